This design comes from an exercise in tuning for small area, a short achievable clock period and few clock cycles per item on the open sky130 flow, not from production work.
Where RTL was checked, it was by simulation tests only, not by an equivalence proof against the original.
Order is by start time. A run may have started before the one above it ended, and the first run may already hold edits.
Not every run is shown, and edits may drop behaviour that the tests do not exercise.
Only the layout flow was run in runs 2, 3, 5 to 8, 12 to 17, 19, 29 and 31; the RTL was not checked for function there.
Power figures rest on the tool's default switching activity, not on a simulated workload.

===== run.sh =====
#!/bin/bash
# synth_recipe.tcl (not shown) runs the flow's synth.tcl, then flattens the netlist and writes it again
# the make line also repeats each setting of config.mk as NAME=value (left out here)
make -C /OpenROAD-flow-scripts/flow DESIGN_CONFIG=/design/flow/config.mk WORK_HOME=/design/flow/orfs CLKGATE_MAP_FILE= SYNTH_SCRIPT=/design/flow/synth_recipe.tcl finish

===== config.mk =====
export PLATFORM = sky130hd
export DESIGN_NAME = stepper_ramp_pwm_rate_generator_top
export DESIGN_NICKNAME = stepper_ramp_pwm_rate_generator_top
export VERILOG_FILES = /design/flow/design.v
export SDC_FILE = /design/flow/constraint.sdc
export NUM_CORES = 4
export LEC_CHECK = 0
export CAP_MARGIN = 20
export CORE_MARGIN = 2
export CORE_UTILIZATION = 40
export SLEW_MARGIN = 20

===== constraint.sdc =====
create_clock -name core_clock -period 8.0 [get_ports {clk}]
set_input_delay 1.6000 -clock core_clock [delete_from_list [all_inputs] [get_ports {clk}]]
set_output_delay 1.6000 -clock core_clock [all_outputs]
set_load 0.01 [all_outputs]

===== design.v =====
`default_nettype none
package srpg_pkg;
    localparam int DIV_FRAC_BITS_DEF = 4;
    localparam int CLK_W             = 28;
    localparam int DIVISOR_W         = 32;
    localparam int DIV_INT_MAX       = 255;
    localparam int WRAP_MIN          = 10;
    localparam int WRAP_MAX          = 65535;
    typedef enum logic [1:0] {
        OP_START = 2'd0,
        OP_TICK  = 2'd1,
        OP_STOP  = 2'd2
    } opcode_t;
    typedef enum logic [1:0] {
        REG_MAX_RATE      = 2'd0,
        REG_RAMP_STEP     = 2'd1,
        REG_RAMP_INTERVAL = 2'd2,
        REG_SYS_CLOCK     = 2'd3
    } reg_index_t;
    typedef struct packed {
        logic        forward;
        logic [15:0] requested_rate;
        logic [31:0] now_ms;
        logic [1:0]  opcode;
    } item_t;
    typedef struct packed {
        logic [15:0] max_rate;
        logic [15:0] ramp_step;
        logic [15:0] ramp_interval_ms;
    } ramp_cfg_t;
    typedef struct packed {
        logic [15:0] rate;
        logic        direction;
        logic        reprog;
    } ramp_status_t;
endpackage
`default_nettype wire
`default_nettype none
module srpg_div #(
    parameter int DIVIDEND_W = 32,
    parameter int DIVISOR_W  = 32
) (
    input  wire logic                  clk,
    input  wire logic                  rst_n,
    input  wire logic                  start,
    input  wire logic [DIVIDEND_W-1:0] dividend,
    input  wire logic [DIVISOR_W-1:0]  divisor,
    output logic                       done,
    output logic [DIVIDEND_W-1:0]      quotient
);
    localparam int CNT_W = $clog2(DIVIDEND_W);
    logic                  busy_reg;
    logic                  done_reg;
    logic [CNT_W-1:0]      cnt_reg;
    logic [DIVISOR_W-1:0]  den_reg;
    logic [DIVISOR_W-1:0]  rem_reg;
    logic [DIVIDEND_W-1:0] quo_reg;
    logic [DIVISOR_W:0]    shifted;
    logic [DIVISOR_W+1:0]  diff;
    logic                  ge;
    always_comb
    begin
        shifted = {rem_reg, quo_reg[DIVIDEND_W-1]};
        diff    = {1'b0, shifted} - {2'b00, den_reg};
        ge      = ~diff[DIVISOR_W+1];
    end
    always_ff @(posedge clk or negedge rst_n)
    begin
        if (!rst_n)
        begin
            busy_reg <= 1'b0;
            done_reg <= 1'b0;
            cnt_reg  <= '0;
        end
        else
        begin
            done_reg <= 1'b0;
            if (start)
            begin
                busy_reg <= 1'b1;
                cnt_reg  <= '0;
            end
            else if (busy_reg)
            begin
                cnt_reg <= cnt_reg + CNT_W'(1);
                if (cnt_reg == CNT_W'(DIVIDEND_W - 1))
                begin
                    busy_reg <= 1'b0;
                    done_reg <= 1'b1;
                end
            end
        end
    end
    always_ff @(posedge clk)
    begin
        if (start)
        begin
            den_reg <= divisor;
            rem_reg <= '0;
            quo_reg <= dividend;
        end
        else if (busy_reg)
        begin
            rem_reg <= ge ? diff[DIVISOR_W-1:0] : shifted[DIVISOR_W-1:0];
            quo_reg <= {quo_reg[DIVIDEND_W-2:0], ge};
        end
    end
    assign done     = done_reg;
    assign quotient = quo_reg;
endmodule
`default_nettype wire
`default_nettype none
module srpg_ramp (
    input  wire logic                 clk,
    input  wire logic                 rst_n,
    input  wire logic                 accept,
    input  wire srpg_pkg::item_t      item,
    input  wire srpg_pkg::ramp_cfg_t  cfg,
    output srpg_pkg::ramp_status_t    status
);
    logic        running_reg;
    logic [15:0] cur_reg;
    logic [15:0] tgt_reg;
    logic [31:0] last_reg;
    logic        dir_reg;
    logic        reprog_reg;
    logic [15:0] req_clamp;
    logic [15:0] step_clamp;
    logic [15:0] start_rate;
    logic [31:0] elapsed;
    logic        due;
    logic [16:0] sum;
    logic [15:0] tick_rate;
    logic        can_tick;
    always_comb
    begin
        req_clamp  = (item.requested_rate < cfg.max_rate) ? item.requested_rate : cfg.max_rate;
        step_clamp = (cfg.ramp_step < cfg.max_rate) ? cfg.ramp_step : cfg.max_rate;
        start_rate = (step_clamp > req_clamp) ? req_clamp : step_clamp;
        elapsed    = item.now_ms - last_reg;
        due        = ~elapsed[31] && (elapsed >= {16'd0, cfg.ramp_interval_ms});
        sum        = {1'b0, cur_reg} + {1'b0, cfg.ramp_step};
        tick_rate  = (sum > {1'b0, tgt_reg}) ? tgt_reg : sum[15:0];
        can_tick   = running_reg && (cur_reg < tgt_reg) && due;
    end
    always_ff @(posedge clk or negedge rst_n)
    begin
        if (!rst_n)
        begin
            running_reg <= 1'b0;
            cur_reg     <= '0;
            tgt_reg     <= '0;
            last_reg    <= '0;
            dir_reg     <= 1'b0;
            reprog_reg  <= 1'b0;
        end
        else if (accept)
        begin
            case (item.opcode)
                srpg_pkg::OP_START:
                begin
                    running_reg <= 1'b1;
                    dir_reg     <= item.forward;
                    tgt_reg     <= req_clamp;
                    cur_reg     <= start_rate;
                    last_reg    <= item.now_ms;
                    reprog_reg  <= 1'b1;
                end
                srpg_pkg::OP_TICK:
                begin
                    reprog_reg <= can_tick;
                    if (can_tick)
                    begin
                        cur_reg  <= tick_rate;
                        last_reg <= item.now_ms;
                    end
                end
                srpg_pkg::OP_STOP:
                begin
                    running_reg <= 1'b0;
                    cur_reg     <= '0;
                    tgt_reg     <= '0;
                    reprog_reg  <= 1'b1;
                end
                default:
                begin
                    reprog_reg <= 1'b0;
                end
            endcase
        end
    end
    assign status.rate      = cur_reg;
    assign status.direction = dir_reg;
    assign status.reprog    = reprog_reg;
endmodule
`default_nettype wire
`default_nettype none
module stepper_ramp_pwm_rate_generator_top #(
    parameter int DIV_FRAC_BITS = srpg_pkg::DIV_FRAC_BITS_DEF
) (
    input  wire logic        clk,
    input  wire logic        rst_n,
    input  wire logic        cfg_we,
    input  wire logic [1:0]  cfg_addr,
    input  wire logic [27:0] cfg_wdata,
    input  wire logic        s_tvalid,
    output logic             s_tready,
    input  wire logic [55:0] s_tdata,
    output logic             m_tvalid,
    input  wire logic        m_tready,
    output logic [63:0]      m_tdata
);
    localparam int DW       = srpg_pkg::CLK_W + DIV_FRAC_BITS;
    localparam int DIVW     = 8 + DIV_FRAC_BITS;
    localparam int ONE      = 1 << DIV_FRAC_BITS;
    localparam int DIV_MAX  = srpg_pkg::DIV_INT_MAX * ONE;
    typedef enum logic [2:0] {
        ST_IDLE,
        ST_PREP,
        ST_DIV1,
        ST_MUL,
        ST_LAUNCH2,
        ST_DIV2,
        ST_DONE
    } state_t;
    state_t state_reg;
    logic [15:0] max_rate_reg;
    logic [15:0] ramp_step_reg;
    logic [15:0] ramp_interval_reg;
    logic [27:0] sys_clock_reg;
    logic [15:0]      eff_reg;
    logic             zero_reg;
    logic [DIVW-1:0]  div_reg;
    logic [31:0]      prod_reg;
    logic             m_tvalid_reg;
    logic [63:0]      m_tdata_reg;
    srpg_pkg::item_t        item;
    srpg_pkg::ramp_cfg_t    ramp_cfg;
    srpg_pkg::ramp_status_t ramp_st;
    logic         accept;
    logic [15:0]          eff_c;
    logic                 div_start;
    logic [DW-1:0]        dividend;
    logic [srpg_pkg::DIVISOR_W-1:0] divisor;
    logic                 div_done;
    logic [DW-1:0]        quo;
    logic [DIVW-1:0] div_clamped;
    logic [DW-1:0]   quo_m1;
    logic [15:0]     wrap_c;
    logic [31:0]     div_ext;
    assign item     = s_tdata[50:0];
    assign s_tready = (state_reg == ST_IDLE);
    assign accept   = s_tvalid && s_tready;
    assign ramp_cfg.max_rate         = max_rate_reg;
    assign ramp_cfg.ramp_step        = ramp_step_reg;
    assign ramp_cfg.ramp_interval_ms = ramp_interval_reg;
    always_ff @(posedge clk or negedge rst_n)
    begin
        if (!rst_n)
        begin
            max_rate_reg      <= 16'd65535;
            ramp_step_reg     <= 16'd100;
            ramp_interval_reg <= 16'd10;
            sys_clock_reg     <= 28'd125000000;
        end
        else if (cfg_we)
        begin
            case (cfg_addr)
                srpg_pkg::REG_MAX_RATE:      max_rate_reg      <= cfg_wdata[15:0];
                srpg_pkg::REG_RAMP_STEP:     ramp_step_reg     <= cfg_wdata[15:0];
                srpg_pkg::REG_RAMP_INTERVAL: ramp_interval_reg <= cfg_wdata[15:0];
                srpg_pkg::REG_SYS_CLOCK:     sys_clock_reg     <= cfg_wdata;
                default:           max_rate_reg      <= max_rate_reg;
            endcase
        end
    end
    srpg_ramp u_ramp (
        .clk    (clk),
        .rst_n  (rst_n),
        .accept (accept),
        .item   (item),
        .cfg    (ramp_cfg),
        .status (ramp_st)
    );
    srpg_div #(
        .DIVIDEND_W (DW),
        .DIVISOR_W  (srpg_pkg::DIVISOR_W)
    ) u_div (
        .clk      (clk),
        .rst_n    (rst_n),
        .start    (div_start),
        .dividend (dividend),
        .divisor  (divisor),
        .done     (div_done),
        .quotient (quo)
    );
    always_comb
    begin
        eff_c     = (ramp_st.rate < max_rate_reg) ? ramp_st.rate : max_rate_reg;
        div_start = ((state_reg == ST_PREP) && (eff_c != 16'd0)) || (state_reg == ST_LAUNCH2);
        dividend  = DW'(sys_clock_reg) << DIV_FRAC_BITS;
        if (state_reg == ST_LAUNCH2)
            divisor = prod_reg;
        else
            divisor = {eff_c, 16'd0} - {16'd0, eff_c};
        if (quo < DW'(ONE))
            div_clamped = DIVW'(ONE);
        else if (quo > DW'(DIV_MAX))
            div_clamped = DIVW'(DIV_MAX);
        else
            div_clamped = quo[DIVW-1:0];
        quo_m1 = quo - DW'(1);
        if (quo < DW'(srpg_pkg::WRAP_MIN + 1))
            wrap_c = 16'(srpg_pkg::WRAP_MIN);
        else if (quo_m1 > DW'(srpg_pkg::WRAP_MAX))
            wrap_c = 16'(srpg_pkg::WRAP_MAX);
        else
            wrap_c = quo_m1[15:0];
        div_ext = 32'(div_reg);
    end
    always_ff @(posedge clk or negedge rst_n)
    begin
        if (!rst_n)
        begin
            state_reg    <= ST_IDLE;
            m_tvalid_reg <= 1'b0;
        end
        else
        begin
            if (m_tvalid_reg && m_tready && (state_reg != ST_DONE))
                m_tvalid_reg <= 1'b0;
            case (state_reg)
                ST_IDLE:
                begin
                    if (accept)
                        state_reg <= ST_PREP;
                end
                ST_PREP:
                begin
                    eff_reg  <= eff_c;
                    zero_reg <= (eff_c == 16'd0);
                    state_reg <= (eff_c == 16'd0) ? ST_DONE : ST_DIV1;
                end
                ST_DIV1:
                begin
                    if (div_done)
                    begin
                        div_reg   <= div_clamped;
                        state_reg <= ST_MUL;
                    end
                end
                ST_MUL:
                begin
                    prod_reg  <= 32'(div_reg) * 32'(eff_reg);
                    state_reg <= ST_LAUNCH2;
                end
                ST_LAUNCH2:
                begin
                    state_reg <= ST_DIV2;
                end
                ST_DIV2:
                begin
                    if (div_done)
                        state_reg <= ST_DONE;
                end
                ST_DONE:
                begin
                    if (!m_tvalid_reg || m_tready)
                    begin
                        m_tvalid_reg <= 1'b1;
                        if (zero_reg)
                            m_tdata_reg <= {2'b00, ramp_st.reprog, ramp_st.direction,
                                            ramp_st.rate, 15'd0, 16'd0, 12'd0, 1'b0};
                        else
                            m_tdata_reg <= {2'b00, ramp_st.reprog, ramp_st.direction,
                                            ramp_st.rate, wrap_c[15:1], wrap_c,
                                            div_ext[11:0], 1'b1};
                        state_reg <= ST_IDLE;
                    end
                end
                default:
                begin
                    state_reg <= ST_IDLE;
                end
            endcase
        end
    end
    assign m_tvalid = m_tvalid_reg;
    assign m_tdata  = m_tdata_reg;
endmodule
`default_nettype wire

==> results of run 1 <==
-- stage by stage --
stage	cell area, um^2	utilization (%)	setup WS (ns)	std cells	hold WS, ns
floorplan	28700	-	1.94	3017	0.419
global placement	31000	43.5	0.952	4006	0.427
detailed placement	31000	43.5	1.12	4006	0.442
CTS	32300	45.4	1.29	4083	0.454
global route	32300	45.4	0.783	4083	0.478
finish	32300	45.4	1.30	4083	0.457
-- per-layer routing --
layer  vias up  part of all wire [%]  GRT usage (%)
li1      10555                     -              -
met1     10674                    46           29.2
met2       540                    47           34.6
met3       114                   4.7           2.46
met4         0                   2.5           5.52
met5         -                     0              0
-- cells in the final DEF, fill, tap and decap left out, drive strengths merged, types with 13 or more instances in the layout --
cell type      synthesis  layout
a211oi                28      28
a21o                  60      60
a21oi                147     147
a31oi                 43      43
and2                  84      84
buf                   35      30
clkbuf               104      57
clkdlybuf4s50          0     148
clkinv                 1      17
dfrtp                120     120
dfstp                 34      34
dfxtp                 36      36
edfxtp               164     164
fa                   143     143
ha                   264     264
inv                  347     348
mux2                 139     139
mux2i                 60      60
nand2                373     373
nand2b                20      20
nand3                 52      52
nand4                 28      28
nor2                 131     131
nor2b                 30      30
nor3                  53      53
nor4                  13      13
o211ai                17      17
o21a                  16      16
o21ai                176     176
o21bai                19      19
or2                   20      20
or3                   17      17
xnor2                 80      80
xor2                  28      28
-- logic make-up after synthesis --
logic type / Yosys count / synth area share, %
compound gates: 592 / 13.1
mux: 199 / 7.67
xor+xnor: 108 / 3.30
fa+ha+maj: 407 / 21.5
simple gates: 868 / 14.4
other cells: 1 / 0.0131
buf+inv: 487 / 6.77
flops: 354 / 33.3
-- layout make-up --
class	count	area share, %
well taps	950	3.68
clock inverters	20	0.495
inverters	348	4.04
flip-flops and latches	354	29.5
repair buffers	178	5.29
clock buffers	57	3.58
multi-input cells	2176	53.4
-- path summary, 6_finish.rpt --
path,from,end,slack (ns)
worst max-delay path,div_reg[4],prod_reg[27],1.30
worst min-delay path,u_ramp.dir_reg,m_tdata[60],0.46
worst max register to register,div_reg[4],prod_reg[27],1.30
worst min register to register,u_ramp.dir_reg,m_tdata[60],0.46
max in group asynchronous,rst_n,u_div.busy_reg,5.02
min in group asynchronous,rst_n,u_ramp.dir_reg,0.99
==> summary.md, run 1 <==
| Metric | Value |
|---|---|
| Result of the run | timing/DRC/antenna clean |
| Path class of the lowest-slack min-delay path | reg -> reg |
| Wire length of the first global-routing pass | approximately 120000 um |
| Fmax | between 0.1 and 0.15 GHz |
| Most used flip-flop cell after synthesis | sky130_fd_sc_hd__edfxtp_1 |
| CTS tree | built |
| Clock-pin transition on the worst setup and hold timing paths | ~0.06 ns |
| Ys Warns | 3 |
| Footprint of the multi-input gates | around 0.017 mm^2 |
| Most numerous cell on the critical path | sky130_fd_sc_hd__fa_1 |
| Post-synthesis register bit count | roughly 350 |
| Sequence of cells on the critical path | nand2_1 > fa_1 > fa_1 > fa_1 > inv_1 > fa_1 > inv_1 > fa_1 > inv_1 > ha_1 > a21o_1 > a21o_1 > a21oi_1 > o211a_1 > o31ai_1 > o311ai_0 > a21boi_0 > o21a_1 > o21bai_1 > a31oi_1 > xnor2_1 |
| Placed wire-length estimate after detailed placement | approximately 58000 um |
| Element type at the critical path start | flop |
| # Post-CTS Setup Buffers | 0 |
| Slew Viols, Final | 0 |
| Final worst clock skew | about 0.024 ns |
| Commonest cells in the netlist | sky130_fd_sc_hd__nand2_1, sky130_fd_sc_hd__inv_1, sky130_fd_sc_hd__ha_1 |
| Length of the first detailed-routing pass in iterations | 5 |
| Largest net degree at the start of global routing | between 100 and 150 |
| GRT Overall Usage | a little over a fifth |
| First DRT Iteration DRCs | 1420 |
| Top Family by Delay on Critical Path | adder cells |
| Final Hold Vio Count | 0 |
| Final Critical Period | 6.70 ns |
| Critical path type | reg -> reg |
| Antenna-violating nets left | 0 |
| Area delta synth->final | 12.8% |
| DRC violation count after routing | 0 |
| Clock Path Buffers | 3 |
| Number of sinks driven by the clock tree | between 300 and 400 |
| Most area-consuming cells after synthesis | sky130_fd_sc_hd__edfxtp_1, sky130_fd_sc_hd__ha_1, sky130_fd_sc_hd__dfrtp_1 |
| Inserted Clock Buffers | 42 |
| Residual overflow from global routing | 0 |
| Max stage delay on crit path | 0.91 ns |
| Setup Total Neg Slack | 0 ns |
| Final setup violation count | 0 |
| Last weighted congestion value of the routability-driven placer | 0.926 |
| Clk Latency, worst-skew pair | roughly 0.57 ns |
| Antenna diode count | 0 |
| Slew at the pin with the worst max-slew slack | 1.10 ns |
| Hold buffers post-CTS | 0 |
| Die area | approximately 0.074 mm^2 |
| Async S/R FF share, synth | between 40% and 50% |
| Die width | roughly 270 um |
| Number of global-route vias before repair | around 22000 |
| Depth of the worst register-to-register path | 21 |
| EDFF count, synth | 164 |
| I/O pin count | 157 |
| Vias per Instance | between 5 and 6 |
| Share of the yosys chip area belonging to registers | between 30% and 40% |
| Layout filler cell count | slightly below 7000 |
| Synthesized instance count | 3016 |
| Area leader, netlist | sky130_fd_sc_hd__edfxtp_1 |
| Number of cells traversed by the worst hold path | 0 |
| Number of violations of the max-capacitance limit | 0 |
| Average instance area after synthesis | 9.51 um^2 |
| Die span in y | ~270 um |
| RSZ-0062 raised after global routing | false |
| Distinct cells, synth | between 80 and 90 |
| Arr. time, crit path | roughly 7.0 ns |
| Core ar. | 0.0712 mm^2 |
| Kind of capture point of the worst setup path | flop |
| Maximum fanout along the worst path | 17 |
| Count leader, synth | sky130_fd_sc_hd__nand2_1 |
| Standard-cell row count | a little under 100 |
| Antenna violations before repair | 1 |
| Routed wire length | around 77000 um |
| Relative max-transition margin | around a quarter |
| Share of layout cells above drive strength 1 | about a tenth |
| Buffers and inverters on the worst path | 3 |
| Initial Util | 40.2% |
| Total vias in the final route | 21883 |
| H-tree lvl count | 2 |
| Post-cts gate resize count | 0 |
| Combined flip-flop and latch cell area | between 0.009 and 0.01 mm^2 |
| WP depth | 21 |
| Number of nets in the final layout | 3598 |
| Root buf cell | sky130_fd_sc_hd__clkbuf_16 |
| Crit share post-route | a little over four fifths |
| Combined area of all synthesized cells | 0.0287 mm^2 |
| Critical path data required time | roughly 8.3 ns |
| Count of input and output buffers | 149 |
| Slowest cell on crit path | sky130_fd_sc_hd__edfxtp_1 |
| Post-synth top area share | between 15 and 20% |
| Flip-flop count of the largest register after layout | 47 |
| Average wire length per cell after detail routing | 18.8 um |
Testbench counts, summed over its fixed seeds: cycles 100,052, items 2,000.
Power of run 1 is not shown: the default activity estimate is doubtful for this run.
==> inputs of run 2 (changes only) <==
==> design.v (replaced) <==
`default_nettype none
package srpg_pkg;
    localparam int DIV_FRAC_BITS_DEF = 4;
    localparam int CLK_W             = 28;
    localparam int DIVISOR_W         = 32;
    localparam int DIV_INT_MAX       = 255;
    localparam int WRAP_MIN          = 10;
    localparam int WRAP_MAX          = 65535;
    typedef enum logic [1:0] {
        OP_START = 2'd0,
        OP_TICK  = 2'd1,
        OP_STOP  = 2'd2
    } opcode_t;
    typedef enum logic [1:0] {
        REG_MAX_RATE      = 2'd0,
        REG_RAMP_STEP     = 2'd1,
        REG_RAMP_INTERVAL = 2'd2,
        REG_SYS_CLOCK     = 2'd3
    } reg_index_t;
    typedef struct packed {
        logic        forward;
        logic [15:0] requested_rate;
        logic [31:0] now_ms;
        logic [1:0]  opcode;
    } item_t;
    typedef struct packed {
        logic [15:0] max_rate;
        logic [15:0] ramp_step;
        logic [15:0] ramp_interval_ms;
    } ramp_cfg_t;
    typedef struct packed {
        logic [15:0] rate;
        logic        direction;
        logic        reprog;
    } ramp_status_t;
endpackage
`default_nettype wire
`default_nettype none
`default_nettype wire
`default_nettype none
`default_nettype wire
`default_nettype none
module stepper_ramp_pwm_rate_generator_top #(
    parameter int K = 2
) (
    input  wire logic        clk,
    input  wire logic        rst_n,
    input  wire logic        cfg_we,
    input  wire logic [1:0]  cfg_addr,
    input  wire logic [27:0] cfg_wdata,
    input  wire logic        s_tvalid,
    output logic             s_tready,
    input  wire logic [55:0] s_tdata,
    output logic             m_tvalid,
    input  wire logic        m_tready,
    output logic [63:0]      m_tdata
);
    localparam int NCYC = (28 + K - 1) / K;    
    localparam int T    = NCYC * K;            
    localparam int CW   = $clog2(NCYC);
    logic [15:0] max_rate_reg;
    logic [15:0] ramp_step_reg;
    logic [15:0] ramp_interval_reg;
    logic [27:0] sys_clock_reg;
    always_ff @(posedge clk or negedge rst_n)
    begin
        if (!rst_n)
        begin
            max_rate_reg      <= 16'd65535;
            ramp_step_reg     <= 16'd100;
            ramp_interval_reg <= 16'd10;
            sys_clock_reg     <= 28'd125000000;
        end
        else if (cfg_we)
        begin
            case (cfg_addr)
                2'd0:    max_rate_reg      <= cfg_wdata[15:0];
                2'd1:    ramp_step_reg     <= cfg_wdata[15:0];
                2'd2:    ramp_interval_reg <= cfg_wdata[15:0];
                default: sys_clock_reg     <= cfg_wdata;
            endcase
        end
    end
    logic [1:0]  in_op;
    logic [31:0] in_now;
    logic [15:0] in_req;
    logic        in_fwd;
    assign in_op  = s_tdata[1:0];
    assign in_now = s_tdata[33:2];
    assign in_req = s_tdata[49:34];
    assign in_fwd = s_tdata[50];
    logic        running_reg;
    logic [15:0] cur_reg;
    logic [15:0] tgt_reg;
    logic [31:0] last_reg;
    logic        dir_reg;
    logic        reprog_reg;
    logic        pre_ok;       
    logic        f_tick;       
    logic        f_req_lt;     
    logic        f_step_gt;    
    logic        f_sum_gt;     
    logic        f_tick_gt;    
    logic        f_cur_gt;     
    logic [15:0] step_clamp;
    logic [31:0] elapsed;
    logic [16:0] sum;
    logic [15:0] tick_rate;
    always_comb
    begin
        step_clamp = (ramp_step_reg < max_rate_reg) ? ramp_step_reg : max_rate_reg;
        elapsed    = in_now - last_reg;
        sum        = {1'b0, cur_reg} + {1'b0, ramp_step_reg};
        tick_rate  = f_sum_gt ? tgt_reg : sum[15:0];
    end
    logic accept;
    always_ff @(posedge clk or negedge rst_n)
    begin
        if (!rst_n)
            pre_ok <= 1'b0;
        else
            pre_ok <= s_tvalid && !accept;
    end
    logic [15:0] tick_pre;
    always_comb
        tick_pre = (sum > {1'b0, tgt_reg}) ? tgt_reg : sum[15:0];
    always_ff @(posedge clk)
    begin
        f_tick    <= running_reg && (cur_reg < tgt_reg) && !elapsed[31]
                     && (elapsed >= {16'd0, ramp_interval_reg});
        f_req_lt  <= in_req < max_rate_reg;
        f_step_gt <= step_clamp > in_req;
        f_sum_gt  <= sum > {1'b0, tgt_reg};
        f_tick_gt <= tick_pre > max_rate_reg;
        f_cur_gt  <= cur_reg > max_rate_reg;
    end
    logic [15:0] req_clamp;
    logic [15:0] start_rate;
    logic [15:0] eff_next;
    always_comb
    begin
        req_clamp  = f_req_lt ? in_req : max_rate_reg;
        start_rate = (f_req_lt && f_step_gt) ? in_req : step_clamp;
        case (in_op)
            2'd0:    eff_next = start_rate;
            2'd1:    eff_next = f_tick ? (f_tick_gt ? max_rate_reg : tick_rate)
                                       : (f_cur_gt ? max_rate_reg : cur_reg);
            2'd2:    eff_next = 16'd0;
            default: eff_next = f_cur_gt ? max_rate_reg : cur_reg;
        endcase
    end
    always_ff @(posedge clk or negedge rst_n)
    begin
        if (!rst_n)
        begin
            running_reg <= 1'b0;
            cur_reg     <= '0;
            tgt_reg     <= '0;
            last_reg    <= '0;
            dir_reg     <= 1'b0;
            reprog_reg  <= 1'b0;
        end
        else if (accept)
        begin
            case (in_op)
                2'd0:
                begin
                    running_reg <= 1'b1;
                    dir_reg     <= in_fwd;
                    tgt_reg     <= req_clamp;
                    cur_reg     <= start_rate;
                    last_reg    <= in_now;
                    reprog_reg  <= 1'b1;
                end
                2'd1:
                begin
                    reprog_reg <= f_tick;
                    if (f_tick)
                    begin
                        cur_reg  <= tick_rate;
                        last_reg <= in_now;
                    end
                end
                2'd2:
                begin
                    running_reg <= 1'b0;
                    cur_reg     <= '0;
                    tgt_reg     <= '0;
                    reprog_reg  <= 1'b1;
                end
                default:
                begin
                    reprog_reg <= 1'b0;
                end
            endcase
        end
    end
    logic          busy_reg;
    logic          fin_reg;
    logic [CW-1:0] cnt_reg;
    logic [15:0]   den_reg;
    logic [15:0]   rem_reg;
    logic [T-1:0]  quo_reg;
    logic [15:0]   rem_c;
    logic [T-1:0]  quo_c;
    logic [16:0]   sh;
    logic [17:0]   df;
    always_comb
    begin
        rem_c = rem_reg;
        quo_c = quo_reg;
        for (int i = 0; i < K; i++)
        begin
            sh    = {rem_c, quo_c[T-1]};
            df    = {1'b0, sh} - {2'b00, den_reg};
            quo_c = {quo_c[T-2:0], ~df[17]};
            rem_c = df[17] ? sh[15:0] : df[15:0];
        end
    end
    logic [31:0] dividend;
    assign dividend = {sys_clock_reg, 4'b0000};
    always_ff @(posedge clk)
    begin
        if (accept)
        begin
            den_reg <= eff_next;
            rem_reg <= 16'(dividend[31:T]);
            quo_reg <= dividend[T-1:0];
        end
        else
        begin
            rem_reg <= rem_c;
            quo_reg <= quo_c;
        end
    end
    logic        ovf;
    logic        zero;
    logic [11:0] qx;
    logic [15:0] qr;
    logic        cc;
    logic [12:0] dv;
    logic        lo;
    logic        hi;
    logic [15:0] qw;
    logic [15:0] wlow;
    logic [11:0] div_o;
    logic [15:0] wrap_o;
    always_comb
    begin
        zero  = (den_reg == 16'd0);
        ovf   = (den_reg[15:4] == 12'd0) && (sys_clock_reg[27:24] >= den_reg[3:0]);
        qx    = quo_reg[27:16];
        qr    = quo_reg[15:0];
        cc    = qr >= {4'hF, ~qx};
        dv    = {1'b0, qx} + {12'd0, cc};
        lo    = !ovf && (dv < 13'd16);
        hi    = ovf || (dv > 13'd4080);
        qw    = quo_reg[19:4];
        wlow  = (qw < 16'd11) ? 16'd10 : qw - 16'd1;
        div_o = lo ? 12'd16 : (hi ? 12'd4080 : dv[11:0]);
        if (lo)
            wrap_o = wlow;
        else if (hi || !cc)
            wrap_o = 16'd65535;
        else
            wrap_o = 16'd65534;
    end
    logic        mv_reg;
    logic        o_en;
    logic [11:0] o_div;
    logic [15:0] o_wrap;
    logic [15:0] o_rate;
    logic        o_dir;
    logic        o_rep;
    logic        cap;
    assign cap      = fin_reg && (!mv_reg || m_tready);
    assign s_tready = pre_ok && !busy_reg && !mv_reg;
    assign accept   = s_tvalid && s_tready;
    always_ff @(posedge clk or negedge rst_n)
    begin
        if (!rst_n)
        begin
            busy_reg <= 1'b0;
            fin_reg  <= 1'b0;
            cnt_reg  <= '0;
            mv_reg   <= 1'b0;
        end
        else
        begin
            if (accept)
            begin
                busy_reg <= 1'b1;
                cnt_reg  <= '0;
            end
            else if (busy_reg)
            begin
                cnt_reg <= cnt_reg + CW'(1);
                if (cnt_reg == CW'(NCYC - 1))
                begin
                    busy_reg <= 1'b0;
                    fin_reg  <= 1'b1;
                end
            end
            if (cap)
            begin
                fin_reg <= 1'b0;
                mv_reg  <= 1'b1;
            end
            else if (m_tready)
                mv_reg  <= 1'b0;
        end
    end
    always_ff @(posedge clk)
    begin
        if (cap)
        begin
            o_en   <= !zero;
            o_div  <= zero ? 12'd0 : div_o;
            o_wrap <= zero ? 16'd0 : wrap_o;
            o_rate <= cur_reg;
            o_dir  <= dir_reg;
            o_rep  <= reprog_reg;
        end
    end
    assign m_tvalid = mv_reg;
    assign m_tdata  = {2'b00, o_rep, o_dir, o_rate, o_wrap[15:1], o_wrap,
                       o_div, o_en};
endmodule
`default_nettype wire
==> run 2 against run 1 <==
Still clean on timing, DRC and antenna. Via count fell by 29%. Setup slack improved by 0.19 ns. Die area decreased by 33%. Fmax grew 2.9%. First-iteration DRC count decreased by 37%. Worst hold slack got worse by 0.0098 ns. Largest cell class unchanged. Count of clock-buffer cells in the layout down 4. Clock skew decreased by 0.0056 ns. Flip-flop and latch count shrank 90. Utilization increased by 1.3 points. Global-route usage increased by 0.44 points. Critical path depth did not move.
==> summary.md, run 2 <==
| Metric | Value |
|---|---|
| Result of the run | timing/DRC/antenna clean |
| PwrDens | 424 mW/mm^2 |
| Arr. time, crit path | between 6 and 7 ns |
| Post-synthesis register bit count | 264 |
| # Post-CTS Setup Buffers | 0 |
| Kind of capture point of the worst setup path | flop |
| Slowest cell on crit path | sky130_fd_sc_hd__or4_1 |
| Hold buffers post-CTS | 0 |
| Routed wire length | between 50000 and 60000 um |
| Share of the yosys chip area belonging to registers | around a third |
| Setup slack, reg-to-reg | 1.79 ns |
| GRT Overall Usage | approximately 21% |
| RSZ-0062 raised after global routing | false |
| Number of nets in the final layout | about 2500 |
| Final worst clock skew | approximately 0.019 ns |
| Antenna-violating nets left | 0 |
| Die area | between 0.04 and 0.05 mm^2 |
| Number of global-route vias before repair | approximately 15000 |
| Buffers and inverters on the worst path | 3 |
| Path class of the lowest-slack min-delay path | reg -> reg |
| Number of standard cells in the layout, taps in and fillers out | approximately 2800 |
| Post-layout worst setup margin | between 1 and 1.5 ns |
| Layout filler cell count | around 4600 |
| Root buf cell | sky130_fd_sc_hd__clkbuf_16 |
| Relative max-transition margin | 33.5% |
| Total vias in the final route | between 15000 and 20000 |
| DRC violation count after routing | 0 |
| Most common library cell in the layout ignoring fill and taps | sky130_fd_sc_hd__ha_1 |
| Antenna violations before repair | 2 |
| Area delta synth->final | 15.7% |
| Most area-consuming cells after synthesis | sky130_fd_sc_hd__dfrtp_1, sky130_fd_sc_hd__ha_1, sky130_fd_sc_hd__edfxtp_1 |
| Average instance area after synthesis | around 9.1 um^2 |
| Element type at the critical path start | input pin |
| Clk Latency, worst-skew pair | 0.55 ns |
| Length of the first detailed-routing pass in iterations | 5 |
| Lkg Pwr | around 9.6 nW |
| Standard-cell row count | 80 |
| Async S/R FF share, synth | between 50% and 60% |
| Clock Path Buffers | 3 |
| Share of layout cells above drive strength 1 | roughly a tenth |
| Wire length of the first global-routing pass | between 80000 and 90000 um |
| Commonest cells in the netlist | sky130_fd_sc_hd__ha_1, sky130_fd_sc_hd__nand2_1, sky130_fd_sc_hd__o21ai_0 |
| Last weighted congestion value of the routability-driven placer | between 0.9 and 1 |
| Top Family by Delay on Critical Path | simple AND/OR/NAND/NOR gates |
| H-tree lvl count | 2 |
| Vias per Instance | 5.49 |
| Critical path type | in -> reg |
| Max stage delay on crit path | 0.55 ns |
| Slew at the pin with the worst max-slew slack | 0.985 ns |
| Most used flip-flop cell after synthesis | sky130_fd_sc_hd__dfrtp_1 |
| Flip-flop count of the largest register after layout | 32 |
| Ys Warns | 1 |
| Count of placed standard cells including taps | between 2000 and 3000 |
| CTS tree | built |
| Inserted Clock Buffers | 34 |
| Post-cts gate resize count | 0 |
| Area leader, netlist | sky130_fd_sc_hd__dfrtp_1 |
| Post-route worst hold slack | between 0.4 and 0.5 ns |
| Count leader, synth | sky130_fd_sc_hd__ha_1 |
| Initial Util | between 40% and 50% |
| Final Critical Period | around 6.5 ns |
| Final setup violation count | 0 |
| Die span in y | 223 um |
| Count of input and output buffers | ~150 |
| Largest net degree at the start of global routing | between 90 and 100 |
| Number of sinks driven by the clock tree | between 200 and 300 |
| Crit share post-route | between 80% and 90% |
| Final design area excluding fillers | approximately 0.022 mm^2 |
| Post-synth top area share | 15.3% |
| Setup Total Neg Slack | 0 ns |
| Number of violations of the max-capacitance limit | 0 |
| Slew Viols, Final | 0 |
| Worst setup timing slack at the placement stage | about 1.0 ns |
| VDD IR-drop max | around 0.17 mV |
| Core ar. | roughly 0.047 mm^2 |
| Clock-pin transition on the worst setup and hold timing paths | 0.06 ns |
| Critical path data required time | around 8.4 ns |
| EDFF count, synth | between 60 and 70 |
| Synthesized instance count | ~2100 |
| Placed wire-length estimate after detailed placement | 41000 um |
| Combined area of all synthesized cells | 0.0191 mm^2 |
| Placed cell area | ~0.021 mm^2 |
| I/O pin count | between 150 and 200 |
| Final Hold Vio Count | 0 |
| Fmax | 0.154 GHz |
| Average wire length per cell after detail routing | 18.8 um |
| Residual overflow from global routing | 0 |
| Sequence of cells on the critical path | clkdlybuf4s50_1 > inv_1 > ha_1 > inv_1 > fa_1 > a211oi_1 > o21ai_0 > a41oi_1 > o21ai_0 > xor2_1 > ha_1 > a21oi_1 > o221ai_1 > nor4_1 > o2111ai_1 > or4_1 > nor4_1 > nand4_1 > or4_1 > nor4_2 > a31oi_1 |
| Die width | approximately 220 um |
| Distinct cells, synth | 76 |
| Maximum fanout along the worst path | 4 |
| Commonest non-fill, non-tap cells in the layout | sky130_fd_sc_hd__ha_1, sky130_fd_sc_hd__nand2_1, sky130_fd_sc_hd__o21ai_0, sky130_fd_sc_hd__inv_1, sky130_fd_sc_hd__clkdlybuf4s50_1 |
| First DRT Iteration DRCs | 889 |
-- run 2: cell count changes in the layout (fill, tap and decap cells not counted), sizes merged, moves of 15 or more --
cell    delta
inv      -180
mux2      -45
fa       -139
a31oi     -23
ha        -34
nand2    -154
xnor2     -25
and2      -69
a21oi     -21
nor3      -20
buf       -15
edfxtp   -101
a21o      -19
-- run 2: cells by family after synthesis --
kind of cell             synth area share [%]
AO/OA/AOI/OAI                            16.5
XOR/XNOR                                 3.80
adder cells (fa/ha/maj)                  15.5
buffers and inverters                    5.99
flip-flops                               35.1
multiplexers                             8.99
other                                  0.0196
AND/OR/NAND/NOR                          14.2
-- run 2: report_power, final --
part	switching [mW]	total, mW	internal, mW
registers	0.487	2.34	1.86
logic	3.03	5.53	2.50
clock network	0.603	1.52	0.916
-- run 2: final timing paths --
path,startpoint,to,cells after the start
min in group asynchronous,rst_n,last_reg[16],1
max in group asynchronous,rst_n,dir_reg,2
hold / removal,dir_reg,o_dir,0
setup reg to reg,ramp_step_reg[0],f_tick_gt,30
setup / recovery,s_tdata[2],f_tick,21
hold reg to reg,dir_reg,o_dir,0
-- run 2: stage by stage --
step,power [mW],util [%]
finish,9.39,46.6
global route,10.3,46.6
CTS,9.41,46.6
detailed placement,7.83,44.3
global placement,7.69,44.3
floorplan,6.49,-
-- run 2: cell type report --
cell class	count	area [um^2]	area share (%)
diodes	1	2.50	0.0113
clock buffers	53	1020	4.63
clock inverters	9	90.1	0.407
inverters	168	631	2.85
multi-input cells	1567	11300	51.1
flip-flops and latches	264	6720	30.3
well taps	615	769	3.48
repair buffers	163	1600	7.22
-- run 2: worst reg2reg max path, delay by kind of cell (launching register included) --
kind            cells  cell delay [ns]
fa+ha+maj           4             0.94
xor+xnor            1             0.36
compound gates     15             2.80
flops               1             0.44
simple gates        7             0.84
mux                 1             0.38
buf+inv             2             0.33
-- run 2: metal layers --
layer  global-route usage, %  vias to the layer above  wire (um)
met4                    8.75                        0       1990
met5                       0                        -          0
met1                    27.5                     7420      23500
li1                        -                     7676          -
met3                    3.24                      105       2830
met2                    36.0                      396      25200
==> inputs of run 3 (changes only) <==
--- a/design.v
+++ b/design.v
@@ -43,3 +43,3 @@
 module stepper_ramp_pwm_rate_generator_top #(
-    parameter int K = 2
+    parameter int K = 4
 ) (
==> run 3 against run 2 <==
Now fails the layout checks on setup timing. Routed wire length up 14%. Non-clock buffer count grew 209. Flip-flop and latch count is 1 lower. Register-to-register slack lost 2.5 ns. Fmax shrank 25%. Clock skew is 0.00058 ns higher. Via count is 15% higher. Critical path type is now reg -> reg. Critical endpoint is now rem_reg[11].
==> summary.md, run 3 <==
| Metric | Value |
|---|---|
| RSZ-0062 raised after global routing | true |
| Critical path data required time | 8.41 ns |
| DRC violation count after routing | 0 |
| Utilization after layout | about half |
| Residual overflow from global routing | 0 |
| Routed wire length | 61200 um |
| Placed cell area | around 0.024 mm^2 |
| Most area-consuming cells after synthesis | sky130_fd_sc_hd__ha_1, sky130_fd_sc_hd__dfrtp_1, sky130_fd_sc_hd__edfxtp_1 |
| Top Usage Layer GRT | met2 |
| Flip-flop count of the largest register after layout | 32 |
| Clock Path Buffers | 3 |
| CTS tree | built |
| Fraction of met1 tracks used by global routing | about 30% |
| Global routing met3 resource utilization | between 3 and 4% |
| Path class of the lowest-slack min-delay path | reg -> reg |
| Number of nets in the final layout | approximately 2900 |
| GR met2 Demand/Resource | a little under two fifths |
| Slowest cell on crit path | sky130_fd_sc_hd__edfxtp_1 |
| Final Critical Period | 8.74 ns |
| Total vias in the final route | 17881 |
| Layout filler cell count | 4771 |
| Antenna violations before repair | 3 |
| Antenna-violating nets left | 0 |
| Post-layout worst setup margin | -0.741 ns |
| Largest net degree at the start of global routing | 80 |
| Crit share post-route | 109% |
| Number of global-route vias before repair | around 18000 |
| Final design area excluding fillers | approximately 0.026 mm^2 |
| Post-synthesis register bit count | 263 |
| Final Hold Vio Count | 0 |
| Count leader, synth | sky130_fd_sc_hd__ha_1 |
| Async S/R FF share, synth | a little under three fifths |
| Slew at the pin with the worst max-slew slack | roughly 1.1 ns |
| Commonest non-fill, non-tap cells in the layout | sky130_fd_sc_hd__ha_1, sky130_fd_sc_hd__nand2_1, sky130_fd_sc_hd__buf_4, sky130_fd_sc_hd__o21ai_0, sky130_fd_sc_hd__inv_1 |
| Clock-pin transition on the worst setup and hold timing paths | ~0.06 ns |
| Max stage delay on crit path | 0.42 ns |
| Buffers and inverters on the worst path | 8 |
| Synthesized instance count | between 2000 and 2500 |
| Kind of capture point of the worst setup path | flop |
| Final worst clock skew | 0.0192 ns |
| Most used flip-flop cell after synthesis | sky130_fd_sc_hd__dfrtp_1 |
| Commonest cells in the netlist | sky130_fd_sc_hd__ha_1, sky130_fd_sc_hd__nand2_1, sky130_fd_sc_hd__o21ai_0 |
| Root buf cell | sky130_fd_sc_hd__clkbuf_16 |
| I/O pin count | 157 |
| Arr. time, crit path | between 9 and 10 ns |
| Share of layout cells above drive strength 1 | between 20% and 30% |
| Share of the yosys chip area belonging to registers | about a third |
| Core ar. | ~0.05 mm^2 |
| Relative max-transition margin | 27.6% |
| Top Family by Delay on Critical Path | compound AO/OA/AOI/OAI gates |
| Slew Viols, Final | 0 |
| Ys Warns | 1 |
| Die area | about 0.054 mm^2 |
| Average instance area after synthesis | just over 9 um^2 |
| GRT Overall Usage | between 20% and 30% |
| Initial Util | 40.4% |
| First DRT Iteration DRCs | ~1100 |
| Die width | approximately 230 um |
| Post-synth top area share | 15.8% |
| Critical path type | reg -> reg |
| Fmax | about 0.11 GHz |
| Number of sinks driven by the clock tree | around 260 |
| Layout check failures | setup timing |
| Distinct cells, synth | 81 |
| Placed wire-length estimate after detailed placement | around 48000 um |
| Antenna diode count | 0 |
| Wire length of the first global-routing pass | between 90000 and 100000 um |
| Last weighted congestion value of the routability-driven placer | ~0.93 |
| Combined area of all synthesized cells | ~0.021 mm^2 |
| EDFF count, synth | 63 |
| Standard-cell row count | 83 |
| Die span in y | roughly 230 um |
| Area delta synth->final | 26.2% |
| Clk Latency, worst-skew pair | 0.55 ns |
| H-tree lvl count | 2 |
| Result of the run | failed layout checks |
| Number of violations of the max-capacitance limit | 0 |
| Length of the first detailed-routing pass in iterations | 5 |
| Average wire length per cell after detail routing | ~19 um |
| Inserted Clock Buffers | 34 |
| Area leader, netlist | sky130_fd_sc_hd__ha_1 |
| Maximum fanout along the worst path | 8 |
| Most common library cell in the layout ignoring fill and taps | sky130_fd_sc_hd__ha_1 |
| Count of input and output buffers | about 150 |
| Element type at the critical path start | flop |
| Vias per Instance | roughly 5.5 |
| Final setup violation count | 17 |
run 3: cell count changes after synthesis, sizes merged, moves of 9 or more:
cell | before | now
mux2 | 94 | 133
nor2 | 125 | 112
ha | 230 | 262
mux2i | 66 | 83
a21o | 41 | 70
nand4 | 30 | 20
buf | 39 | 30
xnor2 | 55 | 71
o21a | 19 | 40
run 3: layout make-up:
type / count / area (um^2) / area share [%]
clock buffers: 46 / 987 / 3.78
clock inverters: 16 / 258 / 0.986
inverters: 161 / 607 / 2.32
multi-input cells: 1734 / 13500 / 51.7
flip-flops and latches: 263 / 6690 / 25.6
well taps: 680 / 851 / 3.26
repair buffers: 372 / 3240 / 12.4
run 3: per-layer routing:
metal / part of all wire [%] / wire length (um)
met2: 47 / 28900
met5: 0.057 / 35
met1: 46 / 28100
met3: 4.6 / 2800
met4: 2.2 / 1350
run 3: path summary, 6_finish.rpt:
| check | startpoint | endpoint | slack, ns | cells after the start |
|---|---|---|---|---|
| setup reg to reg | den_reg[1] | rem_reg[11] | -0.74 | 44 |
| max in group asynchronous | rst_n | sys_clock_reg[19] | 5.48 | 2 |
| setup / recovery | den_reg[1] | rem_reg[11] | -0.74 | 44 |
| hold reg to reg | dir_reg | o_dir | 0.45 | 0 |
| min in group asynchronous | rst_n | last_reg[18] | 1.08 | 1 |
| hold / removal | dir_reg | o_dir | 0.45 | 0 |
run 3: kinds of logic (layout without fill, tap and decap cells):
family | Yosys count | after routing | share of synthesized area (%)
flip-flops | 263 | 263 | 32.3
AND/OR/NAND/NOR | 578 | 578 | 13.3
XOR/XNOR | 100 | 100 | 4.23
buffers and inverters | 251 | 595 | 4.95
other | 1 | 2 | 0.0181
multiplexers | 216 | 216 | 11.3
adder cells (fa/ha/maj) | 268 | 268 | 16.4
AO/OA/AOI/OAI | 570 | 570 | 17.6
run 3: stage by stage:
| step | setup WS, ns | std cells | hold slack, ns | setup TNS, ns |
|---|---|---|---|---|
| floorplan | -0.834 | 2248 | 0.419 | -12.66 |
| global placement | -1.36 | 3183 | 0.434 | -21.55 |
| detailed placement | -1.43 | 3183 | 0.431 | -22.57 |
| CTS | -0.767 | 3267 | 0.452 | -11.75 |
| global route | -1.15 | 3272 | 0.467 | -17.88 |
| finish | -0.741 | 3272 | 0.449 | -11.26 |
run 3: what timing repair did:
item | CTS | global route
gates cloned | 1 | 0
hold buffers | 0 | 0
resized for setup | 50 | 20
endpoints found under the setup margin | 17 | 17
setup buffers | 21 | 5
pin swaps | 21 | 13
Power of run 3 is not shown: default switching activity piles up to over one toggle a cycle in this logic, so the estimate is an artifact.
==> inputs of run 4 (changes only) <==
--- a/design.v
+++ b/design.v
@@ -42,5 +42,3 @@
 `default_nettype none
-module stepper_ramp_pwm_rate_generator_top #(
-    parameter int K = 4
-) (
+module stepper_ramp_pwm_rate_generator_top (
     input  wire logic        clk,
@@ -57,5 +55,2 @@
 );
-    localparam int NCYC = (28 + K - 1) / K;    
-    localparam int T    = NCYC * K;            
-    localparam int CW   = $clog2(NCYC);
     logic [15:0] max_rate_reg;
@@ -92,2 +87,3 @@
     logic        running_reg;
+    logic        below_reg;    
     logic [15:0] cur_reg;
@@ -100,16 +96,23 @@
     logic        f_req_lt;     
-    logic        f_step_gt;    
-    logic        f_sum_gt;     
+    logic        f_sc_lt;      
+    logic        f_sum_ge;     
     logic        f_tick_gt;    
     logic        f_cur_gt;     
+    logic        step_lt_max;
     logic [15:0] step_clamp;
-    logic [31:0] elapsed;
     logic [16:0] sum;
-    logic [15:0] tick_rate;
+    logic [31:0] due_lo;       
+    logic [31:0] due_hi;       
+    logic        due;
     always_comb
     begin
-        step_clamp = (ramp_step_reg < max_rate_reg) ? ramp_step_reg : max_rate_reg;
-        elapsed    = in_now - last_reg;
-        sum        = {1'b0, cur_reg} + {1'b0, ramp_step_reg};
-        tick_rate  = f_sum_gt ? tgt_reg : sum[15:0];
+        step_lt_max = ramp_step_reg < max_rate_reg;
+        step_clamp  = step_lt_max ? ramp_step_reg : max_rate_reg;
+        sum         = {1'b0, cur_reg} + {1'b0, ramp_step_reg};
+        due_lo      = last_reg + {16'd0, ramp_interval_reg};
+        due_hi      = {~last_reg[31], last_reg[30:0]};
+        if (due_lo <= due_hi)
+            due = (in_now >= due_lo) && (in_now < due_hi);
+        else
+            due = (in_now >= due_lo) || (in_now < due_hi);
     end
@@ -123,13 +126,9 @@
     end
-    logic [15:0] tick_pre;
-    always_comb
-        tick_pre = (sum > {1'b0, tgt_reg}) ? tgt_reg : sum[15:0];
     always_ff @(posedge clk)
     begin
-        f_tick    <= running_reg && (cur_reg < tgt_reg) && !elapsed[31]
-                     && (elapsed >= {16'd0, ramp_interval_reg});
+        f_tick    <= running_reg && below_reg && due;
         f_req_lt  <= in_req < max_rate_reg;
-        f_step_gt <= step_clamp > in_req;
-        f_sum_gt  <= sum > {1'b0, tgt_reg};
-        f_tick_gt <= tick_pre > max_rate_reg;
+        f_sc_lt   <= step_clamp < in_req;
+        f_sum_ge  <= sum >= {1'b0, tgt_reg};
+        f_tick_gt <= (sum > {1'b0, max_rate_reg}) && (tgt_reg > max_rate_reg);
         f_cur_gt  <= cur_reg > max_rate_reg;
@@ -138,2 +137,3 @@
     logic [15:0] start_rate;
+    logic [15:0] tick_rate;
     logic [15:0] eff_next;
@@ -142,3 +142,4 @@
         req_clamp  = f_req_lt ? in_req : max_rate_reg;
-        start_rate = (f_req_lt && f_step_gt) ? in_req : step_clamp;
+        start_rate = (f_req_lt && !f_sc_lt) ? in_req : step_clamp;
+        tick_rate  = f_sum_ge ? tgt_reg : sum[15:0];
         case (in_op)
@@ -156,2 +157,3 @@
             running_reg <= 1'b0;
+            below_reg   <= 1'b0;
             cur_reg     <= '0;
@@ -168,2 +170,3 @@
                     running_reg <= 1'b1;
+                    below_reg   <= f_req_lt ? f_sc_lt : step_lt_max;
                     dir_reg     <= in_fwd;
@@ -179,4 +182,5 @@
                     begin
-                        cur_reg  <= tick_rate;
-                        last_reg <= in_now;
+                        below_reg <= !f_sum_ge;
+                        cur_reg   <= tick_rate;
+                        last_reg  <= in_now;
                     end
@@ -186,2 +190,3 @@
                     running_reg <= 1'b0;
+                    below_reg   <= 1'b0;
                     cur_reg     <= '0;
@@ -197,12 +202,30 @@
     end
-    logic          busy_reg;
-    logic          fin_reg;
-    logic [CW-1:0] cnt_reg;
-    logic [15:0]   den_reg;
-    logic [15:0]   rem_reg;
-    logic [T-1:0]  quo_reg;
-    logic [15:0]   rem_c;
-    logic [T-1:0]  quo_c;
-    logic [16:0]   sh;
-    logic [17:0]   df;
+    logic        jmp_reg;      
+    logic        busy_reg;
+    logic        fin_reg;
+    logic [3:0]  cnt_reg;      
+    logic [15:0] den_reg;
+    logic [15:0] rem_reg;
+    logic [27:0] quo_reg;
+    logic [1:0]  nb_reg;       
+    logic        hold;         
+    logic [31:0] dividend;
+    assign dividend = {sys_clock_reg, 4'b0000};
+    logic        zero;
+    logic        ovf;
+    logic        fit24;
+    logic        fit20;
+    logic        fit16;
+    always_comb
+    begin
+        zero  = (den_reg == 16'd0);
+        ovf   = (den_reg[15:4] == 12'd0) && (sys_clock_reg[27:24] >= den_reg[3:0]);
+        fit24 = (den_reg[15:8] != 8'd0) || (sys_clock_reg[27:20] < den_reg[7:0]);
+        fit20 = (den_reg[15:12] != 4'd0) || (sys_clock_reg[27:16] < den_reg[11:0]);
+        fit16 = sys_clock_reg[27:12] < den_reg;
+    end
+    logic [15:0] rem_c;
+    logic [1:0]  qb_c;
+    logic [16:0] sh;
+    logic [17:0] df;
     always_comb
@@ -210,20 +233,44 @@
         rem_c = rem_reg;
-        quo_c = quo_reg;
-        for (int i = 0; i < K; i++)
+        for (int i = 1; i >= 0; i--)
         begin
-            sh    = {rem_c, quo_c[T-1]};
-            df    = {1'b0, sh} - {2'b00, den_reg};
-            quo_c = {quo_c[T-2:0], ~df[17]};
-            rem_c = df[17] ? sh[15:0] : df[15:0];
+            sh       = {rem_c, nb_reg[i]};
+            df       = {1'b0, sh} - {2'b00, den_reg};
+            qb_c[i]  = ~df[17];
+            rem_c    = df[17] ? sh[15:0] : df[15:0];
         end
     end
-    logic [31:0] dividend;
-    assign dividend = {sys_clock_reg, 4'b0000};
+    logic [3:0]  cnt_next;
+    logic [15:0] rem_jmp;
+    always_comb
+    begin
+        if (fit16)
+        begin
+            cnt_next = 4'd7;
+            rem_jmp  = sys_clock_reg[27:12];
+        end
+        else if (fit20)
+        begin
+            cnt_next = 4'd9;
+            rem_jmp  = {4'd0, sys_clock_reg[27:16]};
+        end
+        else if (fit24)
+        begin
+            cnt_next = 4'd11;
+            rem_jmp  = {8'd0, sys_clock_reg[27:20]};
+        end
+        else
+        begin
+            cnt_next = 4'd13;
+            rem_jmp  = {12'd0, sys_clock_reg[27:24]};
+        end
+        if (!jmp_reg)
+            cnt_next = cnt_reg - 4'd1;
+    end
     always_ff @(posedge clk)
     begin
-        if (accept)
+        nb_reg <= dividend[{cnt_next, 1'b1} -: 2];
+        if (jmp_reg)
         begin
-            den_reg <= eff_next;
-            rem_reg <= 16'(dividend[31:T]);
-            quo_reg <= dividend[T-1:0];
+            rem_reg <= rem_jmp;
+            quo_reg <= '0;
         end
@@ -232,14 +279,15 @@
             rem_reg <= rem_c;
-            quo_reg <= quo_c;
+            if (!hold)
+                quo_reg <= {quo_reg[25:0], qb_c};
         end
+        if (accept)
+            den_reg <= eff_next;
     end
-    logic        ovf;
-    logic        zero;
     logic [11:0] qx;
     logic [15:0] qr;
+    logic [15:0] qw;
     logic        cc;
-    logic [12:0] dv;
+    logic [11:0] dv;
     logic        lo;
     logic        hi;
-    logic [15:0] qw;
     logic [15:0] wlow;
@@ -249,13 +297,11 @@
     begin
-        zero  = (den_reg == 16'd0);
-        ovf   = (den_reg[15:4] == 12'd0) && (sys_clock_reg[27:24] >= den_reg[3:0]);
         qx    = quo_reg[27:16];
         qr    = quo_reg[15:0];
-        cc    = qr >= {4'hF, ~qx};
-        dv    = {1'b0, qx} + {12'd0, cc};
-        lo    = !ovf && (dv < 13'd16);
-        hi    = ovf || (dv > 13'd4080);
         qw    = quo_reg[19:4];
+        cc    = qr >= {4'hF, ~qx};
+        dv    = qx + {11'd0, cc};
+        lo    = !ovf && (qx[11:4] == 8'd0) && !((qx[3:0] == 4'hF) && cc);
+        hi    = ovf || (qx > 12'd4080) || ((qx == 12'd4080) && cc);
         wlow  = (qw < 16'd11) ? 16'd10 : qw - 16'd1;
-        div_o = lo ? 12'd16 : (hi ? 12'd4080 : dv[11:0]);
+        div_o = lo ? 12'd16 : (hi ? 12'd4080 : dv);
         if (lo)
@@ -276,3 +322,4 @@
     assign cap      = fin_reg && (!mv_reg || m_tready);
-    assign s_tready = pre_ok && !busy_reg && !mv_reg;
+    assign hold     = fin_reg && !cap;
+    assign s_tready = pre_ok && !mv_reg && !jmp_reg && !busy_reg;
     assign accept   = s_tvalid && s_tready;
@@ -282,2 +329,3 @@
         begin
+            jmp_reg  <= 1'b0;
             busy_reg <= 1'b0;
@@ -289,23 +337,22 @@
         begin
-            if (accept)
+            jmp_reg <= accept;
+            cnt_reg <= cnt_next;
+            if (jmp_reg)
             begin
-                busy_reg <= 1'b1;
-                cnt_reg  <= '0;
+                busy_reg <= !(zero || ovf);
+                fin_reg  <= zero || ovf;
             end
-            else if (busy_reg)
+            else if (busy_reg && (cnt_reg == 4'd0))
             begin
-                cnt_reg <= cnt_reg + CW'(1);
-                if (cnt_reg == CW'(NCYC - 1))
-                begin
-                    busy_reg <= 1'b0;
-                    fin_reg  <= 1'b1;
-                end
+                busy_reg <= 1'b0;
+                fin_reg  <= 1'b1;
             end
-            if (cap)
+            else if (cap)
             begin
-                fin_reg <= 1'b0;
-                mv_reg  <= 1'b1;
+                fin_reg  <= 1'b0;
             end
+            if (cap)
+                mv_reg <= 1'b1;
             else if (m_tready)
-                mv_reg  <= 1'b0;
+                mv_reg <= 1'b0;
         end
==> run 4 against run 3 <==
The run now finishes clean. Final cell count fell by 5.5%. Worst hold slack worse by 0.0078 ns. Utilization fell by 4.2 points. Non-clock buffer count down 207. Clock skew is 0.0024 ns higher. Fmax grew 62%. Register-to-register slack better by 3.4 ns. Sequential share of layout area increased by 2.1 points. Count of clock-buffer cells in the layout grew 1. Setup slack better by 3.4 ns. Global-route usage rose by 0.22 points. Critical path type unchanged. Critical endpoint is now rem_reg[15].
==> summary.md, run 4 <==
| Metric | Value |
|---|---|
| Mux cell area share after synthesis | between 10% and 20% |
| Setup Total Neg Slack | 0 ns |
| Commonest non-fill, non-tap cells in the layout | sky130_fd_sc_hd__ha_1, sky130_fd_sc_hd__nand2_1, sky130_fd_sc_hd__inv_1, sky130_fd_sc_hd__a21oi_1, sky130_fd_sc_hd__o21ai_0 |
| Most used flip-flop cell after synthesis | sky130_fd_sc_hd__dfrtp_1 |
| Total vias in the final route | about 18000 |
| Number of nets in the final layout | ~2800 |
| Path class of the lowest-slack min-delay path | reg -> reg |
| Initial Util | between 40% and 50% |
| Count leader, synth | sky130_fd_sc_hd__ha_1 |
| Fmax | between 0.15 and 0.2 GHz |
| Ys Warns | 1 |
| Last weighted congestion value of the routability-driven placer | 0.929 |
| Worst setup timing slack at the placement stage | 2.60 ns |
| Number of violations of the max-capacitance limit | 0 |
| Wire length of the first global-routing pass | about 100000 um |
| Layout filler cell count | 4947 |
| Element type at the critical path start | flop |
| Maximum fanout along the worst path | 19 |
| Area delta synth->final | 15.6% |
| Most area-consuming cells after synthesis | sky130_fd_sc_hd__ha_1, sky130_fd_sc_hd__dfrtp_1, sky130_fd_sc_hd__edfxtp_1 |
| Average instance area after synthesis | between 9 and 10 um^2 |
| Async S/R FF share, synth | 57.1% |
| Footprint of the multi-input gates | 0.0134 mm^2 |
| Arr. time, crit path | a little under 6 ns |
| Relative max-transition margin | 29.4% |
| Average wire length per cell after detail routing | roughly 20 um |
| Inserted Clock Buffers | 35 |
| Slew at the pin with the worst max-slew slack | around 1.1 ns |
| Commonest cells in the netlist | sky130_fd_sc_hd__ha_1, sky130_fd_sc_hd__nand2_1, sky130_fd_sc_hd__inv_1 |
| Cell Int Power | 5.86 mW |
| Share of total power consumed by net switching | 44.6% |
| Simple-gate area share of the yosys netlist | between 10% and 20% |
| Final worst clock skew | between 0.02 and 0.025 ns |
| Post-layout worst setup margin | 2.62 ns |
| GRT Overall Usage | 22.8% |
| First DRT Iteration DRCs | ~1200 |
| Post-synth top area share | 17.9% |
| Die area | between 0.05 and 0.06 mm^2 |
| Number of global-route vias before repair | between 15000 and 20000 |
| Adder-cell share of the synthesized area | 18.2% |
| Number of standard cells in the layout, taps in and fillers out | around 3000 |
| Area leader, netlist | sky130_fd_sc_hd__ha_1 |
| Distinct cells, synth | 87 |
| DRC violation count after routing | 0 |
| Top sig layer | met5 |
| Synthesized instance count | ~2300 |
| Kind of capture point of the worst setup path | flop |
| Share of the yosys chip area belonging to registers | 32.0% |
| Part of the total power dissipated in the clock network | between 15 and 20% |
| Final Hold Vio Count | 0 |
| Depth of the worst register-to-register path | 17 |
| Largest net degree at the start of global routing | 97 |
| # Post-CTS Setup Buffers | 0 |
| Lkg Pwr | between 10 and 15 nW |
| Routed wire length | roughly 63000 um |
| Xor/xnor share of the synthesized area | between 3 and 4% |
| Number of sinks driven by the clock tree | 268 |
| Final Critical Period | about 5.4 ns |
| Post-cts gate resize count | 0 |
| Post-synthesis register bit count | between 200 and 300 |
| Met2 WL post-DR | roughly 28000 um |
| Root buf cell | sky130_fd_sc_hd__clkbuf_16 |
| Dominant combinational cell family by area after synthesis | compound AO/OA/AOI/OAI gates |
| Number of cells traversed by the worst hold path | 0 |
| Most common library cell in the layout ignoring fill and taps | sky130_fd_sc_hd__ha_1 |
| Crit share post-route | 67.3% |
| Length of routed met3 wiring | ~3200 um |
| Result of the run | timing/DRC/antenna clean |
| Post-route worst hold slack | 0.441 ns |
| Share of layout cells above drive strength 1 | between 10% and 20% |
| Die span in y | about 230 um |
| Hold buffers post-CTS | 0 |
| VDD IR-drop max | ~0.16 mV |
| Count of input and output buffers | about 150 |
| Combined flip-flop and latch cell area | between 0.006 and 0.007 mm^2 |
| RSZ-0062 raised after global routing | false |
| Count of placed standard cells including taps | 3025 |
| Length of routed wiring on met1 | ~29000 um |
| Length of the first detailed-routing pass in iterations | 5 |
| H-tree lvl count | 2 |
| CTS tree | built |
| Clk Latency, worst-skew pair | about 0.56 ns |
| Slew Viols, Final | 0 |
| Combined area of all synthesized cells | between 0.02 and 0.025 mm^2 |
| Placed wire-length estimate after detailed placement | between 40000 and 50000 um |
| Critical path type | reg -> reg |
| EDFF count, synth | 63 |
| Final setup violation count | 0 |
| Standard-cell row count | 84 |
| Flip-flop count of the largest register after layout | 32 |
| Portion of total power attributed to combinational logic | between 50% and 60% |
| Switching component of the power | 4.72 mW |
| Vias per Instance | between 5 and 6 |
| Critical path data required time | 8.43 ns |
| Residual overflow from global routing | 0 |
| PwrDens | about 430 mW/mm^2 |
| I/O pin count | 157 |
| Utilization after layout | 46.7% |
| Clock Path Buffers | 3 |
| Core ar. | about 0.053 mm^2 |
| Die width | about 230 um |
| Antenna-violating nets left | 0 |
| Antenna violations before repair | 6 |
| Sequential Power Share | about a quarter |
| Complex-gate fraction of the synthesized area | a little under a fifth |
| Clock-pin transition on the worst setup and hold timing paths | 0.06 ns |
run 4: worst max-delay path, stage by stage (launching register included):
cell and delay (ns):
sky130_fd_sc_hd__edfxtp_1 0.39, sky130_fd_sc_hd__inv_1 0.35, sky130_fd_sc_hd__ha_1 0.31, sky130_fd_sc_hd__nand2b_1 0.11
sky130_fd_sc_hd__a211oi_2 0.13, sky130_fd_sc_hd__o41a_1 0.43, sky130_fd_sc_hd__o211ai_2 0.39, sky130_fd_sc_hd__and2_1 0.42
sky130_fd_sc_hd__mux2_2 0.40, sky130_fd_sc_hd__ha_1 0.37, sky130_fd_sc_hd__o2111ai_1 0.21, sky130_fd_sc_hd__a311oi_1 0.59
sky130_fd_sc_hd__nor4_1 0.11, sky130_fd_sc_hd__o21ai_0 0.29, sky130_fd_sc_hd__a21oi_2 0.05, sky130_fd_sc_hd__buf_4 0.24
sky130_fd_sc_hd__and3_1 0.20, sky130_fd_sc_hd__a211o_1 0.26
run 4: cells by family (layout without fill, tap and decap cells):
group           after synthesis  in the layout
other cells                   1              4
simple gates                537            537
compound gates              610            610
flops                       268            268
buf+inv                     262            401
mux                         195            195
fa+ha+maj                   307            307
xor+xnor                     81             81
run 4: area by class of cell:
cell class	instances	area share (%)
Timing Repair Buffer	165	6.57
Sequential cell	268	27.7
Antenna cell	2	0.0204
Multi-Input combinational cell	1732	54.5
Clock buffer	47	4.09
Tap cell	688	3.51
Clock inverter	17	0.948
Inverter	172	2.63
run 4: power by group through the flow:
stage,Sequential [mW],Clock [mW],Combinational (mW)
floorplan,2.31,0,4.80
global placement,2.56,0,6.05
detailed placement,2.57,0,6.22
CTS,2.55,1.75,6.27
global route,2.61,1.80,7.08
finish,2.55,1.71,6.32
run 4: path summary, 6_finish.rpt:
kind | slack (ns) | startpoint | to
setup / recovery | 2.62 | den_reg[1] | rem_reg[15]
hold / removal | 0.44 | dir_reg | o_dir
setup reg to reg | 2.62 | den_reg[1] | rem_reg[15]
hold reg to reg | 0.44 | dir_reg | o_dir
max in group asynchronous | 5.39 | rst_n | dir_reg
min in group asynchronous | 1.14 | rst_n | pre_ok
run 4: per-stage QoR:
step           area [um^2]  power (mW)
5_1_grt              24500        11.5
4_1_cts              24500        10.6
2_1_floorplan        21200        7.11
6_report             24500        10.6
3_3_place_gp         23300        8.61
3_5_place_dp         23300        8.79
run 4: per-layer routing:
layer | GRT usage (%) | vias up
met5 | 0 | -
met4 | 9.61 | 6
met3 | 3.00 | 148
met2 | 36.6 | 530
met1 | 30.9 | 8522
li1 | - | 8582
Testbench counts for the RTL of run 4, summed over its fixed seeds: cycles 19,052, items 2,000.
==> inputs of run 5 (changes only) <==
--- a/design.v
+++ b/design.v
@@ -93,3 +93,5 @@
     logic        reprog_reg;
+    logic [2:0]  vis_reg;      
     logic        pre_ok;       
+    logic        f_need;       
     logic        f_tick;       
@@ -98,4 +100,2 @@
     logic        f_sum_ge;     
-    logic        f_tick_gt;    
-    logic        f_cur_gt;     
     logic        step_lt_max;
@@ -103,5 +103,2 @@
     logic [16:0] sum;
-    logic [31:0] due_lo;       
-    logic [31:0] due_hi;       
-    logic        due;
     always_comb
@@ -111,8 +108,2 @@
         sum         = {1'b0, cur_reg} + {1'b0, ramp_step_reg};
-        due_lo      = last_reg + {16'd0, ramp_interval_reg};
-        due_hi      = {~last_reg[31], last_reg[30:0]};
-        if (due_lo <= due_hi)
-            due = (in_now >= due_lo) && (in_now < due_hi);
-        else
-            due = (in_now >= due_lo) || (in_now < due_hi);
     end
@@ -122,9 +113,51 @@
         if (!rst_n)
-            pre_ok <= 1'b0;
+            vis_reg <= '0;
+        else if (s_tvalid && !accept)
+            vis_reg <= (vis_reg == 3'd5) ? vis_reg : vis_reg + 3'd1;
         else
-            pre_ok <= s_tvalid && !accept;
+            vis_reg <= '0;
+    end
+    assign pre_ok = (vis_reg != 3'd0);
+    logic [7:0]  el_reg;
+    logic        el_bw_reg;
+    logic        el_ge_reg;
+    logic        el_sg_reg;
+    logic [8:0]  el_c;
+    logic [7:0]  el_now;
+    logic [7:0]  el_last;
+    logic [7:0]  el_a;
+    logic [7:0]  el_b;
+    logic        el_cin;
+    logic [8:0]  el_ge_c;
+    always_comb
+    begin
+        case (vis_reg[1:0])
+            2'd0:    begin el_now = in_now[7:0];   el_last = last_reg[7:0];   end
+            2'd1:    begin el_now = in_now[15:8];  el_last = last_reg[15:8];  end
+            2'd2:    begin el_now = in_now[23:16]; el_last = last_reg[23:16]; end
+            default: begin el_now = in_now[31:24]; el_last = last_reg[31:24]; end
+        endcase
+        el_c = {1'b0, el_now} - {1'b0, el_last} - {8'd0, el_bw_reg && (vis_reg != 3'd0)};
+        el_a   = (vis_reg == 3'd4) ? {1'b0, el_reg[6:0]} : el_reg;
+        el_b   = (vis_reg == 3'd1) ? ramp_interval_reg[7:0]
+               : (vis_reg == 3'd2) ? ramp_interval_reg[15:8] : 8'd0;
+        el_cin = (vis_reg == 3'd1) ? 1'b1 : el_ge_reg;
+        el_ge_c = {1'b0, el_a} + {1'b0, ~el_b} + {8'd0, el_cin};
+    end
+    always_ff @(posedge clk)
+    begin
+        if (vis_reg <= 3'd3)
+        begin
+            el_reg    <= el_c[7:0];
+            el_bw_reg <= el_c[8];
+        end
+        if ((vis_reg >= 3'd1) && (vis_reg <= 3'd4))
+            el_ge_reg <= el_ge_c[8];
+        if (vis_reg == 3'd4)
+            el_sg_reg <= el_reg[7];
     end
+    assign f_tick = f_need && (vis_reg == 3'd5) && el_ge_reg && !el_sg_reg;
     always_ff @(posedge clk)
     begin
-        f_tick    <= running_reg && below_reg && due;
+        f_need    <= (in_op == 2'd1) && running_reg && below_reg;
         f_req_lt  <= in_req < max_rate_reg;
@@ -132,4 +165,2 @@
         f_sum_ge  <= sum >= {1'b0, tgt_reg};
-        f_tick_gt <= (sum > {1'b0, max_rate_reg}) && (tgt_reg > max_rate_reg);
-        f_cur_gt  <= cur_reg > max_rate_reg;
     end
@@ -138,3 +169,3 @@
     logic [15:0] tick_rate;
-    logic [15:0] eff_next;
+    logic [15:0] rate_next;
     always_comb
@@ -145,9 +176,18 @@
         case (in_op)
-            2'd0:    eff_next = start_rate;
-            2'd1:    eff_next = f_tick ? (f_tick_gt ? max_rate_reg : tick_rate)
-                                       : (f_cur_gt ? max_rate_reg : cur_reg);
-            2'd2:    eff_next = 16'd0;
-            default: eff_next = f_cur_gt ? max_rate_reg : cur_reg;
+            2'd0:    rate_next = start_rate;
+            2'd1:    rate_next = f_tick ? tick_rate : cur_reg;
+            2'd2:    rate_next = 16'd0;
+            default: rate_next = cur_reg;
         endcase
     end
+    logic        mwr_reg;      
+    always_ff @(posedge clk or negedge rst_n)
+    begin
+        if (!rst_n)
+            mwr_reg <= 1'b0;
+        else if (cfg_we && (cfg_addr == 2'd0) && running_reg)
+            mwr_reg <= 1'b1;
+        else if (accept && !in_op[0])
+            mwr_reg <= 1'b0;
+    end
     always_ff @(posedge clk or negedge rst_n)
@@ -173,3 +213,2 @@
                     tgt_reg     <= req_clamp;
-                    cur_reg     <= start_rate;
                     last_reg    <= in_now;
@@ -183,3 +222,2 @@
                         below_reg <= !f_sum_ge;
-                        cur_reg   <= tick_rate;
                         last_reg  <= in_now;
@@ -191,3 +229,2 @@
                     below_reg   <= 1'b0;
-                    cur_reg     <= '0;
                     tgt_reg     <= '0;
@@ -200,2 +237,3 @@
             endcase
+            cur_reg <= rate_next;
         end
@@ -203,2 +241,3 @@
     logic        jmp_reg;      
+    logic        clp_reg;      
     logic        busy_reg;
@@ -224,3 +263,3 @@
         fit20 = (den_reg[15:12] != 4'd0) || (sys_clock_reg[27:16] < den_reg[11:0]);
-        fit16 = sys_clock_reg[27:12] < den_reg;
+        fit16 = (clp_reg ? max_rate_reg : sys_clock_reg[27:12]) < den_reg;
     end
@@ -265,3 +304,3 @@
         end
-        if (!jmp_reg)
+        if (!jmp_reg || clp_reg)
             cnt_next = cnt_reg - 4'd1;
@@ -271,3 +310,3 @@
         nb_reg <= dividend[{cnt_next, 1'b1} -: 2];
-        if (jmp_reg)
+        if (jmp_reg && !clp_reg)
         begin
@@ -283,3 +322,5 @@
         if (accept)
-            den_reg <= eff_next;
+            den_reg <= rate_next;
+        else if (clp_reg && fit16)
+            den_reg <= max_rate_reg;
     end
@@ -323,3 +364,4 @@
     assign hold     = fin_reg && !cap;
-    assign s_tready = pre_ok && !mv_reg && !jmp_reg && !busy_reg;
+    assign s_tready = pre_ok && !mv_reg && !jmp_reg && !busy_reg
+                      && (!f_need || (vis_reg == 3'd5));
     assign accept   = s_tvalid && s_tready;
@@ -330,2 +372,3 @@
             jmp_reg  <= 1'b0;
+            clp_reg  <= 1'b0;
             busy_reg <= 1'b0;
@@ -337,5 +380,6 @@
         begin
-            jmp_reg <= accept;
+            jmp_reg <= accept || clp_reg;
+            clp_reg <= accept && in_op[0] && mwr_reg;
             cnt_reg <= cnt_next;
-            if (jmp_reg)
+            if (jmp_reg && !clp_reg)
             begin
==> run 5 against run 4 <==
Synthesized cell count is 15% lower. Clock skew is 0.0013 ns lower. Critical path depth is 2 higher. Sequential share of layout area is 5.3 points higher. Via count is 16% lower. Non-clock buffer count is 1 lower. Synthesized area is 12% lower. Total power is 11% lower. Combinational power is 17% lower. Setup slack worse by 0.090 ns.
==> summary.md, run 5 <==
| Metric | Value |
|---|---|
| Antenna violations before repair | 0 |
| Placed wire-length estimate after detailed placement | around 40000 um |
| Final Hold Vio Count | 0 |
| Buffers and inverters on the worst path | 2 |
| Area delta synth->final | 16.7% |
| Final worst clock skew | 0.0204 ns |
| EDFF count, synth | between 70 and 80 |
| Clk Latency, worst-skew pair | approximately 0.54 ns |
| Commonest non-fill, non-tap cells in the layout | sky130_fd_sc_hd__nand2_1, sky130_fd_sc_hd__ha_1, sky130_fd_sc_hd__clkdlybuf4s50_1, sky130_fd_sc_hd__o21ai_0, sky130_fd_sc_hd__a21oi_1 |
| Top Family by Delay on Critical Path | compound AO/OA/AOI/OAI gates |
| Synthesized instance count | between 1500 and 2000 |
| Flip-flop count of the largest register after layout | 32 |
| Fmax | 0.183 GHz |
| # Post-CTS Setup Buffers | 0 |
| WP depth | 19 |
| Slew Viols, Final | 0 |
| Largest net degree at the start of global routing | slightly above 90 |
| Number of violations of the max-capacitance limit | 0 |
| Area leader, netlist | sky130_fd_sc_hd__dfrtp_1 |
| Relative max-transition margin | about a quarter |
| Ys Warns | 1 |
| Standard-cell row count | 79 |
| Die width | 220 um |
| Initial Util | between 40% and 50% |
| Number of nets in the final layout | about 2300 |
| Post-synth top area share | between 15 and 20% |
| Lkg Pwr | approximately 9.4 nW |
| Clock-pin transition on the worst setup and hold timing paths | around 0.06 ns |
| First DRT Iteration DRCs | 1016 |
| Kind of capture point of the worst setup path | flop |
| Commonest cells in the netlist | sky130_fd_sc_hd__nand2_1, sky130_fd_sc_hd__ha_1, sky130_fd_sc_hd__o21ai_0 |
| Critical path type | reg -> reg |
| Setup Total Neg Slack | 0 ns |
| Result of the run | timing/DRC/antenna clean |
| Share of the yosys chip area belonging to registers | between 30% and 40% |
| Slew at the pin with the worst max-slew slack | roughly 1.1 ns |
| Post-route worst hold slack | about 0.45 ns |
| RSZ-0062 raised after global routing | false |
| Max stage delay on crit path | 0.52 ns |
| Crit share post-route | 68.4% |
| Clock Path Buffers | 3 |
| Antenna-violating nets left | 0 |
| Inserted Clock Buffers | 34 |
| Arr. time, crit path | a little under 6 ns |
| VDD IR-drop max | roughly 0.23 mV |
| Length of the first detailed-routing pass in iterations | 8 |
| Routed wire length | about 53000 um |
| Final Critical Period | around 5.5 ns |
| Post-synthesis register bit count | ~280 |
| Number of cells traversed by the worst hold path | 0 |
| Number of global-route vias before repair | approximately 15000 |
| Post-cts gate resize count | 0 |
| Number of sinks driven by the clock tree | around 280 |
| Average wire length per cell after detail routing | between 15 and 20 um |
| Combined area of all synthesized cells | 0.0187 mm^2 |
| PwrDens | 434 mW/mm^2 |
| Maximum fanout along the worst path | 18 |
| Last weighted congestion value of the routability-driven placer | a little over 0.9 |
| Async S/R FF share, synth | between 50% and 60% |
| Wire length of the first global-routing pass | 81900 um |
| Final setup violation count | 0 |
| Share of layout cells above drive strength 1 | roughly 12% |
| Average instance area after synthesis | 9.67 um^2 |
| Residual overflow from global routing | 0 |
| CTS tree | built |
| Element type at the critical path start | flop |
| Root buf cell | sky130_fd_sc_hd__clkbuf_16 |
| Total vias in the final route | between 10000 and 15000 |
| I/O pin count | between 150 and 200 |
| H-tree lvl count | 2 |
| Distinct cells, synth | roughly 80 |
| Sequence of cells on the critical path | inv_1 > ha_1 > nor2b_1 > o31a_1 > o311ai_2 > a21oi_1 > nor4_4 > mux2_2 > inv_1 > ha_1 > nor2b_1 > o31a_1 > o2111ai_1 > a211o_1 > o221a_2 > o21a_1 > o21ai_0 > a21oi_1 > a31oi_1 |
| Critical path data required time | about 8.4 ns |
| Count of input and output buffers | roughly 150 |
| Path class of the lowest-slack min-delay path | reg -> reg |
| Vias per Instance | 5.57 |
| Most used flip-flop cell after synthesis | sky130_fd_sc_hd__dfrtp_1 |
| Die span in y | 220 um |
| Count leader, synth | sky130_fd_sc_hd__nand2_1 |
| DRC violation count after routing | 0 |
| Most area-consuming cells after synthesis | sky130_fd_sc_hd__dfrtp_1, sky130_fd_sc_hd__ha_1, sky130_fd_sc_hd__edfxtp_1 |
| Slowest cell on crit path | sky130_fd_sc_hd__o21a_1 |
| Hold buffers post-CTS | 0 |
| GRT Overall Usage | a little over a fifth |
| Depth of the worst register-to-register path | 19 |
| Die area | between 0.04 and 0.05 mm^2 |
| Core ar. | 0.0464 mm^2 |
| Most common library cell in the layout ignoring fill and taps | sky130_fd_sc_hd__nand2_1 |
[run 5: changes by cell type in the layout (fill, tap and decap cells not counted), moves of 15 or more]
| cell | previous run | this run |
|---|---|---|
| sky130_fd_sc_hd__ha_1 | 303 | 193 |
| sky130_fd_sc_hd__nand2_1 | 178 | 237 |
| sky130_fd_sc_hd__inv_1 | 172 | 115 |
| sky130_fd_sc_hd__a21oi_1 | 158 | 126 |
| sky130_fd_sc_hd__nand4_1 | 44 | 14 |
| sky130_fd_sc_hd__o21ai_0 | 151 | 129 |
| sky130_fd_sc_hd__mux2i_1 | 75 | 57 |
| sky130_fd_sc_hd__nor2_1 | 110 | 93 |
| sky130_fd_sc_hd__xnor2_1 | 59 | 43 |
| sky130_fd_sc_hd__a222oi_1 | 0 | 15 |
| sky130_fd_sc_hd__nor3_1 | 36 | 21 |
| sky130_fd_sc_hd__o211ai_1 | 25 | 10 |
[run 5: cell families (layout without fill, tap and decap cells)]
logic type	count (synthesis)	in the layout	share of synthesized area (%)
xor gates and xnor gates	70	70	3.28
buffers and inverters	212	341	4.80
and+or+nand+nor	491	491	12.0
adders and majority gates	199	199	13.6
DFF	281	281	38.5
muxes	183	183	10.7
AOI/OAI and AO/OA	495	495	17.2
other	1	3	0.0201
[run 5: worst paths after layout]
kind | start | to | slack (ns)
worst max-delay path | den_reg[1] | rem_reg[9] | 2.53
worst min-delay path | dir_reg | o_dir | 0.45
worst max register to register | den_reg[1] | rem_reg[9] | 2.53
worst min register to register | dir_reg | o_dir | 0.45
max in group asynchronous | rst_n | below_reg | 5.39
min in group asynchronous | rst_n | sys_clock_reg[18] | 1.14
[run 5: area by class of cell]
cell class | instances | area [um^2]
flip-flops and latches | 281 | 7190
clock inverters | 14 | 161
clock buffers | 47 | 1010
fillers | 4330 | 24600
diodes | 1 | 2.50
repair buffers | 164 | 1610
inverters | 116 | 435
multi-input cells | 1440 | 10600
well taps | 607 | 759
[run 5: through the flow]
step                      setup WS [ns]  instance area, um^2  std cells  power, mW  utilization (%)
final                              2.53                21800       2670       9.46             47.0
after global routing               2.01                21800       2669       10.3             47.0
after CTS                          2.49                21800       2669       9.49             47.0
after detailed placement           2.50                20600       2608       7.82             44.5
after global placement             2.53                20600       2608       7.68             44.5
after floorplan                    3.40                18700       1933       6.54                -
[run 5: power breakdown]
| part | total, mW | switching [mW] | leakage (nW) | internal (mW) |
|---|---|---|---|---|
| Clock | 1.62 | 0.635 | 0.572 | 0.988 |
| Combinational | 5.24 | 2.87 | 5.87 | 2.37 |
| Sequential | 2.60 | 0.491 | 3.00 | 2.11 |
| Total | 9.46 | 4.00 | 9.43 | 5.46 |
[run 5: metal layers]
layer  up-vias  wire, um  global-route usage [%]
met2       324     25900                    37.5
met5         -         0                       0
met3        81      2390                    3.86
met4         0      1210                    5.75
li1       7195         -                       -
met1      7284     23300                    28.2
==> inputs of run 6 (changes only) <==
--- a/config.mk
+++ b/config.mk
@@ -7,2 +7,3 @@
 export LEC_CHECK = 0
+export ABC_CLOCK_PERIOD_IN_PS = 4500
 export CAP_MARGIN = 20
@@ -10,2 +11,3 @@
 export CORE_UTILIZATION = 40
+export SETUP_SLACK_MARGIN = 3.5
 export SLEW_MARGIN = 20
==> run 6 against run 5 <==
Clock skew is 0.0077 ns lower. Fmax increased by 20%. Synthesized cell count did not move. Critical path depth up 1. Sequential share of layout area shrank 0.57 points. Combinational power up 15%. Synthesized area stayed put. Clock power decreased by 7%. Via count rose by 1.7%. Cell area is 1.8% higher. Highest routed layer is now met5.
==> summary.md, run 6 <==
| Metric | Value |
|---|---|
| Antenna-violating nets left | 0 |
| Path class of the lowest-slack min-delay path | reg -> reg |
| Commonest cells in the netlist | sky130_fd_sc_hd__nand2_1, sky130_fd_sc_hd__ha_1, sky130_fd_sc_hd__o21ai_0 |
| Worst R2R Start | den_reg[10] |
| First DRT Iteration DRCs | a little over 1000 |
| Average wire length per cell after detail routing | 20.1 um |
| Final worst clock skew | 0.0127 ns |
| Combined area of all synthesized cells | about 0.019 mm^2 |
| VDD IR-drop max | around 0.25 mV |
| Worst setup timing slack at the placement stage | ~2.6 ns |
| Count of placed standard cells including taps | about 2600 |
| Area leader, netlist | sky130_fd_sc_hd__dfrtp_1 |
| EDFF count, synth | 74 |
| CTS tree | built |
| Element type at the critical path start | flop |
| Layout filler cell count | about 4300 |
| Count leader, synth | sky130_fd_sc_hd__nand2_1 |
| DRC violation count after routing | 0 |
| Hold buffers post-CTS | 0 |
| Antenna diode count | 0 |
| Crit share post-route | a little under three fifths |
| H-tree lvl count | 2 |
| Fmax | about 0.22 GHz |
| Area delta synth->final | 18.7% |
| Hold Crit Start | dir_reg |
| Initial Util | roughly 40% |
| Mux cell area share after synthesis | 10.7% |
| Die area | 0.0484 mm^2 |
| Post-synth top area share | 16.5% |
| Setup Total Neg Slack | 0 ns |
| Final Hold Vio Count | 0 |
| Simple-gate area share of the yosys netlist | a little under an eighth |
| Core ar. | ~0.046 mm^2 |
| Maximum fanout along the worst path | 7 |
| Post-synthesis register bit count | approximately 280 |
| Dominant combinational cell family by area after synthesis | compound AO/OA/AOI/OAI gates |
| Antenna violations before repair | 1 |
| Most used flip-flop cell after synthesis | sky130_fd_sc_hd__dfrtp_1 |
| Number of standard cells in the layout, taps in and fillers out | 2696 |
| Utilization after layout | between 40% and 50% |
| Number of nets in the final layout | 2354 |
| Post-layout worst setup margin | 3.46 ns |
| Arr. time, crit path | approximately 5.0 ns |
| Standard-cell row count | between 70 and 80 |
| Clk Latency, worst-skew pair | approximately 0.54 ns |
| Die width | 220 um |
| Most common library cell in the layout ignoring fill and taps | sky130_fd_sc_hd__nand2_1 |
| Final setup violation count | 0 |
| Lkg Pwr | roughly 9.6 nW |
| Synthesized instance count | between 1500 and 2000 |
| PwrDens | ~460 mW/mm^2 |
| Placed wire-length estimate after detailed placement | roughly 40000 um |
| Adder-cell share of the synthesized area | a little over an eighth |
| Slew Viols, Final | 0 |
| Clock Path Buffers | 3 |
| RSZ-0062 raised after global routing | true |
| Kind of capture point of the worst setup path | flop |
| Xor/xnor share of the synthesized area | around 3.3% |
| Root buf cell | sky130_fd_sc_hd__clkbuf_16 |
| Vias per Instance | 5.61 |
| Wire length of the first global-routing pass | roughly 84000 um |
| Share of the yosys chip area belonging to registers | 38.5% |
| Slew at the pin with the worst max-slew slack | ~1.1 ns |
| Length of the first detailed-routing pass in iterations | 8 |
| Clock-pin transition on the worst setup and hold timing paths | 0.06 ns |
| Die span in y | 220 um |
| Final Critical Period | 4.54 ns |
| Share of layout cells above drive strength 1 | between 10% and 20% |
| Routed wire length | ~54000 um |
| Post-route worst hold slack | approximately 0.45 ns |
| Last weighted congestion value of the routability-driven placer | 0.927 |
| GRT Overall Usage | roughly 22% |
| Async S/R FF share, synth | a little under three fifths |
| Relative max-transition margin | between 20% and 30% |
| Most area-consuming cells after synthesis | sky130_fd_sc_hd__dfrtp_1, sky130_fd_sc_hd__ha_1, sky130_fd_sc_hd__edfxtp_1 |
| Number of violations of the max-capacitance limit | 0 |
| Critical path data required time | 8.41 ns |
| Residual overflow from global routing | 0 |
| Commonest non-fill, non-tap cells in the layout | sky130_fd_sc_hd__nand2_1, sky130_fd_sc_hd__ha_1, sky130_fd_sc_hd__clkdlybuf4s50_1, sky130_fd_sc_hd__mux2_2, sky130_fd_sc_hd__dfrtp_1 |
| Average instance area after synthesis | between 9 and 10 um^2 |
| Result of the run | timing/DRC/antenna clean |
| Distinct cells, synth | 81 |
| I/O pin count | 157 |
| Flip-flop count of the largest register after layout | 32 |
| Ys Warns | 1 |
| Complex-gate fraction of the synthesized area | 17.2% |
| Inserted Clock Buffers | 34 |
| Number of global-route vias before repair | 14995 |
| Critical path type | reg -> reg |
| Count of input and output buffers | 149 |
| Number of sinks driven by the clock tree | between 200 and 300 |
| Setup crit start | den_reg[10] |
| Largest net degree at the start of global routing | 90 |
| Total vias in the final route | approximately 15000 |
run 6: changes by cell type in the layout (fill, tap and decap cells not counted), moves of 4 or more:
cell	change
sky130_fd_sc_hd__a21oi_1	-9
sky130_fd_sc_hd__a21oi_2	+8
sky130_fd_sc_hd__buf_4	+19
sky130_fd_sc_hd__clkbuf_1	+5
sky130_fd_sc_hd__clkinv_2	+4
sky130_fd_sc_hd__ha_1	-6
sky130_fd_sc_hd__ha_4	+4
sky130_fd_sc_hd__inv_1	-6
sky130_fd_sc_hd__inv_2	+4
sky130_fd_sc_hd__o21ai_0	-7
sky130_fd_sc_hd__o21ai_1	+4
run 6: timing repair:
action / CTS / global route
cloned: 3 / 1
pin swaps: 13 / 20
resized for setup: 28 / 36
hold endpoints to repair: 0 / 0
setup endpoints to repair: 18 / 18
setup buffers: 12 / 10
run 6: final timing paths:
kind | to | cells past startpoint | slack (ns)
worst max-delay path | rem_reg[0] | 20 | 3.46
worst min-delay path | o_dir | 0 | 0.45
worst max register to register | rem_reg[0] | 20 | 3.46
max in group asynchronous | tgt_reg[0] | 2 | 5.36
worst min register to register | o_dir | 0 | 0.45
min in group asynchronous | sys_clock_reg[18] | 1 | 1.13
run 6: layer usage:
layer	global-route usage, %	up-vias	part of all wire (%)
li1	-	7238	-
met1	30.1	7402	45
met2	37.3	385	48
met3	2.87	109	4.1
met4	8.01	2	3.3
met5	0	-	0.024
run 6: where the power goes:
part	total [mW]	switching (mW)	internal, mW	leakage, nW
combinational	6.00	3.23	2.77	6.05
sequential	2.62	0.508	2.11	3.00
clock	1.50	0.614	0.883	0.528
total	10.1	4.35	5.76	9.57
run 6: area by class of cell:
class	count	area, um^2	share of cell area [%]
flip-flops and latches	281	7190	32.4
multi-input cells	1443	10900	49.1
inverters	116	440	1.99
repair buffers	188	1830	8.23
clock buffers	50	982	4.43
clock inverters	11	81.3	0.367
well taps	607	759	3.42
run 6: cell families after synthesis:
logic type | count (synthesis)
DFF | 281
other | 1
xor gates and xnor gates | 70
AOI/OAI and AO/OA | 495
and+or+nand+nor | 491
buffers and inverters | 212
adders and majority gates | 199
muxes | 183
run 6: metrics by stage:
step           area [um^2]  power (mW)
6_report             22200        10.1
5_1_grt              22200        11.0
4_1_cts              21900        9.77
3_5_place_dp         20600        7.84
3_3_place_gp         20600        7.69
2_1_floorplan        18700        6.54
run 6: worst max-delay path, stage by stage, from the launching register on:
cell	delay, ns
sky130_fd_sc_hd__edfxtp_1	0.37
sky130_fd_sc_hd__inv_1	0.21
sky130_fd_sc_hd__ha_1	0.34
sky130_fd_sc_hd__a21o_1	0.19
sky130_fd_sc_hd__a21o_1	0.17
sky130_fd_sc_hd__a2bb2oi_1	0.27
sky130_fd_sc_hd__a21oi_2	0.13
sky130_fd_sc_hd__nor4_4	0.24
sky130_fd_sc_hd__buf_4	0.21
sky130_fd_sc_hd__mux2_4	0.31
sky130_fd_sc_hd__inv_2	0.08
sky130_fd_sc_hd__ha_4	0.19
sky130_fd_sc_hd__nor2b_4	0.12
sky130_fd_sc_hd__o31a_1	0.32
sky130_fd_sc_hd__o2111ai_2	0.22
sky130_fd_sc_hd__a211o_1	0.22
sky130_fd_sc_hd__o221a_4	0.28
sky130_fd_sc_hd__o21ai_4	0.09
sky130_fd_sc_hd__buf_6	0.19
sky130_fd_sc_hd__o211ai_1	0.15
sky130_fd_sc_hd__o21ai_1	0.10
==> inputs of run 7 (changes only) <==
--- a/design.v
+++ b/design.v
@@ -242,2 +242,7 @@
     logic        clp_reg;      
+    logic        pl_reg;       
+    logic        jump;         
+    logic        load;         
+    logic        z_reg;        
+    logic        ov_reg;       
     logic        busy_reg;
@@ -304,3 +309,3 @@
         end
-        if (!jmp_reg || clp_reg)
+        if (!jump)
             cnt_next = cnt_reg - 4'd1;
@@ -310,3 +315,3 @@
         nb_reg <= dividend[{cnt_next, 1'b1} -: 2];
-        if (jmp_reg && !clp_reg)
+        if (jump)
         begin
@@ -314,2 +319,4 @@
             quo_reg <= '0;
+            z_reg   <= zero;
+            ov_reg  <= ovf;
         end
@@ -321,3 +328,3 @@
         end
-        if (accept)
+        if (load)
             den_reg <= rate_next;
@@ -343,4 +350,4 @@
         dv    = qx + {11'd0, cc};
-        lo    = !ovf && (qx[11:4] == 8'd0) && !((qx[3:0] == 4'hF) && cc);
-        hi    = ovf || (qx > 12'd4080) || ((qx == 12'd4080) && cc);
+        lo    = !ov_reg && (qx[11:4] == 8'd0) && !((qx[3:0] == 4'hF) && cc);
+        hi    = ov_reg || (qx > 12'd4080) || ((qx == 12'd4080) && cc);
         wlow  = (qw < 16'd11) ? 16'd10 : qw - 16'd1;
@@ -362,7 +369,12 @@
     logic        cap;
+    logic        ready_in;     
+    assign ready_in = pre_ok && (!f_need || (vis_reg == 3'd5));
     assign cap      = fin_reg && (!mv_reg || m_tready);
     assign hold     = fin_reg && !cap;
-    assign s_tready = pre_ok && !mv_reg && !jmp_reg && !busy_reg
-                      && (!f_need || (vis_reg == 3'd5));
+    assign s_tready = ready_in && (pl_reg || (!busy_reg && !jmp_reg))
+                      && !(fin_reg && mv_reg);
     assign accept   = s_tvalid && s_tready;
+    assign load     = (accept && !pl_reg)
+                      || (s_tvalid && ready_in && busy_reg && (cnt_reg == 4'd0) && !pl_reg);
+    assign jump     = jmp_reg && !clp_reg && (!pl_reg || accept) && !hold;
     always_ff @(posedge clk or negedge rst_n)
@@ -373,2 +385,3 @@
             clp_reg  <= 1'b0;
+            pl_reg   <= 1'b0;
             busy_reg <= 1'b0;
@@ -380,6 +393,21 @@
         begin
-            jmp_reg <= accept || clp_reg;
-            clp_reg <= accept && in_op[0] && mwr_reg;
+            if (load)
+            begin
+                jmp_reg <= 1'b1;
+                clp_reg <= in_op[0] && mwr_reg;
+            end
+            else
+            begin
+                if (jump)
+                    jmp_reg <= 1'b0;
+                clp_reg <= 1'b0;
+            end
+            if (load && !accept)
+                pl_reg <= 1'b1;
+            else if (accept)
+                pl_reg <= 1'b0;
             cnt_reg <= cnt_next;
-            if (jmp_reg && !clp_reg)
+            if (cap)
+                fin_reg  <= 1'b0;
+            if (jump)
             begin
@@ -393,6 +421,2 @@
             end
-            else if (cap)
-            begin
-                fin_reg  <= 1'b0;
-            end
             if (cap)
@@ -407,5 +431,5 @@
         begin
-            o_en   <= !zero;
-            o_div  <= zero ? 12'd0 : div_o;
-            o_wrap <= zero ? 16'd0 : wrap_o;
+            o_en   <= !z_reg;
+            o_div  <= z_reg ? 12'd0 : div_o;
+            o_wrap <= z_reg ? 16'd0 : wrap_o;
             o_rate <= cur_reg;
--- a/config.mk
+++ b/config.mk
@@ -7,3 +7,3 @@
 export LEC_CHECK = 0
-export ABC_CLOCK_PERIOD_IN_PS = 4500
+export ABC_CLOCK_PERIOD_IN_PS = 4000
 export CAP_MARGIN = 20
@@ -11,3 +11,3 @@
 export CORE_UTILIZATION = 40
-export SETUP_SLACK_MARGIN = 3.5
+export SETUP_SLACK_MARGIN = 4.0
 export SLEW_MARGIN = 20
==> run 7 against run 6 <==
Die area is 2.5% higher. Clock skew is 0.0091 ns higher. Cell area is 4.3% higher. Routed wire length is 4.6% higher. Utilization is 0.81 points higher. Worst hold slack worse by 0.0074 ns. Count of clock-buffer cells in the layout is 1 higher. Fmax is 4.3% lower. Setup slack worse by 0.20 ns. Largest cell class unchanged.
==> summary.md, run 7 <==
| Metric | Value |
|---|---|
| Slew Viols, Final | 0 |
| Share of the yosys chip area belonging to registers | around two fifths |
| Average instance area after synthesis | around 9.6 um^2 |
| Flip-flop count of the largest register after layout | 32 |
| Average wire length per cell after detail routing | 20.3 um |
| Die span in y | approximately 220 um |
| CTS tree | built |
| I/O pin count | 157 |
| Antenna-violating nets left | 0 |
| Placed wire-length estimate after detailed placement | about 42000 um |
| Most used flip-flop cell after synthesis | sky130_fd_sc_hd__dfrtp_1 |
| Commonest non-fill, non-tap cells in the layout | sky130_fd_sc_hd__nand2_1, sky130_fd_sc_hd__ha_1, sky130_fd_sc_hd__clkdlybuf4s50_1, sky130_fd_sc_hd__mux2_2, sky130_fd_sc_hd__a21oi_1 |
| Top sig layer | met4 |
| Path class of the lowest-slack min-delay path | reg -> reg |
| Relative max-transition margin | 30.1% |
| Setup Total Neg Slack | 0 ns |
| Ys Warns | 1 |
| Arr. time, crit path | around 5.2 ns |
| Final worst clock skew | around 0.022 ns |
| Length of the first detailed-routing pass in iterations | 5 |
| DRC violation count after routing | 0 |
| Core ar. | 0.0475 mm^2 |
| Length of routed wiring on met1 | 24800 um |
| Number of global-route vias before repair | roughly 16000 |
| Most area-consuming cells after synthesis | sky130_fd_sc_hd__dfrtp_1, sky130_fd_sc_hd__ha_1, sky130_fd_sc_hd__edfxtp_1 |
| Length of routed met3 wiring | 3070 um |
| Antenna violations before repair | 1 |
| Critical path type | reg -> reg |
| Element type at the critical path start | flop |
| Crit share post-route | between 50% and 60% |
| Final Critical Period | roughly 4.7 ns |
| Hold endpoint | o_dir |
| Wire length of the first global-routing pass | around 88000 um |
| Commonest cells in the netlist | sky130_fd_sc_hd__nand2_1, sky130_fd_sc_hd__ha_1, sky130_fd_sc_hd__mux2_2 |
| Capture point of the worst reg-to-reg path | rem_reg[6] |
| Async S/R FF share, synth | between 50 and 60% |
| GRT Overall Usage | between 20% and 30% |
| Most common library cell in the layout ignoring fill and taps | sky130_fd_sc_hd__nand2_1 |
| Number of sinks driven by the clock tree | ~280 |
| Vias per Instance | roughly 5.7 |
| Fmax | between 0.2 and 0.25 GHz |
| H-tree lvl count | 2 |
| Critical path data required time | roughly 8.4 ns |
| Die width | 223 um |
| Count of input and output buffers | about 150 |
| Number of violations of the max-capacitance limit | 0 |
| Inserted Clock Buffers | 37 |
| Root buf cell | sky130_fd_sc_hd__clkbuf_16 |
| Utilization after layout | 48.6% |
| Clock Path Buffers | 3 |
| Clock-pin transition on the worst setup and hold timing paths | ~0.060 ns |
| Result of the run | timing/DRC/antenna clean |
| Initial Util | between 40% and 50% |
| Kind of capture point of the worst setup path | flop |
| Met2 WL post-DR | about 27000 um |
| Die area | ~0.05 mm^2 |
| Final Hold Vio Count | 0 |
| Slew at the pin with the worst max-slew slack | between 1 and 1.5 ns |
| Number of nets in the final layout | roughly 2400 |
| Final setup violation count | 0 |
| Post-synthesis register bit count | 284 |
| EDFF count, synth | 76 |
| Antenna diode count | 0 |
| Worst R2R Start | den_reg[4] |
| Last weighted congestion value of the routability-driven placer | between 0.9 and 1 |
| Total vias in the final route | 15814 |
| Standard-cell row count | 80 |
| Combined area of all synthesized cells | 0.0192 mm^2 |
| Largest net degree at the start of global routing | 85 |
| Hold buffers post-CTS | 0 |
| RSZ-0062 raised after global routing | true |
| Maximum fanout along the worst path | 5 |
| Number of cells traversed by the worst hold path | 0 |
| Depth of the worst register-to-register path | 22 |
| Clk Latency, worst-skew pair | between 0.5 and 0.6 ns |
| Distinct cells, synth | 80 |
| Count leader, synth | sky130_fd_sc_hd__nand2_1 |
| Residual overflow from global routing | 0 |
| First DRT Iteration DRCs | approximately 1200 |
| Area delta synth->final | 20.8% |
| Synthesized instance count | ~2000 |
| Share of layout cells above drive strength 1 | between 10% and 20% |
| Hold Crit Start | dir_reg |
| Routed wire length | around 57000 um |
| Area leader, netlist | sky130_fd_sc_hd__dfrtp_1 |
| Setup slack, reg-to-reg | 3.25 ns |
| Post-synth top area share | approximately 16% |
## run 7: changes by cell type after synthesis, sizes merged, moves of 9 or more
cell	delta
nor2	+18
nand2	-11
o21a	+13
mux2	+16
a21o	-10
xor2	-9
nor2b	+12
## run 7: cells by family after synthesis
kind of cell	count (synthesis)	synth area share, %
XOR/XNOR	59	2.70
other	1	0.0196
AO/OA/AOI/OAI	515	17.4
multiplexers	199	11.3
adder cells (fa/ha/maj)	199	13.2
AND/OR/NAND/NOR	522	12.5
buffers and inverters	222	4.86
flip-flops	284	38.0
## run 7: worst max path at each step
stage                           from     endpoint  slack, ns
final                     den_reg[4]   rem_reg[6]       3.25
after global placement    den_reg[1]   rem_reg[1]       2.15
after detailed placement  den_reg[1]   rem_reg[1]       2.11
after global routing      den_reg[4]  rem_reg[13]       2.96
after floorplan           den_reg[1]  rem_reg[11]       3.73
after CTS                 den_reg[4]  rem_reg[11]       3.32
## run 7: critical path, cell delays in order, from the launching register on
cell	delay, ns
sky130_fd_sc_hd__edfxtp_1	0.39
sky130_fd_sc_hd__clkinvlp_4	0.19
sky130_fd_sc_hd__ha_4	0.32
sky130_fd_sc_hd__o211a_1	0.19
sky130_fd_sc_hd__o31ai_4	0.09
sky130_fd_sc_hd__a211o_1	0.30
sky130_fd_sc_hd__a21oi_2	0.18
sky130_fd_sc_hd__o21ai_2	0.11
sky130_fd_sc_hd__a21oi_4	0.28
sky130_fd_sc_hd__buf_6	0.14
sky130_fd_sc_hd__mux2_4	0.31
sky130_fd_sc_hd__ha_4	0.23
sky130_fd_sc_hd__a211oi_4	0.24
sky130_fd_sc_hd__o21bai_2	0.11
sky130_fd_sc_hd__or3_4	0.33
sky130_fd_sc_hd__o211ai_1	0.25
sky130_fd_sc_hd__a41oi_2	0.16
sky130_fd_sc_hd__nand2_2	0.12
sky130_fd_sc_hd__buf_4	0.13
sky130_fd_sc_hd__nand3b_1	0.09
sky130_fd_sc_hd__buf_4	0.23
sky130_fd_sc_hd__mux2i_1	0.14
sky130_fd_sc_hd__mux2i_1	0.09
## run 7: layer usage
layer	track usage, %	vias to the layer above
met2	37.3	446
met3	4.15	111
met4	9.16	0
li1	-	7551
met1	29.4	7706
met5	0	-
## run 7: repair_timing
item	in CTS	in global routing
pin swaps	19	12
endpoints found under the hold margin	0	0
cloned	5	0
endpoints found under the setup margin	74	44
gates resized for setup	43	28
setup buffers	32	13
## run 7: cell type report
class,count,area (um^2)
multi-input cells,1499,11300
repair buffers,209,2030
flip-flops and latches,284,7280
clock buffers,51,1090
inverters,121,484
clock inverters,17,134
fillers,4365,24400
well taps,615,769
## run 7: stage by stage
step / hold WS, ns / area, um^2 / setup WS (ns) / instances
after floorplan: 0.418 / 19300 / 3.73 / 2002
after global placement: 0.437 / 21200 / 2.15 / 2677
after detailed placement: 0.433 / 21200 / 2.11 / 2677
after CTS: 0.448 / 22900 / 3.32 / 2782
after global routing: 0.466 / 23100 / 2.96 / 2796
final: 0.448 / 23100 / 3.25 / 2796
Power of run 7 is not shown: the default activity estimate is doubtful for this run.
==> inputs of run 8 (changes only) <==
--- a/config.mk
+++ b/config.mk
@@ -7,3 +7,3 @@
 export LEC_CHECK = 0
-export ABC_CLOCK_PERIOD_IN_PS = 4000
+export ABC_CLOCK_PERIOD_IN_PS = 3500
 export CAP_MARGIN = 20
@@ -11,3 +11,3 @@
 export CORE_UTILIZATION = 40
-export SETUP_SLACK_MARGIN = 4.0
+export SETUP_SLACK_MARGIN = 4.5
 export SLEW_MARGIN = 20
==> run 8 against run 7 <==
Cell area rose by 4.4%. Sequential share of layout area decreased by 1.3 points. First-iteration DRC count up 4.4%. Critical path type unchanged. Largest cell class unchanged. Still clean. Flip-flop and latch count is the same. Critical endpoint is now rem_reg[11]. Global-route usage up 0.56 points.
==> summary.md, run 8 <==
| Metric | Value |
|---|---|
| Slew at the pin with the worst max-slew slack | about 1.1 ns |
| Length of the first detailed-routing pass in iterations | 6 |
| Commonest non-fill, non-tap cells in the layout | sky130_fd_sc_hd__nand2_1, sky130_fd_sc_hd__ha_1, sky130_fd_sc_hd__mux2_2, sky130_fd_sc_hd__clkdlybuf4s50_1, sky130_fd_sc_hd__a21oi_1 |
| Relative max-transition margin | a little under a quarter |
| Most used flip-flop cell after synthesis | sky130_fd_sc_hd__dfrtp_1 |
| Most area-consuming cells after synthesis | sky130_fd_sc_hd__dfrtp_1, sky130_fd_sc_hd__ha_1, sky130_fd_sc_hd__edfxtp_1 |
| Top Family by Delay on Critical Path | compound AO/OA/AOI/OAI gates |
| Die area | slightly below 0.05 mm^2 |
| Max stage delay on crit path | between 0.3 and 0.4 ns |
| Initial Util | 40.3% |
| Share of layout cells above drive strength 1 | 22.8% |
| Total vias in the final route | about 16000 |
| Utilization after layout | between 50% and 60% |
| Async S/R FF share, synth | a little under three fifths |
| Area leader, netlist | sky130_fd_sc_hd__dfrtp_1 |
| H-tree lvl count | 2 |
| I/O pin count | between 150 and 200 |
| Clock-pin transition on the worst setup and hold timing paths | roughly 0.06 ns |
| Synthesized instance count | between 2000 and 2500 |
| Commonest cells in the netlist | sky130_fd_sc_hd__nand2_1, sky130_fd_sc_hd__ha_1, sky130_fd_sc_hd__mux2_2 |
| Inserted Clock Buffers | 36 |
| Vias per Instance | 5.69 |
| Buffers and inverters on the worst path | 4 |
| Final Critical Period | approximately 4.7 ns |
| Die width | approximately 220 um |
| Number of global-route vias before repair | between 15000 and 20000 |
| Distinct cells, synth | 80 |
| Clock Path Buffers | 3 |
| Fmax | 0.211 GHz |
| Wire length of the first global-routing pass | approximately 90000 um |
| Slowest cell on crit path | sky130_fd_sc_hd__edfxtp_1 |
| Ys Warns | 1 |
| Combined area of all synthesized cells | between 0.015 and 0.02 mm^2 |
| Hold buffers post-CTS | 0 |
| Root buf cell | sky130_fd_sc_hd__clkbuf_16 |
| Kind of capture point of the worst setup path | flop |
| Average wire length per cell after detail routing | around 21 um |
| Path class of the lowest-slack min-delay path | reg -> reg |
| Maximum fanout along the worst path | 9 |
| Number of nets in the final layout | about 2500 |
| Post-synth top area share | between 10% and 20% |
| Die span in y | approximately 220 um |
| Flip-flop count of the largest register after layout | 32 |
| Post-layout worst setup margin | 3.26 ns |
| Sequence of cells on the critical path | clkinvlp_4 > ha_4 > o211a_1 > o31ai_4 > a211o_1 > a21oi_2 > o21ai_2 > a21oi_4 > buf_12 > buf_6 > mux2_4 > ha_4 > a211oi_4 > o21bai_2 > or3_1 > o211ai_1 > a41oi_2 > nand2_2 > nand3b_1 > buf_6 > a311o_1 |
| GRT Overall Usage | approximately 23% |
| CTS tree | built |
| Antenna-violating nets left | 0 |
| Share of the yosys chip area belonging to registers | between 30% and 40% |
| Slew Viols, Final | 0 |
| Standard-cell row count | 80 |
| Antenna violations before repair | 0 |
| Number of sinks driven by the clock tree | 284 |
| Area delta synth->final | 26.1% |
| Critical path data required time | around 8.4 ns |
| Clk Latency, worst-skew pair | about 0.55 ns |
| Most common library cell in the layout ignoring fill and taps | sky130_fd_sc_hd__nand2_1 |
| Number of violations of the max-capacitance limit | 0 |
| Placed wire-length estimate after detailed placement | roughly 42000 um |
| Element type at the critical path start | flop |
| Core ar. | 0.0475 mm^2 |
| Average instance area after synthesis | around 9.6 um^2 |
| Antenna diode count | 0 |
| Post-route worst hold slack | approximately 0.45 ns |
| Result of the run | timing/DRC/antenna clean |
| Post-synthesis register bit count | approximately 280 |
| RSZ-0062 raised after global routing | true |
| Final worst clock skew | between 0.015 and 0.02 ns |
| Count of input and output buffers | around 150 |
| Critical path type | reg -> reg |
| Final setup violation count | 0 |
| Residual overflow from global routing | 0 |
| Count leader, synth | sky130_fd_sc_hd__nand2_1 |
| Routed wire length | 58800 um |
| Worst setup timing slack at the placement stage | around 2.1 ns |
| Final Hold Vio Count | 0 |
| DRC violation count after routing | 0 |
| Last weighted congestion value of the routability-driven placer | roughly 0.95 |
| First DRT Iteration DRCs | between 1000 and 1500 |
| Crit share post-route | 59.2% |
| Setup Total Neg Slack | 0 ns |
| Arr. time, crit path | between 5 and 6 ns |
| Largest net degree at the start of global routing | ~110 |
| EDFF count, synth | 76 |
==> run 8: layer usage <==
layer  wire length [um]  part of all wire, %  global-route usage, %
met2              28600                   49                   39.2
met5                  0                    0                      0
met3               3020                  5.1                   3.05
met1              24900                   42                   30.1
met4               2220                  3.8                   9.35
==> run 8: layout make-up <==
class,count,area (um^2)
clock buffer,52,1030
timing repair buffer,269,2590
multi-input combinational,1499,11800
sequential,284,7290
tap,615,769
timing repair inverter,1,5.00
fill,4235,23400
inverter,121,489
clock inverter,13,153
==> run 8: worst paths after layout <==
path	from	endpoint	slack, ns	depth (start not counted)
min	dir_reg	o_dir	0.45	0
max reg2reg	den_reg[4]	rem_reg[11]	3.26	21
min reg2reg	dir_reg	o_dir	0.45	0
max	den_reg[4]	rem_reg[11]	3.26	21
min in group asynchronous	rst_n	sys_clock_reg[18]	1.14	1
max in group asynchronous	rst_n	clp_reg	5.42	2
==> run 8: repair_timing <==
| action | CTS | global route |
|---|---|---|
| setup buffers | 75 | 31 |
| cloned | 4 | 2 |
| gates resized for setup | 113 | 96 |
| pin swaps | 60 | 62 |
| setup endpoints to repair | 153 | 47 |
==> run 8: cells by family (layout without fill, tap and decap cells) <==
group / after synthesis / count (layout) / synth area share [%]
AO/OA/AOI/OAI: 515 / 516 / 17.4
XOR/XNOR: 59 / 59 / 2.70
adder cells (fa/ha/maj): 199 / 199 / 13.2
buffers and inverters: 222 / 456 / 4.86
flip-flops: 284 / 284 / 38.0
multiplexers: 199 / 199 / 11.3
other: 1 / 2 / 0.0196
AND/OR/NAND/NOR: 522 / 524 / 12.5
==> run 8: per-stage QoR <==
step | area [um^2] | instances
global route | 24100 | 2854
floorplan | 19400 | 2002
global placement | 21200 | 2676
finish | 24100 | 2854
CTS | 23500 | 2821
detailed placement | 21300 | 2677
Power of run 8 is not shown: the default activity estimate is doubtful for this run.
==> inputs of run 9 (changes only) <==
--- a/design.v
+++ b/design.v
@@ -249,7 +249,8 @@
     logic        fin_reg;
-    logic [3:0]  cnt_reg;      
+    logic [2:0]  cnt_reg;      
     logic [15:0] den_reg;
+    logic [17:0] den3_reg;     
     logic [15:0] rem_reg;
     logic [27:0] quo_reg;
-    logic [1:0]  nb_reg;       
+    logic [3:0]  nb_reg;       
     logic        hold;         
@@ -271,5 +272,7 @@
     logic [15:0] rem_c;
-    logic [1:0]  qb_c;
-    logic [16:0] sh;
-    logic [17:0] df;
+    logic [3:0]  qb_c;
+    logic [17:0] sh;
+    logic [18:0] d1;
+    logic [18:0] d2;
+    logic [18:0] d3;
     always_comb
@@ -279,9 +282,29 @@
         begin
-            sh       = {rem_c, nb_reg[i]};
-            df       = {1'b0, sh} - {2'b00, den_reg};
-            qb_c[i]  = ~df[17];
-            rem_c    = df[17] ? sh[15:0] : df[15:0];
+            sh = {rem_c, nb_reg[2*i+1], nb_reg[2*i]};
+            d1 = {1'b0, sh} - {3'b000, den_reg};
+            d2 = {1'b0, sh} - {2'b00, den_reg, 1'b0};
+            d3 = {1'b0, sh} - {1'b0, den3_reg};
+            if (!d3[18])
+            begin
+                qb_c[2*i+1 -: 2] = 2'd3;
+                rem_c            = d3[15:0];
+            end
+            else if (!d2[18])
+            begin
+                qb_c[2*i+1 -: 2] = 2'd2;
+                rem_c            = d2[15:0];
+            end
+            else if (!d1[18])
+            begin
+                qb_c[2*i+1 -: 2] = 2'd1;
+                rem_c            = d1[15:0];
+            end
+            else
+            begin
+                qb_c[2*i+1 -: 2] = 2'd0;
+                rem_c            = sh[15:0];
+            end
         end
     end
-    logic [3:0]  cnt_next;
+    logic [2:0]  cnt_next;
     logic [15:0] rem_jmp;
@@ -291,3 +314,3 @@
         begin
-            cnt_next = 4'd7;
+            cnt_next = 3'd3;
             rem_jmp  = sys_clock_reg[27:12];
@@ -296,3 +319,3 @@
         begin
-            cnt_next = 4'd9;
+            cnt_next = 3'd4;
             rem_jmp  = {4'd0, sys_clock_reg[27:16]};
@@ -301,3 +324,3 @@
         begin
-            cnt_next = 4'd11;
+            cnt_next = 3'd5;
             rem_jmp  = {8'd0, sys_clock_reg[27:20]};
@@ -306,3 +329,3 @@
         begin
-            cnt_next = 4'd13;
+            cnt_next = 3'd6;
             rem_jmp  = {12'd0, sys_clock_reg[27:24]};
@@ -310,3 +333,3 @@
         if (!jump)
-            cnt_next = cnt_reg - 4'd1;
+            cnt_next = cnt_reg - 3'd1;
     end
@@ -314,3 +337,5 @@
     begin
-        nb_reg <= dividend[{cnt_next, 1'b1} -: 2];
+        nb_reg <= dividend[{cnt_next, 2'b11} -: 4];
+        if (jmp_reg)
+            den3_reg <= {2'b00, den_reg} + {1'b0, den_reg, 1'b0};
         if (jump)
@@ -326,3 +351,3 @@
             if (!hold)
-                quo_reg <= {quo_reg[25:0], qb_c};
+                quo_reg <= {quo_reg[23:0], qb_c};
         end
@@ -377,3 +402,3 @@
     assign load     = (accept && !pl_reg)
-                      || (s_tvalid && ready_in && busy_reg && (cnt_reg == 4'd0) && !pl_reg);
+                      || (s_tvalid && ready_in && busy_reg && (cnt_reg == 3'd0) && !pl_reg);
     assign jump     = jmp_reg && !clp_reg && (!pl_reg || accept) && !hold;
@@ -416,3 +441,3 @@
             end
-            else if (busy_reg && (cnt_reg == 4'd0))
+            else if (busy_reg && (cnt_reg == 3'd0))
             begin
--- a/config.mk
+++ b/config.mk
@@ -7,3 +7,3 @@
 export LEC_CHECK = 0
-export ABC_CLOCK_PERIOD_IN_PS = 3500
+export ABC_CLOCK_PERIOD_IN_PS = 5000
 export CAP_MARGIN = 20
@@ -11,3 +11,3 @@
 export CORE_UTILIZATION = 40
-export SETUP_SLACK_MARGIN = 4.5
+export SETUP_SLACK_MARGIN = 3.0
 export SLEW_MARGIN = 20
==> run 9 against run 8 <==
Non-clock buffer count shrank 7. Setup slack worse by 0.53 ns. First-iteration DRC count is 21% higher. Die area is 23% higher. Still clean on timing, DRC and antenna. Flip-flop and latch count increased by 19.
==> summary.md, run 9 <==
| Metric | Value |
|---|---|
| Placed cell area | 0.0258 mm^2 |
| Crit share post-route | about 66% |
| Path class of the lowest-slack min-delay path | reg -> reg |
| Number of violations of the max-capacitance limit | 0 |
| Slew at the pin with the worst max-slew slack | between 1 and 1.5 ns |
| Mux cell area share after synthesis | between 8 and 9% |
| Number of cells traversed by the worst hold path | 0 |
| Commonest cells in the netlist | sky130_fd_sc_hd__ha_1, sky130_fd_sc_hd__nand2_1, sky130_fd_sc_hd__a21oi_1, sky130_fd_sc_hd__inv_1, sky130_fd_sc_hd__o21ai_0 |
| First DRT Iteration DRCs | 1511 |
| Kind of capture point of the worst setup path | flop |
| Ys Warns | 1 |
| Largest net degree at the start of global routing | 60 |
| Hold Crit Start | dir_reg |
| Worst R2R Start | den_reg[1] |
| Most used flip-flop cell after synthesis | sky130_fd_sc_hd__dfrtp_1 |
| Complex-gate fraction of the synthesized area | between 10% and 20% |
| Die width | around 250 um |
| Relative max-transition margin | 25.1% |
| Antenna-violating nets left | 0 |
| Number of global-route vias before repair | between 20000 and 25000 |
| Fmax | about 0.19 GHz |
| Dominant combinational cell family by area after synthesis | compound AO/OA/AOI/OAI gates |
| Simple-gate area share of the yosys netlist | between 10 and 15% |
| Arr. time, crit path | about 5.7 ns |
| Initial Util | 40.6% |
| Final design area excluding fillers | around 0.029 mm^2 |
| Routed wire length | between 70000 and 80000 um |
| Result of the run | timing/DRC/antenna clean |
| Antenna diode count | 0 |
| Length of the first detailed-routing pass in iterations | 7 |
| Combined area of all synthesized cells | 0.0236 mm^2 |
| Flip-flop count of the largest register after layout | 32 |
| Number of nets in the final layout | roughly 3100 |
| Count leader, synth | sky130_fd_sc_hd__ha_1 |
| Average instance area after synthesis | 9.35 um^2 |
| Post-synthesis register bit count | 303 |
| Setup Total Neg Slack | 0 ns |
| Final Critical Period | 5.27 ns |
| Distinct cells, synth | between 90 and 100 |
| Post-synth top area share | ~15% |
| Adder-cell share of the synthesized area | 16.1% |
| Vias per Instance | ~5.8 |
| Antenna violations before repair | 0 |
| Total vias in the final route | between 20000 and 25000 |
| Die area | just over 0.06 mm^2 |
| H-tree lvl count | 2 |
| Most common library cell in the layout ignoring fill and taps | sky130_fd_sc_hd__ha_1 |
| Critical path type | reg -> reg |
| Element type at the critical path start | flop |
| Synthesized instance count | approximately 2500 |
| Average wire length per cell after detail routing | between 20 and 25 um |
| Area delta synth->final | 21.0% |
| Clock-pin transition on the worst setup and hold timing paths | 0.05 ns |
| Residual overflow from global routing | 0 |
| Area leader, netlist | sky130_fd_sc_hd__ha_1 |
| Capture point of the worst reg-to-reg path | rem_reg[10] |
| Clock Path Buffers | 3 |
| Critical path data required time | around 8.5 ns |
| Xor/xnor share of the synthesized area | 4.38% |
| Count of input and output buffers | between 100 and 150 |
| I/O pin count | roughly 160 |
| Commonest non-fill, non-tap cells in the layout | sky130_fd_sc_hd__ha_1, sky130_fd_sc_hd__nand2_1, sky130_fd_sc_hd__a21oi_1, sky130_fd_sc_hd__inv_1, sky130_fd_sc_hd__clkdlybuf4s50_1 |
| Maximum fanout along the worst path | 5 |
| Standard-cell row count | 88 |
| RSZ-0062 raised after global routing | true |
| Slew Viols, Final | 0 |
| Root buf cell | sky130_fd_sc_hd__clkbuf_16 |
| Most area-consuming cells after synthesis | sky130_fd_sc_hd__ha_1, sky130_fd_sc_hd__dfrtp_1, sky130_fd_sc_hd__edfxtp_1 |
| Last weighted congestion value of the routability-driven placer | around 0.93 |
| Depth of the worst register-to-register path | 22 |
| Placed wire-length estimate after detailed placement | about 55000 um |
| Wire length of the first global-routing pass | 112000 um |
| Core ar. | around 0.058 mm^2 |
| DRC violation count after routing | 0 |
| Inserted Clock Buffers | 37 |
| Clk Latency, worst-skew pair | just under 0.6 ns |
| Hold endpoint | o_dir |
| CTS tree | built |
| Share of layout cells above drive strength 1 | between 10% and 20% |
| Final setup violation count | 0 |
| Final worst clock skew | 0.0342 ns |
| Die span in y | between 200 and 250 um |
| GRT Overall Usage | roughly a quarter |
| EDFF count, synth | 94 |
| Number of sinks driven by the clock tree | 303 |
| Final Hold Vio Count | 0 |
| Setup slack, reg-to-reg | between 2 and 3 ns |
| Share of the yosys chip area belonging to registers | 33.2% |
| Async S/R FF share, synth | 51.8% |
==> run 9: cell type report <==
cell class	count	area, um^2
flip-flops and latches	303	7840
fillers	5208	29500
multi-input cells	1940	15400
well taps	765	957
repair buffers	262	2400
clock buffers	56	1120
inverters	174	689
clock inverters	12	124
==> run 9: repair_timing <==
action / in CTS / in global routing
resized for setup: 97 / 61
setup buffers: 51 / 36
hold buffers: 0 / 0
setup endpoints to repair: 18 / 22
pin swaps: 36 / 34
gates cloned: 2 / 1
==> run 9: per-layer routing <==
layer,wire (um),global-route usage [%],vias up
met4,2400,7.96,0
met5,0,0,-
met1,32600,31.7,9877
met3,3850,2.82,122
met2,34500,39.4,647
li1,-,-,9638
==> run 9: metrics by stage <==
stage	setup slack, ns	util [%]	hold WS, ns	cells
floorplan	2.62	-	0.418	2523
global placement	1.27	44.5	0.429	3353
detailed placement	1.16	44.5	0.433	3354
CTS	2.76	48.1	0.446	3475
global route	2.59	49.2	0.463	3512
finish	2.73	49.2	0.446	3512
==> run 9: kinds of logic after synthesis <==
logic type | after synthesis
AO/OA/AOI/OAI | 699
XOR/XNOR | 118
adder cells (fa/ha/maj) | 297
buffers and inverters | 282
flip-flops | 303
multiplexers | 179
other | 1
AND/OR/NAND/NOR | 643
==> run 9: critical path, cell delays in order (launching register included) <==
cell and delay (ns):
sky130_fd_sc_hd__edfxtp_1 0.41, sky130_fd_sc_hd__clkinvlp_4 0.24, sky130_fd_sc_hd__ha_4 0.27, sky130_fd_sc_hd__nor2b_4 0.12
sky130_fd_sc_hd__o31a_1 0.34, sky130_fd_sc_hd__nor3_4 0.33, sky130_fd_sc_hd__nor4_4 0.06, sky130_fd_sc_hd__or2_4 0.29
sky130_fd_sc_hd__o21ai_2 0.14, sky130_fd_sc_hd__o21ai_2 0.07, sky130_fd_sc_hd__o21a_4 0.23, sky130_fd_sc_hd__ha_4 0.21
sky130_fd_sc_hd__nor2b_4 0.12, sky130_fd_sc_hd__o31a_1 0.28, sky130_fd_sc_hd__or3_4 0.36, sky130_fd_sc_hd__a31oi_4 0.25
sky130_fd_sc_hd__o22ai_4 0.12, sky130_fd_sc_hd__o41ai_4 0.20, sky130_fd_sc_hd__buf_4 0.19, sky130_fd_sc_hd__o311ai_4 0.12
sky130_fd_sc_hd__or3_4 0.39, sky130_fd_sc_hd__buf_12 0.15, sky130_fd_sc_hd__o311ai_2 0.28
==> run 9: worst max path at each step <==
| stage | slack, ns | start | depth (start not counted) | endpoint |
|---|---|---|---|---|
| global route | 2.59 | den_reg[12] | 22 | rem_reg[10] |
| floorplan | 2.62 | den_reg[1] | 22 | rem_reg[3] |
| finish | 2.73 | den_reg[1] | 22 | rem_reg[10] |
| CTS | 2.76 | den_reg[1] | 22 | rem_reg[15] |
| global placement | 1.27 | den_reg[1] | 21 | rem_reg[15] |
| detailed placement | 1.16 | den_reg[1] | 21 | rem_reg[15] |
Testbench counts for the RTL of run 9, summed over its fixed seeds: cycles 10,418, items 2,000.
Power of run 9 is not shown: default switching activity piles up to over one toggle a cycle in this logic, so the estimate is an artifact.
==> inputs of run 10 (changes only) <==
--- a/config.mk
+++ b/config.mk
@@ -7,3 +7,3 @@
 export LEC_CHECK = 0
-export ABC_CLOCK_PERIOD_IN_PS = 5000
+export ABC_CLOCK_PERIOD_IN_PS = 4500
 export CAP_MARGIN = 20
@@ -11,3 +11,3 @@
 export CORE_UTILIZATION = 40
-export SETUP_SLACK_MARGIN = 3.0
+export SETUP_SLACK_MARGIN = 3.5
 export SLEW_MARGIN = 20
==> run 10 against run 9 <==
Critical path type unchanged. Cell area increased by 1.1%. Clock skew decreased by 0.011 ns. Synthesized cell count unchanged. Count of clock-buffer cells in the layout increased by 4. Synthesized area unchanged. Fmax decreased by 0.74%. Setup slack got worse by 0.040 ns.
==> summary.md, run 10 <==
| Metric | Value |
|---|---|
| Result of the run | timing/DRC/antenna clean |
| Final Critical Period | 5.31 ns |
| Root buf cell | sky130_fd_sc_hd__clkbuf_16 |
| Residual overflow from global routing | 0 |
| Clock-pin transition on the worst setup and hold timing paths | 0.06 ns |
| Kind of capture point of the worst setup path | flop |
| Fmax | approximately 0.19 GHz |
| Vias per Instance | 5.75 |
| Die area | around 0.061 mm^2 |
| Share of layout cells above drive strength 1 | 19.0% |
| Number of sinks driven by the clock tree | 303 |
| Synthesized instance count | ~2500 |
| I/O pin count | 157 |
| GR met2 Demand/Resource | 39.8% |
| CTS tree | built |
| Antenna-violating nets left | 0 |
| Number of standard cells in the layout, taps in and fillers out | approximately 3500 |
| Count leader, synth | sky130_fd_sc_hd__ha_1 |
| EDFF count, synth | 94 |
| Largest net degree at the start of global routing | a little under 60 |
| Standard-cell row count | 88 |
| Count of input and output buffers | ~150 |
| Xor/xnor share of the synthesized area | 4.38% |
| Placed wire-length estimate after detailed placement | about 55000 um |
| Clk Latency, worst-skew pair | between 0.5 and 0.6 ns |
| Placed cell area | ~0.026 mm^2 |
| Post-route worst hold slack | between 0.4 and 0.5 ns |
| Number of violations of the max-capacitance limit | 0 |
| Most common library cell in the layout ignoring fill and taps | sky130_fd_sc_hd__ha_1 |
| Slew Viols, Final | 0 |
| Slew at the pin with the worst max-slew slack | roughly 1.2 ns |
| Flip-flop count of the largest register after layout | 32 |
| Die width | roughly 250 um |
| Top Usage Layer GRT | met2 |
| Mux cell area share after synthesis | around 8.5% |
| Routed wire length | 74100 um |
| Most used flip-flop cell after synthesis | sky130_fd_sc_hd__dfrtp_1 |
| Final design area excluding fillers | between 0.02 and 0.03 mm^2 |
| Post-synth top area share | roughly 15% |
| Antenna diode count | 0 |
| Element type at the critical path start | flop |
| Setup Total Neg Slack | 0 ns |
| Final Hold Vio Count | 0 |
| Final worst clock skew | around 0.023 ns |
| GRT Overall Usage | 23.8% |
| Initial Util | about two fifths |
| Combined area of all synthesized cells | approximately 0.024 mm^2 |
| Number of nets in the final layout | between 3000 and 4000 |
| Area delta synth->final | 22.3% |
| Count of placed standard cells including taps | approximately 3400 |
| Core ar. | 0.0580 mm^2 |
| Clock Path Buffers | 3 |
| Average wire length per cell after detail routing | approximately 21 um |
| Critical path data required time | between 8 and 9 ns |
| Async S/R FF share, synth | between 50% and 60% |
| Antenna violations before repair | 0 |
| Hold buffers post-CTS | 0 |
| Arr. time, crit path | approximately 5.7 ns |
| RSZ-0062 raised after global routing | true |
| Relative max-transition margin | approximately 20% |
| First DRT Iteration DRCs | between 1500 and 2000 |
| Final setup violation count | 0 |
| Length of the first detailed-routing pass in iterations | 9 |
| Area leader, netlist | sky130_fd_sc_hd__ha_1 |
| Last weighted congestion value of the routability-driven placer | 0.937 |
| H-tree lvl count | 2 |
| DRC violation count after routing | 0 |
| Dominant combinational cell family by area after synthesis | compound AO/OA/AOI/OAI gates |
| Distinct cells, synth | just under 100 |
| Inserted Clock Buffers | 38 |
| Commonest non-fill, non-tap cells in the layout | sky130_fd_sc_hd__ha_1, sky130_fd_sc_hd__nand2_1, sky130_fd_sc_hd__a21oi_1, sky130_fd_sc_hd__inv_1, sky130_fd_sc_hd__clkdlybuf4s50_1 |
| Fraction of met1 tracks used by global routing | between 30 and 40% |
| Ys Warns | 1 |
| Number of global-route vias before repair | slightly above 20000 |
| Maximum fanout along the worst path | 8 |
| Critical path type | reg -> reg |
| Complex-gate fraction of the synthesized area | 19.8% |
| Global routing met3 resource utilization | under 10% |
| Crit share post-route | 66.3% |
| Path class of the lowest-slack min-delay path | reg -> reg |
| Adder-cell share of the synthesized area | 16.1% |
| Total vias in the final route | between 20000 and 25000 |
| Die span in y | between 200 and 250 um |
| Simple-gate area share of the yosys netlist | about an eighth |
| Wire length of the first global-routing pass | about 110000 um |
| Most area-consuming cells after synthesis | sky130_fd_sc_hd__ha_1, sky130_fd_sc_hd__dfrtp_1, sky130_fd_sc_hd__edfxtp_1 |
| Setup slack, reg-to-reg | ~2.7 ns |
| Commonest cells in the netlist | sky130_fd_sc_hd__ha_1, sky130_fd_sc_hd__nand2_1, sky130_fd_sc_hd__a21oi_1, sky130_fd_sc_hd__inv_1, sky130_fd_sc_hd__o21ai_0 |
| Post-synthesis register bit count | just over 300 |
| Share of the yosys chip area belonging to registers | between 30 and 40% |
| Average instance area after synthesis | between 9 and 10 um^2 |
==> run 10: changes by cell type in the layout (fill, tap and decap cells not counted), sizes merged <==
| cell | before | now |
|---|---|---|
| a21o | 65 | 66 |
| clkbuf | 56 | 61 |
| buf | 114 | 130 |
| bufbuf | 0 | 1 |
| clkinvlp | 13 | 8 |
| inv | 164 | 167 |
| bufinv | 1 | 2 |
| clkinv | 8 | 7 |
==> run 10: timing repair <==
action / CTS / global route
pin swaps: 54 / 48
resized for setup: 117 / 56
setup endpoints to repair: 23 / 22
cloned: 2 / 2
setup buffers: 69 / 33
==> run 10: worst max-delay path, cell delays in order (launching register included) <==
cell,delay (ns)
sky130_fd_sc_hd__edfxtp_1,0.34
sky130_fd_sc_hd__buf_6,0.13
sky130_fd_sc_hd__ha_4,0.14
sky130_fd_sc_hd__inv_2,0.04
sky130_fd_sc_hd__fa_2,0.39
sky130_fd_sc_hd__a21o_1,0.18
sky130_fd_sc_hd__a31o_2,0.24
sky130_fd_sc_hd__nand4_1,0.12
sky130_fd_sc_hd__a21oi_2,0.10
sky130_fd_sc_hd__or2_4,0.32
sky130_fd_sc_hd__nand2_4,0.12
sky130_fd_sc_hd__o21ai_2,0.05
sky130_fd_sc_hd__o21a_2,0.24
sky130_fd_sc_hd__ha_4,0.22
sky130_fd_sc_hd__nor2b_4,0.12
sky130_fd_sc_hd__o31a_1,0.32
sky130_fd_sc_hd__or3_4,0.36
sky130_fd_sc_hd__a31oi_4,0.26
sky130_fd_sc_hd__o22ai_4,0.12
sky130_fd_sc_hd__o41ai_4,0.42
sky130_fd_sc_hd__buf_4,0.19
sky130_fd_sc_hd__o31ai_1,0.10
sky130_fd_sc_hd__a32o_1,0.28
sky130_fd_sc_hd__a221oi_2,0.21
sky130_fd_sc_hd__o311ai_1,0.14
==> run 10: layout make-up <==
class	count	area, um^2
Fill cell	5308	29200
Multi-Input combinational cell	1941	15400
Sequential cell	303	7840
Timing Repair Buffer	280	2600
Clock buffer	60	1200
Tap cell	765	957
Inverter	174	686
Clock inverter	10	120
==> run 10: worst paths after layout <==
path                            start           to  depth (start not counted)
max in group asynchronous       rst_n      clp_reg                          2
setup reg to reg           den_reg[0]  rem_reg[10]                         24
setup / recovery           den_reg[0]  rem_reg[10]                         24
min in group asynchronous       rst_n  last_reg[4]                          1
hold / removal                dir_reg        o_dir                          0
hold reg to reg               dir_reg        o_dir                          0
==> run 10: cell families (layout without fill, tap and decap cells) <==
family | Yosys count | after routing
xor+xnor | 118 | 118
mux | 179 | 179
fa+ha+maj | 297 | 297
flops | 303 | 303
other cells | 1 | 2
simple gates | 643 | 645
compound gates | 699 | 700
buf+inv | 282 | 524
==> run 10: layer usage <==
metal  vias to the layer above  wire (um)  share of wire (%)
met3                       153       3790                5.1
li1                       9666          -                  -
met2                       602      35000                 47
met5                         -          0                  0
met1                      9907      32400                 44
met4                         0       3000                4.0
==> run 10: metrics by stage <==
stage	setup slack, ns	utilization [%]
6_report	2.69	49.7
5_1_grt	2.49	49.7
4_1_cts	2.77	48.7
3_5_place_dp	1.29	44.5
3_3_place_gp	1.33	44.5
2_1_floorplan	2.62	-
Power of run 10 is left out for the same reason.
==> inputs of run 11 (changes only) <==
--- a/config.mk
+++ b/config.mk
@@ -10,3 +10,3 @@
 export CORE_MARGIN = 2
-export CORE_UTILIZATION = 40
+export CORE_UTILIZATION = 60
 export SETUP_SLACK_MARGIN = 3.5
==> run 11 against run 10 <==
Final cell count down 7.9%. Non-clock buffer count down 25. Routed wire length down 6.7%. Critical path type unchanged.
==> summary.md, run 11 <==
| Metric | Value |
|---|---|
| Result of the run | timing/DRC/antenna clean |
| Number of global-route vias before repair | 19780 |
| Antenna violations before repair | 0 |
| EDFF count, synth | 94 |
| First DRT Iteration DRCs | around 1600 |
| I/O pin count | 157 |
| Fmax | approximately 0.18 GHz |
| Synthesized instance count | 2522 |
| Final worst clock skew | approximately 0.013 ns |
| Arr. time, crit path | roughly 6 ns |
| Root buf cell | sky130_fd_sc_hd__clkbuf_16 |
| Core ar. | 0.0387 mm^2 |
| Slowest cell on crit path | sky130_fd_sc_hd__edfxtp_1 |
| Most common library cell in the layout ignoring fill and taps | sky130_fd_sc_hd__ha_1 |
| Critical path type | reg -> reg |
| Antenna diode count | 0 |
| Inserted Clock Buffers | 35 |
| Routed wire length | 69200 um |
| Most used flip-flop cell after synthesis | sky130_fd_sc_hd__dfrtp_1 |
| Share of the yosys chip area belonging to registers | about 33% |
| Post-synthesis register bit count | 303 |
| Residual overflow from global routing | 0 |
| Length of the first detailed-routing pass in iterations | 9 |
| Post-route worst hold slack | about 0.44 ns |
| Share of layout cells above drive strength 1 | 17.1% |
| Standard-cell row count | 72 |
| Clock-pin transition on the worst setup and hold timing paths | 0.06 ns |
| Die width | between 200 and 250 um |
| Die span in y | just over 200 um |
| Sequence of cells on the critical path | clkinvlp_4 > ha_4 > nor2b_4 > o31a_1 > nor3_4 > nor4_4 > or2_4 > o21ai_1 > o21ai_2 > o21a_2 > ha_4 > nor2b_4 > o31a_1 > or3_4 > a31oi_4 > o22ai_4 > o41ai_4 > buf_4 > o31ai_1 > a32o_1 > a221oi_2 > o311ai_1 |
| Distinct cells, synth | a little under 100 |
| Total vias in the final route | between 20000 and 25000 |
| Number of sinks driven by the clock tree | around 300 |
| Placed wire-length estimate after detailed placement | approximately 50000 um |
| Combined area of all synthesized cells | between 0.02 and 0.025 mm^2 |
| Relative max-transition margin | 19.5% |
| Flip-flop count of the largest register after layout | 32 |
| Wire length of the first global-routing pass | roughly 110000 um |
| DRC violation count after routing | 0 |
| CTS tree | built |
| Vias per Instance | ~6.2 |
| Area leader, netlist | sky130_fd_sc_hd__ha_1 |
| Area delta synth->final | 18.8% |
| Clk Latency, worst-skew pair | roughly 0.56 ns |
| Commonest non-fill, non-tap cells in the layout | sky130_fd_sc_hd__ha_1, sky130_fd_sc_hd__nand2_1, sky130_fd_sc_hd__a21oi_1, sky130_fd_sc_hd__inv_1, sky130_fd_sc_hd__clkdlybuf4s50_1 |
| Slew Viols, Final | 0 |
| Crit share post-route | between 60% and 70% |
| Slew at the pin with the worst max-slew slack | ~1.2 ns |
| Largest net degree at the start of global routing | 94 |
| Die area | between 0.04 and 0.05 mm^2 |
| Clock Path Buffers | 3 |
| Average wire length per cell after detail routing | 21.3 um |
| Antenna-violating nets left | 0 |
| Critical path data required time | roughly 8.4 ns |
| Async S/R FF share, synth | between 50% and 60% |
| Last weighted congestion value of the routability-driven placer | 0.934 |
| Path class of the lowest-slack min-delay path | reg -> reg |
| GRT Overall Usage | between 30 and 40% |
| Commonest cells in the netlist | sky130_fd_sc_hd__ha_1, sky130_fd_sc_hd__nand2_1, sky130_fd_sc_hd__a21oi_1, sky130_fd_sc_hd__inv_1, sky130_fd_sc_hd__o21ai_0 |
| H-tree lvl count | 2 |
| Final Critical Period | ~5.5 ns |
| Post-synth top area share | between 10% and 20% |
| Count leader, synth | sky130_fd_sc_hd__ha_1 |
| Max stage delay on crit path | approximately 0.43 ns |
| Layout filler cell count | about 2900 |
| Ys Warns | 1 |
| Most area-consuming cells after synthesis | sky130_fd_sc_hd__ha_1, sky130_fd_sc_hd__dfrtp_1, sky130_fd_sc_hd__edfxtp_1 |
| Maximum fanout along the worst path | 8 |
| RSZ-0062 raised after global routing | true |
| Number of violations of the max-capacitance limit | 0 |
| Utilization after layout | between 70% and 80% |
| Initial Util | ~60% |
| Number of nets in the final layout | 3096 |
| Kind of capture point of the worst setup path | flop |
| Element type at the critical path start | flop |
| Average instance area after synthesis | just over 9 um^2 |
| Final setup violation count | 0 |
| Hold buffers post-CTS | 0 |
| Count of input and output buffers | approximately 150 |
| Setup Total Neg Slack | 0 ns |
| Final Hold Vio Count | 0 |
## run 11: worst max-delay path: cells and delay by family, from the launching register on
kind,cells,cell delay [ns]
AO/OA/AOI/OAI,12,2.61
adder cells (fa/ha/maj),2,0.48
AND/OR/NAND/NOR,6,1.37
buffers and inverters,2,0.42
flip-flops,1,0.43
## run 11: kinds of logic (layout without fill, tap and decap cells)
family,Yosys count,in the layout,synth area share (%)
multiplexers,179,179,8.53
adder cells (fa/ha/maj),297,297,16.1
AND/OR/NAND/NOR,643,644,13.0
XOR/XNOR,118,118,4.38
flip-flops,303,303,33.2
AO/OA/AOI/OAI,699,699,19.8
buffers and inverters,282,493,4.92
other,1,2,0.0159
## run 11: worst paths after layout
check                      startpoint          endpoint  slack (ns)  depth (start not counted)
setup / recovery           den_reg[1]       rem_reg[10]        2.54                         22
hold / removal              el_reg[7]         el_sg_reg        0.44                          0
setup reg to reg           den_reg[1]       rem_reg[10]        2.54                         22
hold reg to reg             el_reg[7]         el_sg_reg        0.44                          0
max in group asynchronous       rst_n  sys_clock_reg[5]        5.40                          2
min in group asynchronous       rst_n       tgt_reg[12]        1.10                          1
## run 11: routing by layer
metal / global-route usage [%] / part of all wire (%)
met1: 41.9 / 42
met2: 57.1 / 49
met3: 3.37 / 5.4
met4: 14.1 / 4.0
met5: 0 / 0
## run 11: what timing repair did
action                     in CTS  in global routing
pin swaps                      33                 36
setup buffers                  41                 41
setup endpoints to repair      22                 23
gates cloned                    1                  1
gates resized for setup        78                 56
## run 11: per-stage QoR
step	cells	instance area, um^2	worst slack, ns
after floorplan	2523	23700	2.62
after global placement	3105	25500	1.47
after detailed placement	3105	25500	1.28
after CTS	3211	27400	2.70
after global routing	3253	28000	2.41
final	3253	28000	2.54
## run 11: area by class of cell
class / count / area [um^2] / share of cell area [%]
Clock buffer: 54 / 1120 / 4.01
Clock inverter: 10 / 120 / 0.429
Inverter: 174 / 697 / 2.49
Multi-Input combinational cell: 1939 / 15200 / 54.3
Sequential cell: 303 / 7840 / 28.0
Tap cell: 518 / 648 / 2.32
Timing Repair Buffer: 255 / 2370 / 8.46
Power of run 11 is left out for the same reason.
==> inputs of run 12 (changes only) <==
--- a/design.v
+++ b/design.v
@@ -115,3 +115,3 @@
         else if (s_tvalid && !accept)
-            vis_reg <= (vis_reg == 3'd5) ? vis_reg : vis_reg + 3'd1;
+            vis_reg <= (vis_reg == 3'd4) ? vis_reg : vis_reg + 3'd1;
         else
@@ -120,3 +120,2 @@
     assign pre_ok = (vis_reg != 3'd0);
-    logic [7:0]  el_reg;
     logic        el_bw_reg;
@@ -139,7 +138,7 @@
         endcase
-        el_c = {1'b0, el_now} - {1'b0, el_last} - {8'd0, el_bw_reg && (vis_reg != 3'd0)};
-        el_a   = (vis_reg == 3'd4) ? {1'b0, el_reg[6:0]} : el_reg;
-        el_b   = (vis_reg == 3'd1) ? ramp_interval_reg[7:0]
-               : (vis_reg == 3'd2) ? ramp_interval_reg[15:8] : 8'd0;
-        el_cin = (vis_reg == 3'd1) ? 1'b1 : el_ge_reg;
+        el_c    = {1'b0, el_now} - {1'b0, el_last} - {8'd0, el_bw_reg && (vis_reg != 3'd0)};
+        el_a    = (vis_reg == 3'd3) ? {1'b0, el_c[6:0]} : el_c[7:0];
+        el_b    = (vis_reg == 3'd0) ? ramp_interval_reg[7:0]
+                : (vis_reg == 3'd1) ? ramp_interval_reg[15:8] : 8'd0;
+        el_cin  = (vis_reg == 3'd0) ? 1'b1 : el_ge_reg;
         el_ge_c = {1'b0, el_a} + {1'b0, ~el_b} + {8'd0, el_cin};
@@ -150,11 +149,9 @@
         begin
-            el_reg    <= el_c[7:0];
             el_bw_reg <= el_c[8];
-        end
-        if ((vis_reg >= 3'd1) && (vis_reg <= 3'd4))
             el_ge_reg <= el_ge_c[8];
-        if (vis_reg == 3'd4)
-            el_sg_reg <= el_reg[7];
+        end
+        if (vis_reg == 3'd3)
+            el_sg_reg <= el_c[7];
     end
-    assign f_tick = f_need && (vis_reg == 3'd5) && el_ge_reg && !el_sg_reg;
+    assign f_tick = f_need && (vis_reg == 3'd4) && el_ge_reg && !el_sg_reg;
     always_ff @(posedge clk)
@@ -344,4 +341,2 @@
             quo_reg <= '0;
-            z_reg   <= zero;
-            ov_reg  <= ovf;
         end
@@ -353,2 +348,7 @@
         end
+        if (jump || zfast)
+        begin
+            z_reg   <= zero || zfast;
+            ov_reg  <= ovf;
+        end
         if (load)
@@ -395,9 +395,14 @@
     logic        ready_in;     
-    assign ready_in = pre_ok && (!f_need || (vis_reg == 3'd5));
+    logic        need_c;
+    logic        zero_c;
+    logic        zfast;
+    assign need_c   = (in_op == 2'd0) || ((in_op == 2'd1) && running_reg && below_reg);
+    assign zero_c   = (in_op == 2'd2) || ((in_op != 2'd0) && !f_tick && (cur_reg == 16'd0));
+    assign ready_in = !need_c || (pre_ok && (!f_need || (vis_reg == 3'd4)));
     assign cap      = fin_reg && (!mv_reg || m_tready);
     assign hold     = fin_reg && !cap;
-    assign s_tready = ready_in && (pl_reg || (!busy_reg && !jmp_reg))
-                      && !(fin_reg && mv_reg);
+    assign s_tready = ready_in && (pl_reg || (!busy_reg && !jmp_reg)) && !hold;
     assign accept   = s_tvalid && s_tready;
-    assign load     = (accept && !pl_reg)
+    assign zfast    = accept && !pl_reg && zero_c;
+    assign load     = (accept && !pl_reg && !zero_c)
                       || (s_tvalid && ready_in && busy_reg && (cnt_reg == 3'd0) && !pl_reg);
@@ -441,2 +446,4 @@
             end
+            else if (zfast)
+                fin_reg  <= 1'b1;
             else if (busy_reg && (cnt_reg == 3'd0))
--- a/config.mk
+++ b/config.mk
@@ -7,7 +7,7 @@
 export LEC_CHECK = 0
-export ABC_CLOCK_PERIOD_IN_PS = 4500
+export ABC_CLOCK_PERIOD_IN_PS = 5000
 export CAP_MARGIN = 20
 export CORE_MARGIN = 2
-export CORE_UTILIZATION = 60
-export SETUP_SLACK_MARGIN = 3.5
+export CORE_UTILIZATION = 40
+export SETUP_SLACK_MARGIN = 3.0
 export SLEW_MARGIN = 20
==> run 12 against run 11 <==
Still clean. Count of clock-buffer cells in the layout decreased by 9. Via count increased by 1.5%. Utilization decreased by 23 points. Routed wire length increased by 10%. Final cell count increased by 9.4%. Worst hold slack improved by 0.012 ns. Critical path depth unchanged. Setup slack improved by 0.27 ns. Global-route usage decreased by 8.5 points. Sequential share of layout area decreased by 1.7 points. Critical endpoint is now rem_reg[5].
==> summary.md, run 12 <==
| Metric | Value |
|---|---|
| Result of the run | timing/DRC/antenna clean |
| Synthesized instance count | 2550 |
| Depth of the worst register-to-register path | 22 |
| Root buf cell | sky130_fd_sc_hd__clkbuf_16 |
| I/O pin count | about 160 |
| Commonest cells in the netlist | sky130_fd_sc_hd__ha_1, sky130_fd_sc_hd__nand2_1, sky130_fd_sc_hd__a21oi_1 |
| Wire length of the first global-routing pass | about 120000 um |
| Routed wire length | around 76000 um |
| Slew at the pin with the worst max-slew slack | approximately 1.2 ns |
| Slew Viols, Final | 0 |
| Path class of the lowest-slack min-delay path | reg -> reg |
| Worst R2R Start | den_reg[6] |
| Area delta synth->final | 22.3% |
| Share of layout cells above drive strength 1 | about a fifth |
| Arr. time, crit path | 5.61 ns |
| Die width | approximately 250 um |
| Final setup violation count | 0 |
| Relative max-transition margin | 17.7% |
| Antenna-violating nets left | 0 |
| Setup Total Neg Slack | 0 ns |
| Share of the yosys chip area belonging to registers | roughly a third |
| Critical path data required time | between 8 and 9 ns |
| Standard-cell row count | 89 |
| Post-layout worst setup margin | roughly 2.8 ns |
| Clock Path Buffers | 3 |
| Final Critical Period | 5.20 ns |
| Last weighted congestion value of the routability-driven placer | slightly above 0.9 |
| CTS tree | built |
| Area leader, netlist | sky130_fd_sc_hd__ha_1 |
| First DRT Iteration DRCs | ~1600 |
| Die area | between 0.06 and 0.07 mm^2 |
| Placed cell area | 0.0257 mm^2 |
| Count of input and output buffers | roughly 150 |
| Slowest cell on crit path | sky130_fd_sc_hd__edfxtp_1 |
| Maximum fanout along the worst path | 7 |
| Crit share post-route | 64.9% |
| Distinct cells, synth | between 100 and 150 |
| Largest net degree at the start of global routing | 101 |
| Worst setup timing slack at the placement stage | about 1.5 ns |
| Number of sinks driven by the clock tree | about 300 |
| Average wire length per cell after detail routing | between 20 and 25 um |
| RSZ-0062 raised after global routing | true |
| Most area-consuming cells after synthesis | sky130_fd_sc_hd__ha_1, sky130_fd_sc_hd__dfrtp_1, sky130_fd_sc_hd__edfxtp_1 |
| Number of nets in the final layout | roughly 3100 |
| DRC violation count after routing | 0 |
| Antenna violations before repair | 1 |
| Critical path type | reg -> reg |
| Initial Util | 40.2% |
| Core ar. | ~0.06 mm^2 |
| Capture point of the worst reg-to-reg path | rem_reg[5] |
| Number of global-route vias before repair | between 20000 and 25000 |
| Sequence of cells on the critical path | clkinvlp_4 > buf_4 > ha_1 > or3_4 > nand4b_4 > nand2_4 > o21ai_4 > nor2_4 > mux2_2 > mux2i_4 > buf_4 > ha_4 > nor2b_1 > o31a_1 > o21bai_4 > a21o_1 > o31a_4 > or2_4 > nor2_1 > a221o_1 > a221oi_2 > o211ai_1 |
| Most common library cell in the layout ignoring fill and taps | sky130_fd_sc_hd__ha_1 |
| Clock-pin transition on the worst setup and hold timing paths | 0.06 ns |
| Most used flip-flop cell after synthesis | sky130_fd_sc_hd__dfrtp_1 |
| Residual overflow from global routing | 0 |
| Ys Warns | 1 |
| Fmax | just under 0.2 GHz |
| Element type at the critical path start | flop |
| Vias per Instance | 5.79 |
| Most numerous cell on the critical path | sky130_fd_sc_hd__buf_4 |
| Length of the first detailed-routing pass in iterations | 8 |
| Async S/R FF share, synth | a little over half |
| Hold Crit Start | dir_reg |
| Setup crit start | den_reg[6] |
| Max stage delay on crit path | between 0.4 and 0.5 ns |
| Hold buffers post-CTS | 0 |
| Post-synth top area share | between 10% and 20% |
| Die span in y | 247 um |
| Count leader, synth | sky130_fd_sc_hd__ha_1 |
| GRT Overall Usage | approximately a quarter |
| Placed wire-length estimate after detailed placement | around 57000 um |
| Average instance area after synthesis | 9.26 um^2 |
| Inserted Clock Buffers | 38 |
| Combined area of all synthesized cells | roughly 0.024 mm^2 |
| Final design area excluding fillers | ~0.029 mm^2 |
| Post-synthesis register bit count | between 200 and 300 |
| Number of violations of the max-capacitance limit | 0 |
| Clk Latency, worst-skew pair | between 0.5 and 0.6 ns |
| Kind of capture point of the worst setup path | flop |
| Final Hold Vio Count | 0 |
| Commonest non-fill, non-tap cells in the layout | sky130_fd_sc_hd__ha_1, sky130_fd_sc_hd__nand2_1, sky130_fd_sc_hd__a21oi_1, sky130_fd_sc_hd__inv_1, sky130_fd_sc_hd__o21ai_0 |
| Endpoint of the most critical setup path | rem_reg[5] |
| H-tree lvl count | 2 |
| Final worst clock skew | around 0.019 ns |
| Flip-flop count of the largest register after layout | 32 |
| Setup slack, reg-to-reg | ~2.8 ns |
| EDFF count, synth | 86 |
| Total vias in the final route | 20593 |
## run 12: cell count changes in the layout (fill, tap and decap cells not counted), moves of 9 or more
cell                       change
sky130_fd_sc_hd__a21oi_2      +13
sky130_fd_sc_hd__nand2b_1     +10
sky130_fd_sc_hd__and3_1       -10
sky130_fd_sc_hd__nand2_1       -9
sky130_fd_sc_hd__buf_4        +14
## run 12: cells by family after synthesis
logic type	after synthesis	share of synthesized area [%]
mux	188	8.75
compound gates	728	20.6
simple gates	647	13.1
buf+inv	273	4.81
other cells	1	0.0159
flops	295	32.2
xor+xnor	122	4.53
fa+ha+maj	296	16.0
## run 12: repair_timing
item	CTS	global route
setup endpoints to repair	54	40
setup buffers	65	33
gates resized for setup	115	80
cloned	2	1
pin swaps	36	27
## run 12: area by class of cell
cell class / count / area, um^2
inverter: 165 / 653
multi-input combinational: 1984 / 15800
tap: 773 / 967
antenna: 1 / 2.50
sequential: 295 / 7590
fill: 5372 / 29800
clock inverter: 24 / 353
timing repair buffer: 271 / 2510
clock buffer: 45 / 1030
## run 12: worst min-delay path by stage
stage                       end  depth (start not counted)
final                     o_dir                          0
after global routing      o_dir                          0
after CTS                 o_dir                          0
after detailed placement  o_dir                          0
after global placement    o_dir                          0
after floorplan           o_dir                          0
## run 12: worst max-delay path: cells and delay by family, from the launching register on
family                   cells  cell delay, ns
multiplexers                 2            0.53
flip-flops                   1            0.42
AO/OA/AOI/OAI                8            1.74
AND/OR/NAND/NOR              7            1.25
buffers and inverters        3            0.64
adder cells (fa/ha/maj)      2            0.44
## run 12: routing by layer
metal  global-route usage (%)  wire length (um)
met1                     31.4             32800
met2                     42.1             37200
met3                     2.87              3340
met4                     8.77              2730
met5                        0                 0
## run 12: metrics by stage
| step | hold slack, ns | util, % | cells |
|---|---|---|---|
| after floorplan | 0.419 | - | 2551 |
| after global placement | 0.431 | 43.9 | 3386 |
| after detailed placement | 0.442 | 43.9 | 3386 |
| after CTS | 0.456 | 48.0 | 3522 |
| after global routing | 0.470 | 49.2 | 3557 |
| final | 0.457 | 49.2 | 3558 |
Power of run 12 is left out for the same reason.
==> inputs of run 13 (changes only) <==
--- a/config.mk
+++ b/config.mk
@@ -7,3 +7,2 @@
 export LEC_CHECK = 0
-export ABC_CLOCK_PERIOD_IN_PS = 5000
 export CAP_MARGIN = 20
@@ -11,3 +10,2 @@
 export CORE_UTILIZATION = 40
-export SETUP_SLACK_MARGIN = 3.0
 export SLEW_MARGIN = 20
==> run 13 against run 12 <==
Fmax fell by 22%. Utilization shrank 3.0 points. Non-clock buffer count fell by 97. Critical endpoint is now rem_reg[0]. Global-route usage fell by 0.64 points. Register-to-register slack lost 1.5 ns. Count of clock-buffer cells in the layout up 12.
==> summary.md, run 13 <==
| Metric | Value |
|---|---|
| Synthesized instance count | approximately 2600 |
| Arr. time, crit path | approximately 7.1 ns |
| Hold buffers post-CTS | 0 |
| Final Critical Period | 6.67 ns |
| Last weighted congestion value of the routability-driven placer | between 0.9 and 1 |
| Average wire length per cell after detail routing | around 21 um |
| Final setup violation count | 0 |
| Die span in y | 247 um |
| Ys Warns | 1 |
| Placed wire-length estimate after detailed placement | about 57000 um |
| Share of layout cells above drive strength 1 | a little under an eighth |
| Length of the first detailed-routing pass in iterations | 6 |
| Setup Total Neg Slack | 0 ns |
| Path class of the lowest-slack min-delay path | reg -> reg |
| Clock-pin transition on the worst setup and hold timing paths | around 0.060 ns |
| Utilization after layout | a little under half |
| Die area | 0.0610 mm^2 |
| Number of cells traversed by the worst hold path | 0 |
| Distinct cells, synth | approximately 100 |
| Final worst clock skew | about 0.020 ns |
| Slew at the pin with the worst max-slew slack | ~0.97 ns |
| # Post-CTS Setup Buffers | 0 |
| Die width | about 250 um |
| Most used flip-flop cell after synthesis | sky130_fd_sc_hd__dfrtp_1 |
| CTS tree | built |
| Wire length of the first global-routing pass | about 110000 um |
| Routed wire length | 73000 um |
| Core ar. | between 0.05 and 0.06 mm^2 |
| Clock Path Buffers | 3 |
| WP depth | 20 |
| Average instance area after synthesis | a little over 9 um^2 |
| EDFF count, synth | 86 |
| Number of sinks driven by the clock tree | just under 300 |
| Total vias in the final route | roughly 20000 |
| Most common library cell in the layout ignoring fill and taps | sky130_fd_sc_hd__ha_1 |
| Result of the run | timing/DRC/antenna clean |
| Root buf cell | sky130_fd_sc_hd__clkbuf_16 |
| Share of the yosys chip area belonging to registers | about a third |
| Most area-consuming cells after synthesis | sky130_fd_sc_hd__ha_1, sky130_fd_sc_hd__dfrtp_1, sky130_fd_sc_hd__edfxtp_1 |
| Buffers and inverters on the worst path | 2 |
| Critical path type | reg -> reg |
| Largest net degree at the start of global routing | 99 |
| Area leader, netlist | sky130_fd_sc_hd__ha_1 |
| Top Family by Delay on Critical Path | compound AO/OA/AOI/OAI gates |
| Relative max-transition margin | between 30% and 40% |
| Layout filler cell count | between 5000 and 6000 |
| Residual overflow from global routing | 0 |
| Antenna violations before repair | 0 |
| Standard-cell row count | slightly below 90 |
| Slew Viols, Final | 0 |
| Flip-flop count of the largest register after layout | 32 |
| Count of input and output buffers | about 150 |
| Combined area of all synthesized cells | ~0.024 mm^2 |
| DRC violation count after routing | 0 |
| Async S/R FF share, synth | a little over half |
| Number of global-route vias before repair | 20074 |
| GRT Overall Usage | between 20% and 30% |
| Initial Util | approximately 40% |
| Post-synth top area share | 15.2% |
| Depth of the worst register-to-register path | 20 |
| Post-synthesis register bit count | 295 |
| Commonest cells in the netlist | sky130_fd_sc_hd__ha_1, sky130_fd_sc_hd__nand2_1, sky130_fd_sc_hd__a21oi_1 |
| Crit share post-route | a little over four fifths |
| Element type at the critical path start | flop |
| RSZ-0062 raised after global routing | false |
| Sequence of cells on the critical path | inv_1 > ha_1 > and4_1 > nand4_1 > a31oi_2 > a21oi_1 > buf_4 > nor2_1 > mux2_2 > mux2i_1 > ha_1 > nor2b_1 > o31a_1 > o221ai_1 > o311ai_0 > a31oi_1 > and2_1 > a31oi_4 > nand2_1 > a211oi_2 |
| Critical path data required time | 8.48 ns |
| Maximum fanout along the worst path | 15 |
| Count leader, synth | sky130_fd_sc_hd__ha_1 |
| Fmax | 0.150 GHz |
| Area delta synth->final | 14.8% |
| Slowest cell on crit path | sky130_fd_sc_hd__o311ai_0 |
| Vias per Instance | between 5 and 6 |
| Post-cts gate resize count | 0 |
| Inserted Clock Buffers | 38 |
| Number of violations of the max-capacitance limit | 0 |
| Kind of capture point of the worst setup path | flop |
| H-tree lvl count | 2 |
| Most numerous cell on the critical path | sky130_fd_sc_hd__ha_1 |
| Max stage delay on crit path | roughly 0.55 ns |
| Antenna-violating nets left | 0 |
| Commonest non-fill, non-tap cells in the layout | sky130_fd_sc_hd__ha_1, sky130_fd_sc_hd__nand2_1, sky130_fd_sc_hd__a21oi_1, sky130_fd_sc_hd__o21ai_0, sky130_fd_sc_hd__inv_1 |
| Antenna diode count | 0 |
| Post-route worst hold slack | roughly 0.46 ns |
| First DRT Iteration DRCs | ~1500 |
| Clk Latency, worst-skew pair | around 0.57 ns |
| I/O pin count | 157 |
| Number of nets in the final layout | a little over 3000 |
| Final Hold Vio Count | 0 |
## run 13: cell counts after synthesis
No cell type changed its count.
## run 13: worst paths after layout
check / slack, ns / start / to
worst max-delay path: 1.33 / den_reg[6] / rem_reg[0]
worst min-delay path: 0.46 / reprog_reg / o_rep
worst max register to register: 1.33 / den_reg[6] / rem_reg[0]
worst min register to register: 0.46 / reprog_reg / o_rep
max in group asynchronous: 5.46 / rst_n / jmp_reg
min in group asynchronous: 1.11 / rst_n / last_reg[28]
## run 13: per-stage QoR
stage	std cells	setup WS (ns)	area (um^2)
detailed placement	3389	1.38	25800
CTS	3459	1.35	27100
floorplan	2551	2.92	23600
global route	3460	0.992	27100
finish	3460	1.33	27100
global placement	3389	1.49	25800
## run 13: worst reg2reg max path, delay by kind of cell (launching register included)
kind / cells / cell delay, ns
buf+inv: 2 / 0.65
fa+ha+maj: 2 / 0.56
compound gates: 8 / 2.50
simple gates: 6 / 1.56
flops: 1 / 0.44
mux: 2 / 0.87
## run 13: logic make-up (layout without fill, tap and decap cells)
| kind of cell | Yosys count | after routing | share of synthesized area, % |
|---|---|---|---|
| flip-flops | 295 | 295 | 32.2 |
| buffers and inverters | 273 | 409 | 4.81 |
| multiplexers | 188 | 188 | 8.75 |
| XOR/XNOR | 122 | 122 | 4.53 |
| adder cells (fa/ha/maj) | 296 | 296 | 16.0 |
| other | 1 | 2 | 0.0159 |
| AO/OA/AOI/OAI | 728 | 728 | 20.6 |
| AND/OR/NAND/NOR | 647 | 647 | 13.1 |
## run 13: cell type report
| type | instances | area (um^2) | area share [%] |
|---|---|---|---|
| Timing Repair Buffer | 174 | 1700 | 6.27 |
| Sequential cell | 295 | 7590 | 28.0 |
| Multi-Input combinational cell | 1983 | 14900 | 55.0 |
| Clock inverter | 13 | 148 | 0.545 |
| Inverter | 165 | 619 | 2.28 |
| Tap cell | 773 | 967 | 3.57 |
| Clock buffer | 57 | 1160 | 4.26 |
## run 13: per-layer routing
layer	part of all wire (%)	track usage, %	wire (um)
met5	0	0	0
met4	3.6	8.61	2640
met3	4.4	2.60	3240
met2	49	41.4	35900
met1	43	30.3	31300
Power of run 13 is left out for the same reason.
==> inputs of run 14 (changes only) <==
--- a/design.v
+++ b/design.v
@@ -194,6 +194,3 @@
             running_reg <= 1'b0;
-            below_reg   <= 1'b0;
             cur_reg     <= '0;
-            tgt_reg     <= '0;
-            last_reg    <= '0;
             dir_reg     <= 1'b0;
@@ -207,6 +204,3 @@
                     running_reg <= 1'b1;
-                    below_reg   <= f_req_lt ? f_sc_lt : step_lt_max;
                     dir_reg     <= in_fwd;
-                    tgt_reg     <= req_clamp;
-                    last_reg    <= in_now;
                     reprog_reg  <= 1'b1;
@@ -216,7 +210,2 @@
                     reprog_reg <= f_tick;
-                    if (f_tick)
-                    begin
-                        below_reg <= !f_sum_ge;
-                        last_reg  <= in_now;
-                    end
                 end
@@ -225,4 +214,2 @@
                     running_reg <= 1'b0;
-                    below_reg   <= 1'b0;
-                    tgt_reg     <= '0;
                     reprog_reg  <= 1'b1;
@@ -237,2 +224,16 @@
     end
+    always_ff @(posedge clk)
+    begin
+        if (accept && (in_op == 2'd0))
+        begin
+            below_reg <= f_req_lt ? f_sc_lt : step_lt_max;
+            tgt_reg   <= req_clamp;
+            last_reg  <= in_now;
+        end
+        else if (accept && f_tick)
+        begin
+            below_reg <= !f_sum_ge;
+            last_reg  <= in_now;
+        end
+    end
     logic        jmp_reg;      
@@ -244,5 +245,9 @@
     logic        ov_reg;       
+    logic        lowm_reg;     
+    logic        full_reg;     
     logic        busy_reg;
+    logic        chk_reg;      
     logic        fin_reg;
     logic [2:0]  cnt_reg;      
+    logic [2:0]  last_grp;     
     logic [15:0] den_reg;
@@ -252,2 +257,4 @@
     logic [3:0]  nb_reg;       
+    logic        top_f;        
+    logic        done;         
     logic        hold;         
@@ -255,2 +262,4 @@
     assign dividend = {sys_clock_reg, 4'b0000};
+    assign last_grp = lowm_reg ? 3'd1 : (full_reg ? 3'd0 : 3'd3);
+    assign top_f    = (quo_reg[3:0] == 4'hf);
     logic        zero;
@@ -350,5 +359,9 @@
         begin
-            z_reg   <= zero || zfast;
-            ov_reg  <= ovf;
+            z_reg    <= zero || zfast;
+            ov_reg   <= ovf;
+            lowm_reg <= fit16 || fit20;
+            full_reg <= 1'b0;
         end
+        else if (chk_reg && top_f)
+            full_reg <= 1'b1;
         if (load)
@@ -358,10 +371,8 @@
     end
-    logic [11:0] qx;
-    logic [15:0] qr;
     logic [15:0] qw;
+    logic [15:0] wlow;
+    logic [11:0] qx;
     logic        cc;
-    logic [11:0] dv;
-    logic        lo;
+    logic [12:0] dv;
     logic        hi;
-    logic [15:0] wlow;
     logic [11:0] div_o;
@@ -370,17 +381,18 @@
     begin
-        qx    = quo_reg[27:16];
-        qr    = quo_reg[15:0];
-        qw    = quo_reg[19:4];
-        cc    = qr >= {4'hF, ~qx};
-        dv    = qx + {11'd0, cc};
-        lo    = !ov_reg && (qx[11:4] == 8'd0) && !((qx[3:0] == 4'hF) && cc);
-        hi    = ov_reg || (qx > 12'd4080) || ((qx == 12'd4080) && cc);
+        qw    = quo_reg[15:0];
         wlow  = (qw < 16'd11) ? 16'd10 : qw - 16'd1;
-        div_o = lo ? 12'd16 : (hi ? 12'd4080 : dv);
-        if (lo)
+        qx    = full_reg ? quo_reg[27:16] : quo_reg[15:4];
+        cc    = full_reg && (quo_reg[11:0] >= ~qx);
+        dv    = {1'b0, qx} + {12'd0, cc};
+        hi    = ov_reg || (dv > 13'd4080);
+        if (lowm_reg)
+        begin
+            div_o  = 12'd16;
             wrap_o = wlow;
-        else if (hi || !cc)
-            wrap_o = 16'd65535;
+        end
         else
-            wrap_o = 16'd65534;
+        begin
+            div_o  = hi ? 12'd4080 : dv[11:0];
+            wrap_o = (hi || !cc) ? 16'd65535 : 16'd65534;
+        end
     end
@@ -401,5 +413,7 @@
     assign ready_in = !need_c || (pre_ok && (!f_need || (vis_reg == 3'd4)));
-    assign cap      = fin_reg && (!mv_reg || m_tready);
-    assign hold     = fin_reg && !cap;
-    assign s_tready = ready_in && (pl_reg || (!busy_reg && !jmp_reg)) && !hold;
+    assign done     = fin_reg || (chk_reg && !top_f);
+    assign cap      = done && (!mv_reg || m_tready);
+    assign hold     = done && !cap;
+    assign s_tready = ready_in && !hold
+                      && (pl_reg || (!busy_reg && !jmp_reg && !(chk_reg && top_f)));
     assign accept   = s_tvalid && s_tready;
@@ -407,3 +421,4 @@
     assign load     = (accept && !pl_reg && !zero_c)
-                      || (s_tvalid && ready_in && busy_reg && (cnt_reg == 3'd0) && !pl_reg);
+                      || (s_tvalid && ready_in && !pl_reg && busy_reg
+                          && (cnt_reg == last_grp) && (lowm_reg || full_reg));
     assign jump     = jmp_reg && !clp_reg && (!pl_reg || accept) && !hold;
@@ -417,2 +432,3 @@
             busy_reg <= 1'b0;
+            chk_reg  <= 1'b0;
             fin_reg  <= 1'b0;
@@ -439,4 +455,7 @@
             cnt_reg <= cnt_next;
+            chk_reg <= 1'b0;
             if (cap)
-                fin_reg  <= 1'b0;
+                fin_reg <= 1'b0;
+            else if (chk_reg && !top_f)
+                fin_reg <= 1'b1;
             if (jump)
@@ -448,6 +467,11 @@
                 fin_reg  <= 1'b1;
-            else if (busy_reg && (cnt_reg == 3'd0))
+            else if (chk_reg && top_f)
+                busy_reg <= 1'b1;
+            else if (busy_reg && (cnt_reg == last_grp))
             begin
                 busy_reg <= 1'b0;
-                fin_reg  <= 1'b1;
+                if (lowm_reg || full_reg)
+                    fin_reg <= 1'b1;
+                else
+                    chk_reg <= 1'b1;
             end
--- a/config.mk
+++ b/config.mk
@@ -7,2 +7,3 @@
 export LEC_CHECK = 0
+export ABC_CLOCK_PERIOD_IN_PS = 5000
 export CAP_MARGIN = 20
@@ -10,2 +11,3 @@
 export CORE_UTILIZATION = 40
+export SETUP_SLACK_MARGIN = 3.0
 export SLEW_MARGIN = 20
==> run 14 against run 13 <==
First-iteration DRC count down 9.8%. Count of clock-buffer cells in the layout down 12. Critical path type unchanged. Via count down 0.36%.
==> summary.md, run 14 <==
| Metric | Value |
|---|---|
| Setup Total Neg Slack | 0 ns |
| Vias per Instance | roughly 5.7 |
| Wire length of the first global-routing pass | approximately 110000 um |
| Length of the first detailed-routing pass in iterations | 9 |
| Most common library cell in the layout ignoring fill and taps | sky130_fd_sc_hd__ha_1 |
| Path class of the lowest-slack min-delay path | reg -> reg |
| Largest net degree at the start of global routing | 61 |
| Kind of capture point of the worst setup path | flop |
| Maximum fanout along the worst path | 5 |
| Ys Warns | 1 |
| Die width | ~250 um |
| Die span in y | ~250 um |
| Post-layout worst setup margin | 2.55 ns |
| Die area | about 0.060 mm^2 |
| Area leader, netlist | sky130_fd_sc_hd__edfxtp_1 |
| Clock Path Buffers | 3 |
| Slew Viols, Final | 0 |
| Crit share post-route | roughly two thirds |
| Critical path data required time | 8.41 ns |
| Synthesized instance count | 2515 |
| Clock-pin transition on the worst setup and hold timing paths | 0.06 ns |
| Flip-flop count of the largest register after layout | 32 |
| GRT Overall Usage | a little under a quarter |
| Worst setup timing slack at the placement stage | between 1 and 1.5 ns |
| RSZ-0062 raised after global routing | true |
| DRC violation count after routing | 0 |
| Arr. time, crit path | between 5 and 6 ns |
| Number of nets in the final layout | between 3000 and 4000 |
| Share of the yosys chip area belonging to registers | between 30% and 40% |
| Area delta synth->final | 21.9% |
| Average instance area after synthesis | just over 9 um^2 |
| I/O pin count | about 160 |
| Share of layout cells above drive strength 1 | around 17% |
| Post-synth top area share | between 10% and 20% |
| Last weighted congestion value of the routability-driven placer | 0.909 |
| CTS tree | built |
| First DRT Iteration DRCs | 1335 |
| Async S/R FF share, synth | between 30% and 40% |
| Total vias in the final route | about 20000 |
| Hold buffers post-CTS | 0 |
| Final worst clock skew | 0.0213 ns |
| Number of standard cells in the layout, taps in and fillers out | around 3500 |
| Layout filler cell count | 5261 |
| Core ar. | approximately 0.058 mm^2 |
| Number of violations of the max-capacitance limit | 0 |
| Average wire length per cell after detail routing | 20.1 um |
| Residual overflow from global routing | 0 |
| Critical path type | reg -> reg |
| Commonest cells in the netlist | sky130_fd_sc_hd__ha_1, sky130_fd_sc_hd__nand2_1, sky130_fd_sc_hd__o21ai_0 |
| Post-synthesis register bit count | ~300 |
| Count of input and output buffers | between 100 and 150 |
| Element type at the critical path start | flop |
| Inserted Clock Buffers | 36 |
| Clk Latency, worst-skew pair | roughly 0.56 ns |
| Distinct cells, synth | approximately 90 |
| Antenna-violating nets left | 0 |
| Antenna violations before repair | 1 |
| Relative max-transition margin | 31.2% |
| Routed wire length | roughly 70000 um |
| Count leader, synth | sky130_fd_sc_hd__ha_1 |
| Most used flip-flop cell after synthesis | sky130_fd_sc_hd__edfxtp_1 |
| Placed wire-length estimate after detailed placement | 53100 um |
| Count of placed standard cells including taps | approximately 3400 |
| Combined area of all synthesized cells | about 0.023 mm^2 |
| Standard-cell row count | 88 |
| Number of global-route vias before repair | between 15000 and 20000 |
| Commonest non-fill, non-tap cells in the layout | sky130_fd_sc_hd__ha_1, sky130_fd_sc_hd__nand2_1, sky130_fd_sc_hd__o21ai_0, sky130_fd_sc_hd__nor2_1, sky130_fd_sc_hd__a21oi_1 |
| Most area-consuming cells after synthesis | sky130_fd_sc_hd__edfxtp_1, sky130_fd_sc_hd__ha_1, sky130_fd_sc_hd__dfrtp_1 |
| EDFF count, synth | roughly 140 |
| Slowest cell on crit path | sky130_fd_sc_hd__a222oi_1 |
| Max stage delay on crit path | between 0.4 and 0.5 ns |
| Initial Util | roughly two fifths |
| Fmax | between 0.15 and 0.2 GHz |
| Number of sinks driven by the clock tree | around 300 |
| Result of the run | timing/DRC/antenna clean |
| Slew at the pin with the worst max-slew slack | roughly 1.0 ns |
| H-tree lvl count | 2 |
| Final setup violation count | 0 |
| Final Hold Vio Count | 0 |
| Root buf cell | sky130_fd_sc_hd__clkbuf_16 |
| Final Critical Period | approximately 5.5 ns |
==> run 14: changes by cell type in the layout (fill, tap and decap cells not counted), sizes merged, moves of 16 or more <==
cell / delta
buf: +99
nor2: +33
a21oi: -19
edfxtp: +50
mux2: -27
o21ai: +16
a21o: +25
dfrtp: -48
==> run 14: logic make-up after synthesis <==
group	Yosys count	synth area share [%]
AO/OA/AOI/OAI	721	20.3
AND/OR/NAND/NOR	672	13.5
flip-flops	298	34.0
adder cells (fa/ha/maj)	291	16.0
buffers and inverters	263	4.66
multiplexers	157	7.34
XOR/XNOR	112	4.21
other	1	0.0161
==> run 14: final cells by class <==
type,instances,area [um^2],area share (%)
sequential,298,7920,27.9
tap,765,957,3.37
multi-input combinational,1955,15000,53.0
clock inverter,21,226,0.799
inverter,157,616,2.17
clock buffer,45,1080,3.82
timing repair buffer,273,2530,8.91
timing repair inverter,1,5.00,0.0176
antenna,1,2.50,0.00882
==> run 14: per-layer routing <==
| metal | global-route usage (%) | up-vias | share of wire [%] |
|---|---|---|---|
| li1 | - | 9649 | - |
| met1 | 29.7 | 9732 | 44 |
| met2 | 38.2 | 557 | 47 |
| met3 | 3.33 | 152 | 5.3 |
| met4 | 9.42 | 0 | 4.1 |
| met5 | 0 | - | 0 |
==> run 14: critical path, delay by kind of cell (launching register included) <==
kind	cells	cell delay (ns)
compound gates	12	2.69
fa+ha+maj	2	0.61
buf+inv	5	0.67
simple gates	7	0.89
flops	1	0.43
==> run 14: path summary, 6_finish.rpt <==
| check | slack (ns) | to | cells after the start | from |
|---|---|---|---|---|
| worst max-delay path | 2.55 | rem_reg[9] | 26 | den_reg[2] |
| worst min-delay path | 0.45 | o_dir | 0 | dir_reg |
| worst max register to register | 2.55 | rem_reg[9] | 26 | den_reg[2] |
| worst min register to register | 0.45 | o_dir | 0 | dir_reg |
| max in group asynchronous | 5.65 | cnt_reg[1] | 2 | rst_n |
| min in group asynchronous | 1.07 | reprog_reg | 1 | rst_n |
==> run 14: repair_timing <==
action / in CTS / in global routing
gates cloned: 0 / 2
pin swaps: 48 / 58
gates resized for setup: 84 / 80
hold endpoints to repair: 0 / 0
setup endpoints to repair: 32 / 33
setup buffers: 57 / 40
==> run 14: metrics by stage <==
stage	hold slack, ns	util [%]	area [um^2]
after floorplan	0.421	-	23400
after CTS	0.455	48.1	27700
final	0.452	49.3	28400
after global placement	0.438	44.4	25600
after detailed placement	0.436	44.4	25600
after global routing	0.468	49.3	28400
Power of run 14 is left out for the same reason.
==> inputs of run 15 (changes only) <==
--- a/config.mk
+++ b/config.mk
@@ -7,3 +7,3 @@
 export LEC_CHECK = 0
-export ABC_CLOCK_PERIOD_IN_PS = 5000
+export ABC_CLOCK_PERIOD_IN_PS = 4500
 export CAP_MARGIN = 20
@@ -11,3 +11,3 @@
 export CORE_UTILIZATION = 40
-export SETUP_SLACK_MARGIN = 3.0
+export SETUP_SLACK_MARGIN = 3.5
 export SLEW_MARGIN = 20
==> run 15 against run 14 <==
Synthesized area stayed put. Highest routed layer unchanged. Final cell count rose by 0.20%. Fmax is 2.4% lower. Routed wire length up 1.5%. Sequential share of layout area decreased by 0.15 points. First-iteration DRC count fell by 1.3%. Cell area is 0.57% higher. Count of clock-buffer cells in the layout grew 5. Via count rose by 0.27%.
==> summary.md, run 15 <==
| Metric | Value |
|---|---|
| Clock-pin transition on the worst setup and hold timing paths | around 0.060 ns |
| Length of the first detailed-routing pass in iterations | 9 |
| Complex-gate fraction of the synthesized area | between 20% and 30% |
| Vias per Instance | around 5.7 |
| Synthesized instance count | between 2000 and 3000 |
| I/O pin count | about 160 |
| Combined flip-flop and latch cell area | roughly 0.008 mm^2 |
| Footprint of the multi-input gates | 0.0151 mm^2 |
| Commonest non-fill, non-tap cells in the layout | sky130_fd_sc_hd__ha_1, sky130_fd_sc_hd__nand2_1, sky130_fd_sc_hd__nor2_1, sky130_fd_sc_hd__o21ai_0, sky130_fd_sc_hd__a21oi_1 |
| Core ar. | 0.0576 mm^2 |
| Placed wire-length estimate after detailed placement | 53300 um |
| Total vias in the final route | ~20000 |
| Relative max-transition margin | just under 30% |
| Dominant combinational cell family by area after synthesis | compound AO/OA/AOI/OAI gates |
| Wire length of the first global-routing pass | ~110000 um |
| H-tree lvl count | 2 |
| Adder-cell share of the synthesized area | between 15 and 20% |
| Worst R2R Start | den_reg[1] |
| CTS tree | built |
| Final Critical Period | 5.59 ns |
| Initial Util | 40.4% |
| Number of sinks driven by the clock tree | 298 |
| Area leader, netlist | sky130_fd_sc_hd__edfxtp_1 |
| Post-synthesis register bit count | about 300 |
| Number of cells traversed by the worst hold path | 0 |
| GRT Overall Usage | 23.4% |
| Root buf cell | sky130_fd_sc_hd__clkbuf_16 |
| Average wire length per cell after detail routing | 20.4 um |
| Fmax | around 0.18 GHz |
| Count leader, synth | sky130_fd_sc_hd__ha_1 |
| Depth of the worst register-to-register path | 27 |
| Capture point of the worst reg-to-reg path | rem_reg[9] |
| Die width | 245 um |
| Maximum fanout along the worst path | 4 |
| Simple-gate area share of the yosys netlist | 13.5% |
| Residual overflow from global routing | 0 |
| Ys Warns | 1 |
| Largest net degree at the start of global routing | 70 |
| Final Hold Vio Count | 0 |
| EDFF count, synth | about 140 |
| Number of nets in the final layout | about 3100 |
| Inserted Clock Buffers | 36 |
| Antenna-violating nets left | 0 |
| Standard-cell row count | 88 |
| Arr. time, crit path | approximately 6 ns |
| Slew at the pin with the worst max-slew slack | around 1.1 ns |
| Die span in y | 245 um |
| RSZ-0062 raised after global routing | true |
| Number of violations of the max-capacitance limit | 0 |
| Crit share post-route | between 60 and 70% |
| Xor/xnor share of the synthesized area | 4.21% |
| Last weighted congestion value of the routability-driven placer | 0.908 |
| Layout filler cell count | roughly 5300 |
| Hold Crit Start | reprog_reg |
| Most common library cell in the layout ignoring fill and taps | sky130_fd_sc_hd__ha_1 |
| Endpoint of the most critical setup path | rem_reg[9] |
| Routed wire length | around 72000 um |
| Flip-flop count of the largest register after layout | 32 |
| Average instance area after synthesis | between 9 and 10 um^2 |
| Mux cell area share after synthesis | between 7 and 8% |
| Final setup violation count | 0 |
| Antenna violations before repair | 3 |
| Area delta synth->final | 22.6% |
| Share of the yosys chip area belonging to registers | between 30% and 40% |
| Most area-consuming cells after synthesis | sky130_fd_sc_hd__edfxtp_1, sky130_fd_sc_hd__ha_1, sky130_fd_sc_hd__dfrtp_1 |
| Commonest cells in the netlist | sky130_fd_sc_hd__ha_1, sky130_fd_sc_hd__nand2_1, sky130_fd_sc_hd__o21ai_0 |
| Clock Path Buffers | 3 |
| Kind of capture point of the worst setup path | flop |
| Share of layout cells above drive strength 1 | between 10% and 20% |
| Slew Viols, Final | 0 |
| Post-layout worst setup margin | 2.41 ns |
| Combined area of all synthesized cells | around 0.023 mm^2 |
| DRC violation count after routing | 0 |
| Worst setup timing slack at the placement stage | roughly 1.4 ns |
| First DRT Iteration DRCs | around 1300 |
| Die area | 0.0601 mm^2 |
| Distinct cells, synth | 89 |
| Count of input and output buffers | roughly 150 |
| Setup Total Neg Slack | 0 ns |
| Most used flip-flop cell after synthesis | sky130_fd_sc_hd__edfxtp_1 |
| Async S/R FF share, synth | about 37% |
| Post-synth top area share | about 18% |
| Critical path data required time | approximately 8.4 ns |
| Result of the run | timing/DRC/antenna clean |
| Setup slack, reg-to-reg | about 2.4 ns |
| Number of global-route vias before repair | between 20000 and 25000 |
| Path class of the lowest-slack min-delay path | reg -> reg |
| Element type at the critical path start | flop |
| Setup crit start | den_reg[1] |
| Clk Latency, worst-skew pair | 0.56 ns |
| Final worst clock skew | a little under 0.02 ns |
| Critical path type | reg -> reg |
## run 15: layer usage
metal  GRT usage, %  wire, um  up-vias
met1           30.5     31200     9735
met4           9.45      2880        0
li1               -         -     9662
met5              0         0        -
met3           2.88      3880      150
met2           39.4     33900      598
## run 15: worst min path at each step
stage,slack (ns),to
final,0.44,o_rep
after global routing,0.46,o_rep
after CTS,0.44,o_rep
after detailed placement,0.44,o_dir
after global placement,0.44,o_dir
after floorplan,0.42,o_dir
## run 15: logic make-up after synthesis
group / count (synthesis)
other cells: 1
compound gates: 721
flops: 298
simple gates: 672
buf+inv: 263
mux: 157
xor+xnor: 112
fa+ha+maj: 291
## run 15: critical path, cell delays in order, from the launching register on
cell and delay (ns):
sky130_fd_sc_hd__edfxtp_1 0.40, sky130_fd_sc_hd__clkinvlp_4 0.20, sky130_fd_sc_hd__buf_6 0.16, sky130_fd_sc_hd__fa_2 0.35
sky130_fd_sc_hd__a21o_1 0.20, sky130_fd_sc_hd__a311o_1 0.32, sky130_fd_sc_hd__nand4_1 0.11, sky130_fd_sc_hd__nand3_2 0.10
sky130_fd_sc_hd__o31ai_4 0.30, sky130_fd_sc_hd__buf_6 0.16, sky130_fd_sc_hd__buf_12 0.10, sky130_fd_sc_hd__nand2b_4 0.12
sky130_fd_sc_hd__o21ai_2 0.06, sky130_fd_sc_hd__o21ai_2 0.19, sky130_fd_sc_hd__inv_2 0.10, sky130_fd_sc_hd__ha_4 0.22
sky130_fd_sc_hd__nor2b_4 0.12, sky130_fd_sc_hd__o31a_1 0.35, sky130_fd_sc_hd__o311ai_4 0.34, sky130_fd_sc_hd__a21oi_2 0.12
sky130_fd_sc_hd__nand4_1 0.08, sky130_fd_sc_hd__and4_1 0.20, sky130_fd_sc_hd__a21o_1 0.14, sky130_fd_sc_hd__and2_4 0.16
sky130_fd_sc_hd__buf_6 0.10, sky130_fd_sc_hd__o22ai_2 0.07, sky130_fd_sc_hd__a222oi_1 0.47, sky130_fd_sc_hd__o211ai_1 0.19
## run 15: layout make-up
class	instances	area share, %
inverters	157	2.13
well taps	765	3.36
clock buffers	50	3.86
flip-flops and latches	298	27.8
multi-input cells	1955	53.1
repair buffers	280	9.22
clock inverters	16	0.544
diodes	2	0.0175
## run 15: repair_timing
action | CTS | global route
endpoints found under the setup margin | 35 | 35
gates cloned | 2 | 0
pin swaps | 43 | 70
hold endpoints to repair | 0 | 0
gates resized for setup | 93 | 116
setup buffers | 52 | 49
hold buffers | 0 | 0
## run 15: through the flow
stage | std cells | util, % | instance area (um^2) | hold WS [ns]
floorplan | 2516 | - | 23400 | 0.421
global placement | 3352 | 44.4 | 25600 | 0.435
detailed placement | 3352 | 44.4 | 25600 | 0.438
CTS | 3472 | 48.0 | 27700 | 0.442
global route | 3522 | 49.5 | 28500 | 0.458
finish | 3523 | 49.5 | 28500 | 0.444
Power of run 15 is left out for the same reason.
==> inputs of run 16 (changes only) <==
--- a/design.v
+++ b/design.v
@@ -93,3 +93,3 @@
     logic        reprog_reg;
-    logic [2:0]  vis_reg;      
+    logic [1:0]  vis_reg;      
     logic        pre_ok;       
@@ -115,3 +115,3 @@
         else if (s_tvalid && !accept)
-            vis_reg <= (vis_reg == 3'd4) ? vis_reg : vis_reg + 3'd1;
+            vis_reg <= (vis_reg == 2'd2) ? vis_reg : vis_reg + 2'd1;
         else
@@ -119,3 +119,3 @@
     end
-    assign pre_ok = (vis_reg != 3'd0);
+    assign pre_ok = (vis_reg != 2'd0);
     logic        el_bw_reg;
@@ -123,23 +123,9 @@
     logic        el_sg_reg;
-    logic [8:0]  el_c;
-    logic [7:0]  el_now;
-    logic [7:0]  el_last;
-    logic [7:0]  el_a;
-    logic [7:0]  el_b;
-    logic        el_cin;
-    logic [8:0]  el_ge_c;
+    logic [16:0] el_c;
     always_comb
     begin
-        case (vis_reg[1:0])
-            2'd0:    begin el_now = in_now[7:0];   el_last = last_reg[7:0];   end
-            2'd1:    begin el_now = in_now[15:8];  el_last = last_reg[15:8];  end
-            2'd2:    begin el_now = in_now[23:16]; el_last = last_reg[23:16]; end
-            default: begin el_now = in_now[31:24]; el_last = last_reg[31:24]; end
-        endcase
-        el_c    = {1'b0, el_now} - {1'b0, el_last} - {8'd0, el_bw_reg && (vis_reg != 3'd0)};
-        el_a    = (vis_reg == 3'd3) ? {1'b0, el_c[6:0]} : el_c[7:0];
-        el_b    = (vis_reg == 3'd0) ? ramp_interval_reg[7:0]
-                : (vis_reg == 3'd1) ? ramp_interval_reg[15:8] : 8'd0;
-        el_cin  = (vis_reg == 3'd0) ? 1'b1 : el_ge_reg;
-        el_ge_c = {1'b0, el_a} + {1'b0, ~el_b} + {8'd0, el_cin};
+        if (vis_reg == 2'd0)
+            el_c = {1'b0, in_now[15:0]} - {1'b0, last_reg[15:0]};
+        else
+            el_c = {1'b0, in_now[31:16]} - {1'b0, last_reg[31:16]} - {16'd0, el_bw_reg};
     end
@@ -147,11 +133,14 @@
     begin
-        if (vis_reg <= 3'd3)
+        if (vis_reg == 2'd0)
         begin
-            el_bw_reg <= el_c[8];
-            el_ge_reg <= el_ge_c[8];
+            el_bw_reg <= el_c[16];
+            el_ge_reg <= el_c[15:0] >= ramp_interval_reg;
+        end
+        else if (vis_reg == 2'd1)
+        begin
+            el_ge_reg <= el_ge_reg || (el_c[14:0] != 15'd0);
+            el_sg_reg <= el_c[15];
         end
-        if (vis_reg == 3'd3)
-            el_sg_reg <= el_c[7];
     end
-    assign f_tick = f_need && (vis_reg == 3'd4) && el_ge_reg && !el_sg_reg;
+    assign f_tick = f_need && (vis_reg == 2'd2) && el_ge_reg && !el_sg_reg;
     always_ff @(posedge clk)
@@ -245,2 +234,4 @@
     logic        ov_reg;       
+    logic        dcl_pend;     
+    logic        dcl_reg;      
     logic        lowm_reg;     
@@ -258,2 +249,5 @@
     logic        top_f;        
+    logic        f_c4;
+    logic [16:0] f_sum;
+    logic [15:0] den_run;      
     logic        done;         
@@ -262,4 +256,7 @@
     assign dividend = {sys_clock_reg, 4'b0000};
-    assign last_grp = lowm_reg ? 3'd1 : (full_reg ? 3'd0 : 3'd3);
-    assign top_f    = (quo_reg[3:0] == 4'hf);
+    assign last_grp = lowm_reg ? 3'd1 : (full_reg ? 3'd0 : 3'd4);
+    assign den_run  = dcl_reg ? max_rate_reg : cur_reg;
+    assign f_c4     = ({1'b0, sys_clock_reg[11:8]} + {1'b0, den_run[3:0]}) >= 5'd16;
+    assign f_sum    = {1'b0, rem_reg} + {5'd0, den_run[15:4]} + {16'd0, f_c4};
+    assign top_f    = (f_sum >= {1'b0, den_run});
     logic        zero;
@@ -344,3 +341,3 @@
         nb_reg <= dividend[{cnt_next, 2'b11} -: 4];
-        if (jmp_reg)
+        if (jmp_reg && !(chk_reg && top_f))
             den3_reg <= {2'b00, den_reg} + {1'b0, den_reg, 1'b0};
@@ -359,2 +356,3 @@
         begin
+            dcl_reg  <= dcl_pend;
             z_reg    <= zero || zfast;
@@ -366,3 +364,5 @@
             full_reg <= 1'b1;
-        if (load)
+        if (chk_reg && top_f)
+            den_reg <= den_run;
+        else if (load)
             den_reg <= rate_next;
@@ -370,2 +370,6 @@
             den_reg <= max_rate_reg;
+        if (load)
+            dcl_pend <= 1'b0;
+        else if (clp_reg && fit16)
+            dcl_pend <= 1'b1;
     end
@@ -383,3 +387,3 @@
         wlow  = (qw < 16'd11) ? 16'd10 : qw - 16'd1;
-        qx    = full_reg ? quo_reg[27:16] : quo_reg[15:4];
+        qx    = full_reg ? quo_reg[27:16] : quo_reg[11:0];
         cc    = full_reg && (quo_reg[11:0] >= ~qx);
@@ -412,3 +416,3 @@
     assign zero_c   = (in_op == 2'd2) || ((in_op != 2'd0) && !f_tick && (cur_reg == 16'd0));
-    assign ready_in = !need_c || (pre_ok && (!f_need || (vis_reg == 3'd4)));
+    assign ready_in = !need_c || (pre_ok && (!f_need || (vis_reg == 2'd2)));
     assign done     = fin_reg || (chk_reg && !top_f);
@@ -416,4 +420,4 @@
     assign hold     = done && !cap;
-    assign s_tready = ready_in && !hold
-                      && (pl_reg || (!busy_reg && !jmp_reg && !(chk_reg && top_f)));
+    assign s_tready = ready_in && !hold && !(chk_reg && top_f)
+                      && (pl_reg || (!busy_reg && !jmp_reg));
     assign accept   = s_tvalid && s_tready;
@@ -422,3 +426,3 @@
                       || (s_tvalid && ready_in && !pl_reg && busy_reg
-                          && (cnt_reg == last_grp) && (lowm_reg || full_reg));
+                          && (cnt_reg == last_grp));
     assign jump     = jmp_reg && !clp_reg && (!pl_reg || accept) && !hold;
@@ -454,2 +458,8 @@
                 pl_reg <= 1'b0;
+            if (chk_reg && top_f)
+            begin
+                jmp_reg <= 1'b0;
+                clp_reg <= 1'b0;
+                pl_reg  <= 1'b0;
+            end
             cnt_reg <= cnt_next;
--- a/config.mk
+++ b/config.mk
@@ -7,3 +7,3 @@
 export LEC_CHECK = 0
-export ABC_CLOCK_PERIOD_IN_PS = 4500
+export ABC_CLOCK_PERIOD_IN_PS = 5000
 export CAP_MARGIN = 20
@@ -11,3 +11,5 @@
 export CORE_UTILIZATION = 40
-export SETUP_SLACK_MARGIN = 3.5
+export CTS_BUF_LIST = sky130_fd_sc_hd__clkbuf_4 sky130_fd_sc_hd__clkbuf_8
+export CTS_CLUSTER_SIZE = 30
+export SETUP_SLACK_MARGIN = 3.0
 export SLEW_MARGIN = 20
==> run 16 against run 15 <==
The layout now fails its checks (setup timing). Global-route usage increased by 1.4 points. Routed wire length increased by 20%. Register-to-register slack got worse by 2.3 ns. Synthesized area increased by 11%. Sequential share of layout area decreased by 2.4 points. Fmax decreased by 31%. Synthesized cell count increased by 11%. First-iteration DRC count increased by 19%. Final cell count increased by 12%. Via count increased by 12%. Non-clock buffer count increased by 7. Critical path depth increased by 3. Critical path type is now reg -> out. Critical endpoint is now s_tready. Largest cell class unchanged. Highest routed layer unchanged.
==> summary.md, run 16 <==
| Metric | Value |
|---|---|
| Path class of the lowest-slack min-delay path | reg -> reg |
| EDFF count, synth | 137 |
| Number of violations of the max-capacitance limit | 0 |
| Flip-flop count of the largest register after layout | 32 |
| First DRT Iteration DRCs | between 1500 and 2000 |
| Buffers and inverters on the worst path | 5 |
| Setup slack, reg-to-reg | 0.07 ns |
| Count leader, synth | sky130_fd_sc_hd__ha_1 |
| Kind of capture point of the worst setup path | output port |
| Xor/xnor share of the synthesized area | 5.20% |
| Most common library cell in the layout ignoring fill and taps | sky130_fd_sc_hd__ha_1 |
| Count of placed standard cells including taps | about 3700 |
| Area delta synth->final | 21.6% |
| Commonest cells in the netlist | sky130_fd_sc_hd__ha_1, sky130_fd_sc_hd__inv_1, sky130_fd_sc_hd__a21oi_1 |
| Arr. time, crit path | 6.44 ns |
| Die width | ~260 um |
| Combined area of all synthesized cells | around 0.026 mm^2 |
| GRT Overall Usage | 24.8% |
| Final worst clock skew | around 0.031 ns |
| Slew Viols, Final | 0 |
| Standard-cell row count | a little over 90 |
| Maximum fanout along the worst path | 4 |
| Slowest cell on crit path | sky130_fd_sc_hd__fa_2 |
| Most area-consuming cells after synthesis | sky130_fd_sc_hd__ha_1, sky130_fd_sc_hd__edfxtp_1, sky130_fd_sc_hd__dfrtp_1 |
| Post-layout worst setup margin | -0.0369 ns |
| Die area | around 0.066 mm^2 |
| Initial Util | 40.2% |
| Critical path data required time | approximately 6.4 ns |
| Last weighted congestion value of the routability-driven placer | between 0.9 and 1 |
| Antenna violations before repair | 0 |
| Adder-cell share of the synthesized area | roughly 18% |
| Commonest non-fill, non-tap cells in the layout | sky130_fd_sc_hd__ha_1, sky130_fd_sc_hd__inv_1, sky130_fd_sc_hd__a21oi_1, sky130_fd_sc_hd__nand2_1, sky130_fd_sc_hd__o21ai_0 |
| Final Hold Vio Count | 0 |
| RSZ-0062 raised after global routing | true |
| CTS tree | built |
| Layout check failures | setup timing |
| Placed wire-length estimate after detailed placement | 64200 um |
| Most numerous cell on the critical path | sky130_fd_sc_hd__a21oi_2 |
| Critical path type | reg -> out |
| Number of global-route vias before repair | 22175 |
| Area leader, netlist | sky130_fd_sc_hd__ha_1 |
| Element type at the critical path start | flop |
| Number of cells traversed by the worst hold path | 0 |
| Result of the run | failed layout checks |
| Share of layout cells above drive strength 1 | between 10% and 20% |
| Core ar. | about 0.064 mm^2 |
| Antenna-violating nets left | 0 |
| Complex-gate fraction of the synthesized area | 20.0% |
| I/O pin count | roughly 160 |
| Average instance area after synthesis | about 9.2 um^2 |
| Ys Warns | 1 |
| Top Family by Delay on Critical Path | compound AO/OA/AOI/OAI gates |
| Slew at the pin with the worst max-slew slack | approximately 1.1 ns |
| Capture point of the worst reg-to-reg path | vis_reg[1] |
| Placed cell area | 0.0284 mm^2 |
| Final design area excluding fillers | between 0.03 and 0.04 mm^2 |
| Post-synthesis register bit count | 299 |
| Length of the first detailed-routing pass in iterations | 5 |
| Final setup violation count | 1 |
| Residual overflow from global routing | 0 |
| Die span in y | roughly 260 um |
| Number of sinks driven by the clock tree | 299 |
| Worst R2R Start | dcl_reg |
| Clk Latency, worst-skew pair | between 0.6 and 0.7 ns |
| Final Critical Period | 8.04 ns |
| Async S/R FF share, synth | between 30% and 40% |
| Count of input and output buffers | between 100 and 150 |
| Post-synth top area share | 17.0% |
| Mux cell area share after synthesis | under 10% |
| Synthesized instance count | ~2800 |
| Relative max-transition margin | roughly a quarter |
| H-tree lvl count | 2 |
| Routed wire length | 86000 um |
| Distinct cells, synth | 84 |
| Wire length of the first global-routing pass | around 130000 um |
| Hold endpoint | dcl_reg |
| Root buf cell | sky130_fd_sc_hd__clkbuf_8 |
| Simple-gate area share of the yosys netlist | a little under an eighth |
| Vias per Instance | roughly 5.7 |
| Crit share post-route | 100% |
| Depth of the worst register-to-register path | 50 |
| Inserted Clock Buffers | 54 |
| Largest net degree at the start of global routing | 84 |
| Number of nets in the final layout | between 3000 and 4000 |
| Fmax | between 0.1 and 0.15 GHz |
| Most used flip-flop cell after synthesis | sky130_fd_sc_hd__edfxtp_1 |
| Clock Path Buffers | 3 |
| Dominant combinational cell family by area after synthesis | compound AO/OA/AOI/OAI gates |
| Number of standard cells in the layout, taps in and fillers out | about 3900 |
| Max stage delay on crit path | between 0.3 and 0.4 ns |
| DRC violation count after routing | 0 |
| Total vias in the final route | 22530 |
| Share of the yosys chip area belonging to registers | a little under a third |
| Average wire length per cell after detail routing | around 22 um |
| Hold Crit Start | dcl_pend |
| Clock-pin transition on the worst setup and hold timing paths | around 0.060 ns |
run 16: worst max path at each step:
stage,from,to,slack (ns),cells after the start
2_1_floorplan,dcl_reg,s_tready,1.27,29
3_3_place_gp,dcl_reg,s_tready,0.26,24
3_5_place_dp,dcl_reg,s_tready,0.08,24
4_1_cts,dcl_reg,vis_reg[0],0.03,49
5_1_grt,dcl_reg,s_tready,-0.28,30
6_report,dcl_reg,s_tready,-0.04,30
run 16: timing repair:
item | CTS | global route
pin swaps | 24 | 49
hold buffers | 0 | 0
gates resized for setup | 77 | 122
cloned | 4 | 5
setup buffers | 69 | 27
endpoints found under the setup margin | 241 | 249
run 16: per-layer routing:
layer	GRT usage, %	vias to the layer above	routed length, um
li1	-	10706	-
met1	32.0	10924	36800
met2	42.2	716	40800
met3	3.19	184	4650
met4	9.81	0	3710
met5	0	-	0
run 16: cell families after synthesis:
group	Yosys count
adders and majority gates	364
DFF	299
buffers and inverters	348
and+or+nand+nor	642
muxes	207
other	1
xor gates and xnor gates	153
AOI/OAI and AO/OA	784
run 16: area by class of cell:
class / count / area [um^2]
Tap cell: 855 / 1070
Timing Repair Buffer: 287 / 2990
Sequential cell: 299 / 7940
Clock buffer: 86 / 1080
Clock inverter: 14 / 133
Antenna cell: 1 / 2.50
Multi-Input combinational cell: 2156 / 17200
Inverter: 248 / 937
Fill cell: 5910 / 32800
run 16: worst reg2reg max path, delay by kind of cell, from the launching register on:
kind            cells  cell delay, ns
compound gates     18            3.46
buf+inv            23            2.42
fa+ha+maj           3            0.83
simple gates        4            0.43
flops               1            0.34
mux                 1            0.25
xor+xnor            1            0.08
run 16: per-stage QoR:
stage                     worst slack [ns]  hold WS (ns)  util, %  TNS (ns)
after global placement               0.261         0.427     44.3         0
final                              -0.0369         0.437     48.9   -0.0369
after CTS                           0.0283         0.429     47.7         0
after detailed placement            0.0790         0.427     44.3         0
after global routing                -0.284         0.444     48.9    -0.603
after floorplan                       1.27         0.409        -         0
Power of run 16 is left out for the same reason.
==> inputs of run 17 (changes only) <==
--- a/design.v
+++ b/design.v
@@ -249,5 +249,2 @@
     logic        top_f;        
-    logic        f_c4;
-    logic [16:0] f_sum;
-    logic [15:0] den_run;      
     logic        done;         
@@ -256,7 +253,4 @@
     assign dividend = {sys_clock_reg, 4'b0000};
-    assign last_grp = lowm_reg ? 3'd1 : (full_reg ? 3'd0 : 3'd4);
-    assign den_run  = dcl_reg ? max_rate_reg : cur_reg;
-    assign f_c4     = ({1'b0, sys_clock_reg[11:8]} + {1'b0, den_run[3:0]}) >= 5'd16;
-    assign f_sum    = {1'b0, rem_reg} + {5'd0, den_run[15:4]} + {16'd0, f_c4};
-    assign top_f    = (f_sum >= {1'b0, den_run});
+    assign last_grp = lowm_reg ? 3'd1 : (full_reg ? 3'd0 : 3'd3);
+    assign top_f    = (quo_reg[3:0] == 4'hf);
     logic        zero;
@@ -335,3 +329,5 @@
         end
-        if (!jump)
+        if (chk_reg && top_f)
+            cnt_next = cnt_reg;
+        else if (!jump)
             cnt_next = cnt_reg - 3'd1;
@@ -348,3 +344,3 @@
         end
-        else
+        else if (!(chk_reg && top_f))
         begin
@@ -365,3 +361,3 @@
         if (chk_reg && top_f)
-            den_reg <= den_run;
+            den_reg <= dcl_reg ? max_rate_reg : cur_reg;
         else if (load)
@@ -387,3 +383,3 @@
         wlow  = (qw < 16'd11) ? 16'd10 : qw - 16'd1;
-        qx    = full_reg ? quo_reg[27:16] : quo_reg[11:0];
+        qx    = full_reg ? quo_reg[27:16] : quo_reg[15:4];
         cc    = full_reg && (quo_reg[11:0] >= ~qx);
==> run 17 against run 16 <==
Now clean on timing, DRC and antenna. Setup slack improved by 2.5 ns. Clock skew is 0.0089 ns higher. Die area shrank 3.5%. Worst hold slack lost 0.0098 ns. Critical path depth down 8. Synthesized cell count shrank 4.2%. Routed wire length down 11%. First-iteration DRC count decreased by 24%. Final cell count fell by 4.3%. Utilization down 0.52 points. Non-clock buffer count fell by 34. Critical endpoint is now rem_reg[14]. Highest routed layer is now met5.
==> summary.md, run 17 <==
| Metric | Value |
|---|---|
| Result of the run | timing/DRC/antenna clean |
| Number of violations of the max-capacitance limit | 0 |
| H-tree lvl count | 2 |
| Placed wire-length estimate after detailed placement | 58100 um |
| Total vias in the final route | ~21000 |
| Commonest cells in the netlist | sky130_fd_sc_hd__ha_1, sky130_fd_sc_hd__nand2_1, sky130_fd_sc_hd__inv_1 |
| Post-layout worst setup margin | between 2 and 2.5 ns |
| Buffers and inverters on the worst path | 3 |
| First DRT Iteration DRCs | 1195 |
| Most common library cell in the layout ignoring fill and taps | sky130_fd_sc_hd__ha_1 |
| Sequence of cells on the critical path | clkinvlp_4 > ha_1 > a21oi_1 > nand2_1 > a211o_1 > o311a_4 > nand2_4 > mux2_4 > mux2_4 > inv_4 > ha_4 > nor2b_4 > o31a_1 > o211ai_1 > a21oi_1 > o21ai_2 > a21oi_2 > o41a_1 > o21ai_4 > buf_12 > o31ai_2 > a41o_1 |
| Last weighted congestion value of the routability-driven placer | 0.939 |
| Maximum fanout along the worst path | 8 |
| Slew Viols, Final | 0 |
| Antenna violations before repair | 4 |
| Placed cell area | 0.0273 mm^2 |
| Die span in y | roughly 250 um |
| Worst setup timing slack at the placement stage | between 1 and 1.5 ns |
| Async S/R FF share, synth | between 30 and 40% |
| Clock-pin transition on the worst setup and hold timing paths | roughly 0.07 ns |
| Vias per Instance | 5.68 |
| Number of global-route vias before repair | ~21000 |
| Utilization after layout | 48.3% |
| Crit share post-route | between 60% and 70% |
| Most area-consuming cells after synthesis | sky130_fd_sc_hd__edfxtp_1, sky130_fd_sc_hd__ha_1, sky130_fd_sc_hd__dfrtp_1 |
| Commonest non-fill, non-tap cells in the layout | sky130_fd_sc_hd__ha_1, sky130_fd_sc_hd__nand2_1, sky130_fd_sc_hd__inv_1, sky130_fd_sc_hd__a21oi_1, sky130_fd_sc_hd__nor2_1 |
| Critical path data required time | ~8.4 ns |
| Distinct cells, synth | between 90 and 100 |
| Routed wire length | roughly 77000 um |
| Hold buffers post-CTS | 0 |
| Arr. time, crit path | slightly below 6 ns |
| Top Family by Delay on Critical Path | compound AO/OA/AOI/OAI gates |
| Average wire length per cell after detail routing | 20.3 um |
| CTS tree | built |
| Final design area excluding fillers | a little under 0.03 mm^2 |
| Average instance area after synthesis | 9.27 um^2 |
| Fmax | 0.180 GHz |
| Final setup violation count | 0 |
| Slew at the pin with the worst max-slew slack | approximately 0.95 ns |
| Area delta synth->final | 19.8% |
| EDFF count, synth | 153 |
| Combined area of all synthesized cells | 0.0249 mm^2 |
| Kind of capture point of the worst setup path | flop |
| Slowest cell on crit path | sky130_fd_sc_hd__o41a_1 |
| Ys Warns | 1 |
| Critical path type | reg -> reg |
| Die width | about 250 um |
| Final Critical Period | 5.56 ns |
| Path class of the lowest-slack min-delay path | reg -> reg |
| Clk Latency, worst-skew pair | 0.66 ns |
| GRT Overall Usage | a little under a quarter |
| Most used flip-flop cell after synthesis | sky130_fd_sc_hd__edfxtp_1 |
| Wire length of the first global-routing pass | approximately 120000 um |
| Max stage delay on crit path | approximately 0.49 ns |
| Root buf cell | sky130_fd_sc_hd__clkbuf_8 |
| Element type at the critical path start | flop |
| Number of nets in the final layout | 3316 |
| Core ar. | around 0.06 mm^2 |
| DRC violation count after routing | 0 |
| Relative max-transition margin | a little under two fifths |
| Flip-flop count of the largest register after layout | 32 |
| Largest net degree at the start of global routing | roughly 80 |
| Standard-cell row count | 91 |
| Number of sinks driven by the clock tree | roughly 300 |
| Length of the first detailed-routing pass in iterations | 5 |
| Share of the yosys chip area belonging to registers | 32.6% |
| Setup Total Neg Slack | 0 ns |
| Final Hold Vio Count | 0 |
| Post-synth top area share | approximately 18% |
| Residual overflow from global routing | 0 |
| I/O pin count | between 150 and 200 |
| Post-synthesis register bit count | between 200 and 300 |
| Area leader, netlist | sky130_fd_sc_hd__edfxtp_1 |
| Initial Util | between 40% and 50% |
| Die area | 0.0641 mm^2 |
| Antenna-violating nets left | 0 |
| Inserted Clock Buffers | 52 |
| Count leader, synth | sky130_fd_sc_hd__ha_1 |
| Share of layout cells above drive strength 1 | between 10% and 20% |
| Final worst clock skew | 0.0401 ns |
| Count of input and output buffers | approximately 150 |
| Synthesized instance count | approximately 2700 |
| RSZ-0062 raised after global routing | true |
| Clock Path Buffers | 3 |
[run 17: cell families after synthesis]
kind of cell	synth area share [%]
AOI/OAI and AO/OA	19.8
and+or+nand+nor	13.1
adders and majority gates	17.0
buffers and inverters	5.18
DFF	32.6
muxes	7.44
xor gates and xnor gates	4.90
other	0.0151
[run 17: metrics by stage]
| step | instances | hold WS [ns] |
|---|---|---|
| final | 3775 | 0.428 |
| after global routing | 3775 | 0.441 |
| after CTS | 3726 | 0.426 |
| after detailed placement | 3593 | 0.431 |
| after global placement | 3591 | 0.424 |
| after floorplan | 2681 | 0.409 |
[run 17: final timing paths]
path	startpoint	depth (start not counted)	slack, ns	to
min in group asynchronous	rst_n	1	0.88	ramp_interval_reg[13]
max	den_reg[13]	22	2.44	rem_reg[14]
max in group asynchronous	rst_n	3	5.94	max_rate_reg[2]
min reg2reg	dir_reg	0	0.43	o_dir
min	dir_reg	0	0.43	o_dir
max reg2reg	den_reg[13]	22	2.44	rem_reg[14]
[run 17: cell type report]
type | instances | area (um^2)
Timing Repair Buffer | 253 | 2400
Tap cell | 837 | 1050
Clock buffer | 83 | 1010
Fill cell | 5777 | 31800
Inverter | 221 | 873
Clock inverter | 15 | 143
Antenna cell | 1 | 2.50
Sequential cell | 299 | 8100
Multi-Input combinational cell | 2066 | 16200
[run 17: routing by layer]
layer | vias up | GRT usage, % | part of all wire (%)
li1 | 10281 | - | -
met5 | - | 0 | 0.034
met3 | 135 | 2.83 | 5.0
met4 | 4 | 7.34 | 2.8
met1 | 10412 | 31.3 | 46
met2 | 605 | 38.2 | 47
[run 17: timing repair]
action	CTS	global route
setup buffers	32	46
pin swaps	21	40
resized for setup	71	86
setup endpoints to repair	39	31
gates cloned	3	1
[run 17: worst reg2reg max path, delay by kind of cell, from the launching register on]
family | cells | cell delay [ns]
and+or+nand+nor | 3 | 0.39
DFF | 1 | 0.43
AOI/OAI and AO/OA | 12 | 2.83
buffers and inverters | 3 | 0.46
muxes | 2 | 0.59
adders and majority gates | 2 | 0.63
Power of run 17 is left out for the same reason.
==> inputs of run 18 (changes only) <==
--- a/design.v
+++ b/design.v
@@ -245,2 +245,11 @@
     logic [17:0] den3_reg;     
+    logic [15:0] den_next;
+    logic [1:0]  lp_reg;       
+    logic [1:0]  lc_reg;       
+    logic [1:0]  lcode;        
+    logic        spec_reg;     
+    logic        sload;        
+    logic        rst_reg;      
+    logic        hit;          
+    logic [15:0] rem_spec;
     logic [15:0] rem_reg;
@@ -307,18 +316,38 @@
     logic [15:0] rem_jmp;
+    function automatic logic [15:0] rem_at(input logic [1:0] code, input logic [27:0] sc);
+        case (code)
+            2'd0:    rem_at = sc[27:12];
+            2'd1:    rem_at = {4'd0, sc[27:16]};
+            2'd2:    rem_at = {8'd0, sc[27:20]};
+            default: rem_at = {12'd0, sc[27:24]};
+        endcase
+    endfunction
     always_comb
     begin
-        if (fit16)
-        begin
-            cnt_next = 3'd3;
-            rem_jmp  = sys_clock_reg[27:12];
-        end
-        else if (fit20)
-        begin
-            cnt_next = 3'd4;
-            rem_jmp  = {4'd0, sys_clock_reg[27:16]};
-        end
-        else if (fit24)
+        lcode    = fit16 ? 2'd0 : (fit20 ? 2'd1 : (fit24 ? 2'd2 : 2'd3));
+        rem_jmp  = rem_at(lcode, sys_clock_reg);
+        rem_spec = rem_at(lp_reg, sys_clock_reg);
+        hit      = spec_reg && (lcode == lp_reg);
+        if (sload)
+            cnt_next = {1'b0, lp_reg} + 3'd3;
+        else if (jump && !hit)
+            cnt_next = {1'b0, lcode} + 3'd3;
+        else
+            cnt_next = cnt_reg - 3'd1;
+        if (chk_reg && top_f)
+            den_next = dcl_reg ? max_rate_reg : cur_reg;
+        else if (load)
+            den_next = rate_next;
+        else if (clp_reg && fit16)
+            den_next = max_rate_reg;
+        else
+            den_next = den_reg;
+    end
+    assign sload = load;
+    always_ff @(posedge clk or negedge rst_n)
+    begin
+        if (!rst_n)
         begin
-            cnt_next = 3'd5;
-            rem_jmp  = {8'd0, sys_clock_reg[27:20]};
+            lp_reg   <= 2'd1;
+            spec_reg <= 1'b0;
         end
@@ -326,9 +355,6 @@
         begin
-            cnt_next = 3'd6;
-            rem_jmp  = {12'd0, sys_clock_reg[27:24]};
+            spec_reg <= sload;
+            if (jump && !(zero || ovf))
+                lp_reg <= lcode;
         end
-        if (chk_reg && top_f)
-            cnt_next = cnt_reg;
-        else if (!jump)
-            cnt_next = cnt_reg - 3'd1;
     end
@@ -336,19 +362,17 @@
     begin
-        nb_reg <= dividend[{cnt_next, 2'b11} -: 4];
-        if (jmp_reg && !(chk_reg && top_f))
-            den3_reg <= {2'b00, den_reg} + {1'b0, den_reg, 1'b0};
-        if (jump)
-        begin
+        nb_reg   <= dividend[{cnt_next, 2'b11} -: 4];
+        den_reg  <= den_next;
+        den3_reg <= {2'b00, den_next} + {1'b0, den_next, 1'b0};
+        if (sload)
+            rem_reg <= rem_spec;
+        else if (jump && !hit)
             rem_reg <= rem_jmp;
-            quo_reg <= '0;
-        end
-        else if (!(chk_reg && top_f))
-        begin
+        else
             rem_reg <= rem_c;
-            if (!hold)
-                quo_reg <= {quo_reg[23:0], qb_c};
-        end
+        if (!hold)
+            quo_reg <= {quo_reg[23:0], qb_c};
         if (jump || zfast)
         begin
-            dcl_reg  <= dcl_pend;
+            if (!rst_reg)
+                dcl_reg <= dcl_pend;
             z_reg    <= zero || zfast;
@@ -356,12 +380,5 @@
             lowm_reg <= fit16 || fit20;
-            full_reg <= 1'b0;
+            full_reg <= rst_reg;
+            lc_reg   <= lcode;
         end
-        else if (chk_reg && top_f)
-            full_reg <= 1'b1;
-        if (chk_reg && top_f)
-            den_reg <= dcl_reg ? max_rate_reg : cur_reg;
-        else if (load)
-            den_reg <= rate_next;
-        else if (clp_reg && fit16)
-            den_reg <= max_rate_reg;
         if (load)
@@ -379,8 +396,14 @@
     logic [15:0] wrap_o;
+    logic [27:0] qm;           
     always_comb
     begin
-        qw    = quo_reg[15:0];
+        qm    = quo_reg;
+        if (!full_reg && !lc_reg[0])
+            qm[15:12] = 4'd0;
+        if (lc_reg != 2'd3)
+            qm[27:24] = 4'd0;
+        qw    = qm[15:0];
         wlow  = (qw < 16'd11) ? 16'd10 : qw - 16'd1;
-        qx    = full_reg ? quo_reg[27:16] : quo_reg[15:4];
-        cc    = full_reg && (quo_reg[11:0] >= ~qx);
+        qx    = full_reg ? qm[27:16] : qm[15:4];
+        cc    = full_reg && (qm[11:0] >= ~qx);
         dv    = {1'b0, qx} + {12'd0, cc};
@@ -431,2 +454,3 @@
             pl_reg   <= 1'b0;
+            rst_reg  <= 1'b0;
             busy_reg <= 1'b0;
@@ -456,6 +480,9 @@
             begin
-                jmp_reg <= 1'b0;
+                jmp_reg <= 1'b1;
                 clp_reg <= 1'b0;
                 pl_reg  <= 1'b0;
+                rst_reg <= 1'b1;
             end
+            else if (jump)
+                rst_reg <= 1'b0;
             cnt_reg <= cnt_next;
@@ -473,4 +500,2 @@
                 fin_reg  <= 1'b1;
-            else if (chk_reg && top_f)
-                busy_reg <= 1'b1;
             else if (busy_reg && (cnt_reg == last_grp))
==> run 18 against run 17 <==
Largest cell class unchanged. Via count is 15% higher. Global-route usage is 5.0 points higher. Routed wire length is 28% higher. Count of clock-buffer cells in the layout is 3 lower. Critical path depth is 3 higher. Cell area is 11% higher. Fmax is 0.43% higher. Sequential share of layout area is 2.7 points lower. Flip-flop and latch count is 5 higher. Die area is 4.3% higher. Synthesized area is 4.4% higher.
==> summary.md, run 18 <==
| Metric | Value |
|---|---|
| Most used flip-flop cell after synthesis | sky130_fd_sc_hd__edfxtp_1 |
| Die area | 0.0669 mm^2 |
| Most common library cell in the layout ignoring fill and taps | sky130_fd_sc_hd__ha_1 |
| Die span in y | ~260 um |
| Path class of the lowest-slack min-delay path | reg -> reg |
| Crit share post-route | 69.2% |
| Number of global-route vias before repair | 23715 |
| Arr. time, crit path | between 6 and 7 ns |
| Root buf cell | sky130_fd_sc_hd__clkbuf_8 |
| Number of sinks driven by the clock tree | ~300 |
| Buffers and inverters on the worst path | 7 |
| First DRT Iteration DRCs | 2050 |
| Post-synthesis register bit count | 304 |
| Length of the first detailed-routing pass in iterations | 6 |
| Maximum fanout along the worst path | 5 |
| Fmax | between 0.15 and 0.2 GHz |
| Depth of the worst register-to-register path | 25 |
| Critical path data required time | 8.56 ns |
| Inserted Clock Buffers | 58 |
| Average wire length per cell after detail routing | ~24 um |
| Slew Viols, Final | 0 |
| Die width | 259 um |
| Commonest cells in the netlist | sky130_fd_sc_hd__ha_1, sky130_fd_sc_hd__inv_1, sky130_fd_sc_hd__nand2_1 |
| WP depth | 25 |
| Hold buffers post-CTS | 0 |
| Placed wire-length estimate after detailed placement | just over 70000 um |
| Initial Util | about 40% |
| Flip-flop count of the largest register after layout | 32 |
| Wire length of the first global-routing pass | approximately 140000 um |
| Most area-consuming cells after synthesis | sky130_fd_sc_hd__edfxtp_1, sky130_fd_sc_hd__ha_1, sky130_fd_sc_hd__dfrtp_1 |
| Critical path type | reg -> reg |
| Final Critical Period | 5.54 ns |
| Kind of capture point of the worst setup path | flop |
| RSZ-0062 raised after global routing | true |
| Last weighted congestion value of the routability-driven placer | 0.980 |
| Endpoint of the most critical setup path | rem_reg[13] |
| Antenna diode count | 0 |
| Commonest non-fill, non-tap cells in the layout | sky130_fd_sc_hd__ha_1, sky130_fd_sc_hd__nand2_1, sky130_fd_sc_hd__inv_1, sky130_fd_sc_hd__o21ai_0, sky130_fd_sc_hd__buf_4 |
| Setup Total Neg Slack | 0 ns |
| Average instance area after synthesis | roughly 8.9 um^2 |
| Distinct cells, synth | 108 |
| Element type at the critical path start | flop |
| H-tree lvl count | 2 |
| Count of input and output buffers | 149 |
| Setup crit start | den_reg[9] |
| I/O pin count | between 150 and 200 |
| Ys Warns | 1 |
| Count leader, synth | sky130_fd_sc_hd__ha_1 |
| Hold Crit Start | quo_reg[21] |
| Top Family by Delay on Critical Path | compound AO/OA/AOI/OAI gates |
| GRT Overall Usage | between 20% and 30% |
| Post-route worst hold slack | between 0.4 and 0.5 ns |
| Clk Latency, worst-skew pair | roughly 0.68 ns |
| Max stage delay on crit path | around 0.44 ns |
| Combined flip-flop and latch cell area | 0.00806 mm^2 |
| Footprint of the multi-input gates | 0.0180 mm^2 |
| Residual overflow from global routing | 0 |
| Number of nets in the final layout | between 3000 and 4000 |
| Layout filler cell count | 5974 |
| Synthesized instance count | 2901 |
| Final worst clock skew | between 0.03 and 0.04 ns |
| Vias per Instance | around 6 |
| Area delta synth->final | 27.1% |
| Routed wire length | slightly below 100000 um |
| Largest net degree at the start of global routing | 66 |
| Clock-pin transition on the worst setup and hold timing paths | ~0.06 ns |
| Core ar. | 0.0642 mm^2 |
| Slowest cell on crit path | sky130_fd_sc_hd__a221o_1 |
| Final Hold Vio Count | 0 |
| CTS tree | built |
| Capture point of the worst reg-to-reg path | rem_reg[13] |
| Clock Path Buffers | 3 |
| Async S/R FF share, synth | a little under two fifths |
| Standard-cell row count | 93 |
| Final setup violation count | 0 |
| Relative max-transition margin | a little under a quarter |
| Total vias in the final route | ~25000 |
| Area leader, netlist | sky130_fd_sc_hd__edfxtp_1 |
| Worst R2R Start | den_reg[9] |
| Number of violations of the max-capacitance limit | 0 |
| Combined area of all synthesized cells | 0.0259 mm^2 |
| Share of the yosys chip area belonging to registers | between 30% and 40% |
| Setup slack, reg-to-reg | 2.46 ns |
| Antenna-violating nets left | 0 |
| Post-synth top area share | ~16% |
| DRC violation count after routing | 0 |
| Slew at the pin with the worst max-slew slack | 1.14 ns |
| EDFF count, synth | 134 |
| Share of layout cells above drive strength 1 | a little under a quarter |
| Antenna violations before repair | 4 |
| Result of the run | timing/DRC/antenna clean |
==> run 18: changes by cell type in the layout (fill, tap and decap cells not counted), sizes merged, moves of 18 or more <==
cell / change
inv: +24
edfxtp: -19
a31oi: +31
dfxtp: +20
buf: +112
nor2: -25
mux2: -20
o221ai: -18
o21ai: +43
nand3: +18
mux2i: -19
==> run 18: final cells by class <==
cell class                 instances  area share, %
clock buffer                      80           3.09
clock inverter                    29           1.07
inverter                         247           3.05
multi-input combinational       2233           54.8
sequential                       304           24.5
tap                              855           3.25
timing repair buffer             366           10.3
timing repair inverter             1         0.0152
==> run 18: routing by layer <==
metal / GRT usage, % / wire length [um] / vias to the layer above
li1: - / - / 11374
met3: 5.33 / 6860 / 286
met5: 0 / 57 / -
met4: 11.6 / 4560 / 8
met1: 36.3 / 41000 / 12045
met2: 46.1 / 45400 / 1016
==> run 18: worst min path at each step <==
stage,slack [ns],cells past startpoint,endpoint
6_report,0.45,0,quo_reg[25]
5_1_grt,0.46,0,o_dir
4_1_cts,0.44,0,quo_reg[25]
3_5_place_dp,0.43,0,dcl_reg
3_3_place_gp,0.42,0,dcl_reg
2_1_floorplan,0.41,0,dcl_reg
==> run 18: per-stage QoR <==
stage,utilization (%),area (um^2),worst slack [ns],cells
2_1_floorplan,-,26300,2.77,2902
3_3_place_gp,44.5,28600,1.36,3828
3_5_place_dp,44.5,28600,1.29,3828
4_1_cts,49.6,31900,2.48,4057
5_1_grt,51.3,33000,2.33,4115
6_report,51.3,33000,2.46,4115
==> run 18: repair_timing <==
item	in CTS	in global routing
gates resized for setup	202	124
cloned	5	1
pin swaps	95	86
setup buffers	115	56
setup endpoints to repair	39	43
==> run 18: kinds of logic (layout without fill, tap and decap cells) <==
family                     after synthesis  after routing  share of synthesized area [%]
adders and majority gates              329            329                           16.2
DFF                                    304            304                           31.0
xor gates and xnor gates               130            130                           4.39
other                                    1              2                         0.0145
muxes                                  131            131                           5.51
buffers and inverters                  367            723                           5.77
AOI/OAI and AO/OA                      880            880                           22.6
and+or+nand+nor                        759            761                           14.6
Testbench counts for the RTL of run 18, summed over its fixed seeds: cycles 6,290, items 2,000.
Power of run 18 is left out for the same reason.
==> inputs of run 19 (changes only) <==
--- a/design.v
+++ b/design.v
@@ -245,11 +245,2 @@
     logic [17:0] den3_reg;     
-    logic [15:0] den_next;
-    logic [1:0]  lp_reg;       
-    logic [1:0]  lc_reg;       
-    logic [1:0]  lcode;        
-    logic        spec_reg;     
-    logic        sload;        
-    logic        rst_reg;      
-    logic        hit;          
-    logic [15:0] rem_spec;
     logic [15:0] rem_reg;
@@ -258,2 +249,3 @@
     logic        top_f;        
+    logic        rst_reg;      
     logic        done;         
@@ -316,38 +308,18 @@
     logic [15:0] rem_jmp;
-    function automatic logic [15:0] rem_at(input logic [1:0] code, input logic [27:0] sc);
-        case (code)
-            2'd0:    rem_at = sc[27:12];
-            2'd1:    rem_at = {4'd0, sc[27:16]};
-            2'd2:    rem_at = {8'd0, sc[27:20]};
-            default: rem_at = {12'd0, sc[27:24]};
-        endcase
-    endfunction
     always_comb
     begin
-        lcode    = fit16 ? 2'd0 : (fit20 ? 2'd1 : (fit24 ? 2'd2 : 2'd3));
-        rem_jmp  = rem_at(lcode, sys_clock_reg);
-        rem_spec = rem_at(lp_reg, sys_clock_reg);
-        hit      = spec_reg && (lcode == lp_reg);
-        if (sload)
-            cnt_next = {1'b0, lp_reg} + 3'd3;
-        else if (jump && !hit)
-            cnt_next = {1'b0, lcode} + 3'd3;
-        else
-            cnt_next = cnt_reg - 3'd1;
-        if (chk_reg && top_f)
-            den_next = dcl_reg ? max_rate_reg : cur_reg;
-        else if (load)
-            den_next = rate_next;
-        else if (clp_reg && fit16)
-            den_next = max_rate_reg;
-        else
-            den_next = den_reg;
-    end
-    assign sload = load;
-    always_ff @(posedge clk or negedge rst_n)
-    begin
-        if (!rst_n)
+        if (fit16)
+        begin
+            cnt_next = 3'd3;
+            rem_jmp  = sys_clock_reg[27:12];
+        end
+        else if (fit20)
+        begin
+            cnt_next = 3'd4;
+            rem_jmp  = {4'd0, sys_clock_reg[27:16]};
+        end
+        else if (fit24)
         begin
-            lp_reg   <= 2'd1;
-            spec_reg <= 1'b0;
+            cnt_next = 3'd5;
+            rem_jmp  = {8'd0, sys_clock_reg[27:20]};
         end
@@ -355,6 +327,7 @@
         begin
-            spec_reg <= sload;
-            if (jump && !(zero || ovf))
-                lp_reg <= lcode;
+            cnt_next = 3'd6;
+            rem_jmp  = {12'd0, sys_clock_reg[27:24]};
         end
+        if (!jump)
+            cnt_next = cnt_reg - 3'd1;
     end
@@ -362,13 +335,16 @@
     begin
-        nb_reg   <= dividend[{cnt_next, 2'b11} -: 4];
-        den_reg  <= den_next;
-        den3_reg <= {2'b00, den_next} + {1'b0, den_next, 1'b0};
-        if (sload)
-            rem_reg <= rem_spec;
-        else if (jump && !hit)
+        nb_reg <= dividend[{cnt_next, 2'b11} -: 4];
+        if (jmp_reg)
+            den3_reg <= {2'b00, den_reg} + {1'b0, den_reg, 1'b0};
+        if (jump)
+        begin
             rem_reg <= rem_jmp;
+            quo_reg <= '0;
+        end
         else
+        begin
             rem_reg <= rem_c;
-        if (!hold)
-            quo_reg <= {quo_reg[23:0], qb_c};
+            if (!hold)
+                quo_reg <= {quo_reg[23:0], qb_c};
+        end
         if (jump || zfast)
@@ -381,4 +357,9 @@
             full_reg <= rst_reg;
-            lc_reg   <= lcode;
         end
+        if (chk_reg && top_f)
+            den_reg <= dcl_reg ? max_rate_reg : cur_reg;
+        else if (load)
+            den_reg <= rate_next;
+        else if (clp_reg && fit16)
+            den_reg <= max_rate_reg;
         if (load)
@@ -396,14 +377,8 @@
     logic [15:0] wrap_o;
-    logic [27:0] qm;           
     always_comb
     begin
-        qm    = quo_reg;
-        if (!full_reg && !lc_reg[0])
-            qm[15:12] = 4'd0;
-        if (lc_reg != 2'd3)
-            qm[27:24] = 4'd0;
-        qw    = qm[15:0];
+        qw    = quo_reg[15:0];
         wlow  = (qw < 16'd11) ? 16'd10 : qw - 16'd1;
-        qx    = full_reg ? qm[27:16] : qm[15:4];
-        cc    = full_reg && (qm[11:0] >= ~qx);
+        qx    = full_reg ? quo_reg[27:16] : quo_reg[15:4];
+        cc    = full_reg && (quo_reg[11:0] >= ~qx);
         dv    = {1'b0, qx} + {12'd0, cc};
==> run 19 against run 18 <==
Via count down 12%. Final cell count down 7.8%. Worst hold slack worse by 0.0053 ns. Flip-flop and latch count down 4. Largest cell class unchanged.
==> summary.md, run 19 <==
| Metric | Value |
|---|---|
| Most used flip-flop cell after synthesis | sky130_fd_sc_hd__edfxtp_1 |
| Worst R2R Start | den_reg[1] |
| Hold buffers post-CTS | 0 |
| Crit share post-route | 67.1% |
| Placed wire-length estimate after detailed placement | roughly 58000 um |
| Critical path type | reg -> reg |
| CTS tree | built |
| Wire length of the first global-routing pass | around 120000 um |
| Residual overflow from global routing | 0 |
| Number of nets in the final layout | around 3400 |
| Number of sinks driven by the clock tree | 300 |
| Flip-flop count of the largest register after layout | 32 |
| Root buf cell | sky130_fd_sc_hd__clkbuf_8 |
| Ys Warns | 1 |
| Most common library cell in the layout ignoring fill and taps | sky130_fd_sc_hd__ha_1 |
| Final setup violation count | 0 |
| Length of the first detailed-routing pass in iterations | 5 |
| Distinct cells, synth | approximately 100 |
| Clk Latency, worst-skew pair | about 0.67 ns |
| Capture point of the worst reg-to-reg path | rem_reg[14] |
| Antenna-violating nets left | 0 |
| Share of the yosys chip area belonging to registers | approximately a third |
| Die area | approximately 0.063 mm^2 |
| Last weighted congestion value of the routability-driven placer | approximately 0.93 |
| Post-synthesis register bit count | 300 |
| Setup crit start | den_reg[1] |
| Number of cells traversed by the worst hold path | 0 |
| Vias per Instance | about 5.7 |
| Share of layout cells above drive strength 1 | between 20% and 30% |
| Number of global-route vias before repair | 21036 |
| Initial Util | between 40% and 50% |
| Arr. time, crit path | roughly 6 ns |
| Setup Total Neg Slack | 0 ns |
| Post-route worst hold slack | 0.442 ns |
| Area delta synth->final | 24.2% |
| Final Critical Period | 5.37 ns |
| Kind of capture point of the worst setup path | flop |
| Die width | between 200 and 300 um |
| Largest net degree at the start of global routing | 57 |
| Antenna violations before repair | 1 |
| Max stage delay on crit path | 0.42 ns |
| Total vias in the final route | between 20000 and 25000 |
| Setup slack, reg-to-reg | about 2.6 ns |
| DRC violation count after routing | 0 |
| Die span in y | around 250 um |
| RSZ-0062 raised after global routing | true |
| Routed wire length | 78600 um |
| Post-synth top area share | between 10% and 20% |
| I/O pin count | around 160 |
| Slew Viols, Final | 0 |
| Final Hold Vio Count | 0 |
| EDFF count, synth | between 100 and 150 |
| Hold endpoint | dcl_reg |
| GRT Overall Usage | roughly 24% |
| Most area-consuming cells after synthesis | sky130_fd_sc_hd__edfxtp_1, sky130_fd_sc_hd__ha_1, sky130_fd_sc_hd__dfrtp_1 |
| Count of input and output buffers | between 100 and 150 |
| Synthesized instance count | between 2000 and 3000 |
| Fmax | 0.186 GHz |
| Maximum fanout along the worst path | 7 |
| Number of standard cells in the layout, taps in and fillers out | about 3800 |
| Slew at the pin with the worst max-slew slack | between 1 and 1.5 ns |
| Count of placed standard cells including taps | 3540 |
| Depth of the worst register-to-register path | 25 |
| Commonest cells in the netlist | sky130_fd_sc_hd__ha_1, sky130_fd_sc_hd__nand2_1, sky130_fd_sc_hd__inv_1 |
| Critical path data required time | approximately 8.5 ns |
| First DRT Iteration DRCs | 1545 |
| Final worst clock skew | slightly below 0.06 ns |
| Average instance area after synthesis | slightly above 9 um^2 |
| Number of violations of the max-capacitance limit | 0 |
| Path class of the lowest-slack min-delay path | reg -> reg |
| Commonest non-fill, non-tap cells in the layout | sky130_fd_sc_hd__ha_1, sky130_fd_sc_hd__nand2_1, sky130_fd_sc_hd__inv_1, sky130_fd_sc_hd__o21ai_0, sky130_fd_sc_hd__a21oi_1 |
| Relative max-transition margin | a little under a third |
| H-tree lvl count | 2 |
| Combined area of all synthesized cells | 0.0245 mm^2 |
| Core ar. | just over 0.06 mm^2 |
| Hold Crit Start | dcl_pend |
| Clock Path Buffers | 3 |
| Inserted Clock Buffers | 55 |
| Average wire length per cell after detail routing | between 20 and 25 um |
| Clock-pin transition on the worst setup and hold timing paths | approximately 0.070 ns |
| Element type at the critical path start | flop |
| Async S/R FF share, synth | between 30% and 40% |
| Area leader, netlist | sky130_fd_sc_hd__edfxtp_1 |
| Standard-cell row count | 90 |
| Count leader, synth | sky130_fd_sc_hd__ha_1 |
| Slowest cell on crit path | sky130_fd_sc_hd__edfxtp_1 |
| Result of the run | timing/DRC/antenna clean |
## run 19: area by class of cell
| cell class | count | area [um^2] |
|---|---|---|
| tap | 782 | 978 |
| timing repair buffer | 324 | 2970 |
| inverter | 225 | 888 |
| fill | 5598 | 30000 |
| clock inverter | 22 | 230 |
| antenna | 1 | 2.50 |
| clock buffer | 82 | 1040 |
| sequential | 300 | 7980 |
| multi-input combinational | 2058 | 16300 |
## run 19: how the worst max path moves through the flow
stage	slack (ns)	to	depth (start not counted)
2_1_floorplan	2.66	el_ge_reg	20
3_3_place_gp	1.57	rem_reg[12]	24
3_5_place_dp	1.36	rem_reg[14]	24
4_1_cts	2.51	rem_reg[14]	24
5_1_grt	2.46	rem_reg[3]	24
6_report	2.63	rem_reg[14]	25
## run 19: layer usage
metal / GRT usage (%) / vias to the layer above / routed length, um
met5: 0 / - / 0
met3: 3.30 / 139 / 4120
met2: 41.4 / 673 / 38000
met4: 6.48 / 0 / 2120
li1: - / 10349 / -
met1: 31.5 / 10609 / 34300
## run 19: worst max-delay path, delay by kind of cell (launching register included)
kind	cells	cell delay, ns
DFF	1	0.42
muxes	2	0.31
and+or+nand+nor	3	0.39
adders and majority gates	2	0.67
buffers and inverters	4	0.55
AOI/OAI and AO/OA	14	2.86
## run 19: stage by stage
stage,setup slack [ns],instance area (um^2),util [%]
after floorplan,2.66,24600,-
after global placement,1.57,26900,44.4
after detailed placement,1.36,26900,44.5
after CTS,2.51,29300,48.5
after global routing,2.46,30400,50.3
final,2.63,30400,50.3
## run 19: kinds of logic after synthesis
family	share of synthesized area, %
AO/OA/AOI/OAI	20.9
AND/OR/NAND/NOR	12.8
adder cells (fa/ha/maj)	17.3
buffers and inverters	5.27
flip-flops	32.6
multiplexers	6.30
XOR/XNOR	4.90
other	0.0153
## run 19: repair_timing
action / in CTS / in global routing
setup buffers: 74 / 71
cloned: 2 / 2
setup endpoints to repair: 37 / 37
resized for setup: 121 / 116
pin swaps: 65 / 87
Power of run 19 is left out for the same reason.
==> inputs of run 20 (changes only) <==
--- a/design.v
+++ b/design.v
@@ -245,2 +245,10 @@
     logic [17:0] den3_reg;     
+    logic [15:0] den_next;
+    logic [1:0]  lp_reg;       
+    logic [1:0]  lc_reg;       
+    logic [1:0]  lcode;        
+    logic        spec_reg;     
+    logic        sload;        
+    logic        hit;          
+    logic [15:0] rem_spec;
     logic [15:0] rem_reg;
@@ -249,3 +257,2 @@
     logic        top_f;        
-    logic        rst_reg;      
     logic        done;         
@@ -308,18 +315,40 @@
     logic [15:0] rem_jmp;
+    function automatic logic [15:0] rem_at(input logic [1:0] code, input logic [27:0] sc);
+        case (code)
+            2'd0:    rem_at = sc[27:12];
+            2'd1:    rem_at = {4'd0, sc[27:16]};
+            2'd2:    rem_at = {8'd0, sc[27:20]};
+            default: rem_at = {12'd0, sc[27:24]};
+        endcase
+    endfunction
     always_comb
     begin
-        if (fit16)
-        begin
-            cnt_next = 3'd3;
-            rem_jmp  = sys_clock_reg[27:12];
-        end
-        else if (fit20)
-        begin
-            cnt_next = 3'd4;
-            rem_jmp  = {4'd0, sys_clock_reg[27:16]};
-        end
-        else if (fit24)
+        lcode    = fit16 ? 2'd0 : (fit20 ? 2'd1 : (fit24 ? 2'd2 : 2'd3));
+        rem_jmp  = rem_at(lcode, sys_clock_reg);
+        rem_spec = rem_at(lp_reg, sys_clock_reg);
+        hit      = spec_reg && (lcode == lp_reg);
+        if (sload)
+            cnt_next = {1'b0, lp_reg} + 3'd3;
+        else if (jump && !hit)
+            cnt_next = {1'b0, lcode} + 3'd3;
+        else if (chk_reg && top_f)
+            cnt_next = cnt_reg;
+        else
+            cnt_next = cnt_reg - 3'd1;
+        if (chk_reg && top_f)
+            den_next = dcl_reg ? max_rate_reg : cur_reg;
+        else if (load)
+            den_next = rate_next;
+        else if (clp_reg && fit16)
+            den_next = max_rate_reg;
+        else
+            den_next = den_reg;
+    end
+    assign sload = load && !(busy_reg && !lowm_reg && !full_reg);
+    always_ff @(posedge clk or negedge rst_n)
+    begin
+        if (!rst_n)
         begin
-            cnt_next = 3'd5;
-            rem_jmp  = {8'd0, sys_clock_reg[27:20]};
+            lp_reg   <= 2'd1;
+            spec_reg <= 1'b0;
         end
@@ -327,7 +356,6 @@
         begin
-            cnt_next = 3'd6;
-            rem_jmp  = {12'd0, sys_clock_reg[27:24]};
+            spec_reg <= sload;
+            if (jump && !(zero || ovf))
+                lp_reg <= lcode;
         end
-        if (!jump)
-            cnt_next = cnt_reg - 3'd1;
     end
@@ -335,20 +363,16 @@
     begin
-        nb_reg <= dividend[{cnt_next, 2'b11} -: 4];
-        if (jmp_reg)
-            den3_reg <= {2'b00, den_reg} + {1'b0, den_reg, 1'b0};
-        if (jump)
-        begin
+        nb_reg   <= dividend[{cnt_next, 2'b11} -: 4];
+        den_reg  <= den_next;
+        den3_reg <= {2'b00, den_next} + {1'b0, den_next, 1'b0};
+        if (sload)
+            rem_reg <= rem_spec;
+        else if (jump && !hit)
             rem_reg <= rem_jmp;
-            quo_reg <= '0;
-        end
-        else
-        begin
+        else if (!(chk_reg && top_f))
             rem_reg <= rem_c;
-            if (!hold)
-                quo_reg <= {quo_reg[23:0], qb_c};
-        end
+        if (!hold && !(chk_reg && top_f))
+            quo_reg <= {quo_reg[23:0], qb_c};
         if (jump || zfast)
         begin
-            if (!rst_reg)
-                dcl_reg <= dcl_pend;
+            dcl_reg  <= dcl_pend;
             z_reg    <= zero || zfast;
@@ -356,10 +380,7 @@
             lowm_reg <= fit16 || fit20;
-            full_reg <= rst_reg;
+            full_reg <= 1'b0;
+            lc_reg   <= lcode;
         end
-        if (chk_reg && top_f)
-            den_reg <= dcl_reg ? max_rate_reg : cur_reg;
-        else if (load)
-            den_reg <= rate_next;
-        else if (clp_reg && fit16)
-            den_reg <= max_rate_reg;
+        else if (chk_reg && top_f)
+            full_reg <= 1'b1;
         if (load)
@@ -377,8 +398,14 @@
     logic [15:0] wrap_o;
+    logic [27:0] qm;           
     always_comb
     begin
-        qw    = quo_reg[15:0];
+        qm    = quo_reg;
+        if (!full_reg && !lc_reg[0])
+            qm[15:12] = 4'd0;
+        if (lc_reg != 2'd3)
+            qm[27:24] = 4'd0;
+        qw    = qm[15:0];
         wlow  = (qw < 16'd11) ? 16'd10 : qw - 16'd1;
-        qx    = full_reg ? quo_reg[27:16] : quo_reg[15:4];
-        cc    = full_reg && (quo_reg[11:0] >= ~qx);
+        qx    = full_reg ? qm[27:16] : qm[15:4];
+        cc    = full_reg && (qm[11:0] >= ~qx);
         dv    = {1'b0, qx} + {12'd0, cc};
@@ -429,3 +456,2 @@
             pl_reg   <= 1'b0;
-            rst_reg  <= 1'b0;
             busy_reg <= 1'b0;
@@ -455,9 +481,6 @@
             begin
-                jmp_reg <= 1'b1;
+                jmp_reg <= 1'b0;
                 clp_reg <= 1'b0;
                 pl_reg  <= 1'b0;
-                rst_reg <= 1'b1;
             end
-            else if (jump)
-                rst_reg <= 1'b0;
             cnt_reg <= cnt_next;
@@ -475,2 +498,4 @@
                 fin_reg  <= 1'b1;
+            else if (chk_reg && top_f)
+                busy_reg <= 1'b1;
             else if (busy_reg && (cnt_reg == last_grp))
==> run 20 against run 19 <==
Fmax shrank 0.84%. Setup slack lost 0.046 ns. Register-to-register slack lost 0.05 ns. Global-route usage is 2.1 points higher. First-iteration DRC count grew 16%. Flip-flop and latch count rose by 3. Via count up 6.5%. Utilization grew 2.5 points. Die area grew 2.9%. Routed wire length rose by 12%. Final cell count increased by 6.2%. Clock skew is 0.0096 ns lower.
==> summary.md, run 20 <==
| Metric | Value |
|---|---|
| Number of nets in the final layout | around 3600 |
| Number of standard cells in the layout, taps in and fillers out | about 4000 |
| I/O pin count | approximately 160 |
| Initial Util | roughly 40% |
| Standard-cell row count | slightly above 90 |
| Wire length of the first global-routing pass | 132000 um |
| Post-synthesis register bit count | about 300 |
| Top Usage Layer GRT | met2 |
| Final Critical Period | 5.41 ns |
| Slew Viols, Final | 0 |
| Crit share post-route | 67.6% |
| Most used flip-flop cell after synthesis | sky130_fd_sc_hd__edfxtp_1 |
| First DRT Iteration DRCs | between 1500 and 2000 |
| Ys Warns | 1 |
| Kind of capture point of the worst setup path | flop |
| Relative max-transition margin | between 20% and 30% |
| Number of violations of the max-capacitance limit | 0 |
| Most area-consuming cells after synthesis | sky130_fd_sc_hd__edfxtp_1, sky130_fd_sc_hd__ha_1, sky130_fd_sc_hd__dfrtp_1 |
| Final setup violation count | 0 |
| Area delta synth->final | 31.4% |
| Mux cell area share after synthesis | 7.32% |
| Total vias in the final route | between 20000 and 25000 |
| Largest net degree at the start of global routing | around 70 |
| Average wire length per cell after detail routing | 21.9 um |
| Share of the yosys chip area belonging to registers | about a third |
| Die span in y | approximately 260 um |
| Synthesized instance count | between 2000 and 3000 |
| Area leader, netlist | sky130_fd_sc_hd__edfxtp_1 |
| Distinct cells, synth | 99 |
| Combined area of all synthesized cells | 0.0252 mm^2 |
| Global routing met3 resource utilization | 4.58% |
| Flip-flop count of the largest register after layout | 32 |
| Maximum fanout along the worst path | 5 |
| Number of global-route vias before repair | ~23000 |
| GRT Overall Usage | a little over a quarter |
| Result of the run | timing/DRC/antenna clean |
| DRC violation count after routing | 0 |
| Antenna violations before repair | 2 |
| Residual overflow from global routing | 0 |
| Slew at the pin with the worst max-slew slack | around 1.1 ns |
| Adder-cell share of the synthesized area | 16.7% |
| Layout filler cell count | roughly 5500 |
| Hold buffers post-CTS | 0 |
| Path class of the lowest-slack min-delay path | reg -> reg |
| Footprint of the multi-input gates | approximately 0.018 mm^2 |
| Post-synth top area share | 17.7% |
| RSZ-0062 raised after global routing | true |
| Element type at the critical path start | flop |
| Root buf cell | sky130_fd_sc_hd__clkbuf_8 |
| Count leader, synth | sky130_fd_sc_hd__ha_1 |
| Post-route worst hold slack | roughly 0.44 ns |
| Last weighted congestion value of the routability-driven placer | 0.980 |
| Average instance area after synthesis | a little over 9 um^2 |
| Inserted Clock Buffers | 57 |
| H-tree lvl count | 2 |
| Final worst clock skew | roughly 0.049 ns |
| Length of the first detailed-routing pass in iterations | 7 |
| Arr. time, crit path | 5.90 ns |
| Fraction of met1 tracks used by global routing | around a third |
| Share of layout cells above drive strength 1 | between 20% and 30% |
| EDFF count, synth | ~150 |
| Count of input and output buffers | approximately 150 |
| Clock Path Buffers | 3 |
| Xor/xnor share of the synthesized area | just under 5% |
| Vias per Instance | around 5.8 |
| Combined flip-flop and latch cell area | between 0.008 and 0.009 mm^2 |
| Antenna-violating nets left | 0 |
| Critical path type | reg -> reg |
| Fmax | between 0.15 and 0.2 GHz |
| Simple-gate area share of the yosys netlist | ~13% |
| Core ar. | roughly 0.063 mm^2 |
| Final Hold Vio Count | 0 |
| CTS tree | built |
| Async S/R FF share, synth | approximately 37% |
| Commonest cells in the netlist | sky130_fd_sc_hd__ha_1, sky130_fd_sc_hd__inv_1, sky130_fd_sc_hd__nand2_1 |
| Commonest non-fill, non-tap cells in the layout | sky130_fd_sc_hd__ha_1, sky130_fd_sc_hd__inv_1, sky130_fd_sc_hd__buf_4, sky130_fd_sc_hd__nand2_1, sky130_fd_sc_hd__nor2_1 |
| Setup Total Neg Slack | 0 ns |
| Clk Latency, worst-skew pair | roughly 0.67 ns |
| Number of sinks driven by the clock tree | a little over 300 |
| Count of placed standard cells including taps | 3677 |
| Most common library cell in the layout ignoring fill and taps | sky130_fd_sc_hd__ha_1 |
| Setup slack, reg-to-reg | 2.59 ns |
| Dominant combinational cell family by area after synthesis | compound AO/OA/AOI/OAI gates |
| Die width | 255 um |
| Placed wire-length estimate after detailed placement | a little over 60000 um |
| GR met2 Demand/Resource | 43.1% |
| Routed wire length | approximately 88000 um |
| Critical path data required time | 8.49 ns |
| Die area | roughly 0.065 mm^2 |
| Complex-gate fraction of the synthesized area | about a fifth |
| Clock-pin transition on the worst setup and hold timing paths | 0.06 ns |
## run 20: area by class of cell
type	count	area share, %
Antenna cell	2	0.0151
Clock inverter	22	0.491
Tap cell	846	3.19
Clock buffer	86	3.23
Sequential cell	303	24.7
Timing Repair Buffer	419	11.9
Multi-Input combinational cell	2110	53.6
Inverter	242	2.84
## run 20: per-stage QoR
step | instance area (um^2) | setup WS (ns) | util [%]
floorplan | 25500 | 2.89 | -
global placement | 27700 | 1.30 | 44.2
detailed placement | 27700 | 1.19 | 44.2
CTS | 31700 | 2.82 | 50.6
global route | 33100 | 2.46 | 52.8
finish | 33100 | 2.59 | 52.8
## run 20: path summary, 6_finish.rpt
| check | to | depth (start not counted) | start |
|---|---|---|---|
| worst max-delay path | rem_reg[0] | 25 | den_reg[12] |
| worst min-delay path | dcl_reg | 0 | dcl_pend |
| worst max register to register | rem_reg[0] | 25 | den_reg[12] |
| worst min register to register | dcl_reg | 0 | dcl_pend |
| max in group asynchronous | clp_reg | 2 | rst_n |
| min in group asynchronous | ramp_interval_reg[2] | 1 | rst_n |
## run 20: cell families (layout without fill, tap and decap cells)
| logic type | Yosys count | after routing |
|---|---|---|
| adder cells (fa/ha/maj) | 329 | 329 |
| other | 1 | 4 |
| flip-flops | 303 | 303 |
| multiplexers | 169 | 169 |
| XOR/XNOR | 143 | 143 |
| AND/OR/NAND/NOR | 684 | 690 |
| AO/OA/AOI/OAI | 777 | 777 |
| buffers and inverters | 344 | 769 |
## run 20: critical path, stage by stage, from the launching register on
cell	delay (ns)
sky130_fd_sc_hd__dfxtp_4	0.37
sky130_fd_sc_hd__clkinvlp_4	0.22
sky130_fd_sc_hd__buf_6	0.20
sky130_fd_sc_hd__ha_4	0.28
sky130_fd_sc_hd__nand2_2	0.06
sky130_fd_sc_hd__o21a_1	0.22
sky130_fd_sc_hd__and2_4	0.14
sky130_fd_sc_hd__a22o_4	0.23
sky130_fd_sc_hd__o21ai_4	0.24
sky130_fd_sc_hd__buf_12	0.15
sky130_fd_sc_hd__buf_12	0.11
sky130_fd_sc_hd__a211oi_2	0.04
sky130_fd_sc_hd__a21oi_1	0.16
sky130_fd_sc_hd__a21oi_2	0.11
sky130_fd_sc_hd__ha_1	0.34
sky130_fd_sc_hd__o21ai_2	0.18
sky130_fd_sc_hd__nor2b_1	0.33
sky130_fd_sc_hd__a2111oi_4	0.07
sky130_fd_sc_hd__o31a_1	0.33
sky130_fd_sc_hd__o21ai_1	0.15
sky130_fd_sc_hd__nand2b_1	0.16
sky130_fd_sc_hd__buf_4	0.18
sky130_fd_sc_hd__or2_4	0.22
sky130_fd_sc_hd__a21o_4	0.25
sky130_fd_sc_hd__mux2_4	0.32
sky130_fd_sc_hd__a21oi_4	0.17
## run 20: metal layers
layer / part of all wire (%) / wire [um]
met1: 41 / 36300
met2: 46 / 40800
met3: 6.9 / 6110
met4: 5.8 / 5120
met5: 0 / 0
## run 20: timing repair
action                                 4_1_cts  5_1_grt
pin swaps                                   99      115
gates cloned                                11        0
gates resized for setup                    275      187
endpoints found under the hold margin        0        0
setup buffers                              169       63
setup endpoints to repair                   64       46
Testbench counts for the RTL of run 20, summed over its fixed seeds: cycles 6,419, items 2,000.
Power of run 20 is left out for the same reason.
==> inputs of run 21 (changes only) <==
--- a/design.v
+++ b/design.v
@@ -251,2 +251,3 @@
     logic        sload;        
+    logic        rst_reg;      
     logic        hit;          
@@ -333,4 +334,2 @@
             cnt_next = {1'b0, lcode} + 3'd3;
-        else if (chk_reg && top_f)
-            cnt_next = cnt_reg;
         else
@@ -346,3 +345,3 @@
     end
-    assign sload = load && !(busy_reg && !lowm_reg && !full_reg);
+    assign sload = load;
     always_ff @(posedge clk or negedge rst_n)
@@ -370,5 +369,5 @@
             rem_reg <= rem_jmp;
-        else if (!(chk_reg && top_f))
+        else
             rem_reg <= rem_c;
-        if (!hold && !(chk_reg && top_f))
+        if (!hold)
             quo_reg <= {quo_reg[23:0], qb_c};
@@ -376,3 +375,4 @@
         begin
-            dcl_reg  <= dcl_pend;
+            if (!rst_reg)
+                dcl_reg <= dcl_pend;
             z_reg    <= zero || zfast;
@@ -380,7 +380,5 @@
             lowm_reg <= fit16 || fit20;
-            full_reg <= 1'b0;
+            full_reg <= rst_reg;
             lc_reg   <= lcode;
         end
-        else if (chk_reg && top_f)
-            full_reg <= 1'b1;
         if (load)
@@ -456,2 +454,3 @@
             pl_reg   <= 1'b0;
+            rst_reg  <= 1'b0;
             busy_reg <= 1'b0;
@@ -481,6 +480,9 @@
             begin
-                jmp_reg <= 1'b0;
+                jmp_reg <= 1'b1;
                 clp_reg <= 1'b0;
                 pl_reg  <= 1'b0;
+                rst_reg <= 1'b1;
             end
+            else if (jump)
+                rst_reg <= 1'b0;
             cnt_reg <= cnt_next;
@@ -498,4 +500,2 @@
                 fin_reg  <= 1'b1;
-            else if (chk_reg && top_f)
-                busy_reg <= 1'b1;
             else if (busy_reg && (cnt_reg == last_grp))
--- a/config.mk
+++ b/config.mk
@@ -7,3 +7,2 @@
 export LEC_CHECK = 0
-export ABC_CLOCK_PERIOD_IN_PS = 5000
 export CAP_MARGIN = 20
@@ -13,3 +12,3 @@
 export CTS_CLUSTER_SIZE = 30
-export SETUP_SLACK_MARGIN = 3.0
+export SETUP_SLACK_MARGIN = 2.0
 export SLEW_MARGIN = 20
==> run 21 against run 20 <==
Still clean. Global-route usage increased by 0.62 points. Fmax decreased by 7.2%. Count of clock-buffer cells in the layout rose by 4. Cell area decreased by 8.3%. Clock skew grew 0.0039 ns. Worst hold slack got worse by 0.023 ns. Routed wire length is 3.2% higher. Flip-flop and latch count up 1. Final cell count down 1.1%. Highest routed layer is now met5.
==> summary.md, run 21 <==
| Metric | Value |
|---|---|
| Clock Path Buffers | 3 |
| Hold Crit Start | dcl_pend |
| H-tree lvl count | 2 |
| Die span in y | 259 um |
| Ys Warns | 1 |
| Synthesized instance count | between 2000 and 3000 |
| Number of nets in the final layout | 3502 |
| Final worst clock skew | approximately 0.053 ns |
| Count of input and output buffers | roughly 150 |
| Result of the run | timing/DRC/antenna clean |
| Fmax | around 0.17 GHz |
| Critical path type | reg -> reg |
| Combined area of all synthesized cells | 0.0259 mm^2 |
| Top Family by Delay on Critical Path | compound AO/OA/AOI/OAI gates |
| Most area-consuming cells after synthesis | sky130_fd_sc_hd__edfxtp_1, sky130_fd_sc_hd__ha_1, sky130_fd_sc_hd__dfrtp_1 |
| Kind of capture point of the worst setup path | flop |
| Commonest non-fill, non-tap cells in the layout | sky130_fd_sc_hd__ha_1, sky130_fd_sc_hd__inv_1, sky130_fd_sc_hd__nand2_1, sky130_fd_sc_hd__o21ai_0, sky130_fd_sc_hd__a21oi_1 |
| Vias per Instance | 5.93 |
| Total vias in the final route | ~24000 |
| Inserted Clock Buffers | 56 |
| Clk Latency, worst-skew pair | about 0.70 ns |
| Slowest cell on crit path | sky130_fd_sc_hd__a2111o_1 |
| Hold buffers post-CTS | 0 |
| Max stage delay on crit path | between 0.4 and 0.5 ns |
| Residual overflow from global routing | 0 |
| First DRT Iteration DRCs | between 2000 and 2500 |
| GRT Overall Usage | approximately 27% |
| I/O pin count | around 160 |
| Distinct cells, synth | ~110 |
| Xor/xnor share of the synthesized area | approximately 4.4% |
| Mux cell area share after synthesis | between 5 and 6% |
| Maximum fanout along the worst path | 8 |
| Post-synthesis register bit count | 304 |
| Setup slack, reg-to-reg | 2.17 ns |
| Area leader, netlist | sky130_fd_sc_hd__edfxtp_1 |
| Number of global-route vias before repair | between 20000 and 25000 |
| Share of the yosys chip area belonging to registers | 31.0% |
| Relative max-transition margin | 18.9% |
| Standard-cell row count | 93 |
| Most used flip-flop cell after synthesis | sky130_fd_sc_hd__edfxtp_1 |
| Clock-pin transition on the worst setup and hold timing paths | 0.06 ns |
| Crit share post-route | 72.9% |
| Routed wire length | 91200 um |
| Number of cells traversed by the worst hold path | 0 |
| Wire length of the first global-routing pass | between 100000 and 150000 um |
| Core ar. | 0.0642 mm^2 |
| Flip-flop count of the largest register after layout | 32 |
| Element type at the critical path start | flop |
| Post-synth top area share | between 15 and 20% |
| Worst R2R Start | nb_reg[2] |
| Antenna violations before repair | 3 |
| Number of violations of the max-capacitance limit | 0 |
| Final setup violation count | 0 |
| Buffers and inverters on the worst path | 3 |
| Complex-gate fraction of the synthesized area | a little under a quarter |
| Simple-gate area share of the yosys netlist | 14.6% |
| Placed wire-length estimate after detailed placement | between 70000 and 80000 um |
| Depth of the worst register-to-register path | 23 |
| RSZ-0062 raised after global routing | true |
| Arr. time, crit path | around 6.4 ns |
| Largest net degree at the start of global routing | 72 |
| Initial Util | roughly two fifths |
| Critical path data required time | 8.54 ns |
| Average instance area after synthesis | 8.94 um^2 |
| Root buf cell | sky130_fd_sc_hd__clkbuf_8 |
| DRC violation count after routing | 0 |
| Die width | around 260 um |
| Setup Total Neg Slack | 0 ns |
| Antenna diode count | 0 |
| Die area | 0.0669 mm^2 |
| Average wire length per cell after detail routing | 22.9 um |
| Slew Viols, Final | 0 |
| Final Hold Vio Count | 0 |
| Last weighted congestion value of the routability-driven placer | just over 1 |
| Commonest cells in the netlist | sky130_fd_sc_hd__ha_1, sky130_fd_sc_hd__inv_1, sky130_fd_sc_hd__nand2_1 |
| Dominant combinational cell family by area after synthesis | compound AO/OA/AOI/OAI gates |
| Async S/R FF share, synth | between 30% and 40% |
| Area delta synth->final | 17.2% |
| Adder-cell share of the synthesized area | about 16% |
| Antenna-violating nets left | 0 |
| Length of the first detailed-routing pass in iterations | 6 |
| Share of layout cells above drive strength 1 | between 10 and 15% |
| Path class of the lowest-slack min-delay path | reg -> reg |
| CTS tree | built |
| Capture point of the worst reg-to-reg path | rem_reg[1] |
| Final Critical Period | roughly 5.8 ns |
| Count leader, synth | sky130_fd_sc_hd__ha_1 |
| Number of sinks driven by the clock tree | 304 |
| Hold endpoint | dcl_reg |
| Sequence of cells on the critical path | inv_1 > ha_1 > fa_1 > nand2b_1 > a21oi_4 > o221a_2 > a31o_2 > a21o_4 > a21oi_4 > mux2_2 > inv_1 > ha_1 > nor2b_1 > o31a_1 > o211ai_1 > buf_4 > a21oi_1 > a2111o_1 > a21oi_2 > o21ai_2 > nor3_4 > mux2i_1 > a211o_1 |
| Most common library cell in the layout ignoring fill and taps | sky130_fd_sc_hd__ha_1 |
| Slew at the pin with the worst max-slew slack | ~1.2 ns |
| EDFF count, synth | 134 |
[run 21: cell count changes after synthesis, sizes merged, moves of 20 or more]
cell,previous run,this run
nor3,40,62
mux2,124,94
a31oi,26,51
o21a,29,52
nor2,185,145
and3,14,34
o21ai,195,218
nand2,214,234
[run 21: worst max-delay path by stage]
stage	cells after the start	to	slack [ns]	start
5_1_grt	21	rem_reg[11]	1.93	den_reg[2]
6_report	23	rem_reg[1]	2.17	nb_reg[2]
3_3_place_gp	21	rem_reg[11]	1.09	den_reg[8]
2_1_floorplan	23	den3_reg[15]	2.08	s_tdata[1]
4_1_cts	21	rem_reg[11]	1.98	den_reg[8]
3_5_place_dp	21	rem_reg[11]	0.98	den_reg[8]
[run 21: worst reg2reg max path, delay by kind of cell, from the launching register on]
family	cells	cell delay, ns
AO/OA/AOI/OAI	12	2.86
adder cells (fa/ha/maj)	3	0.87
AND/OR/NAND/NOR	3	0.76
multiplexers	2	0.53
buffers and inverters	3	0.41
flip-flops	1	0.30
[run 21: what timing repair did]
item                                    CTS  global route
pin swaps                                 7            14
gates resized for setup                  35            61
endpoints found under the setup margin   25            23
setup buffers                            16            26
[run 21: through the flow]
| step | setup WS [ns] | hold WS [ns] | std cells | instance area, um^2 | util [%] |
|---|---|---|---|---|---|
| finish | 2.17 | 0.414 | 3985 | 30400 | 47.3 |
| detailed placement | 0.975 | 0.425 | 3837 | 28400 | 44.1 |
| global placement | 1.09 | 0.423 | 3836 | 28300 | 44.1 |
| CTS | 1.98 | 0.384 | 3959 | 29900 | 46.6 |
| floorplan | 2.08 | 0.409 | 2902 | 25900 | - |
| global route | 1.93 | 0.405 | 3985 | 30400 | 47.3 |
[run 21: metal layers]
layer  global-route usage (%)  part of all wire [%]
met5                        0                 0.027
met4                     9.18                   3.8
met3                     4.74                   7.0
met2                     44.1                    46
met1                     35.3                    43
[run 21: cell type report]
cell class | instances | area (um^2)
Fill cell | 6203 | 33800
Multi-Input combinational cell | 2231 | 16800
Sequential cell | 304 | 8040
Timing Repair Buffer | 242 | 2210
Clock buffer | 90 | 1110
Tap cell | 855 | 1070
Inverter | 247 | 946
Clock inverter | 16 | 189
[run 21: cell families after synthesis]
| logic type | after synthesis |
|---|---|
| AND/OR/NAND/NOR | 759 |
| multiplexers | 131 |
| XOR/XNOR | 130 |
| other | 1 |
| buffers and inverters | 367 |
| flip-flops | 304 |
| adder cells (fa/ha/maj) | 329 |
| AO/OA/AOI/OAI | 880 |
Testbench counts for the RTL of run 21, summed over its fixed seeds: cycles 6,290, items 2,000.
Power of run 21 is left out for the same reason.
==> inputs of run 22 (changes only) <==
--- a/config.mk
+++ b/config.mk
@@ -12,3 +12,3 @@
 export CTS_CLUSTER_SIZE = 30
-export SETUP_SLACK_MARGIN = 2.0
+export SETUP_SLACK_MARGIN = 2.5
 export SLEW_MARGIN = 20
==> run 22 against run 21 <==
Synthesized cell count is the same. Critical path depth shrank 3. Flip-flop and latch count is the same.
==> summary.md, run 22 <==
| Metric | Value |
|---|---|
| Antenna-violating nets left | 0 |
| Complex-gate fraction of the synthesized area | 22.6% |
| Antenna violations before repair | 2 |
| Count leader, synth | sky130_fd_sc_hd__ha_1 |
| Share of layout cells above drive strength 1 | 19.8% |
| Relative max-transition margin | roughly a quarter |
| Capture point of the worst reg-to-reg path | den3_reg[16] |
| Post-route worst hold slack | ~0.44 ns |
| Clk Latency, worst-skew pair | 0.71 ns |
| Final setup violation count | 0 |
| Commonest cells in the netlist | sky130_fd_sc_hd__ha_1, sky130_fd_sc_hd__inv_1, sky130_fd_sc_hd__nand2_1 |
| Kind of capture point of the worst setup path | flop |
| Last weighted congestion value of the routability-driven placer | 0.996 |
| Element type at the critical path start | flop |
| Synthesized instance count | 2901 |
| Slew at the pin with the worst max-slew slack | around 1.1 ns |
| Post-synthesis register bit count | 304 |
| Ys Warns | 1 |
| Die span in y | 259 um |
| H-tree lvl count | 2 |
| Hold Crit Start | dcl_pend |
| Residual overflow from global routing | 0 |
| Flip-flop count of the largest register after layout | 32 |
| Post-synth top area share | ~16% |
| Distinct cells, synth | 108 |
| Final Hold Vio Count | 0 |
| Most area-consuming cells after synthesis | sky130_fd_sc_hd__edfxtp_1, sky130_fd_sc_hd__ha_1, sky130_fd_sc_hd__dfrtp_1 |
| Placed wire-length estimate after detailed placement | a little over 70000 um |
| DRC violation count after routing | 0 |
| Clock-pin transition on the worst setup and hold timing paths | ~0.06 ns |
| First DRT Iteration DRCs | 2196 |
| Path class of the lowest-slack min-delay path | reg -> reg |
| Inserted Clock Buffers | 56 |
| Mux cell area share after synthesis | under 10% |
| Most used flip-flop cell after synthesis | sky130_fd_sc_hd__edfxtp_1 |
| Critical path data required time | 8.61 ns |
| Total vias in the final route | between 20000 and 25000 |
| Final Critical Period | between 5 and 6 ns |
| Antenna diode count | 0 |
| Clock Path Buffers | 3 |
| Area delta synth->final | 22.3% |
| Standard-cell row count | just over 90 |
| Die area | around 0.067 mm^2 |
| Most common library cell in the layout ignoring fill and taps | sky130_fd_sc_hd__ha_1 |
| Die width | 259 um |
| Depth of the worst register-to-register path | 20 |
| Share of the yosys chip area belonging to registers | roughly 31% |
| Area leader, netlist | sky130_fd_sc_hd__edfxtp_1 |
| Number of nets in the final layout | between 3000 and 4000 |
| Count of input and output buffers | approximately 150 |
| Root buf cell | sky130_fd_sc_hd__clkbuf_8 |
| Combined area of all synthesized cells | between 0.02 and 0.03 mm^2 |
| Adder-cell share of the synthesized area | around 16% |
| Core ar. | approximately 0.064 mm^2 |
| Critical path type | reg -> reg |
| Number of violations of the max-capacitance limit | 0 |
| CTS tree | built |
| Xor/xnor share of the synthesized area | between 4 and 5% |
| Worst R2R Start | max_rate_reg[13] |
| Setup Total Neg Slack | 0 ns |
| I/O pin count | between 150 and 200 |
| Crit share post-route | around 69% |
| Number of sinks driven by the clock tree | 304 |
| Number of cells traversed by the worst hold path | 0 |
| Commonest non-fill, non-tap cells in the layout | sky130_fd_sc_hd__ha_1, sky130_fd_sc_hd__nand2_1, sky130_fd_sc_hd__inv_1, sky130_fd_sc_hd__o21ai_0, sky130_fd_sc_hd__a21oi_1 |
| Average instance area after synthesis | between 8 and 9 um^2 |
| Layout filler cell count | around 6100 |
| Length of the first detailed-routing pass in iterations | 6 |
| Setup slack, reg-to-reg | 2.47 ns |
| Initial Util | approximately 40% |
| Average wire length per cell after detail routing | between 20 and 25 um |
| EDFF count, synth | 134 |
| Vias per Instance | around 6 |
| Number of global-route vias before repair | about 23000 |
| Hold endpoint | dcl_reg |
| Fmax | about 0.18 GHz |
| Slew Viols, Final | 0 |
| Async S/R FF share, synth | ~37% |
| Result of the run | timing/DRC/antenna clean |
| RSZ-0062 raised after global routing | true |
| Final worst clock skew | 0.0672 ns |
| Largest net degree at the start of global routing | between 50 and 60 |
| Maximum fanout along the worst path | 6 |
| Wire length of the first global-routing pass | roughly 140000 um |
| Dominant combinational cell family by area after synthesis | compound AO/OA/AOI/OAI gates |
| Arr. time, crit path | 6.15 ns |
| Simple-gate area share of the yosys netlist | approximately 15% |
| GRT Overall Usage | around 27% |
| Routed wire length | ~94000 um |
run 22: cell counts after synthesis:
No cell type changed its count.
run 22: final cells by class:
| cell class | instances | area (um^2) | share of cell area [%] |
|---|---|---|---|
| Timing Repair Buffer | 296 | 2710 | 8.54 |
| Multi-Input combinational cell | 2231 | 17600 | 55.4 |
| Clock inverter | 24 | 264 | 0.832 |
| Inverter | 247 | 981 | 3.09 |
| Sequential cell | 304 | 8070 | 25.4 |
| Tap cell | 855 | 1070 | 3.37 |
| Clock buffer | 82 | 1050 | 3.32 |
run 22: repair_timing:
| item | 4_1_cts | 5_1_grt |
|---|---|---|
| hold buffers | 0 | 0 |
| gates resized for setup | 133 | 148 |
| setup endpoints to repair | 29 | 25 |
| gates cloned | 1 | 0 |
| setup buffers | 43 | 41 |
| pin swaps | 30 | 69 |
run 22: how the worst max path moves through the flow:
stage	start	slack, ns	end
after global routing	max_rate_reg[13]	2.31	den3_reg[16]
after CTS	den_reg[8]	2.49	rem_reg[4]
after detailed placement	s_tdata[0]	1.28	den3_reg[16]
after global placement	s_tdata[0]	1.27	den3_reg[16]
after floorplan	s_tdata[1]	2.52	den3_reg[15]
final	max_rate_reg[13]	2.47	den3_reg[16]
run 22: worst max-delay path, cell delays in order (launching register included):
cell and delay (ns):
sky130_fd_sc_hd__dfstp_2 0.61, sky130_fd_sc_hd__clkinvlp_4 0.20, sky130_fd_sc_hd__ha_4 0.21, sky130_fd_sc_hd__or4_1 0.52, sky130_fd_sc_hd__a21oi_2 0.14, sky130_fd_sc_hd__o21ai_1 0.10
sky130_fd_sc_hd__a31oi_2 0.22, sky130_fd_sc_hd__o21a_4 0.23, sky130_fd_sc_hd__buf_4 0.16, sky130_fd_sc_hd__mux2_2 0.34, sky130_fd_sc_hd__nand2b_1 0.16, sky130_fd_sc_hd__a2111oi_1 0.58
sky130_fd_sc_hd__o22ai_1 0.31, sky130_fd_sc_hd__ha_1 0.45, sky130_fd_sc_hd__nand3_1 0.15, sky130_fd_sc_hd__o2111ai_2 0.24, sky130_fd_sc_hd__a41oi_2 0.19, sky130_fd_sc_hd__o21ai_2 0.23
sky130_fd_sc_hd__nor3_1 0.08, sky130_fd_sc_hd__o21ai_0 0.07, sky130_fd_sc_hd__nor4bb_1 0.26
run 22: per-layer routing:
layer / vias up / part of all wire [%] / GRT usage [%]
met3: 244 / 6.8 / 4.03
li1: 11231 / - / -
met4: 2 / 4.3 / 10.6
met2: 939 / 46 / 45.2
met5: - / 0.014 / 0
met1: 11702 / 43 / 36.3
run 22: cells by family (layout without fill, tap and decap cells):
kind of cell               count (synthesis)  count (layout)
muxes                                    131             131
other                                      1               2
DFF                                      304             304
buffers and inverters                    367             649
and+or+nand+nor                          759             759
AOI/OAI and AO/OA                        880             880
xor gates and xnor gates                 130             130
adders and majority gates                329             329
run 22: metrics by stage:
stage | worst slack, ns | utilization (%) | area (um^2) | instances
3_5_place_dp | 1.28 | 44.3 | 28500 | 3848
2_1_floorplan | 2.52 | - | 26000 | 2902
6_report | 2.47 | 49.4 | 31700 | 4039
5_1_grt | 2.31 | 49.4 | 31700 | 4039
3_3_place_gp | 1.27 | 44.3 | 28500 | 3848
4_1_cts | 2.49 | 47.8 | 30700 | 3998
Power of run 22 is left out for the same reason.
==> inputs of run 23 (changes only) <==
--- a/config.mk
+++ b/config.mk
@@ -12,3 +12,3 @@
 export CTS_CLUSTER_SIZE = 30
-export SETUP_SLACK_MARGIN = 2.5
+export SETUP_SLACK_MARGIN = 1.5
 export SLEW_MARGIN = 20
==> run 23 against run 22 <==
Utilization down 2.8 points. Setup slack got worse by 0.71 ns. Die area stayed put. Critical path depth increased by 3. Register-to-register slack worse by 0.71 ns. Sequential share of layout area up 1.4 points. Global-route usage decreased by 0.80 points. Count of clock-buffer cells in the layout up 8. First-iteration DRC count fell by 10%. Via count is 2.4% lower. Highest routed layer unchanged.
==> summary.md, run 23 <==
| Metric | Value |
|---|---|
| Most used flip-flop cell after synthesis | sky130_fd_sc_hd__edfxtp_1 |
| Standard-cell row count | 93 |
| Average wire length per cell after detail routing | around 23 um |
| Utilization after layout | between 40% and 50% |
| Number of sinks driven by the clock tree | just over 300 |
| Share of the yosys chip area belonging to registers | between 30% and 40% |
| Combined area of all synthesized cells | around 0.026 mm^2 |
| Simple-gate area share of the yosys netlist | between 10 and 15% |
| Die width | approximately 260 um |
| Footprint of the multi-input gates | 0.0166 mm^2 |
| Async S/R FF share, synth | a little under two fifths |
| Sequence of cells on the critical path | inv_1 > ha_1 > or4_1 > a21oi_1 > o21ai_0 > a31oi_2 > o21a_4 > mux2_2 > nand2b_1 > a211o_1 > o2bb2ai_1 > ha_1 > fa_1 > a21o_1 > a21oi_1 > o21bai_1 > a21oi_1 > o21bai_1 > a21oi_2 > o2111ai_1 > a31o_2 > a21oi_1 > xnor2_1 |
| Hold endpoint | dcl_reg |
| Slowest cell on crit path | sky130_fd_sc_hd__dfstp_2 |
| Fmax | about 0.16 GHz |
| Most common library cell in the layout ignoring fill and taps | sky130_fd_sc_hd__ha_1 |
| Residual overflow from global routing | 0 |
| Kind of capture point of the worst setup path | flop |
| Wire length of the first global-routing pass | roughly 140000 um |
| Capture point of the worst reg-to-reg path | den3_reg[15] |
| Number of violations of the max-capacitance limit | 0 |
| Setup Total Neg Slack | 0 ns |
| Most area-consuming cells after synthesis | sky130_fd_sc_hd__edfxtp_1, sky130_fd_sc_hd__ha_1, sky130_fd_sc_hd__dfrtp_1 |
| Result of the run | timing/DRC/antenna clean |
| Antenna violations before repair | 3 |
| Last weighted congestion value of the routability-driven placer | approximately 1.0 |
| Most numerous cell on the critical path | sky130_fd_sc_hd__a21oi_1 |
| Die span in y | roughly 260 um |
| Share of layout cells above drive strength 1 | about an eighth |
| Final design area excluding fillers | around 0.03 mm^2 |
| Total vias in the final route | about 24000 |
| Commonest non-fill, non-tap cells in the layout | sky130_fd_sc_hd__ha_1, sky130_fd_sc_hd__inv_1, sky130_fd_sc_hd__nand2_1, sky130_fd_sc_hd__o21ai_0, sky130_fd_sc_hd__a21oi_1 |
| Adder-cell share of the synthesized area | 16.2% |
| Average instance area after synthesis | 8.94 um^2 |
| Root buf cell | sky130_fd_sc_hd__clkbuf_8 |
| DRC violation count after routing | 0 |
| Layout filler cell count | roughly 6200 |
| Antenna-violating nets left | 0 |
| Routed wire length | approximately 90000 um |
| Post-synthesis register bit count | 304 |
| Max stage delay on crit path | ~0.65 ns |
| Complex-gate fraction of the synthesized area | around 23% |
| GRT Overall Usage | about a quarter |
| Length of the first detailed-routing pass in iterations | 9 |
| Vias per Instance | between 5 and 6 |
| Depth of the worst register-to-register path | 23 |
| EDFF count, synth | approximately 130 |
| Distinct cells, synth | between 100 and 150 |
| Final Critical Period | about 6.2 ns |
| Ys Warns | 1 |
| Largest net degree at the start of global routing | 72 |
| Post-synth top area share | between 10% and 20% |
| Combined flip-flop and latch cell area | between 0.008 and 0.009 mm^2 |
| Setup slack, reg-to-reg | 1.76 ns |
| Final setup violation count | 0 |
| Mux cell area share after synthesis | under 10% |
| Hold Crit Start | dcl_pend |
| Number of standard cells in the layout, taps in and fillers out | between 3000 and 4000 |
| Commonest cells in the netlist | sky130_fd_sc_hd__ha_1, sky130_fd_sc_hd__inv_1, sky130_fd_sc_hd__nand2_1 |
| Final worst clock skew | between 0.05 and 0.06 ns |
| Xor/xnor share of the synthesized area | between 4 and 5% |
| Number of cells traversed by the worst hold path | 0 |
| Initial Util | between 40% and 50% |
| Dominant combinational cell family by area after synthesis | compound AO/OA/AOI/OAI gates |
| H-tree lvl count | 2 |
| Arr. time, crit path | 6.82 ns |
| Path class of the lowest-slack min-delay path | reg -> reg |
| Number of global-route vias before repair | about 23000 |
| Count of input and output buffers | between 100 and 150 |
| CTS tree | built |
| Placed cell area | roughly 0.028 mm^2 |
| Core ar. | roughly 0.064 mm^2 |
| Flip-flop count of the largest register after layout | 32 |
| Final Hold Vio Count | 0 |
| Die area | 0.0669 mm^2 |
| Crit share post-route | 78.0% |
| Element type at the critical path start | flop |
| Antenna diode count | 0 |
| Worst R2R Start | max_rate_reg[11] |
| I/O pin count | 157 |
| Synthesized instance count | about 2900 |
| Area delta synth->final | 15.3% |
| Clock Path Buffers | 3 |
| Clk Latency, worst-skew pair | approximately 0.70 ns |
| First DRT Iteration DRCs | a little under 2000 |
| Critical path data required time | between 8 and 9 ns |
| Hold buffers post-CTS | 0 |
| Relative max-transition margin | 20.5% |
| RSZ-0062 raised after global routing | true |
| Inserted Clock Buffers | 56 |
| Placed wire-length estimate after detailed placement | 71400 um |
| Critical path type | reg -> reg |
| Slew Viols, Final | 0 |
| Area leader, netlist | sky130_fd_sc_hd__edfxtp_1 |
| Count leader, synth | sky130_fd_sc_hd__ha_1 |
| Count of placed standard cells including taps | 3837 |
| Maximum fanout along the worst path | 13 |
| Slew at the pin with the worst max-slew slack | roughly 1.2 ns |
| Number of nets in the final layout | 3473 |
| Clock-pin transition on the worst setup and hold timing paths | ~0.060 ns |
-- run 23: cell counts after synthesis --
Identical to the previous run, type by type.
-- run 23: routing by layer --
layer  vias up  global-route usage [%]  part of all wire, %  wire length [um]
li1      11053                       -                    -                 -
met1     11306                    34.9                   42             38100
met2       973                    43.9                   46             41700
met3       211                    4.94                  7.9              7130
met4         4                    9.43                  3.7              3390
met5         -                       0                0.028                25
-- run 23: repair_timing --
| item | in CTS | in global routing |
|---|---|---|
| pin swaps | 0 | 4 |
| setup buffers | 0 | 13 |
| setup endpoints to repair | 21 | 23 |
| resized for setup | 11 | 29 |
| endpoints found under the hold margin | 0 | 0 |
-- run 23: how the worst max path moves through the flow --
stage,start,endpoint,slack (ns),depth (start not counted)
after global placement,den_reg[8],rem_reg[11],1.09,21
after CTS,den_reg[8],rem_reg[11],1.48,21
after detailed placement,den_reg[8],rem_reg[11],0.98,21
after floorplan,s_tdata[1],den3_reg[15],2.08,23
after global routing,max_rate_reg[11],den3_reg[16],1.46,19
final,max_rate_reg[11],den3_reg[15],1.76,23
-- run 23: worst max-delay path, delay by kind of cell (launching register included) --
kind | cells | cell delay (ns)
AO/OA/AOI/OAI | 15 | 3.13
adder cells (fa/ha/maj) | 3 | 0.96
XOR/XNOR | 1 | 0.15
buffers and inverters | 1 | 0.24
multiplexers | 1 | 0.37
AND/OR/NAND/NOR | 2 | 0.67
flip-flops | 1 | 0.65
-- run 23: cell type report --
cell class | count | share of cell area [%]
inverter | 247 | 3.11
multi-input combinational | 2231 | 55.5
clock inverter | 16 | 0.632
sequential | 304 | 26.9
timing repair buffer | 213 | 6.65
clock buffer | 90 | 3.70
tap | 855 | 3.58
-- run 23: cell families after synthesis --
kind of cell,count (synthesis)
compound gates,880
xor+xnor,130
fa+ha+maj,329
buf+inv,367
flops,304
mux,131
other cells,1
simple gates,759
-- run 23: through the flow --
stage               hold WS [ns]  worst slack (ns)
global placement           0.423              1.09
finish                     0.409              1.76
floorplan                  0.409              2.08
detailed placement         0.425             0.975
global route               0.405              1.46
CTS                        0.384              1.48
Power of run 23 is left out for the same reason.
==> inputs of run 24 (changes only) <==
==> flow/run.sh (new file) <==
#!/bin/bash
# Standard layout, except that the port buffers are the smallest plain
# buffer (buf_1) instead of the delay buffer buffer_ports picks by default.
set -euo pipefail
export BUFFER_PORTS_ARGS="-buffer_cell sky130_fd_sc_hd__buf_1"
bash standard.sh > orfs_make.log 2>&1
==> standard.sh (new file) <==
#!/bin/bash
# synth_recipe.tcl (not shown) runs the flow's synth.tcl, then flattens the netlist and writes it again
# the make line also repeats each setting of config.mk as NAME=value (left out here)
make -C /OpenROAD-flow-scripts/flow DESIGN_CONFIG=/design/flow/config.mk WORK_HOME=/design/flow/orfs CLKGATE_MAP_FILE= SYNTH_SCRIPT=/design/flow/synth_recipe.tcl "${@:-finish}"
--- a/config.mk
+++ b/config.mk
@@ -12,3 +12,3 @@
 export CTS_CLUSTER_SIZE = 30
-export SETUP_SLACK_MARGIN = 1.5
+export SETUP_SLACK_MARGIN = 2.5
 export SLEW_MARGIN = 20
removed: run.sh
==> run 24 against run 23 <==
Synthesized cell count unchanged. Critical path depth is 2 lower. Still clean. Highest routed layer is now met4. Final cell count grew 2.0%. Critical endpoint is now den3_reg[16]. Fmax up 13%. Critical path type unchanged.
==> summary.md, run 24 <==
| Metric | Value |
|---|---|
| Result of the run | timing/DRC/antenna clean |
| Combined area of all synthesized cells | 0.0259 mm^2 |
| Buffers and inverters on the worst path | 4 |
| Post-route worst hold slack | ~0.44 ns |
| Final design area excluding fillers | between 0.03 and 0.04 mm^2 |
| Max stage delay on crit path | between 0.6 and 0.7 ns |
| Most area-consuming cells after synthesis | sky130_fd_sc_hd__edfxtp_1, sky130_fd_sc_hd__ha_1, sky130_fd_sc_hd__dfrtp_1 |
| Die span in y | 259 um |
| Final worst clock skew | a little under 0.04 ns |
| Number of global-route vias before repair | ~23000 |
| Post-layout worst setup margin | ~2.5 ns |
| Final setup violation count | 0 |
| Clock Path Buffers | 3 |
| Clock-pin transition on the worst setup and hold timing paths | approximately 0.060 ns |
| Top Family by Delay on Critical Path | compound AO/OA/AOI/OAI gates |
| Routed wire length | about 92000 um |
| Kind of capture point of the worst setup path | flop |
| Placed cell area | between 0.02 and 0.03 mm^2 |
| EDFF count, synth | 134 |
| Final Critical Period | between 5 and 6 ns |
| Initial Util | roughly two fifths |
| Sequence of cells on the critical path | clkinvlp_4 > ha_4 > or4_4 > a21oi_4 > o21ai_2 > a31oi_2 > o21a_4 > buf_4 > buf_4 > mux2_2 > o21ai_0 > o21a_1 > a31oi_1 > ha_1 > a21o_1 > a41oi_2 > o21ai_2 > buf_4 > nand2_1 > nand2_1 > nor4bb_2 |
| Ys Warns | 1 |
| Commonest non-fill, non-tap cells in the layout | sky130_fd_sc_hd__ha_1, sky130_fd_sc_hd__nand2_1, sky130_fd_sc_hd__inv_1, sky130_fd_sc_hd__o21ai_0, sky130_fd_sc_hd__a21oi_1 |
| Largest net degree at the start of global routing | between 60 and 70 |
| Die width | 259 um |
| Last weighted congestion value of the routability-driven placer | about 1.0 |
| Critical path data required time | approximately 8.6 ns |
| Worst setup timing slack at the placement stage | 1.21 ns |
| Antenna-violating nets left | 0 |
| Crit share post-route | a little under 70% |
| Flip-flop count of the largest register after layout | 32 |
| Setup Total Neg Slack | 0 ns |
| Post-synth top area share | between 15 and 20% |
| Most numerous cell on the critical path | sky130_fd_sc_hd__buf_4 |
| Vias per Instance | ~6 |
| Slew at the pin with the worst max-slew slack | 1.08 ns |
| Average instance area after synthesis | between 8 and 9 um^2 |
| Root buf cell | sky130_fd_sc_hd__clkbuf_8 |
| First DRT Iteration DRCs | 1957 |
| Synthesized instance count | roughly 2900 |
| Count leader, synth | sky130_fd_sc_hd__ha_1 |
| Length of the first detailed-routing pass in iterations | 9 |
| Antenna violations before repair | 0 |
| Number of nets in the final layout | roughly 3600 |
| RSZ-0062 raised after global routing | true |
| Slowest cell on crit path | sky130_fd_sc_hd__dfstp_2 |
| Relative max-transition margin | between 20% and 30% |
| Core ar. | ~0.064 mm^2 |
| Antenna diode count | 0 |
| Post-synthesis register bit count | 304 |
| Wire length of the first global-routing pass | 138000 um |
| Area leader, netlist | sky130_fd_sc_hd__edfxtp_1 |
| Fmax | 0.180 GHz |
| DRC violation count after routing | 0 |
| I/O pin count | approximately 160 |
| Most used flip-flop cell after synthesis | sky130_fd_sc_hd__edfxtp_1 |
| Average wire length per cell after detail routing | approximately 23 um |
| Inserted Clock Buffers | 56 |
| Combined flip-flop and latch cell area | approximately 0.0081 mm^2 |
| Residual overflow from global routing | 0 |
| Number of sinks driven by the clock tree | 304 |
| Critical path type | reg -> reg |
| GRT Overall Usage | between 20% and 30% |
| Commonest cells in the netlist | sky130_fd_sc_hd__ha_1, sky130_fd_sc_hd__inv_1, sky130_fd_sc_hd__nand2_1 |
| Hold buffers post-CTS | 0 |
| Final Hold Vio Count | 0 |
| Arr. time, crit path | just over 6 ns |
| Placed wire-length estimate after detailed placement | about 71000 um |
| Share of layout cells above drive strength 1 | between 10% and 20% |
| Clk Latency, worst-skew pair | 0.69 ns |
| Maximum fanout along the worst path | 13 |
| Standard-cell row count | just over 90 |
| Path class of the lowest-slack min-delay path | reg -> reg |
| Layout filler cell count | ~6300 |
| Die area | ~0.067 mm^2 |
| Number of violations of the max-capacitance limit | 0 |
| H-tree lvl count | 2 |
| Count of input and output buffers | 149 |
| CTS tree | built |
| Share of the yosys chip area belonging to registers | about 31% |
| Most common library cell in the layout ignoring fill and taps | sky130_fd_sc_hd__ha_1 |
| Slew Viols, Final | 0 |
| Element type at the critical path start | flop |
| Async S/R FF share, synth | approximately 37% |
| Distinct cells, synth | about 110 |
| Total vias in the final route | between 20000 and 25000 |
| Footprint of the multi-input gates | roughly 0.017 mm^2 |
| Area delta synth->final | 18.1% |
[run 24: cell counts after synthesis]
No cell type changed its count.
[run 24: repair_timing]
action,in CTS,in global routing
setup buffers,54,39
endpoints found under the hold margin,0,0
resized for setup,123,116
pin swaps,37,61
setup endpoints to repair,28,25
[run 24: routing by layer]
layer,vias to the layer above,track usage (%),share of wire (%)
li1,11214,-,-
met1,11441,35.9,43
met2,934,43.8,46
met3,203,3.69,7.4
met4,0,9.97,4.1
met5,-,0,0
[run 24: final timing paths]
check / depth (start not counted) / to / startpoint / slack, ns
worst min-delay path: 0 / dcl_reg / dcl_pend / 0.44
worst max register to register: 21 / den3_reg[16] / max_rate_reg[13] / 2.46
max in group asynchronous: 2 / clp_reg / rst_n / 5.55
worst min register to register: 0 / dcl_reg / dcl_pend / 0.44
min in group asynchronous: 1 / ramp_interval_reg[7] / rst_n / 1.00
worst max-delay path: 21 / den3_reg[16] / max_rate_reg[13] / 2.46
[run 24: stage by stage]
step,instances,util (%)
2_1_floorplan,2902,-
3_3_place_gp,3837,42.8
3_5_place_dp,3837,42.8
4_1_cts,3996,46.3
5_1_grt,4035,47.7
6_report,4035,47.7
[run 24: layout make-up]
cell class / count / area share, %
clock buffer: 90 / 3.70
clock inverter: 15 / 0.690
inverter: 247 / 3.14
multi-input combinational: 2231 / 56.9
sequential: 304 / 26.3
tap: 855 / 3.49
timing repair buffer: 293 / 5.72
[run 24: kinds of logic (layout without fill, tap and decap cells)]
family	count (synthesis)	count (layout)	share of synthesized area [%]
multiplexers	131	131	5.51
AO/OA/AOI/OAI	880	880	22.6
flip-flops	304	304	31.0
buffers and inverters	367	645	5.77
XOR/XNOR	130	130	4.39
adder cells (fa/ha/maj)	329	329	16.2
AND/OR/NAND/NOR	759	759	14.6
other	1	2	0.0145
[run 24: worst register-to-register path, cell delays in order (launching register included)]
cell and delay [ns]:
sky130_fd_sc_hd__dfstp_2 0.61, sky130_fd_sc_hd__clkinvlp_4 0.22, sky130_fd_sc_hd__ha_4 0.23, sky130_fd_sc_hd__or4_4 0.42, sky130_fd_sc_hd__a21oi_4 0.13, sky130_fd_sc_hd__o21ai_2 0.07
sky130_fd_sc_hd__a31oi_2 0.21, sky130_fd_sc_hd__o21a_4 0.22, sky130_fd_sc_hd__buf_4 0.12, sky130_fd_sc_hd__buf_4 0.19, sky130_fd_sc_hd__mux2_2 0.38, sky130_fd_sc_hd__o21ai_0 0.60
sky130_fd_sc_hd__o21a_1 0.27, sky130_fd_sc_hd__a31oi_1 0.22, sky130_fd_sc_hd__ha_1 0.44, sky130_fd_sc_hd__a21o_1 0.19, sky130_fd_sc_hd__a41oi_2 0.23, sky130_fd_sc_hd__o21ai_2 0.12
sky130_fd_sc_hd__buf_4 0.15, sky130_fd_sc_hd__nand2_1 0.05, sky130_fd_sc_hd__nand2_1 0.07, sky130_fd_sc_hd__nor4bb_2 0.29
Power of run 24 is left out for the same reason.
==> inputs of run 25 (changes only) <==
--- a/config.mk
+++ b/config.mk
@@ -12,3 +12,3 @@
 export CTS_CLUSTER_SIZE = 30
-export SETUP_SLACK_MARGIN = 2.5
+export SETUP_SLACK_MARGIN = 2.0
 export SLEW_MARGIN = 20
==> run 25 against run 24 <==
Global-route usage shrank 0.54 points. Non-clock buffer count is 61 lower. Setup slack got worse by 0.25 ns. Via count fell by 1.1%. Still clean. Die area stayed put. Worst hold slack improved by 0.0070 ns. Final cell count fell by 1.4%. Synthesized area unchanged. Fmax down 4.4%. Routed wire length down 2.7%. Critical path type unchanged. Synthesized cell count unchanged. Largest cell class unchanged. Utilization is 1.9 points lower.
==> summary.md, run 25 <==
| Metric | Value |
|---|---|
| EDFF count, synth | between 100 and 150 |
| Met2 WL post-DR | 40800 um |
| Slew Viols, Final | 0 |
| Post-synthesis register bit count | about 300 |
| Critical path type | reg -> reg |
| Worst R2R Start | den_reg[2] |
| Flip-flop count of the largest register after layout | 32 |
| Clock Path Buffers | 3 |
| Combined area of all synthesized cells | between 0.02 and 0.03 mm^2 |
| Setup slack, reg-to-reg | roughly 2.2 ns |
| Number of sinks driven by the clock tree | ~300 |
| Commonest cells in the netlist | sky130_fd_sc_hd__ha_1, sky130_fd_sc_hd__inv_1, sky130_fd_sc_hd__nand2_1 |
| Standard-cell row count | a little over 90 |
| Final setup violation count | 0 |
| H-tree lvl count | 2 |
| Path class of the lowest-slack min-delay path | reg -> reg |
| Core ar. | 0.0642 mm^2 |
| Most area-consuming cells after synthesis | sky130_fd_sc_hd__edfxtp_1, sky130_fd_sc_hd__ha_1, sky130_fd_sc_hd__dfrtp_1 |
| Depth of the worst register-to-register path | 22 |
| Residual overflow from global routing | 0 |
| Largest net degree at the start of global routing | 75 |
| Top sig layer | met5 |
| Commonest non-fill, non-tap cells in the layout | sky130_fd_sc_hd__ha_1, sky130_fd_sc_hd__inv_1, sky130_fd_sc_hd__nand2_1, sky130_fd_sc_hd__o21ai_0, sky130_fd_sc_hd__a21oi_1 |
| First DRT Iteration DRCs | approximately 1800 |
| Placed wire-length estimate after detailed placement | 70300 um |
| Crit share post-route | 72.5% |
| Area leader, netlist | sky130_fd_sc_hd__edfxtp_1 |
| Antenna diode count | 0 |
| Post-synth top area share | about 16% |
| Count leader, synth | sky130_fd_sc_hd__ha_1 |
| Root buf cell | sky130_fd_sc_hd__clkbuf_8 |
| Number of nets in the final layout | 3493 |
| Area delta synth->final | 13.2% |
| Kind of capture point of the worst setup path | flop |
| Clock-pin transition on the worst setup and hold timing paths | approximately 0.070 ns |
| Length of routed met3 wiring | 5910 um |
| Vias per Instance | just under 6 |
| Final Critical Period | 5.80 ns |
| Synthesized instance count | 2901 |
| Final worst clock skew | approximately 0.055 ns |
| RSZ-0062 raised after global routing | false |
| CTS tree | built |
| Async S/R FF share, synth | ~37% |
| Number of global-route vias before repair | between 20000 and 25000 |
| Clk Latency, worst-skew pair | ~0.7 ns |
| Initial Util | 40.4% |
| Post-layout worst setup margin | about 2.2 ns |
| Arr. time, crit path | ~6.4 ns |
| Share of the yosys chip area belonging to registers | between 30% and 40% |
| DRC violation count after routing | 0 |
| Fmax | 0.172 GHz |
| Setup crit start | den_reg[2] |
| Layout filler cell count | about 6300 |
| Worst setup timing slack at the placement stage | about 1 ns |
| Setup Total Neg Slack | 0 ns |
| Element type at the critical path start | flop |
| Ys Warns | 1 |
| Total vias in the final route | roughly 24000 |
| Relative max-transition margin | between 10% and 20% |
| Distinct cells, synth | about 110 |
| Result of the run | timing/DRC/antenna clean |
| Wire length of the first global-routing pass | 135000 um |
| Antenna-violating nets left | 0 |
| Maximum fanout along the worst path | 8 |
| Antenna violations before repair | 1 |
| GRT Overall Usage | about a quarter |
| Count of input and output buffers | around 150 |
| Critical path data required time | between 8 and 9 ns |
| Endpoint of the most critical setup path | rem_reg[15] |
| Routed wire length | between 80000 and 90000 um |
| Capture point of the worst reg-to-reg path | rem_reg[15] |
| Number of violations of the max-capacitance limit | 0 |
| I/O pin count | 157 |
| Die area | between 0.06 and 0.07 mm^2 |
| Average instance area after synthesis | between 8 and 9 um^2 |
| Share of layout cells above drive strength 1 | approximately 14% |
| Length of routed wiring on met1 | 39700 um |
| Most common library cell in the layout ignoring fill and taps | sky130_fd_sc_hd__ha_1 |
| Final Hold Vio Count | 0 |
| Last weighted congestion value of the routability-driven placer | approximately 1.0 |
| Slew at the pin with the worst max-slew slack | approximately 1.2 ns |
| Inserted Clock Buffers | 57 |
| Average wire length per cell after detail routing | 22.6 um |
| Most used flip-flop cell after synthesis | sky130_fd_sc_hd__edfxtp_1 |
| Length of the first detailed-routing pass in iterations | 6 |
| Die span in y | between 200 and 300 um |
| Die width | 259 um |
## run 25: cell counts after synthesis
Identical to the previous run, type by type.
## run 25: worst min-delay path by stage
stage | from | endpoint | slack, ns | cells after the start
floorplan | dcl_pend | dcl_reg | 0.41 | 0
global placement | dcl_pend | dcl_reg | 0.43 | 0
detailed placement | quo_reg[17] | quo_reg[21] | 0.43 | 0
CTS | quo_reg[17] | quo_reg[21] | 0.45 | 0
global route | quo_reg[17] | quo_reg[21] | 0.45 | 0
finish | quo_reg[17] | quo_reg[21] | 0.45 | 0
## run 25: metal layers
metal  vias up  global-route usage [%]
met4         2                    9.99
met3       189                    3.97
met2       859                    42.6
met1     11367                    35.1
met5         -                       0
li1      11107                       -
## run 25: per-stage QoR
step / hold slack [ns] / util (%) / instances / instance area, um^2
finish: 0.449 / 45.7 / 3977 / 29400
global route: 0.451 / 45.7 / 3977 / 29400
floorplan: 0.409 / - / 2902 / 25900
detailed placement: 0.431 / 42.6 / 3833 / 27400
CTS: 0.446 / 45.1 / 3953 / 29000
global placement: 0.429 / 42.6 / 3833 / 27400
## run 25: repair_timing
action | in CTS | in global routing
setup buffers | 12 | 24
setup endpoints to repair | 23 | 23
gates resized for setup | 41 | 55
hold buffers | 0 | 0
pin swaps | 7 | 15
## run 25: cells by family (layout without fill, tap and decap cells)
family                   count (synthesis)  after routing  synth area share [%]
multiplexers                           131            131                  5.51
AO/OA/AOI/OAI                          880            880                  22.6
adder cells (fa/ha/maj)                329            329                  16.2
AND/OR/NAND/NOR                        759            759                  14.6
buffers and inverters                  367            587                  5.77
other                                    1              2                0.0145
XOR/XNOR                               130            130                  4.39
flip-flops                             304            304                  31.0
## run 25: layout make-up
cell class	instances	area [um^2]	share of cell area [%]
Sequential cell	304	8040	27.4
Clock inverter	29	327	1.11
Multi-Input combinational cell	2231	16800	57.1
Timing Repair Buffer	232	1210	4.11
Inverter	247	938	3.19
Clock buffer	79	1020	3.49
Tap cell	855	1070	3.64
## run 25: worst max-delay path, stage by stage, from the launching register on
cell                        delay [ns]
sky130_fd_sc_hd__dfxtp_1          0.38
sky130_fd_sc_hd__inv_1            0.16
sky130_fd_sc_hd__ha_1             0.41
sky130_fd_sc_hd__nor2b_2          0.20
sky130_fd_sc_hd__o31a_1           0.34
sky130_fd_sc_hd__o2111a_2         0.32
sky130_fd_sc_hd__o21ai_4          0.24
sky130_fd_sc_hd__nand2_4          0.11
sky130_fd_sc_hd__a21oi_4          0.21
sky130_fd_sc_hd__mux2_4           0.34
sky130_fd_sc_hd__inv_1            0.12
sky130_fd_sc_hd__ha_1             0.28
sky130_fd_sc_hd__nor2b_1          0.17
sky130_fd_sc_hd__o31a_1           0.34
sky130_fd_sc_hd__o211ai_1         0.20
sky130_fd_sc_hd__buf_4            0.16
sky130_fd_sc_hd__a21oi_1          0.07
sky130_fd_sc_hd__a2111o_1         0.40
sky130_fd_sc_hd__a21oi_2          0.17
sky130_fd_sc_hd__o21ai_2          0.18
sky130_fd_sc_hd__a2111oi_1        0.59
sky130_fd_sc_hd__a211oi_1         0.11
sky130_fd_sc_hd__o211ai_1         0.19
Power of run 25 is left out for the same reason.
==> inputs of run 26 (changes only) <==
--- a/design.v
+++ b/design.v
@@ -229,3 +229,6 @@
     logic        clp_reg;      
-    logic        pl_reg;       
+    logic        ocap_reg;     
+    logic        ypd_reg;      
+    logic        yclp_reg;     
+    logic        reload;       
     logic        jump;         
@@ -244,2 +247,3 @@
     logic [15:0] den_reg;
+    logic [15:0] o_rate;       
     logic [17:0] den3_reg;     
@@ -337,3 +341,5 @@
         if (chk_reg && top_f)
-            den_next = dcl_reg ? max_rate_reg : cur_reg;
+            den_next = dcl_reg ? max_rate_reg : (ocap_reg ? o_rate : cur_reg);
+        else if (reload)
+            den_next = cur_reg;
         else if (load)
@@ -425,3 +431,2 @@
     logic [15:0] o_wrap;
-    logic [15:0] o_rate;
     logic        o_dir;
@@ -433,2 +438,4 @@
     logic        zfast;
+    logic        early;        
+    logic        direct;       
     assign need_c   = (in_op == 2'd0) || ((in_op == 2'd1) && running_reg && below_reg);
@@ -439,10 +446,11 @@
     assign hold     = done && !cap;
-    assign s_tready = ready_in && !hold && !(chk_reg && top_f)
-                      && (pl_reg || (!busy_reg && !jmp_reg));
+    assign early    = busy_reg && (cnt_reg == last_grp) && !zero_c && !ocap_reg
+                      && (!mv_reg || m_tready);
+    assign direct   = !busy_reg && !jmp_reg && !(chk_reg && top_f) && !hold;
+    assign s_tready = ready_in && !ypd_reg && (early || direct);
     assign accept   = s_tvalid && s_tready;
-    assign zfast    = accept && !pl_reg && zero_c;
-    assign load     = (accept && !pl_reg && !zero_c)
-                      || (s_tvalid && ready_in && !pl_reg && busy_reg
-                          && (cnt_reg == last_grp));
-    assign jump     = jmp_reg && !clp_reg && (!pl_reg || accept) && !hold;
+    assign zfast    = accept && zero_c;
+    assign reload   = ypd_reg && cap;
+    assign load     = (accept && !zero_c) || reload;
+    assign jump     = jmp_reg && !clp_reg && !hold && !(chk_reg && top_f);
     always_ff @(posedge clk or negedge rst_n)
@@ -453,3 +461,4 @@
             clp_reg  <= 1'b0;
-            pl_reg   <= 1'b0;
+            ocap_reg <= 1'b0;
+            ypd_reg  <= 1'b0;
             rst_reg  <= 1'b0;
@@ -466,3 +475,3 @@
                 jmp_reg <= 1'b1;
-                clp_reg <= in_op[0] && mwr_reg;
+                clp_reg <= reload ? yclp_reg : (in_op[0] && mwr_reg);
             end
@@ -474,6 +483,6 @@
             end
-            if (load && !accept)
-                pl_reg <= 1'b1;
-            else if (accept)
-                pl_reg <= 1'b0;
+            if (accept && busy_reg)
+                ocap_reg <= 1'b1;
+            else if (cap)
+                ocap_reg <= 1'b0;
             if (chk_reg && top_f)
@@ -482,7 +491,13 @@
                 clp_reg <= 1'b0;
-                pl_reg  <= 1'b0;
                 rst_reg <= 1'b1;
+                if (jmp_reg)
+                    ypd_reg <= 1'b1;
+            end
+            else
+            begin
+                if (jump)
+                    rst_reg <= 1'b0;
+                if (reload)
+                    ypd_reg <= 1'b0;
             end
-            else if (jump)
-                rst_reg <= 1'b0;
             cnt_reg <= cnt_next;
@@ -516,2 +531,4 @@
     begin
+        if (accept)
+            yclp_reg <= in_op[0] && mwr_reg;
         if (cap)
@@ -521,2 +538,5 @@
             o_wrap <= z_reg ? 16'd0 : wrap_o;
+        end
+        if ((cap && !ocap_reg) || (accept && busy_reg))
+        begin
             o_rate <= cur_reg;
==> run 26 against run 25 <==
First-iteration DRC count is 3.4% higher. Final cell count is 1.9% higher. Non-clock buffer count is 6 higher. Cell area is 2.0% higher. Critical path depth is 1 higher. Worst hold slack worse by 0.0054 ns. Highest routed layer unchanged. Synthesized cell count is 1.8% higher. Still clean.
==> summary.md, run 26 <==
| Metric | Value |
|---|---|
| DRC violation count after routing | 0 |
| Final Critical Period | between 5 and 6 ns |
| Final worst clock skew | just under 0.03 ns |
| Most common library cell in the layout ignoring fill and taps | sky130_fd_sc_hd__ha_1 |
| Residual overflow from global routing | 0 |
| Simple-gate area share of the yosys netlist | between 10% and 20% |
| Result of the run | timing/DRC/antenna clean |
| Worst R2R Start | den_reg[11] |
| Dominant combinational cell family by area after synthesis | compound AO/OA/AOI/OAI gates |
| Average instance area after synthesis | around 8.9 um^2 |
| Ys Warns | 1 |
| Count of input and output buffers | roughly 150 |
| Share of the yosys chip area belonging to registers | 30.6% |
| EDFF count, synth | between 100 and 150 |
| Antenna violations before repair | 6 |
| RSZ-0062 raised after global routing | true |
| Combined flip-flop and latch cell area | approximately 0.008 mm^2 |
| Setup Total Neg Slack | 0 ns |
| Combined area of all synthesized cells | 0.0264 mm^2 |
| Number of nets in the final layout | 3555 |
| Final setup violation count | 0 |
| Critical path type | reg -> reg |
| Area delta synth->final | 13.5% |
| Share of layout cells above drive strength 1 | roughly 14% |
| GR met2 Demand/Resource | a little under half |
| Most area-consuming cells after synthesis | sky130_fd_sc_hd__edfxtp_1, sky130_fd_sc_hd__ha_1, sky130_fd_sc_hd__dfrtp_1 |
| Die span in y | ~260 um |
| Last weighted congestion value of the routability-driven placer | approximately 0.94 |
| Slew Viols, Final | 0 |
| Clk Latency, worst-skew pair | 0.69 ns |
| Initial Util | between 40% and 50% |
| Footprint of the multi-input gates | 0.0172 mm^2 |
| Slew at the pin with the worst max-slew slack | 1.04 ns |
| Synthesized instance count | roughly 3000 |
| Layout filler cell count | 6329 |
| CTS tree | built |
| Adder-cell share of the synthesized area | ~16% |
| Arr. time, crit path | ~6.4 ns |
| Post-synthesis register bit count | 306 |
| Standard-cell row count | 94 |
| GRT Overall Usage | between 20% and 30% |
| Die width | about 260 um |
| H-tree lvl count | 2 |
| Core ar. | 0.0655 mm^2 |
| Fraction of met1 tracks used by global routing | 33.8% |
| Global routing met3 resource utilization | around 3.8% |
| First DRT Iteration DRCs | 1873 |
| Flip-flop count of the largest register after layout | 32 |
| Path class of the lowest-slack min-delay path | reg -> reg |
| Crit share post-route | 72.8% |
| Hold Crit Start | quo_reg[20] |
| Antenna-violating nets left | 0 |
| Most used flip-flop cell after synthesis | sky130_fd_sc_hd__edfxtp_1 |
| Number of violations of the max-capacitance limit | 0 |
| Inserted Clock Buffers | 58 |
| I/O pin count | 157 |
| Final Hold Vio Count | 0 |
| Vias per Instance | 5.92 |
| Total vias in the final route | 24000 |
| Die area | ~0.068 mm^2 |
| Post-synth top area share | 15.4% |
| Root buf cell | sky130_fd_sc_hd__clkbuf_8 |
| Commonest cells in the netlist | sky130_fd_sc_hd__ha_1, sky130_fd_sc_hd__nand2_1, sky130_fd_sc_hd__inv_1 |
| Commonest non-fill, non-tap cells in the layout | sky130_fd_sc_hd__ha_1, sky130_fd_sc_hd__nand2_1, sky130_fd_sc_hd__inv_1, sky130_fd_sc_hd__o21ai_0, sky130_fd_sc_hd__a21oi_1 |
| Placed wire-length estimate after detailed placement | ~70000 um |
| Number of global-route vias before repair | approximately 24000 |
| Mux cell area share after synthesis | 5.64% |
| Clock-pin transition on the worst setup and hold timing paths | 0.06 ns |
| Wire length of the first global-routing pass | approximately 140000 um |
| Async S/R FF share, synth | between 30% and 40% |
| Number of sinks driven by the clock tree | approximately 300 |
| Setup crit start | den_reg[11] |
| Top Usage Layer GRT | met2 |
| Area leader, netlist | sky130_fd_sc_hd__edfxtp_1 |
| Hold buffers post-CTS | 0 |
| Xor/xnor share of the synthesized area | approximately 4.2% |
| Clock Path Buffers | 3 |
| Complex-gate fraction of the synthesized area | around a quarter |
| Relative max-transition margin | 30.7% |
| Element type at the critical path start | flop |
| Routed wire length | just over 90000 um |
| Fmax | 0.172 GHz |
| Maximum fanout along the worst path | 8 |
| Distinct cells, synth | ~110 |
| Largest net degree at the start of global routing | slightly below 80 |
| Count leader, synth | sky130_fd_sc_hd__ha_1 |
| Kind of capture point of the worst setup path | flop |
| Critical path data required time | ~8.6 ns |
| Length of the first detailed-routing pass in iterations | 9 |
| Average wire length per cell after detail routing | 22.8 um |
[run 26: cell types whose count changed after synthesis, sizes merged, moves of 15 or more]
cell / change
a211oi: +31
nor2: +36
inv: -17
a31oi: -17
a21oi: +19
and3: -15
[run 26: stage by stage]
stage | hold slack, ns | worst slack [ns] | util (%) | instances | area, um^2
after floorplan | 0.409 | 2.02 | - | 2954 | 26400
after global placement | 0.425 | 1.31 | 42.5 | 3889 | 27800
after detailed placement | 0.427 | 1.31 | 42.5 | 3889 | 27800
after CTS | 0.444 | 2.00 | 44.8 | 4007 | 29400
after global routing | 0.469 | 1.93 | 45.7 | 4049 | 29900
final | 0.443 | 2.18 | 45.7 | 4052 | 30000
[run 26: cell type report]
type                            count  share of cell area, %
Clock buffer                       97                   3.91
Sequential cell                   306                   27.0
Inverter                          231                   2.98
Antenna cell                        3                 0.0251
Timing Repair Buffer              238                   4.38
Multi-Input combinational cell   2300                   57.3
Clock inverter                     13                  0.731
Tap cell                          864                   3.61
[run 26: repair_timing]
action / CTS / global route
gates cloned: 1 / 1
endpoints found under the hold margin: 0 / 0
setup endpoints to repair: 23 / 23
resized for setup: 16 / 60
setup buffers: 7 / 40
pin swaps: 7 / 13
[run 26: path summary, 6_finish.rpt]
| path | to | slack, ns | cells after the start |
|---|---|---|---|
| worst max-delay path | rem_reg[10] | 2.18 | 23 |
| worst min-delay path | quo_reg[24] | 0.44 | 0 |
| worst max register to register | rem_reg[10] | 2.18 | 23 |
| worst min register to register | quo_reg[24] | 0.44 | 0 |
| max in group asynchronous | sys_clock_reg[20] | 5.82 | 3 |
| min in group asynchronous | ypd_reg | 0.95 | 1 |
[run 26: kinds of logic after synthesis]
group,Yosys count
flip-flops,306
AND/OR/NAND/NOR,771
AO/OA/AOI/OAI,932
XOR/XNOR,128
multiplexers,136
buffers and inverters,350
other,1
adder cells (fa/ha/maj),329
[run 26: routing by layer]
layer,wire length [um],share of wire (%)
met4,4260,4.6
met2,43800,47
met3,6010,6.5
met5,33,0.036
met1,38500,42
[run 26: worst max-delay path, cell delays in order (launching register included)]
cell and delay, ns:
sky130_fd_sc_hd__dfxtp_1 0.38, sky130_fd_sc_hd__inv_1 0.27, sky130_fd_sc_hd__ha_2 0.49, sky130_fd_sc_hd__and3_1 0.19
sky130_fd_sc_hd__and2_1 0.20, sky130_fd_sc_hd__nand2_1 0.09, sky130_fd_sc_hd__a21oi_2 0.19, sky130_fd_sc_hd__o21ai_2 0.11
sky130_fd_sc_hd__o21ai_0 0.18, sky130_fd_sc_hd__buf_4 0.18, sky130_fd_sc_hd__mux2_2 0.37, sky130_fd_sc_hd__inv_2 0.11
sky130_fd_sc_hd__ha_1 0.27, sky130_fd_sc_hd__nor2b_4 0.15, sky130_fd_sc_hd__o31a_1 0.27, sky130_fd_sc_hd__o41a_1 0.48
sky130_fd_sc_hd__a311oi_4 0.39, sky130_fd_sc_hd__a211oi_2 0.15, sky130_fd_sc_hd__o32ai_4 0.26, sky130_fd_sc_hd__buf_12 0.17
sky130_fd_sc_hd__a21oi_4 0.07, sky130_fd_sc_hd__a221o_1 0.39, sky130_fd_sc_hd__a41o_1 0.23, sky130_fd_sc_hd__o2bb2ai_1 0.12
Testbench counts for the RTL of run 26, summed over its fixed seeds: cycles 6,059, items 2,000.
Power of run 26 is left out for the same reason.
==> inputs of run 27 (changes only) <==
--- a/config.mk
+++ b/config.mk
@@ -12,3 +12,3 @@
 export CTS_CLUSTER_SIZE = 30
-export SETUP_SLACK_MARGIN = 2.0
+export SETUP_SLACK_MARGIN = 2.5
 export SLEW_MARGIN = 20
==> run 27 against run 26 <==
Flip-flop and latch count unchanged. Setup slack better by 0.38 ns. Worst hold slack better by 0.0042 ns. Cell area up 4.0%. Critical path depth up 1. Synthesized cell count unchanged. Global-route usage up 0.79 points. Die area unchanged. Non-clock buffer count up 81. Routed wire length up 4.0%. Fmax up 6.9%. Utilization up 1.8 points. Highest routed layer unchanged.
==> summary.md, run 27 <==
| Metric | Value |
|---|---|
| Result of the run | timing/DRC/antenna clean |
| Crit share post-route | about two thirds |
| Average wire length per cell after detail routing | 23.3 um |
| Final Critical Period | 5.44 ns |
| Number of global-route vias before repair | around 24000 |
| Maximum fanout along the worst path | 7 |
| Setup Total Neg Slack | 0 ns |
| Number of sinks driven by the clock tree | slightly above 300 |
| Number of cells traversed by the worst hold path | 0 |
| Worst R2R Start | den3_reg[6] |
| Ys Warns | 1 |
| CTS tree | built |
| Area delta synth->final | 18.0% |
| Number of standard cells in the layout, taps in and fillers out | 4127 |
| Number of violations of the max-capacitance limit | 0 |
| Most area-consuming cells after synthesis | sky130_fd_sc_hd__edfxtp_1, sky130_fd_sc_hd__ha_1, sky130_fd_sc_hd__dfrtp_1 |
| Initial Util | between 40% and 50% |
| Inserted Clock Buffers | 57 |
| Synthesized instance count | between 2000 and 3000 |
| Layout filler cell count | 6271 |
| Final setup violation count | 0 |
| Hold Crit Start | dir_reg |
| Combined flip-flop and latch cell area | a little over 0.008 mm^2 |
| Die area | 0.0681 mm^2 |
| First DRT Iteration DRCs | 1835 |
| Count of placed standard cells including taps | 3890 |
| Standard-cell row count | between 90 and 100 |
| Combined area of all synthesized cells | about 0.026 mm^2 |
| Depth of the worst register-to-register path | 24 |
| Area leader, netlist | sky130_fd_sc_hd__edfxtp_1 |
| Capture point of the worst reg-to-reg path | rem_reg[10] |
| Most used flip-flop cell after synthesis | sky130_fd_sc_hd__edfxtp_1 |
| Most common library cell in the layout ignoring fill and taps | sky130_fd_sc_hd__ha_1 |
| Antenna violations before repair | 1 |
| Core ar. | 0.0655 mm^2 |
| Root buf cell | sky130_fd_sc_hd__clkbuf_8 |
| EDFF count, synth | 135 |
| GRT Overall Usage | ~27% |
| Die span in y | 261 um |
| Flip-flop count of the largest register after layout | 32 |
| Footprint of the multi-input gates | around 0.018 mm^2 |
| Kind of capture point of the worst setup path | flop |
| Die width | roughly 260 um |
| Length of the first detailed-routing pass in iterations | 8 |
| RSZ-0062 raised after global routing | true |
| Largest net degree at the start of global routing | 53 |
| Critical path data required time | roughly 8.5 ns |
| Count of input and output buffers | 149 |
| Critical path type | reg -> reg |
| Final design area excluding fillers | slightly above 0.03 mm^2 |
| Final Hold Vio Count | 0 |
| Share of layout cells above drive strength 1 | around a fifth |
| Post-synth top area share | 15.4% |
| Commonest cells in the netlist | sky130_fd_sc_hd__ha_1, sky130_fd_sc_hd__nand2_1, sky130_fd_sc_hd__inv_1 |
| Share of the yosys chip area belonging to registers | between 30% and 40% |
| Antenna diode count | 0 |
| Fmax | 0.184 GHz |
| Placed wire-length estimate after detailed placement | ~71000 um |
| Wire length of the first global-routing pass | between 100000 and 150000 um |
| Clk Latency, worst-skew pair | slightly below 0.7 ns |
| Count leader, synth | sky130_fd_sc_hd__ha_1 |
| Relative max-transition margin | between 30% and 40% |
| Final worst clock skew | roughly 0.045 ns |
| Last weighted congestion value of the routability-driven placer | approximately 0.96 |
| Clock Path Buffers | 3 |
| Arr. time, crit path | 5.97 ns |
| Number of nets in the final layout | roughly 3600 |
| Slew at the pin with the worst max-slew slack | around 1.0 ns |
| Total vias in the final route | between 20000 and 25000 |
| Residual overflow from global routing | 0 |
| Hold buffers post-CTS | 0 |
| Antenna-violating nets left | 0 |
| DRC violation count after routing | 0 |
| Routed wire length | roughly 96000 um |
| Hold endpoint | o_dir |
| Post-synthesis register bit count | 306 |
| Element type at the critical path start | flop |
| Commonest non-fill, non-tap cells in the layout | sky130_fd_sc_hd__ha_1, sky130_fd_sc_hd__nand2_1, sky130_fd_sc_hd__o21ai_0, sky130_fd_sc_hd__inv_1, sky130_fd_sc_hd__a21oi_1 |
| Average instance area after synthesis | just under 9 um^2 |
| Setup slack, reg-to-reg | 2.56 ns |
| I/O pin count | 157 |
| Utilization after layout | between 40% and 50% |
| Async S/R FF share, synth | a little under two fifths |
| Placed cell area | around 0.028 mm^2 |
| H-tree lvl count | 2 |
| Distinct cells, synth | ~110 |
| Vias per Instance | between 5 and 6 |
| Clock-pin transition on the worst setup and hold timing paths | approximately 0.060 ns |
| Path class of the lowest-slack min-delay path | reg -> reg |
| Slew Viols, Final | 0 |
-- run 27: changes by cell type in the layout (fill, tap and decap cells not counted), sizes merged --
cell,previous run,this run
clkbuf,98,85
diode,3,0
buf,237,318
nor2,182,181
inv,224,209
clkinv,7,20
clkinvlp,8,23
bufinv,5,3
-- run 27: cells by family (layout without fill, tap and decap cells) --
group	Yosys count	in the layout	share of synthesized area (%)
AOI/OAI and AO/OA	932	933	23.8
other	1	2	0.0142
adders and majority gates	329	329	15.9
xor gates and xnor gates	128	128	4.25
and+or+nand+nor	771	771	14.4
buffers and inverters	350	658	5.36
muxes	136	136	5.64
DFF	306	306	30.6
-- run 27: through the flow --
| step | setup slack [ns] | hold slack (ns) |
|---|---|---|
| 3_3_place_gp | 1.46 | 0.427 |
| 4_1_cts | 2.50 | 0.431 |
| 3_5_place_dp | 1.41 | 0.439 |
| 5_1_grt | 2.40 | 0.468 |
| 2_1_floorplan | 2.41 | 0.409 |
| 6_report | 2.56 | 0.448 |
-- run 27: worst max path at each step --
| stage | cells after the start | endpoint | from |
|---|---|---|---|
| floorplan | 23 | den3_reg[15] | m_tready |
| global placement | 19 | den3_reg[16] | m_tready |
| detailed placement | 19 | den3_reg[16] | m_tready |
| CTS | 23 | rem_reg[10] | nb_reg[2] |
| global route | 26 | den3_reg[15] | clp_reg |
| finish | 24 | rem_reg[10] | den3_reg[6] |
-- run 27: area by class of cell --
cell class	count	share of cell area, %
tap	864	3.47
timing repair inverter	1	0.0161
clock buffer	84	3.37
timing repair buffer	319	6.22
clock inverter	23	0.659
multi-input combinational	2299	57.1
sequential	306	26.1
inverter	231	3.05
-- run 27: worst max-delay path, cell delays in order, from the launching register on --
cell and delay [ns]:
sky130_fd_sc_hd__dfxtp_1 0.31, sky130_fd_sc_hd__inv_1 0.12, sky130_fd_sc_hd__ha_1 0.37, sky130_fd_sc_hd__o21a_1 0.24, sky130_fd_sc_hd__and4_1 0.30, sky130_fd_sc_hd__o211ai_1 0.15, sky130_fd_sc_hd__a211oi_2 0.25, sky130_fd_sc_hd__buf_4 0.16
sky130_fd_sc_hd__nor2_2 0.04, sky130_fd_sc_hd__o21ai_2 0.07, sky130_fd_sc_hd__buf_6 0.15, sky130_fd_sc_hd__mux2_4 0.32, sky130_fd_sc_hd__inv_4 0.08, sky130_fd_sc_hd__ha_4 0.20, sky130_fd_sc_hd__nor2b_4 0.12, sky130_fd_sc_hd__o31a_1 0.27
sky130_fd_sc_hd__o41a_1 0.41, sky130_fd_sc_hd__a311oi_4 0.37, sky130_fd_sc_hd__a211oi_2 0.15, sky130_fd_sc_hd__o32ai_4 0.25, sky130_fd_sc_hd__buf_12 0.16, sky130_fd_sc_hd__a21oi_4 0.05, sky130_fd_sc_hd__a221o_1 0.39, sky130_fd_sc_hd__a41o_1 0.23
sky130_fd_sc_hd__o2bb2ai_2 0.12
-- run 27: per-layer routing --
layer	vias to the layer above	GRT usage (%)	share of wire (%)
met5	-	0	0.012
met1	11939	34.7	42
li1	11465	-	-
met2	907	45.7	47
met3	288	3.90	6.3
met4	2	13.6	5.5
-- run 27: repair_timing --
action | 4_1_cts | 5_1_grt
setup buffers | 57 | 69
pin swaps | 34 | 55
setup endpoints to repair | 27 | 25
resized for setup | 102 | 121
gates cloned | 3 | 1
Power of run 27 is left out for the same reason.
==> inputs of run 28 (changes only) <==
==> flow/run.sh (replaced) <==
#!/bin/bash
# The standard layout (standard.sh) with two changes:
#  - the port buffers are the smallest plain buffer (buf_1) instead of the
#    delay buffer buffer_ports picks by default;
#  - synthesis maps the logic with abc_map.script (one area-recovering &nf
#    mapping) in place of ORFS's abc_speed.script. Registers are untouched:
#    abc only maps the combinational logic.
set -euo pipefail
export BUFFER_PORTS_ARGS="-buffer_cell sky130_fd_sc_hd__buf_1"
mkdir -p scripts
cp -r "$FLOW_HOME/scripts/." scripts/
cp flow/abc_map.script scripts/abc_speed.script
sed "s|^make -C |make SCRIPTS_DIR=$PWD/scripts -C |" standard.sh > standard_map.sh
bash standard_map.sh > orfs_make.log 2>&1
==> flow/abc_map.script (new file) <==
&get -n
&st
&dch
&nf -R 1000
&put
topo
stime -c
buffer -c
upsize -c
dnsize -c
==> run 28 against run 27 <==
Sequential share of layout area grew 1.6 points. Critical path type unchanged. Fmax shrank 7.0%. Highest routed layer unchanged. Utilization grew 1.3 points.
==> summary.md, run 28 <==
| Metric | Value |
|---|---|
| Result of the run | timing/DRC/antenna clean |
| Arr. time, crit path | about 6.4 ns |
| Number of nets in the final layout | around 3500 |
| H-tree lvl count | 2 |
| Count of input and output buffers | approximately 150 |
| RSZ-0062 raised after global routing | true |
| Area delta synth->final | 20.9% |
| Initial Util | 40.4% |
| Most used flip-flop cell after synthesis | sky130_fd_sc_hd__edfxtp_1 |
| Final design area excluding fillers | 0.0293 mm^2 |
| Area leader, netlist | sky130_fd_sc_hd__edfxtp_1 |
| Core ar. | roughly 0.06 mm^2 |
| Routed wire length | between 80000 and 90000 um |
| Final Hold Vio Count | 0 |
| Final worst clock skew | 0.0606 ns |
| Final Critical Period | about 5.9 ns |
| Most area-consuming cells after synthesis | sky130_fd_sc_hd__edfxtp_1, sky130_fd_sc_hd__ha_1, sky130_fd_sc_hd__dfrtp_1 |
| Die width | 250 um |
| Number of sinks driven by the clock tree | approximately 310 |
| Root buf cell | sky130_fd_sc_hd__clkbuf_8 |
| Number of global-route vias before repair | about 22000 |
| Clock-pin transition on the worst setup and hold timing paths | ~0.07 ns |
| Worst setup timing slack at the placement stage | between 1 and 1.5 ns |
| Max stage delay on crit path | 0.50 ns |
| Average instance area after synthesis | 8.73 um^2 |
| Slew Viols, Final | 0 |
| Number of violations of the max-capacitance limit | 0 |
| Antenna diode count | 0 |
| Placed wire-length estimate after detailed placement | 58900 um |
| Commonest non-fill, non-tap cells in the layout | sky130_fd_sc_hd__a21oi_1, sky130_fd_sc_hd__ha_1, sky130_fd_sc_hd__nand2_1, sky130_fd_sc_hd__inv_1, sky130_fd_sc_hd__o21ai_0 |
| Commonest cells in the netlist | sky130_fd_sc_hd__a21oi_1, sky130_fd_sc_hd__ha_1, sky130_fd_sc_hd__nand2_1 |
| CTS tree | built |
| Die span in y | around 250 um |
| Average wire length per cell after detail routing | 21.3 um |
| Inserted Clock Buffers | between 50 and 60 |
| Critical path data required time | about 8.5 ns |
| Number of standard cells in the layout, taps in and fillers out | around 3900 |
| Async S/R FF share, synth | roughly 37% |
| Length of the first detailed-routing pass in iterations | 6 |
| Maximum fanout along the worst path | 8 |
| Kind of capture point of the worst setup path | flop |
| Combined area of all synthesized cells | approximately 0.024 mm^2 |
| Count leader, synth | sky130_fd_sc_hd__a21oi_1 |
| Crit share post-route | between 70% and 80% |
| Clk Latency, worst-skew pair | 0.69 ns |
| Antenna violations before repair | 5 |
| Placed cell area | between 0.02 and 0.03 mm^2 |
| Standard-cell row count | 90 |
| DRC violation count after routing | 0 |
| Wire length of the first global-routing pass | 123000 um |
| GRT Overall Usage | between 20% and 30% |
| EDFF count, synth | 135 |
| Largest net degree at the start of global routing | 66 |
| Total vias in the final route | between 20000 and 25000 |
| Clock Path Buffers | 3 |
| Fmax | roughly 0.17 GHz |
| Distinct cells, synth | 95 |
| Last weighted congestion value of the routability-driven placer | 0.926 |
| Flip-flop count of the largest register after layout | 32 |
| Post-layout worst setup margin | roughly 2.1 ns |
| Die area | around 0.063 mm^2 |
| Path class of the lowest-slack min-delay path | reg -> reg |
| Critical path type | reg -> reg |
| Share of the yosys chip area belonging to registers | about a third |
| Synthesized instance count | around 2800 |
| Final setup violation count | 0 |
| Element type at the critical path start | flop |
| First DRT Iteration DRCs | ~1600 |
| Residual overflow from global routing | 0 |
| Post-synth top area share | 16.7% |
| Most numerous cell on the critical path | sky130_fd_sc_hd__a21oi_2 |
| Most common library cell in the layout ignoring fill and taps | sky130_fd_sc_hd__a21oi_1 |
| Relative max-transition margin | between 20 and 30% |
| Slew at the pin with the worst max-slew slack | 1.06 ns |
| I/O pin count | between 150 and 200 |
| Hold buffers post-CTS | 0 |
| Slowest cell on crit path | sky130_fd_sc_hd__or3_4 |
| Count of placed standard cells including taps | ~3600 |
| Post-synthesis register bit count | 306 |
| Share of layout cells above drive strength 1 | about 20% |
| Vias per Instance | between 5 and 6 |
| Ys Warns | 1 |
| Setup Total Neg Slack | 0 ns |
| Antenna-violating nets left | 0 |
[run 28: changes by cell type in the layout (fill, tap and decap cells not counted), moves of 22 or more]
cell,change
sky130_fd_sc_hd__o21a_1,-38
sky130_fd_sc_hd__nand2_1,+22
sky130_fd_sc_hd__a21oi_2,+40
sky130_fd_sc_hd__buf_4,-24
sky130_fd_sc_hd__xor2_1,+31
sky130_fd_sc_hd__nor3_1,-42
sky130_fd_sc_hd__a21oi_1,+140
sky130_fd_sc_hd__o21ai_2,+26
sky130_fd_sc_hd__o21ai_1,+32
sky130_fd_sc_hd__mux2_2,-49
sky130_fd_sc_hd__a211oi_1,-30
[run 28: area by class of cell]
| cell class | instances | area [um^2] |
|---|---|---|
| repair buffers | 316 | 2210 |
| inverters | 209 | 832 |
| clock buffers | 82 | 1020 |
| flip-flops and latches | 306 | 8110 |
| fillers | 5725 | 30800 |
| well taps | 782 | 978 |
| clock inverters | 25 | 292 |
| repair inverters | 2 | 17.5 |
| multi-input cells | 2142 | 15900 |
[run 28: worst max-delay path, delay by kind of cell (launching register included)]
kind | cells | cell delay [ns]
AOI/OAI and AO/OA | 23 | 2.96
and+or+nand+nor | 8 | 1.29
adders and majority gates | 3 | 0.76
DFF | 1 | 0.40
buffers and inverters | 2 | 0.28
[run 28: per-layer routing]
| layer | track usage (%) | share of wire [%] | vias up |
|---|---|---|---|
| met3 | 3.04 | 5.0 | 193 |
| li1 | - | - | 10510 |
| met1 | 32.4 | 43 | 10797 |
| met5 | 0 | 0.091 | - |
| met2 | 43.2 | 48 | 716 |
| met4 | 9.17 | 3.8 | 10 |
[run 28: cell families (layout without fill, tap and decap cells)]
group                      Yosys count  count (layout)  share of synthesized area, %
adders and majority gates          329             329                          17.3
DFF                                306             306                          33.3
buffers and inverters              338             634                          5.79
xor gates and xnor gates           157             157                          5.66
AOI/OAI and AO/OA                  927             927                          22.5
and+or+nand+nor                    648             652                          12.0
muxes                               75              75                          3.36
other                                1               2                        0.0154
[run 28: final timing paths]
check                             from                   end  slack (ns)  cells past startpoint
max in group asynchronous        rst_n               clp_reg        5.56                      2
min reg2reg                   dcl_pend               dcl_reg        0.44                      0
max reg2reg                den3_reg[0]           rem_reg[12]        2.15                     36
min                           dcl_pend               dcl_reg        0.44                      0
min in group asynchronous        rst_n  ramp_interval_reg[9]        0.98                      1
max                        den3_reg[0]           rem_reg[12]        2.15                     36
[run 28: metrics by stage]
step	hold slack, ns	utilization, %
2_1_floorplan	0.409	-
3_3_place_gp	0.415	42.8
3_5_place_dp	0.419	42.8
4_1_cts	0.441	47.2
5_1_grt	0.451	48.8
6_report	0.444	48.8
[run 28: timing repair]
item	4_1_cts	5_1_grt
endpoints found under the setup margin	32	30
setup buffers	79	50
gates cloned	9	7
pin swaps	74	74
resized for setup	145	125
endpoints found under the hold margin	0	0
Power of run 28 is left out for the same reason.
==> inputs of run 29 (changes only) <==
--- a/design.v
+++ b/design.v
@@ -296,22 +296,6 @@
             d3 = {1'b0, sh} - {1'b0, den3_reg};
-            if (!d3[18])
-            begin
-                qb_c[2*i+1 -: 2] = 2'd3;
-                rem_c            = d3[15:0];
-            end
-            else if (!d2[18])
-            begin
-                qb_c[2*i+1 -: 2] = 2'd2;
-                rem_c            = d2[15:0];
-            end
-            else if (!d1[18])
-            begin
-                qb_c[2*i+1 -: 2] = 2'd1;
-                rem_c            = d1[15:0];
-            end
-            else
-            begin
-                qb_c[2*i+1 -: 2] = 2'd0;
-                rem_c            = sh[15:0];
-            end
+            qb_c[2*i+1] = !d2[18];
+            qb_c[2*i]   = !d3[18] || (d2[18] && !d1[18]);
+            rem_c = ({16{!d3[18]}} & d3[15:0]) | ({16{d3[18] && !d2[18]}} & d2[15:0])
+                  | ({16{d2[18] && !d1[18]}} & d1[15:0]) | ({16{d1[18]}} & sh[15:0]);
         end
@@ -411,3 +395,3 @@
         qw    = qm[15:0];
-        wlow  = (qw < 16'd11) ? 16'd10 : qw - 16'd1;
+        wlow  = ((qw < 16'd11) ? 16'd11 : qw) - 16'd1;
         qx    = full_reg ? qm[27:16] : qm[15:4];
==> flow/run.sh (replaced) <==
#!/bin/bash
# Standard layout, except that the port buffers are the smallest plain
# buffer (buf_1) instead of the delay buffer buffer_ports picks by default.
set -euo pipefail
export BUFFER_PORTS_ARGS="-buffer_cell sky130_fd_sc_hd__buf_1"
bash standard.sh > orfs_make.log 2>&1
removed: flow/abc_map.script
==> run 29 against run 28 <==
Utilization decreased by 1.4 points. Setup slack better by 0.12 ns. First-iteration DRC count shrank 2.8%. Via count increased by 3.3%. Final cell count up 2.1%. Register-to-register slack better by 0.12 ns. Largest cell class unchanged. Highest routed layer unchanged.
==> summary.md, run 29 <==
| Metric | Value |
|---|---|
| GR met2 Demand/Resource | 42.7% |
| Top Usage Layer GRT | met2 |
| Async S/R FF share, synth | between 30% and 40% |
| Post-layout worst setup margin | around 2.3 ns |
| Initial Util | roughly two fifths |
| Ys Warns | 1 |
| Synthesized instance count | roughly 2800 |
| Area delta synth->final | 17.7% |
| Fmax | roughly 0.17 GHz |
| Die area | around 0.065 mm^2 |
| Count leader, synth | sky130_fd_sc_hd__ha_1 |
| Antenna diode count | 0 |
| H-tree lvl count | 2 |
| Worst setup timing slack at the placement stage | around 1.2 ns |
| Setup slack, reg-to-reg | roughly 2.3 ns |
| Share of layout cells above drive strength 1 | a little under a fifth |
| Endpoint of the most critical setup path | rem_reg[10] |
| Distinct cells, synth | about 100 |
| Number of sinks driven by the clock tree | roughly 310 |
| Setup crit start | den_reg[7] |
| Number of nets in the final layout | ~3500 |
| Average instance area after synthesis | about 9 um^2 |
| Commonest cells in the netlist | sky130_fd_sc_hd__ha_1, sky130_fd_sc_hd__inv_1, sky130_fd_sc_hd__a21oi_1 |
| Root buf cell | sky130_fd_sc_hd__clkbuf_8 |
| Standard-cell row count | 92 |
| Setup Total Neg Slack | 0 ns |
| EDFF count, synth | between 100 and 150 |
| Area leader, netlist | sky130_fd_sc_hd__edfxtp_1 |
| Path class of the lowest-slack min-delay path | reg -> reg |
| Flip-flop count of the largest register after layout | 32 |
| Combined area of all synthesized cells | 0.0253 mm^2 |
| Post-synthesis register bit count | between 300 and 400 |
| Residual overflow from global routing | 0 |
| Fraction of met1 tracks used by global routing | 32.6% |
| Slew at the pin with the worst max-slew slack | ~1.2 ns |
| Routed wire length | 86000 um |
| Hold buffers post-CTS | 0 |
| Count of input and output buffers | about 150 |
| Final worst clock skew | ~0.044 ns |
| Share of the yosys chip area belonging to registers | between 30% and 40% |
| Number of global-route vias before repair | 22383 |
| Length of the first detailed-routing pass in iterations | 6 |
| Placed cell area | between 0.02 and 0.03 mm^2 |
| Largest net degree at the start of global routing | 85 |
| Most common library cell in the layout ignoring fill and taps | sky130_fd_sc_hd__ha_1 |
| Die width | approximately 260 um |
| Average wire length per cell after detail routing | ~22 um |
| Clk Latency, worst-skew pair | just under 0.7 ns |
| I/O pin count | roughly 160 |
| Total vias in the final route | roughly 23000 |
| Most used flip-flop cell after synthesis | sky130_fd_sc_hd__edfxtp_1 |
| Arr. time, crit path | 6.29 ns |
| Final Critical Period | 5.73 ns |
| First DRT Iteration DRCs | ~1600 |
| Maximum fanout along the worst path | 16 |
| Final Hold Vio Count | 0 |
| Critical path data required time | 8.56 ns |
| Commonest non-fill, non-tap cells in the layout | sky130_fd_sc_hd__ha_1, sky130_fd_sc_hd__inv_1, sky130_fd_sc_hd__nand2_1, sky130_fd_sc_hd__a21oi_1, sky130_fd_sc_hd__o21ai_0 |
| Final setup violation count | 0 |
| Wire length of the first global-routing pass | about 130000 um |
| Placed wire-length estimate after detailed placement | about 64000 um |
| Result of the run | timing/DRC/antenna clean |
| Final design area excluding fillers | between 0.02 and 0.03 mm^2 |
| Core ar. | between 0.06 and 0.07 mm^2 |
| Utilization after layout | between 40% and 50% |
| DRC violation count after routing | 0 |
| Layout filler cell count | about 6000 |
| Element type at the critical path start | flop |
| Vias per Instance | just under 6 |
| Antenna violations before repair | 3 |
| Depth of the worst register-to-register path | 23 |
| GRT Overall Usage | around a quarter |
| Number of violations of the max-capacitance limit | 0 |
| Antenna-violating nets left | 0 |
| RSZ-0062 raised after global routing | true |
| Relative max-transition margin | between 10% and 20% |
| Clock-pin transition on the worst setup and hold timing paths | about 0.060 ns |
| Die span in y | 256 um |
| Slew Viols, Final | 0 |
| Global routing met3 resource utilization | between 3 and 4% |
| Crit share post-route | 71.6% |
| Worst R2R Start | den_reg[7] |
| Critical path type | reg -> reg |
| Post-synth top area share | between 15 and 20% |
| Last weighted congestion value of the routability-driven placer | 0.947 |
| CTS tree | built |
| Kind of capture point of the worst setup path | flop |
| Most area-consuming cells after synthesis | sky130_fd_sc_hd__edfxtp_1, sky130_fd_sc_hd__ha_1, sky130_fd_sc_hd__dfrtp_1 |
| Clock Path Buffers | 3 |
| Capture point of the worst reg-to-reg path | rem_reg[10] |
| Inserted Clock Buffers | between 50 and 60 |
[run 29: cells by family after synthesis]
group	count (synthesis)	share of synthesized area [%]
AOI/OAI and AO/OA	868	22.6
and+or+nand+nor	659	12.4
buffers and inverters	359	5.75
adders and majority gates	328	16.5
DFF	306	31.9
xor gates and xnor gates	141	4.87
muxes	136	5.88
other	1	0.0148
[run 29: critical path: stages (launching register included)]
cell                         delay [ns]
sky130_fd_sc_hd__dfxtp_2           0.40
sky130_fd_sc_hd__clkinvlp_4        0.23
sky130_fd_sc_hd__ha_4              0.37
sky130_fd_sc_hd__nand4_1           0.09
sky130_fd_sc_hd__or3_1             0.37
sky130_fd_sc_hd__o211ai_1          0.15
sky130_fd_sc_hd__a21bo_2           0.24
sky130_fd_sc_hd__a31oi_4           0.11
sky130_fd_sc_hd__buf_4             0.23
sky130_fd_sc_hd__a222oi_1          0.36
sky130_fd_sc_hd__nand2_1           0.22
sky130_fd_sc_hd__buf_4             0.21
sky130_fd_sc_hd__ha_1              0.31
sky130_fd_sc_hd__o21ai_0           0.09
sky130_fd_sc_hd__a21oi_1           0.10
sky130_fd_sc_hd__o31ai_2           0.38
sky130_fd_sc_hd__o21ai_2           0.15
sky130_fd_sc_hd__o2111ai_1         0.25
sky130_fd_sc_hd__a21oi_1           0.15
sky130_fd_sc_hd__a211o_4           0.39
sky130_fd_sc_hd__nor2_4            0.28
sky130_fd_sc_hd__buf_6             0.20
sky130_fd_sc_hd__a22oi_2           0.08
sky130_fd_sc_hd__a31oi_1           0.23
[run 29: worst min path at each step]
stage	from	endpoint	slack, ns	cells past startpoint
after global routing	dir_reg	o_dir	0.46	0
after global placement	dcl_pend	dcl_reg	0.42	0
after detailed placement	dcl_pend	dcl_reg	0.43	0
after CTS	dir_reg	o_dir	0.44	0
after floorplan	dcl_pend	dcl_reg	0.41	0
final	quo_reg[21]	quo_reg[25]	0.44	0
[run 29: per-layer routing]
layer / vias to the layer above / part of all wire [%]
li1: 10801 / -
met1: 11108 / 42
met2: 852 / 48
met3: 182 / 6.9
met4: 6 / 3.4
met5: - / 0.047
[run 29: layout make-up]
type	count	area [um^2]	share of cell area (%)
timing repair inverter	1	5.00	0.0168
tap	846	1060	3.55
sequential	306	8100	27.2
clock buffer	88	1090	3.66
clock inverter	22	165	0.554
multi-input combinational	2138	16600	55.8
inverter	253	1020	3.42
timing repair buffer	293	1740	5.83
[run 29: per-stage QoR]
stage	std cells	hold slack (ns)
3_5_place_dp	3715	0.426
5_1_grt	3947	0.458
2_1_floorplan	2799	0.408
6_report	3947	0.443
4_1_cts	3894	0.443
3_3_place_gp	3715	0.420
[run 29: repair_timing]
item	CTS	global route
gates resized for setup	117	89
gates cloned	5	1
pin swaps	76	79
setup buffers	64	50
endpoints found under the setup margin	29	25
Power of run 29 is left out for the same reason.
==> inputs of run 30 (changes only) <==
--- a/design.v
+++ b/design.v
@@ -296,6 +296,22 @@
             d3 = {1'b0, sh} - {1'b0, den3_reg};
-            qb_c[2*i+1] = !d2[18];
-            qb_c[2*i]   = !d3[18] || (d2[18] && !d1[18]);
-            rem_c = ({16{!d3[18]}} & d3[15:0]) | ({16{d3[18] && !d2[18]}} & d2[15:0])
-                  | ({16{d2[18] && !d1[18]}} & d1[15:0]) | ({16{d1[18]}} & sh[15:0]);
+            if (!d3[18])
+            begin
+                qb_c[2*i+1 -: 2] = 2'd3;
+                rem_c            = d3[15:0];
+            end
+            else if (!d2[18])
+            begin
+                qb_c[2*i+1 -: 2] = 2'd2;
+                rem_c            = d2[15:0];
+            end
+            else if (!d1[18])
+            begin
+                qb_c[2*i+1 -: 2] = 2'd1;
+                rem_c            = d1[15:0];
+            end
+            else
+            begin
+                qb_c[2*i+1 -: 2] = 2'd0;
+                rem_c            = sh[15:0];
+            end
         end
==> run 30 against run 29 <==
Critical path type unchanged. Routed wire length up 0.92%. Final cell count up 0.25%. Register-to-register slack better by 0.17 ns. Global-route usage about the same.
==> summary.md, run 30 <==
| Metric | Value |
|---|---|
| Post-synthesis register bit count | between 300 and 400 |
| Result of the run | timing/DRC/antenna clean |
| Count of input and output buffers | ~150 |
| Fmax | 0.180 GHz |
| Root buf cell | sky130_fd_sc_hd__clkbuf_8 |
| Max stage delay on crit path | roughly 0.37 ns |
| H-tree lvl count | 2 |
| Average wire length per cell after detail routing | roughly 22 um |
| Core ar. | roughly 0.063 mm^2 |
| Final Critical Period | between 5 and 6 ns |
| Last weighted congestion value of the routability-driven placer | 0.973 |
| Number of global-route vias before repair | between 20000 and 25000 |
| Initial Util | roughly two fifths |
| Commonest non-fill, non-tap cells in the layout | sky130_fd_sc_hd__ha_1, sky130_fd_sc_hd__inv_1, sky130_fd_sc_hd__nand2_1, sky130_fd_sc_hd__o21ai_0, sky130_fd_sc_hd__a21oi_1 |
| Most common library cell in the layout ignoring fill and taps | sky130_fd_sc_hd__ha_1 |
| Ys Warns | 1 |
| Setup Total Neg Slack | 0 ns |
| Post-synth top area share | approximately 16% |
| Flip-flop count of the largest register after layout | 32 |
| CTS tree | built |
| Die span in y | 257 um |
| Vias per Instance | 5.82 |
| Total vias in the final route | 23029 |
| Number of sinks driven by the clock tree | approximately 310 |
| Antenna violations before repair | 3 |
| Average instance area after synthesis | 8.98 um^2 |
| Largest net degree at the start of global routing | 73 |
| Clock Path Buffers | 3 |
| Placed wire-length estimate after detailed placement | approximately 65000 um |
| Count leader, synth | sky130_fd_sc_hd__ha_1 |
| Arr. time, crit path | between 6 and 7 ns |
| Share of the yosys chip area belonging to registers | 31.7% |
| Hold buffers post-CTS | 0 |
| Distinct cells, synth | 90 |
| Sequence of cells on the critical path | clkinvlp_4 > buf_6 > ha_4 > and3_4 > a221o_1 > a211o_1 > o21ai_2 > nand2_2 > o21ai_2 > buf_6 > nor2_4 > a21oi_4 > ha_4 > nor2b_4 > o31a_1 > o211a_1 > o31a_1 > o221ai_2 > o21ai_1 > a211o_1 > o21bai_4 > mux2_4 > a221oi_2 > nor2_1 |
| I/O pin count | roughly 160 |
| Hold Crit Start | quo_reg[21] |
| Share of layout cells above drive strength 1 | 16.2% |
| Area delta synth->final | 16.6% |
| Commonest cells in the netlist | sky130_fd_sc_hd__ha_1, sky130_fd_sc_hd__inv_1, sky130_fd_sc_hd__nand2_1 |
| Slowest cell on crit path | sky130_fd_sc_hd__dfxtp_4 |
| Final worst clock skew | around 0.056 ns |
| Area leader, netlist | sky130_fd_sc_hd__edfxtp_1 |
| Async S/R FF share, synth | a little under two fifths |
| Most area-consuming cells after synthesis | sky130_fd_sc_hd__edfxtp_1, sky130_fd_sc_hd__ha_1, sky130_fd_sc_hd__dfrtp_1 |
| Inserted Clock Buffers | 57 |
| Length of the first detailed-routing pass in iterations | 8 |
| Buffers and inverters on the worst path | 3 |
| Maximum fanout along the worst path | 5 |
| Element type at the critical path start | flop |
| Die area | roughly 0.066 mm^2 |
| Synthesized instance count | about 2800 |
| Path class of the lowest-slack min-delay path | reg -> reg |
| Slew at the pin with the worst max-slew slack | a little over 1 ns |
| RSZ-0062 raised after global routing | true |
| Setup crit start | den_reg[8] |
| Worst R2R Start | den_reg[8] |
| Clk Latency, worst-skew pair | around 0.69 ns |
| Final setup violation count | 0 |
| Wire length of the first global-routing pass | 130000 um |
| Critical path data required time | approximately 8.5 ns |
| Antenna diode count | 0 |
| DRC violation count after routing | 0 |
| Number of violations of the max-capacitance limit | 0 |
| Clock-pin transition on the worst setup and hold timing paths | approximately 0.060 ns |
| Critical path type | reg -> reg |
| Slew Viols, Final | 0 |
| Crit share post-route | a little over two thirds |
| Relative max-transition margin | between 30% and 40% |
| Number of nets in the final layout | roughly 3500 |
| Residual overflow from global routing | 0 |
| Kind of capture point of the worst setup path | flop |
| Most used flip-flop cell after synthesis | sky130_fd_sc_hd__edfxtp_1 |
| Final Hold Vio Count | 0 |
| First DRT Iteration DRCs | roughly 1700 |
| Combined area of all synthesized cells | around 0.026 mm^2 |
| Antenna-violating nets left | 0 |
| Die width | about 260 um |
| Top Family by Delay on Critical Path | compound AO/OA/AOI/OAI gates |
| Standard-cell row count | 92 |
| EDFF count, synth | roughly 140 |
| GRT Overall Usage | 25.2% |
| Routed wire length | roughly 87000 um |
run 30: cell count changes after synthesis, sizes merged, moves of 16 or more:
cell / before / now
nand2: 210 / 233
a211oi: 41 / 25
nor2: 158 / 177
mux2i: 37 / 56
o21ai: 201 / 225
nand3: 36 / 54
run 30: path summary, 6_finish.rpt:
| path | end | slack, ns | depth (start not counted) |
|---|---|---|---|
| max reg2reg | rem_reg[4] | 2.44 | 24 |
| min in group asynchronous | reprog_reg | 0.95 | 1 |
| max | rem_reg[4] | 2.44 | 24 |
| min | quo_reg[25] | 0.45 | 0 |
| max in group asynchronous | sys_clock_reg[27] | 5.59 | 2 |
| min reg2reg | quo_reg[25] | 0.45 | 0 |
run 30: cell families (layout without fill, tap and decap cells):
group / after synthesis / in the layout / synth area share, %
flip-flops: 306 / 306 / 31.7
buffers and inverters: 345 / 610 / 5.47
other: 1 / 2 / 0.0147
AND/OR/NAND/NOR: 718 / 720 / 13.4
XOR/XNOR: 132 / 132 / 4.53
adder cells (fa/ha/maj): 328 / 328 / 16.4
multiplexers: 152 / 152 / 6.46
AO/OA/AOI/OAI: 860 / 861 / 22.1
run 30: area by class of cell:
cell class,instances,area [um^2]
Fill cell,6134,33300
Multi-Input combinational cell,2195,16900
Sequential cell,306,8110
Timing Repair Buffer,265,1530
Clock buffer,90,1090
Tap cell,846,1060
Inverter,237,905
Clock inverter,17,151
Timing Repair inverter,1,5.00
run 30: what timing repair did:
| action | 4_1_cts | 5_1_grt |
|---|---|---|
| gates cloned | 4 | 3 |
| resized for setup | 95 | 113 |
| hold endpoints to repair | 0 | 0 |
| endpoints found under the setup margin | 27 | 31 |
| pin swaps | 21 | 55 |
| setup buffers | 36 | 45 |
run 30: stage by stage:
step | std cells | setup WS [ns] | area (um^2) | util, % | hold slack (ns)
final | 3957 | 2.44 | 29800 | 47.2 | 0.447
after detailed placement | 3762 | 1.20 | 27000 | 42.8 | 0.443
after CTS | 3909 | 2.50 | 28900 | 45.8 | 0.433
after global routing | 3957 | 2.29 | 29800 | 47.2 | 0.445
after floorplan | 2843 | 2.51 | 25600 | - | 0.409
after global placement | 3762 | 1.35 | 27000 | 42.8 | 0.435
run 30: per-layer routing:
layer / vias up / global-route usage, % / wire (um)
met4: 6 / 10.3 / 3720
li1: 10906 / - / -
met5: - / 0 / 32
met3: 220 / 3.37 / 4940
met1: 11164 / 32.0 / 36400
met2: 733 / 43.2 / 41700
Testbench counts for the RTL of run 30, summed over its fixed seeds: cycles 6,059, items 2,000.
Power of run 30 is left out for the same reason.
==> inputs of run 31 (changes only) <==
--- a/design.v
+++ b/design.v
@@ -149,3 +149,3 @@
         f_req_lt  <= in_req < max_rate_reg;
-        f_sc_lt   <= step_clamp < in_req;
+        f_sc_lt   <= (ramp_step_reg < in_req) || (max_rate_reg < in_req);
         f_sum_ge  <= sum >= {1'b0, tgt_reg};
@@ -296,22 +296,6 @@
             d3 = {1'b0, sh} - {1'b0, den3_reg};
-            if (!d3[18])
-            begin
-                qb_c[2*i+1 -: 2] = 2'd3;
-                rem_c            = d3[15:0];
-            end
-            else if (!d2[18])
-            begin
-                qb_c[2*i+1 -: 2] = 2'd2;
-                rem_c            = d2[15:0];
-            end
-            else if (!d1[18])
-            begin
-                qb_c[2*i+1 -: 2] = 2'd1;
-                rem_c            = d1[15:0];
-            end
-            else
-            begin
-                qb_c[2*i+1 -: 2] = 2'd0;
-                rem_c            = sh[15:0];
-            end
+            qb_c[2*i+1] = !d2[18];
+            qb_c[2*i]   = !d3[18] || (d2[18] && !d1[18]);
+            rem_c = ({16{!d3[18]}} & d3[15:0]) | ({16{d3[18] && !d2[18]}} & d2[15:0])
+                  | ({16{d2[18] && !d1[18]}} & d1[15:0]) | ({16{d1[18]}} & sh[15:0]);
         end
==> run 31 against run 30 <==
Critical path depth unchanged. Worst hold slack worse by 0.0040 ns. Synthesized cell count down 3.0%. Non-clock buffer count up 61. Critical endpoint is now den3_reg[17]. Clock skew down 0.0052 ns. Count of clock-buffer cells in the layout down 3. Sequential share of layout area down 0.43 points. Die area down 1.2%.
==> summary.md, run 31 <==
| Metric | Value |
|---|---|
| Result of the run | timing/DRC/antenna clean |
| Xor/xnor share of the synthesized area | 4.93% |
| Most used flip-flop cell after synthesis | sky130_fd_sc_hd__edfxtp_1 |
| Commonest non-fill, non-tap cells in the layout | sky130_fd_sc_hd__ha_1, sky130_fd_sc_hd__inv_1, sky130_fd_sc_hd__nand2_1, sky130_fd_sc_hd__a21oi_1, sky130_fd_sc_hd__o21ai_0 |
| Dominant combinational cell family by area after synthesis | compound AO/OA/AOI/OAI gates |
| Length of the first detailed-routing pass in iterations | 7 |
| Routed wire length | 87300 um |
| Critical path data required time | 8.57 ns |
| First DRT Iteration DRCs | between 1500 and 2000 |
| Average instance area after synthesis | 9.14 um^2 |
| H-tree lvl count | 2 |
| Number of nets in the final layout | around 3500 |
| Clk Latency, worst-skew pair | 0.69 ns |
| RSZ-0062 raised after global routing | true |
| Largest net degree at the start of global routing | 66 |
| Total vias in the final route | 22835 |
| Post-route worst hold slack | ~0.44 ns |
| Post-synth top area share | 16.1% |
| Synthesized instance count | about 2800 |
| CTS tree | built |
| Count of placed standard cells including taps | 3685 |
| Path class of the lowest-slack min-delay path | reg -> reg |
| Flip-flop count of the largest register after layout | 32 |
| Async S/R FF share, synth | between 30% and 40% |
| Final setup violation count | 0 |
| Combined area of all synthesized cells | around 0.025 mm^2 |
| Inserted Clock Buffers | between 50 and 60 |
| Slew at the pin with the worst max-slew slack | roughly 1.1 ns |
| Commonest cells in the netlist | sky130_fd_sc_hd__ha_1, sky130_fd_sc_hd__inv_1, sky130_fd_sc_hd__a21oi_1 |
| Crit share post-route | between 70% and 80% |
| Placed wire-length estimate after detailed placement | 64200 um |
| Ys Warns | 1 |
| Number of cells traversed by the worst hold path | 0 |
| Sequence of cells on the critical path | inv_1 > ha_1 > a21oi_2 > o21ai_1 > a31o_2 > a211oi_4 > buf_4 > buf_6 > nand2_1 > o211ai_1 > o21ai_0 > o221ai_1 > a21oi_1 > o21ai_0 > ha_1 > a21oi_2 > o21bai_1 > a21oi_2 > nor2b_1 > o21a_1 > o41a_1 > a21o_1 > a21o_1 > a21o_1 |
| Residual overflow from global routing | 0 |
| Die area | around 0.065 mm^2 |
| Setup crit start | max_rate_reg[2] |
| Final Critical Period | roughly 5.8 ns |
| Average wire length per cell after detail routing | roughly 22 um |
| Number of global-route vias before repair | ~22000 |
| Endpoint of the most critical setup path | den3_reg[17] |
| Worst R2R Start | max_rate_reg[2] |
| Post-layout worst setup margin | 2.22 ns |
| Worst setup timing slack at the placement stage | 1.10 ns |
| Slew Viols, Final | 0 |
| Initial Util | between 40% and 50% |
| GRT Overall Usage | 26.0% |
| Arr. time, crit path | ~6.4 ns |
| EDFF count, synth | 135 |
| Standard-cell row count | 92 |
| Number of sinks driven by the clock tree | between 300 and 400 |
| Capture point of the worst reg-to-reg path | den3_reg[17] |
| Slowest cell on crit path | sky130_fd_sc_hd__dfstp_2 |
| Number of violations of the max-capacitance limit | 0 |
| Antenna-violating nets left | 0 |
| Setup Total Neg Slack | 0 ns |
| Kind of capture point of the worst setup path | flop |
| Max stage delay on crit path | slightly below 0.7 ns |
| Mux cell area share after synthesis | under 10% |
| Relative max-transition margin | 29.0% |
| Most area-consuming cells after synthesis | sky130_fd_sc_hd__edfxtp_1, sky130_fd_sc_hd__ha_1, sky130_fd_sc_hd__dfrtp_1 |
| Count of input and output buffers | approximately 150 |
| Area delta synth->final | 20.1% |
| Setup slack, reg-to-reg | about 2.2 ns |
| Antenna diode count | 0 |
| Depth of the worst register-to-register path | 24 |
| Most common library cell in the layout ignoring fill and taps | sky130_fd_sc_hd__ha_1 |
| Core ar. | around 0.063 mm^2 |
| Last weighted congestion value of the routability-driven placer | roughly 0.96 |
| Fmax | 0.173 GHz |
| Antenna violations before repair | 2 |
| Root buf cell | sky130_fd_sc_hd__clkbuf_8 |
| Area leader, netlist | sky130_fd_sc_hd__edfxtp_1 |
| Element type at the critical path start | flop |
| Complex-gate fraction of the synthesized area | approximately 22% |
| Simple-gate area share of the yosys netlist | about 13% |
| Critical path type | reg -> reg |
| I/O pin count | approximately 160 |
| Share of layout cells above drive strength 1 | 20.2% |
| Share of the yosys chip area belonging to registers | between 30% and 40% |
| Maximum fanout along the worst path | 15 |
| Count leader, synth | sky130_fd_sc_hd__ha_1 |
| Die width | between 200 and 300 um |
| Distinct cells, synth | 103 |
| Layout filler cell count | between 5000 and 6000 |
| Clock Path Buffers | 3 |
| Adder-cell share of the synthesized area | around 17% |
| Die span in y | roughly 260 um |
| DRC violation count after routing | 0 |
| Final worst clock skew | between 0.05 and 0.06 ns |
| Vias per Instance | approximately 5.8 |
| Post-synthesis register bit count | approximately 300 |
| Clock-pin transition on the worst setup and hold timing paths | ~0.060 ns |
| Wire length of the first global-routing pass | approximately 130000 um |
| Number of standard cells in the layout, taps in and fillers out | a little under 4000 |
| Final Hold Vio Count | 0 |
## run 31: changes by cell type in the layout (fill, tap and decap cells not counted), sizes merged, moves of 10 or more
cell      delta
a211oi      +20
a21oi       +11
and3        +10
buf         +61
clkinvlp    +10
inv         -18
nand2       -25
nor3        -16
o21ai       -20
o31ai       -20
xnor2       +12
## run 31: metal layers
| layer | GRT usage, % | up-vias | part of all wire, % |
|---|---|---|---|
| met4 | 11.1 | 4 | 4.5 |
| met5 | 0 | - | 0.030 |
| met1 | 33.4 | 11087 | 42 |
| li1 | - | 10695 | - |
| met3 | 4.21 | 221 | 6.4 |
| met2 | 43.3 | 828 | 47 |
## run 31: repair_timing
action | CTS | global route
pin swaps | 48 | 86
gates cloned | 2 | 3
hold buffers | 0 | 0
setup endpoints to repair | 27 | 25
setup buffers | 64 | 72
resized for setup | 103 | 129
## run 31: layout make-up
| type | instances | area [um^2] | area share (%) |
|---|---|---|---|
| multi-input cells | 2117 | 16800 | 55.4 |
| flip-flops and latches | 306 | 8110 | 26.8 |
| repair buffers | 326 | 2070 | 6.85 |
| clock buffers | 87 | 1080 | 3.58 |
| well taps | 846 | 1060 | 3.50 |
| inverters | 230 | 921 | 3.04 |
| clock inverters | 23 | 250 | 0.827 |
| repair inverters | 1 | 7.51 | 0.0248 |
## run 31: per-stage QoR
stage	util, %	instance area [um^2]
2_1_floorplan	-	25300
5_1_grt	48.2	30300
6_report	48.2	30300
3_5_place_dp	42.6	26700
3_3_place_gp	42.6	26700
4_1_cts	46.3	29100
## run 31: worst max-delay path: cells and delay by family (launching register included)
kind | cells | cell delay, ns
flops | 1 | 0.69
fa+ha+maj | 2 | 0.74
simple gates | 2 | 0.14
buf+inv | 3 | 0.59
compound gates | 17 | 3.49
## run 31: worst min-delay path by stage
stage | startpoint | to | slack [ns]
2_1_floorplan | dcl_pend | dcl_reg | 0.41
3_3_place_gp | dcl_pend | dcl_reg | 0.42
3_5_place_dp | dcl_pend | dcl_reg | 0.42
4_1_cts | dcl_pend | dcl_reg | 0.43
5_1_grt | quo_reg[21] | quo_reg[25] | 0.45
6_report | quo_reg[21] | quo_reg[25] | 0.44
## run 31: cells by family (layout without fill, tap and decap cells)
| family | Yosys count | count (layout) |
|---|---|---|
| fa+ha+maj | 329 | 329 |
| flops | 306 | 306 |
| mux | 151 | 151 |
| buf+inv | 337 | 667 |
| compound gates | 827 | 827 |
| other cells | 1 | 2 |
| xor+xnor | 142 | 142 |
| simple gates | 664 | 666 |
Power of run 31 is left out for the same reason.
==> inputs of run 32 (changes only) <==
--- a/design.v
+++ b/design.v
@@ -149,3 +149,3 @@
         f_req_lt  <= in_req < max_rate_reg;
-        f_sc_lt   <= (ramp_step_reg < in_req) || (max_rate_reg < in_req);
+        f_sc_lt   <= step_clamp < in_req;
         f_sum_ge  <= sum >= {1'b0, tgt_reg};
@@ -296,6 +296,22 @@
             d3 = {1'b0, sh} - {1'b0, den3_reg};
-            qb_c[2*i+1] = !d2[18];
-            qb_c[2*i]   = !d3[18] || (d2[18] && !d1[18]);
-            rem_c = ({16{!d3[18]}} & d3[15:0]) | ({16{d3[18] && !d2[18]}} & d2[15:0])
-                  | ({16{d2[18] && !d1[18]}} & d1[15:0]) | ({16{d1[18]}} & sh[15:0]);
+            if (!d3[18])
+            begin
+                qb_c[2*i+1 -: 2] = 2'd3;
+                rem_c            = d3[15:0];
+            end
+            else if (!d2[18])
+            begin
+                qb_c[2*i+1 -: 2] = 2'd2;
+                rem_c            = d2[15:0];
+            end
+            else if (!d1[18])
+            begin
+                qb_c[2*i+1 -: 2] = 2'd1;
+                rem_c            = d1[15:0];
+            end
+            else
+            begin
+                qb_c[2*i+1 -: 2] = 2'd0;
+                rem_c            = sh[15:0];
+            end
         end
--- a/config.mk
+++ b/config.mk
@@ -12,3 +12,3 @@
 export CTS_CLUSTER_SIZE = 30
-export SETUP_SLACK_MARGIN = 2.5
+export SETUP_SLACK_MARGIN = 3.0
 export SLEW_MARGIN = 20
==> run 32 against run 31 <==
Global-route usage grew 0.60 points. Highest routed layer is now met4. Synthesized area is 1.3% higher. Critical endpoint is now rem_reg[13]. Count of clock-buffer cells in the layout grew 4. Critical path type unchanged. Setup slack gained 0.26 ns. Flip-flop and latch count is the same. Register-to-register slack better by 0.26 ns.
==> summary.md, run 32 <==
| Metric | Value |
|---|---|
| Result of the run | timing/DRC/antenna clean |
| Synthesized instance count | around 2800 |
| Depth of the worst register-to-register path | 24 |
| Number of standard cells in the layout, taps in and fillers out | roughly 4000 |
| Die area | between 0.06 and 0.07 mm^2 |
| Total vias in the final route | roughly 23000 |
| Commonest non-fill, non-tap cells in the layout | sky130_fd_sc_hd__ha_1, sky130_fd_sc_hd__nand2_1, sky130_fd_sc_hd__inv_1, sky130_fd_sc_hd__o21ai_0, sky130_fd_sc_hd__a21oi_1 |
| I/O pin count | roughly 160 |
| Slew at the pin with the worst max-slew slack | around 1 ns |
| Final design area excluding fillers | around 0.03 mm^2 |
| Commonest cells in the netlist | sky130_fd_sc_hd__ha_1, sky130_fd_sc_hd__inv_1, sky130_fd_sc_hd__nand2_1 |
| Core ar. | between 0.06 and 0.07 mm^2 |
| Path class of the lowest-slack min-delay path | reg -> reg |
| Count leader, synth | sky130_fd_sc_hd__ha_1 |
| EDFF count, synth | around 140 |
| Final worst clock skew | approximately 0.032 ns |
| Post-synthesis register bit count | between 300 and 400 |
| Average instance area after synthesis | between 8 and 9 um^2 |
| Clock-pin transition on the worst setup and hold timing paths | roughly 0.070 ns |
| Antenna-violating nets left | 0 |
| Die span in y | roughly 260 um |
| Element type at the critical path start | flop |
| Average wire length per cell after detail routing | about 23 um |
| Final Critical Period | 5.52 ns |
| Area leader, netlist | sky130_fd_sc_hd__edfxtp_1 |
| Inserted Clock Buffers | 56 |
| Final setup violation count | 0 |
| Maximum fanout along the worst path | 5 |
| Number of nets in the final layout | 3537 |
| Post-synth top area share | 15.9% |
| Ys Warns | 1 |
| Count of input and output buffers | roughly 150 |
| DRC violation count after routing | 0 |
| Standard-cell row count | 92 |
| CTS tree | built |
| Combined area of all synthesized cells | about 0.026 mm^2 |
| Crit share post-route | between 60% and 70% |
| Placed wire-length estimate after detailed placement | 66400 um |
| Worst setup timing slack at the placement stage | ~1.4 ns |
| Most used flip-flop cell after synthesis | sky130_fd_sc_hd__edfxtp_1 |
| Initial Util | about two fifths |
| Number of sinks driven by the clock tree | 306 |
| Residual overflow from global routing | 0 |
| Setup Total Neg Slack | 0 ns |
| Number of global-route vias before repair | between 20000 and 25000 |
| Routed wire length | between 90000 and 100000 um |
| Post-layout worst setup margin | 2.48 ns |
| Clk Latency, worst-skew pair | approximately 0.69 ns |
| Critical path type | reg -> reg |
| Area delta synth->final | 20.5% |
| RSZ-0062 raised after global routing | true |
| Placed cell area | about 0.027 mm^2 |
| Critical path data required time | 8.55 ns |
| Endpoint of the most critical setup path | rem_reg[13] |
| Largest net degree at the start of global routing | between 70 and 80 |
| Last weighted congestion value of the routability-driven placer | just over 0.9 |
| Capture point of the worst reg-to-reg path | rem_reg[13] |
| Fmax | roughly 0.18 GHz |
| Antenna violations before repair | 0 |
| Share of layout cells above drive strength 1 | between 10% and 20% |
| First DRT Iteration DRCs | 1746 |
| Async S/R FF share, synth | between 30% and 40% |
| Slew Viols, Final | 0 |
| Number of violations of the max-capacitance limit | 0 |
| Wire length of the first global-routing pass | approximately 140000 um |
| Most common library cell in the layout ignoring fill and taps | sky130_fd_sc_hd__ha_1 |
| Clock Path Buffers | 3 |
| Arr. time, crit path | around 6 ns |
| Kind of capture point of the worst setup path | flop |
| Most area-consuming cells after synthesis | sky130_fd_sc_hd__edfxtp_1, sky130_fd_sc_hd__ha_1, sky130_fd_sc_hd__dfrtp_1 |
| Setup slack, reg-to-reg | approximately 2.5 ns |
| Final Hold Vio Count | 0 |
| Antenna diode count | 0 |
| Root buf cell | sky130_fd_sc_hd__clkbuf_8 |
| Distinct cells, synth | 90 |
| Share of the yosys chip area belonging to registers | between 30% and 40% |
| Count of placed standard cells including taps | roughly 3800 |
| Setup crit start | den_reg[8] |
| Length of the first detailed-routing pass in iterations | 7 |
| H-tree lvl count | 2 |
| Flip-flop count of the largest register after layout | 32 |
| Die width | 257 um |
| Layout filler cell count | slightly above 6000 |
| Vias per Instance | approximately 5.9 |
| Worst R2R Start | den_reg[8] |
| GRT Overall Usage | around a quarter |
| Relative max-transition margin | 32.0% |
run 32: per-layer routing:
layer / GRT usage [%] / vias to the layer above / share of wire [%]
li1: - / 11041 / -
met1: 33.5 / 11311 / 41
met2: 45.0 / 904 / 47
met3: 4.08 / 240 / 6.7
met4: 11.9 / 0 / 5.1
met5: 0 / - / 0
run 32: what timing repair did:
item / 4_1_cts / 5_1_grt
gates cloned: 9 / 1
endpoints found under the hold margin: 0 / 0
pin swaps: 45 / 48
endpoints found under the setup margin: 44 / 38
hold buffers: 0 / 0
setup buffers: 90 / 49
resized for setup: 179 / 92
run 32: logic make-up (layout without fill, tap and decap cells):
logic type      after synthesis  after routing  synth area share [%]
other cells                   1              2                0.0147
mux                         152            152                  6.46
flops                       306            306                  31.7
buf+inv                     345            661                  5.47
compound gates              860            864                  22.1
xor+xnor                    132            132                  4.53
simple gates                718            721                  13.4
fa+ha+maj                   328            328                  16.4
run 32: worst max-delay path: stages (launching register included):
cell and delay (ns):
sky130_fd_sc_hd__dfxtp_4 0.37, sky130_fd_sc_hd__clkinvlp_4 0.20, sky130_fd_sc_hd__ha_4 0.31, sky130_fd_sc_hd__and3_4 0.15, sky130_fd_sc_hd__a221o_1 0.31, sky130_fd_sc_hd__a211o_1 0.35
sky130_fd_sc_hd__o21ai_4 0.21, sky130_fd_sc_hd__nand2_4 0.13, sky130_fd_sc_hd__o21ai_4 0.30, sky130_fd_sc_hd__nor2_2 0.08, sky130_fd_sc_hd__a21oi_4 0.14, sky130_fd_sc_hd__buf_6 0.13
sky130_fd_sc_hd__ha_4 0.19, sky130_fd_sc_hd__nor2b_4 0.12, sky130_fd_sc_hd__o31a_1 0.35, sky130_fd_sc_hd__o211a_1 0.26, sky130_fd_sc_hd__o31a_1 0.29, sky130_fd_sc_hd__o221ai_2 0.18
sky130_fd_sc_hd__o21ai_1 0.10, sky130_fd_sc_hd__a211o_1 0.30, sky130_fd_sc_hd__o21bai_4 0.25, sky130_fd_sc_hd__buf_4 0.18, sky130_fd_sc_hd__mux2i_1 0.15, sky130_fd_sc_hd__nor3_1 0.07
sky130_fd_sc_hd__a211o_1 0.24
run 32: stage by stage:
stage	util [%]	hold slack, ns
5_1_grt	48.7	0.470
6_report	48.7	0.446
3_3_place_gp	42.9	0.423
3_5_place_dp	42.9	0.415
4_1_cts	47.6	0.440
2_1_floorplan	-	0.409
run 32: worst min-delay path by stage:
| stage | startpoint | end | cells past startpoint |
|---|---|---|---|
| final | dcl_pend | dcl_reg | 0 |
| after global routing | quo_reg[20] | quo_reg[24] | 0 |
| after CTS | dcl_pend | dcl_reg | 0 |
| after detailed placement | dcl_pend | dcl_reg | 0 |
| after global placement | dcl_pend | dcl_reg | 0 |
| after floorplan | dcl_pend | dcl_reg | 0 |
run 32: cell type report:
type / count / area (um^2) / area share [%]
Clock inverter: 15 / 254 / 0.826
Clock buffer: 91 / 1130 / 3.67
Inverter: 237 / 946 / 3.08
Timing Repair Buffer: 317 / 1920 / 6.25
Multi-Input combinational cell: 2199 / 17300 / 56.3
Timing Repair inverter: 1 / 5.00 / 0.0163
Sequential cell: 306 / 8120 / 26.4
Tap cell: 846 / 1060 / 3.44
Testbench counts for the RTL of run 32, summed over its fixed seeds: cycles 6,059, items 2,000.
Power of run 32 is left out for the same reason.
==> inputs of run 33 (changes only) <==
--- a/config.mk
+++ b/config.mk
@@ -9,6 +9,6 @@
 export CORE_MARGIN = 2
-export CORE_UTILIZATION = 40
+export CORE_UTILIZATION = 60
 export CTS_BUF_LIST = sky130_fd_sc_hd__clkbuf_4 sky130_fd_sc_hd__clkbuf_8
 export CTS_CLUSTER_SIZE = 30
-export SETUP_SLACK_MARGIN = 3.0
+export SETUP_SLACK_MARGIN = 2.5
 export SLEW_MARGIN = 20
==> run 33 against run 32 <==
Flip-flop and latch count unchanged. Utilization increased by 21 points. Critical path depth increased by 1. Die area decreased by 33%. Highest routed layer unchanged. Count of clock-buffer cells in the layout decreased by 16.
==> summary.md, run 33 <==
| Metric | Value |
|---|---|
| Result of the run | timing/DRC/antenna clean |
| Maximum fanout along the worst path | 8 |
| Root buf cell | sky130_fd_sc_hd__clkbuf_8 |
| Die span in y | roughly 210 um |
| Final Hold Vio Count | 0 |
| Arr. time, crit path | 6.09 ns |
| Die area | ~0.044 mm^2 |
| Average wire length per cell after detail routing | ~22 um |
| Count leader, synth | sky130_fd_sc_hd__ha_1 |
| CTS tree | built |
| Standard-cell row count | 75 |
| Largest net degree at the start of global routing | between 70 and 80 |
| Number of global-route vias before repair | 22648 |
| Commonest non-fill, non-tap cells in the layout | sky130_fd_sc_hd__ha_1, sky130_fd_sc_hd__inv_1, sky130_fd_sc_hd__nand2_1, sky130_fd_sc_hd__o21ai_0, sky130_fd_sc_hd__a21oi_1 |
| Antenna violations before repair | 0 |
| Ys Warns | 1 |
| Hold buffers post-CTS | 0 |
| Most common library cell in the layout ignoring fill and taps | sky130_fd_sc_hd__ha_1 |
| Clock-pin transition on the worst setup and hold timing paths | roughly 0.07 ns |
| Clk Latency, worst-skew pair | roughly 0.66 ns |
| Adder-cell share of the synthesized area | about 16% |
| Inserted Clock Buffers | 53 |
| GRT Overall Usage | ~36% |
| Slowest cell on crit path | sky130_fd_sc_hd__dfxtp_4 |
| Combined area of all synthesized cells | ~0.026 mm^2 |
| Slew at the pin with the worst max-slew slack | around 1 ns |
| Area leader, netlist | sky130_fd_sc_hd__edfxtp_1 |
| Post-synth top area share | around 16% |
| Buffers and inverters on the worst path | 7 |
| Setup Total Neg Slack | 0 ns |
| Flip-flop count of the largest register after layout | 32 |
| Critical path type | reg -> reg |
| Number of sinks driven by the clock tree | 306 |
| Core ar. | 0.0419 mm^2 |
| Area delta synth->final | 15.0% |
| Async S/R FF share, synth | between 30% and 40% |
| Xor/xnor share of the synthesized area | approximately 4.5% |
| Mux cell area share after synthesis | under 10% |
| Final Critical Period | roughly 5.6 ns |
| RSZ-0062 raised after global routing | true |
| Share of the yosys chip area belonging to registers | between 30% and 40% |
| Max stage delay on crit path | roughly 0.37 ns |
| Element type at the critical path start | flop |
| Vias per Instance | between 6 and 7 |
| Clock Path Buffers | 3 |
| Most area-consuming cells after synthesis | sky130_fd_sc_hd__edfxtp_1, sky130_fd_sc_hd__ha_1, sky130_fd_sc_hd__dfrtp_1 |
| Simple-gate area share of the yosys netlist | 13.4% |
| Number of violations of the max-capacitance limit | 0 |
| Distinct cells, synth | 90 |
| Synthesized instance count | 2842 |
| Antenna diode count | 0 |
| I/O pin count | about 160 |
| Most used flip-flop cell after synthesis | sky130_fd_sc_hd__edfxtp_1 |
| Dominant combinational cell family by area after synthesis | compound AO/OA/AOI/OAI gates |
| Count of input and output buffers | roughly 150 |
| Final worst clock skew | 0.0462 ns |
| Initial Util | between 60 and 70% |
| Final setup violation count | 0 |
| Residual overflow from global routing | 0 |
| Path class of the lowest-slack min-delay path | reg -> reg |
| Fmax | 0.179 GHz |
| Post-synthesis register bit count | between 300 and 400 |
| Average instance area after synthesis | ~9 um^2 |
| Kind of capture point of the worst setup path | flop |
| Routed wire length | between 80000 and 90000 um |
| Critical path data required time | between 8 and 9 ns |
| Most numerous cell on the critical path | sky130_fd_sc_hd__o21ai_1 |
| Wire length of the first global-routing pass | about 120000 um |
| Last weighted congestion value of the routability-driven placer | about 1.0 |
| Slew Viols, Final | 0 |
| Number of nets in the final layout | ~3500 |
| Relative max-transition margin | approximately 33% |
| Antenna-violating nets left | 0 |
| Total vias in the final route | around 23000 |
| Complex-gate fraction of the synthesized area | between 20 and 25% |
| First DRT Iteration DRCs | 1886 |
| H-tree lvl count | 2 |
| Length of the first detailed-routing pass in iterations | 8 |
| Commonest cells in the netlist | sky130_fd_sc_hd__ha_1, sky130_fd_sc_hd__inv_1, sky130_fd_sc_hd__nand2_1 |
| Placed wire-length estimate after detailed placement | 60700 um |
| DRC violation count after routing | 0 |
| Share of layout cells above drive strength 1 | roughly 16% |
| Crit share post-route | 69.7% |
| Top Family by Delay on Critical Path | compound AO/OA/AOI/OAI gates |
| Die width | 210 um |
| EDFF count, synth | between 100 and 150 |
## run 33: cell type report
type / count / area, um^2
Clock buffer: 75 / 913
Clock inverter: 24 / 186
Fill cell: 3393 / 12600
Inverter: 237 / 911
Multi-Input combinational cell: 2193 / 16900
Sequential cell: 306 / 8100
Tap cell: 539 / 674
Timing Repair Buffer: 278 / 1710
Timing Repair inverter: 1 / 5.00
## run 33: stage by stage
step	setup WS (ns)	utilization (%)	instances	hold WS [ns]	area [um^2]
after global routing	2.26	70.0	3653	0.452	29300
after CTS	2.48	67.9	3607	0.442	28500
after floorplan	2.51	-	2843	0.409	25600
final	2.42	70.0	3653	0.441	29300
after global placement	1.48	63.4	3457	0.420	26600
after detailed placement	1.37	63.4	3457	0.421	26600
## run 33: layer usage
| layer | up-vias | track usage, % | part of all wire, % |
|---|---|---|---|
| met3 | 306 | 7.45 | 7.4 |
| met1 | 11086 | 44.5 | 40 |
| met4 | 0 | 21.4 | 6.0 |
| met5 | - | 0 | 0 |
| met2 | 1070 | 58.5 | 46 |
| li1 | 10922 | - | - |
## run 33: final timing paths
| kind | start | to | slack, ns | cells after the start |
|---|---|---|---|---|
| setup / recovery | den_reg[8] | rem_reg[2] | 2.42 | 25 |
| max in group asynchronous | rst_n | sys_clock_reg[18] | 5.61 | 2 |
| setup reg to reg | den_reg[8] | rem_reg[2] | 2.42 | 25 |
| hold / removal | dcl_pend | dcl_reg | 0.44 | 0 |
| min in group asynchronous | rst_n | running_reg | 0.95 | 1 |
| hold reg to reg | dcl_pend | dcl_reg | 0.44 | 0 |
## run 33: cells by family (layout without fill, tap and decap cells)
kind of cell	Yosys count	after routing
buf+inv	345	615
mux	152	152
simple gates	718	719
fa+ha+maj	328	328
other cells	1	2
flops	306	306
xor+xnor	132	132
compound gates	860	860
## run 33: timing repair
action / CTS / global route
resized for setup: 91 / 111
endpoints found under the setup margin: 28 / 20
gates cloned: 5 / 2
pin swaps: 34 / 60
setup buffers: 46 / 44
Power of run 33 is left out for the same reason.
==> inputs of run 34 (changes only) <==
--- a/config.mk
+++ b/config.mk
@@ -9,3 +9,3 @@
 export CORE_MARGIN = 2
-export CORE_UTILIZATION = 60
+export CORE_UTILIZATION = 50
 export CTS_BUF_LIST = sky130_fd_sc_hd__clkbuf_4 sky130_fd_sc_hd__clkbuf_8
==> run 34 against run 33 <==
Critical path type unchanged. Final cell count up 3.3%. Sequential share of layout area fell by 0.051 points. Largest cell class unchanged. Via count is 0.44% lower.
==> summary.md, run 34 <==
| Metric | Value |
|---|---|
| Distinct cells, synth | 90 |
| Final Hold Vio Count | 0 |
| Wire length of the first global-routing pass | ~130000 um |
| Antenna-violating nets left | 0 |
| Worst setup timing slack at the placement stage | ~1.3 ns |
| I/O pin count | 157 |
| Slew at the pin with the worst max-slew slack | ~0.96 ns |
| Number of sinks driven by the clock tree | around 310 |
| Vias per Instance | around 6.2 |
| Critical path type | reg -> reg |
| Final design area excluding fillers | between 0.02 and 0.03 mm^2 |
| Die area | ~0.053 mm^2 |
| Kind of capture point of the worst setup path | flop |
| Commonest non-fill, non-tap cells in the layout | sky130_fd_sc_hd__ha_1, sky130_fd_sc_hd__nand2_1, sky130_fd_sc_hd__inv_1, sky130_fd_sc_hd__o21ai_0, sky130_fd_sc_hd__a21oi_1 |
| Arr. time, crit path | 6.01 ns |
| Root buf cell | sky130_fd_sc_hd__clkbuf_8 |
| Placed wire-length estimate after detailed placement | approximately 63000 um |
| Ys Warns | 1 |
| Average instance area after synthesis | approximately 9 um^2 |
| Top Family by Delay on Critical Path | compound AO/OA/AOI/OAI gates |
| Count leader, synth | sky130_fd_sc_hd__ha_1 |
| Fmax | approximately 0.18 GHz |
| Initial Util | 50.8% |
| Combined area of all synthesized cells | 0.0255 mm^2 |
| Antenna violations before repair | 0 |
| Routed wire length | 84600 um |
| Clock-pin transition on the worst setup and hold timing paths | roughly 0.06 ns |
| H-tree lvl count | 2 |
| Buffers and inverters on the worst path | 4 |
| Crit share post-route | about two thirds |
| Total vias in the final route | approximately 23000 |
| Slew Viols, Final | 0 |
| Max stage delay on crit path | 0.36 ns |
| Largest net degree at the start of global routing | 84 |
| Number of violations of the max-capacitance limit | 0 |
| Share of the yosys chip area belonging to registers | a little under a third |
| Critical path data required time | 8.56 ns |
| RSZ-0062 raised after global routing | true |
| GRT Overall Usage | 31.2% |
| Async S/R FF share, synth | a little under two fifths |
| Share of layout cells above drive strength 1 | ~16% |
| Most area-consuming cells after synthesis | sky130_fd_sc_hd__edfxtp_1, sky130_fd_sc_hd__ha_1, sky130_fd_sc_hd__dfrtp_1 |
| Element type at the critical path start | flop |
| Most common library cell in the layout ignoring fill and taps | sky130_fd_sc_hd__ha_1 |
| Path class of the lowest-slack min-delay path | reg -> reg |
| Last weighted congestion value of the routability-driven placer | ~1 |
| Count of input and output buffers | 149 |
| Area leader, netlist | sky130_fd_sc_hd__edfxtp_1 |
| Number of nets in the final layout | 3468 |
| Commonest cells in the netlist | sky130_fd_sc_hd__ha_1, sky130_fd_sc_hd__inv_1, sky130_fd_sc_hd__nand2_1 |
| Setup Total Neg Slack | 0 ns |
| Result of the run | timing/DRC/antenna clean |
| Flip-flop count of the largest register after layout | 32 |
| Die span in y | around 230 um |
| Core ar. | about 0.050 mm^2 |
| Post-synth top area share | 15.9% |
| Length of the first detailed-routing pass in iterations | 10 |
| First DRT Iteration DRCs | about 1900 |
| Residual overflow from global routing | 0 |
| Average wire length per cell after detail routing | 22.4 um |
| Final setup violation count | 0 |
| Standard-cell row count | 82 |
| Most used flip-flop cell after synthesis | sky130_fd_sc_hd__edfxtp_1 |
| Post-layout worst setup margin | around 2.5 ns |
| Clk Latency, worst-skew pair | approximately 0.7 ns |
| Synthesized instance count | 2842 |
| DRC violation count after routing | 0 |
| Number of global-route vias before repair | 22698 |
| Area delta synth->final | 15.4% |
| Final worst clock skew | about 0.035 ns |
| Placed cell area | 0.0268 mm^2 |
| EDFF count, synth | roughly 140 |
| Inserted Clock Buffers | 57 |
| Clock Path Buffers | 3 |
| Die width | roughly 230 um |
| Slowest cell on crit path | sky130_fd_sc_hd__a221o_1 |
| CTS tree | built |
| Maximum fanout along the worst path | 6 |
| Post-synthesis register bit count | between 300 and 400 |
| Setup slack, reg-to-reg | roughly 2.5 ns |
| Relative max-transition margin | between 30% and 40% |
| Final Critical Period | 5.46 ns |
## run 34: worst paths after layout
path,cells after the start,end,start
min,0,dcl_reg,dcl_pend
max in group asynchronous,2,sys_clock_reg[27],rst_n
max,25,rem_reg[9],den_reg[8]
max reg2reg,25,rem_reg[9],den_reg[8]
min in group asynchronous,1,cur_reg[14],rst_n
min reg2reg,0,dcl_reg,dcl_pend
## run 34: through the flow
| stage | hold WS (ns) | utilization [%] | cells |
|---|---|---|---|
| CTS | 0.435 | 57.3 | 3739 |
| finish | 0.441 | 58.6 | 3772 |
| global placement | 0.424 | 53.3 | 3593 |
| detailed placement | 0.430 | 53.3 | 3593 |
| global route | 0.447 | 58.6 | 3770 |
| floorplan | 0.409 | - | 2843 |
## run 34: cell families (layout without fill, tap and decap cells)
logic type | after synthesis | after routing | synth area share (%)
AO/OA/AOI/OAI | 860 | 860 | 22.1
AND/OR/NAND/NOR | 718 | 719 | 13.4
buffers and inverters | 345 | 599 | 5.47
adder cells (fa/ha/maj) | 328 | 328 | 16.4
flip-flops | 306 | 306 | 31.7
multiplexers | 152 | 152 | 6.46
XOR/XNOR | 132 | 132 | 4.53
other | 1 | 4 | 0.0147
## run 34: cell type report
cell class | instances | area (um^2)
inverter | 237 | 925
clock inverter | 27 | 323
timing repair buffer | 253 | 1430
sequential | 306 | 8110
clock buffer | 81 | 1030
tap | 672 | 841
multi-input combinational | 2193 | 16800
timing repair inverter | 1 | 5.00
antenna | 2 | 5.00
fill | 4576 | 20800
## run 34: layer usage
metal	global-route usage, %	vias to the layer above	part of all wire (%)
met5	0	-	0
met1	38.6	11189	40
met4	16.7	0	5.8
li1	-	10882	-
met2	52.3	944	47
met3	4.84	266	6.7
## run 34: timing repair
action / CTS / global route
hold buffers: 0 / 0
pin swaps: 19 / 41
setup buffers: 33 / 31
gates cloned: 5 / 0
resized for setup: 94 / 107
endpoints found under the setup margin: 29 / 32
Power of run 34 is left out for the same reason.
==> inputs of run 35 (changes only) <==
--- a/config.mk
+++ b/config.mk
@@ -10,3 +10,4 @@
 export CORE_UTILIZATION = 50
-export CTS_BUF_LIST = sky130_fd_sc_hd__clkbuf_4 sky130_fd_sc_hd__clkbuf_8
+export CTS_BUF_LIST = sky130_fd_sc_hd__clkbuf_8 sky130_fd_sc_hd__clkbuf_16
+export CTS_CLUSTER_DIAMETER = 80
 export CTS_CLUSTER_SIZE = 30
==> run 35 against run 34 <==
Still clean on timing, DRC and antenna. Sequential share of layout area up 0.27 points. Die area unchanged. Routed wire length up 0.11%. Utilization down 0.56 points. Cell area down 0.95%. Via count down 0.29%. Final cell count down 1.6%. Count of clock-buffer cells in the layout down 55. Synthesized area unchanged. Global-route usage down 0.23 points. Critical path depth unchanged. First-iteration DRC count down 0.37%. Critical endpoint is now rem_reg[0].
==> summary.md, run 35 <==
| Metric | Value |
|---|---|
| Length of routed wiring on met1 | approximately 34000 um |
| Core ar. | 0.0503 mm^2 |
| Buffers and inverters on the worst path | 4 |
| Commonest cells in the netlist | sky130_fd_sc_hd__ha_1, sky130_fd_sc_hd__inv_1, sky130_fd_sc_hd__nand2_1 |
| Clock Path Buffers | 3 |
| Area leader, netlist | sky130_fd_sc_hd__edfxtp_1 |
| Met2 WL post-DR | about 40000 um |
| Number of global-route vias before repair | roughly 22000 |
| Top sig layer | met4 |
| Largest net degree at the start of global routing | 84 |
| Slowest cell on crit path | sky130_fd_sc_hd__dfxtp_2 |
| Arr. time, crit path | roughly 6 ns |
| Top Family by Delay on Critical Path | compound AO/OA/AOI/OAI gates |
| Ys Warns | 1 |
| Count of input and output buffers | 149 |
| Final design area excluding fillers | between 0.02 and 0.03 mm^2 |
| Async S/R FF share, synth | ~37% |
| Routed wire length | roughly 85000 um |
| Mux cell area share after synthesis | 6.46% |
| Maximum fanout along the worst path | 5 |
| Xor/xnor share of the synthesized area | roughly 4.5% |
| Placed wire-length estimate after detailed placement | about 63000 um |
| DRC violation count after routing | 0 |
| Slew at the pin with the worst max-slew slack | around 0.94 ns |
| I/O pin count | approximately 160 |
| Post-synth top area share | between 15 and 20% |
| Final setup violation count | 0 |
| Crit share post-route | approximately 68% |
| H-tree lvl count | 1 |
| Result of the run | timing/DRC/antenna clean |
| Slew Viols, Final | 0 |
| Distinct cells, synth | 90 |
| Path class of the lowest-slack min-delay path | reg -> reg |
| Die width | 230 um |
| Number of violations of the max-capacitance limit | 0 |
| EDFF count, synth | 135 |
| Kind of capture point of the worst setup path | flop |
| Length of routed met3 wiring | between 5000 and 6000 um |
| Root buf cell | sky130_fd_sc_hd__clkbuf_16 |
| Element type at the critical path start | flop |
| Area delta synth->final | 14.3% |
| Last weighted congestion value of the routability-driven placer | between 0.9 and 1 |
| Average wire length per cell after detail routing | 22.8 um |
| Dominant combinational cell family by area after synthesis | compound AO/OA/AOI/OAI gates |
| Complex-gate fraction of the synthesized area | between 20% and 30% |
| Antenna violations before repair | 1 |
| Average instance area after synthesis | around 9.0 um^2 |
| Synthesized instance count | ~2800 |
| Inserted Clock Buffers | 25 |
| CTS tree | built |
| Total vias in the final route | ~23000 |
| Final Critical Period | approximately 5.4 ns |
| Critical path data required time | about 8.5 ns |
| Simple-gate area share of the yosys netlist | 13.4% |
| Commonest non-fill, non-tap cells in the layout | sky130_fd_sc_hd__ha_1, sky130_fd_sc_hd__nand2_1, sky130_fd_sc_hd__inv_1, sky130_fd_sc_hd__o21ai_0, sky130_fd_sc_hd__a21oi_1 |
| Share of layout cells above drive strength 1 | between 10 and 15% |
| Post-route worst hold slack | between 0.4 and 0.5 ns |
| Most common library cell in the layout ignoring fill and taps | sky130_fd_sc_hd__ha_1 |
| Share of the yosys chip area belonging to registers | between 30% and 40% |
| Vias per Instance | 6.25 |
| Most used flip-flop cell after synthesis | sky130_fd_sc_hd__edfxtp_1 |
| Residual overflow from global routing | 0 |
| Final worst clock skew | 0.0385 ns |
| Count leader, synth | sky130_fd_sc_hd__ha_1 |
| Flip-flop count of the largest register after layout | 32 |
| Layout filler cell count | between 4000 and 5000 |
| Antenna diode count | 0 |
| Critical path type | reg -> reg |
| Wire length of the first global-routing pass | 128000 um |
| Post-synthesis register bit count | 306 |
| RSZ-0062 raised after global routing | false |
| Die span in y | approximately 230 um |
| Max stage delay on crit path | around 0.35 ns |
| Standard-cell row count | between 80 and 90 |
| First DRT Iteration DRCs | about 1900 |
| Final Hold Vio Count | 0 |
| Number of sinks driven by the clock tree | approximately 300 |
| Placed cell area | 0.0268 mm^2 |
| Number of nets in the final layout | 3441 |
| Initial Util | between 50% and 60% |
| Clk Latency, worst-skew pair | 0.60 ns |
| Length of the first detailed-routing pass in iterations | 9 |
| Antenna-violating nets left | 0 |
| Clock-pin transition on the worst setup and hold timing paths | approximately 0.090 ns |
| Adder-cell share of the synthesized area | between 10% and 20% |
| Combined area of all synthesized cells | between 0.02 and 0.03 mm^2 |
| Setup Total Neg Slack | 0 ns |
| Count of placed standard cells including taps | about 3600 |
| Relative max-transition margin | around 37% |
| Most area-consuming cells after synthesis | sky130_fd_sc_hd__edfxtp_1, sky130_fd_sc_hd__ha_1, sky130_fd_sc_hd__dfrtp_1 |
| Die area | between 0.05 and 0.06 mm^2 |
| Number of standard cells in the layout, taps in and fillers out | roughly 3700 |
| Hold buffers post-CTS | 0 |
| Fmax | between 0.15 and 0.2 GHz |
| GRT Overall Usage | just over 30% |
run 35: cell counts after synthesis:
No cell type changed its count.
run 35: logic make-up (layout without fill, tap and decap cells):
kind of cell | Yosys count | count (layout)
buf+inv | 345 | 541
flops | 306 | 306
mux | 152 | 152
other cells | 1 | 2
compound gates | 860 | 860
fa+ha+maj | 328 | 328
simple gates | 718 | 719
xor+xnor | 132 | 132
run 35: final cells by class:
class                           count  area [um^2]  share of cell area, %
Multi-Input combinational cell   2193        16800                   57.7
Sequential cell                   306         8110                   27.8
Timing Repair Buffer              257         1490                   5.12
Inverter                          237          917                   3.14
Tap cell                          672          841                   2.88
Clock buffer                       26          651                   2.23
Clock inverter                     19          330                   1.13
Timing Repair inverter              2         11.3                 0.0386
run 35: worst paths after layout:
kind,cells past startpoint,end,slack (ns),start
worst min-delay path,0,dcl_reg,0.45,dcl_pend
worst min register to register,0,dcl_reg,0.45,dcl_pend
worst max-delay path,25,rem_reg[0],2.58,den_reg[8]
max in group asynchronous,2,sys_clock_reg[27],5.88,rst_n
min in group asynchronous,1,dir_reg,0.99,rst_n
worst max register to register,25,rem_reg[0],2.58,den_reg[8]
run 35: per-layer routing:
metal	GRT usage, %	up-vias
met4	15.6	0
met1	38.8	11204
li1	-	10797
met2	52.9	943
met3	3.41	270
met5	0	-
run 35: stage by stage:
stage	utilization (%)	setup WS, ns
5_1_grt	58.0	2.44
3_5_place_dp	53.3	1.35
3_3_place_gp	53.3	1.37
4_1_cts	56.6	2.50
6_report	58.0	2.58
2_1_floorplan	-	2.51
run 35: repair_timing:
item                       CTS  global route
setup endpoints to repair   29            30
resized for setup          101           108
cloned                       5             1
hold endpoints to repair     0             0
setup buffers               36            32
pin swaps                   24            40
run 35: worst reg2reg max path, cell delays in order, from the launching register on:
cell	delay, ns
sky130_fd_sc_hd__dfxtp_2	0.35
sky130_fd_sc_hd__inv_2	0.04
sky130_fd_sc_hd__buf_6	0.13
sky130_fd_sc_hd__ha_4	0.26
sky130_fd_sc_hd__and3_4	0.15
sky130_fd_sc_hd__a221o_1	0.33
sky130_fd_sc_hd__a211o_1	0.35
sky130_fd_sc_hd__o21ai_2	0.18
sky130_fd_sc_hd__nand2_2	0.13
sky130_fd_sc_hd__o21ai_2	0.17
sky130_fd_sc_hd__buf_6	0.17
sky130_fd_sc_hd__nor2_4	0.05
sky130_fd_sc_hd__a21oi_4	0.16
sky130_fd_sc_hd__ha_1	0.26
sky130_fd_sc_hd__nor2b_1	0.14
sky130_fd_sc_hd__o21a_1	0.19
sky130_fd_sc_hd__a311o_1	0.29
sky130_fd_sc_hd__o31a_1	0.33
sky130_fd_sc_hd__a31o_4	0.27
sky130_fd_sc_hd__a31oi_4	0.20
sky130_fd_sc_hd__o21a_1	0.20
sky130_fd_sc_hd__o221ai_4	0.16
sky130_fd_sc_hd__buf_4	0.18
sky130_fd_sc_hd__nand2b_2	0.22
sky130_fd_sc_hd__mux2_2	0.29
sky130_fd_sc_hd__o21bai_1	0.16
Power of run 35 is left out for the same reason.

[re-timing with driven ports]
No port has a modelled driver above. Below, the same layouts with a new extraction and two added sets of constraints.
Step 1 (the two cells are an assumption about what drives the block):
set clk [get_ports {clk}]
set_driving_cell -lib_cell sky130_fd_sc_hd__clkbuf_16 $clk
set_driving_cell -lib_cell sky130_fd_sc_hd__buf_2 [delete_from_list [all_inputs] $clk]
Step 2 moves the port delays by t, midway between the first and last clock arrival at a register: inputs arrive t later, outputs are due t later. That takes back most of the time a late clock gives input paths.
Three values: no drivers, after step 1, after step 2; two values: the first two.
run | shift t [ns] | slack for setup (ns) | worst register clock-pin slew, ns | worst slew at a driven data input, ns
run 1 | 0.617 | 1.300 / 1.300 / 1.133 | 0.06 / 0.06 | 0.07
run 2 | 0.592 | 1.487 / 1.522 / 0.930 | 0.06 / 0.06 | 0.06
run 3 | 0.603 | -0.741 / -0.741 / -0.741 | 0.06 / 0.06 | 0.11
run 4 | 0.609 | 2.618 / 2.618 / 2.618 | 0.07 / 0.07 | 0.12
run 5 | 0.592 | 2.528 / 2.528 / 2.528 | 0.06 / 0.06 | 0.07
run 6 | 0.585 | 3.458 / 3.458 / 3.231 | 0.06 / 0.06 | 0.06
run 7 | 0.597 | 3.254 / 3.254 / 3.254 | 0.06 / 0.06 | 0.07
run 8 | 0.602 | 3.261 / 3.261 / 3.261 | 0.06 / 0.06 | 0.07
run 9 | 0.628 | 2.732 / 2.732 / 2.631 | 0.07 / 0.07 | 0.10
run 10 | 0.624 | 2.692 / 2.692 / 2.692 | 0.06 / 0.06 | 0.07
run 11 | 0.609 | 2.536 / 2.536 / 2.536 | 0.07 / 0.07 | 0.06
run 12 | 0.608 | 2.804 / 2.804 / 2.722 | 0.06 / 0.06 | 0.05
run 13 | 0.618 | 1.332 / 1.332 / 1.332 | 0.06 / 0.06 | 0.06
run 14 | 0.608 | 2.548 / 2.548 / 2.548 | 0.06 / 0.06 | 0.08
run 15 | 0.605 | 2.415 / 2.415 / 2.415 | 0.06 / 0.06 | 0.09
run 16 | 0.703 | -0.037 / -0.094 / 0.073 | 0.07 / 0.07 | 0.05
run 17 | 0.698 | 2.439 / 2.439 / 2.439 | 0.07 / 0.07 | 0.07
run 18 | 0.720 | 2.463 / 2.463 / 1.943 | 0.07 / 0.07 | 0.06
run 19 | 0.692 | 2.634 / 2.634 / 2.283 | 0.07 / 0.07 | 0.05
run 20 | 0.710 | 2.589 / 2.589 / 2.212 | 0.07 / 0.07 | 0.07
run 21 | 0.728 | 2.166 / 2.166 / 1.564 | 0.07 / 0.07 | 0.06
run 22 | 0.736 | 2.469 / 2.469 / 1.859 | 0.08 / 0.08 | 0.05
run 23 | 0.726 | 1.759 / 1.759 / 1.208 | 0.07 / 0.07 | 0.06
run 24 | 0.718 | 2.455 / 2.455 / 1.930 | 0.07 / 0.07 | 0.07
run 25 | 0.724 | 2.201 / 2.201 / 1.631 | 0.07 / 0.07 | 0.07
run 26 | 0.738 | 2.178 / 2.178 / 1.543 | 0.07 / 0.07 | 0.07
run 27 | 0.716 | 2.556 / 2.556 / 2.054 | 0.08 / 0.08 | 0.07
run 28 | 0.714 | 2.148 / 2.148 / 1.730 | 0.07 / 0.07 | 0.08
run 29 | 0.716 | 2.271 / 2.271 / 1.882 | 0.06 / 0.06 | 0.07
run 30 | 0.718 | 2.443 / 2.443 / 2.010 | 0.08 / 0.08 | 0.08
run 31 | 0.720 | 2.222 / 2.222 / 1.684 | 0.07 / 0.07 | 0.07
run 32 | 0.730 | 2.483 / 2.483 / 2.314 | 0.07 / 0.07 | 0.06
run 33 | 0.691 | 2.421 / 2.421 / 1.914 | 0.07 / 0.07 | 0.05
run 34 | 0.726 | 2.542 / 2.542 / 1.977 | 0.07 / 0.07 | 0.05
run 35 | 0.639 | 2.579 / 2.579 / 1.997 | 0.11 / 0.11 | 0.05
The setup slack of run 26, which loses most, moves by 0.000 ns with the drivers and by -0.635 ns with both steps.
